From an optimization exercise on the open Yosys and OpenROAD flow, aimed at small area and a short achievable clock period; shortcuts taken in it are not production practice.
At most, simulation tests tie the RTL to the original design; equivalence was not proved.
Order is by start time. A run may have started before the one above it ended, and the first run may already hold edits.
Some runs may be left out. An edit can pass the tests and still lose a function that they never use.
Function not checked in runs 1 to 3, 7, 8, 12, 15, 16, 26, 27, 34 and 35: the RTL went through the layout flow alone.
No activity file was given, so power comes from the tool's default toggle rates.

## run.sh

```bash
#!/bin/bash
# synth_recipe.tcl (not shown) runs the flow's synth.tcl, then flattens the netlist and writes it again
# the make line also repeats each setting of config.mk as NAME=value (left out here)
make -C /OpenROAD-flow-scripts/flow DESIGN_CONFIG=/design/flow/config.mk WORK_HOME=/design/flow/orfs CLKGATE_MAP_FILE= SYNTH_SCRIPT=/design/flow/synth_recipe.tcl finish
```

## config.mk

```make
export PLATFORM = sky130hd
export DESIGN_NAME = am_mult_top
export DESIGN_NICKNAME = am_mult_top
export VERILOG_FILES = /design/flow/design.v
export SDC_FILE = /design/flow/constraint.sdc
export NUM_CORES = 4
export LEC_CHECK = 0
export CAP_MARGIN = 20
export CORE_MARGIN = 2
export CORE_UTILIZATION = 40
export SLEW_MARGIN = 20
export SYNTH_HIERARCHICAL = 1
export SYNTH_MINIMUM_KEEP_SIZE = 0
```

## design.v

```verilog
package am_pkg;
  localparam int OP_W = 24;
  localparam int PROD_W = 2 * OP_W;
  localparam int NDIG = 12;
  localparam int CUT_W = 137;
endpackage
module pp_init_stage
(
  input  logic                     clk,
  input  logic [am_pkg::OP_W-1:0]  a,
  input  logic [am_pkg::OP_W-1:0]  b,
  output logic [am_pkg::OP_W-1:0]  a_q,
  output logic [am_pkg::NDIG-1:0]  one_q,
  output logic [am_pkg::NDIG-1:0]  two_q,
  output logic [am_pkg::NDIG-1:0]  neg_q,
  output logic                     b23_q
);
  logic [2:0][am_pkg::OP_W-1:0] a_r;
  logic [2:0][am_pkg::OP_W-1:0] b_r;
  logic [am_pkg::OP_W:0]        bx;
  logic [am_pkg::NDIG-1:0]      one;
  logic [am_pkg::NDIG-1:0]      two;
  logic [am_pkg::NDIG-1:0]      neg;
  always_ff @(posedge clk) begin
    a_r[0] <= a;
    b_r[0] <= b;
    for (int i = 1; i < 3; i++) begin
      a_r[i] <= a_r[i-1];
      b_r[i] <= b_r[i-1];
    end
  end
  assign bx = {b_r[2], 1'b0};
  always_comb begin
    for (int i = 0; i < am_pkg::NDIG; i++) begin
      one[i] = bx[2*i+1] ^ bx[2*i];
      two[i] = (bx[2*i+2] & ~bx[2*i+1] & ~bx[2*i]) | (~bx[2*i+2] & bx[2*i+1] & bx[2*i]);
      neg[i] = bx[2*i+2];
    end
  end
  always_ff @(posedge clk) begin
    a_q   <= a_r[2];
    one_q <= one;
    two_q <= two;
    neg_q <= neg;
    b23_q <= b_r[2][am_pkg::OP_W-1];
  end
endmodule
module am_fa
(
  input  logic x,
  input  logic y,
  input  logic z,
  output logic s,
  output logic c
);
  assign s = x ^ y ^ z;
  assign c = (x & y) | (x & z) | (y & z);
endmodule
module csa_row_stage
(
  input  logic                     clk,
  input  logic [am_pkg::OP_W-1:0]  a,
  input  logic [am_pkg::NDIG-1:0]  one,
  input  logic [am_pkg::NDIG-1:0]  two,
  input  logic [am_pkg::NDIG-1:0]  neg,
  input  logic                     b23,
  output logic [am_pkg::CUT_W-1:0] cs_q
);
  logic [am_pkg::CUT_W-1:0] cs;
  logic pp_0_0;
  logic pp_0_1;
  logic pp_0_2;
  logic pp_0_3;
  logic pp_0_4;
  logic pp_0_5;
  logic pp_0_6;
  logic pp_0_7;
  logic pp_0_8;
  logic pp_0_9;
  logic pp_0_10;
  logic pp_0_11;
  logic pp_0_12;
  logic pp_0_13;
  logic pp_0_14;
  logic pp_0_15;
  logic pp_0_16;
  logic pp_0_17;
  logic pp_0_18;
  logic pp_0_19;
  logic pp_0_20;
  logic pp_0_21;
  logic pp_0_22;
  logic pp_0_23;
  logic pp_0_24;
  logic ns_0;
  logic ng_0;
  logic pp_1_0;
  logic pp_1_1;
  logic pp_1_2;
  logic pp_1_3;
  logic pp_1_4;
  logic pp_1_5;
  logic pp_1_6;
  logic pp_1_7;
  logic pp_1_8;
  logic pp_1_9;
  logic pp_1_10;
  logic pp_1_11;
  logic pp_1_12;
  logic pp_1_13;
  logic pp_1_14;
  logic pp_1_15;
  logic pp_1_16;
  logic pp_1_17;
  logic pp_1_18;
  logic pp_1_19;
  logic pp_1_20;
  logic pp_1_21;
  logic pp_1_22;
  logic pp_1_23;
  logic pp_1_24;
  logic ns_1;
  logic ng_1;
  logic pp_2_0;
  logic pp_2_1;
  logic pp_2_2;
  logic pp_2_3;
  logic pp_2_4;
  logic pp_2_5;
  logic pp_2_6;
  logic pp_2_7;
  logic pp_2_8;
  logic pp_2_9;
  logic pp_2_10;
  logic pp_2_11;
  logic pp_2_12;
  logic pp_2_13;
  logic pp_2_14;
  logic pp_2_15;
  logic pp_2_16;
  logic pp_2_17;
  logic pp_2_18;
  logic pp_2_19;
  logic pp_2_20;
  logic pp_2_21;
  logic pp_2_22;
  logic pp_2_23;
  logic pp_2_24;
  logic ns_2;
  logic ng_2;
  logic pp_3_0;
  logic pp_3_1;
  logic pp_3_2;
  logic pp_3_3;
  logic pp_3_4;
  logic pp_3_5;
  logic pp_3_6;
  logic pp_3_7;
  logic pp_3_8;
  logic pp_3_9;
  logic pp_3_10;
  logic pp_3_11;
  logic pp_3_12;
  logic pp_3_13;
  logic pp_3_14;
  logic pp_3_15;
  logic pp_3_16;
  logic pp_3_17;
  logic pp_3_18;
  logic pp_3_19;
  logic pp_3_20;
  logic pp_3_21;
  logic pp_3_22;
  logic pp_3_23;
  logic pp_3_24;
  logic ns_3;
  logic ng_3;
  logic pp_4_0;
  logic pp_4_1;
  logic pp_4_2;
  logic pp_4_3;
  logic pp_4_4;
  logic pp_4_5;
  logic pp_4_6;
  logic pp_4_7;
  logic pp_4_8;
  logic pp_4_9;
  logic pp_4_10;
  logic pp_4_11;
  logic pp_4_12;
  logic pp_4_13;
  logic pp_4_14;
  logic pp_4_15;
  logic pp_4_16;
  logic pp_4_17;
  logic pp_4_18;
  logic pp_4_19;
  logic pp_4_20;
  logic pp_4_21;
  logic pp_4_22;
  logic pp_4_23;
  logic pp_4_24;
  logic ns_4;
  logic ng_4;
  logic pp_5_0;
  logic pp_5_1;
  logic pp_5_2;
  logic pp_5_3;
  logic pp_5_4;
  logic pp_5_5;
  logic pp_5_6;
  logic pp_5_7;
  logic pp_5_8;
  logic pp_5_9;
  logic pp_5_10;
  logic pp_5_11;
  logic pp_5_12;
  logic pp_5_13;
  logic pp_5_14;
  logic pp_5_15;
  logic pp_5_16;
  logic pp_5_17;
  logic pp_5_18;
  logic pp_5_19;
  logic pp_5_20;
  logic pp_5_21;
  logic pp_5_22;
  logic pp_5_23;
  logic pp_5_24;
  logic ns_5;
  logic ng_5;
  logic pp_6_0;
  logic pp_6_1;
  logic pp_6_2;
  logic pp_6_3;
  logic pp_6_4;
  logic pp_6_5;
  logic pp_6_6;
  logic pp_6_7;
  logic pp_6_8;
  logic pp_6_9;
  logic pp_6_10;
  logic pp_6_11;
  logic pp_6_12;
  logic pp_6_13;
  logic pp_6_14;
  logic pp_6_15;
  logic pp_6_16;
  logic pp_6_17;
  logic pp_6_18;
  logic pp_6_19;
  logic pp_6_20;
  logic pp_6_21;
  logic pp_6_22;
  logic pp_6_23;
  logic pp_6_24;
  logic ns_6;
  logic ng_6;
  logic pp_7_0;
  logic pp_7_1;
  logic pp_7_2;
  logic pp_7_3;
  logic pp_7_4;
  logic pp_7_5;
  logic pp_7_6;
  logic pp_7_7;
  logic pp_7_8;
  logic pp_7_9;
  logic pp_7_10;
  logic pp_7_11;
  logic pp_7_12;
  logic pp_7_13;
  logic pp_7_14;
  logic pp_7_15;
  logic pp_7_16;
  logic pp_7_17;
  logic pp_7_18;
  logic pp_7_19;
  logic pp_7_20;
  logic pp_7_21;
  logic pp_7_22;
  logic pp_7_23;
  logic pp_7_24;
  logic ns_7;
  logic ng_7;
  logic pp_8_0;
  logic pp_8_1;
  logic pp_8_2;
  logic pp_8_3;
  logic pp_8_4;
  logic pp_8_5;
  logic pp_8_6;
  logic pp_8_7;
  logic pp_8_8;
  logic pp_8_9;
  logic pp_8_10;
  logic pp_8_11;
  logic pp_8_12;
  logic pp_8_13;
  logic pp_8_14;
  logic pp_8_15;
  logic pp_8_16;
  logic pp_8_17;
  logic pp_8_18;
  logic pp_8_19;
  logic pp_8_20;
  logic pp_8_21;
  logic pp_8_22;
  logic pp_8_23;
  logic pp_8_24;
  logic ns_8;
  logic ng_8;
  logic pp_9_0;
  logic pp_9_1;
  logic pp_9_2;
  logic pp_9_3;
  logic pp_9_4;
  logic pp_9_5;
  logic pp_9_6;
  logic pp_9_7;
  logic pp_9_8;
  logic pp_9_9;
  logic pp_9_10;
  logic pp_9_11;
  logic pp_9_12;
  logic pp_9_13;
  logic pp_9_14;
  logic pp_9_15;
  logic pp_9_16;
  logic pp_9_17;
  logic pp_9_18;
  logic pp_9_19;
  logic pp_9_20;
  logic pp_9_21;
  logic pp_9_22;
  logic pp_9_23;
  logic pp_9_24;
  logic ns_9;
  logic ng_9;
  logic pp_10_0;
  logic pp_10_1;
  logic pp_10_2;
  logic pp_10_3;
  logic pp_10_4;
  logic pp_10_5;
  logic pp_10_6;
  logic pp_10_7;
  logic pp_10_8;
  logic pp_10_9;
  logic pp_10_10;
  logic pp_10_11;
  logic pp_10_12;
  logic pp_10_13;
  logic pp_10_14;
  logic pp_10_15;
  logic pp_10_16;
  logic pp_10_17;
  logic pp_10_18;
  logic pp_10_19;
  logic pp_10_20;
  logic pp_10_21;
  logic pp_10_22;
  logic pp_10_23;
  logic pp_10_24;
  logic ns_10;
  logic ng_10;
  logic pp_11_0;
  logic pp_11_1;
  logic pp_11_2;
  logic pp_11_3;
  logic pp_11_4;
  logic pp_11_5;
  logic pp_11_6;
  logic pp_11_7;
  logic pp_11_8;
  logic pp_11_9;
  logic pp_11_10;
  logic pp_11_11;
  logic pp_11_12;
  logic pp_11_13;
  logic pp_11_14;
  logic pp_11_15;
  logic pp_11_16;
  logic pp_11_17;
  logic pp_11_18;
  logic pp_11_19;
  logic pp_11_20;
  logic pp_11_21;
  logic pp_11_22;
  logic pp_11_23;
  logic pp_11_24;
  logic ns_11;
  logic ng_11;
  logic pp_12_0;
  logic pp_12_1;
  logic pp_12_2;
  logic pp_12_3;
  logic pp_12_4;
  logic pp_12_5;
  logic pp_12_6;
  logic pp_12_7;
  logic pp_12_8;
  logic pp_12_9;
  logic pp_12_10;
  logic pp_12_11;
  logic pp_12_12;
  logic pp_12_13;
  logic pp_12_14;
  logic pp_12_15;
  logic pp_12_16;
  logic pp_12_17;
  logic pp_12_18;
  logic pp_12_19;
  logic pp_12_20;
  logic pp_12_21;
  logic pp_12_22;
  logic pp_12_23;
  logic k_25;
  logic k_26;
  logic k_28;
  logic k_30;
  logic k_32;
  logic k_34;
  logic k_36;
  logic k_38;
  logic k_40;
  logic k_42;
  logic k_44;
  logic k_46;
  logic ts1;
  logic tc2;
  logic ts3;
  logic tc4;
  logic ts5;
  logic tc6;
  logic ts7;
  logic tc8;
  logic ts9;
  logic tc10;
  logic ts11;
  logic tc12;
  logic ts13;
  logic tc14;
  logic ts15;
  logic tc16;
  logic ts17;
  logic tc18;
  logic ts19;
  logic tc20;
  logic ts21;
  logic tc22;
  logic ts23;
  logic tc24;
  logic ts25;
  logic tc26;
  logic ts27;
  logic tc28;
  logic ts29;
  logic tc30;
  logic ts31;
  logic tc32;
  logic ts33;
  logic tc34;
  logic ts35;
  logic tc36;
  logic ts37;
  logic tc38;
  logic ts39;
  logic tc40;
  logic ts41;
  logic tc42;
  logic ts43;
  logic tc44;
  logic ts45;
  logic tc46;
  logic ts47;
  logic tc48;
  logic ts49;
  logic tc50;
  logic ts51;
  logic tc52;
  logic ts53;
  logic tc54;
  logic ts55;
  logic tc56;
  logic ts57;
  logic tc58;
  logic ts59;
  logic tc60;
  logic ts61;
  logic tc62;
  logic ts63;
  logic tc64;
  logic ts65;
  logic tc66;
  logic ts67;
  logic tc68;
  logic ts69;
  logic tc70;
  logic ts71;
  logic tc72;
  logic ts73;
  logic tc74;
  logic ts75;
  logic tc76;
  logic ts77;
  logic tc78;
  logic ts79;
  logic tc80;
  logic ts81;
  logic tc82;
  logic ts83;
  logic tc84;
  logic ts85;
  logic tc86;
  logic ts87;
  logic tc88;
  logic ts89;
  logic tc90;
  logic ts91;
  logic tc92;
  logic ts93;
  logic tc94;
  logic ts95;
  logic tc96;
  logic ts97;
  logic tc98;
  logic ts99;
  logic tc100;
  logic ts101;
  logic tc102;
  logic ts103;
  logic tc104;
  logic ts105;
  logic tc106;
  logic ts107;
  logic tc108;
  logic ts109;
  logic tc110;
  logic ts111;
  logic tc112;
  logic ts113;
  logic tc114;
  logic ts115;
  logic tc116;
  logic ts117;
  logic tc118;
  logic ts119;
  logic tc120;
  logic ts121;
  logic tc122;
  logic ts123;
  logic tc124;
  logic ts125;
  logic tc126;
  logic ts127;
  logic tc128;
  logic ts129;
  logic tc130;
  logic ts131;
  logic tc132;
  logic ts133;
  logic tc134;
  logic ts135;
  logic tc136;
  logic ts137;
  logic tc138;
  logic ts139;
  logic tc140;
  logic ts141;
  logic tc142;
  logic ts143;
  logic tc144;
  logic ts145;
  logic tc146;
  logic ts147;
  logic tc148;
  logic ts149;
  logic tc150;
  logic ts151;
  logic tc152;
  logic ts153;
  logic tc154;
  logic ts155;
  logic tc156;
  logic ts157;
  logic tc158;
  logic ts159;
  logic tc160;
  logic ts161;
  logic tc162;
  logic ts163;
  logic tc164;
  logic ts165;
  logic tc166;
  logic ts167;
  logic tc168;
  logic ts169;
  logic tc170;
  logic ts171;
  logic tc172;
  logic ts173;
  logic tc174;
  logic ts175;
  logic tc176;
  logic ts177;
  logic tc178;
  logic ts179;
  logic tc180;
  logic ts181;
  logic tc182;
  logic ts183;
  logic tc184;
  logic ts185;
  logic tc186;
  logic ts187;
  logic tc188;
  logic ts189;
  logic tc190;
  logic ts191;
  logic tc192;
  logic ts193;
  logic tc194;
  logic ts195;
  logic tc196;
  logic ts197;
  logic tc198;
  logic ts199;
  logic tc200;
  logic ts201;
  logic tc202;
  logic ts203;
  logic tc204;
  logic ts205;
  logic tc206;
  logic ts207;
  logic tc208;
  logic ts209;
  logic tc210;
  logic ts211;
  logic tc212;
  logic ts213;
  logic tc214;
  logic ts215;
  logic tc216;
  logic ts217;
  logic tc218;
  logic ts219;
  logic tc220;
  logic ts221;
  logic tc222;
  logic ts223;
  logic tc224;
  logic ts225;
  logic tc226;
  logic ts227;
  logic tc228;
  logic ts229;
  logic tc230;
  logic ts231;
  logic tc232;
  logic ts233;
  logic tc234;
  logic ts235;
  logic tc236;
  logic ts237;
  logic tc238;
  logic ts239;
  logic tc240;
  logic ts241;
  logic tc242;
  logic ts243;
  logic tc244;
  logic ts245;
  logic tc246;
  logic ts247;
  logic tc248;
  logic ts249;
  logic tc250;
  logic ts251;
  logic tc252;
  logic ts253;
  logic tc254;
  logic ts255;
  logic tc256;
  logic ts257;
  logic tc258;
  logic ts259;
  logic tc260;
  logic ts261;
  logic tc262;
  logic ts263;
  logic tc264;
  logic ts265;
  logic tc266;
  logic ts267;
  logic tc268;
  logic ts269;
  logic tc270;
  logic ts271;
  logic tc272;
  logic ts273;
  logic tc274;
  logic ts275;
  logic tc276;
  logic ts277;
  logic tc278;
  logic ts279;
  logic tc280;
  logic ts281;
  logic tc282;
  logic ts283;
  logic tc284;
  logic ts285;
  logic tc286;
  logic ts287;
  logic tc288;
  logic ts289;
  logic tc290;
  logic ts291;
  logic tc292;
  logic ts293;
  logic tc294;
  logic ts295;
  logic tc296;
  logic ts297;
  logic tc298;
  logic ts299;
  logic tc300;
  logic ts301;
  logic tc302;
  logic ts303;
  logic tc304;
  logic ts305;
  logic tc306;
  logic ts307;
  logic tc308;
  logic ts309;
  logic tc310;
  logic ts311;
  logic tc312;
  logic ts313;
  logic tc314;
  logic ts315;
  logic tc316;
  logic ts317;
  logic tc318;
  logic ts319;
  logic tc320;
  logic ts321;
  logic tc322;
  logic ts323;
  logic tc324;
  logic ts325;
  logic tc326;
  logic ts327;
  logic tc328;
  logic ts329;
  logic tc330;
  logic ts331;
  logic tc332;
  logic ts333;
  logic tc334;
  logic ts335;
  logic tc336;
  logic ts337;
  logic tc338;
  logic ts339;
  logic tc340;
  logic ts341;
  logic tc342;
  logic ts343;
  logic tc344;
  logic ts345;
  logic tc346;
  logic ts347;
  logic tc348;
  logic ts349;
  logic tc350;
  logic ts351;
  logic tc352;
  logic ts353;
  logic tc354;
  logic ts355;
  logic tc356;
  logic ts357;
  logic tc358;
  logic ts359;
  logic tc360;
  logic ts361;
  logic tc362;
  logic ts363;
  logic tc364;
  logic ts365;
  logic tc366;
  logic ts367;
  logic tc368;
  logic ts369;
  logic tc370;
  logic ts371;
  logic tc372;
  logic ts373;
  logic tc374;
  logic ts375;
  logic tc376;
  logic ts377;
  logic tc378;
  logic ts379;
  logic tc380;
  logic ts381;
  logic tc382;
  logic ts383;
  logic tc384;
  logic ts385;
  logic tc386;
  logic ts387;
  logic tc388;
  logic ts389;
  logic tc390;
  logic ts391;
  logic tc392;
  logic ts393;
  logic tc394;
  logic ts395;
  logic tc396;
  logic ts397;
  logic tc398;
  logic ts399;
  logic tc400;
  logic ts401;
  logic tc402;
  logic ts403;
  logic tc404;
  logic ts405;
  logic tc406;
  logic ts407;
  logic tc408;
  logic ts409;
  logic tc410;
  logic ts411;
  logic tc412;
  logic ts413;
  logic tc414;
  logic ts415;
  logic tc416;
  logic ts417;
  logic tc418;
  logic ts419;
  logic tc420;
  logic ts421;
  logic tc422;
  logic ts423;
  logic tc424;
  logic ts425;
  logic tc426;
  logic ts427;
  logic tc428;
  logic ts429;
  logic tc430;
  logic ts431;
  logic tc432;
  logic ts433;
  logic tc434;
  logic ts435;
  logic tc436;
  logic ts437;
  logic tc438;
  logic ts439;
  logic tc440;
  logic ts441;
  logic tc442;
  logic ts443;
  logic tc444;
  assign pp_0_0 = ~(((one[0] & a[0])) ^ neg[0]);
  assign pp_0_1 = ~(((one[0] & a[1]) | (two[0] & a[0])) ^ neg[0]);
  assign pp_0_2 = ~(((one[0] & a[2]) | (two[0] & a[1])) ^ neg[0]);
  assign pp_0_3 = ~(((one[0] & a[3]) | (two[0] & a[2])) ^ neg[0]);
  assign pp_0_4 = ~(((one[0] & a[4]) | (two[0] & a[3])) ^ neg[0]);
  assign pp_0_5 = ~(((one[0] & a[5]) | (two[0] & a[4])) ^ neg[0]);
  assign pp_0_6 = ~(((one[0] & a[6]) | (two[0] & a[5])) ^ neg[0]);
  assign pp_0_7 = ~(((one[0] & a[7]) | (two[0] & a[6])) ^ neg[0]);
  assign pp_0_8 = ~(((one[0] & a[8]) | (two[0] & a[7])) ^ neg[0]);
  assign pp_0_9 = ~(((one[0] & a[9]) | (two[0] & a[8])) ^ neg[0]);
  assign pp_0_10 = ~(((one[0] & a[10]) | (two[0] & a[9])) ^ neg[0]);
  assign pp_0_11 = ~(((one[0] & a[11]) | (two[0] & a[10])) ^ neg[0]);
  assign pp_0_12 = ~(((one[0] & a[12]) | (two[0] & a[11])) ^ neg[0]);
  assign pp_0_13 = ~(((one[0] & a[13]) | (two[0] & a[12])) ^ neg[0]);
  assign pp_0_14 = ~(((one[0] & a[14]) | (two[0] & a[13])) ^ neg[0]);
  assign pp_0_15 = ~(((one[0] & a[15]) | (two[0] & a[14])) ^ neg[0]);
  assign pp_0_16 = ~(((one[0] & a[16]) | (two[0] & a[15])) ^ neg[0]);
  assign pp_0_17 = ~(((one[0] & a[17]) | (two[0] & a[16])) ^ neg[0]);
  assign pp_0_18 = ~(((one[0] & a[18]) | (two[0] & a[17])) ^ neg[0]);
  assign pp_0_19 = ~(((one[0] & a[19]) | (two[0] & a[18])) ^ neg[0]);
  assign pp_0_20 = ~(((one[0] & a[20]) | (two[0] & a[19])) ^ neg[0]);
  assign pp_0_21 = ~(((one[0] & a[21]) | (two[0] & a[20])) ^ neg[0]);
  assign pp_0_22 = ~(((one[0] & a[22]) | (two[0] & a[21])) ^ neg[0]);
  assign pp_0_23 = ~(((one[0] & a[23]) | (two[0] & a[22])) ^ neg[0]);
  assign pp_0_24 = ~(((two[0] & a[23])) ^ neg[0]);
  assign ns_0 = ~(~neg[0]);
  assign ng_0 = ~(neg[0]);
  assign pp_1_0 = ~(((one[1] & a[0])) ^ neg[1]);
  assign pp_1_1 = ~(((one[1] & a[1]) | (two[1] & a[0])) ^ neg[1]);
  assign pp_1_2 = ~(((one[1] & a[2]) | (two[1] & a[1])) ^ neg[1]);
  assign pp_1_3 = ~(((one[1] & a[3]) | (two[1] & a[2])) ^ neg[1]);
  assign pp_1_4 = ~(((one[1] & a[4]) | (two[1] & a[3])) ^ neg[1]);
  assign pp_1_5 = ~(((one[1] & a[5]) | (two[1] & a[4])) ^ neg[1]);
  assign pp_1_6 = ~(((one[1] & a[6]) | (two[1] & a[5])) ^ neg[1]);
  assign pp_1_7 = ~(((one[1] & a[7]) | (two[1] & a[6])) ^ neg[1]);
  assign pp_1_8 = ~(((one[1] & a[8]) | (two[1] & a[7])) ^ neg[1]);
  assign pp_1_9 = ~(((one[1] & a[9]) | (two[1] & a[8])) ^ neg[1]);
  assign pp_1_10 = ~(((one[1] & a[10]) | (two[1] & a[9])) ^ neg[1]);
  assign pp_1_11 = ~(((one[1] & a[11]) | (two[1] & a[10])) ^ neg[1]);
  assign pp_1_12 = ~(((one[1] & a[12]) | (two[1] & a[11])) ^ neg[1]);
  assign pp_1_13 = ~(((one[1] & a[13]) | (two[1] & a[12])) ^ neg[1]);
  assign pp_1_14 = ~(((one[1] & a[14]) | (two[1] & a[13])) ^ neg[1]);
  assign pp_1_15 = ~(((one[1] & a[15]) | (two[1] & a[14])) ^ neg[1]);
  assign pp_1_16 = ~(((one[1] & a[16]) | (two[1] & a[15])) ^ neg[1]);
  assign pp_1_17 = ~(((one[1] & a[17]) | (two[1] & a[16])) ^ neg[1]);
  assign pp_1_18 = ~(((one[1] & a[18]) | (two[1] & a[17])) ^ neg[1]);
  assign pp_1_19 = ~(((one[1] & a[19]) | (two[1] & a[18])) ^ neg[1]);
  assign pp_1_20 = ~(((one[1] & a[20]) | (two[1] & a[19])) ^ neg[1]);
  assign pp_1_21 = ~(((one[1] & a[21]) | (two[1] & a[20])) ^ neg[1]);
  assign pp_1_22 = ~(((one[1] & a[22]) | (two[1] & a[21])) ^ neg[1]);
  assign pp_1_23 = ~(((one[1] & a[23]) | (two[1] & a[22])) ^ neg[1]);
  assign pp_1_24 = ~(((two[1] & a[23])) ^ neg[1]);
  assign ns_1 = ~(~neg[1]);
  assign ng_1 = ~(neg[1]);
  assign pp_2_0 = ~(((one[2] & a[0])) ^ neg[2]);
  assign pp_2_1 = ~(((one[2] & a[1]) | (two[2] & a[0])) ^ neg[2]);
  assign pp_2_2 = ~(((one[2] & a[2]) | (two[2] & a[1])) ^ neg[2]);
  assign pp_2_3 = ~(((one[2] & a[3]) | (two[2] & a[2])) ^ neg[2]);
  assign pp_2_4 = ~(((one[2] & a[4]) | (two[2] & a[3])) ^ neg[2]);
  assign pp_2_5 = ~(((one[2] & a[5]) | (two[2] & a[4])) ^ neg[2]);
  assign pp_2_6 = ~(((one[2] & a[6]) | (two[2] & a[5])) ^ neg[2]);
  assign pp_2_7 = ~(((one[2] & a[7]) | (two[2] & a[6])) ^ neg[2]);
  assign pp_2_8 = ~(((one[2] & a[8]) | (two[2] & a[7])) ^ neg[2]);
  assign pp_2_9 = ~(((one[2] & a[9]) | (two[2] & a[8])) ^ neg[2]);
  assign pp_2_10 = ~(((one[2] & a[10]) | (two[2] & a[9])) ^ neg[2]);
  assign pp_2_11 = ~(((one[2] & a[11]) | (two[2] & a[10])) ^ neg[2]);
  assign pp_2_12 = ~(((one[2] & a[12]) | (two[2] & a[11])) ^ neg[2]);
  assign pp_2_13 = ~(((one[2] & a[13]) | (two[2] & a[12])) ^ neg[2]);
  assign pp_2_14 = ~(((one[2] & a[14]) | (two[2] & a[13])) ^ neg[2]);
  assign pp_2_15 = ~(((one[2] & a[15]) | (two[2] & a[14])) ^ neg[2]);
  assign pp_2_16 = ~(((one[2] & a[16]) | (two[2] & a[15])) ^ neg[2]);
  assign pp_2_17 = ~(((one[2] & a[17]) | (two[2] & a[16])) ^ neg[2]);
  assign pp_2_18 = ~(((one[2] & a[18]) | (two[2] & a[17])) ^ neg[2]);
  assign pp_2_19 = ~(((one[2] & a[19]) | (two[2] & a[18])) ^ neg[2]);
  assign pp_2_20 = ~(((one[2] & a[20]) | (two[2] & a[19])) ^ neg[2]);
  assign pp_2_21 = ~(((one[2] & a[21]) | (two[2] & a[20])) ^ neg[2]);
  assign pp_2_22 = ~(((one[2] & a[22]) | (two[2] & a[21])) ^ neg[2]);
  assign pp_2_23 = ~(((one[2] & a[23]) | (two[2] & a[22])) ^ neg[2]);
  assign pp_2_24 = ~(((two[2] & a[23])) ^ neg[2]);
  assign ns_2 = ~(~neg[2]);
  assign ng_2 = ~(neg[2]);
  assign pp_3_0 = ~(((one[3] & a[0])) ^ neg[3]);
  assign pp_3_1 = ~(((one[3] & a[1]) | (two[3] & a[0])) ^ neg[3]);
  assign pp_3_2 = ~(((one[3] & a[2]) | (two[3] & a[1])) ^ neg[3]);
  assign pp_3_3 = ~(((one[3] & a[3]) | (two[3] & a[2])) ^ neg[3]);
  assign pp_3_4 = ~(((one[3] & a[4]) | (two[3] & a[3])) ^ neg[3]);
  assign pp_3_5 = ~(((one[3] & a[5]) | (two[3] & a[4])) ^ neg[3]);
  assign pp_3_6 = ~(((one[3] & a[6]) | (two[3] & a[5])) ^ neg[3]);
  assign pp_3_7 = ~(((one[3] & a[7]) | (two[3] & a[6])) ^ neg[3]);
  assign pp_3_8 = ~(((one[3] & a[8]) | (two[3] & a[7])) ^ neg[3]);
  assign pp_3_9 = ~(((one[3] & a[9]) | (two[3] & a[8])) ^ neg[3]);
  assign pp_3_10 = ~(((one[3] & a[10]) | (two[3] & a[9])) ^ neg[3]);
  assign pp_3_11 = ~(((one[3] & a[11]) | (two[3] & a[10])) ^ neg[3]);
  assign pp_3_12 = ~(((one[3] & a[12]) | (two[3] & a[11])) ^ neg[3]);
  assign pp_3_13 = ~(((one[3] & a[13]) | (two[3] & a[12])) ^ neg[3]);
  assign pp_3_14 = ~(((one[3] & a[14]) | (two[3] & a[13])) ^ neg[3]);
  assign pp_3_15 = ~(((one[3] & a[15]) | (two[3] & a[14])) ^ neg[3]);
  assign pp_3_16 = ~(((one[3] & a[16]) | (two[3] & a[15])) ^ neg[3]);
  assign pp_3_17 = ~(((one[3] & a[17]) | (two[3] & a[16])) ^ neg[3]);
  assign pp_3_18 = ~(((one[3] & a[18]) | (two[3] & a[17])) ^ neg[3]);
  assign pp_3_19 = ~(((one[3] & a[19]) | (two[3] & a[18])) ^ neg[3]);
  assign pp_3_20 = ~(((one[3] & a[20]) | (two[3] & a[19])) ^ neg[3]);
  assign pp_3_21 = ~(((one[3] & a[21]) | (two[3] & a[20])) ^ neg[3]);
  assign pp_3_22 = ~(((one[3] & a[22]) | (two[3] & a[21])) ^ neg[3]);
  assign pp_3_23 = ~(((one[3] & a[23]) | (two[3] & a[22])) ^ neg[3]);
  assign pp_3_24 = ~(((two[3] & a[23])) ^ neg[3]);
  assign ns_3 = ~(~neg[3]);
  assign ng_3 = ~(neg[3]);
  assign pp_4_0 = ~(((one[4] & a[0])) ^ neg[4]);
  assign pp_4_1 = ~(((one[4] & a[1]) | (two[4] & a[0])) ^ neg[4]);
  assign pp_4_2 = ~(((one[4] & a[2]) | (two[4] & a[1])) ^ neg[4]);
  assign pp_4_3 = ~(((one[4] & a[3]) | (two[4] & a[2])) ^ neg[4]);
  assign pp_4_4 = ~(((one[4] & a[4]) | (two[4] & a[3])) ^ neg[4]);
  assign pp_4_5 = ~(((one[4] & a[5]) | (two[4] & a[4])) ^ neg[4]);
  assign pp_4_6 = ~(((one[4] & a[6]) | (two[4] & a[5])) ^ neg[4]);
  assign pp_4_7 = ~(((one[4] & a[7]) | (two[4] & a[6])) ^ neg[4]);
  assign pp_4_8 = ~(((one[4] & a[8]) | (two[4] & a[7])) ^ neg[4]);
  assign pp_4_9 = ~(((one[4] & a[9]) | (two[4] & a[8])) ^ neg[4]);
  assign pp_4_10 = ~(((one[4] & a[10]) | (two[4] & a[9])) ^ neg[4]);
  assign pp_4_11 = ~(((one[4] & a[11]) | (two[4] & a[10])) ^ neg[4]);
  assign pp_4_12 = ~(((one[4] & a[12]) | (two[4] & a[11])) ^ neg[4]);
  assign pp_4_13 = ~(((one[4] & a[13]) | (two[4] & a[12])) ^ neg[4]);
  assign pp_4_14 = ~(((one[4] & a[14]) | (two[4] & a[13])) ^ neg[4]);
  assign pp_4_15 = ~(((one[4] & a[15]) | (two[4] & a[14])) ^ neg[4]);
  assign pp_4_16 = ~(((one[4] & a[16]) | (two[4] & a[15])) ^ neg[4]);
  assign pp_4_17 = ~(((one[4] & a[17]) | (two[4] & a[16])) ^ neg[4]);
  assign pp_4_18 = ~(((one[4] & a[18]) | (two[4] & a[17])) ^ neg[4]);
  assign pp_4_19 = ~(((one[4] & a[19]) | (two[4] & a[18])) ^ neg[4]);
  assign pp_4_20 = ~(((one[4] & a[20]) | (two[4] & a[19])) ^ neg[4]);
  assign pp_4_21 = ~(((one[4] & a[21]) | (two[4] & a[20])) ^ neg[4]);
  assign pp_4_22 = ~(((one[4] & a[22]) | (two[4] & a[21])) ^ neg[4]);
  assign pp_4_23 = ~(((one[4] & a[23]) | (two[4] & a[22])) ^ neg[4]);
  assign pp_4_24 = ~(((two[4] & a[23])) ^ neg[4]);
  assign ns_4 = ~(~neg[4]);
  assign ng_4 = ~(neg[4]);
  assign pp_5_0 = ~(((one[5] & a[0])) ^ neg[5]);
  assign pp_5_1 = ~(((one[5] & a[1]) | (two[5] & a[0])) ^ neg[5]);
  assign pp_5_2 = ~(((one[5] & a[2]) | (two[5] & a[1])) ^ neg[5]);
  assign pp_5_3 = ~(((one[5] & a[3]) | (two[5] & a[2])) ^ neg[5]);
  assign pp_5_4 = ~(((one[5] & a[4]) | (two[5] & a[3])) ^ neg[5]);
  assign pp_5_5 = ~(((one[5] & a[5]) | (two[5] & a[4])) ^ neg[5]);
  assign pp_5_6 = ~(((one[5] & a[6]) | (two[5] & a[5])) ^ neg[5]);
  assign pp_5_7 = ~(((one[5] & a[7]) | (two[5] & a[6])) ^ neg[5]);
  assign pp_5_8 = ~(((one[5] & a[8]) | (two[5] & a[7])) ^ neg[5]);
  assign pp_5_9 = ~(((one[5] & a[9]) | (two[5] & a[8])) ^ neg[5]);
  assign pp_5_10 = ~(((one[5] & a[10]) | (two[5] & a[9])) ^ neg[5]);
  assign pp_5_11 = ~(((one[5] & a[11]) | (two[5] & a[10])) ^ neg[5]);
  assign pp_5_12 = ~(((one[5] & a[12]) | (two[5] & a[11])) ^ neg[5]);
  assign pp_5_13 = ~(((one[5] & a[13]) | (two[5] & a[12])) ^ neg[5]);
  assign pp_5_14 = ~(((one[5] & a[14]) | (two[5] & a[13])) ^ neg[5]);
  assign pp_5_15 = ~(((one[5] & a[15]) | (two[5] & a[14])) ^ neg[5]);
  assign pp_5_16 = ~(((one[5] & a[16]) | (two[5] & a[15])) ^ neg[5]);
  assign pp_5_17 = ~(((one[5] & a[17]) | (two[5] & a[16])) ^ neg[5]);
  assign pp_5_18 = ~(((one[5] & a[18]) | (two[5] & a[17])) ^ neg[5]);
  assign pp_5_19 = ~(((one[5] & a[19]) | (two[5] & a[18])) ^ neg[5]);
  assign pp_5_20 = ~(((one[5] & a[20]) | (two[5] & a[19])) ^ neg[5]);
  assign pp_5_21 = ~(((one[5] & a[21]) | (two[5] & a[20])) ^ neg[5]);
  assign pp_5_22 = ~(((one[5] & a[22]) | (two[5] & a[21])) ^ neg[5]);
  assign pp_5_23 = ~(((one[5] & a[23]) | (two[5] & a[22])) ^ neg[5]);
  assign pp_5_24 = ~(((two[5] & a[23])) ^ neg[5]);
  assign ns_5 = ~(~neg[5]);
  assign ng_5 = ~(neg[5]);
  assign pp_6_0 = ~(((one[6] & a[0])) ^ neg[6]);
  assign pp_6_1 = ~(((one[6] & a[1]) | (two[6] & a[0])) ^ neg[6]);
  assign pp_6_2 = ~(((one[6] & a[2]) | (two[6] & a[1])) ^ neg[6]);
  assign pp_6_3 = ~(((one[6] & a[3]) | (two[6] & a[2])) ^ neg[6]);
  assign pp_6_4 = ~(((one[6] & a[4]) | (two[6] & a[3])) ^ neg[6]);
  assign pp_6_5 = ~(((one[6] & a[5]) | (two[6] & a[4])) ^ neg[6]);
  assign pp_6_6 = ~(((one[6] & a[6]) | (two[6] & a[5])) ^ neg[6]);
  assign pp_6_7 = ~(((one[6] & a[7]) | (two[6] & a[6])) ^ neg[6]);
  assign pp_6_8 = ~(((one[6] & a[8]) | (two[6] & a[7])) ^ neg[6]);
  assign pp_6_9 = ~(((one[6] & a[9]) | (two[6] & a[8])) ^ neg[6]);
  assign pp_6_10 = ~(((one[6] & a[10]) | (two[6] & a[9])) ^ neg[6]);
  assign pp_6_11 = ~(((one[6] & a[11]) | (two[6] & a[10])) ^ neg[6]);
  assign pp_6_12 = ~(((one[6] & a[12]) | (two[6] & a[11])) ^ neg[6]);
  assign pp_6_13 = ~(((one[6] & a[13]) | (two[6] & a[12])) ^ neg[6]);
  assign pp_6_14 = ~(((one[6] & a[14]) | (two[6] & a[13])) ^ neg[6]);
  assign pp_6_15 = ~(((one[6] & a[15]) | (two[6] & a[14])) ^ neg[6]);
  assign pp_6_16 = ~(((one[6] & a[16]) | (two[6] & a[15])) ^ neg[6]);
  assign pp_6_17 = ~(((one[6] & a[17]) | (two[6] & a[16])) ^ neg[6]);
  assign pp_6_18 = ~(((one[6] & a[18]) | (two[6] & a[17])) ^ neg[6]);
  assign pp_6_19 = ~(((one[6] & a[19]) | (two[6] & a[18])) ^ neg[6]);
  assign pp_6_20 = ~(((one[6] & a[20]) | (two[6] & a[19])) ^ neg[6]);
  assign pp_6_21 = ~(((one[6] & a[21]) | (two[6] & a[20])) ^ neg[6]);
  assign pp_6_22 = ~(((one[6] & a[22]) | (two[6] & a[21])) ^ neg[6]);
  assign pp_6_23 = ~(((one[6] & a[23]) | (two[6] & a[22])) ^ neg[6]);
  assign pp_6_24 = ~(((two[6] & a[23])) ^ neg[6]);
  assign ns_6 = ~(~neg[6]);
  assign ng_6 = ~(neg[6]);
  assign pp_7_0 = ~(((one[7] & a[0])) ^ neg[7]);
  assign pp_7_1 = ~(((one[7] & a[1]) | (two[7] & a[0])) ^ neg[7]);
  assign pp_7_2 = ~(((one[7] & a[2]) | (two[7] & a[1])) ^ neg[7]);
  assign pp_7_3 = ~(((one[7] & a[3]) | (two[7] & a[2])) ^ neg[7]);
  assign pp_7_4 = ~(((one[7] & a[4]) | (two[7] & a[3])) ^ neg[7]);
  assign pp_7_5 = ~(((one[7] & a[5]) | (two[7] & a[4])) ^ neg[7]);
  assign pp_7_6 = ~(((one[7] & a[6]) | (two[7] & a[5])) ^ neg[7]);
  assign pp_7_7 = ~(((one[7] & a[7]) | (two[7] & a[6])) ^ neg[7]);
  assign pp_7_8 = ~(((one[7] & a[8]) | (two[7] & a[7])) ^ neg[7]);
  assign pp_7_9 = ~(((one[7] & a[9]) | (two[7] & a[8])) ^ neg[7]);
  assign pp_7_10 = ~(((one[7] & a[10]) | (two[7] & a[9])) ^ neg[7]);
  assign pp_7_11 = ~(((one[7] & a[11]) | (two[7] & a[10])) ^ neg[7]);
  assign pp_7_12 = ~(((one[7] & a[12]) | (two[7] & a[11])) ^ neg[7]);
  assign pp_7_13 = ~(((one[7] & a[13]) | (two[7] & a[12])) ^ neg[7]);
  assign pp_7_14 = ~(((one[7] & a[14]) | (two[7] & a[13])) ^ neg[7]);
  assign pp_7_15 = ~(((one[7] & a[15]) | (two[7] & a[14])) ^ neg[7]);
  assign pp_7_16 = ~(((one[7] & a[16]) | (two[7] & a[15])) ^ neg[7]);
  assign pp_7_17 = ~(((one[7] & a[17]) | (two[7] & a[16])) ^ neg[7]);
  assign pp_7_18 = ~(((one[7] & a[18]) | (two[7] & a[17])) ^ neg[7]);
  assign pp_7_19 = ~(((one[7] & a[19]) | (two[7] & a[18])) ^ neg[7]);
  assign pp_7_20 = ~(((one[7] & a[20]) | (two[7] & a[19])) ^ neg[7]);
  assign pp_7_21 = ~(((one[7] & a[21]) | (two[7] & a[20])) ^ neg[7]);
  assign pp_7_22 = ~(((one[7] & a[22]) | (two[7] & a[21])) ^ neg[7]);
  assign pp_7_23 = ~(((one[7] & a[23]) | (two[7] & a[22])) ^ neg[7]);
  assign pp_7_24 = ~(((two[7] & a[23])) ^ neg[7]);
  assign ns_7 = ~(~neg[7]);
  assign ng_7 = ~(neg[7]);
  assign pp_8_0 = ~(((one[8] & a[0])) ^ neg[8]);
  assign pp_8_1 = ~(((one[8] & a[1]) | (two[8] & a[0])) ^ neg[8]);
  assign pp_8_2 = ~(((one[8] & a[2]) | (two[8] & a[1])) ^ neg[8]);
  assign pp_8_3 = ~(((one[8] & a[3]) | (two[8] & a[2])) ^ neg[8]);
  assign pp_8_4 = ~(((one[8] & a[4]) | (two[8] & a[3])) ^ neg[8]);
  assign pp_8_5 = ~(((one[8] & a[5]) | (two[8] & a[4])) ^ neg[8]);
  assign pp_8_6 = ~(((one[8] & a[6]) | (two[8] & a[5])) ^ neg[8]);
  assign pp_8_7 = ~(((one[8] & a[7]) | (two[8] & a[6])) ^ neg[8]);
  assign pp_8_8 = ~(((one[8] & a[8]) | (two[8] & a[7])) ^ neg[8]);
  assign pp_8_9 = ~(((one[8] & a[9]) | (two[8] & a[8])) ^ neg[8]);
  assign pp_8_10 = ~(((one[8] & a[10]) | (two[8] & a[9])) ^ neg[8]);
  assign pp_8_11 = ~(((one[8] & a[11]) | (two[8] & a[10])) ^ neg[8]);
  assign pp_8_12 = ~(((one[8] & a[12]) | (two[8] & a[11])) ^ neg[8]);
  assign pp_8_13 = ~(((one[8] & a[13]) | (two[8] & a[12])) ^ neg[8]);
  assign pp_8_14 = ~(((one[8] & a[14]) | (two[8] & a[13])) ^ neg[8]);
  assign pp_8_15 = ~(((one[8] & a[15]) | (two[8] & a[14])) ^ neg[8]);
  assign pp_8_16 = ~(((one[8] & a[16]) | (two[8] & a[15])) ^ neg[8]);
  assign pp_8_17 = ~(((one[8] & a[17]) | (two[8] & a[16])) ^ neg[8]);
  assign pp_8_18 = ~(((one[8] & a[18]) | (two[8] & a[17])) ^ neg[8]);
  assign pp_8_19 = ~(((one[8] & a[19]) | (two[8] & a[18])) ^ neg[8]);
  assign pp_8_20 = ~(((one[8] & a[20]) | (two[8] & a[19])) ^ neg[8]);
  assign pp_8_21 = ~(((one[8] & a[21]) | (two[8] & a[20])) ^ neg[8]);
  assign pp_8_22 = ~(((one[8] & a[22]) | (two[8] & a[21])) ^ neg[8]);
  assign pp_8_23 = ~(((one[8] & a[23]) | (two[8] & a[22])) ^ neg[8]);
  assign pp_8_24 = ~(((two[8] & a[23])) ^ neg[8]);
  assign ns_8 = ~(~neg[8]);
  assign ng_8 = ~(neg[8]);
  assign pp_9_0 = ~(((one[9] & a[0])) ^ neg[9]);
  assign pp_9_1 = ~(((one[9] & a[1]) | (two[9] & a[0])) ^ neg[9]);
  assign pp_9_2 = ~(((one[9] & a[2]) | (two[9] & a[1])) ^ neg[9]);
  assign pp_9_3 = ~(((one[9] & a[3]) | (two[9] & a[2])) ^ neg[9]);
  assign pp_9_4 = ~(((one[9] & a[4]) | (two[9] & a[3])) ^ neg[9]);
  assign pp_9_5 = ~(((one[9] & a[5]) | (two[9] & a[4])) ^ neg[9]);
  assign pp_9_6 = ~(((one[9] & a[6]) | (two[9] & a[5])) ^ neg[9]);
  assign pp_9_7 = ~(((one[9] & a[7]) | (two[9] & a[6])) ^ neg[9]);
  assign pp_9_8 = ~(((one[9] & a[8]) | (two[9] & a[7])) ^ neg[9]);
  assign pp_9_9 = ~(((one[9] & a[9]) | (two[9] & a[8])) ^ neg[9]);
  assign pp_9_10 = ~(((one[9] & a[10]) | (two[9] & a[9])) ^ neg[9]);
  assign pp_9_11 = ~(((one[9] & a[11]) | (two[9] & a[10])) ^ neg[9]);
  assign pp_9_12 = ~(((one[9] & a[12]) | (two[9] & a[11])) ^ neg[9]);
  assign pp_9_13 = ~(((one[9] & a[13]) | (two[9] & a[12])) ^ neg[9]);
  assign pp_9_14 = ~(((one[9] & a[14]) | (two[9] & a[13])) ^ neg[9]);
  assign pp_9_15 = ~(((one[9] & a[15]) | (two[9] & a[14])) ^ neg[9]);
  assign pp_9_16 = ~(((one[9] & a[16]) | (two[9] & a[15])) ^ neg[9]);
  assign pp_9_17 = ~(((one[9] & a[17]) | (two[9] & a[16])) ^ neg[9]);
  assign pp_9_18 = ~(((one[9] & a[18]) | (two[9] & a[17])) ^ neg[9]);
  assign pp_9_19 = ~(((one[9] & a[19]) | (two[9] & a[18])) ^ neg[9]);
  assign pp_9_20 = ~(((one[9] & a[20]) | (two[9] & a[19])) ^ neg[9]);
  assign pp_9_21 = ~(((one[9] & a[21]) | (two[9] & a[20])) ^ neg[9]);
  assign pp_9_22 = ~(((one[9] & a[22]) | (two[9] & a[21])) ^ neg[9]);
  assign pp_9_23 = ~(((one[9] & a[23]) | (two[9] & a[22])) ^ neg[9]);
  assign pp_9_24 = ~(((two[9] & a[23])) ^ neg[9]);
  assign ns_9 = ~(~neg[9]);
  assign ng_9 = ~(neg[9]);
  assign pp_10_0 = ~(((one[10] & a[0])) ^ neg[10]);
  assign pp_10_1 = ~(((one[10] & a[1]) | (two[10] & a[0])) ^ neg[10]);
  assign pp_10_2 = ~(((one[10] & a[2]) | (two[10] & a[1])) ^ neg[10]);
  assign pp_10_3 = ~(((one[10] & a[3]) | (two[10] & a[2])) ^ neg[10]);
  assign pp_10_4 = ~(((one[10] & a[4]) | (two[10] & a[3])) ^ neg[10]);
  assign pp_10_5 = ~(((one[10] & a[5]) | (two[10] & a[4])) ^ neg[10]);
  assign pp_10_6 = ~(((one[10] & a[6]) | (two[10] & a[5])) ^ neg[10]);
  assign pp_10_7 = ~(((one[10] & a[7]) | (two[10] & a[6])) ^ neg[10]);
  assign pp_10_8 = ~(((one[10] & a[8]) | (two[10] & a[7])) ^ neg[10]);
  assign pp_10_9 = ~(((one[10] & a[9]) | (two[10] & a[8])) ^ neg[10]);
  assign pp_10_10 = ~(((one[10] & a[10]) | (two[10] & a[9])) ^ neg[10]);
  assign pp_10_11 = ~(((one[10] & a[11]) | (two[10] & a[10])) ^ neg[10]);
  assign pp_10_12 = ~(((one[10] & a[12]) | (two[10] & a[11])) ^ neg[10]);
  assign pp_10_13 = ~(((one[10] & a[13]) | (two[10] & a[12])) ^ neg[10]);
  assign pp_10_14 = ~(((one[10] & a[14]) | (two[10] & a[13])) ^ neg[10]);
  assign pp_10_15 = ~(((one[10] & a[15]) | (two[10] & a[14])) ^ neg[10]);
  assign pp_10_16 = ~(((one[10] & a[16]) | (two[10] & a[15])) ^ neg[10]);
  assign pp_10_17 = ~(((one[10] & a[17]) | (two[10] & a[16])) ^ neg[10]);
  assign pp_10_18 = ~(((one[10] & a[18]) | (two[10] & a[17])) ^ neg[10]);
  assign pp_10_19 = ~(((one[10] & a[19]) | (two[10] & a[18])) ^ neg[10]);
  assign pp_10_20 = ~(((one[10] & a[20]) | (two[10] & a[19])) ^ neg[10]);
  assign pp_10_21 = ~(((one[10] & a[21]) | (two[10] & a[20])) ^ neg[10]);
  assign pp_10_22 = ~(((one[10] & a[22]) | (two[10] & a[21])) ^ neg[10]);
  assign pp_10_23 = ~(((one[10] & a[23]) | (two[10] & a[22])) ^ neg[10]);
  assign pp_10_24 = ~(((two[10] & a[23])) ^ neg[10]);
  assign ns_10 = ~(~neg[10]);
  assign ng_10 = ~(neg[10]);
  assign pp_11_0 = ~(((one[11] & a[0])) ^ neg[11]);
  assign pp_11_1 = ~(((one[11] & a[1]) | (two[11] & a[0])) ^ neg[11]);
  assign pp_11_2 = ~(((one[11] & a[2]) | (two[11] & a[1])) ^ neg[11]);
  assign pp_11_3 = ~(((one[11] & a[3]) | (two[11] & a[2])) ^ neg[11]);
  assign pp_11_4 = ~(((one[11] & a[4]) | (two[11] & a[3])) ^ neg[11]);
  assign pp_11_5 = ~(((one[11] & a[5]) | (two[11] & a[4])) ^ neg[11]);
  assign pp_11_6 = ~(((one[11] & a[6]) | (two[11] & a[5])) ^ neg[11]);
  assign pp_11_7 = ~(((one[11] & a[7]) | (two[11] & a[6])) ^ neg[11]);
  assign pp_11_8 = ~(((one[11] & a[8]) | (two[11] & a[7])) ^ neg[11]);
  assign pp_11_9 = ~(((one[11] & a[9]) | (two[11] & a[8])) ^ neg[11]);
  assign pp_11_10 = ~(((one[11] & a[10]) | (two[11] & a[9])) ^ neg[11]);
  assign pp_11_11 = ~(((one[11] & a[11]) | (two[11] & a[10])) ^ neg[11]);
  assign pp_11_12 = ~(((one[11] & a[12]) | (two[11] & a[11])) ^ neg[11]);
  assign pp_11_13 = ~(((one[11] & a[13]) | (two[11] & a[12])) ^ neg[11]);
  assign pp_11_14 = ~(((one[11] & a[14]) | (two[11] & a[13])) ^ neg[11]);
  assign pp_11_15 = ~(((one[11] & a[15]) | (two[11] & a[14])) ^ neg[11]);
  assign pp_11_16 = ~(((one[11] & a[16]) | (two[11] & a[15])) ^ neg[11]);
  assign pp_11_17 = ~(((one[11] & a[17]) | (two[11] & a[16])) ^ neg[11]);
  assign pp_11_18 = ~(((one[11] & a[18]) | (two[11] & a[17])) ^ neg[11]);
  assign pp_11_19 = ~(((one[11] & a[19]) | (two[11] & a[18])) ^ neg[11]);
  assign pp_11_20 = ~(((one[11] & a[20]) | (two[11] & a[19])) ^ neg[11]);
  assign pp_11_21 = ~(((one[11] & a[21]) | (two[11] & a[20])) ^ neg[11]);
  assign pp_11_22 = ~(((one[11] & a[22]) | (two[11] & a[21])) ^ neg[11]);
  assign pp_11_23 = ~(((one[11] & a[23]) | (two[11] & a[22])) ^ neg[11]);
  assign pp_11_24 = ~(((two[11] & a[23])) ^ neg[11]);
  assign ns_11 = ~(~neg[11]);
  assign ng_11 = ~(neg[11]);
  assign pp_12_0 = ~(a[0] & b23);
  assign pp_12_1 = ~(a[1] & b23);
  assign pp_12_2 = ~(a[2] & b23);
  assign pp_12_3 = ~(a[3] & b23);
  assign pp_12_4 = ~(a[4] & b23);
  assign pp_12_5 = ~(a[5] & b23);
  assign pp_12_6 = ~(a[6] & b23);
  assign pp_12_7 = ~(a[7] & b23);
  assign pp_12_8 = ~(a[8] & b23);
  assign pp_12_9 = ~(a[9] & b23);
  assign pp_12_10 = ~(a[10] & b23);
  assign pp_12_11 = ~(a[11] & b23);
  assign pp_12_12 = ~(a[12] & b23);
  assign pp_12_13 = ~(a[13] & b23);
  assign pp_12_14 = ~(a[14] & b23);
  assign pp_12_15 = ~(a[15] & b23);
  assign pp_12_16 = ~(a[16] & b23);
  assign pp_12_17 = ~(a[17] & b23);
  assign pp_12_18 = ~(a[18] & b23);
  assign pp_12_19 = ~(a[19] & b23);
  assign pp_12_20 = ~(a[20] & b23);
  assign pp_12_21 = ~(a[21] & b23);
  assign pp_12_22 = ~(a[22] & b23);
  assign pp_12_23 = ~(a[23] & b23);
  assign k_25 = ~ns_0;
  assign k_26 = ~ns_0;
  assign k_28 = ~pp_12_4;
  assign k_30 = ~pp_12_6;
  assign k_32 = ~pp_12_8;
  assign k_34 = ~pp_12_10;
  assign k_36 = ~pp_12_12;
  assign k_38 = ~pp_12_14;
  assign k_40 = ~pp_12_16;
  assign k_42 = ~pp_12_18;
  assign k_44 = ~pp_12_20;
  assign k_46 = ~pp_12_22;
  am_fa fa_ts1 (.x(ng_1), .y(pp_0_2), .z(pp_1_0), .s(ts1), .c(tc2));
  am_fa fa_ts3 (.x(pp_0_3), .y(pp_1_1), .z(tc2), .s(ts3), .c(tc4));
  am_fa fa_ts5 (.x(ng_2), .y(pp_0_4), .z(pp_1_2), .s(ts5), .c(tc6));
  am_fa fa_ts7 (.x(pp_2_0), .y(ts5), .z(tc4), .s(ts7), .c(tc8));
  am_fa fa_ts9 (.x(pp_0_5), .y(pp_1_3), .z(pp_2_1), .s(ts9), .c(tc10));
  am_fa fa_ts11 (.x(ng_3), .y(pp_0_6), .z(pp_1_4), .s(ts11), .c(tc12));
  am_fa fa_ts13 (.x(pp_2_2), .y(pp_3_0), .z(tc10), .s(ts13), .c(tc14));
  am_fa fa_ts15 (.x(pp_0_7), .y(pp_1_5), .z(pp_2_3), .s(ts15), .c(tc16));
  am_fa fa_ts17 (.x(pp_3_1), .y(tc12), .z(ts15), .s(ts17), .c(tc18));
  am_fa fa_ts19 (.x(ng_4), .y(pp_0_8), .z(pp_1_6), .s(ts19), .c(tc20));
  am_fa fa_ts21 (.x(pp_2_4), .y(pp_3_2), .z(pp_4_0), .s(ts21), .c(tc22));
  am_fa fa_ts23 (.x(tc16), .y(ts19), .z(ts21), .s(ts23), .c(tc24));
  am_fa fa_ts25 (.x(pp_0_9), .y(pp_1_7), .z(pp_2_5), .s(ts25), .c(tc26));
  am_fa fa_ts27 (.x(pp_3_3), .y(pp_4_1), .z(tc20), .s(ts27), .c(tc28));
  am_fa fa_ts29 (.x(tc22), .y(ts25), .z(tc24), .s(ts29), .c(tc30));
  am_fa fa_ts31 (.x(ng_5), .y(pp_0_10), .z(pp_1_8), .s(ts31), .c(tc32));
  am_fa fa_ts33 (.x(pp_2_6), .y(pp_3_4), .z(pp_4_2), .s(ts33), .c(tc34));
  am_fa fa_ts35 (.x(pp_5_0), .y(tc26), .z(ts31), .s(ts35), .c(tc36));
  am_fa fa_ts37 (.x(ts33), .y(tc28), .z(ts35), .s(ts37), .c(tc38));
  am_fa fa_ts39 (.x(pp_0_11), .y(pp_1_9), .z(pp_2_7), .s(ts39), .c(tc40));
  am_fa fa_ts41 (.x(pp_3_5), .y(pp_4_3), .z(pp_5_1), .s(ts41), .c(tc42));
  am_fa fa_ts43 (.x(tc32), .y(tc34), .z(ts39), .s(ts43), .c(tc44));
  am_fa fa_ts45 (.x(ts41), .y(tc36), .z(ts43), .s(ts45), .c(tc46));
  am_fa fa_ts47 (.x(ng_6), .y(pp_0_12), .z(pp_1_10), .s(ts47), .c(tc48));
  am_fa fa_ts49 (.x(pp_2_8), .y(pp_3_6), .z(pp_4_4), .s(ts49), .c(tc50));
  am_fa fa_ts51 (.x(pp_5_2), .y(pp_6_0), .z(tc40), .s(ts51), .c(tc52));
  am_fa fa_ts53 (.x(tc42), .y(ts47), .z(ts49), .s(ts53), .c(tc54));
  am_fa fa_ts55 (.x(tc44), .y(ts51), .z(ts53), .s(ts55), .c(tc56));
  am_fa fa_ts57 (.x(pp_0_13), .y(pp_1_11), .z(pp_2_9), .s(ts57), .c(tc58));
  am_fa fa_ts59 (.x(pp_3_7), .y(pp_4_5), .z(pp_5_3), .s(ts59), .c(tc60));
  am_fa fa_ts61 (.x(pp_6_1), .y(tc48), .z(tc50), .s(ts61), .c(tc62));
  am_fa fa_ts63 (.x(ts57), .y(ts59), .z(tc52), .s(ts63), .c(tc64));
  am_fa fa_ts65 (.x(ng_7), .y(pp_0_14), .z(pp_1_12), .s(ts65), .c(tc66));
  am_fa fa_ts67 (.x(pp_2_10), .y(pp_3_8), .z(pp_4_6), .s(ts67), .c(tc68));
  am_fa fa_ts69 (.x(pp_5_4), .y(pp_6_2), .z(pp_7_0), .s(ts69), .c(tc70));
  am_fa fa_ts71 (.x(tc58), .y(tc60), .z(ts65), .s(ts71), .c(tc72));
  am_fa fa_ts73 (.x(ts67), .y(ts69), .z(tc62), .s(ts73), .c(tc74));
  am_fa fa_ts75 (.x(pp_0_15), .y(pp_1_13), .z(pp_2_11), .s(ts75), .c(tc76));
  am_fa fa_ts77 (.x(pp_3_9), .y(pp_4_7), .z(pp_5_5), .s(ts77), .c(tc78));
  am_fa fa_ts79 (.x(pp_6_3), .y(pp_7_1), .z(tc66), .s(ts79), .c(tc80));
  am_fa fa_ts81 (.x(tc68), .y(tc70), .z(ts75), .s(ts81), .c(tc82));
  am_fa fa_ts83 (.x(ts77), .y(tc72), .z(ts79), .s(ts83), .c(tc84));
  am_fa fa_ts85 (.x(ng_8), .y(pp_0_16), .z(pp_1_14), .s(ts85), .c(tc86));
  am_fa fa_ts87 (.x(pp_2_12), .y(pp_3_10), .z(pp_4_8), .s(ts87), .c(tc88));
  am_fa fa_ts89 (.x(pp_5_6), .y(pp_6_4), .z(pp_7_2), .s(ts89), .c(tc90));
  am_fa fa_ts91 (.x(pp_8_0), .y(tc76), .z(tc78), .s(ts91), .c(tc92));
  am_fa fa_ts93 (.x(ts85), .y(ts87), .z(ts89), .s(ts93), .c(tc94));
  am_fa fa_ts95 (.x(tc80), .y(tc82), .z(ts91), .s(ts95), .c(tc96));
  am_fa fa_ts97 (.x(pp_0_17), .y(pp_1_15), .z(pp_2_13), .s(ts97), .c(tc98));
  am_fa fa_ts99 (.x(pp_3_11), .y(pp_4_9), .z(pp_5_7), .s(ts99), .c(tc100));
  am_fa fa_ts101 (.x(pp_6_5), .y(pp_7_3), .z(pp_8_1), .s(ts101), .c(tc102));
  am_fa fa_ts103 (.x(tc86), .y(tc88), .z(tc90), .s(ts103), .c(tc104));
  am_fa fa_ts105 (.x(ts101), .y(ts97), .z(ts99), .s(ts105), .c(tc106));
  am_fa fa_ts107 (.x(tc92), .y(tc94), .z(ts103), .s(ts107), .c(tc108));
  am_fa fa_ts109 (.x(ng_9), .y(pp_0_18), .z(pp_1_16), .s(ts109), .c(tc110));
  am_fa fa_ts111 (.x(pp_2_14), .y(pp_3_12), .z(pp_4_10), .s(ts111), .c(tc112));
  am_fa fa_ts113 (.x(pp_5_8), .y(pp_6_6), .z(pp_7_4), .s(ts113), .c(tc114));
  am_fa fa_ts115 (.x(pp_8_2), .y(pp_9_0), .z(tc100), .s(ts115), .c(tc116));
  am_fa fa_ts117 (.x(tc102), .y(tc98), .z(ts109), .s(ts117), .c(tc118));
  am_fa fa_ts119 (.x(ts111), .y(ts113), .z(tc104), .s(ts119), .c(tc120));
  am_fa fa_ts121 (.x(tc106), .y(ts115), .z(ts117), .s(ts121), .c(tc122));
  am_fa fa_ts123 (.x(pp_0_19), .y(pp_1_17), .z(pp_2_15), .s(ts123), .c(tc124));
  am_fa fa_ts125 (.x(pp_3_13), .y(pp_4_11), .z(pp_5_9), .s(ts125), .c(tc126));
  am_fa fa_ts127 (.x(pp_6_7), .y(pp_7_5), .z(pp_8_3), .s(ts127), .c(tc128));
  am_fa fa_ts129 (.x(pp_9_1), .y(tc110), .z(tc112), .s(ts129), .c(tc130));
  am_fa fa_ts131 (.x(tc114), .y(ts123), .z(ts125), .s(ts131), .c(tc132));
  am_fa fa_ts133 (.x(ts127), .y(tc116), .z(tc118), .s(ts133), .c(tc134));
  am_fa fa_ts135 (.x(ng_10), .y(pp_0_20), .z(pp_10_0), .s(ts135), .c(tc136));
  am_fa fa_ts137 (.x(pp_1_18), .y(pp_2_16), .z(pp_3_14), .s(ts137), .c(tc138));
  am_fa fa_ts139 (.x(pp_4_12), .y(pp_5_10), .z(pp_6_8), .s(ts139), .c(tc140));
  am_fa fa_ts141 (.x(pp_7_6), .y(pp_8_4), .z(pp_9_2), .s(ts141), .c(tc142));
  am_fa fa_ts143 (.x(tc124), .y(tc126), .z(tc128), .s(ts143), .c(tc144));
  am_fa fa_ts145 (.x(ts135), .y(ts137), .z(ts139), .s(ts145), .c(tc146));
  am_fa fa_ts147 (.x(ts141), .y(tc130), .z(tc132), .s(ts147), .c(tc148));
  am_fa fa_ts149 (.x(pp_0_21), .y(pp_10_1), .z(pp_1_19), .s(ts149), .c(tc150));
  am_fa fa_ts151 (.x(pp_2_17), .y(pp_3_15), .z(pp_4_13), .s(ts151), .c(tc152));
  am_fa fa_ts153 (.x(pp_5_11), .y(pp_6_9), .z(pp_7_7), .s(ts153), .c(tc154));
  am_fa fa_ts155 (.x(pp_8_5), .y(pp_9_3), .z(tc136), .s(ts155), .c(tc156));
  am_fa fa_ts157 (.x(tc138), .y(tc140), .z(tc142), .s(ts157), .c(tc158));
  am_fa fa_ts159 (.x(ts149), .y(ts151), .z(ts153), .s(ts159), .c(tc160));
  am_fa fa_ts161 (.x(tc144), .y(tc146), .z(ts155), .s(ts161), .c(tc162));
  am_fa fa_ts163 (.x(ng_11), .y(pp_0_22), .z(pp_10_2), .s(ts163), .c(tc164));
  am_fa fa_ts165 (.x(pp_11_0), .y(pp_1_20), .z(pp_2_18), .s(ts165), .c(tc166));
  am_fa fa_ts167 (.x(pp_3_16), .y(pp_4_14), .z(pp_5_12), .s(ts167), .c(tc168));
  am_fa fa_ts169 (.x(pp_6_10), .y(pp_7_8), .z(pp_8_6), .s(ts169), .c(tc170));
  am_fa fa_ts171 (.x(pp_9_4), .y(tc150), .z(tc152), .s(ts171), .c(tc172));
  am_fa fa_ts173 (.x(tc154), .y(ts163), .z(ts165), .s(ts173), .c(tc174));
  am_fa fa_ts175 (.x(ts167), .y(ts169), .z(tc156), .s(ts175), .c(tc176));
  am_fa fa_ts177 (.x(tc158), .y(tc160), .z(ts171), .s(ts177), .c(tc178));
  am_fa fa_ts179 (.x(pp_0_23), .y(pp_10_3), .z(pp_11_1), .s(ts179), .c(tc180));
  am_fa fa_ts181 (.x(pp_1_21), .y(pp_2_19), .z(pp_3_17), .s(ts181), .c(tc182));
  am_fa fa_ts183 (.x(pp_4_15), .y(pp_5_13), .z(pp_6_11), .s(ts183), .c(tc184));
  am_fa fa_ts185 (.x(pp_7_9), .y(pp_8_7), .z(pp_9_5), .s(ts185), .c(tc186));
  am_fa fa_ts187 (.x(tc164), .y(tc166), .z(tc168), .s(ts187), .c(tc188));
  am_fa fa_ts189 (.x(tc170), .y(ts179), .z(ts181), .s(ts189), .c(tc190));
  am_fa fa_ts191 (.x(ts183), .y(ts185), .z(tc172), .s(ts191), .c(tc192));
  am_fa fa_ts193 (.x(tc174), .y(ts187), .z(ts189), .s(ts193), .c(tc194));
  am_fa fa_ts195 (.x(pp_12_0), .y(pp_0_24), .z(pp_10_4), .s(ts195), .c(tc196));
  am_fa fa_ts197 (.x(pp_11_2), .y(pp_1_22), .z(pp_2_20), .s(ts197), .c(tc198));
  am_fa fa_ts199 (.x(pp_3_18), .y(pp_4_16), .z(pp_5_14), .s(ts199), .c(tc200));
  am_fa fa_ts201 (.x(pp_6_12), .y(pp_7_10), .z(pp_8_8), .s(ts201), .c(tc202));
  am_fa fa_ts203 (.x(pp_9_6), .y(tc180), .z(tc182), .s(ts203), .c(tc204));
  am_fa fa_ts205 (.x(tc184), .y(tc186), .z(ts195), .s(ts205), .c(tc206));
  am_fa fa_ts207 (.x(ts197), .y(ts199), .z(ts201), .s(ts207), .c(tc208));
  am_fa fa_ts209 (.x(tc188), .y(tc190), .z(ts203), .s(ts209), .c(tc210));
  am_fa fa_ts211 (.x(k_25), .y(pp_12_1), .z(pp_10_5), .s(ts211), .c(tc212));
  am_fa fa_ts213 (.x(pp_11_3), .y(pp_1_23), .z(pp_2_21), .s(ts213), .c(tc214));
  am_fa fa_ts215 (.x(pp_3_19), .y(pp_4_17), .z(pp_5_15), .s(ts215), .c(tc216));
  am_fa fa_ts217 (.x(pp_6_13), .y(pp_7_11), .z(pp_8_9), .s(ts217), .c(tc218));
  am_fa fa_ts219 (.x(pp_9_7), .y(tc196), .z(tc198), .s(ts219), .c(tc220));
  am_fa fa_ts221 (.x(tc200), .y(tc202), .z(ts211), .s(ts221), .c(tc222));
  am_fa fa_ts223 (.x(ts213), .y(ts215), .z(ts217), .s(ts223), .c(tc224));
  am_fa fa_ts225 (.x(tc204), .y(tc206), .z(tc208), .s(ts225), .c(tc226));
  am_fa fa_ts227 (.x(ts219), .y(ts221), .z(ts223), .s(ts227), .c(tc228));
  am_fa fa_ts229 (.x(k_26), .y(pp_12_2), .z(pp_10_6), .s(ts229), .c(tc230));
  am_fa fa_ts231 (.x(pp_11_4), .y(pp_1_24), .z(pp_2_22), .s(ts231), .c(tc232));
  am_fa fa_ts233 (.x(pp_3_20), .y(pp_4_18), .z(pp_5_16), .s(ts233), .c(tc234));
  am_fa fa_ts235 (.x(pp_6_14), .y(pp_7_12), .z(pp_8_10), .s(ts235), .c(tc236));
  am_fa fa_ts237 (.x(pp_9_8), .y(tc212), .z(tc214), .s(ts237), .c(tc238));
  am_fa fa_ts239 (.x(tc216), .y(tc218), .z(ts229), .s(ts239), .c(tc240));
  am_fa fa_ts241 (.x(ts231), .y(ts233), .z(ts235), .s(ts241), .c(tc242));
  am_fa fa_ts243 (.x(tc220), .y(tc222), .z(tc224), .s(ts243), .c(tc244));
  am_fa fa_ts245 (.x(ts237), .y(ts239), .z(ts241), .s(ts245), .c(tc246));
  am_fa fa_ts247 (.x(ns_0), .y(ns_1), .z(pp_12_3), .s(ts247), .c(tc248));
  am_fa fa_ts249 (.x(pp_10_7), .y(pp_11_5), .z(pp_2_23), .s(ts249), .c(tc250));
  am_fa fa_ts251 (.x(pp_3_21), .y(pp_4_19), .z(pp_5_17), .s(ts251), .c(tc252));
  am_fa fa_ts253 (.x(pp_6_15), .y(pp_7_13), .z(pp_8_11), .s(ts253), .c(tc254));
  am_fa fa_ts255 (.x(pp_9_9), .y(ts247), .z(tc230), .s(ts255), .c(tc256));
  am_fa fa_ts257 (.x(tc232), .y(tc234), .z(tc236), .s(ts257), .c(tc258));
  am_fa fa_ts259 (.x(ts249), .y(ts251), .z(ts253), .s(ts259), .c(tc260));
  am_fa fa_ts261 (.x(tc238), .y(tc240), .z(tc242), .s(ts261), .c(tc262));
  am_fa fa_ts263 (.x(ts255), .y(ts257), .z(ts259), .s(ts263), .c(tc264));
  am_fa fa_ts265 (.x(k_28), .y(pp_10_8), .z(pp_11_6), .s(ts265), .c(tc266));
  am_fa fa_ts267 (.x(pp_2_24), .y(pp_3_22), .z(pp_4_20), .s(ts267), .c(tc268));
  am_fa fa_ts269 (.x(pp_5_18), .y(pp_6_16), .z(pp_7_14), .s(ts269), .c(tc270));
  am_fa fa_ts271 (.x(pp_8_12), .y(pp_9_10), .z(tc248), .s(ts271), .c(tc272));
  am_fa fa_ts273 (.x(tc250), .y(tc252), .z(tc254), .s(ts273), .c(tc274));
  am_fa fa_ts275 (.x(ts265), .y(ts267), .z(ts269), .s(ts275), .c(tc276));
  am_fa fa_ts277 (.x(ts271), .y(tc256), .z(tc258), .s(ts277), .c(tc278));
  am_fa fa_ts279 (.x(tc260), .y(ts273), .z(ts275), .s(ts279), .c(tc280));
  am_fa fa_ts281 (.x(ns_2), .y(pp_12_4), .z(pp_12_5), .s(ts281), .c(tc282));
  am_fa fa_ts283 (.x(pp_10_9), .y(pp_11_7), .z(pp_3_23), .s(ts283), .c(tc284));
  am_fa fa_ts285 (.x(pp_4_21), .y(pp_5_19), .z(pp_6_17), .s(ts285), .c(tc286));
  am_fa fa_ts287 (.x(pp_7_15), .y(pp_8_13), .z(pp_9_11), .s(ts287), .c(tc288));
  am_fa fa_ts289 (.x(ts281), .y(tc266), .z(tc268), .s(ts289), .c(tc290));
  am_fa fa_ts291 (.x(tc270), .y(ts283), .z(ts285), .s(ts291), .c(tc292));
  am_fa fa_ts293 (.x(ts287), .y(tc272), .z(tc274), .s(ts293), .c(tc294));
  am_fa fa_ts295 (.x(tc276), .y(ts289), .z(ts291), .s(ts295), .c(tc296));
  am_fa fa_ts297 (.x(k_30), .y(pp_10_10), .z(pp_11_8), .s(ts297), .c(tc298));
  am_fa fa_ts299 (.x(pp_3_24), .y(pp_4_22), .z(pp_5_20), .s(ts299), .c(tc300));
  am_fa fa_ts301 (.x(pp_6_18), .y(pp_7_16), .z(pp_8_14), .s(ts301), .c(tc302));
  am_fa fa_ts303 (.x(pp_9_12), .y(tc282), .z(tc284), .s(ts303), .c(tc304));
  am_fa fa_ts305 (.x(tc286), .y(tc288), .z(ts297), .s(ts305), .c(tc306));
  am_fa fa_ts307 (.x(ts299), .y(ts301), .z(tc290), .s(ts307), .c(tc308));
  am_fa fa_ts309 (.x(tc292), .y(ts303), .z(ts305), .s(ts309), .c(tc310));
  am_fa fa_ts311 (.x(ns_3), .y(pp_12_6), .z(pp_12_7), .s(ts311), .c(tc312));
  am_fa fa_ts313 (.x(pp_10_11), .y(pp_11_9), .z(pp_4_23), .s(ts313), .c(tc314));
  am_fa fa_ts315 (.x(pp_5_21), .y(pp_6_19), .z(pp_7_17), .s(ts315), .c(tc316));
  am_fa fa_ts317 (.x(pp_8_15), .y(pp_9_13), .z(ts311), .s(ts317), .c(tc318));
  am_fa fa_ts319 (.x(tc298), .y(tc300), .z(tc302), .s(ts319), .c(tc320));
  am_fa fa_ts321 (.x(ts313), .y(ts315), .z(ts317), .s(ts321), .c(tc322));
  am_fa fa_ts323 (.x(tc304), .y(tc306), .z(ts319), .s(ts323), .c(tc324));
  am_fa fa_ts325 (.x(k_32), .y(pp_10_12), .z(pp_11_10), .s(ts325), .c(tc326));
  am_fa fa_ts327 (.x(pp_4_24), .y(pp_5_22), .z(pp_6_20), .s(ts327), .c(tc328));
  am_fa fa_ts329 (.x(pp_7_18), .y(pp_8_16), .z(pp_9_14), .s(ts329), .c(tc330));
  am_fa fa_ts331 (.x(tc312), .y(tc314), .z(tc316), .s(ts331), .c(tc332));
  am_fa fa_ts333 (.x(ts325), .y(ts327), .z(ts329), .s(ts333), .c(tc334));
  am_fa fa_ts335 (.x(tc318), .y(tc320), .z(ts331), .s(ts335), .c(tc336));
  am_fa fa_ts337 (.x(ns_4), .y(pp_12_8), .z(pp_12_9), .s(ts337), .c(tc338));
  am_fa fa_ts339 (.x(pp_10_13), .y(pp_11_11), .z(pp_5_23), .s(ts339), .c(tc340));
  am_fa fa_ts341 (.x(pp_6_21), .y(pp_7_19), .z(pp_8_17), .s(ts341), .c(tc342));
  am_fa fa_ts343 (.x(pp_9_15), .y(ts337), .z(tc326), .s(ts343), .c(tc344));
  am_fa fa_ts345 (.x(tc328), .y(tc330), .z(ts339), .s(ts345), .c(tc346));
  am_fa fa_ts347 (.x(ts341), .y(tc332), .z(tc334), .s(ts347), .c(tc348));
  am_fa fa_ts349 (.x(k_34), .y(pp_10_14), .z(pp_11_12), .s(ts349), .c(tc350));
  am_fa fa_ts351 (.x(pp_5_24), .y(pp_6_22), .z(pp_7_20), .s(ts351), .c(tc352));
  am_fa fa_ts353 (.x(pp_8_18), .y(pp_9_16), .z(tc338), .s(ts353), .c(tc354));
  am_fa fa_ts355 (.x(tc340), .y(tc342), .z(ts349), .s(ts355), .c(tc356));
  am_fa fa_ts357 (.x(ts351), .y(ts353), .z(tc344), .s(ts357), .c(tc358));
  am_fa fa_ts359 (.x(ns_5), .y(pp_12_10), .z(pp_12_11), .s(ts359), .c(tc360));
  am_fa fa_ts361 (.x(pp_10_15), .y(pp_11_13), .z(pp_6_23), .s(ts361), .c(tc362));
  am_fa fa_ts363 (.x(pp_7_21), .y(pp_8_19), .z(pp_9_17), .s(ts363), .c(tc364));
  am_fa fa_ts365 (.x(ts359), .y(tc350), .z(tc352), .s(ts365), .c(tc366));
  am_fa fa_ts367 (.x(ts361), .y(ts363), .z(tc354), .s(ts367), .c(tc368));
  am_fa fa_ts369 (.x(tc356), .y(ts365), .z(ts367), .s(ts369), .c(tc370));
  am_fa fa_ts371 (.x(k_36), .y(pp_10_16), .z(pp_11_14), .s(ts371), .c(tc372));
  am_fa fa_ts373 (.x(pp_6_24), .y(pp_7_22), .z(pp_8_20), .s(ts373), .c(tc374));
  am_fa fa_ts375 (.x(pp_9_18), .y(tc360), .z(tc362), .s(ts375), .c(tc376));
  am_fa fa_ts377 (.x(tc364), .y(ts371), .z(ts373), .s(ts377), .c(tc378));
  am_fa fa_ts379 (.x(tc366), .y(ts375), .z(ts377), .s(ts379), .c(tc380));
  am_fa fa_ts381 (.x(ns_6), .y(pp_12_12), .z(pp_12_13), .s(ts381), .c(tc382));
  am_fa fa_ts383 (.x(pp_10_17), .y(pp_11_15), .z(pp_7_23), .s(ts383), .c(tc384));
  am_fa fa_ts385 (.x(pp_8_21), .y(pp_9_19), .z(ts381), .s(ts385), .c(tc386));
  am_fa fa_ts387 (.x(tc372), .y(tc374), .z(ts383), .s(ts387), .c(tc388));
  am_fa fa_ts389 (.x(ts385), .y(tc376), .z(tc378), .s(ts389), .c(tc390));
  am_fa fa_ts391 (.x(k_38), .y(pp_10_18), .z(pp_11_16), .s(ts391), .c(tc392));
  am_fa fa_ts393 (.x(pp_7_24), .y(pp_8_22), .z(pp_9_20), .s(ts393), .c(tc394));
  am_fa fa_ts395 (.x(tc382), .y(tc384), .z(ts391), .s(ts395), .c(tc396));
  am_fa fa_ts397 (.x(ts393), .y(tc386), .z(tc388), .s(ts397), .c(tc398));
  am_fa fa_ts399 (.x(ns_7), .y(pp_12_14), .z(pp_12_15), .s(ts399), .c(tc400));
  am_fa fa_ts401 (.x(pp_10_19), .y(pp_11_17), .z(pp_8_23), .s(ts401), .c(tc402));
  am_fa fa_ts403 (.x(pp_9_21), .y(ts399), .z(tc392), .s(ts403), .c(tc404));
  am_fa fa_ts405 (.x(tc394), .y(ts401), .z(tc396), .s(ts405), .c(tc406));
  am_fa fa_ts407 (.x(k_40), .y(pp_10_20), .z(pp_11_18), .s(ts407), .c(tc408));
  am_fa fa_ts409 (.x(pp_8_24), .y(pp_9_22), .z(tc400), .s(ts409), .c(tc410));
  am_fa fa_ts411 (.x(tc402), .y(ts407), .z(ts409), .s(ts411), .c(tc412));
  am_fa fa_ts413 (.x(ns_8), .y(pp_12_16), .z(pp_12_17), .s(ts413), .c(tc414));
  am_fa fa_ts415 (.x(pp_10_21), .y(pp_11_19), .z(pp_9_23), .s(ts415), .c(tc416));
  am_fa fa_ts417 (.x(ts413), .y(tc408), .z(ts415), .s(ts417), .c(tc418));
  am_fa fa_ts419 (.x(tc410), .y(ts417), .z(tc412), .s(ts419), .c(tc420));
  am_fa fa_ts421 (.x(k_42), .y(pp_10_22), .z(pp_11_20), .s(ts421), .c(tc422));
  am_fa fa_ts423 (.x(pp_9_24), .y(tc414), .z(tc416), .s(ts423), .c(tc424));
  am_fa fa_ts425 (.x(ts421), .y(tc418), .z(ts423), .s(ts425), .c(tc426));
  am_fa fa_ts427 (.x(ns_9), .y(pp_12_18), .z(pp_12_19), .s(ts427), .c(tc428));
  am_fa fa_ts429 (.x(pp_10_23), .y(pp_11_21), .z(ts427), .s(ts429), .c(tc430));
  am_fa fa_ts431 (.x(tc422), .y(ts429), .z(tc424), .s(ts431), .c(tc432));
  am_fa fa_ts433 (.x(k_44), .y(pp_10_24), .z(pp_11_22), .s(ts433), .c(tc434));
  am_fa fa_ts435 (.x(tc428), .y(ts433), .z(tc430), .s(ts435), .c(tc436));
  am_fa fa_ts437 (.x(ns_10), .y(pp_12_20), .z(pp_12_21), .s(ts437), .c(tc438));
  am_fa fa_ts439 (.x(pp_11_23), .y(ts437), .z(tc434), .s(ts439), .c(tc440));
  am_fa fa_ts441 (.x(k_46), .y(pp_11_24), .z(tc438), .s(ts441), .c(tc442));
  am_fa fa_ts443 (.x(ns_11), .y(pp_12_22), .z(pp_12_23), .s(ts443), .c(tc444));
  assign cs = {ts443, tc442, ts441, tc440, ts439, tc436, ts435, tc432, ts431, tc426, ts425, tc420, ts419, tc406, ts411, tc404, ts405, tc398, ts403, ts397, tc390, ts395, tc380, ts389, ts387, tc370, ts379, tc368, ts369, tc358, ts357, tc348, ts355, tc346, ts347, tc336, ts345, ts343, ts335, tc324, tc322, ts333, tc310, ts323, tc308, ts321, ts309, tc296, ts307, tc294, ts295, tc280, ts293, tc278, ts279, tc264, ts277, tc262, ts263, tc246, ts261, tc244, ts245, tc228, ts243, tc226, ts227, ts225, tc210, tc194, ts209, tc192, ts207, ts205, ts193, ts191, tc178, tc176, ts177, ts175, tc162, ts173, ts161, tc148, ts159, ts157, ts147, tc134, ts145, ts143, tc122, ts133, tc120, ts131, ts129, ts121, ts119, tc108, ts107, tc96, ts105, ts95, tc84, ts93, ts83, tc74, ts81, ts73, tc64, ts71, tc56, ts63, ts61, tc54, ts55, tc46, ts45, tc38, ts37, tc30, ts29, ts27, ts23, tc18, ts17, tc14, ts13, ts11, tc8, ts9, tc6, ts7, ts3, ts1, pp_0_1, pp_0_0, ng_0};
  always_ff @(posedge clk) begin
    cs_q <= cs;
  end
endmodule
module cpa_stage
(
  input  logic                      clk,
  input  logic                      arst_n,
  input  logic                      valid,
  input  logic [am_pkg::CUT_W-1:0]  cs,
  output logic [am_pkg::PROD_W-1:0] product
);
  logic [am_pkg::PROD_W-1:0] x;
  logic [am_pkg::PROD_W-1:0] y;
  logic us1;
  logic uc2;
  logic us3;
  logic uc4;
  logic us5;
  logic uc6;
  logic us7;
  logic uc8;
  logic us9;
  logic uc10;
  logic us11;
  logic uc12;
  logic us13;
  logic uc14;
  logic us15;
  logic uc16;
  logic us17;
  logic uc18;
  logic us19;
  logic uc20;
  logic us21;
  logic uc22;
  logic us23;
  logic uc24;
  logic us25;
  logic uc26;
  logic us27;
  logic uc28;
  logic us29;
  logic uc30;
  logic us31;
  logic uc32;
  logic us33;
  logic uc34;
  logic us35;
  logic uc36;
  logic us37;
  logic uc38;
  logic us39;
  logic uc40;
  logic us41;
  logic uc42;
  logic us43;
  logic uc44;
  logic us45;
  logic uc46;
  logic us47;
  logic uc48;
  logic us49;
  logic uc50;
  logic us51;
  logic uc52;
  logic us53;
  logic uc54;
  logic us55;
  logic uc56;
  logic us57;
  logic uc58;
  logic us59;
  logic uc60;
  logic us61;
  logic uc62;
  logic us63;
  logic uc64;
  logic us65;
  logic uc66;
  logic us67;
  logic uc68;
  logic us69;
  logic uc70;
  logic us71;
  logic uc72;
  logic us73;
  logic uc74;
  logic us75;
  logic uc76;
  logic us77;
  logic uc78;
  logic us79;
  logic uc80;
  logic us81;
  logic uc82;
  logic us83;
  logic uc84;
  logic us85;
  logic uc86;
  logic us87;
  logic uc88;
  logic us89;
  logic uc90;
  logic us91;
  logic uc92;
  logic us93;
  logic uc94;
  logic us95;
  logic uc96;
  logic us97;
  logic uc98;
  logic us99;
  logic uc100;
  logic us101;
  logic uc102;
  logic us103;
  logic uc104;
  logic us105;
  logic uc106;
  logic us107;
  logic uc108;
  logic us109;
  logic uc110;
  logic us111;
  logic uc112;
  logic us113;
  logic uc114;
  logic us115;
  logic uc116;
  logic us117;
  logic uc118;
  logic us119;
  logic uc120;
  logic us121;
  logic uc122;
  logic us123;
  logic uc124;
  logic us125;
  logic uc126;
  logic us127;
  logic uc128;
  am_fa fa_us1 (.x(cs[6]), .y(cs[7]), .z(cs[8]), .s(us1), .c(uc2));
  am_fa fa_us3 (.x(cs[10]), .y(cs[9]), .z(uc2), .s(us3), .c(uc4));
  am_fa fa_us5 (.x(cs[11]), .y(cs[12]), .z(uc4), .s(us5), .c(uc6));
  am_fa fa_us7 (.x(cs[13]), .y(cs[14]), .z(uc6), .s(us7), .c(uc8));
  am_fa fa_us9 (.x(cs[15]), .y(cs[16]), .z(uc8), .s(us9), .c(uc10));
  am_fa fa_us11 (.x(cs[17]), .y(cs[18]), .z(uc10), .s(us11), .c(uc12));
  am_fa fa_us13 (.x(cs[19]), .y(cs[20]), .z(uc12), .s(us13), .c(uc14));
  am_fa fa_us15 (.x(cs[21]), .y(cs[22]), .z(uc14), .s(us15), .c(uc16));
  am_fa fa_us17 (.x(cs[23]), .y(cs[24]), .z(cs[25]), .s(us17), .c(uc18));
  am_fa fa_us19 (.x(cs[26]), .y(us17), .z(uc16), .s(us19), .c(uc20));
  am_fa fa_us21 (.x(cs[27]), .y(cs[28]), .z(cs[29]), .s(us21), .c(uc22));
  am_fa fa_us23 (.x(uc18), .y(us21), .z(uc20), .s(us23), .c(uc24));
  am_fa fa_us25 (.x(cs[30]), .y(cs[31]), .z(cs[32]), .s(us25), .c(uc26));
  am_fa fa_us27 (.x(uc22), .y(us25), .z(uc24), .s(us27), .c(uc28));
  am_fa fa_us29 (.x(cs[33]), .y(cs[34]), .z(cs[35]), .s(us29), .c(uc30));
  am_fa fa_us31 (.x(uc26), .y(us29), .z(uc28), .s(us31), .c(uc32));
  am_fa fa_us33 (.x(cs[36]), .y(cs[37]), .z(cs[38]), .s(us33), .c(uc34));
  am_fa fa_us35 (.x(uc30), .y(us33), .z(uc32), .s(us35), .c(uc36));
  am_fa fa_us37 (.x(cs[39]), .y(cs[40]), .z(cs[41]), .s(us37), .c(uc38));
  am_fa fa_us39 (.x(uc34), .y(us37), .z(uc36), .s(us39), .c(uc40));
  am_fa fa_us41 (.x(cs[42]), .y(cs[43]), .z(cs[44]), .s(us41), .c(uc42));
  am_fa fa_us43 (.x(cs[45]), .y(cs[46]), .z(uc38), .s(us43), .c(uc44));
  am_fa fa_us45 (.x(us41), .y(us43), .z(uc40), .s(us45), .c(uc46));
  am_fa fa_us47 (.x(cs[47]), .y(cs[48]), .z(cs[49]), .s(us47), .c(uc48));
  am_fa fa_us49 (.x(cs[50]), .y(uc42), .z(us47), .s(us49), .c(uc50));
  am_fa fa_us51 (.x(uc44), .y(us49), .z(uc46), .s(us51), .c(uc52));
  am_fa fa_us53 (.x(cs[51]), .y(cs[52]), .z(cs[53]), .s(us53), .c(uc54));
  am_fa fa_us55 (.x(cs[54]), .y(uc48), .z(us53), .s(us55), .c(uc56));
  am_fa fa_us57 (.x(uc50), .y(us55), .z(uc52), .s(us57), .c(uc58));
  am_fa fa_us59 (.x(cs[55]), .y(cs[56]), .z(cs[57]), .s(us59), .c(uc60));
  am_fa fa_us61 (.x(cs[58]), .y(uc54), .z(us59), .s(us61), .c(uc62));
  am_fa fa_us63 (.x(uc56), .y(us61), .z(uc58), .s(us63), .c(uc64));
  am_fa fa_us65 (.x(cs[59]), .y(cs[60]), .z(cs[61]), .s(us65), .c(uc66));
  am_fa fa_us67 (.x(cs[62]), .y(uc60), .z(us65), .s(us67), .c(uc68));
  am_fa fa_us69 (.x(uc62), .y(us67), .z(uc64), .s(us69), .c(uc70));
  am_fa fa_us71 (.x(cs[63]), .y(cs[64]), .z(cs[65]), .s(us71), .c(uc72));
  am_fa fa_us73 (.x(cs[66]), .y(cs[67]), .z(uc66), .s(us73), .c(uc74));
  am_fa fa_us75 (.x(us71), .y(uc68), .z(us73), .s(us75), .c(uc76));
  am_fa fa_us77 (.x(cs[68]), .y(cs[69]), .z(cs[70]), .s(us77), .c(uc78));
  am_fa fa_us79 (.x(uc72), .y(us77), .z(uc74), .s(us79), .c(uc80));
  am_fa fa_us81 (.x(cs[71]), .y(cs[72]), .z(cs[73]), .s(us81), .c(uc82));
  am_fa fa_us83 (.x(cs[74]), .y(uc78), .z(us81), .s(us83), .c(uc84));
  am_fa fa_us85 (.x(cs[75]), .y(cs[76]), .z(cs[77]), .s(us85), .c(uc86));
  am_fa fa_us87 (.x(cs[78]), .y(uc82), .z(us85), .s(us87), .c(uc88));
  am_fa fa_us89 (.x(cs[79]), .y(cs[80]), .z(cs[81]), .s(us89), .c(uc90));
  am_fa fa_us91 (.x(cs[82]), .y(uc86), .z(us89), .s(us91), .c(uc92));
  am_fa fa_us93 (.x(cs[83]), .y(cs[84]), .z(cs[85]), .s(us93), .c(uc94));
  am_fa fa_us95 (.x(cs[86]), .y(uc90), .z(us93), .s(us95), .c(uc96));
  am_fa fa_us97 (.x(cs[87]), .y(cs[88]), .z(cs[89]), .s(us97), .c(uc98));
  am_fa fa_us99 (.x(cs[90]), .y(uc94), .z(us97), .s(us99), .c(uc100));
  am_fa fa_us101 (.x(cs[91]), .y(cs[92]), .z(cs[93]), .s(us101), .c(uc102));
  am_fa fa_us103 (.x(cs[94]), .y(uc98), .z(us101), .s(us103), .c(uc104));
  am_fa fa_us105 (.x(cs[95]), .y(cs[96]), .z(cs[97]), .s(us105), .c(uc106));
  am_fa fa_us107 (.x(cs[98]), .y(uc102), .z(us105), .s(us107), .c(uc108));
  am_fa fa_us109 (.x(cs[100]), .y(cs[101]), .z(cs[102]), .s(us109), .c(uc110));
  am_fa fa_us111 (.x(cs[99]), .y(uc106), .z(us109), .s(us111), .c(uc112));
  am_fa fa_us113 (.x(cs[103]), .y(cs[104]), .z(cs[105]), .s(us113), .c(uc114));
  am_fa fa_us115 (.x(cs[106]), .y(uc110), .z(us113), .s(us115), .c(uc116));
  am_fa fa_us117 (.x(cs[107]), .y(cs[108]), .z(uc114), .s(us117), .c(uc118));
  am_fa fa_us119 (.x(cs[109]), .y(cs[110]), .z(cs[111]), .s(us119), .c(uc120));
  am_fa fa_us121 (.x(cs[112]), .y(cs[113]), .z(cs[114]), .s(us121), .c(uc122));
  am_fa fa_us123 (.x(cs[115]), .y(cs[116]), .z(cs[117]), .s(us123), .c(uc124));
  am_fa fa_us125 (.x(cs[118]), .y(cs[119]), .z(cs[120]), .s(us125), .c(uc126));
  am_fa fa_us127 (.x(cs[121]), .y(cs[122]), .z(cs[123]), .s(us127), .c(uc128));
  assign x = ~{cs[135], cs[133], cs[131], cs[129], cs[127], cs[125], cs[124], uc126, uc124, uc122, uc120, uc118, uc116, uc112, uc108, uc104, uc100, uc96, uc92, uc88, uc84, uc80, uc76, uc70, us69, us63, us57, us51, us45, us39, us35, us31, us27, us23, us19, us15, us13, us11, us9, us7, us5, us3, us1, cs[5], cs[4], cs[3], cs[2], cs[0]};
  assign y = ~{cs[136], cs[134], cs[132], cs[130], cs[128], cs[126], uc128, us127, us125, us123, us121, us119, us117, us115, us111, us107, us103, us99, us95, us91, us87, us83, us79, us75, 1'b1, 1'b1, 1'b1, 1'b1, 1'b1, 1'b1, 1'b1, 1'b1, 1'b1, 1'b1, 1'b1, 1'b1, 1'b1, 1'b1, 1'b1, 1'b1, 1'b1, 1'b1, 1'b1, 1'b1, 1'b1, 1'b1, 1'b1, cs[1]};
  always_ff @(posedge clk or negedge arst_n) begin
    if (!arst_n) begin
      product <= '0;
    end else begin
      product <= valid ? (x + y) : '0;
    end
  end
endmodule
module am_mult_top
(
  input  logic                      clk,
  input  logic                      arst_n,
  input  logic [am_pkg::OP_W-1:0]   a,
  input  logic [am_pkg::OP_W-1:0]   b,
  output logic [am_pkg::PROD_W-1:0] product
);
  logic [am_pkg::OP_W-1:0]  a_q;
  logic [am_pkg::NDIG-1:0]  one_q;
  logic [am_pkg::NDIG-1:0]  two_q;
  logic [am_pkg::NDIG-1:0]  neg_q;
  logic                     b23_q;
  logic [am_pkg::CUT_W-1:0] cs_q;
  logic [4:0]               valid;
  always_ff @(posedge clk or negedge arst_n) begin
    if (!arst_n) begin
      valid <= '0;
    end else begin
      valid <= {valid[3:0], 1'b1};
    end
  end
  pp_init_stage ops_i (
    .clk   (clk),
    .a     (a),
    .b     (b),
    .a_q   (a_q),
    .one_q (one_q),
    .two_q (two_q),
    .neg_q (neg_q),
    .b23_q (b23_q)
  );
  csa_row_stage tree_i (
    .clk  (clk),
    .a    (a_q),
    .one  (one_q),
    .two  (two_q),
    .neg  (neg_q),
    .b23  (b23_q),
    .cs_q (cs_q)
  );
  cpa_stage cpa_i (
    .clk     (clk),
    .arst_n  (arst_n),
    .valid   (valid[4]),
    .cs      (cs_q),
    .product (product)
  );
endmodule
```

## constraint.sdc

```tcl
create_clock -name core_clock -period 9.5 [get_ports {clk}]
set_input_delay 1.9000 -clock core_clock [delete_from_list [all_inputs] [get_ports {clk}]]
set_output_delay 1.9000 -clock core_clock [all_outputs]
set_load 0.01 [all_outputs]
```

==> impl.org, run 1 <==
** Run status
- Outcome :: timing/DRC/antenna clean

** Timing
- Final-report setup violation count :: 0
- Of the available clock period, the critical path in the final layout requires 96.6%.
- Max Clock Freq :: approximately 110 MHz
- For the final database, setup skew stands at around 0.028 ns.
- After routing, the total negative slack on setup checks comes to 0 ns.
- Headroom to the max-slew limit :: a little over a third
- The final number of hold-violating endpoints is 0.
- Number of pins with negative max-slew slack in the final report :: 0
- Least-Margin Pin Slew :: 0.955 ns
- Minimum period implied by the final worst setup slack :: approximately 9.2 ns

** CTS
- Clock-pin slew was measured on the worst setup and hold paths at 0.06 ns.
- Number of H-tree levels :: 2
- Buffers inserted to repair hold after CTS numbered 0.
- Clock tree from TritonCTS :: done
- Clock Latency Late Sink :: roughly 0.6 ns
- Clock tree sinks :: ~390
- CTS Buffer Depth :: 3
- Total CTS buffers :: 42
- Cell at the root of the clock tree :: clkbuf_16

** Min path
- Min-delay worst type :: flop to flop

** Setup path
- Required time at the endpoint of the critical path :: 9.96 ns
- Among all stages on the critical path, the largest delay is contributed by fa_1.
- CP Capture Type :: flop
- Kind of critical path :: flop to flop
- STA classifies the critical path startpoint as a flop.
- Worst-path fanout max :: 4
- On the worst path, the slowest cell contributes a delay of around 0.45 ns.
- In this design, the critical path's most frequently occurring cell is fa_2.
- STA puts the critical path data arrival time at 9.63 ns.

** Placement
- Routability congestion estimate from global placement :: about 0.83
- Count of input and output buffers :: 97
- Detail Placement HPWL :: 39.9 mm
- Once placement finished, the instance area stood at between 20000 and 25000 µm².

** Die
- After floorplanning, the core was sized to cover around 57000 µm².
- Vertical extent of the die :: 244 µm
- The initial utilization of the core area, before any placement, comes to about 40%.
- Die Wd :: roughly 240 µm
- After floorplanning, the core was divided into 88 placement rows.
- Die Area :: 59700 µm²
- between 90 and 100 I/O pins were placed.

** Global route
- The total overflow left after global routing is 0.
- met2 is the most crowded layer.
- Number of antenna violations at the first check in global routing :: 2
- Met3 routing resource usage after global routing :: under 10%
- For met1 alone, demand over resource in global routing was 27.4%.
- GR Util met2 :: about a third
- Maximum number of pins on one net before global-route repair :: 54
- Vias in the first global route :: 16565
- The first global-routing pass estimated 97.5 mm of wire.
- Overall Global Routing Usage :: 21.3%

** Cells and area
- After routing the design area is roughly 26000 µm².
- Cells with a size suffix above 1 make up between 10% and 20% of the layout.
- In the final design database the tool counted 2336 nets.
- Layout-stage area growth over the synthesis result :: 11.1%
- Number of fill cells in the layout :: approximately 5200

** Detailed routing
- Dividing the detail-routed wire length by the instance count gives 22.9 µm.
- Via Count :: around 15000
- Via density per instance :: 5.51
- Post-route DRC violation count :: 0
- The count of nets left with antenna violations once routing finished came out at 0.
- Iter 0 DRT Violations :: 1469
- First-pass iteration count of the detailed router :: 6
- For this block, the routed nets add up to roughly 64 mm of wire.

** Synthesis
- Largest area contributor in the synthesized netlist :: dfxtp_1
- Cell types with the largest area share after synthesis :: dfxtp_1 30%, fa_1 25%, xnor2_1 12%
- Most used flip-flop cell after synthesis :: dfxtp_1
- Synthesis produced a netlist with a net count of about 2300.
- Synthesis inferred 394 register bits.
- Summing the sequential cell areas from Yosys gives 35.3% of the chip area.
- The cell count after synthesis came out at between 1500 and 2000.
- Most common cell in the netlist :: dfxtp_1
- A synthesized cell averages roughly 12 µm².
- Count of unique library cells instantiated by Yosys :: 66
- The Yosys step of the flow raised 10 warnings.
- Combined area of all synthesized cells :: 23100 µm²
- Commonest cells in the netlist :: 341 x dfxtp_1, 314 x xnor2_1, 286 x fa_1
- Share of synthesized registers carrying an async set or reset :: 13.5%
- Area share of the leading cell type in the synthesized netlist :: 29.5%
- Yosys mapped a number of flops with a built-in enable equal to 0.

** Run
- Reported max-cap violation count :: 0
==> registers in the layout (all words and copies together) (netlist names) <==
signal and flops:
ops_i.two_q 12, ops_i.a_q 24, cpa_i.product 48, ops_i.neg_q 12
ops_i.one_q 12, ops_i.b_r 72, ops_i.a_r 72, tree_i.cs_q 137
valid 5
==> layout by cell type, fill, tap and decap left out, types with 44 or more instances in the layout <==
| master | count |
|---|---|
| buf_4 | 66 |
| dfrtp_1 | 53 |
| xnor2_1 | 314 |
| nand2_1 | 77 |
| inv_1 | 64 |
| fa_1 | 269 |
| a22oi_1 | 244 |
| nor2_1 | 51 |
| clkdlybuf4s50_1 | 96 |
| dfxtp_1 | 339 |
| clkbuf_16 | 44 |
==> layout make-up <==
| type | count | area (µm²) | share of cell area, % |
|---|---|---|---|
| Inverter | 76 | 285 | 1.11 |
| Clock buffer | 58 | 1210 | 4.73 |
| Tap cell | 765 | 957 | 3.73 |
| Clock inverter | 20 | 185 | 0.721 |
| Sequential cell | 394 | 8160 | 31.8 |
| Antenna cell | 1 | 2.50 | 0.00975 |
| Multi-Input combinational cell | 1298 | 13400 | 52.2 |
| Timing Repair Buffer | 163 | 1460 | 5.69 |
==> worst paths after layout <==
check,startpoint,endpoint,slack (ns),depth (start not counted)
max in group asynchronous,arst_n,cpa_i.product[35],7.60,2
max reg2reg,tree_i.cs_q[7],cpa_i.product[45],0.33,27
min in group asynchronous,arst_n,cpa_i.product[7],1.43,2
max,tree_i.cs_q[7],cpa_i.product[45],0.33,27
min,ops_i.b_r[17],ops_i.b_r[41],0.32,0
min reg2reg,ops_i.b_r[17],ops_i.b_r[41],0.32,0
==> modules after synthesis, one instance, submodules excluded <==
module | cells inside | flip-flops and latches | area, µm² | copies in the design
csa_row_stage | 929 | 137 | 9150 | 1
pp_init_stage | 250 | 204 | 4400 | 1
am_mult_top | 6 | 5 | 129 | 1
cpa_stage | 464 | 48 | 3710 | 1
am_fa | 1 | 0 | 20.0 | 286
==> what timing repair did <==
action,CTS,global route
setup buffers,1,0
hold endpoints to repair,0,0
gates resized for setup,12,8
gates cloned,0,0
endpoints found under the setup margin,23,21
pin swaps,0,6
==> critical path: cells and delay by family, from the launching register on <==
family	cells	cell delay, ns
adders and majority gates	20	7.41
and+or+nand+nor	3	0.74
AOI/OAI and AO/OA	2	0.39
DFF	1	0.32
muxes	1	0.14
buffers and inverters	1	0.07
==> routing by layer <==
layer  vias to the layer above  share of wire, %
li1                       6558                 -
met1                      7699                41
met2                       863                46
met3                       161               9.9
met4                         0               3.4
met5                         -                 0
==> stage by stage <==
| step | util, % | worst slack, ns | cells | hold slack [ns] |
|---|---|---|---|---|
| after floorplan | - | 0.0445 | 1935 | 0.310 |
| after global placement | 42.2 | -0.344 | 2695 | 0.310 |
| after detailed placement | 42.2 | -0.452 | 2695 | 0.312 |
| after CTS | 44.7 | 0.0426 | 2774 | 0.320 |
| after global routing | 44.8 | -0.0319 | 2774 | 0.327 |
| final | 44.8 | 0.327 | 2775 | 0.322 |
==> cell families after synthesis <==
family | after synthesis | share of synthesized area (%)
AO/OA/AOI/OAI | 387 | 12.7
XOR/XNOR | 340 | 12.9
adder cells (fa/ha/maj) | 311 | 26.1
buffers and inverters | 243 | 7.13
flip-flops | 394 | 35.3
multiplexers | 5 | 0.222
other | 1 | 0.0162
AND/OR/NAND/NOR | 254 | 5.68
Power of run 1 is not shown: the default activity estimate is doubtful for this run.
--- run 2: outline of the changes from run 1 ---
design.v: 1721 -> 1742 lines; modules unchanged: 3
  csa_row_stage: edited, 1402 -> 1363 lines, shown in part
  cpa_stage: edited, 212 -> 272 lines, not shown
  code outside the modules changed too, not shown
==> module csa_row_stage, changes in run 2, first 96 of 618 lines <==
@@ -370,28 +370,28 @@
   logic k_44;
   logic k_46;
-  logic ts1;
-  logic tc2;
-  logic ts3;
-  logic tc4;
+  logic th1;
+  logic tg2;
+  logic th3;
+  logic tg4;
   logic ts5;
   logic tc6;
-  logic ts7;
-  logic tc8;
+  logic th7;
+  logic tg8;
   logic ts9;
   logic tc10;
-  logic ts11;
-  logic tc12;
+  logic th11;
+  logic tg12;
   logic ts13;
   logic tc14;
   logic ts15;
   logic tc16;
-  logic ts17;
-  logic tc18;
+  logic th17;
+  logic tg18;
   logic ts19;
   logic tc20;
   logic ts21;
   logic tc22;
-  logic ts23;
-  logic tc24;
+  logic th23;
+  logic tg24;
   logic ts25;
   logic tc26;
@@ -400,6 +400,6 @@
   logic ts29;
   logic tc30;
-  logic ts31;
-  logic tc32;
+  logic th31;
+  logic tg32;
   logic ts33;
   logic tc34;
@@ -408,6 +408,6 @@
   logic ts37;
   logic tc38;
-  logic ts39;
-  logic tc40;
+  logic th39;
+  logic tg40;
   logic ts41;
   logic tc42;
@@ -466,28 +466,28 @@
   logic ts95;
   logic tc96;
-  logic ts97;
-  logic tc98;
-  logic ts99;
-  logic tc100;
+  logic th97;
+  logic tg98;
+  logic th99;
+  logic tg100;
   logic ts101;
   logic tc102;
-  logic ts103;
-  logic tc104;
+  logic th103;
+  logic tg104;
   logic ts105;
   logic tc106;
-  logic ts107;
-  logic tc108;
+  logic th107;
+  logic tg108;
   logic ts109;
   logic tc110;
   logic ts111;
   logic tc112;
-  logic ts113;
-  logic tc114;
+  logic th113;
+  logic tg114;
   logic ts115;
   logic tc116;
   logic ts117;
   logic tc118;
-  logic ts119;
-  logic tc120;
removed: run.sh
==> flow/run.sh (new file) <==
#!/bin/bash
set -euo pipefail
echo 'export BUFFER_PORTS_ARGS = -buffer_cell sky130_fd_sc_hd__buf_2' >> config.mk
bash standard.sh > standard.log 2>&1
==> standard.sh (new file) <==
#!/bin/bash
# synth_recipe.tcl (not shown) runs the flow's synth.tcl, then flattens the netlist and writes it again
# the make line also repeats each setting of config.mk as NAME=value (left out here)
make -C /OpenROAD-flow-scripts/flow DESIGN_CONFIG=/design/flow/config.mk WORK_HOME=/design/flow/orfs CLKGATE_MAP_FILE= SYNTH_SCRIPT=/design/flow/synth_recipe.tcl "${@:-finish}"
--- a/config.mk
+++ b/config.mk
@@ -12,2 +12,3 @@
 export SYNTH_HIERARCHICAL = 1
 export SYNTH_MINIMUM_KEEP_SIZE = 0
+export BUFFER_PORTS_ARGS = -buffer_cell sky130_fd_sc_hd__buf_2
==> impl.org, run 2 <==
** Detailed routing
- The first detailed-routing pass took 6 iterations.
- Post-route DRC violation count :: 0
- Dividing the detail-routed wire length by the instance count gives approximately 22 µm.
- Via density per instance :: about 5.4
- For this block, the initial DRC count from the detailed router was around 1700.
- Total wire length after detailed routing :: between 60 and 70 mm
- The routed layout has 15879 vias.
- Antenna-violating nets left :: 0

** Timing
- Across all hold checks on the routed design, the worst slack comes to approximately 0.32 ns.
- Fin Clk Skew :: about 0.017 ns
- The worst path meets setup with between 5 and 6 ns of slack.
- In the final timing run, aggregate negative setup slack is 0 ns.
- Setup repair after global routing missed its margin :: no
- Final-report setup violation count :: 0
- The number of max-slew violations in the final report came to 0.
- Headroom to the max-slew limit :: between 10% and 20%
- Counting I/O delays and the setup requirement, the final critical path takes slightly above 4 ns.
- Count of endpoints failing hold in the final timing report :: 0
- For the pin with the worst max-slew slack, the measured transition is approximately 1.2 ns.
- Max Clock Freq :: between 200 and 250 MHz
- The worst path uses 43.7% of the clock period.

** Cells and area
- For this run, the post-layout net count is around 2500.
- In the final layout, the registers with the most flip-flops are tree_i.cs_q (174), ops_i.a_r (72), ops_i.b_r (72).
- The area growth from synthesis to layout is 9.28%.
- Counting flops per register, the top entry is tree_i.cs_q.
- Number of non-filler instances in the completed layout :: between 2000 and 3000
- Commonest non-fill, non-tap cells in the layout :: 377 x dfxtp_1, 265 x fa_1, 258 x a22oi_1
- Leaving out fill and tap cells, the most frequent cell in the layout is dfxtp_1.
- Number of antenna diodes :: 0
- The register with the most flip-flops in the layout has 174 of them.
- In the final layout, the share of cells above drive strength 1 is 12.5%.

** Setup path
- The worst register-to-register path has a depth of 13.
- Across all register-to-register paths, the minimum setup slack is 5.35 ns.
- The critical path in this run is classified as flop to flop.
- CP Capture Type :: flop
- The startpoint identified for the worst register-to-register timing path is tree_i.cs_q[18].
- Along the worst path, the maximum fanout reaches 6.
- Arrival time of the worst setup path :: roughly 4.7 ns
- The worst register-to-register path ends at cpa_i.product[47].
- Required time at the endpoint of the critical path :: roughly 10 ns
- STA classifies the critical path startpoint as a flop.

** Placement
- Detail Placement HPWL :: around 42 mm
- Minimum setup slack after placement :: roughly 5.4 ns
- Routability congestion estimate from global placement :: 0.866
- Count of input and output buffers :: 97
- Once placement completed, the tool counted placed cells totaling approximately 2900.

** Synthesis
- Count of state elements after synthesis :: approximately 430
- Post-synthesis compound-gate area fraction :: between 10% and 20%
- By area, the combinational part of the netlist is dominated by adder cells.
- Sequential share of the synthesized area :: roughly 37%
- Commonest cells in the netlist :: 378 x dfxtp_1, 265 x fa_1, 258 x a22oi_1
- Multiplexer cells account for less than 1% of the synthesized area.
- Gate count after technology mapping :: about 2100
- Among all flip-flop cells after synthesis, the most frequent one is dfxtp_1.
- Synthesis produced a netlist with a net count of about 2500.
- The synthesized design devotes to its leading area cell type about 31% of total area.
- Most common cell in the netlist :: dfxtp_1
- A synthesized cell averages between 10 and 15 µm².
- The mapped netlist covers roughly 24000 µm².
- Simple logic cell fraction of the synthesized area :: under 10%
- Adder-cell share of the synthesized area :: 25.2%
- Largest area contributor in the synthesized netlist :: dfxtp_1
- Of the total synthesized cell area, the portion taken by XOR and XNOR cells is about an eighth.
- The synthesized design contains 0 enable-type register cells.
- Count of unique library cells instantiated by Yosys :: 70
- Yosys warnings :: 10
- Sorting the synthesized cells by area gives the leading types as dfxtp_1 31%, fa_1 22%, xnor2_1 9.1%.
- Share of synthesized registers carrying an async set or reset :: between 10 and 15%

** CTS
- Number of buffers inserted for hold repair after clock tree synthesis :: 0
- The cell sitting at the root of the clock tree is a clkbuf_16.
- The clock tree synthesis step divided the H-tree into 2 levels.
- Total CTS buffers :: 47
- Setup repair bufs after CTS :: 0
- Clock-pin slew was measured on the worst setup and hold paths at about 0.060 ns.
- The clock reaches the later pin of the worst-skew pair after between 0.5 and 0.6 ns.
- CTS Buffer Depth :: 3
- CTS-repair resized insts :: 0
- Clock tree sinks :: around 430
- Clock tree from TritonCTS :: done

** Min path
- The worst hold path belongs to the class flop to flop.
- Endpoint, Worst Hold :: ops_i.a_r[53]
- In this run the most critical hold path is launched from ops_i.a_r[29].
- Worst hold stages :: 0

** Global route
- Number of antenna violations at the first check in global routing :: 2
- Remaining Overflow, GRT :: 0
- Overall Global Routing Usage :: 20.7%
- The first global-routing pass estimated ~100 mm of wire.
- Entering global routing, the biggest net connects between 50 and 60 pins.
- The via count of the first global-routing pass came to between 15000 and 20000.

** Run
- Max-cap violations in this run came to 0.

** Die
- Row generation in the floorplan step produced 90 rows.
- Die Area :: about 63000 µm²
- The floorplan step set the die width to between 200 and 300 µm.
- Vertical extent of the die :: approximately 250 µm
- 98 I/O pins were placed.
- Core Area :: ~60000 µm²
- Initial core utilization :: approximately two fifths

** Run status
- Outcome :: timing/DRC/antenna clean
run 2: cell type report:
type                       count  area (µm²)
fill                        5557       33600
inverter                     162         608
multi-input combinational   1351       13600
tap                          782         978
timing repair buffer         151         891
sequential                   431        8890
clock buffer                  64        1410
clock inverter                21         274
run 2: routing by layer:
metal	GRT usage (%)	wire, µm	vias to the layer above
met2	31.3	28200	835
met1	27.9	27600	7819
li1	-	-	7058
met4	8.78	2380	0
met5	0	0	-
met3	5.58	6840	167
run 2: per-stage QoR:
stage	util [%]	cell area, µm²
after global placement	41.4	24900
after CTS	44.2	26600
final	44.2	26600
after floorplan	-	24400
after detailed placement	41.4	24900
after global routing	44.2	26600
run 2: worst max-delay path by stage:
stage | startpoint | end | slack, ns | cells past startpoint
3_3_place_gp | tree_i.cs_q[70] | cpa_i.product[46] | 5.45 | 13
2_1_floorplan | tree_i.cs_q[42] | cpa_i.product[41] | 5.73 | 14
6_report | tree_i.cs_q[18] | cpa_i.product[47] | 5.35 | 13
5_1_grt | tree_i.cs_q[42] | cpa_i.product[46] | 5.08 | 13
3_5_place_dp | tree_i.cs_q[14] | cpa_i.product[47] | 5.38 | 13
4_1_cts | tree_i.cs_q[14] | cpa_i.product[47] | 5.35 | 13
run 2: cells by family (layout without fill, tap and decap cells):
kind of cell               Yosys count  in the layout
and+or+nand+nor                    233            233
buffers and inverters              328            398
muxes                                3              3
adders and majority gates          332            332
AOI/OAI and AO/OA                  434            434
other                                1              1
xor gates and xnor gates           348            348
DFF                                431            431
run 2: modules after synthesis, one instance, submodules excluded:
module,cells,copies in the design,cell area (µm²),flops+latches
am_mult_top,6,1,129,5
csa_row_stage,1023,1,10100,174
pp_init_stage,250,1,4400,204
am_fa,1,265,20.0,0
cpa_stage,566,1,4410,48
run 2: worst max-delay path: stages (launching register included):
cell      delay (ns)
dfxtp_1         0.32
fa_1            0.49
fa_1            0.53
inv_1           0.04
ha_1            0.36
and2_1          0.15
o311ai_0        0.27
a22o_2          0.36
and3_1          0.21
o31ai_4         0.43
a31oi_2         0.22
nor4b_1         0.39
o21ai_0         0.13
a21oi_1         0.15
Power of run 2 is not shown: the default activity estimate is doubtful for this run.
==> run 3: too many edits to list; what changed since run 2 <==
design.v: 1742 -> 1742 lines; modules unchanged: 3
  csa_row_stage: edited, 1363 -> 1363 lines, shown in part
  cpa_stage: edited, 272 -> 272 lines, not shown
==> module csa_row_stage as of run 3, first 100 of 1363 lines <==
module csa_row_stage
(
  input  logic                     clk,
  input  logic [am_pkg::OP_W-1:0]  a,
  input  logic [am_pkg::NDIG-1:0]  one,
  input  logic [am_pkg::NDIG-1:0]  two,
  input  logic [am_pkg::NDIG-1:0]  neg,
  input  logic                     b23,
  output logic [am_pkg::CUT_W-1:0] cs_q
);
  logic [am_pkg::CUT_W-1:0] cs;
  logic pp_0_0;
  logic pp_0_1;
  logic pp_0_2;
  logic pp_0_3;
  logic pp_0_4;
  logic pp_0_5;
  logic pp_0_6;
  logic pp_0_7;
  logic pp_0_8;
  logic pp_0_9;
  logic pp_0_10;
  logic pp_0_11;
  logic pp_0_12;
  logic pp_0_13;
  logic pp_0_14;
  logic pp_0_15;
  logic pp_0_16;
  logic pp_0_17;
  logic pp_0_18;
  logic pp_0_19;
  logic pp_0_20;
  logic pp_0_21;
  logic pp_0_22;
  logic pp_0_23;
  logic pp_0_24;
  logic ns_0;
  logic ng_0;
  logic pp_1_0;
  logic pp_1_1;
  logic pp_1_2;
  logic pp_1_3;
  logic pp_1_4;
  logic pp_1_5;
  logic pp_1_6;
  logic pp_1_7;
  logic pp_1_8;
  logic pp_1_9;
  logic pp_1_10;
  logic pp_1_11;
  logic pp_1_12;
  logic pp_1_13;
  logic pp_1_14;
  logic pp_1_15;
  logic pp_1_16;
  logic pp_1_17;
  logic pp_1_18;
  logic pp_1_19;
  logic pp_1_20;
  logic pp_1_21;
  logic pp_1_22;
  logic pp_1_23;
  logic pp_1_24;
  logic ns_1;
  logic ng_1;
  logic pp_2_0;
  logic pp_2_1;
  logic pp_2_2;
  logic pp_2_3;
  logic pp_2_4;
  logic pp_2_5;
  logic pp_2_6;
  logic pp_2_7;
  logic pp_2_8;
  logic pp_2_9;
  logic pp_2_10;
  logic pp_2_11;
  logic pp_2_12;
  logic pp_2_13;
  logic pp_2_14;
  logic pp_2_15;
  logic pp_2_16;
  logic pp_2_17;
  logic pp_2_18;
  logic pp_2_19;
  logic pp_2_20;
  logic pp_2_21;
  logic pp_2_22;
  logic pp_2_23;
  logic pp_2_24;
  logic ns_2;
  logic ng_2;
  logic pp_3_0;
  logic pp_3_1;
  logic pp_3_2;
  logic pp_3_3;
  logic pp_3_4;
  logic pp_3_5;
  logic pp_3_6;
  logic pp_3_7;
==> impl.org, run 3 <==
** Run status
- The run finished with no timing, DRC or antenna violations.

** Timing
- Least setup slack across all paths after layout :: ~5.8 ns
- Headroom to the max-slew limit :: around two fifths
- Number of pins with negative max-slew slack in the final report :: 0
- Final-report setup violation count :: 0
- After routing, the total negative slack on setup checks comes to 0 ns.
- Setup repair after global routing missed its margin :: no
- The final number of hold-violating endpoints is 0.
- Post-route clock period utilization :: a little under 40%
- Fin Clk Skew :: around 0.014 ns
- Based on the critical path, the design can be clocked at up to 268 MHz.
- Counting I/O delays and the setup requirement, the final critical path takes about 3.7 ns.
- Least-Margin Pin Slew :: 0.884 ns

** Setup path
- STA puts the critical path data required time at ~10 ns.
- Kind of critical path :: flop to flop
- For the worst setup path, the data arrival time is between 4 and 5 ns.
- CP Capture Type :: flop
- Worst setup SP type :: flop
- For flop-to-flop paths, the worst setup slack is approximately 5.8 ns.
- Critical Path Source :: tree_i.cs_q[38]
- Worst flop-to-flop path endpoint :: cpa_i.product[35]
- Following the worst setup path forward leads to its endpoint at cpa_i.product[35].
- Along the worst path, the maximum fanout reaches 6.
- The worst register-to-register path has a depth of 11.
- The startpoint identified for the worst register-to-register timing path is tree_i.cs_q[38].

** Synthesis
- Area share of the leading cell type in the synthesized netlist :: around 31%
- Gate count after technology mapping :: approximately 2000
- Adder-cell share of the synthesized area :: about a quarter
- Share of cell area taken by muxes after synthesis :: 0.336%
- Share of synthesized registers carrying an async set or reset :: between 10 and 15%
- Dividing the synthesized area by the synthesized cell count gives between 10 and 15 µm².
- Sequential cells were found to cover 36.2% of the synthesized design area.
- Summing the areas of all compound-gate instances in the mapped netlist gives roughly 14% of the synthesized area.
- Combined area of all synthesized cells :: ~25000 µm²
- Summing the areas of all and, or, nand and nor instances in the mapped netlist gives 5.40% of the synthesized area.
- Count of unique library cells instantiated by Yosys :: 74
- Fraction of synthesized cell area in xor and xnor cells :: between 10 and 15%
- Most common cell in the netlist :: dfxtp_1
- Mapped Nets :: 2422
- Commonest cells in the netlist :: 378 x dfxtp_1, 317 x xnor2_1, 265 x fa_1
- Largest family of logic cells by synthesized area :: adder cells
- After synthesis, the cell types taking the most area are dfxtp_1 31%, fa_1 22%, xnor2_1 11%.
- Yosys warnings :: 10
- The synthesized design spends more area on one cell type than any other, namely dfxtp_1.
- Yosys mapped a number of flops with a built-in enable equal to 0.
- Count of state elements after synthesis :: 431
- In the synthesized netlist the dominant register cell turns out to be dfxtp_1.

** CTS
- For this design, the CTS-stage hold fixing added 0 buffers.
- Clock Latency Late Sink :: between 0.5 and 0.6 ns
- Number of H-tree levels :: 2
- Register clock-pin slew on the reported worst setup and hold paths :: approximately 0.070 ns
- CTS-repair resized insts :: 0
- Once the clock tree was built, the setup fixing pass inserted 0 buffers.
- Cell at the root of the clock tree :: clkbuf_16
- CTS Buffer Depth :: 3
- Total CTS buffers :: 47
- Clock tree sinks :: roughly 430
- TritonCTS built the clock tree.

** Cells and area
- The filler cells instantiated in the layout total 5646.
- Registers with the most flip-flops :: tree_i.cs_q (174), ops_i.a_r (72), ops_i.b_r (72)
- Most common cell after layout, fill and taps aside :: dfxtp_1
- Summing all non-filler instances in the final layout gives an area of between 20000 and 30000 µm².
- The register with the most flip-flops in the layout has roughly 170 of them.
- From synthesis to final layout, the design area changed by 8.22%.
- The final layout contains around 2500 nets.
- Fraction of final layout cells with drive strength greater than 1 :: between 10% and 20%
- Register containing the most flip-flops in the final layout :: tree_i.cs_q
- Number of non-filler instances in the completed layout :: ~2900
- Commonest non-fill, non-tap cells in the layout :: 376 x dfxtp_1, 317 x xnor2_1, 265 x fa_1
- Number of antenna diodes :: 0

** Die
- Once the floorplan was initialized, standard cells occupied between 40% and 50% of the core.
- The die is roughly 250 µm tall.
- Num ports :: 98
- The initialized floorplan defines 90 standard-cell rows.
- After floorplanning, the core was sized to cover slightly above 60000 µm².
- In this run the horizontal extent of the chip is about 250 µm.
- Die Area :: between 60000 and 70000 µm²

** Run
- Reported max-cap violation count :: 0

** Placement
- Count of input and output buffers :: 97
- Placed cell area :: between 20000 and 25000 µm²
- Once detailed placement completed, the half-perimeter wirelength came to a little over 40 mm.
- Routability congestion estimate from global placement :: approximately 0.87
- Before CTS, the worst setup slack after placement is approximately 5.8 ns.
- Counting tap cells, the placed design contains a total of 2801 instances.

** Detailed routing
- Antenna-violating nets left :: 0
- The first TritonRoute pass finished after 6 iterations.
- The final route contains approximately 16000 vias.
- Post-route DRC violation count :: 0
- Via density per instance :: between 5 and 6
- Iter 0 DRT Violations :: 1592
- After detailed routing, the total wire length is between 60 and 70 mm.
- Wire per inst :: approximately 23 µm

** Global route
- The initial antenna violation count was 3.
- Maximum number of pins on one net before global-route repair :: 54
- The total overflow left after global routing is 0.
- The via count of the first global-routing pass was 17007.
- The first global-routing pass estimated between 100 and 150 mm of wire.
- Across every metal layer, demand over resource in global routing totals a little over a fifth.

** Min path
- Min-delay worst type :: flop to flop
-- run 3: changes by cell type in the layout (fill, tap and decap cells not counted), moves of 9 or more --
cell / delta
inv_1: -124
inv_2: -9
o21ai_1: +16
nor2_1: +9
and2_1: +15
xnor2_1: +65
a22oi_2: +28
xor2_1: -69
a22oi_1: -28
-- run 3: worst min path at each step --
stage / from / end / slack [ns] / cells past startpoint
3_3_place_gp: ops_i.a_r[1] / ops_i.a_r[25] / 0.31 / 0
3_5_place_dp: ops_i.a_r[63] / ops_i.a_q[15] / 0.31 / 0
6_report: ops_i.a_r[49] / ops_i.a_q[1] / 0.32 / 0
5_1_grt: ops_i.a_r[54] / ops_i.a_q[6] / 0.33 / 0
4_1_cts: ops_i.a_r[26] / ops_i.a_r[50] / 0.32 / 0
2_1_floorplan: ops_i.a_r[48] / ops_i.a_q[0] / 0.31 / 0
-- run 3: logic make-up after synthesis --
logic type,Yosys count
compound gates,446
flops,431
xor+xnor,344
fa+ha+maj,332
simple gates,269
buf+inv,209
mux,8
other cells,1
-- run 3: Yosys stat by module (local to each module, per instance) --
module,times used,cells
csa_row_stage,1,996
pp_init_stage,1,250
cpa_stage,1,523
am_mult_top,1,6
am_fa,265,1
-- run 3: final cells by class --
| class | instances | area [µm²] | share of cell area [%] |
|---|---|---|---|
| tap | 782 | 978 | 3.68 |
| sequential | 431 | 8900 | 33.5 |
| clock buffer | 59 | 1370 | 5.14 |
| inverter | 29 | 109 | 0.410 |
| clock inverter | 25 | 267 | 1.00 |
| multi-input combinational | 1400 | 14000 | 52.7 |
| timing repair buffer | 159 | 951 | 3.58 |
-- run 3: stage by stage --
stage / util (%) / hold WS, ns
final: 43.9 / 0.320
after global routing: 43.9 / 0.326
after CTS: 43.9 / 0.317
after detailed placement: 41.2 / 0.312
after global placement: 41.2 / 0.311
after floorplan: - / 0.310
-- run 3: worst max-delay path, cell delays in order, from the launching register on --
cell      delay [ns]
dfxtp_1         0.32
fa_1            0.56
fa_1            0.43
ha_1            0.38
a21oi_1         0.31
o21ai_1         0.15
a21oi_1         0.23
o221ai_1        0.19
a21oi_2         0.35
o21bai_1        0.20
mux2_1          0.35
o311ai_1        0.13
-- run 3: per-layer routing --
| metal | GRT usage, % | vias to the layer above | wire length [µm] |
|---|---|---|---|
| li1 | - | 6994 | - |
| met1 | 28.4 | 8024 | 28300 |
| met2 | 32.6 | 834 | 29600 |
| met3 | 5.49 | 172 | 6430 |
| met4 | 6.97 | 4 | 1990 |
| met5 | 0 | - | 26 |
Power of run 3 is not shown: default switching activity piles up to over one toggle a cycle in this logic, so the estimate is an artifact.
==> inputs of run 4 (changes only) <==
--- a/design.v
+++ b/design.v
@@ -1596,4 +1596,455 @@
   logic us165;
   logic uc166;
+  logic [am_pkg::PROD_W-1:0] p, g, cy, sum;
+  logic pg167;
+  logic pp168;
+  logic pg169;
+  logic pp170;
+  logic pg171;
+  logic pp172;
+  logic pg173;
+  logic pp174;
+  logic pg175;
+  logic pp176;
+  logic pg177;
+  logic pp178;
+  logic pg179;
+  logic pp180;
+  logic pg181;
+  logic pp182;
+  logic pg183;
+  logic pp184;
+  logic pg185;
+  logic pp186;
+  logic pg187;
+  logic pp188;
+  logic pg189;
+  logic pp190;
+  logic pg191;
+  logic pp192;
+  logic pg193;
+  logic pp194;
+  logic pg195;
+  logic pp196;
+  logic pg197;
+  logic pp198;
+  logic pg199;
+  logic pp200;
+  logic pg201;
+  logic pp202;
+  logic pg203;
+  logic pp204;
+  logic pg205;
+  logic pp206;
+  logic pg207;
+  logic pp208;
+  logic pg209;
+  logic pp210;
+  logic pg211;
+  logic pp212;
+  logic pg213;
+  logic pp214;
+  logic pg215;
+  logic pp216;
+  logic pg217;
+  logic pp218;
+  logic pg219;
+  logic pp220;
+  logic pg221;
+  logic pp222;
+  logic pg223;
+  logic pp224;
+  logic pg225;
+  logic pp226;
+  logic pg227;
+  logic pp228;
+  logic pg229;
+  logic pp230;
+  logic pg231;
+  logic pp232;
+  logic pg233;
+  logic pp234;
+  logic pg235;
+  logic pp236;
+  logic pg237;
+  logic pp238;
+  logic pg239;
+  logic pp240;
+  logic pg241;
+  logic pp242;
+  logic pg243;
+  logic pp244;
+  logic pg245;
+  logic pp246;
+  logic pg247;
+  logic pp248;
+  logic pg249;
+  logic pp250;
+  logic pg251;
+  logic pp252;
+  logic pg253;
+  logic pp254;
+  logic pg255;
+  logic pp256;
+  logic pg257;
+  logic pp258;
+  logic pg259;
+  logic pp260;
+  logic pg261;
+  logic pp262;
+  logic pg263;
+  logic pp264;
+  logic pg265;
+  logic pp266;
+  logic pg267;
+  logic pp268;
+  logic pg269;
+  logic pp270;
+  logic pg271;
+  logic pp272;
+  logic pg273;
+  logic pp274;
+  logic pg275;
+  logic pp276;
+  logic pg277;
+  logic pp278;
+  logic pg279;
+  logic pp280;
+  logic pg281;
+  logic pp282;
+  logic pg283;
+  logic pp284;
+  logic pg285;
+  logic pp286;
+  logic pg287;
+  logic pp288;
+  logic pg289;
+  logic pp290;
+  logic pg291;
+  logic pp292;
+  logic pg293;
+  logic pp294;
+  logic pg295;
+  logic pp296;
+  logic pg297;
+  logic pp298;
+  logic pg299;
+  logic pp300;
+  logic pg301;
+  logic pp302;
+  logic pg303;
+  logic pp304;
+  logic pg305;
+  logic pp306;
+  logic pg307;
+  logic pp308;
+  logic pg309;
+  logic pp310;
+  logic pg311;
+  logic pp312;
+  logic pg313;
+  logic pp314;
+  logic pg315;
+  logic pp316;
+  logic pg317;
+  logic pp318;
+  logic pg319;
+  logic pp320;
+  logic pg321;
+  logic pp322;
+  logic pg323;
+  logic pp324;
+  logic pg325;
+  logic pp326;
+  logic pg327;
+  logic pp328;
+  logic pg329;
+  logic pp330;
+  logic pg331;
+  logic pp332;
+  logic pg333;
+  logic pp334;
+  logic pg335;
+  logic pp336;
+  logic pg337;
+  logic pp338;
+  logic pg339;
+  logic pp340;
+  logic pg341;
+  logic pp342;
+  logic pg343;
+  logic pp344;
+  logic pg345;
+  logic pp346;
+  logic pg347;
+  logic pp348;
+  logic pg349;
+  logic pp350;
+  logic pg351;
+  logic pp352;
+  logic pg353;
+  logic pp354;
+  logic pg355;
+  logic pp356;
+  logic pg357;
+  logic pp358;
+  logic pg359;
+  logic pp360;
+  logic pg361;
+  logic pp362;
+  logic pg363;
+  logic pp364;
+  logic pg365;
+  logic pp366;
+  logic pg367;
+  logic pp368;
+  logic pg369;
+  logic pp370;
+  logic pg371;
+  logic pp372;
+  logic pg373;
+  logic pp374;
+  logic pg375;
+  logic pp376;
+  logic pg377;
+  logic pp378;
+  logic pg379;
+  logic pp380;
+  logic pg381;
+  logic pp382;
+  logic pg383;
+  logic pp384;
+  logic pg385;
+  logic pp386;
+  logic pg387;
+  logic pp388;
+  logic pg389;
+  logic pp390;
+  logic pg391;
+  logic pp392;
+  logic pg393;
+  logic pp394;
+  logic pg395;
+  logic pp396;
+  logic pg397;
+  logic pp398;
+  logic pg399;
+  logic pp400;
+  logic pg401;
+  logic pp402;
+  logic pg403;
+  logic pp404;
+  logic pg405;
+  logic pp406;
+  logic pg407;
+  logic pp408;
+  logic pg409;
+  logic pp410;
+  logic pg411;
+  logic pp412;
+  logic pg413;
+  logic pp414;
+  logic pg415;
+  logic pp416;
+  logic pg417;
+  logic pp418;
+  logic pg419;
+  logic pp420;
+  logic pg421;
+  logic pp422;
+  logic pg423;
+  logic pp424;
+  logic pg425;
+  logic pp426;
+  logic pg427;
+  logic pp428;
+  logic pg429;
+  logic pp430;
+  logic pg431;
+  logic pp432;
+  logic pg433;
+  logic pp434;
+  logic pg435;
+  logic pp436;
+  logic pg437;
+  logic pp438;
+  logic pg439;
+  logic pp440;
+  logic pg441;
+  logic pp442;
+  logic pg443;
+  logic pp444;
+  logic pg445;
+  logic pp446;
+  logic pg447;
+  logic pp448;
+  logic pg449;
+  logic pp450;
+  logic pg451;
+  logic pp452;
+  logic pg453;
+  logic pp454;
+  logic pg455;
+  logic pp456;
+  logic pg457;
+  logic pp458;
+  logic pg459;
+  logic pp460;
+  logic pg461;
+  logic pp462;
+  logic pg463;
+  logic pp464;
+  logic pg465;
+  logic pp466;
+  logic pg467;
+  logic pp468;
+  logic pg469;
+  logic pp470;
+  logic pg471;
+  logic pp472;
+  logic pg473;
+  logic pp474;
+  logic pg475;
+  logic pp476;
+  logic pg477;
+  logic pp478;
+  logic pg479;
+  logic pp480;
+  logic pg481;
+  logic pp482;
+  logic pg483;
+  logic pp484;
+  logic pg485;
+  logic pp486;
+  logic pg487;
+  logic pp488;
+  logic pg489;
+  logic pp490;
+  logic pg491;
+  logic pp492;
+  logic pg493;
+  logic pp494;
+  logic pg495;
+  logic pp496;
+  logic pg497;
+  logic pp498;
+  logic pg499;
+  logic pp500;
+  logic pg501;
+  logic pp502;
+  logic pg503;
+  logic pp504;
+  logic pg505;
+  logic pp506;
+  logic pg507;
+  logic pp508;
+  logic pg509;
+  logic pp510;
+  logic pg511;
+  logic pp512;
+  logic pg513;
+  logic pp514;
+  logic pg515;
+  logic pp516;
+  logic pg517;
+  logic pp518;
+  logic pg519;
+  logic pp520;
+  logic pg521;
+  logic pp522;
+  logic pg523;
+  logic pp524;
+  logic pg525;
+  logic pp526;
+  logic pg527;
+  logic pp528;
+  logic pg529;
+  logic pp530;
+  logic pg531;
+  logic pp532;
+  logic pg533;
+  logic pp534;
+  logic pg535;
+  logic pp536;
+  logic pg537;
+  logic pp538;
+  logic pg539;
+  logic pp540;
+  logic pg541;
+  logic pp542;
+  logic pg543;
+  logic pp544;
+  logic pg545;
+  logic pp546;
+  logic pg547;
+  logic pp548;
+  logic pg549;
+  logic pp550;
+  logic pg551;
+  logic pp552;
+  logic pg553;
+  logic pp554;
+  logic pg555;
+  logic pp556;
+  logic pg557;
+  logic pp558;
+  logic pg559;
+  logic pp560;
+  logic pg561;
+  logic pp562;
+  logic pg563;
+  logic pp564;
+  logic pg565;
+  logic pp566;
+  logic pg567;
+  logic pp568;
+  logic pg569;
+  logic pp570;
+  logic pg571;
+  logic pp572;
+  logic pg573;
+  logic pp574;
+  logic pg575;
+  logic pp576;
+  logic pg577;
+  logic pp578;
+  logic pg579;
+  logic pp580;
+  logic pg581;
+  logic pp582;
+  logic pg583;
+  logic pp584;
+  logic pg585;
+  logic pp586;
+  logic pg587;
+  logic pp588;
+  logic pg589;
+  logic pp590;
+  logic pg591;
+  logic pp592;
+  logic pg593;
+  logic pp594;
+  logic pg595;
+  logic pp596;
+  logic pg597;
+  logic pp598;
+  logic pg599;
+  logic pp600;
+  logic pg601;
+  logic pp602;
+  logic pg603;
+  logic pp604;
+  logic pg605;
+  logic pp606;
+  logic pg607;
+  logic pp608;
+  logic pg609;
+  logic pp610;
+  logic pg611;
+  logic pp612;
+  logic pg613;
+  logic pp614;
+  logic pg615;
+  logic pp616;
   assign uh1 = cs[10] ^ cs[11];
   assign ug2 = cs[10] & cs[11];
@@ -1684,9 +2135,463 @@
   assign x = {cs[172], cs[171], uc164, uc162, uc160, uc158, uc156, uc154, uc152, uc150, uc148, uc146, uc144, uc142, uc140, uc138, uc136, uc134, uc132, uc130, uc128, uc126, uc124, uc122, uc120, uc118, uc116, uc114, uc112, uc110, uc108, uc106, uc104, uc102, uc100, uc98, uc96, uc94, uc92, uc90, uc88, uc86, ug84, ug82, cs[6], cs[3], cs[2], cs[0]};
   assign y = {cs[173], uc166, us165, us163, us161, us159, us157, us155, us153, us151, us149, us147, us145, us143, us141, us139, us137, us135, us133, us131, us129, us127, us125, us123, us121, us119, us117, us115, us113, us111, us109, us107, us105, us103, us101, us99, us97, us95, us93, us91, us89, us87, us85, uh83, uh81, 1'b0, 1'b0, cs[1]};
+  assign p = x ^ y;
+  assign g = x & y;
+  assign pg167 = g[1] | (p[1] & g[0]);
+  assign pp168 = p[1] & p[0];
+  assign pg169 = g[2] | (p[2] & g[1]);
+  assign pp170 = p[2] & p[1];
+  assign pg171 = g[3] | (p[3] & g[2]);
+  assign pp172 = p[3] & p[2];
+  assign pg173 = g[4] | (p[4] & g[3]);
+  assign pp174 = p[4] & p[3];
+  assign pg175 = g[5] | (p[5] & g[4]);
+  assign pp176 = p[5] & p[4];
+  assign pg177 = g[6] | (p[6] & g[5]);
+  assign pp178 = p[6] & p[5];
+  assign pg179 = g[7] | (p[7] & g[6]);
+  assign pp180 = p[7] & p[6];
+  assign pg181 = g[8] | (p[8] & g[7]);
+  assign pp182 = p[8] & p[7];
+  assign pg183 = g[9] | (p[9] & g[8]);
+  assign pp184 = p[9] & p[8];
+  assign pg185 = g[10] | (p[10] & g[9]);
+  assign pp186 = p[10] & p[9];
+  assign pg187 = g[11] | (p[11] & g[10]);
+  assign pp188 = p[11] & p[10];
+  assign pg189 = g[12] | (p[12] & g[11]);
+  assign pp190 = p[12] & p[11];
+  assign pg191 = g[13] | (p[13] & g[12]);
+  assign pp192 = p[13] & p[12];
+  assign pg193 = g[14] | (p[14] & g[13]);
+  assign pp194 = p[14] & p[13];
+  assign pg195 = g[15] | (p[15] & g[14]);
+  assign pp196 = p[15] & p[14];
+  assign pg197 = g[16] | (p[16] & g[15]);
+  assign pp198 = p[16] & p[15];
+  assign pg199 = g[17] | (p[17] & g[16]);
+  assign pp200 = p[17] & p[16];
+  assign pg201 = g[18] | (p[18] & g[17]);
+  assign pp202 = p[18] & p[17];
+  assign pg203 = g[19] | (p[19] & g[18]);
+  assign pp204 = p[19] & p[18];
+  assign pg205 = g[20] | (p[20] & g[19]);
+  assign pp206 = p[20] & p[19];
+  assign pg207 = g[21] | (p[21] & g[20]);
+  assign pp208 = p[21] & p[20];
+  assign pg209 = g[22] | (p[22] & g[21]);
+  assign pp210 = p[22] & p[21];
+  assign pg211 = g[23] | (p[23] & g[22]);
+  assign pp212 = p[23] & p[22];
+  assign pg213 = g[24] | (p[24] & g[23]);
+  assign pp214 = p[24] & p[23];
+  assign pg215 = g[25] | (p[25] & g[24]);
+  assign pp216 = p[25] & p[24];
+  assign pg217 = g[26] | (p[26] & g[25]);
+  assign pp218 = p[26] & p[25];
+  assign pg219 = g[27] | (p[27] & g[26]);
+  assign pp220 = p[27] & p[26];
+  assign pg221 = g[28] | (p[28] & g[27]);
+  assign pp222 = p[28] & p[27];
+  assign pg223 = g[29] | (p[29] & g[28]);
+  assign pp224 = p[29] & p[28];
+  assign pg225 = g[30] | (p[30] & g[29]);
+  assign pp226 = p[30] & p[29];
+  assign pg227 = g[31] | (p[31] & g[30]);
+  assign pp228 = p[31] & p[30];
+  assign pg229 = g[32] | (p[32] & g[31]);
+  assign pp230 = p[32] & p[31];
+  assign pg231 = g[33] | (p[33] & g[32]);
+  assign pp232 = p[33] & p[32];
+  assign pg233 = g[34] | (p[34] & g[33]);
+  assign pp234 = p[34] & p[33];
+  assign pg235 = g[35] | (p[35] & g[34]);
+  assign pp236 = p[35] & p[34];
+  assign pg237 = g[36] | (p[36] & g[35]);
+  assign pp238 = p[36] & p[35];
+  assign pg239 = g[37] | (p[37] & g[36]);
+  assign pp240 = p[37] & p[36];
+  assign pg241 = g[38] | (p[38] & g[37]);
+  assign pp242 = p[38] & p[37];
+  assign pg243 = g[39] | (p[39] & g[38]);
+  assign pp244 = p[39] & p[38];
+  assign pg245 = g[40] | (p[40] & g[39]);
+  assign pp246 = p[40] & p[39];
+  assign pg247 = g[41] | (p[41] & g[40]);
+  assign pp248 = p[41] & p[40];
+  assign pg249 = g[42] | (p[42] & g[41]);
+  assign pp250 = p[42] & p[41];
+  assign pg251 = g[43] | (p[43] & g[42]);
+  assign pp252 = p[43] & p[42];
+  assign pg253 = g[44] | (p[44] & g[43]);
+  assign pp254 = p[44] & p[43];
+  assign pg255 = g[45] | (p[45] & g[44]);
+  assign pp256 = p[45] & p[44];
+  assign pg257 = g[46] | (p[46] & g[45]);
+  assign pp258 = p[46] & p[45];
+  assign pg259 = g[47] | (p[47] & g[46]);
+  assign pp260 = p[47] & p[46];
+  assign pg261 = pg169 | (pp170 & g[0]);
+  assign pp262 = pp170 & p[0];
+  assign pg263 = pg171 | (pp172 & pg167);
+  assign pp264 = pp172 & pp168;
+  assign pg265 = pg173 | (pp174 & pg169);
+  assign pp266 = pp174 & pp170;
+  assign pg267 = pg175 | (pp176 & pg171);
+  assign pp268 = pp176 & pp172;
+  assign pg269 = pg177 | (pp178 & pg173);
+  assign pp270 = pp178 & pp174;
+  assign pg271 = pg179 | (pp180 & pg175);
+  assign pp272 = pp180 & pp176;
+  assign pg273 = pg181 | (pp182 & pg177);
+  assign pp274 = pp182 & pp178;
+  assign pg275 = pg183 | (pp184 & pg179);
+  assign pp276 = pp184 & pp180;
+  assign pg277 = pg185 | (pp186 & pg181);
+  assign pp278 = pp186 & pp182;
+  assign pg279 = pg187 | (pp188 & pg183);
+  assign pp280 = pp188 & pp184;
+  assign pg281 = pg189 | (pp190 & pg185);
+  assign pp282 = pp190 & pp186;
+  assign pg283 = pg191 | (pp192 & pg187);
+  assign pp284 = pp192 & pp188;
+  assign pg285 = pg193 | (pp194 & pg189);
+  assign pp286 = pp194 & pp190;
+  assign pg287 = pg195 | (pp196 & pg191);
+  assign pp288 = pp196 & pp192;
+  assign pg289 = pg197 | (pp198 & pg193);
+  assign pp290 = pp198 & pp194;
+  assign pg291 = pg199 | (pp200 & pg195);
+  assign pp292 = pp200 & pp196;
+  assign pg293 = pg201 | (pp202 & pg197);
+  assign pp294 = pp202 & pp198;
+  assign pg295 = pg203 | (pp204 & pg199);
+  assign pp296 = pp204 & pp200;
+  assign pg297 = pg205 | (pp206 & pg201);
+  assign pp298 = pp206 & pp202;
+  assign pg299 = pg207 | (pp208 & pg203);
+  assign pp300 = pp208 & pp204;
+  assign pg301 = pg209 | (pp210 & pg205);
+  assign pp302 = pp210 & pp206;
+  assign pg303 = pg211 | (pp212 & pg207);
+  assign pp304 = pp212 & pp208;
+  assign pg305 = pg213 | (pp214 & pg209);
+  assign pp306 = pp214 & pp210;
+  assign pg307 = pg215 | (pp216 & pg211);
+  assign pp308 = pp216 & pp212;
+  assign pg309 = pg217 | (pp218 & pg213);
+  assign pp310 = pp218 & pp214;
+  assign pg311 = pg219 | (pp220 & pg215);
+  assign pp312 = pp220 & pp216;
+  assign pg313 = pg221 | (pp222 & pg217);
+  assign pp314 = pp222 & pp218;
+  assign pg315 = pg223 | (pp224 & pg219);
+  assign pp316 = pp224 & pp220;
+  assign pg317 = pg225 | (pp226 & pg221);
+  assign pp318 = pp226 & pp222;
+  assign pg319 = pg227 | (pp228 & pg223);
+  assign pp320 = pp228 & pp224;
+  assign pg321 = pg229 | (pp230 & pg225);
+  assign pp322 = pp230 & pp226;
+  assign pg323 = pg231 | (pp232 & pg227);
+  assign pp324 = pp232 & pp228;
+  assign pg325 = pg233 | (pp234 & pg229);
+  assign pp326 = pp234 & pp230;
+  assign pg327 = pg235 | (pp236 & pg231);
+  assign pp328 = pp236 & pp232;
+  assign pg329 = pg237 | (pp238 & pg233);
+  assign pp330 = pp238 & pp234;
+  assign pg331 = pg239 | (pp240 & pg235);
+  assign pp332 = pp240 & pp236;
+  assign pg333 = pg241 | (pp242 & pg237);
+  assign pp334 = pp242 & pp238;
+  assign pg335 = pg243 | (pp244 & pg239);
+  assign pp336 = pp244 & pp240;
+  assign pg337 = pg245 | (pp246 & pg241);
+  assign pp338 = pp246 & pp242;
+  assign pg339 = pg247 | (pp248 & pg243);
+  assign pp340 = pp248 & pp244;
+  assign pg341 = pg249 | (pp250 & pg245);
+  assign pp342 = pp250 & pp246;
+  assign pg343 = pg251 | (pp252 & pg247);
+  assign pp344 = pp252 & pp248;
+  assign pg345 = pg253 | (pp254 & pg249);
+  assign pp346 = pp254 & pp250;
+  assign pg347 = pg255 | (pp256 & pg251);
+  assign pp348 = pp256 & pp252;
+  assign pg349 = pg257 | (pp258 & pg253);
+  assign pp350 = pp258 & pp254;
+  assign pg351 = pg259 | (pp260 & pg255);
+  assign pp352 = pp260 & pp256;
+  assign pg353 = pg265 | (pp266 & g[0]);
+  assign pp354 = pp266 & p[0];
+  assign pg355 = pg267 | (pp268 & pg167);
+  assign pp356 = pp268 & pp168;
+  assign pg357 = pg269 | (pp270 & pg261);
+  assign pp358 = pp270 & pp262;
+  assign pg359 = pg271 | (pp272 & pg263);
+  assign pp360 = pp272 & pp264;
+  assign pg361 = pg273 | (pp274 & pg265);
+  assign pp362 = pp274 & pp266;
+  assign pg363 = pg275 | (pp276 & pg267);
+  assign pp364 = pp276 & pp268;
+  assign pg365 = pg277 | (pp278 & pg269);
+  assign pp366 = pp278 & pp270;
+  assign pg367 = pg279 | (pp280 & pg271);
+  assign pp368 = pp280 & pp272;
+  assign pg369 = pg281 | (pp282 & pg273);
+  assign pp370 = pp282 & pp274;
+  assign pg371 = pg283 | (pp284 & pg275);
+  assign pp372 = pp284 & pp276;
+  assign pg373 = pg285 | (pp286 & pg277);
+  assign pp374 = pp286 & pp278;
+  assign pg375 = pg287 | (pp288 & pg279);
+  assign pp376 = pp288 & pp280;
+  assign pg377 = pg289 | (pp290 & pg281);
+  assign pp378 = pp290 & pp282;
+  assign pg379 = pg291 | (pp292 & pg283);
+  assign pp380 = pp292 & pp284;
+  assign pg381 = pg293 | (pp294 & pg285);
+  assign pp382 = pp294 & pp286;
+  assign pg383 = pg295 | (pp296 & pg287);
+  assign pp384 = pp296 & pp288;
+  assign pg385 = pg297 | (pp298 & pg289);
+  assign pp386 = pp298 & pp290;
+  assign pg387 = pg299 | (pp300 & pg291);
+  assign pp388 = pp300 & pp292;
+  assign pg389 = pg301 | (pp302 & pg293);
+  assign pp390 = pp302 & pp294;
+  assign pg391 = pg303 | (pp304 & pg295);
+  assign pp392 = pp304 & pp296;
+  assign pg393 = pg305 | (pp306 & pg297);
+  assign pp394 = pp306 & pp298;
+  assign pg395 = pg307 | (pp308 & pg299);
+  assign pp396 = pp308 & pp300;
+  assign pg397 = pg309 | (pp310 & pg301);
+  assign pp398 = pp310 & pp302;
+  assign pg399 = pg311 | (pp312 & pg303);
+  assign pp400 = pp312 & pp304;
+  assign pg401 = pg313 | (pp314 & pg305);
+  assign pp402 = pp314 & pp306;
+  assign pg403 = pg315 | (pp316 & pg307);
+  assign pp404 = pp316 & pp308;
+  assign pg405 = pg317 | (pp318 & pg309);
+  assign pp406 = pp318 & pp310;
+  assign pg407 = pg319 | (pp320 & pg311);
+  assign pp408 = pp320 & pp312;
+  assign pg409 = pg321 | (pp322 & pg313);
+  assign pp410 = pp322 & pp314;
+  assign pg411 = pg323 | (pp324 & pg315);
+  assign pp412 = pp324 & pp316;
+  assign pg413 = pg325 | (pp326 & pg317);
+  assign pp414 = pp326 & pp318;
+  assign pg415 = pg327 | (pp328 & pg319);
+  assign pp416 = pp328 & pp320;
+  assign pg417 = pg329 | (pp330 & pg321);
+  assign pp418 = pp330 & pp322;
+  assign pg419 = pg331 | (pp332 & pg323);
+  assign pp420 = pp332 & pp324;
+  assign pg421 = pg333 | (pp334 & pg325);
+  assign pp422 = pp334 & pp326;
+  assign pg423 = pg335 | (pp336 & pg327);
+  assign pp424 = pp336 & pp328;
+  assign pg425 = pg337 | (pp338 & pg329);
+  assign pp426 = pp338 & pp330;
+  assign pg427 = pg339 | (pp340 & pg331);
+  assign pp428 = pp340 & pp332;
+  assign pg429 = pg341 | (pp342 & pg333);
+  assign pp430 = pp342 & pp334;
+  assign pg431 = pg343 | (pp344 & pg335);
+  assign pp432 = pp344 & pp336;
+  assign pg433 = pg345 | (pp346 & pg337);
+  assign pp434 = pp346 & pp338;
+  assign pg435 = pg347 | (pp348 & pg339);
+  assign pp436 = pp348 & pp340;
+  assign pg437 = pg349 | (pp350 & pg341);
+  assign pp438 = pp350 & pp342;
+  assign pg439 = pg351 | (pp352 & pg343);
+  assign pp440 = pp352 & pp344;
+  assign pg441 = pg361 | (pp362 & g[0]);
+  assign pp442 = pp362 & p[0];
+  assign pg443 = pg363 | (pp364 & pg167);
+  assign pp444 = pp364 & pp168;
+  assign pg445 = pg365 | (pp366 & pg261);
+  assign pp446 = pp366 & pp262;
+  assign pg447 = pg367 | (pp368 & pg263);
+  assign pp448 = pp368 & pp264;
+  assign pg449 = pg369 | (pp370 & pg353);
+  assign pp450 = pp370 & pp354;
+  assign pg451 = pg371 | (pp372 & pg355);
+  assign pp452 = pp372 & pp356;
+  assign pg453 = pg373 | (pp374 & pg357);
+  assign pp454 = pp374 & pp358;
+  assign pg455 = pg375 | (pp376 & pg359);
+  assign pp456 = pp376 & pp360;
+  assign pg457 = pg377 | (pp378 & pg361);
+  assign pp458 = pp378 & pp362;
+  assign pg459 = pg379 | (pp380 & pg363);
+  assign pp460 = pp380 & pp364;
+  assign pg461 = pg381 | (pp382 & pg365);
+  assign pp462 = pp382 & pp366;
+  assign pg463 = pg383 | (pp384 & pg367);
+  assign pp464 = pp384 & pp368;
+  assign pg465 = pg385 | (pp386 & pg369);
+  assign pp466 = pp386 & pp370;
+  assign pg467 = pg387 | (pp388 & pg371);
+  assign pp468 = pp388 & pp372;
+  assign pg469 = pg389 | (pp390 & pg373);
+  assign pp470 = pp390 & pp374;
+  assign pg471 = pg391 | (pp392 & pg375);
+  assign pp472 = pp392 & pp376;
+  assign pg473 = pg393 | (pp394 & pg377);
+  assign pp474 = pp394 & pp378;
+  assign pg475 = pg395 | (pp396 & pg379);
+  assign pp476 = pp396 & pp380;
+  assign pg477 = pg397 | (pp398 & pg381);
+  assign pp478 = pp398 & pp382;
+  assign pg479 = pg399 | (pp400 & pg383);
+  assign pp480 = pp400 & pp384;
+  assign pg481 = pg401 | (pp402 & pg385);
+  assign pp482 = pp402 & pp386;
+  assign pg483 = pg403 | (pp404 & pg387);
+  assign pp484 = pp404 & pp388;
+  assign pg485 = pg405 | (pp406 & pg389);
+  assign pp486 = pp406 & pp390;
+  assign pg487 = pg407 | (pp408 & pg391);
+  assign pp488 = pp408 & pp392;
+  assign pg489 = pg409 | (pp410 & pg393);
+  assign pp490 = pp410 & pp394;
+  assign pg491 = pg411 | (pp412 & pg395);
+  assign pp492 = pp412 & pp396;
+  assign pg493 = pg413 | (pp414 & pg397);
+  assign pp494 = pp414 & pp398;
+  assign pg495 = pg415 | (pp416 & pg399);
+  assign pp496 = pp416 & pp400;
+  assign pg497 = pg417 | (pp418 & pg401);
+  assign pp498 = pp418 & pp402;
+  assign pg499 = pg419 | (pp420 & pg403);
+  assign pp500 = pp420 & pp404;
+  assign pg501 = pg421 | (pp422 & pg405);
+  assign pp502 = pp422 & pp406;
+  assign pg503 = pg423 | (pp424 & pg407);
+  assign pp504 = pp424 & pp408;
+  assign pg505 = pg425 | (pp426 & pg409);
+  assign pp506 = pp426 & pp410;
+  assign pg507 = pg427 | (pp428 & pg411);
+  assign pp508 = pp428 & pp412;
+  assign pg509 = pg429 | (pp430 & pg413);
+  assign pp510 = pp430 & pp414;
+  assign pg511 = pg431 | (pp432 & pg415);
+  assign pp512 = pp432 & pp416;
+  assign pg513 = pg433 | (pp434 & pg417);
+  assign pp514 = pp434 & pp418;
+  assign pg515 = pg435 | (pp436 & pg419);
+  assign pp516 = pp436 & pp420;
+  assign pg517 = pg437 | (pp438 & pg421);
+  assign pp518 = pp438 & pp422;
+  assign pg519 = pg439 | (pp440 & pg423);
+  assign pp520 = pp440 & pp424;
+  assign pg521 = pg457 | (pp458 & g[0]);
+  assign pp522 = pp458 & p[0];
+  assign pg523 = pg459 | (pp460 & pg167);
+  assign pp524 = pp460 & pp168;
+  assign pg525 = pg461 | (pp462 & pg261);
+  assign pp526 = pp462 & pp262;
+  assign pg527 = pg463 | (pp464 & pg263);
+  assign pp528 = pp464 & pp264;
+  assign pg529 = pg465 | (pp466 & pg353);
+  assign pp530 = pp466 & pp354;
+  assign pg531 = pg467 | (pp468 & pg355);
+  assign pp532 = pp468 & pp356;
+  assign pg533 = pg469 | (pp470 & pg357);
+  assign pp534 = pp470 & pp358;
+  assign pg535 = pg471 | (pp472 & pg359);
+  assign pp536 = pp472 & pp360;
+  assign pg537 = pg473 | (pp474 & pg441);
+  assign pp538 = pp474 & pp442;
+  assign pg539 = pg475 | (pp476 & pg443);
+  assign pp540 = pp476 & pp444;
+  assign pg541 = pg477 | (pp478 & pg445);
+  assign pp542 = pp478 & pp446;
+  assign pg543 = pg479 | (pp480 & pg447);
+  assign pp544 = pp480 & pp448;
+  assign pg545 = pg481 | (pp482 & pg449);
+  assign pp546 = pp482 & pp450;
+  assign pg547 = pg483 | (pp484 & pg451);
+  assign pp548 = pp484 & pp452;
+  assign pg549 = pg485 | (pp486 & pg453);
+  assign pp550 = pp486 & pp454;
+  assign pg551 = pg487 | (pp488 & pg455);
+  assign pp552 = pp488 & pp456;
+  assign pg553 = pg489 | (pp490 & pg457);
+  assign pp554 = pp490 & pp458;
+  assign pg555 = pg491 | (pp492 & pg459);
+  assign pp556 = pp492 & pp460;
+  assign pg557 = pg493 | (pp494 & pg461);
+  assign pp558 = pp494 & pp462;
+  assign pg559 = pg495 | (pp496 & pg463);
+  assign pp560 = pp496 & pp464;
+  assign pg561 = pg497 | (pp498 & pg465);
+  assign pp562 = pp498 & pp466;
+  assign pg563 = pg499 | (pp500 & pg467);
+  assign pp564 = pp500 & pp468;
+  assign pg565 = pg501 | (pp502 & pg469);
+  assign pp566 = pp502 & pp470;
+  assign pg567 = pg503 | (pp504 & pg471);
+  assign pp568 = pp504 & pp472;
+  assign pg569 = pg505 | (pp506 & pg473);
+  assign pp570 = pp506 & pp474;
+  assign pg571 = pg507 | (pp508 & pg475);
+  assign pp572 = pp508 & pp476;
+  assign pg573 = pg509 | (pp510 & pg477);
+  assign pp574 = pp510 & pp478;
+  assign pg575 = pg511 | (pp512 & pg479);
+  assign pp576 = pp512 & pp480;
+  assign pg577 = pg513 | (pp514 & pg481);
+  assign pp578 = pp514 & pp482;
+  assign pg579 = pg515 | (pp516 & pg483);
+  assign pp580 = pp516 & pp484;
+  assign pg581 = pg517 | (pp518 & pg485);
+  assign pp582 = pp518 & pp486;
+  assign pg583 = pg519 | (pp520 & pg487);
+  assign pp584 = pp520 & pp488;
+  assign pg585 = pg553 | (pp554 & g[0]);
+  assign pp586 = pp554 & p[0];
+  assign pg587 = pg555 | (pp556 & pg167);
+  assign pp588 = pp556 & pp168;
+  assign pg589 = pg557 | (pp558 & pg261);
+  assign pp590 = pp558 & pp262;
+  assign pg591 = pg559 | (pp560 & pg263);
+  assign pp592 = pp560 & pp264;
+  assign pg593 = pg561 | (pp562 & pg353);
+  assign pp594 = pp562 & pp354;
+  assign pg595 = pg563 | (pp564 & pg355);
+  assign pp596 = pp564 & pp356;
+  assign pg597 = pg565 | (pp566 & pg357);
+  assign pp598 = pp566 & pp358;
+  assign pg599 = pg567 | (pp568 & pg359);
+  assign pp600 = pp568 & pp360;
+  assign pg601 = pg569 | (pp570 & pg441);
+  assign pp602 = pp570 & pp442;
+  assign pg603 = pg571 | (pp572 & pg443);
+  assign pp604 = pp572 & pp444;
+  assign pg605 = pg573 | (pp574 & pg445);
+  assign pp606 = pp574 & pp446;
+  assign pg607 = pg575 | (pp576 & pg447);
+  assign pp608 = pp576 & pp448;
+  assign pg609 = pg577 | (pp578 & pg449);
+  assign pp610 = pp578 & pp450;
+  assign pg611 = pg579 | (pp580 & pg451);
+  assign pp612 = pp580 & pp452;
+  assign pg613 = pg581 | (pp582 & pg453);
+  assign pp614 = pp582 & pp454;
+  assign pg615 = pg583 | (pp584 & pg455);
+  assign pp616 = pp584 & pp456;
+  assign cy = {pg615, pg613, pg611, pg609, pg607, pg605, pg603, pg601, pg599, pg597, pg595, pg593, pg591, pg589, pg587, pg585, pg551, pg549, pg547, pg545, pg543, pg541, pg539, pg537, pg535, pg533, pg531, pg529, pg527, pg525, pg523, pg521, pg455, pg453, pg451, pg449, pg447, pg445, pg443, pg441, pg359, pg357, pg355, pg353, pg263, pg261, pg167, g[0]};
+  assign sum = p ^ {cy[am_pkg::PROD_W-2:0], 1'b0};
   always_ff @(posedge clk or negedge arst_n) begin
     if (!arst_n) begin
       product <= '0;
     end else begin
-      product <= valid ? (x + y) : '0;
+      product <= valid ? sum : '0;
     end
   end
--- a/config.mk
+++ b/config.mk
@@ -6,8 +6,8 @@
 export NUM_CORES = 4
 export LEC_CHECK = 0
-export CAP_MARGIN = 20
+export CAP_MARGIN = 50
 export CORE_MARGIN = 2
 export CORE_UTILIZATION = 40
-export SLEW_MARGIN = 20
+export SLEW_MARGIN = 70
 export SYNTH_HIERARCHICAL = 1
 export SYNTH_MINIMUM_KEEP_SIZE = 0
==> impl.org, run 4 <==
** Die
- From bottom edge to top edge, the die measures around 250 µm.
- Pin placement for this block handled between 90 and 100 I/O pins.
- The die covers roughly 63000 µm².
- Measured along the x axis, the die boundary spans roughly 250 µm.
- Core Area :: 60500 µm²
- Core Rows :: 90
- Initial core utilization :: between 40% and 50%

** Detailed routing
- In this run, the number of DRC markers left after iteration 0 of detailed routing was roughly 1500.
- For this run, the detailed router's first-pass iteration total came to 5.
- The count of nets left with antenna violations once routing finished came out at 0.
- The final route contains ~16000 vias.
- Via density per instance :: between 5 and 6
- In the routed design, unresolved DRC markers number 0.
- For this block, the routed nets add up to 66.5 mm of wire.
- Dividing the detail-routed wire length by the instance count gives about 23 µm.

** Setup path
- STA classifies the critical path endpoint as a flop.
- The worst setup path is launched from a flop.
- Data on the critical path is required at its endpoint by about 10 ns.
- Kind of critical path :: flop to flop
- Of all nets on the critical path, the largest fanout is 6.
- Arrival time of the worst setup path :: just over 4 ns

** Timing
- Setup repair after global routing left no endpoint under its margin.
- After layout, the worst path uses around two fifths of the clock period.
- Number of pins with negative max-slew slack in the final report :: 0
- Setup violations remaining at the end of the flow were counted as 0.
- Fin Clk Skew :: roughly 0.023 ns
- Final worst hold slack :: 0.321 ns
- Once routing completed, OpenROAD measured the worst setup slack at 5.85 ns.
- For the finished layout, the period the worst path requires is about 3.7 ns.
- The final number of hold-violating endpoints came to 0.
- Setup tns final :: 0 ns
- Derived from the worst setup path, the maximum achievable clock frequency is 274 MHz.

** Global route
- Maximum number of pins on one net before global-route repair :: 54
- The via count of the first global-routing pass is 17065.
- Overall Global Routing Usage :: around a fifth
- Wire length of the first global-routing pass :: between 100 and 150 mm
- Remaining Overflow, GRT :: 0
- The initial antenna violation count came to 0.

** Placement
- Once detailed placement completed, the half-perimeter wirelength came to between 40 and 50 mm.
- # placed instances :: 2800
- Count of input and output buffers :: 97
- The congestion estimate from routability-driven global placement came to 0.896.
- OpenSTA, run right after detailed placement, puts the worst setup slack at around 5.9 ns.

** Synthesis
- In the post-synthesis netlist, the biggest area contributors are dfxtp_1 31%, fa_1 22%, xnor2_1 11%.
- Largest area contributor in the synthesized netlist :: dfxtp_1
- For this run, the register share of the synthesized area comes to 36.3%.
- Most used flip-flop cell after synthesis :: dfxtp_1
- Commonest cells in the netlist :: 378 x dfxtp_1, 317 x xnor2_1, 265 x fa_1
- Count of state elements after synthesis :: around 430
- Summing every instance area after synthesis gives 24500 µm².
- The synthesized design devotes to its leading area cell type a little under a third of total area.
- Most common cell in the netlist :: dfxtp_1
- After synthesis, the share of flip-flops with an asynchronous set or reset is about 12%.
- In this run the mean area of a mapped cell was ~12 µm².
- The synthesized netlist contains 73 unique library cells.
- The synthesized design contains 0 enable-type register cells.
- Yosys warnings :: 10
- The number of nets in the synthesized netlist is roughly 2400.
- In the synthesized netlist, the number of instances is about 2000.

** Cells and area
- More flip-flops sit in one register than any other, and that register is tree_i.cs_q.
- The post-route netlist has between 10% and 20% of its cells at a drive strength greater than 1.
- Number of fill cells in the layout :: between 5000 and 6000
- Registers with the most flip-flops :: tree_i.cs_q (174), ops_i.a_r (72), ops_i.b_r (72)
- The register with the most flip-flops in the layout has approximately 170 of them.
- Relative to the synthesized area, the layout overhead comes to 9.34%.
- The number of antenna diodes in the final layout is 0.
- At the end of the flow, the number of nets in the layout was approximately 2500.
- Commonest non-fill, non-tap cells in the layout :: 374 x dfxtp_1, 317 x xnor2_1, 265 x fa_1
- Excluding fillers, the count of instances in the completed layout stands at around 2900.
- The library cell used most frequently in the layout, excluding fill and tap cells, is dfxtp_1.

** CTS
- Clock-pin slew was measured on the worst setup and hold paths at approximately 0.060 ns.
- For the worst-skew pair, the clock arrives at the later sink with an insertion delay of 0.60 ns.
- Number of H-tree levels :: 2
- Clock tree synthesis selected as its root buffer the cell clkbuf_16.
- Setup repair bufs after CTS :: 0
- The clock net in this run drives a total of around 430 sinks.
- The clock passes through at most 3 buffers.
- Counting the buffers created by CTS gives between 40 and 50.
- CTS-repair resized insts :: 0
- Hold repair after CTS inserted 0 buffers.
- Clock tree from TritonCTS :: done

** Min path
- The path class of the tightest hold or removal check is flop to flop.

** Run
- The tool flagged a number of max-cap violations equal to 0.

** Run status
- Outcome :: timing/DRC/antenna clean
[run 4: area by class of cell]
class | count | area [µm²] | area share (%)
Multi-Input combinational cell | 1392 | 14000 | 52.2
Sequential cell | 431 | 8910 | 33.3
Clock buffer | 69 | 1420 | 5.31
Timing Repair Buffer | 163 | 1130 | 4.23
Tap cell | 782 | 978 | 3.65
Clock inverter | 19 | 220 | 0.822
Inverter | 35 | 131 | 0.491
[run 4: cell families (layout without fill, tap and decap cells)]
| kind of cell | after synthesis | count (layout) | synth area share [%] |
|---|---|---|---|
| other cells | 1 | 1 | 0.0153 |
| simple gates | 256 | 256 | 5.09 |
| mux | 8 | 8 | 0.327 |
| compound gates | 450 | 450 | 14.1 |
| buf+inv | 208 | 286 | 6.70 |
| flops | 431 | 431 | 36.3 |
| xor+xnor | 345 | 345 | 12.3 |
| fa+ha+maj | 332 | 332 | 25.1 |
[run 4: final timing paths]
| check | slack (ns) | start | to | cells past startpoint |
|---|---|---|---|---|
| min in group asynchronous | 1.24 | arst_n | cpa_i.product[11] | 2 |
| min | 0.32 | ops_i.a_r[44] | ops_i.a_r[68] | 0 |
| max reg2reg | 5.85 | tree_i.cs_q[66] | cpa_i.product[32] | 11 |
| max in group asynchronous | 7.85 | arst_n | cpa_i.product[43] | 3 |
| max | 5.85 | tree_i.cs_q[66] | cpa_i.product[32] | 11 |
| min reg2reg | 0.32 | ops_i.a_r[44] | ops_i.a_r[68] | 0 |
[run 4: stage by stage]
stage / util, % / area, µm²
3_5_place_dp: 41.4 / 25100
2_1_floorplan: - / 24500
4_1_cts: 44.1 / 26700
6_report: 44.3 / 26800
3_3_place_gp: 41.2 / 24900
5_1_grt: 44.3 / 26800
[run 4: critical path, cell delays in order (launching register included)]
cell and delay, ns:
dfxtp_1 0.32, fa_1 0.48, fa_1 0.50, ha_1 0.42
a21oi_1 0.27, o21ai_0 0.20, and4_1 0.29, nor3_1 0.28
o21ai_0 0.26, a31oi_1 0.27, xor2_1 0.17, nor2_1 0.05
[run 4: per-layer routing]
layer	global-route usage [%]	wire (µm)
met2	33.2	30200
met1	27.6	28100
met5	0	0
met4	8.66	2250
met3	4.88	6020
[run 4: Yosys stat by module (local to each module, per instance)]
module         cell area, µm²  cells
csa_row_stage           10400    996
pp_init_stage            4400    250
am_mult_top               129      6
cpa_stage                4280    514
am_fa                    20.0      1
Power of run 4 is left out for the same reason.
==> inputs of run 5 (changes only) <==
--- a/config.mk
+++ b/config.mk
@@ -6,8 +6,8 @@
 export NUM_CORES = 4
 export LEC_CHECK = 0
-export CAP_MARGIN = 50
+export CAP_MARGIN = 20
 export CORE_MARGIN = 2
 export CORE_UTILIZATION = 40
-export SLEW_MARGIN = 70
+export SLEW_MARGIN = 20
 export SYNTH_HIERARCHICAL = 1
 export SYNTH_MINIMUM_KEEP_SIZE = 0
==> impl.org, run 5 <==
** Timing
- Least-Margin Pin Slew :: a little over 0.9 ns
- The worst path uses 40.1% of the clock period.
- Setup repair after global routing left no endpoint under its margin.
- Setup violations remaining at the end of the flow were counted as 0.
- The final number of hold-violating endpoints is 0.
- Setup total negative slack on the finished layout was measured at 0 ns.
- In this run the tightest slew margin relative to its limit is 38.8%.
- The clock period could shrink to 3.81 ns.
- The number of max-slew violations in the final report was 0.
- Final worst hold slack :: about 0.32 ns
- Timing would allow up to around 260 MHz.
- The clock arrives with 0.0275 ns of skew.

** Synthesis
- Share of cell area taken by muxes after synthesis :: less than 1%
- Mapped Nets :: 2413
- Adder-cell share of the synthesized area :: approximately 25%
- Post-synthesis compound-gate area fraction :: between 10% and 20%
- Gate count after technology mapping :: 2031
- After synthesis, the largest family of logic cells by area is adder cells.
- Simple logic cell fraction of the synthesized area :: 5.09%
- Largest area contributor in the synthesized netlist :: dfxtp_1
- Cell types with the largest area share after synthesis :: dfxtp_1 31%, fa_1 22%, xnor2_1 11%
- Yosys warnings :: 10
- Count of unique library cells instantiated by Yosys :: 73
- Of the synthesized area, sequential elements account for between 30 and 40%.
- Of the post-synthesis cell area, the dominant cell type holds a little under a third.
- After synthesis, the share of flip-flops with an asynchronous set or reset is between 10% and 20%.
- After synthesis, the mean cell area works out to approximately 12 µm².
- Combined area of all synthesized cells :: 24500 µm²
- Commonest cells in the netlist :: 378 x dfxtp_1, 317 x xnor2_1, 265 x fa_1
- Number of enable flip-flop cells after synthesis :: 0
- dfxtp_1 is the most common cell in the netlist.
- Synthesis inferred around 430 register bits.
- Of the total synthesized cell area, the portion taken by XOR and XNOR cells is 12.3%.
- The most used flip-flop cell after synthesis is dfxtp_1.

** CTS
- The tree is rooted in a clkbuf_16.
- Register clock-pin slew on the reported worst setup and hold paths :: about 0.06 ns
- CTS built an H-tree with a depth of 2.
- TritonCTS built the clock tree.
- The number of clock buffers added by TritonCTS is 48.
- Once the clock tree was built, the resizer swapped 0 gates to a different size.
- Clock tree sinks :: 431
- In this run the deepest clock path goes through 3 buffers.
- Setup repair bufs after CTS :: 0
- The number of hold buffers added after CTS was 0.
- At the later pin of the worst-skew pair, clock insertion delay measures a little over 0.6 ns.

** Min path
- Min-delay worst type :: flop to flop
- In this run the most critical hold path is launched from ops_i.a_r[0].

** Die
- Num ports :: 98
- The region available for standard cell placement spans 60500 µm².
- Vertical extent of the die :: between 200 and 300 µm
- Die Wd :: 251 µm
- Core Rows :: 90
- Die Area :: between 60000 and 70000 µm²
- Initial core utilization :: around two fifths

** Setup path
- Data arrives at the worst endpoint at 4.27 ns.
- Of all nets on the critical path, the largest fanout is 6.
- Critical path cell sequence :: fa_1, fa_1, ha_1, a21oi_1, o21ai_0, a21oi_1, o21bai_1, a311oi_1, mux2i_1, a41oi_1, o41ai_1
- The critical path starts at tree_i.cs_q[118].
- Critical path's slowest cell :: fa_1
- The worst setup path is captured at a flop.
- Cell type group with the largest total delay on the critical path :: compound AO/OA/AOI/OAI gates
- Worst setup SP type :: flop
- Required time at the endpoint of the critical path :: 9.96 ns
- In this run the critical register-to-register path is launched from tree_i.cs_q[118].
- Critical Path Max Stage Delay :: roughly 0.57 ns
- The critical path is of the flop to flop type.
- Count of buffer and inverter cells on the critical path :: 0

** Cells and area
- Most common cell after layout, fill and taps aside :: dfxtp_1
- Number of fill cells in the layout :: about 5500
- The register with the most flip-flops in the layout has roughly 170 of them.
- In the layout the commonest cells are 375 x dfxtp_1, 317 x xnor2_1, 265 x fa_1.
- The largest registers in the layout are tree_i.cs_q (174), ops_i.a_r (72), ops_i.b_r (72).
- Register containing the most flip-flops in the final layout :: tree_i.cs_q
- The final layout contains 2448 nets.
- Of the cells placed in the final design, the portion with a size suffix greater than 1 is 14.8%.
- Relative to the synthesized area, the layout overhead comes to 8.57%.
- The number of antenna diodes in the final layout is 0.

** Placement
- Detail Placement HPWL :: between 40 and 50 mm
- Routability congestion estimate from global placement :: 0.896
- Count of input and output buffers :: 97

** Detailed routing
- Wire per inst :: around 23 µm
- Post-route DRC violation count :: 0
- Antenna-violating nets left :: 0
- First-pass iteration count of the detailed router :: 6
- Via Count :: 15939
- Via density per instance :: roughly 5.5
- Iter 0 DRT Violations :: around 1500
- Total wire length after detailed routing :: around 66 mm

** Global route
- For this run the aggregate overflow at the end of global routing stands at 0.
- Number of antenna violations at the first check in global routing :: 0
- Entering global routing, the biggest net connects 54 pins.
- Wire length of the first global-routing pass :: 101 mm
- Overall Global Routing Usage :: between 20% and 30%
- The via count of the first global-routing pass is 17105.

** Run
- The tool flagged a number of max-cap violations equal to 0.

** Run status
- The run finished with no timing, DRC or antenna violations.
==> run 5: changes by cell type in the layout (fill, tap and decap cells not counted), moves of 3 or more <==
cell and delta:
buf_4 +17, o21ai_0 +4, buf_8 -3, clkinv_2 +5, clkbuf_8 -5, o21ai_1 -4
dfxtp_4 -3, buf_6 -14
==> run 5: modules after synthesis, one instance, submodules excluded <==
module / flops+latches / cell area [µm²]
csa_row_stage: 174 / 10400
pp_init_stage: 204 / 4400
cpa_stage: 48 / 4280
am_mult_top: 5 / 129
am_fa: 0 / 20.0
==> run 5: cells by family after synthesis <==
logic type,Yosys count
AOI/OAI and AO/OA,450
xor gates and xnor gates,345
adders and majority gates,332
buffers and inverters,208
DFF,431
muxes,8
other,1
and+or+nand+nor,256
==> run 5: worst paths after layout <==
kind | end | depth (start not counted) | slack (ns)
max | cpa_i.product[45] | 11 | 5.69
min | ops_i.a_r[24] | 0 | 0.32
max reg2reg | cpa_i.product[45] | 11 | 5.69
min reg2reg | ops_i.a_r[24] | 0 | 0.32
max in group asynchronous | cpa_i.product[43] | 2 | 7.61
min in group asynchronous | cpa_i.product[6] | 2 | 1.41
==> run 5: cell type report <==
class                   instances  area (µm²)  share of cell area [%]
clock buffers                  62        1340                    5.02
clock inverters                26         328                    1.23
inverters                      35         131                   0.494
multi-input cells            1392       14000                    52.5
flip-flops and latches        431        8900                    33.5
well taps                     782         978                    3.68
repair buffers                158         963                    3.62
==> run 5: routing by layer <==
| metal | vias up | share of wire [%] | GRT usage (%) | wire [µm] |
|---|---|---|---|---|
| li1 | 6951 | - | - | - |
| met1 | 7945 | 41 | 27.2 | 27400 |
| met2 | 862 | 46 | 33.6 | 30300 |
| met3 | 181 | 9.9 | 5.18 | 6550 |
| met4 | 0 | 3.2 | 7.93 | 2090 |
| met5 | - | 0 | 0 | 0 |
==> run 5: per-stage QoR <==
step / std cells / worst slack (ns) / cell area [µm²] / utilization (%)
5_1_grt: 2886 / 5.53 / 26600 / 44.0
3_3_place_gp: 2797 / 5.87 / 24900 / 41.2
4_1_cts: 2886 / 5.76 / 26600 / 44.0
6_report: 2886 / 5.69 / 26600 / 44.0
2_1_floorplan: 2031 / 6.35 / 24500 / -
3_5_place_dp: 2798 / 5.79 / 24900 / 41.2
Power of run 5 is left out for the same reason.
==> inputs of run 6 (changes only) <==
==> flow/run.sh (replaced) <==
#!/bin/bash
set -euo pipefail
echo 'export BUFFER_PORTS_ARGS = -buffer_cell sky130_fd_sc_hd__buf_2' >> config.mk
echo 'export SETUP_SLACK_MARGIN = 6.3' >> config.mk
bash standard.sh > standard.log 2>&1
--- a/config.mk
+++ b/config.mk
@@ -6,9 +6,10 @@
 export NUM_CORES = 4
 export LEC_CHECK = 0
-export CAP_MARGIN = 20
+export CAP_MARGIN = 50
 export CORE_MARGIN = 2
 export CORE_UTILIZATION = 40
-export SLEW_MARGIN = 20
+export SLEW_MARGIN = 70
 export SYNTH_HIERARCHICAL = 1
 export SYNTH_MINIMUM_KEEP_SIZE = 0
 export BUFFER_PORTS_ARGS = -buffer_cell sky130_fd_sc_hd__buf_2
+export SETUP_SLACK_MARGIN = 6.3
==> impl.org, run 6 <==
** Run status
- The run finished with no timing, DRC or antenna violations.

** Cells and area
- Ranked by flip-flop count, first place goes to tree_i.cs_q.
- Net count of the finished layout :: roughly 2500
- Of the cells placed in the final design, the portion with a size suffix greater than 1 is between 20% and 30%.
- Most common cell after layout, fill and taps aside :: dfxtp_1
- From synthesis to final layout, the design area changed by 15.1%.
- Commonest non-fill, non-tap cells in the layout :: 369 x dfxtp_1, 315 x xnor2_1, 248 x fa_1
- The repair_antennas step left the layout with diodes totalling 0.
- Number of flip-flops under the largest register name :: approximately 170
- The largest registers in the layout are tree_i.cs_q (174), ops_i.a_r (72), ops_i.b_r (72).

** CTS
- Clock tree synthesis selected as its root buffer the cell clkbuf_16.
- In this run the number of H-tree levels came out at 2.
- Hold repair after CTS inserted 0 buffers.
- CTS Buffer Depth :: 3
- Clock Latency Late Sink :: 0.60 ns
- Total CTS buffers :: 48
- Clock tree sinks :: 431
- Clock tree from TritonCTS :: done
- Clock-pin slew was measured on the worst setup and hold paths at approximately 0.060 ns.

** Global route
- Number of antenna violations at the first check in global routing :: 0
- Global routing consumed, over all layers together, between 20% and 30% of the routing resources.
- Entering global routing, the biggest net connects 54 pins.
- Remaining Overflow, GRT :: 0
- The first global-routing pass estimated 103 mm of wire.
- Vias in the first global route :: 17289

** Synthesis
- Counting distinct cell types in the post-synthesis netlist gives 73.
- The synthesized netlist devotes between 10 and 15% of its cell area to compound gates.
- Cell types with the largest area share after synthesis :: dfxtp_1 31%, fa_1 22%, xnor2_1 11%
- The synthesized design devotes to its leading area cell type ~31% of total area.
- Most common cell in the netlist :: dfxtp_1
- When the netlist entered floorplanning its net count stood at about 2400.
- Gate count after technology mapping :: around 2000
- Combined area of all synthesized cells :: between 20000 and 25000 µm²
- After synthesis, the share of flip-flops with an asynchronous set or reset is 12.3%.
- Simple logic cell fraction of the synthesized area :: about 5.1%
- Largest area contributor in the synthesized netlist :: dfxtp_1
- Share of cell area taken by muxes after synthesis :: less than 1%
- Number of enable flip-flop cells after synthesis :: 0
- Count of state elements after synthesis :: 431
- In the synthesized netlist the dominant register cell turns out to be dfxtp_1.
- Sequential share of the synthesized area :: between 30% and 40%
- The synthesized netlist devotes ~12% of its cell area to XOR and XNOR gates.
- Yosys warnings :: 10
- The synthesized netlist devotes between 20% and 30% of its cell area to adder and majority cells.
- Largest family of logic cells by synthesized area :: adder cells
- A synthesized cell averages approximately 12 µm².
- Commonest cells in the netlist :: 378 x dfxtp_1, 317 x xnor2_1, 265 x fa_1

** Setup path
- Data on the critical path arrives at its endpoint at between 3 and 4 ns.
- Worst setup SP type :: flop
- The worst setup path is captured at a flop.
- Worst-path fanout max :: 5
- FF-to-FF setup slack :: 6.24 ns
- Kind of critical path :: flop to flop
- STA puts the critical path data required time at about 10 ns.

** Timing
- Setup total negative slack on the finished layout was measured at 0 ns.
- Setup repair after global routing could not meet its margin everywhere.
- Max Clock Freq :: between 300 and 400 MHz
- The final number of hold-violating endpoints came to 0.
- Minimum period implied by the final worst setup slack :: 3.26 ns
- The number of max-slew violations in the final report was 0.
- Fin Clk Skew :: ~0.021 ns
- The final critical path takes up approximately 34% of the cycle.
- Setup violations remaining at the end of the flow were counted as 0.

** Detailed routing
- Wire per inst :: about 23 µm
- The first detailed-routing pass took 5 iterations.
- Total wire length after detailed routing :: between 60 and 70 mm
- In the routed design, unresolved DRC markers number 0.
- In this run the remaining antenna-violating nets after routing total 0.
- The first routing iteration left about 1700 violations.
- The routed layout has approximately 16000 vias.
- Via density per instance :: ~5.6

** Die
- Core Rows :: 90
- Die Area :: around 63000 µm²
- 98 I/O pins were placed.
- Die Wd :: around 250 µm
- Core Area :: 60500 µm²
- Vertical extent of the die :: ~250 µm
- Once the floorplan was initialized, standard cells occupied between 40% and 50% of the core.

** Placement
- During placement, the flow inserted port buffers numbering 97.
- The HPWL after detailed placement is ~42 mm.
- Routability congestion estimate from global placement :: approximately 0.90

** Run
- Reported max-cap violation count :: 0

** Min path
- The worst hold path belongs to the class flop to flop.
==> run 6: cell counts after synthesis <==
Identical to the previous run, type by type.
==> run 6: kinds of logic after synthesis <==
| logic type | count (synthesis) |
|---|---|
| multiplexers | 8 |
| AO/OA/AOI/OAI | 450 |
| buffers and inverters | 208 |
| adder cells (fa/ha/maj) | 332 |
| other | 1 |
| XOR/XNOR | 345 |
| flip-flops | 431 |
| AND/OR/NAND/NOR | 256 |
==> run 6: metrics by stage <==
| stage | area, µm² | std cells | utilization (%) | hold slack [ns] | setup WS, ns |
|---|---|---|---|---|---|
| 6_report | 28200 | 2926 | 46.6 | 0.321 | 6.24 |
| 4_1_cts | 27600 | 2908 | 45.6 | 0.323 | 6.22 |
| 3_3_place_gp | 24900 | 2797 | 41.2 | 0.310 | 5.87 |
| 2_1_floorplan | 24500 | 2031 | - | 0.310 | 6.35 |
| 3_5_place_dp | 25100 | 2800 | 41.4 | 0.312 | 5.90 |
| 5_1_grt | 28200 | 2926 | 46.6 | 0.328 | 6.16 |
==> run 6: area by class of cell <==
cell class	instances	area [µm²]
fill	5375	32300
multi-input combinational	1392	15100
sequential	431	8910
timing repair buffer	198	1450
clock buffer	69	1420
tap	782	978
clock inverter	19	220
inverter	35	131
==> run 6: path summary, 6_finish.rpt <==
path / cells past startpoint / endpoint / startpoint
setup / recovery: 11 / cpa_i.product[46] / tree_i.cs_q[123]
max in group asynchronous: 3 / cpa_i.product[43] / arst_n
setup reg to reg: 11 / cpa_i.product[46] / tree_i.cs_q[123]
min in group asynchronous: 2 / cpa_i.product[10] / arst_n
hold / removal: 0 / ops_i.a_r[68] / ops_i.a_r[44]
hold reg to reg: 0 / ops_i.a_r[68] / ops_i.a_r[44]
==> run 6: what timing repair did <==
item / CTS / global route
gates cloned: 0 / 0
gates resized for setup: 150 / 86
setup buffers: 20 / 14
setup endpoints to repair: 26 / 26
pin swaps: 55 / 62
==> run 6: per-module statistics from Yosys, one instance, submodules excluded <==
module | flops+latches | area, µm² | copies in the design
csa_row_stage | 174 | 10400 | 1
pp_init_stage | 204 | 4400 | 1
cpa_stage | 48 | 4280 | 1
am_mult_top | 5 | 129 | 1
am_fa | 0 | 20.0 | 265
==> run 6: metal layers <==
layer	vias up	GRT usage [%]	part of all wire [%]
li1	7034	-	-
met1	8136	27.8	42
met2	894	33.9	46
met3	180	4.97	9.2
met4	0	8.57	3.3
met5	-	0	0
==> run 6: critical path, cell delays in order, from the launching register on <==
cell	delay, ns
dfxtp_1	0.31
fa_1	0.51
fa_2	0.64
ha_4	0.24
a21oi_2	0.17
o21ai_1	0.08
a21o_1	0.18
a21oi_2	0.20
o21ai_2	0.08
a221o_1	0.31
a41oi_2	0.17
mux2i_1	0.25
Power of run 6 is left out for the same reason.
## Run 7: large edit since run 6, in outline
design.v: 2647 -> 2259 lines; modules unchanged: 4
  cpa_stage: edited, 1177 -> 789 lines, shown in part
==> module cpa_stage as of run 7, first 117 of 789 lines <==
module cpa_stage
(
  input  logic                      clk,
  input  logic                      arst_n,
  input  logic                      valid,
  input  logic [am_pkg::CUT_W-1:0]  cs,
  output logic [am_pkg::PROD_W-1:0] product
);
  logic [am_pkg::PROD_W-1:0] x;
  logic [am_pkg::PROD_W-1:0] y;
  logic uh1;
  logic ug2;
  logic us3;
  logic uc4;
  logic us5;
  logic uc6;
  logic us7;
  logic uc8;
  logic us9;
  logic uc10;
  logic us11;
  logic uc12;
  logic us13;
  logic uc14;
  logic us15;
  logic uc16;
  logic us17;
  logic uc18;
  logic us19;
  logic uc20;
  logic us21;
  logic uc22;
  logic us23;
  logic uc24;
  logic us25;
  logic uc26;
  logic us27;
  logic uc28;
  logic us29;
  logic uc30;
  logic us31;
  logic uc32;
  logic us33;
  logic uc34;
  logic us35;
  logic uc36;
  logic us37;
  logic uc38;
  logic us39;
  logic uc40;
  logic us41;
  logic uc42;
  logic us43;
  logic uc44;
  logic us45;
  logic uc46;
  logic us47;
  logic uc48;
  logic us49;
  logic uc50;
  logic us51;
  logic uc52;
  logic us53;
  logic uc54;
  logic us55;
  logic uc56;
  logic us57;
  logic uc58;
  logic us59;
  logic uc60;
  logic us61;
  logic uc62;
  logic us63;
  logic uc64;
  logic us65;
  logic uc66;
  logic us67;
  logic uc68;
  logic us69;
  logic uc70;
  logic us71;
  logic uc72;
  logic us73;
  logic uc74;
  logic us75;
  logic uc76;
  logic us77;
  logic uc78;
  logic us79;
  logic uc80;
  logic uh81;
  logic ug82;
  logic uh83;
  logic ug84;
  logic us85;
  logic uc86;
  logic us87;
  logic uc88;
  logic us89;
  logic uc90;
  logic us91;
  logic uc92;
  logic us93;
  logic uc94;
  logic us95;
  logic uc96;
  logic us97;
  logic uc98;
  logic us99;
  logic uc100;
  logic us101;
  logic uc102;
  logic us103;
  logic uc104;
  logic us105;
  logic uc106;
  logic us107;
==> impl.org, run 7 <==
** Run status
- The run finished with no timing, DRC or antenna violations.

** Global route
- Global routing finished with a remaining overflow of 0.
- Overall Global Routing Usage :: 20.3%
- Entering global routing, the biggest net connects 54 pins.
- Wire length of the first global-routing pass :: 94.3 mm
- The via count of the first global-routing pass came to 15736.
- Number of antenna violations at the first check in global routing :: 0

** Synthesis
- Avg Cell Area, Syn :: 12.7 µm²
- Yosys mapped a number of flops with a built-in enable equal to 0.
- Sequential share of the synthesized area :: around 38%
- In this run, distinct cell masters in the synthesized netlist total 60.
- Counting flops and latches in the post-synthesis netlist gives roughly 430.
- Share of synthesized registers carrying an async set or reset :: between 10% and 20%
- The largest total area in the synthesized netlist belongs to dfxtp_1.
- The synthesized netlist occupies a cell area of 23700 µm².
- Mapped Nets :: 2259
- Area share of the leading cell type in the synthesized netlist :: a little under a third
- Synthesis produced around 1900 cells.
- Most common cell in the netlist :: dfxtp_1
- Yosys warnings :: 10
- Most used flip-flop cell after synthesis :: dfxtp_1
- Commonest cells in the netlist :: 378 x dfxtp_1, 318 x xnor2_1, 269 x fa_1
- In the post-synthesis netlist, the biggest area contributors are dfxtp_1 32%, fa_1 23%, xnor2_1 12%.

** CTS
- The clock passes through at most 3 buffers.
- Buffers inserted during clock tree synthesis total 46.
- Clock tree sinks :: between 400 and 500
- Hold repair after CTS inserted 0 buffers.
- After clock tree synthesis, the clock-pin slew on the worst setup and hold paths is ~0.060 ns.
- Cell at the root of the clock tree :: clkbuf_16
- CTS built an H-tree with a depth of 2.
- Clock tree from TritonCTS :: done
- At the later pin of the worst-skew pair, clock insertion delay measures between 0.5 and 0.6 ns.

** Cells and area
- Register containing the most flip-flops in the final layout :: tree_i.cs_q
- Number of flip-flops under the largest register name :: 174
- After routing the design area is 26500 µm².
- Number of antenna diodes :: 0
- Commonest non-fill, non-tap cells in the layout :: 373 x dfxtp_1, 316 x xnor2_1, 264 x fa_1
- The layout has ~5400 filler cells.
- The area growth from synthesis to layout is 12.1%.
- The largest registers in the layout are tree_i.cs_q (174), ops_i.a_r (72), ops_i.b_r (72).
- Area of the multi-input gates :: about 14000 µm²
- Most common cell after layout, fill and taps aside :: dfxtp_1
- At the end of the flow, the number of nets in the layout was roughly 2300.
- Fraction of final layout cells with drive strength greater than 1 :: between 15 and 20%
- Registers take around 8900 µm².

** Detailed routing
- Via density per instance :: approximately 5.4
- Post-route DRC violation count :: 0
- Via Count :: approximately 15000
- Iter 0 DRT Violations :: approximately 1600
- Antenna-violating nets left :: 0
- Total wire length after detailed routing :: 61.9 mm
- Wire per inst :: roughly 23 µm
- First-pass iteration count of the detailed router :: 7

** Setup path
- For the worst setup path, the data required time is between 9 and 10 ns.
- STA classifies the critical path endpoint as a flop.
- Critical path cell sequence :: fa_1, fa_1, ha_4, nand4_1, nor2_2, a221o_1, a21o_4, a31oi_4, buf_4, buf_4, nor4_2, o21a_1, nor3_1
- Kind of critical path :: flop to flop
- STA puts the critical path data arrival time at around 4.1 ns.
- STA classifies the critical path startpoint as a flop.
- In this run the worst path has a maximum fanout of 5.
- Together, buffers and inverters on the worst path number 2.
- Critical path's slowest cell :: fa_1
- The kind of cell with the highest combined delay along the critical path is adder cells.
- Critical Path Max Stage Delay :: roughly 0.61 ns

** Timing
- Post-route clock period utilization :: 38.1%
- The final number of hold-violating endpoints was 0.
- Max Clock Freq :: 276 MHz
- Minimum period implied by the final worst setup slack :: about 3.6 ns
- Setup tns final :: 0 ns
- The number of max-slew violations in the final report was 0.
- Fin Clk Skew :: around 0.016 ns
- Setup repair after global routing could not meet its margin everywhere.
- Final-report setup violation count :: 0

** Run
- Max-cap violations in this run came to 0.

** Die
- The total area inside the core boundary comes to around 59000 µm².
- The floorplan step defined a die boundary enclosing a little over 60000 µm².
- Initial core utilization :: around two fifths
- Num ports :: between 90 and 100
- Vertical extent of the die :: 247 µm
- The floorplan has 89 rows.
- Die Wd :: 247 µm

** Min path
- Min-delay worst type :: flop to flop

** Placement
- Detail Placement HPWL :: just under 40 mm
- Routability congestion estimate from global placement :: between 0.8 and 0.9
- Placed cell area :: 24300 µm²
- Count of input and output buffers :: 97
-- run 7: metal layers --
layer | track usage, % | up-vias | wire length [µm]
met3 | 4.66 | 122 | 5890
met4 | 6.94 | 0 | 1440
met1 | 28.3 | 7446 | 27000
met5 | 0 | - | 0
met2 | 30.9 | 743 | 27600
li1 | - | 6429 | -
-- run 7: final cells by class --
cell class,instances,share of cell area (%)
clock buffer,57,4.72
clock inverter,28,1.21
multi-input combinational,1238,51.3
inverter,39,0.556
sequential,431,33.5
tap,773,3.64
timing repair buffer,185,4.98
-- run 7: worst paths after layout --
| check | from | to | slack [ns] | depth (start not counted) |
|---|---|---|---|---|
| setup / recovery | tree_i.cs_q[49] | cpa_i.product[44] | 5.88 | 13 |
| hold / removal | ops_i.a_r[38] | ops_i.a_r[62] | 0.33 | 0 |
| setup reg to reg | tree_i.cs_q[49] | cpa_i.product[44] | 5.88 | 13 |
| hold reg to reg | ops_i.a_r[38] | ops_i.a_r[62] | 0.33 | 0 |
| max in group asynchronous | arst_n | cpa_i.product[35] | 7.82 | 3 |
| min in group asynchronous | arst_n | cpa_i.product[2] | 1.23 | 2 |
-- run 7: stage by stage --
step | util, % | setup slack [ns] | cells | hold WS (ns)
global placement | 41.2 | 5.94 | 2639 | 0.310
floorplan | - | 6.17 | 1872 | 0.310
finish | 45.1 | 5.88 | 2751 | 0.326
global route | 45.1 | 5.78 | 2751 | 0.329
CTS | 44.5 | 5.97 | 2737 | 0.325
detailed placement | 41.4 | 5.93 | 2639 | 0.312
-- run 7: timing repair --
item,in CTS,in global routing
setup buffers,13,8
setup endpoints to repair,25,34
resized for setup,34,28
pin swaps,29,21
-- run 7: logic make-up after synthesis --
family / after synthesis / share of synthesized area (%)
adder cells (fa/ha/maj): 337 / 26.3
flip-flops: 431 / 37.5
other: 1 / 0.0158
AO/OA/AOI/OAI: 378 / 12.7
AND/OR/NAND/NOR: 179 / 3.82
multiplexers: 8 / 0.338
XOR/XNOR: 335 / 12.4
buffers and inverters: 203 / 6.85
-- run 7: modules after synthesis, one instance, submodules excluded --
module,copies in the design,area (µm²),flip-flops and latches,cells
cpa_stage,1,3470,48,355
pp_init_stage,1,4400,204,250
csa_row_stage,1,10400,174,996
am_mult_top,1,129,5,6
am_fa,265,20.0,0,1
Power of run 7 is not shown: the default activity estimate is doubtful for this run.
==> inputs of run 8 (changes only) <==
==> flow/run.sh (replaced) <==
#!/bin/bash
set -euo pipefail
echo 'export BUFFER_PORTS_ARGS = -buffer_cell sky130_fd_sc_hd__buf_2' >> config.mk
bash standard.sh > standard.log 2>&1
--- a/config.mk
+++ b/config.mk
@@ -13,3 +13,2 @@
 export SYNTH_MINIMUM_KEEP_SIZE = 0
 export BUFFER_PORTS_ARGS = -buffer_cell sky130_fd_sc_hd__buf_2
-export SETUP_SLACK_MARGIN = 6.3
==> impl.org, run 8 <==
** Setup path
- Required time at the endpoint of the critical path :: approximately 10 ns
- Worst-path fanout max :: 4
- Worst setup SP type :: flop
- The critical path is of the flop to flop type.
- Arrival time of the worst setup path :: between 4 and 5 ns
- The worst setup path is captured at a flop.

** Placement
- Count of input and output buffers :: 97
- OpenSTA, run right after detailed placement, puts the worst setup slack at around 5.8 ns.
- Detailed placement finished with a half-perimeter wire length of 38.0 mm.
- In this run the cell area measured after placement is roughly 24000 µm².
- Routability congestion estimate from global placement :: 0.813

** Global route
- Vias in the first global route :: ~16000
- For this run, the total global-route usage over all layers was measured as approximately a fifth.
- Wire length of the first global-routing pass :: 91.9 mm
- Number of antenna violations at the first check in global routing :: 2
- Summed over all layers, the global routing overflow is 0.
- Maximum number of pins on one net before global-route repair :: 54

** Synthesis
- Avg Cell Area, Syn :: between 10 and 15 µm²
- Count of unique library cells instantiated by Yosys :: 60
- Ranked by instance count, the synthesized netlist is headed by 378 x dfxtp_1, 318 x xnor2_1, 269 x fa_1.
- Yosys warnings :: 10
- Count of state elements after synthesis :: about 430
- Combined area of all synthesized cells :: 23700 µm²
- Synthesis handed over a netlist of 1872 instances.
- Share of synthesized registers carrying an async set or reset :: between 10 and 15%
- Sequential elements use 37.5% of the synthesized area.
- Most common cell in the netlist :: dfxtp_1
- Of the post-synthesis cell area, the dominant cell type holds between 30% and 40%.
- In the synthesized netlist the dominant register cell turns out to be dfxtp_1.
- The largest total area in the synthesized netlist belongs to dfxtp_1.
- Ranked by total cell area, the synthesized netlist is headed by dfxtp_1 32%, fa_1 23%, xnor2_1 12%.
- Number of enable flip-flop cells after synthesis :: 0
- Mapped Nets :: about 2300

** CTS
- Buffers inserted during clock tree synthesis total 46.
- TritonCTS built the clock tree.
- Counting every sink on the clock net gives 431.
- Clock tree synthesis selected as its root buffer the cell clkbuf_16.
- Number of buffers inserted for hold repair after clock tree synthesis :: 0
- CTS Buffer Depth :: 3
- In this run the post-CTS setup repair buffer count came out at 0.
- After clock tree synthesis, the clock-pin slew on the worst setup and hold paths is approximately 0.06 ns.
- The clock tree synthesis step divided the H-tree into 2 levels.
- Post-CTS repair changed the size of 0 cells.
- The later pin in the worst-skew pair is clocked with a latency of slightly below 0.6 ns.

** Min path
- Min-delay worst type :: flop to flop

** Detailed routing
- After detailed routing, the total wire length is ~60 mm.
- In this run the remaining antenna-violating nets after routing total 0.
- Iter 0 DRT Violations :: 1183
- Post-route DRC violation count :: 0
- The first TritonRoute pass finished after 6 iterations.
- Dividing the detail-routed via count by the number of cells gives 5.33.
- Dividing the detail-routed wire length by the instance count gives approximately 22 µm.
- Via Count :: 14535

** Timing
- Minimum period implied by the final worst setup slack :: 3.73 ns
- After layout, the worst path uses around two fifths of the clock period.
- Setup repair after global routing missed its margin :: no
- Setup tns final :: 0 ns
- In the post-route analysis, the smallest setup slack over all paths is slightly below 6 ns.
- Number of pins with negative max-slew slack in the final report :: 0
- Timing would allow up to 268 MHz.
- Final-report setup violation count :: 0
- Count of endpoints failing hold in the final timing report :: 0
- On the final layout, the worst clock skew is ~0.012 ns.

** Cells and area
- Layout-stage area growth over the synthesis result :: 9.25%
- Most common cell after layout, fill and taps aside :: dfxtp_1
- The finished cells cover approximately 26000 µm².
- The register with the most flip-flops in the layout has ~170 of them.
- Net count of the finished layout :: about 2300
- Final Core Density :: ~44%
- The top cell types in the final layout, fill and taps aside, are 377 x dfxtp_1, 318 x xnor2_1, 269 x fa_1.
- The largest registers in the layout are tree_i.cs_q (174), ops_i.a_r (72), ops_i.b_r (72).
- The register with the most flip-flops in the final layout is tree_i.cs_q.
- The post-route netlist has between 10% and 20% of its cells at a drive strength greater than 1.

** Run status
- Outcome :: timing/DRC/antenna clean

** Die
- The floorplan step defined a die boundary enclosing 61200 µm².
- Num ports :: 98
- Initial core utilization :: between 40% and 50%
- Vertical extent of the die :: 247 µm
- Core Area :: approximately 59000 µm²
- The floorplan has around 90 rows.
- Die Wd :: ~250 µm

** Run
- Reported max-cap violation count :: 0
## run 8: kinds of logic (layout without fill, tap and decap cells)
logic type | after synthesis | after routing | synth area share, %
buffers and inverters | 203 | 284 | 6.85
adder cells (fa/ha/maj) | 337 | 337 | 26.3
flip-flops | 431 | 431 | 37.5
AO/OA/AOI/OAI | 378 | 378 | 12.7
XOR/XNOR | 335 | 335 | 12.4
multiplexers | 8 | 8 | 0.338
other | 1 | 3 | 0.0158
AND/OR/NAND/NOR | 179 | 179 | 3.82
## run 8: per-layer routing
metal / wire length [µm] / global-route usage (%) / part of all wire, % / vias up
met3: 5160 / 4.83 / 8.7 / 128
met4: 1370 / 6.29 / 2.3 / 0
met5: 0 / 0 / 0 / -
li1: - / - / - / 6392
met2: 26600 / 30.6 / 45 / 700
met1: 26600 / 26.8 / 45 / 7315
## run 8: area by class of cell
| type | count | area, µm² |
|---|---|---|
| Clock inverter | 26 | 293 |
| Inverter | 39 | 146 |
| Clock buffer | 57 | 1310 |
| Multi-Input combinational cell | 1238 | 13200 |
| Antenna cell | 2 | 5.00 |
| Timing Repair Buffer | 162 | 1080 |
| Fill cell | 5441 | 32900 |
| Tap cell | 773 | 967 |
| Sequential cell | 431 | 8900 |
## run 8: final timing paths
path,startpoint,to,slack (ns),cells past startpoint
worst max-delay path,tree_i.cs_q[18],cpa_i.product[19],5.77,12
worst min-delay path,ops_i.b_r[41],ops_i.b_r[65],0.32,0
worst max register to register,tree_i.cs_q[18],cpa_i.product[19],5.77,12
worst min register to register,ops_i.b_r[41],ops_i.b_r[65],0.32,0
max in group asynchronous,arst_n,cpa_i.product[38],7.82,3
min in group asynchronous,arst_n,cpa_i.product[4],1.24,2
## run 8: through the flow
step | instances | hold WS, ns
3_3_place_gp | 2640 | 0.311
5_1_grt | 2726 | 0.329
2_1_floorplan | 1872 | 0.310
3_5_place_dp | 2640 | 0.312
4_1_cts | 2723 | 0.320
6_report | 2728 | 0.320
## run 8: critical path: stages, from the launching register on
cell	delay [ns]
dfxtp_1	0.32
fa_1	0.56
fa_1	0.42
ha_1	0.34
a21oi_1	0.17
o21ai_1	0.14
a221oi_1	0.31
clkdlybuf4s50_1	0.58
a21boi_1	0.09
o21ai_0	0.24
a21boi_1	0.15
o21a_1	0.18
nor3_1	0.13
## run 8: per-module statistics from Yosys (local to each module, per instance)
module | area (µm²) | flip-flops and latches
csa_row_stage | 10400 | 174
am_mult_top | 129 | 5
cpa_stage | 3470 | 48
pp_init_stage | 4400 | 204
am_fa | 20.0 | 0
Power of run 8 is not shown: the default activity estimate is doubtful for this run.
==> inputs of run 9 (changes only) <==
==> design.v: back to that of run 4 <==
==> flow/run.sh (replaced) <==
#!/bin/bash
set -euo pipefail
echo 'export BUFFER_PORTS_ARGS = -buffer_cell sky130_fd_sc_hd__buf_2' >> config.mk
echo 'export SETUP_SLACK_MARGIN = 6.3' >> config.mk
bash standard.sh > standard.log 2>&1
--- a/config.mk
+++ b/config.mk
@@ -8,7 +8,8 @@
 export CAP_MARGIN = 50
 export CORE_MARGIN = 2
-export CORE_UTILIZATION = 40
+export CORE_UTILIZATION = 65
 export SLEW_MARGIN = 70
 export SYNTH_HIERARCHICAL = 1
 export SYNTH_MINIMUM_KEEP_SIZE = 0
 export BUFFER_PORTS_ARGS = -buffer_cell sky130_fd_sc_hd__buf_2
+export SETUP_SLACK_MARGIN = 6.3
==> impl.org, run 9 <==
** Run status
- The flow ran to the end and the layout has no timing, DRC or antenna violations.

** Setup path
- Worst-path fanout max :: 5
- Kind of critical path :: flop to flop
- The endpoint identified for the worst register-to-register timing path is cpa_i.product[34].
- Data arrives at the worst endpoint at approximately 3.7 ns.
- CP Capture Type :: flop
- The number of buffers and inverters on the critical path is 1.
- The signal on the critical path passes through fa_1, fa_1, ha_4, nand2_1, o21ai_2, a2bb2oi_4, o211ai_2, a21oi_2, o31ai_4, buf_6, a31oi_2, mux2i_1.
- STA classifies the critical path startpoint as a flop.
- For this run, the slowest stage of the critical path takes 0.53 ns.
- On the critical path the largest part of the delay comes from adder cells.
- For the worst flop-to-flop path, the logic depth is 12.
- The critical path runs through a total of 12 cells.
- Launch instance of the worst register-to-register path :: tree_i.cs_q[25]
- Data on the critical path is required at its endpoint by about 10 ns.
- FF-to-FF setup slack :: 6.23 ns
- The cell that appears most often on the critical path is fa_1.
- Among all stages on the critical path, the largest delay is contributed by fa_1.

** Cells and area
- Leaving out fill and tap cells, the most frequent cells in the layout are 370 x dfxtp_1, 315 x xnor2_1, 250 x fa_1.
- Fraction of final layout cells with drive strength greater than 1 :: roughly 22%
- Cells fill around 73% of the core in the end.
- The multi-input combinational cells in the finished layout cover a total of ~15000 µm².
- The layout has between 2000 and 3000 filler cells.
- Number of antenna diodes :: 0
- The largest registers in the layout are tree_i.cs_q (174), ops_i.a_r (72), ops_i.b_r (72).
- Summing all flip-flop and latch instances after layout gives 8910 µm².
- Layout-stage area growth over the synthesis result :: 12.0%
- Net count of the finished layout :: between 2000 and 2500
- Register containing the most flip-flops in the final layout :: tree_i.cs_q
- The library cell used most frequently in the layout, excluding fill and tap cells, is dfxtp_1.
- Number of flip-flops under the largest register name :: ~170

** Global route
- The initial antenna violation count was 0.
- Wire length of the first global-routing pass :: just under 100 mm
- Vias in the first global route :: ~17000
- Overall Global Routing Usage :: 33.4%
- Maximum number of pins on one net before global-route repair :: 54
- Remaining Overflow, GRT :: 0

** Synthesis
- Most common cell in the netlist :: dfxtp_1
- The commonest cells after synthesis are 378 x dfxtp_1, 317 x xnor2_1, 265 x fa_1.
- The synthesized netlist devotes between 10 and 15% of its cell area to compound gates.
- The synthesized design devotes to its leading area cell type 30.9% of total area.
- Fraction of synthesized cell area in xor and xnor cells :: between 10 and 15%
- By area the synthesized netlist is led by dfxtp_1 31%, fa_1 22%, xnor2_1 11%.
- Gate count after technology mapping :: around 2000
- After Yosys synthesis, and, or, nand and nor cells account for around 5% of the synthesized area.
- Avg Cell Area, Syn :: between 10 and 15 µm²
- After synthesis the cells add up to around 24000 µm².
- Largest area contributor in the synthesized netlist :: dfxtp_1
- Most used flip-flop cell after synthesis :: dfxtp_1
- Adder-cell share of the synthesized area :: about 25%
- The number of nets in the synthesized netlist is 2413.
- Count of unique library cells instantiated by Yosys :: 73
- Number of enable flip-flop cells after synthesis :: 0
- Share of synthesized registers carrying an async set or reset :: 12.3%
- After synthesis, the largest family of logic cells by area is adder cells.
- In the synthesized netlist, mux cells make up less than 1% of the area.
- Counting flops and latches in the post-synthesis netlist gives between 400 and 500.
- For this run, the register share of the synthesized area comes to roughly 36%.
- During synthesis, Yosys emitted a total of 10 warnings.

** Detailed routing
- The routed design has 65.2 mm of wire.
- After detailed routing, the number of remaining DRC violations is 0.
- Dividing the detail-routed wire length by the instance count gives 24.7 µm.
- Via density per instance :: between 6 and 7
- For this block, the via count after detailed routing is 16437.
- After the first detailed-routing iteration, the DRC count stood at approximately 1500.
- Before antenna repair, the detailed router went through 6 iterations.
- Antenna-violating nets left :: 0

** Timing
- Setup repair after global routing missed its margin :: yes
- The worst path needs between 3 and 4 ns of the cycle, external delays included.
- Final-report setup violation count :: 0
- Dividing the final minimum period by the clock period gives roughly a third.
- Least setup slack across all paths after layout :: 6.23 ns
- The number of max-slew violations in the final report is 0.
- Count of endpoints failing hold in the final timing report :: 0
- Max Clock Freq :: 305 MHz
- The clock arrives with just over 0.03 ns of skew.
- Setup total negative slack on the finished layout was measured at 0 ns.

** Die
- 98 I/O pins were placed.
- The die is ~200 µm wide.
- In this run the vertical extent of the chip is approximately 200 µm.
- Initial core utilization :: ~65%
- Core Rows :: 71
- The floorplan step defined a die boundary enclosing around 39000 µm².
- In this run the standard cell core region covers roughly 37000 µm².

** CTS
- The tree is rooted in a clkbuf_16.
- Register clock-pin slew on the reported worst setup and hold paths :: approximately 0.06 ns
- TritonCTS built the clock tree.
- Clock Latency Late Sink :: approximately 0.59 ns
- Counting along the longest clock path gives a buffer depth of 3.
- The tree built by TritonCTS fans out to 431 sinks.
- Total CTS buffers :: 45
- Number of H-tree levels :: 2

** Placement
- At the end of routability-driven placement, the weighted congestion stood at slightly above 0.9.
- Detail Placement HPWL :: between 30 and 40 mm
- Minimum setup slack after placement :: between 6 and 7 ns
- Buffers placed on the I/O ports in this run total 97.

** Min path
- The path with the worst hold slack has its endpoint at ops_i.a_r[68].
- The worst hold path begins at ops_i.a_r[44].
- Worst hold stages :: 0
- The min-delay analysis places its worst path in the category flop to flop.

** Run
- Reported max-cap violation count :: 0
-- run 9: logic make-up after synthesis --
family / Yosys count
adders and majority gates: 332
DFF: 431
AOI/OAI and AO/OA: 450
other: 1
buffers and inverters: 208
muxes: 8
xor gates and xnor gates: 345
and+or+nand+nor: 256
-- run 9: worst max-delay path by stage --
stage / startpoint / to / slack [ns]
floorplan: tree_i.cs_q[18] / cpa_i.product[39] / 6.35
global placement: tree_i.cs_q[30] / cpa_i.product[41] / 6.02
detailed placement: tree_i.cs_q[97] / cpa_i.product[46] / 6.01
CTS: tree_i.cs_q[17] / cpa_i.product[43] / 6.24
global route: tree_i.cs_q[25] / cpa_i.product[46] / 6.14
finish: tree_i.cs_q[25] / cpa_i.product[34] / 6.23
-- run 9: per-stage QoR --
stage | instances | hold slack, ns | area [µm²]
global placement | 2526 | 0.310 | 24600
detailed placement | 2528 | 0.312 | 24700
global route | 2637 | 0.324 | 27400
finish | 2637 | 0.320 | 27400
floorplan | 2031 | 0.310 | 24500
CTS | 2623 | 0.320 | 26900
-- run 9: final cells by class --
type	count	area share [%]
flip-flops and latches	431	32.5
repair buffers	188	4.69
clock inverters	18	1.03
clock buffers	62	4.67
well taps	511	2.33
multi-input cells	1392	54.3
inverters	35	0.479
-- run 9: layer usage --
layer  global-route usage [%]  part of all wire, %  vias to the layer above
met5                        0                    0                        -
met3                     8.77                   11                      213
met2                     53.1                   46                     1012
li1                         -                    -                     7031
met4                     13.4                  3.6                        0
met1                     43.6                   40                     8181
-- run 9: timing repair --
item | 4_1_cts | 5_1_grt
hold buffers | 0 | 0
endpoints found under the setup margin | 22 | 24
pin swaps | 42 | 53
gates cloned | 0 | 0
resized for setup | 124 | 89
hold endpoints to repair | 0 | 0
setup buffers | 15 | 14
-- run 9: Yosys stat by module (local to each module, per instance) --
module,copies in the design,cells inside,flops+latches
csa_row_stage,1,996,174
pp_init_stage,1,250,204
cpa_stage,1,514,48
am_mult_top,1,6,5
am_fa,265,1,0
Power of run 9 is left out: the tool's default activity adds up to more than one toggle a clock period on the data nets, which glitch-free logic cannot reach.
==> inputs of run 10 (changes only) <==
--- a/config.mk
+++ b/config.mk
@@ -9,4 +9,5 @@
 export CORE_MARGIN = 2
 export CORE_UTILIZATION = 65
+export CTS_BUF_LIST = sky130_fd_sc_hd__clkbuf_8 sky130_fd_sc_hd__clkbuf_4
 export SLEW_MARGIN = 70
 export SYNTH_HIERARCHICAL = 1
==> impl.org, run 10 <==
** Timing
- Minimum period implied by the final worst setup slack :: between 3 and 4 ns
- Least setup slack across all paths after layout :: 6.12 ns
- Setup violations remaining at the end of the flow were counted as 0.
- Number of pins with negative max-slew slack in the final report :: 0
- The final number of hold-violating endpoints was 0.
- Setup repair after global routing missed its margin :: yes
- Max Clock Freq :: 296 MHz
- Post-route clock period utilization :: 35.6%
- Clock skew on the completed layout was measured at approximately 0.042 ns.
- Adding up every negative setup slack in the final design gives 0 ns.

** Global route
- The first global-routing pass estimated 98.2 mm of wire.
- Global routing consumed, over all layers together, between 30% and 40% of the routing resources.
- Number of antenna violations at the first check in global routing :: 0
- Global routing finished with a remaining overflow of 0.
- Vias in the first global route :: roughly 17000
- Entering global routing, the biggest net connects between 50 and 60 pins.

** Synthesis
- Synthesis produced a netlist with a net count of 2413.
- The cell area that synthesis handed to floorplanning was between 20000 and 25000 µm².
- For this run, the leading register cell type out of synthesis is dfxtp_1.
- The synthesized design contains 0 enable-type register cells.
- Synthesis inferred roughly 430 register bits.
- The Yosys step of the flow raised 10 warnings.
- Sorting the synthesized cells by how often they occur yields 378 x dfxtp_1, 317 x xnor2_1, 265 x fa_1.
- By area the synthesized netlist is led by dfxtp_1 31%, fa_1 22%, xnor2_1 11%.
- Avg Cell Area, Syn :: around 12 µm²
- Summed over its instances, the top area cell type makes up between 30% and 40% of the synthesized netlist area.
- Adder-cell share of the synthesized area :: 25.1%
- Fraction of synthesized cell area in xor and xnor cells :: between 10 and 15%
- The biggest area contributor in the post-synthesis netlist is dfxtp_1.
- Sequential share of the synthesized area :: between 30% and 40%
- Count of unique library cells instantiated by Yosys :: 73
- Largest family of logic cells by synthesized area :: adder cells
- Gate count after technology mapping :: 2031
- Most common cell in the netlist :: dfxtp_1
- Share of synthesized registers carrying an async set or reset :: approximately an eighth
- Share of cell area taken by muxes after synthesis :: less than 1%
- Post-synthesis compound-gate area fraction :: 14.1%
- Simple logic cell fraction of the synthesized area :: roughly 5.1%

** Detailed routing
- The first TritonRoute pass finished after 6 iterations.
- Antenna-violating nets left :: 0
- Dividing the detail-routed via count by the number of cells gives approximately 6.1.
- After detailed routing, the average wire length per cell comes to ~24 µm.
- For this block, the initial DRC count from the detailed router was 1486.
- After detailed routing, the number of remaining DRC violations is 0.
- The final layout contains routed wiring with a total length of roughly 64 mm.
- Detailed routing inserted a total of approximately 16000 vias.

** Cells and area
- The library cells used most frequently in the layout, excluding fill and tap cells, are 371 x dfxtp_1, 315 x xnor2_1, 252 x fa_1.
- The sequential cells in the finished layout cover a total of slightly below 9000 µm².
- For this run, the post-layout net count is roughly 2500.
- Registers with the most flip-flops :: tree_i.cs_q (174), ops_i.a_r (72), ops_i.b_r (72)
- Counting the fill cells in the layout gives 2618.
- Number of flip-flops under the largest register name :: 174
- Most common cell after layout, fill and taps aside :: dfxtp_1
- Fraction of final layout cells with drive strength greater than 1 :: ~23%
- Layout-stage area growth over the synthesis result :: 11.6%
- The number of antenna diodes in the final layout is 0.
- In the final layout, the multi-input gates occupy between 10000 and 15000 µm².
- Counting flops per register, the top entry is tree_i.cs_q.

** CTS
- Clock tree sinks :: 431
- Total CTS buffers :: 70
- Clock Latency Late Sink :: 0.65 ns
- Clock-pin slew was measured on the worst setup and hold paths at 0.06 ns.
- TritonCTS built the clock tree.
- Counting along the longest clock path gives a buffer depth of 3.
- Cell at the root of the clock tree :: clkbuf_8
- The clock tree synthesis step divided the H-tree into 3 levels.
- After clock tree synthesis, the flow added hold-fix buffers numbering 0.

** Die
- In this run the horizontal extent of the chip is between 150 and 200 µm.
- Core Rows :: slightly above 70
- In this run the standard cell core region covers ~37000 µm².
- For this design the top-level I/O count stands at between 90 and 100.
- Initial core utilization :: between 60% and 70%
- Die Area :: approximately 39000 µm²
- The die is around 200 µm tall.

** Placement
- Detailed placement finished with a half-perimeter wire length of about 40 mm.
- Input and output buffers added on the ports amount to 97.
- Routability congestion estimate from global placement :: roughly 0.92
- Minimum setup slack after placement :: ~6.0 ns

** Setup path
- Along the worst path, the maximum fanout reaches 4.
- Kind of critical path :: flop to flop
- The worst setup path is launched from a flop.
- The worst register-to-register path ends at cpa_i.product[43].
- FF-to-FF path depth :: 12
- Across all register-to-register paths, the minimum setup slack is between 6 and 7 ns.
- Launch instance of the worst register-to-register path :: tree_i.cs_q[18]
- Required time at the endpoint of the critical path :: ~10 ns
- CP Capture Type :: flop
- Arrival time of the worst setup path :: 3.93 ns

** Min path
- The min-delay analysis places its worst path in the category flop to flop.
- The worst hold path was traced through 0 stages.
- Endpoint, Worst Hold :: ops_i.a_q[21]
- HP Start :: ops_i.a_r[69]

** Run status
- Outcome :: timing/DRC/antenna clean

** Run
- Reported max-cap violation count :: 0
[run 10: layer usage]
metal	track usage (%)	up-vias	routed length [µm]
met5	0	-	0
met3	10.1	198	7210
met2	51.9	1056	29100
met4	13.8	0	2180
met1	43.3	8116	25700
li1	-	7069	-
[run 10: layout make-up]
class                           count  area share (%)
Multi-Input combinational cell   1392            54.1
Sequential cell                   431            32.6
Clock buffer                      102            4.63
Timing Repair Buffer              182            4.50
Tap cell                          511            2.34
Clock inverter                     26            1.39
Inverter                           35           0.481
[run 10: worst max-delay path: stages, from the launching register on]
cell and delay, ns:
dfxtp_1 0.32, fa_1 0.46, fa_1 0.60, ha_4 0.23, a21oi_1 0.21, o21a_1 0.24, buf_4 0.15, o211ai_2 0.11
a31oi_2 0.26, o31a_4 0.24, o21ai_4 0.08, a21oi_2 0.20, mux2i_1 0.20
[run 10: cell families (layout without fill, tap and decap cells)]
| group | Yosys count | count (layout) |
|---|---|---|
| buf+inv | 208 | 345 |
| fa+ha+maj | 332 | 332 |
| compound gates | 450 | 450 |
| xor+xnor | 345 | 345 |
| mux | 8 | 8 |
| other cells | 1 | 1 |
| flops | 431 | 431 |
| simple gates | 256 | 256 |
[run 10: stage by stage]
stage | hold WS (ns) | cells | util, % | cell area, µm²
final | 0.321 | 2679 | 73.1 | 27300
after floorplan | 0.310 | 2031 | - | 24500
after global routing | 0.326 | 2679 | 73.1 | 27300
after global placement | 0.310 | 2526 | 65.7 | 24600
after detailed placement | 0.312 | 2528 | 66.0 | 24700
after CTS | 0.321 | 2661 | 71.5 | 26700
[run 10: worst max-delay path by stage]
stage,startpoint,to,depth (start not counted)
after floorplan,tree_i.cs_q[18],cpa_i.product[39],11
after global placement,tree_i.cs_q[30],cpa_i.product[41],10
after CTS,tree_i.cs_q[18],cpa_i.product[39],11
final,tree_i.cs_q[18],cpa_i.product[43],12
after detailed placement,tree_i.cs_q[97],cpa_i.product[46],11
after global routing,tree_i.cs_q[22],cpa_i.product[43],12
[run 10: repair_timing]
| item | in CTS | in global routing |
|---|---|---|
| resized for setup | 86 | 93 |
| pin swaps | 26 | 39 |
| endpoints found under the hold margin | 0 | 0 |
| setup buffers | 5 | 18 |
| setup endpoints to repair | 22 | 25 |
[run 10: per-module statistics from Yosys (local to each module, per instance)]
module | cells inside | times used
csa_row_stage | 996 | 1
pp_init_stage | 250 | 1
cpa_stage | 514 | 1
am_mult_top | 6 | 1
am_fa | 1 | 265
Power of run 10 is left out for the same reason.
==> inputs of run 11 (changes only) <==
--- a/flow/run.sh
+++ b/flow/run.sh
@@ -1,3 +1,8 @@
 #!/bin/bash
+# The standard layout, with two changes to how ORFS builds it:
+#  - ports are buffered with buf_2 (buffer_ports otherwise picks a slow
+#    delay cell, which sits on every output path);
+#  - repair_timing aims for 6.3 ns of setup slack at the design's period,
+#    so that it sizes the critical paths (the SDC is not changed).
 set -euo pipefail
 echo 'export BUFFER_PORTS_ARGS = -buffer_cell sky130_fd_sc_hd__buf_2' >> config.mk
--- a/config.mk
+++ b/config.mk
@@ -9,5 +9,4 @@
 export CORE_MARGIN = 2
 export CORE_UTILIZATION = 65
-export CTS_BUF_LIST = sky130_fd_sc_hd__clkbuf_8 sky130_fd_sc_hd__clkbuf_4
 export SLEW_MARGIN = 70
 export SYNTH_HIERARCHICAL = 1
==> impl.org, run 11 <==
** Cells and area
- Net count of the finished layout :: 2475
- Cells fill 73.4% of the core in the end.
- The finished cells cover around 27000 µm².
- The register with the most flip-flops in the layout has between 150 and 200 of them.
- The layout has between 2000 and 3000 filler cells.
- Layout-stage area growth over the synthesis result :: 12.0%
- tree_i.cs_q holds more flip-flops than any other register.
- Fraction of final layout cells with drive strength greater than 1 :: 22.2%
- In the layout the commonest cells are 370 x dfxtp_1, 315 x xnor2_1, 250 x fa_1.
- 0 antenna diodes ended up in the layout.
- Registers with the most flip-flops :: tree_i.cs_q (174), ops_i.a_r (72), ops_i.b_r (72)
- Most common cell after layout, fill and taps aside :: dfxtp_1

** Placement
- Summing all placed instances gives a cell area of approximately 25000 µm².
- In this run the tool buffered the top-level ports with 97 buffer cells.
- Detail Placement HPWL :: between 30 and 40 mm
- Routability congestion estimate from global placement :: about 0.92

** Detailed routing
- In this run, the number of DRC markers left after iteration 0 of detailed routing was 1524.
- The routed layout has ~16000 vias.
- Post-route DRC violation count :: 0
- Total wire length after detailed routing :: ~65 mm
- Wire per inst :: 24.7 µm
- First-pass iteration count of the detailed router :: 6
- Once detail routing completed, the nets flagged for antenna violations numbered 0.
- Via density per instance :: slightly above 6

** Timing
- Setup repair after global routing missed its margin :: yes
- Between clock sinks in the finished design, the worst skew comes to just over 0.03 ns.
- The final number of hold-violating endpoints is 0.
- Setup tns final :: 0 ns
- Based on the critical path, the design can be clocked at up to around 300 MHz.
- The number of max-slew violations in the final report came to 0.
- Post-route clock period utilization :: between 30 and 40%
- Final-report setup violation count :: 0
- Minimum period implied by the final worst setup slack :: 3.27 ns

** Setup path
- STA classifies the critical path endpoint as a flop.
- Worst flop-to-flop path endpoint :: cpa_i.product[34]
- Worst setup SP type :: flop
- Worst-path fanout max :: 5
- Required time at the endpoint of the critical path :: around 10 ns
- Launch instance of the worst register-to-register path :: tree_i.cs_q[25]
- The setup check on the worst reg-to-reg path leaves a slack of about 6.2 ns.
- By startpoint and endpoint, the worst setup path is classified as flop to flop.
- FF-to-FF path depth :: 12
- Worst setup path endpoint :: cpa_i.product[34]
- Critical Path Source :: tree_i.cs_q[25]
- At the worst endpoint, the arrival time is 3.74 ns.

** Synthesis
- Gate count after technology mapping :: between 2000 and 2500
- Area share of the leading cell type in the synthesized netlist :: a little over 30%
- For this run, the number of Yosys warnings is 10.
- In the post-synthesis netlist, the cell with the most instances is dfxtp_1.
- Counting flops with a built-in enable in the synthesized netlist gives 0.
- Share of synthesized registers carrying an async set or reset :: 12.3%
- The mapped netlist covers 24500 µm².
- Count of state elements after synthesis :: ~430
- Most used flip-flop cell after synthesis :: dfxtp_1
- Count of unique library cells instantiated by Yosys :: 73
- Largest area contributor in the synthesized netlist :: dfxtp_1
- By area the synthesized netlist is led by dfxtp_1 31%, fa_1 22%, xnor2_1 11%.
- Counting instances in the post-synthesis netlist gives the leading cell types as 378 x dfxtp_1, 317 x xnor2_1, 265 x fa_1.
- Sequential share of the synthesized area :: roughly 36%
- Mapped Nets :: 2413
- Avg Cell Area, Syn :: 12.1 µm²

** Global route
- Number of antenna violations at the first check in global routing :: 0
- Wire length of the first global-routing pass :: 98.5 mm
- The total overflow left after global routing is 0.
- Maximum number of pins on one net before global-route repair :: 54
- Overall Global Routing Usage :: between 30% and 40%
- Vias in the first global route :: between 15000 and 20000

** Run status
- Outcome :: timing/DRC/antenna clean

** CTS
- Counting along the longest clock path gives a buffer depth of 3.
- Cell at the root of the clock tree :: clkbuf_16
- Number of buffers inserted for hold repair after clock tree synthesis :: 0
- Clock Latency Late Sink :: a little under 0.6 ns
- Total CTS buffers :: 45
- The clock net in this run drives a total of 431 sinks.
- Clock tree from TritonCTS :: done
- CTS built an H-tree with a depth of 2.
- Clock-pin slew was measured on the worst setup and hold paths at about 0.06 ns.

** Die
- Die Area :: 39300 µm²
- In this run the vertical extent of the chip is between 150 and 200 µm.
- Core Rows :: a little over 70
- For this configuration, the core starts out at a cell density of between 60% and 70%.
- Die Wd :: roughly 200 µm
- Num ports :: slightly below 100
- The region available for standard cell placement spans roughly 37000 µm².

** Min path
- The worst hold path belongs to the class flop to flop.

** Run
- Max-cap violations in this run came to 0.
run 11: final cells by class:
cell class / instances / area, µm² / share of cell area (%)
multi-input cells: 1392 / 14900 / 54.3
flip-flops and latches: 431 / 8910 / 32.5
repair buffers: 188 / 1290 / 4.69
clock buffers: 62 / 1280 / 4.67
well taps: 511 / 639 / 2.33
clock inverters: 18 / 282 / 1.03
inverters: 35 / 131 / 0.479
run 11: worst min-delay path by stage:
stage | slack, ns | depth (start not counted) | to | from
after floorplan | 0.31 | 0 | ops_i.a_q[0] | ops_i.a_r[48]
after global placement | 0.31 | 0 | ops_i.a_q[1] | ops_i.a_r[49]
after detailed placement | 0.31 | 0 | ops_i.a_q[23] | ops_i.a_r[71]
after CTS | 0.32 | 0 | ops_i.a_r[68] | ops_i.a_r[44]
after global routing | 0.32 | 0 | ops_i.a_r[68] | ops_i.a_r[44]
final | 0.32 | 0 | ops_i.a_r[68] | ops_i.a_r[44]
run 11: what timing repair did:
action                     in CTS  in global routing
setup endpoints to repair      22                 24
pin swaps                      42                 53
setup buffers                  15                 14
gates resized for setup       124                 89
run 11: critical path, stage by stage, from the launching register on:
cell	delay, ns
dfxtp_2	0.32
fa_1	0.50
fa_1	0.53
ha_4	0.35
nand2_1	0.11
o21ai_2	0.25
a2bb2oi_4	0.10
o211ai_2	0.15
a21oi_2	0.10
o31ai_4	0.24
buf_6	0.18
a31oi_2	0.09
mux2i_1	0.23
run 11: per-layer routing:
metal	track usage, %	share of wire, %	routed length (µm)	vias up
met4	13.4	3.6	2330	0
met1	43.6	40	25800	8181
met3	8.77	11	6890	213
met2	53.1	46	30100	1012
met5	0	0	0	-
li1	-	-	-	7031
run 11: logic make-up after synthesis:
kind of cell	Yosys count	share of synthesized area, %
mux	8	0.327
other cells	1	0.0153
compound gates	450	14.1
buf+inv	208	6.70
flops	431	36.3
xor+xnor	345	12.3
fa+ha+maj	332	25.1
simple gates	256	5.09
run 11: per-module statistics from Yosys (local to each module, per instance):
module | times used | area, µm² | cells inside | flip-flops and latches
cpa_stage | 1 | 4280 | 514 | 48
am_fa | 265 | 20.0 | 1 | 0
pp_init_stage | 1 | 4400 | 250 | 204
am_mult_top | 1 | 129 | 6 | 5
csa_row_stage | 1 | 10400 | 996 | 174
run 11: stage by stage:
step           hold WS [ns]  cells  setup slack [ns]
6_report              0.320   2637              6.23
5_1_grt               0.324   2637              6.14
4_1_cts               0.320   2623              6.24
3_5_place_dp          0.312   2528              6.01
3_3_place_gp          0.310   2526              6.02
2_1_floorplan         0.310   2031              6.35
Power of run 11 is left out for the same reason.
==> run 12: too many edits to list; what changed since run 11 <==
design.v: 2647 -> 2885 lines; modules unchanged: 4
  cpa_stage: edited, 1177 -> 1415 lines, shown in part
==> module cpa_stage as of run 12, first 117 of 1415 lines <==
module cpa_stage
(
  input  logic                      clk,
  input  logic                      arst_n,
  input  logic                      valid,
  input  logic [am_pkg::CUT_W-1:0]  cs,
  output logic [am_pkg::PROD_W-1:0] product
);
  logic [am_pkg::PROD_W-1:0] x;
  logic [am_pkg::PROD_W-1:0] y;
  logic vs1;
  logic vc2;
  logic vh3;
  logic vg4;
  logic va5;
  logic vb6;
  logic vt7;
  logic vo8;
  logic vs9;
  logic vc10;
  logic va11;
  logic vb12;
  logic vt13;
  logic vo14;
  logic vs15;
  logic vc16;
  logic va17;
  logic vb18;
  logic vt19;
  logic vo20;
  logic vs21;
  logic vc22;
  logic va23;
  logic vb24;
  logic vt25;
  logic vo26;
  logic vs27;
  logic vc28;
  logic va29;
  logic vb30;
  logic vt31;
  logic vo32;
  logic vs33;
  logic vc34;
  logic va35;
  logic vb36;
  logic vt37;
  logic vo38;
  logic vs39;
  logic vc40;
  logic va41;
  logic vb42;
  logic vt43;
  logic vo44;
  logic vs45;
  logic vc46;
  logic va47;
  logic vb48;
  logic vt49;
  logic vo50;
  logic vs51;
  logic vc52;
  logic va53;
  logic vb54;
  logic vt55;
  logic vo56;
  logic vs57;
  logic vc58;
  logic va59;
  logic vb60;
  logic vt61;
  logic vo62;
  logic vs63;
  logic vc64;
  logic va65;
  logic vb66;
  logic vt67;
  logic vo68;
  logic vs69;
  logic vc70;
  logic va71;
  logic vb72;
  logic vt73;
  logic vo74;
  logic vs75;
  logic vc76;
  logic va77;
  logic vb78;
  logic vt79;
  logic vo80;
  logic vs81;
  logic vc82;
  logic va83;
  logic vb84;
  logic vt85;
  logic vo86;
  logic vs87;
  logic vc88;
  logic va89;
  logic vb90;
  logic vt91;
  logic vo92;
  logic vs93;
  logic vc94;
  logic va95;
  logic vb96;
  logic vt97;
  logic vo98;
  logic vs99;
  logic vc100;
  logic va101;
  logic vb102;
  logic vt103;
  logic vo104;
  logic vs105;
  logic vc106;
  logic va107;
==> impl.org, run 12 <==
** Detailed routing
- Via density per instance :: 6.18
- Via Count :: about 18000
- The detail route stage leaves a number of antenna-violating nets equal to 0.
- For this run, design rule violations remaining after detail routing come to 0.
- Dividing the detail-routed wire length by the instance count gives between 20 and 25 µm.
- Iter 0 DRT Violations :: between 1500 and 2000
- The first detailed-routing pass ran for 7 iterations.
- The routed design has about 67 mm of wire.

** Die
- The floorplan step set the die height to 201 µm.
- The initial utilization of the core area, before any placement, comes to roughly two thirds.
- The floorplan step set the die width to 201 µm.
- Core Rows :: slightly above 70
- Num ports :: around 100
- The die covers roughly 40000 µm².
- Core Area :: roughly 38000 µm²

** Global route
- Global routing used 32.5% of the available tracks.
- Remaining Overflow, GRT :: 0
- Wire length of the first global-routing pass :: between 100 and 150 mm
- Maximum number of pins on one net before global-route repair :: between 50 and 60
- Vias in the first global route :: ~18000
- The initial antenna violation count was 1.

** Synthesis
- Mapped Nets :: around 2600
- Number of enable flip-flop cells after synthesis :: 0
- In the post-synthesis netlist, the biggest area contributors are dfxtp_1 30%, xnor2_1 15%, fa_1 15%.
- Area share of the leading cell type in the synthesized netlist :: ~30%
- xnor2_1 is the most common cell in the netlist.
- Largest area contributor in the synthesized netlist :: dfxtp_1
- In the synthesized netlist the async set-or-reset flop fraction comes to 12.3%.
- Yosys warnings :: 10
- The most used flip-flop cell after synthesis is dfxtp_1.
- Sequential cells were found to cover a little over a third of the synthesized design area.
- Combined area of all synthesized cells :: ~25000 µm²
- Gate count after technology mapping :: about 2300
- Count of state elements after synthesis :: about 430
- Synthesis instantiated between 60 and 70 different standard cells from the library.
- Avg Cell Area, Syn :: ~11 µm²
- Commonest cells in the netlist :: 445 x xnor2_1, 378 x dfxtp_1, 231 x a22oi_1

** Cells and area
- Net count of the finished layout :: approximately 2600
- Across the whole layout, storage elements account for slightly below 9000 µm².
- Number of fill cells in the layout :: between 2000 and 3000
- Layout-stage area growth over the synthesis result :: 11.9%
- Register containing the most flip-flops in the final layout :: tree_i.cs_q
- Cells with a size suffix above 1 make up 21.3% of the layout.
- Most common cell after layout, fill and taps aside :: xnor2_1
- Commonest non-fill, non-tap cells in the layout :: 409 x xnor2_1, 368 x dfxtp_1, 230 x a22oi_1
- Once layout is complete, the utilization of the core stands at approximately 73%.
- Number of antenna diodes :: 0
- In the final layout, the registers with the most flip-flops are tree_i.cs_q (174), ops_i.a_r (72), ops_i.b_r (72).
- Area of the multi-input gates :: between 15000 and 20000 µm²
- The register with the most flip-flops in the layout has ~170 of them.

** Setup path
- Worst flop-to-flop path endpoint :: cpa_i.product[47]
- CP Capture Type :: flop
- Critical path's slowest cell :: or3_4
- Critical Path Max Stage Delay :: ~0.4 ns
- Launch instance of the worst register-to-register path :: tree_i.cs_q[102]
- The critical path contains buffers and inverters numbering 0 combined.
- FF-to-FF path depth :: 12
- For flop-to-flop paths, the worst setup slack is 6.27 ns.
- Critical path depth :: 12
- For the worst setup path, the data arrival time is about 3.7 ns.
- In this run the worst setup path begins at tree_i.cs_q[102].
- STA classifies the critical path startpoint as a flop.
- Cell type group with the largest total delay on the critical path :: simple AND/OR/NAND/NOR gates
- By startpoint and endpoint, the worst setup path is classified as flop to flop.
- The signal on the critical path passes through maj3_2, xnor2_2, xnor2_1, ha_2, nand2_4, or3_4, or2_4, a311oi_4, nor3_4, o21ai_2, a221oi_2, mux2_4.
- Worst setup path endpoint :: cpa_i.product[47]
- Worst-path fanout max :: 5
- Required time at the endpoint of the critical path :: around 10 ns

** Run
- Max-cap violations in this run came to 0.

** Placement
- Input and output buffers added on the ports amount to between 90 and 100.
- Minimum setup slack after placement :: 5.96 ns
- The congestion estimate from routability-driven global placement came to between 0.8 and 0.9.
- Detail Placement HPWL :: 40.9 mm

** Timing
- Count of endpoints failing hold in the final timing report :: 0
- On the final layout, the worst clock skew is about 0.020 ns.
- Final-report setup violation count :: 0
- Post-route clock period utilization :: between 30% and 40%
- Across all setup checks in the final design, the least slack found is between 6 and 7 ns.
- Number of pins with negative max-slew slack in the final report :: 0
- Static timing analysis puts the maximum clock frequency at between 300 and 400 MHz.
- Hold is met by about 0.32 ns.
- For the final routed database, the setup TNS stands at 0 ns.
- The routed design could run at a clock period as short as about 3.2 ns.
- Setup repair after global routing could not meet its margin everywhere.

** CTS
- CTS Buffer Depth :: 3
- Register clock-pin slew on the reported worst setup and hold paths :: roughly 0.06 ns
- In this run, CTS created clock tree buffers numbering 44.
- Clock tree from TritonCTS :: done
- The cell sitting at the root of the clock tree is a clkbuf_16.
- Clock Latency Late Sink :: a little under 0.6 ns
- The clock net in this run drives a total of 431 sinks.
- Number of H-tree levels :: 2

** Run status
- The flow ran to the end and the layout has no timing, DRC or antenna violations.

** Min path
- The path class of the tightest hold or removal check is flop to flop.
## run 12: cell types whose count changed after synthesis, sizes merged, moves of 4 or more
cell | before | now
inv | 34 | 64
a21o | 12 | 16
fa | 265 | 187
mux2i | 8 | 3
clkbuf | 27 | 31
o21a | 12 | 28
xnor2 | 317 | 445
nor2 | 59 | 86
nand2 | 88 | 97
xor2 | 28 | 63
buf | 146 | 151
maj3 | 0 | 51
nand3 | 6 | 15
## run 12: worst reg2reg max path, cell delays in order (launching register included)
cell      delay [ns]
dfxtp_1         0.32
maj3_2          0.34
xnor2_2         0.15
xnor2_1         0.16
ha_2            0.37
nand2_4         0.08
or3_4           0.40
or2_4           0.26
a311oi_4        0.36
nor3_4          0.10
o21ai_2         0.18
a221oi_2        0.09
mux2_4          0.30
## run 12: area by class of cell
cell class              count  area share (%)
multi-input cells        1585            55.3
flip-flops and latches    431            31.5
inverters                  64           0.850
well taps                 518            2.29
clock inverters            21           0.917
repair buffers            196            4.71
clock buffers              59            4.42
## run 12: through the flow
stage	cells	area, µm²
final	2874	28300
after global routing	2874	28300
after floorplan	2262	25200
after CTS	2853	27500
after detailed placement	2756	25400
after global placement	2755	25300
## run 12: worst min path at each step
stage	start	end	slack [ns]	depth (start not counted)
final	ops_i.a_r[70]	ops_i.a_q[22]	0.32	0
after global routing	ops_i.b_r[34]	ops_i.b_r[58]	0.33	0
after CTS	ops_i.a_r[53]	ops_i.a_q[5]	0.33	0
after detailed placement	ops_i.a_r[70]	ops_i.a_q[22]	0.31	0
after global placement	ops_i.a_r[2]	ops_i.a_r[26]	0.31	0
after floorplan	ops_i.a_r[48]	ops_i.a_q[0]	0.31	0
## run 12: cells by family after synthesis
| logic type | after synthesis | synth area share (%) |
|---|---|---|
| xor gates and xnor gates | 508 | 17.6 |
| AOI/OAI and AO/OA | 478 | 14.4 |
| DFF | 431 | 35.2 |
| adders and majority gates | 302 | 20.0 |
| and+or+nand+nor | 292 | 5.44 |
| buffers and inverters | 246 | 7.09 |
| muxes | 4 | 0.178 |
| other | 1 | 0.0149 |
## run 12: per-module statistics from Yosys, one instance, submodules excluded
| module | flops+latches | cell area (µm²) | times used |
|---|---|---|---|
| cpa_stage | 48 | 6580 | 1 |
| pp_init_stage | 204 | 4400 | 1 |
| csa_row_stage | 174 | 10400 | 1 |
| am_fa | 0 | 20.0 | 187 |
| am_mult_top | 5 | 129 | 1 |
## run 12: repair_timing
item                       4_1_cts  5_1_grt
setup endpoints to repair       19       21
pin swaps                       37       75
setup buffers                   17       21
hold buffers                     0        0
cloned                           0        0
gates resized for setup         83      118
## run 12: per-layer routing
| metal | global-route usage [%] | vias to the layer above | wire, µm |
|---|---|---|---|
| met5 | 0 | - | 13 |
| met2 | 50.5 | 1159 | 29700 |
| li1 | - | 7752 | - |
| met4 | 12.0 | 2 | 2540 |
| met3 | 8.90 | 248 | 7570 |
| met1 | 43.7 | 8613 | 27300 |
Power of run 12 is left out for the same reason.
==> inputs of run 13 (changes only) <==
==> design.v: back to that of run 4 <==
--- a/config.mk
+++ b/config.mk
@@ -8,5 +8,5 @@
 export CAP_MARGIN = 50
 export CORE_MARGIN = 2
-export CORE_UTILIZATION = 65
+export CORE_UTILIZATION = 75
 export SLEW_MARGIN = 70
 export SYNTH_HIERARCHICAL = 1
==> impl.org, run 13 <==
** Run status
- The flow ran to the end and the layout has no timing, DRC or antenna violations.

** Cells and area
- The area growth from synthesis to layout is 10.9%.
- Registers with the most flip-flops :: tree_i.cs_q (174), ops_i.a_r (72), ops_i.b_r (72)
- Net count of the finished layout :: about 2500
- Counting flops per register, the top entry is tree_i.cs_q.
- Number of flip-flops under the largest register name :: ~170
- 0 antenna diodes ended up in the layout.
- Of the cells placed in the final design, the portion with a size suffix greater than 1 is 21.4%.
- After filler insertion, the fill cell instance count of the layout stands at 1700.
- Most common cell after layout, fill and taps aside :: dfxtp_1
- Leaving out fill and tap cells, the most frequent cells in the layout are 365 x dfxtp_1, 316 x xnor2_1, 252 x fa_1.

** CTS
- Clock Latency Late Sink :: 0.57 ns
- Number of buffers inserted for hold repair after clock tree synthesis :: 0
- Cell at the root of the clock tree :: clkbuf_16
- Number of H-tree levels :: 2
- Total CTS buffers :: 43
- Clock tree sinks :: between 400 and 500
- Clock-pin slew was measured on the worst setup and hold paths at about 0.07 ns.
- The clock passes through at most 3 buffers.
- Clock tree from TritonCTS :: done

** Synthesis
- Count of unique library cells instantiated by Yosys :: 73
- dfxtp_1 is the most common cell in the netlist.
- Number of enable flip-flop cells after synthesis :: 0
- Count of state elements after synthesis :: 431
- Largest area contributor in the synthesized netlist :: dfxtp_1
- A synthesized cell averages approximately 12 µm².
- Area share of the leading cell type in the synthesized netlist :: a little under a third
- Commonest cells in the netlist :: 378 x dfxtp_1, 317 x xnor2_1, 265 x fa_1
- Cell types with the largest area share after synthesis :: dfxtp_1 31%, fa_1 22%, xnor2_1 11%
- Most used flip-flop cell after synthesis :: dfxtp_1
- Counting flops with an async set or reset pin after synthesis yields a share of roughly an eighth.
- Combined area of all synthesized cells :: between 20000 and 25000 µm²
- Synthesis produced a netlist with a net count of approximately 2400.
- After synthesis, flip-flops and latches occupy between 30% and 40% of the total area.
- Yosys warnings :: 10
- Gate count after technology mapping :: 2031

** Timing
- Max Clock Freq :: roughly 300 MHz
- Post-route clock period utilization :: between 30% and 40%
- Setup repair after global routing missed its margin :: yes
- Minimum period implied by the final worst setup slack :: between 3 and 4 ns
- Setup violations remaining at the end of the flow were counted as 0.
- In the final timing run, aggregate negative setup slack is 0 ns.
- Fin Clk Skew :: between 0.02 and 0.03 ns
- Count of endpoints failing hold in the final timing report :: 0
- The number of max-slew violations in the final report was 0.

** Die
- The die is around 180 µm tall.
- Die Area :: approximately 34000 µm²
- Die Wd :: 185 µm
- The floorplan has 66 rows.
- In this run the count of I/O pins placed on the die edge is between 90 and 100.
- The region available for standard cell placement spans 32400 µm².
- Initial core utilization :: about three quarters

** Detailed routing
- Wire per inst :: 26.9 µm
- Dividing the detail-routed via count by the number of cells gives about 6.8.
- First-pass iteration count of the detailed router :: 9
- Post-route DRC violation count :: 0
- Total wire length after detailed routing :: 68.6 mm
- In this run the remaining antenna-violating nets after routing total 0.
- Iter 0 DRT Violations :: 2183
- Via Count :: 17309

** Placement
- Summed over all nets, the half-perimeter wirelength after detailed placement is 39.2 mm.
- Count of input and output buffers :: just under 100
- At the end of routability-driven placement, the weighted congestion stood at roughly 0.94.

** Min path
- Min-delay worst type :: flop to flop

** Global route
- Number of antenna violations at the first check in global routing :: 3
- GR Util met2 :: roughly 64%
- Vias in the first global route :: around 18000
- Wire length of the first global-routing pass :: ~100 mm
- For this run the aggregate overflow at the end of global routing stands at 0.
- Maximum number of pins on one net before global-route repair :: 54
- For met3 alone, demand over resource in global routing was a little under an eighth.
- Across every metal layer, demand over resource in global routing totals 39.3%.
- Global routing consumed, on the met1 layer, about half of the routing resources.
- In this run the most used layer during global routing was met2.

** Setup path
- Worst setup SP type :: flop
- Critical path's slowest cell :: fa_1
- Critical path's most frequent cell :: fa_1
- Critical path cell sequence :: fa_1, fa_1, ha_4, nand2_1, o21ai_2, a2bb2oi_4, o211ai_2, a21oi_2, o31ai_4, buf_12, a31oi_2, mux2i_1
- Arrival time of the worst setup path :: about 3.9 ns
- Worst-path fanout max :: 6
- Kind of critical path :: flop to flop
- For the worst setup path, the data required time is 9.96 ns.
- STA classifies the critical path endpoint as a flop.
- Critical Path Max Stage Delay :: roughly 0.58 ns

** Run
- Reported max-cap violation count :: 0
run 13: area by class of cell:
type	count	area, µm²	share of cell area, %
clock buffer	56	1200	4.40
sequential	431	8920	32.8
multi-input combinational	1392	14800	54.6
inverter	35	131	0.484
clock inverter	22	364	1.34
tap	442	553	2.04
timing repair buffer	175	1170	4.32
run 13: layer usage:
| metal | wire (µm) | up-vias |
|---|---|---|
| met5 | 24 | - |
| met4 | 3540 | 4 |
| met3 | 8680 | 395 |
| met2 | 32000 | 1509 |
| met1 | 24400 | 8416 |
| li1 | - | 6985 |
run 13: critical path: cells and delay by family (launching register included):
family	cells	cell delay (ns)
fa+ha+maj	3	1.44
compound gates	6	1.01
flops	1	0.33
mux	1	0.20
buf+inv	1	0.17
simple gates	1	0.12
run 13: kinds of logic after synthesis:
logic type / share of synthesized area [%]
simple gates: 5.09
fa+ha+maj: 25.1
xor+xnor: 12.3
mux: 0.327
other cells: 0.0153
compound gates: 14.1
flops: 36.3
buf+inv: 6.70
run 13: per-stage QoR:
stage / hold slack (ns) / cell area, µm² / worst slack (ns) / instances / utilization, %
5_1_grt: 0.329 / 27200 / 6.04 / 2553 / 83.9
2_1_floorplan: 0.310 / 24500 / 6.35 / 2031 / -
6_report: 0.323 / 27200 / 6.11 / 2553 / 83.9
4_1_cts: 0.325 / 26700 / 6.25 / 2543 / 82.4
3_3_place_gp: 0.310 / 24500 / 6.00 / 2455 / 75.6
3_5_place_dp: 0.312 / 24500 / 5.96 / 2455 / 75.8
run 13: worst paths after layout:
kind / startpoint / to / slack [ns] / cells past startpoint
worst min-delay path: ops_i.b_r[28] / ops_i.b_r[52] / 0.32 / 0
worst max-delay path: tree_i.cs_q[26] / cpa_i.product[34] / 6.11 / 12
worst max register to register: tree_i.cs_q[26] / cpa_i.product[34] / 6.11 / 12
max in group asynchronous: arst_n / cpa_i.product[47] / 7.82 / 3
worst min register to register: ops_i.b_r[28] / ops_i.b_r[52] / 0.32 / 0
min in group asynchronous: arst_n / valid[2] / 1.26 / 2
run 13: per-module statistics from Yosys, one instance, submodules excluded:
module         flip-flops and latches  cells  times used
am_fa                               0      1         265
pp_init_stage                     204    250           1
csa_row_stage                     174    996           1
cpa_stage                          48    514           1
am_mult_top                         5      6           1
run 13: timing repair:
item | CTS | global route
gates resized for setup | 112 | 80
setup endpoints to repair | 25 | 27
setup buffers | 10 | 7
cloned | 0 | 0
pin swaps | 45 | 30
Power of run 13 is left out for the same reason.
==> inputs of run 14 (changes only) <==
--- a/config.mk
+++ b/config.mk
@@ -8,8 +8,9 @@
 export CAP_MARGIN = 50
 export CORE_MARGIN = 2
-export CORE_UTILIZATION = 75
+export CORE_UTILIZATION = 65
 export SLEW_MARGIN = 70
 export SYNTH_HIERARCHICAL = 1
 export SYNTH_MINIMUM_KEEP_SIZE = 0
+export TNS_END_PERCENT = 20
 export BUFFER_PORTS_ARGS = -buffer_cell sky130_fd_sc_hd__buf_2
 export SETUP_SLACK_MARGIN = 6.3
==> impl.org, run 14 <==
** Detailed routing
- For this block, the routed nets add up to approximately 65 mm of wire.
- Wire per inst :: 24.6 µm
- In the routed layout, each cell is associated on average with a via count of 6.25.
- Post-route DRC violation count :: 0
- Iter 0 DRT Violations :: 1420
- First-pass iteration count of the detailed router :: 6
- In this run the remaining antenna-violating nets after routing total 0.
- The detailed router placed between 15000 and 20000 vias in this run.

** Global route
- In the global route stage, overall resource usage came out at about a third.
- The via count of the first global-routing pass is around 17000.
- Number of antenna violations at the first check in global routing :: 0
- Remaining Overflow, GRT :: 0
- Maximum number of pins on one net before global-route repair :: 54
- The first global-routing pass estimated about 100 mm of wire.

** Setup path
- The worst register-to-register path ends at cpa_i.product[47].
- The most critical setup path has its startpoint at tree_i.cs_q[70].
- Critical path's slowest cell :: fa_1
- Kind of critical path :: flop to flop
- Arrival time of the worst setup path :: 3.83 ns
- The worst register-to-register path begins at tree_i.cs_q[70].
- On the critical path the largest part of the delay comes from adder cells.
- Required time at the endpoint of the critical path :: ~10 ns
- Critical path cell sequence :: fa_1, fa_1, ha_1, a21oi_1, o21bai_1, a21oi_1, a2bb2oi_2, nand2_1, and2_4, or3_1, a21oi_1
- Critical path depth :: 11
- On the worst path, the slowest cell contributes a delay of around 0.56 ns.
- Worst setup SP type :: flop
- In this run the worst path has a maximum fanout of 5.
- FF-to-FF setup slack :: 6.16 ns
- FF-to-FF path depth :: 11
- Together, buffers and inverters on the worst path number 0.
- Critical path's most frequent cell :: a21oi_1
- STA classifies the critical path endpoint as a flop.

** Min path
- The startpoint identified for the worst hold timing path is ops_i.a_r[44].
- Min-delay worst type :: flop to flop
- Worst hold stages :: 0
- Endpoint, Worst Hold :: ops_i.a_r[68]

** Placement
- # placed instances :: ~2500
- At the end of routability-driven placement, the weighted congestion stood at around 0.9.
- Count of input and output buffers :: 97
- After legalization and detailed placement, the total HPWL measured about 40 mm.
- At the placement stage, the worst setup path has a slack of ~6.0 ns.

** Synthesis
- During synthesis, Yosys emitted a total of 10 warnings.
- Counting every net in the synthesized netlist gives 2413.
- After technology mapping, the gate count stands at slightly above 2000.
- In this run the biggest area consumer among cell types represents a little over 30% of the synthesized area.
- Synthesis inferred around 430 register bits.
- Most used flip-flop cell after synthesis :: dfxtp_1
- Cell types with the largest area share after synthesis :: dfxtp_1 31%, fa_1 22%, xnor2_1 11%
- Sequential share of the synthesized area :: 36.3%
- In this run the cell area of the synthesized design comes to around 24000 µm².
- In the synthesized netlist, mux cells make up less than 1% of the area.
- Commonest cells in the netlist :: 378 x dfxtp_1, 317 x xnor2_1, 265 x fa_1
- Count of unique library cells instantiated by Yosys :: 73
- Counting flops with a built-in enable in the synthesized netlist gives 0.
- Share of synthesized registers carrying an async set or reset :: 12.3%
- Of the total synthesized cell area, the portion taken by AND, OR, NAND and NOR gates is 5.09%.
- The biggest area contributor in the post-synthesis netlist is dfxtp_1.
- Most common cell in the netlist :: dfxtp_1
- Post-synthesis compound-gate area fraction :: roughly 14%
- Adder-cell share of the synthesized area :: 25.1%
- Averaged over all synthesized cells, the footprint is 12.1 µm².
- Largest family of logic cells by synthesized area :: adder cells
- Fraction of synthesized cell area in xor and xnor cells :: 12.3%

** Die
- Initial core utilization :: about two thirds
- Core Rows :: between 70 and 80
- Die Wd :: between 150 and 200 µm
- Vertical extent of the die :: roughly 200 µm
- The core region is approximately 37000 µm².
- The floorplan step defined a die boundary enclosing between 30000 and 40000 µm².
- Num ports :: 98

** CTS
- After clock tree synthesis, the clock-pin slew on the worst setup and hold paths is roughly 0.06 ns.
- Clock tree from TritonCTS :: done
- CTS Buffer Depth :: 3
- The H-tree generated during clock tree synthesis spans 2 levels.
- Clock tree sinks :: ~430
- After clock tree synthesis, the flow added hold-fix buffers numbering 0.
- Cell at the root of the clock tree :: clkbuf_16
- Total CTS buffers :: between 40 and 50
- Clock Latency Late Sink :: approximately 0.6 ns

** Timing
- For the final routed database, the setup TNS stands at 0 ns.
- Setup repair after global routing missed its margin :: yes
- For this run, the top clock speed supported by timing is 300 MHz.
- For the final database, setup skew stands at about 0.033 ns.
- After layout, the worst setup slack is roughly 6.2 ns.
- Minimum period implied by the final worst setup slack :: between 3 and 4 ns
- The number of max-slew violations in the final report was 0.
- Setup violations remaining at the end of the flow were counted as 0.
- Count of endpoints failing hold in the final timing report :: 0
- Post-route clock period utilization :: a little over a third

** Cells and area
- Register containing the most flip-flops in the final layout :: tree_i.cs_q
- Cells with a size suffix above 1 make up about 20% of the layout.
- Number of flip-flops under the largest register name :: ~170
- Final Core Density :: between 70% and 80%
- Net count of the finished layout :: about 2500
- The top cell types in the final layout, fill and taps aside, are 372 x dfxtp_1, 317 x xnor2_1, 256 x fa_1.
- The largest registers in the layout are tree_i.cs_q (174), ops_i.a_r (72), ops_i.b_r (72).
- Compared with the post-synthesis result, the final layout area differs by 10.8%.
- Number of non-filler instances in the completed layout :: around 2600
- Number of fill cells in the layout :: around 2600
- Most common cell after layout, fill and taps aside :: dfxtp_1

** Run status
- The flow ran to the end and the layout has no timing, DRC or antenna violations.

** Run
- The tool flagged a number of max-cap violations equal to 0.
run 14: cell counts after synthesis:
No cell type changed its count.
run 14: worst reg2reg max path, stage by stage, from the launching register on:
cell and delay [ns]:
dfxtp_1 0.31, fa_1 0.56, fa_1 0.44, ha_1 0.40, a21oi_1 0.28, o21bai_1 0.09
a21oi_1 0.26, a2bb2oi_2 0.21, nand2_1 0.10, and2_4 0.14, or3_1 0.33, a21oi_1 0.12
run 14: logic make-up (layout without fill, tap and decap cells):
family | count (synthesis) | in the layout
mux | 8 | 8
xor+xnor | 345 | 345
simple gates | 256 | 256
buf+inv | 208 | 295
flops | 431 | 431
fa+ha+maj | 332 | 332
other cells | 1 | 2
compound gates | 450 | 450
run 14: layer usage:
metal	up-vias	wire length, µm	global-route usage, %
li1	7002	-	-
met1	8210	25700	43.5
met2	1007	29600	53.3
met3	209	7050	9.01
met4	0	2300	13.0
met5	-	0	0
run 14: how the worst max path moves through the flow:
| stage | end |
|---|---|
| after floorplan | cpa_i.product[39] |
| after global placement | cpa_i.product[41] |
| after detailed placement | cpa_i.product[46] |
| after CTS | cpa_i.product[43] |
| after global routing | cpa_i.product[43] |
| final | cpa_i.product[47] |
run 14: Yosys stat by module, one instance, submodules excluded:
module / copies in the design / flip-flops and latches / area (µm²) / cells inside
csa_row_stage: 1 / 174 / 10400 / 996
pp_init_stage: 1 / 204 / 4400 / 250
cpa_stage: 1 / 48 / 4280 / 514
am_mult_top: 1 / 5 / 129 / 6
am_fa: 265 / 0 / 20.0 / 1
run 14: per-stage QoR:
| stage | area [µm²] | hold WS, ns |
|---|---|---|
| 6_report | 27100 | 0.320 |
| 5_1_grt | 27100 | 0.324 |
| 4_1_cts | 26700 | 0.320 |
| 3_5_place_dp | 24700 | 0.312 |
| 3_3_place_gp | 24600 | 0.310 |
| 2_1_floorplan | 24500 | 0.310 |
run 14: layout make-up:
type,count,area (µm²),share of cell area [%]
multi-input cells,1392,14700,54.1
flip-flops and latches,431,8910,32.8
clock buffers,62,1280,4.72
repair buffers,180,1220,4.49
well taps,511,639,2.36
clock inverters,18,282,1.04
inverters,35,131,0.484
diodes,1,2.50,0.00922
run 14: repair_timing:
action                                  4_1_cts  5_1_grt
setup buffers                                10       11
pin swaps                                    38       27
hold endpoints to repair                      0        0
endpoints found under the setup margin       22       26
gates resized for setup                      94       57
Power of run 14 is left out for the same reason.
## Run 15: large edit since run 14, in outline
design.v: 2647 -> 2647 lines; modules unchanged: 3
  csa_row_stage: edited, 1363 -> 1482 lines, not shown
  cpa_stage: edited, 1177 -> 1058 lines, shown in part
  code outside the modules changed too, not shown
==> module cpa_stage, changes in run 15, first 112 of 1270 lines <==
@@ -89,91 +89,91 @@
   logic us79;
   logic uc80;
-  logic uh81;
-  logic ug82;
-  logic uh83;
-  logic ug84;
+  logic us81;
+  logic uc82;
+  logic us83;
+  logic uc84;
   logic us85;
   logic uc86;
   logic us87;
   logic uc88;
-  logic us89;
-  logic uc90;
-  logic us91;
-  logic uc92;
-  logic us93;
-  logic uc94;
-  logic us95;
-  logic uc96;
-  logic us97;
-  logic uc98;
-  logic us99;
-  logic uc100;
-  logic us101;
-  logic uc102;
-  logic us103;
-  logic uc104;
-  logic us105;
-  logic uc106;
-  logic us107;
-  logic uc108;
-  logic us109;
-  logic uc110;
-  logic us111;
-  logic uc112;
-  logic us113;
-  logic uc114;
-  logic us115;
-  logic uc116;
-  logic us117;
-  logic uc118;
-  logic us119;
-  logic uc120;
-  logic us121;
-  logic uc122;
-  logic us123;
-  logic uc124;
-  logic us125;
-  logic uc126;
-  logic us127;
-  logic uc128;
-  logic us129;
-  logic uc130;
-  logic us131;
-  logic uc132;
-  logic us133;
-  logic uc134;
-  logic us135;
-  logic uc136;
-  logic us137;
-  logic uc138;
-  logic us139;
-  logic uc140;
-  logic us141;
-  logic uc142;
-  logic us143;
-  logic uc144;
-  logic us145;
-  logic uc146;
-  logic us147;
-  logic uc148;
-  logic us149;
-  logic uc150;
-  logic us151;
-  logic uc152;
-  logic us153;
-  logic uc154;
-  logic us155;
-  logic uc156;
-  logic us157;
-  logic uc158;
-  logic us159;
-  logic uc160;
-  logic us161;
-  logic uc162;
-  logic us163;
-  logic uc164;
-  logic us165;
-  logic uc166;
   logic [am_pkg::PROD_W-1:0] p, g, cy, sum;
+  logic pg89;
+  logic pp90;
+  logic pg91;
+  logic pp92;
+  logic pg93;
+  logic pp94;
+  logic pg95;
+  logic pp96;
+  logic pg97;
+  logic pp98;
+  logic pg99;
+  logic pp100;
+  logic pg101;
+  logic pp102;
+  logic pg103;
+  logic pp104;
+  logic pg105;
+  logic pp106;
--- a/config.mk
+++ b/config.mk
@@ -12,5 +12,4 @@
 export SYNTH_HIERARCHICAL = 1
 export SYNTH_MINIMUM_KEEP_SIZE = 0
-export TNS_END_PERCENT = 20
 export BUFFER_PORTS_ARGS = -buffer_cell sky130_fd_sc_hd__buf_2
 export SETUP_SLACK_MARGIN = 6.3
==> impl.org, run 15 <==
** Global route
- Across every metal layer, demand over resource in global routing totals approximately 33%.
- Number of antenna violations at the first check in global routing :: 0
- The first global-routing pass estimated ~96 mm of wire.
- Entering global routing, the biggest net connects 58 pins.
- The via count of the first global-routing pass is around 17000.
- Global routing finished with a remaining overflow of 0.

** Cells and area
- Cells with a size suffix above 1 make up between 15 and 20% of the layout.
- Net count of the finished layout :: 2422
- The library cell used most frequently in the layout, excluding fill and tap cells, is dfxtp_1.
- Number of flip-flops under the largest register name :: about 140
- In the final layout, the multi-input gates occupy around 14000 µm².
- Commonest non-fill, non-tap cells in the layout :: 333 x dfxtp_1, 321 x xnor2_1, 262 x fa_1
- The area growth from synthesis to layout is 9.07%.
- The filler cells instantiated in the layout total around 2600.
- Area taken by flip-flops and latches :: around 8200 µm²
- Registers with the most flip-flops :: tree_i.cs_q (137), ops_i.a_r (72), ops_i.b_r (72)
- Counting flops per register, the top entry is tree_i.cs_q.
- 0 antenna diodes ended up in the layout.

** CTS
- Total CTS buffers :: 43
- Number of buffers inserted for hold repair after clock tree synthesis :: 0
- Clock Latency Late Sink :: about 0.59 ns
- Clock-pin slew was measured on the worst setup and hold paths at 0.06 ns.
- The cell sitting at the root of the clock tree is a clkbuf_16.
- Clock tree from TritonCTS :: done
- CTS Buffer Depth :: 3
- CTS saw ~390 sinks.
- Number of H-tree levels :: 2

** Detailed routing
- Wires add up to just over 60 mm.
- Wire per inst :: about 25 µm
- Via Count :: roughly 16000
- Via density per instance :: around 6.3
- The count of nets left with antenna violations once routing finished came out at 0.
- First-pass iteration count of the detailed router :: 6
- Post-route DRC violation count :: 0
- In this run, the number of DRC markers left after iteration 0 of detailed routing was 1400.

** Setup path
- STA classifies the critical path endpoint as a flop.
- Launch instance of the worst register-to-register path :: tree_i.cs_q[26]
- Along the worst path, the maximum fanout reaches 5.
- Kind of critical path :: flop to flop
- The worst setup path is launched from a flop.
- In this run the worst setup path begins at tree_i.cs_q[26].
- At the worst endpoint, the arrival time is around 3.7 ns.
- For the worst setup path, the data required time is around 10 ns.

** Timing
- Post-route clock period utilization :: around a third
- Minimum period implied by the final worst setup slack :: around 3.2 ns
- Across the routed clock network, the largest skew measured is approximately 0.024 ns.
- Setup tns final :: 0 ns
- Setup repair after global routing missed its margin :: yes
- The final number of hold-violating endpoints is 0.
- Static timing analysis puts the maximum clock frequency at between 300 and 400 MHz.
- Number of pins with negative max-slew slack in the final report :: 0
- Final-report setup violation count :: 0
- Once routing completed, OpenROAD measured the worst setup slack at ~6.3 ns.

** Synthesis
- Fraction of synthesized cell area in xor and xnor cells :: about an eighth
- Share of cell area taken by muxes after synthesis :: less than 1%
- Cell types with the largest area share after synthesis :: dfxtp_1 29%, fa_1 22%, xnor2_1 12%
- Largest family of logic cells by synthesized area :: adder cells
- After technology mapping, the gate count stands at roughly 2000.
- Counting flops with an async set or reset pin after synthesis yields a share of 13.5%.
- Area share of the leading cell type in the synthesized netlist :: roughly 29%
- The synthesized design contains 0 enable-type register cells.
- Most common cell in the netlist :: dfxtp_1
- Simple logic cell fraction of the synthesized area :: 5.60%
- Sorting the synthesized cells by how often they occur yields 341 x dfxtp_1, 321 x xnor2_1, 265 x fa_1.
- During synthesis, Yosys emitted a total of 10 warnings.
- The synthesized netlist devotes 14.1% of its cell area to compound gates.
- The number of different library cells used by synthesis comes to 66.
- Counting every net in the synthesized netlist gives between 2000 and 2500.
- The cell area that synthesis handed to floorplanning was about 24000 µm².
- Counting flops and latches in the post-synthesis netlist gives between 300 and 400.
- After Yosys synthesis, full adders, half adders and majority gates account for 25.8% of the synthesized area.
- Avg Cell Area, Syn :: 11.9 µm²
- The biggest area contributor in the post-synthesis netlist is dfxtp_1.
- Among all flip-flop cells after synthesis, the most frequent one is dfxtp_1.
- The share of the Yosys chip area taken by registers is ~34%.

** Run status
- Outcome :: timing/DRC/antenna clean

** Min path
- The worst hold path begins at ops_i.b_r[9].
- Min-delay worst type :: flop to flop

** Placement
- In this run the tool buffered the top-level ports with between 90 and 100 buffer cells.
- Routability-driven placement finished with a final weighted congestion of 0.907.
- At the placement stage, the worst setup path has a slack of roughly 6 ns.
- Summed over all nets, the half-perimeter wirelength after detailed placement is 38.1 mm.

** Die
- Core Area :: about 36000 µm²
- Row generation in the floorplan step produced 70 rows.
- Initial core utilization :: around two thirds
- The die covers between 30000 and 40000 µm².
- The die is between 150 and 200 µm tall.
- In this run the horizontal extent of the chip is 195 µm.
- Num ports :: 98

** Run
- The tool flagged a number of max-cap violations equal to 0.
==> run 15: worst paths after layout <==
kind | endpoint | slack [ns] | cells after the start
max | cpa_i.product[37] | 6.32 | 12
min | ops_i.b_r[33] | 0.32 | 0
max reg2reg | cpa_i.product[37] | 6.32 | 12
min reg2reg | ops_i.b_r[33] | 0.32 | 0
max in group asynchronous | cpa_i.product[44] | 7.85 | 3
min in group asynchronous | cpa_i.product[0] | 1.24 | 2
==> run 15: logic make-up after synthesis <==
group	count (synthesis)
AND/OR/NAND/NOR	250
XOR/XNOR	345
buffers and inverters	213
flip-flops	394
multiplexers	8
AO/OA/AOI/OAI	458
adder cells (fa/ha/maj)	332
other	1
==> run 15: worst max-delay path: stages (launching register included) <==
cell	delay (ns)
dfxtp_1	0.32
fa_1	0.53
ha_4	0.33
o21ai_0	0.09
nand2b_1	0.19
a21oi_2	0.08
or4_4	0.52
a2111oi_4	0.38
buf_4	0.20
buf_6	0.11
o21bai_4	0.06
a21o_1	0.16
a21boi_1	0.13
==> run 15: through the flow <==
step           std cells  util, %  cell area [µm²]  hold WS (ns)
6_report            2541     71.4            25900         0.321
4_1_cts             2533     70.2            25500         0.322
2_1_floorplan       2001        -            23800         0.310
3_5_place_dp        2442     65.5            23800         0.312
5_1_grt             2541     71.4            25900         0.326
3_3_place_gp        2442     65.3            23700         0.310
==> run 15: modules after synthesis (local to each module, per instance) <==
module	flip-flops and latches	cell area [µm²]	copies in the design
am_mult_top	5	129	1
am_fa	0	20.0	265
cpa_stage	48	4410	1
pp_init_stage	204	4400	1
csa_row_stage	137	9540	1
==> run 15: final cells by class <==
cell class	instances	area share [%]
clock buffers	53	4.45
clock inverters	25	1.01
inverters	31	0.449
multi-input cells	1394	55.2
flip-flops and latches	394	31.5
well taps	468	2.26
repair buffers	176	5.10
==> run 15: repair_timing <==
action                                  4_1_cts  5_1_grt
setup buffers                                13        7
resized for setup                            36       85
endpoints found under the hold margin         0        0
pin swaps                                    20       23
endpoints found under the setup margin       15       44
==> run 15: routing by layer <==
layer / global-route usage [%] / vias to the layer above / wire, µm
met5: 0 / - / 0
met3: 10.1 / 191 / 7200
li1: - / 6891 / -
met2: 51.4 / 1036 / 28200
met4: 12.7 / 0 / 2090
met1: 43.7 / 7936 / 24800
Power of run 15 is not shown: the default activity estimate is doubtful for this run.
==> run 16: too many edits to list; what changed since run 15 <==
design.v: 2647 -> 2099 lines; modules unchanged: 4
  cpa_stage: edited, 1058 -> 510 lines, shown in part
==> module cpa_stage as of run 16, first 115 of 510 lines <==
module cpa_stage
(
  input  logic                      clk,
  input  logic                      arst_n,
  input  logic                      valid,
  input  logic [am_pkg::CUT_W-1:0]  cs,
  output logic [am_pkg::PROD_W-1:0] product
);
  logic [am_pkg::PROD_W-1:0] x;
  logic [am_pkg::PROD_W-1:0] y;
  logic uh1;
  logic ug2;
  logic us3;
  logic uc4;
  logic us5;
  logic uc6;
  logic us7;
  logic uc8;
  logic us9;
  logic uc10;
  logic us11;
  logic uc12;
  logic us13;
  logic uc14;
  logic us15;
  logic uc16;
  logic us17;
  logic uc18;
  logic us19;
  logic uc20;
  logic us21;
  logic uc22;
  logic us23;
  logic uc24;
  logic us25;
  logic uc26;
  logic us27;
  logic uc28;
  logic us29;
  logic uc30;
  logic us31;
  logic uc32;
  logic us33;
  logic uc34;
  logic us35;
  logic uc36;
  logic us37;
  logic uc38;
  logic us39;
  logic uc40;
  logic us41;
  logic uc42;
  logic us43;
  logic uc44;
  logic us45;
  logic uc46;
  logic us47;
  logic uc48;
  logic us49;
  logic uc50;
  logic us51;
  logic uc52;
  logic us53;
  logic uc54;
  logic us55;
  logic uc56;
  logic us57;
  logic uc58;
  logic us59;
  logic uc60;
  logic us61;
  logic uc62;
  logic us63;
  logic uc64;
  logic us65;
  logic uc66;
  logic us67;
  logic uc68;
  logic us69;
  logic uc70;
  logic us71;
  logic uc72;
  logic us73;
  logic uc74;
  logic us75;
  logic uc76;
  logic us77;
  logic uc78;
  logic us79;
  logic uc80;
  logic us81;
  logic uc82;
  logic us83;
  logic uc84;
  logic us85;
  logic uc86;
  logic us87;
  logic uc88;
  logic [am_pkg::PROD_W-1:0] p, g, cy, sum;
  logic pg89;
  logic pp90;
  logic pg91;
  logic pp92;
  logic pg93;
  logic pp94;
  logic pg95;
  logic pp96;
  logic pg97;
  logic pp98;
  logic pg99;
  logic pp100;
  logic pg101;
  logic pp102;
  logic pg103;
  logic pp104;
==> impl.org, run 16 <==
** Run status
- The run finished with no timing, DRC or antenna violations.

** Global route
- Entering global routing, the biggest net connects 54 pins.
- Wire length of the first global-routing pass :: 86.4 mm
- The via count of the first global-routing pass came to 15560.
- Global routing finished with a remaining overflow of 0.
- Number of antenna violations at the first check in global routing :: 0
- Across every metal layer, demand over resource in global routing totals 31.2%.

** CTS
- CTS Buffer Depth :: 3
- In this run, CTS created clock tree buffers numbering 39.
- Clock-pin slew was measured on the worst setup and hold paths at 0.06 ns.
- Clock Latency Late Sink :: 0.58 ns
- Clock tree from TritonCTS :: done
- Number of buffers inserted for hold repair after clock tree synthesis :: 0
- Number of H-tree levels :: 2
- Clock tree sinks :: a little under 400
- Cell at the root of the clock tree :: clkbuf_16

** Timing
- Number of pins with negative max-slew slack in the final report :: 0
- Once routing completed, OpenROAD measured the worst setup slack at ~6 ns.
- Setup repair after global routing missed its margin :: yes
- Post-route clock period utilization :: approximately two fifths
- Max Clock Freq :: ~270 MHz
- Final-report setup violation count :: 0
- Final worst hold slack :: roughly 0.32 ns
- For the finished layout, the period the worst path requires is 3.66 ns.
- The final number of hold-violating endpoints was 0.
- Fin Clk Skew :: between 0.02 and 0.025 ns
- For the final routed database, the setup TNS stands at 0 ns.

** Die
- Initial core utilization :: about 66%
- In this run the vertical extent of the chip is 192 µm.
- After floorplanning, the core was sized to cover roughly 35000 µm².
- During I/O placement, the number of pins put on the boundary was ~100.
- Core Rows :: between 60 and 70
- Die Wd :: approximately 190 µm
- The die covers between 30000 and 40000 µm².

** Synthesis
- Of the total synthesized cell area, the portion taken by XOR and XNOR cells is roughly 13%.
- Summing the areas of all compound-gate instances in the mapped netlist gives about an eighth of the synthesized area.
- The most used flip-flop cell after synthesis is dfxtp_1.
- By area, the combinational part of the netlist is dominated by adder cells.
- The mapped netlist covers about 23000 µm².
- The share of the Yosys chip area taken by registers is 35.5%.
- In the synthesized netlist, mux cells make up 0% of the area.
- Adder-cell share of the synthesized area :: roughly 29%
- The synthesized netlist contains 45 unique library cells.
- Mapped Nets :: ~2200
- Avg Cell Area, Syn :: approximately 13 µm²
- Most common cell in the netlist :: dfxtp_1
- During synthesis, Yosys emitted a total of 10 warnings.
- By area the synthesized netlist is led by dfxtp_1 30%, fa_1 25%, xnor2_1 12%.
- The synthesized design contains 394 register bits.
- After synthesis, the share of flip-flops with an asynchronous set or reset is roughly 13%.
- In the synthesized netlist, the cells that appear most often are 341 x dfxtp_1, 318 x xnor2_1, 287 x fa_1.
- The synthesized design contains 0 enable-type register cells.
- Summed over its instances, the top area cell type makes up 29.7% of the synthesized netlist area.
- Largest area contributor in the synthesized netlist :: dfxtp_1
- Synthesis handed over a netlist of 1817 instances.
- Simple logic cell fraction of the synthesized area :: 3.62%

** Cells and area
- For this run, the share of the core covered by cells in the final layout is 72.5%.
- The register with the most flip-flops in the layout has about 140 of them.
- Number of fill cells in the layout :: around 2400
- Number of non-filler instances in the completed layout :: ~2400
- The largest registers in the layout are tree_i.cs_q (137), ops_i.a_r (72), ops_i.b_r (72).
- Cells with a size suffix above 1 make up 16.9% of the layout.
- Finished layout cell area :: around 25000 µm²
- Layout-stage area growth over the synthesis result :: 9.40%
- Register containing the most flip-flops in the final layout :: tree_i.cs_q
- In the layout the commonest cells are 330 x dfxtp_1, 317 x xnor2_1, 275 x fa_1.
- Number of antenna diodes :: 0
- Most common cell after layout, fill and taps aside :: dfxtp_1
- Net count of the finished layout :: roughly 2300

** Setup path
- The slowest stage of the critical path belongs to the cell fa_1.
- The worst register-to-register path begins at tree_i.cs_q[8].
- The critical path is of the flop to flop type.
- Required time at the endpoint of the critical path :: about 10 ns
- At the worst endpoint, the arrival time is 4.13 ns.
- In this run the worst path has a maximum fanout of 3.
- The critical path goes through fa_1, ha_1, nand4_1, a211oi_2, nor2_4, o31ai_4, buf_12, a31oi_4, o31ai_4, a211oi_2, o21a_1, fa_1, xnor2_1, and2_1.
- For flop-to-flop paths, the worst setup slack is just under 6 ns.
- STA classifies the critical path endpoint as a flop.
- Worst flop-to-flop path endpoint :: cpa_i.product[47]
- FF-to-FF path depth :: 14
- Worst setup SP type :: flop
- For this run, the slowest stage of the critical path takes 0.50 ns.

** Power and ir drop
- Cell Pwr Density :: roughly 390 nW/µm²
- Reported leakage power :: roughly 10 nW
- Power after layout :: 9.75 mW
- VDD sags by at most 0.579 mV.

** Placement
- The congestion estimate from routability-driven global placement came to roughly 0.89.
- At the placement stage, the worst setup path has a slack of approximately 5.7 ns.
- # placed instances :: approximately 2300
- Placed cell area :: approximately 23000 µm²
- Once detailed placement completed, the half-perimeter wirelength came to ~34 mm.
- Buffers placed on the I/O ports in this run total 97.

** Detailed routing
- In the routed layout, each cell is associated on average with a via count of 6.07.
- The routed layout has 14268 vias.
- In this run, the number of DRC markers left after iteration 0 of detailed routing was around 1300.
- Total wire length after detailed routing :: roughly 55 mm
- After detailed routing, the average wire length per cell comes to 23.5 µm.
- First-pass iteration count of the detailed router :: 6
- Antenna-violating nets left :: 0
- After detailed routing, the number of remaining DRC violations is 0.

** Min path
- The worst hold path begins at ops_i.a_r[53].
- Endpoint, Worst Hold :: ops_i.a_q[5]
- Worst hold stages :: 0
- The tightest min-delay check is of the flop to flop type.

** Run
- Reported max-cap violation count :: 0
run 16: routing by layer:
| layer | wire length [µm] | vias up | global-route usage (%) |
|---|---|---|---|
| li1 | - | 6124 | - |
| met1 | 22400 | 7169 | 42.1 |
| met2 | 24700 | 830 | 48.3 |
| met3 | 6190 | 145 | 8.26 |
| met4 | 1810 | 0 | 12.5 |
| met5 | 0 | - | 0 |
run 16: cell families (layout without fill, tap and decap cells):
group	count (synthesis)	count (layout)
xor gates and xnor gates	335	335
AOI/OAI and AO/OA	354	354
DFF	394	394
other	1	1
buffers and inverters	229	307
and+or+nand+nor	150	150
adders and majority gates	354	354
run 16: final cells by class:
| class | count | area (µm²) | share of cell area (%) |
|---|---|---|---|
| clock inverter | 17 | 255 | 1.02 |
| tap | 455 | 569 | 2.27 |
| timing repair buffer | 173 | 1460 | 5.80 |
| clock buffer | 52 | 1070 | 4.25 |
| multi-input combinational | 1194 | 13300 | 53.1 |
| sequential | 394 | 8180 | 32.6 |
| inverter | 65 | 244 | 0.972 |
run 16: repair_timing:
action / in CTS / in global routing
resized for setup: 55 / 71
setup buffers: 12 / 2
endpoints found under the setup margin: 46 / 59
pin swaps: 12 / 10
run 16: power by group:
| group | switching (mW) | leakage [nW] | total (mW) | internal (mW) |
|---|---|---|---|---|
| Sequential | 0.197 | 3.55 | 2.32 | 2.12 |
| Combinational | 3.06 | 5.87 | 5.87 | 2.81 |
| Clock | 0.649 | 0.634 | 1.56 | 0.911 |
run 16: worst max path at each step:
stage	start	end
floorplan	tree_i.cs_q[8]	cpa_i.product[47]
global placement	tree_i.cs_q[8]	cpa_i.product[47]
detailed placement	tree_i.cs_q[8]	cpa_i.product[47]
CTS	tree_i.cs_q[8]	cpa_i.product[47]
global route	tree_i.cs_q[8]	cpa_i.product[47]
finish	tree_i.cs_q[8]	cpa_i.product[47]
run 16: worst max-delay path: cells and delay by family, from the launching register on:
family / cells / cell delay (ns)
simple gates: 3 / 0.38
xor+xnor: 1 / 0.13
compound gates: 6 / 1.34
fa+ha+maj: 3 / 1.20
buf+inv: 1 / 0.15
flops: 1 / 0.32
run 16: modules after synthesis (local to each module, per instance):
module | flip-flops and latches | area (µm²) | times used | cells inside
pp_init_stage | 204 | 4400 | 1 | 250
am_fa | 0 | 20.0 | 265 | 1
csa_row_stage | 137 | 9540 | 1 | 961
cpa_stage | 48 | 3570 | 1 | 335
am_mult_top | 5 | 129 | 1 | 6
==> inputs of run 17 (changes only) <==
--- a/design.v
+++ b/design.v
@@ -1814,4 +1814,84 @@
   logic pg263;
   logic pp264;
+  logic pg265;
+  logic pp266;
+  logic pg267;
+  logic pp268;
+  logic pg269;
+  logic pp270;
+  logic pg271;
+  logic pp272;
+  logic pg273;
+  logic pp274;
+  logic pg275;
+  logic pp276;
+  logic pg277;
+  logic pp278;
+  logic pg279;
+  logic pp280;
+  logic pg281;
+  logic pp282;
+  logic pg283;
+  logic pp284;
+  logic pg285;
+  logic pp286;
+  logic pg287;
+  logic pp288;
+  logic pg289;
+  logic pp290;
+  logic pg291;
+  logic pp292;
+  logic pg293;
+  logic pp294;
+  logic pg295;
+  logic pp296;
+  logic pg297;
+  logic pp298;
+  logic pg299;
+  logic pp300;
+  logic pg301;
+  logic pp302;
+  logic pg303;
+  logic pp304;
+  logic pg305;
+  logic pp306;
+  logic pg307;
+  logic pp308;
+  logic pg309;
+  logic pp310;
+  logic pg311;
+  logic pp312;
+  logic pg313;
+  logic pp314;
+  logic pg315;
+  logic pp316;
+  logic pg317;
+  logic pp318;
+  logic pg319;
+  logic pp320;
+  logic pg321;
+  logic pp322;
+  logic pg323;
+  logic pp324;
+  logic pg325;
+  logic pp326;
+  logic pg327;
+  logic pp328;
+  logic pg329;
+  logic pp330;
+  logic pg331;
+  logic pp332;
+  logic pg333;
+  logic pp334;
+  logic pg335;
+  logic pp336;
+  logic pg337;
+  logic pp338;
+  logic pg339;
+  logic pp340;
+  logic pg341;
+  logic pp342;
+  logic pg343;
+  logic pp344;
   assign uh1 = cs[4] ^ cs[5];
   assign ug2 = cs[4] & cs[5];
@@ -1911,133 +1991,213 @@
   assign pg135 = g[47] | (p[47] & g[46]);
   assign pp136 = p[47] & p[46];
-  assign pg137 = pg91 | (pp92 & pg89);
-  assign pp138 = pp92 & pp90;
-  assign pg139 = pg95 | (pp96 & pg93);
-  assign pp140 = pp96 & pp94;
-  assign pg141 = pg99 | (pp100 & pg97);
-  assign pp142 = pp100 & pp98;
-  assign pg143 = pg103 | (pp104 & pg101);
-  assign pp144 = pp104 & pp102;
-  assign pg145 = pg107 | (pp108 & pg105);
-  assign pp146 = pp108 & pp106;
-  assign pg147 = pg111 | (pp112 & pg109);
-  assign pp148 = pp112 & pp110;
-  assign pg149 = pg115 | (pp116 & pg113);
-  assign pp150 = pp116 & pp114;
-  assign pg151 = pg119 | (pp120 & pg117);
-  assign pp152 = pp120 & pp118;
-  assign pg153 = pg123 | (pp124 & pg121);
-  assign pp154 = pp124 & pp122;
-  assign pg155 = pg127 | (pp128 & pg125);
-  assign pp156 = pp128 & pp126;
-  assign pg157 = pg131 | (pp132 & pg129);
-  assign pp158 = pp132 & pp130;
-  assign pg159 = pg135 | (pp136 & pg133);
-  assign pp160 = pp136 & pp134;
-  assign pg161 = pg139 | (pp140 & pg137);
-  assign pp162 = pp140 & pp138;
-  assign pg163 = pg143 | (pp144 & pg141);
-  assign pp164 = pp144 & pp142;
-  assign pg165 = pg147 | (pp148 & pg145);
-  assign pp166 = pp148 & pp146;
-  assign pg167 = pg151 | (pp152 & pg149);
-  assign pp168 = pp152 & pp150;
-  assign pg169 = pg155 | (pp156 & pg153);
-  assign pp170 = pp156 & pp154;
-  assign pg171 = pg159 | (pp160 & pg157);
-  assign pp172 = pp160 & pp158;
-  assign pg173 = pg163 | (pp164 & pg161);
-  assign pp174 = pp164 & pp162;
-  assign pg175 = pg167 | (pp168 & pg165);
-  assign pp176 = pp168 & pp166;
-  assign pg177 = pg171 | (pp172 & pg169);
-  assign pp178 = pp172 & pp170;
-  assign pg179 = pg175 | (pp176 & pg173);
-  assign pp180 = pp176 & pp174;
-  assign pg181 = pg177 | (pp178 & pg179);
-  assign pp182 = pp178 & pp180;
-  assign pg183 = pg165 | (pp166 & pg173);
-  assign pp184 = pp166 & pp174;
-  assign pg185 = pg169 | (pp170 & pg179);
-  assign pp186 = pp170 & pp180;
-  assign pg187 = pg141 | (pp142 & pg161);
-  assign pp188 = pp142 & pp162;
-  assign pg189 = pg145 | (pp146 & pg173);
-  assign pp190 = pp146 & pp174;
-  assign pg191 = pg149 | (pp150 & pg183);
-  assign pp192 = pp150 & pp184;
-  assign pg193 = pg153 | (pp154 & pg179);
-  assign pp194 = pp154 & pp180;
-  assign pg195 = pg157 | (pp158 & pg185);
-  assign pp196 = pp158 & pp186;
-  assign pg197 = pg93 | (pp94 & pg137);
-  assign pp198 = pp94 & pp138;
-  assign pg199 = pg97 | (pp98 & pg161);
-  assign pp200 = pp98 & pp162;
-  assign pg201 = pg101 | (pp102 & pg187);
-  assign pp202 = pp102 & pp188;
-  assign pg203 = pg105 | (pp106 & pg173);
-  assign pp204 = pp106 & pp174;
-  assign pg205 = pg109 | (pp110 & pg189);
-  assign pp206 = pp110 & pp190;
-  assign pg207 = pg113 | (pp114 & pg183);
-  assign pp208 = pp114 & pp184;
-  assign pg209 = pg117 | (pp118 & pg191);
-  assign pp210 = pp118 & pp192;
-  assign pg211 = pg121 | (pp122 & pg179);
-  assign pp212 = pp122 & pp180;
-  assign pg213 = pg125 | (pp126 & pg193);
-  assign pp214 = pp126 & pp194;
-  assign pg215 = pg129 | (pp130 & pg185);
-  assign pp216 = pp130 & pp186;
-  assign pg217 = pg133 | (pp134 & pg195);
-  assign pp218 = pp134 & pp196;
-  assign pg219 = g[2] | (p[2] & pg89);
-  assign pp220 = p[2] & pp90;
-  assign pg221 = g[4] | (p[4] & pg137);
-  assign pp222 = p[4] & pp138;
-  assign pg223 = g[6] | (p[6] & pg197);
-  assign pp224 = p[6] & pp198;
-  assign pg225 = g[8] | (p[8] & pg161);
-  assign pp226 = p[8] & pp162;
-  assign pg227 = g[10] | (p[10] & pg199);
-  assign pp228 = p[10] & pp200;
-  assign pg229 = g[12] | (p[12] & pg187);
-  assign pp230 = p[12] & pp188;
-  assign pg231 = g[14] | (p[14] & pg201);
-  assign pp232 = p[14] & pp202;
-  assign pg233 = g[16] | (p[16] & pg173);
-  assign pp234 = p[16] & pp174;
-  assign pg235 = g[18] | (p[18] & pg203);
-  assign pp236 = p[18] & pp204;
-  assign pg237 = g[20] | (p[20] & pg189);
-  assign pp238 = p[20] & pp190;
-  assign pg239 = g[22] | (p[22] & pg205);
-  assign pp240 = p[22] & pp206;
-  assign pg241 = g[24] | (p[24] & pg183);
-  assign pp242 = p[24] & pp184;
-  assign pg243 = g[26] | (p[26] & pg207);
-  assign pp244 = p[26] & pp208;
-  assign pg245 = g[28] | (p[28] & pg191);
-  assign pp246 = p[28] & pp192;
-  assign pg247 = g[30] | (p[30] & pg209);
-  assign pp248 = p[30] & pp210;
-  assign pg249 = g[32] | (p[32] & pg179);
-  assign pp250 = p[32] & pp180;
-  assign pg251 = g[34] | (p[34] & pg211);
-  assign pp252 = p[34] & pp212;
-  assign pg253 = g[36] | (p[36] & pg193);
-  assign pp254 = p[36] & pp194;
-  assign pg255 = g[38] | (p[38] & pg213);
-  assign pp256 = p[38] & pp214;
-  assign pg257 = g[40] | (p[40] & pg185);
-  assign pp258 = p[40] & pp186;
-  assign pg259 = g[42] | (p[42] & pg215);
-  assign pp260 = p[42] & pp216;
-  assign pg261 = g[44] | (p[44] & pg195);
-  assign pp262 = p[44] & pp196;
-  assign pg263 = g[46] | (p[46] & pg217);
-  assign pp264 = p[46] & pp218;
-  assign cy = {pg181, pg263, pg217, pg261, pg195, pg259, pg215, pg257, pg185, pg255, pg213, pg253, pg193, pg251, pg211, pg249, pg179, pg247, pg209, pg245, pg191, pg243, pg207, pg241, pg183, pg239, pg205, pg237, pg189, pg235, pg203, pg233, pg173, pg231, pg201, pg229, pg187, pg227, pg199, pg225, pg161, pg223, pg197, pg221, pg137, pg219, pg89, g[0]};
+  assign pg137 = g[2] | (p[2] & pg89);
+  assign pp138 = p[2] & pp90;
+  assign pg139 = pg91 | (pp92 & pg89);
+  assign pp140 = pp92 & pp90;
+  assign pg141 = g[6] | (p[6] & pg93);
+  assign pp142 = p[6] & pp94;
+  assign pg143 = pg95 | (pp96 & pg93);
+  assign pp144 = pp96 & pp94;
+  assign pg145 = g[10] | (p[10] & pg97);
+  assign pp146 = p[10] & pp98;
+  assign pg147 = pg99 | (pp100 & pg97);
+  assign pp148 = pp100 & pp98;
+  assign pg149 = g[14] | (p[14] & pg101);
+  assign pp150 = p[14] & pp102;
+  assign pg151 = pg103 | (pp104 & pg101);
+  assign pp152 = pp104 & pp102;
+  assign pg153 = g[18] | (p[18] & pg105);
+  assign pp154 = p[18] & pp106;
+  assign pg155 = pg107 | (pp108 & pg105);
+  assign pp156 = pp108 & pp106;
+  assign pg157 = g[22] | (p[22] & pg109);
+  assign pp158 = p[22] & pp110;
+  assign pg159 = pg111 | (pp112 & pg109);
+  assign pp160 = pp112 & pp110;
+  assign pg161 = g[26] | (p[26] & pg113);
+  assign pp162 = p[26] & pp114;
+  assign pg163 = pg115 | (pp116 & pg113);
+  assign pp164 = pp116 & pp114;
+  assign pg165 = g[30] | (p[30] & pg117);
+  assign pp166 = p[30] & pp118;
+  assign pg167 = pg119 | (pp120 & pg117);
+  assign pp168 = pp120 & pp118;
+  assign pg169 = g[34] | (p[34] & pg121);
+  assign pp170 = p[34] & pp122;
+  assign pg171 = pg123 | (pp124 & pg121);
+  assign pp172 = pp124 & pp122;
+  assign pg173 = g[38] | (p[38] & pg125);
+  assign pp174 = p[38] & pp126;
+  assign pg175 = pg127 | (pp128 & pg125);
+  assign pp176 = pp128 & pp126;
+  assign pg177 = g[42] | (p[42] & pg129);
+  assign pp178 = p[42] & pp130;
+  assign pg179 = pg131 | (pp132 & pg129);
+  assign pp180 = pp132 & pp130;
+  assign pg181 = g[46] | (p[46] & pg133);
+  assign pp182 = p[46] & pp134;
+  assign pg183 = pg135 | (pp136 & pg133);
+  assign pp184 = pp136 & pp134;
+  assign pg185 = g[4] | (p[4] & pg139);
+  assign pp186 = p[4] & pp140;
+  assign pg187 = pg93 | (pp94 & pg139);
+  assign pp188 = pp94 & pp140;
+  assign pg189 = pg141 | (pp142 & pg139);
+  assign pp190 = pp142 & pp140;
+  assign pg191 = pg143 | (pp144 & pg139);
+  assign pp192 = pp144 & pp140;
+  assign pg193 = g[12] | (p[12] & pg147);
+  assign pp194 = p[12] & pp148;
+  assign pg195 = pg101 | (pp102 & pg147);
+  assign pp196 = pp102 & pp148;
+  assign pg197 = pg149 | (pp150 & pg147);
+  assign pp198 = pp150 & pp148;
+  assign pg199 = pg151 | (pp152 & pg147);
+  assign pp200 = pp152 & pp148;
+  assign pg201 = g[20] | (p[20] & pg155);
+  assign pp202 = p[20] & pp156;
+  assign pg203 = pg109 | (pp110 & pg155);
+  assign pp204 = pp110 & pp156;
+  assign pg205 = pg157 | (pp158 & pg155);
+  assign pp206 = pp158 & pp156;
+  assign pg207 = pg159 | (pp160 & pg155);
+  assign pp208 = pp160 & pp156;
+  assign pg209 = g[28] | (p[28] & pg163);
+  assign pp210 = p[28] & pp164;
+  assign pg211 = pg117 | (pp118 & pg163);
+  assign pp212 = pp118 & pp164;
+  assign pg213 = pg165 | (pp166 & pg163);
+  assign pp214 = pp166 & pp164;
+  assign pg215 = pg167 | (pp168 & pg163);
+  assign pp216 = pp168 & pp164;
+  assign pg217 = g[36] | (p[36] & pg171);
+  assign pp218 = p[36] & pp172;
+  assign pg219 = pg125 | (pp126 & pg171);
+  assign pp220 = pp126 & pp172;
+  assign pg221 = pg173 | (pp174 & pg171);
+  assign pp222 = pp174 & pp172;
+  assign pg223 = pg175 | (pp176 & pg171);
+  assign pp224 = pp176 & pp172;
+  assign pg225 = g[44] | (p[44] & pg179);
+  assign pp226 = p[44] & pp180;
+  assign pg227 = pg133 | (pp134 & pg179);
+  assign pp228 = pp134 & pp180;
+  assign pg229 = pg181 | (pp182 & pg179);
+  assign pp230 = pp182 & pp180;
+  assign pg231 = pg183 | (pp184 & pg179);
+  assign pp232 = pp184 & pp180;
+  assign pg233 = g[8] | (p[8] & pg191);
+  assign pp234 = p[8] & pp192;
+  assign pg235 = pg97 | (pp98 & pg191);
+  assign pp236 = pp98 & pp192;
+  assign pg237 = pg145 | (pp146 & pg191);
+  assign pp238 = pp146 & pp192;
+  assign pg239 = pg147 | (pp148 & pg191);
+  assign pp240 = pp148 & pp192;
+  assign pg241 = pg193 | (pp194 & pg191);
+  assign pp242 = pp194 & pp192;
+  assign pg243 = pg195 | (pp196 & pg191);
+  assign pp244 = pp196 & pp192;
+  assign pg245 = pg197 | (pp198 & pg191);
+  assign pp246 = pp198 & pp192;
+  assign pg247 = pg199 | (pp200 & pg191);
+  assign pp248 = pp200 & pp192;
+  assign pg249 = g[24] | (p[24] & pg207);
+  assign pp250 = p[24] & pp208;
+  assign pg251 = pg113 | (pp114 & pg207);
+  assign pp252 = pp114 & pp208;
+  assign pg253 = pg161 | (pp162 & pg207);
+  assign pp254 = pp162 & pp208;
+  assign pg255 = pg163 | (pp164 & pg207);
+  assign pp256 = pp164 & pp208;
+  assign pg257 = pg209 | (pp210 & pg207);
+  assign pp258 = pp210 & pp208;
+  assign pg259 = pg211 | (pp212 & pg207);
+  assign pp260 = pp212 & pp208;
+  assign pg261 = pg213 | (pp214 & pg207);
+  assign pp262 = pp214 & pp208;
+  assign pg263 = pg215 | (pp216 & pg207);
+  assign pp264 = pp216 & pp208;
+  assign pg265 = g[40] | (p[40] & pg223);
+  assign pp266 = p[40] & pp224;
+  assign pg267 = pg129 | (pp130 & pg223);
+  assign pp268 = pp130 & pp224;
+  assign pg269 = pg177 | (pp178 & pg223);
+  assign pp270 = pp178 & pp224;
+  assign pg271 = pg179 | (pp180 & pg223);
+  assign pp272 = pp180 & pp224;
+  assign pg273 = pg225 | (pp226 & pg223);
+  assign pp274 = pp226 & pp224;
+  assign pg275 = pg227 | (pp228 & pg223);
+  assign pp276 = pp228 & pp224;
+  assign pg277 = pg229 | (pp230 & pg223);
+  assign pp278 = pp230 & pp224;
+  assign pg279 = pg231 | (pp232 & pg223);
+  assign pp280 = pp232 & pp224;
+  assign pg281 = g[16] | (p[16] & pg247);
+  assign pp282 = p[16] & pp248;
+  assign pg283 = pg105 | (pp106 & pg247);
+  assign pp284 = pp106 & pp248;
+  assign pg285 = pg153 | (pp154 & pg247);
+  assign pp286 = pp154 & pp248;
+  assign pg287 = pg155 | (pp156 & pg247);
+  assign pp288 = pp156 & pp248;
+  assign pg289 = pg201 | (pp202 & pg247);
+  assign pp290 = pp202 & pp248;
+  assign pg291 = pg203 | (pp204 & pg247);
+  assign pp292 = pp204 & pp248;
+  assign pg293 = pg205 | (pp206 & pg247);
+  assign pp294 = pp206 & pp248;
+  assign pg295 = pg207 | (pp208 & pg247);
+  assign pp296 = pp208 & pp248;
+  assign pg297 = pg249 | (pp250 & pg247);
+  assign pp298 = pp250 & pp248;
+  assign pg299 = pg251 | (pp252 & pg247);
+  assign pp300 = pp252 & pp248;
+  assign pg301 = pg253 | (pp254 & pg247);
+  assign pp302 = pp254 & pp248;
+  assign pg303 = pg255 | (pp256 & pg247);
+  assign pp304 = pp256 & pp248;
+  assign pg305 = pg257 | (pp258 & pg247);
+  assign pp306 = pp258 & pp248;
+  assign pg307 = pg259 | (pp260 & pg247);
+  assign pp308 = pp260 & pp248;
+  assign pg309 = pg261 | (pp262 & pg247);
+  assign pp310 = pp262 & pp248;
+  assign pg311 = pg263 | (pp264 & pg247);
+  assign pp312 = pp264 & pp248;
+  assign pg313 = g[32] | (p[32] & pg311);
+  assign pp314 = p[32] & pp312;
+  assign pg315 = pg121 | (pp122 & pg311);
+  assign pp316 = pp122 & pp312;
+  assign pg317 = pg169 | (pp170 & pg311);
+  assign pp318 = pp170 & pp312;
+  assign pg319 = pg171 | (pp172 & pg311);
+  assign pp320 = pp172 & pp312;
+  assign pg321 = pg217 | (pp218 & pg311);
+  assign pp322 = pp218 & pp312;
+  assign pg323 = pg219 | (pp220 & pg311);
+  assign pp324 = pp220 & pp312;
+  assign pg325 = pg221 | (pp222 & pg311);
+  assign pp326 = pp222 & pp312;
+  assign pg327 = pg223 | (pp224 & pg311);
+  assign pp328 = pp224 & pp312;
+  assign pg329 = pg265 | (pp266 & pg311);
+  assign pp330 = pp266 & pp312;
+  assign pg331 = pg267 | (pp268 & pg311);
+  assign pp332 = pp268 & pp312;
+  assign pg333 = pg269 | (pp270 & pg311);
+  assign pp334 = pp270 & pp312;
+  assign pg335 = pg271 | (pp272 & pg311);
+  assign pp336 = pp272 & pp312;
+  assign pg337 = pg273 | (pp274 & pg311);
+  assign pp338 = pp274 & pp312;
+  assign pg339 = pg275 | (pp276 & pg311);
+  assign pp340 = pp276 & pp312;
+  assign pg341 = pg277 | (pp278 & pg311);
+  assign pp342 = pp278 & pp312;
+  assign pg343 = pg279 | (pp280 & pg311);
+  assign pp344 = pp280 & pp312;
+  assign cy = {pg343, pg341, pg339, pg337, pg335, pg333, pg331, pg329, pg327, pg325, pg323, pg321, pg319, pg317, pg315, pg313, pg311, pg309, pg307, pg305, pg303, pg301, pg299, pg297, pg295, pg293, pg291, pg289, pg287, pg285, pg283, pg281, pg247, pg245, pg243, pg241, pg239, pg237, pg235, pg233, pg191, pg189, pg187, pg185, pg139, pg137, pg89, g[0]};
   assign sum = p ^ {cy[am_pkg::PROD_W-2:0], 1'b0};
   always_ff @(posedge clk or negedge arst_n) begin
==> impl.org, run 17 <==
** Cells and area
- Number of antenna diodes :: 0
- The library cell used most frequently in the layout, excluding fill and tap cells, is dfxtp_1.
- The filler cells instantiated in the layout total roughly 2400.
- Layout-stage area growth over the synthesis result :: 8.19%
- Summing all flip-flop and latch instances after layout gives 8160 µm².
- Registers with the most flip-flops :: tree_i.cs_q (137), ops_i.a_r (72), ops_i.b_r (72)
- Commonest non-fill, non-tap cells in the layout :: 339 x dfxtp_1, 317 x xnor2_1, 269 x fa_1
- At the end of the flow, the number of nets in the layout was approximately 2300.
- The register with the most flip-flops in the layout has roughly 140 of them.
- Fraction of final layout cells with drive strength greater than 1 :: roughly 15%
- Register containing the most flip-flops in the final layout :: tree_i.cs_q
- In the final layout, the multi-input gates occupy between 10000 and 15000 µm².

** Synthesis
- Share of synthesized registers carrying an async set or reset :: between 10% and 20%
- The synthesized netlist devotes a little over a quarter of its cell area to adder and majority cells.
- In this run, synthesis produced a sequential element count of between 300 and 400.
- After Yosys synthesis, XOR and XNOR cells account for approximately an eighth of the synthesized area.
- Sequential share of the synthesized area :: around 36%
- Largest family of logic cells by synthesized area :: adder cells
- By area the synthesized netlist is led by dfxtp_1 30%, fa_1 24%, xnor2_1 12%.
- The commonest cells after synthesis are 341 x dfxtp_1, 318 x xnor2_1, 269 x fa_1.
- Among all flip-flop cells after synthesis, the most frequent one is dfxtp_1.
- Summing the areas of all compound-gate instances in the mapped netlist gives around an eighth of the synthesized area.
- After technology mapping, the gate count stands at ~1800.
- Yosys warnings :: 10
- Summing every instance area after synthesis gives ~23000 µm².
- Area share of the leading cell type in the synthesized netlist :: roughly 30%
- Avg Cell Area, Syn :: roughly 12 µm²
- Most common cell in the netlist :: dfxtp_1
- Simple logic cell fraction of the synthesized area :: around 4.3%
- Largest area contributor in the synthesized netlist :: dfxtp_1
- Yosys mapped the design onto 61 distinct sky130hd cell types.
- Number of enable flip-flop cells after synthesis :: 0
- When the netlist entered floorplanning its net count stood at 2231.
- Share of cell area taken by muxes after synthesis :: 0.219%

** Detailed routing
- Antenna-violating nets left :: 0
- Wire per inst :: 23.7 µm
- Using the TritonRoute via totals, the vias-per-cell ratio works out to approximately 6.2.
- Via Count :: about 15000
- Post-route DRC violation count :: 0
- First-pass iteration count of the detailed router :: 6
- Iter 0 DRT Violations :: roughly 1400
- For this block, the routed nets add up to about 56 mm of wire.

** Min path
- The path class of the tightest hold or removal check is flop to flop.
- HP Start :: ops_i.a_r[54]

** Timing
- Setup tns final :: 0 ns
- Max Clock Freq :: about 320 MHz
- Setup violations remaining at the end of the flow were counted as 0.
- The number of max-slew violations in the final report is 0.
- Across the routed clock network, the largest skew measured is between 0.02 and 0.025 ns.
- Setup repair after global routing missed its margin :: no
- The final number of hold-violating endpoints came to 0.
- Post-route clock period utilization :: between 30% and 40%
- For the finished layout, the period the worst path requires is between 3 and 4 ns.
- Least setup slack across all paths after layout :: between 6 and 7 ns

** Setup path
- Critical path's most frequent cell :: fa_1
- CP Capture Type :: flop
- Critical path's slowest cell :: fa_1
- Data arrives at the worst endpoint at around 3.6 ns.
- In this design, the stage delay of the slowest critical-path cell is around 0.50 ns.
- Count of buffer and inverter cells on the critical path :: 1
- Launch instance of the worst register-to-register path :: ops_i.a_q[17]
- Along the worst path, the maximum fanout reaches 25.
- Required time at the endpoint of the critical path :: 9.92 ns
- Kind of critical path :: flop to flop
- Critical path cell sequence :: buf_6, a22oi_1, xnor2_1, fa_1, fa_1, fa_1, fa_1
- On the critical path the largest part of the delay comes from adder cells.
- In this run the worst setup path begins at ops_i.a_q[17].
- Worst setup SP type :: flop

** Die
- Num ports :: between 90 and 100
- Die Wd :: about 190 µm
- From bottom edge to top edge, the die measures roughly 190 µm.
- Row generation in the floorplan step produced between 60 and 70 rows.
- The region available for standard cell placement spans between 30000 and 40000 µm².
- The floorplan step defined a die boundary enclosing 36700 µm².
- For this configuration, the core starts out at a cell density of about two thirds.

** CTS
- Clock tree from TritonCTS :: done
- Counting along the longest clock path gives a buffer depth of 3.
- Number of H-tree levels :: 2
- Cell at the root of the clock tree :: clkbuf_16
- The clock net in this run drives a total of between 300 and 400 sinks.
- Register clock-pin slew on the reported worst setup and hold paths :: 0.07 ns
- Total CTS buffers :: 40
- Clock Latency Late Sink :: 0.56 ns

** Placement
- Detail Placement HPWL :: about 35 mm
- Routability-driven placement finished with a final weighted congestion of between 0.8 and 0.9.
- Prior to clock tree synthesis, the placed netlist has a worst setup slack of around 6.3 ns.
- Input and output buffers added on the ports amount to between 90 and 100.

** Global route
- Entering global routing, the biggest net connects 54 pins.
- Wire length of the first global-routing pass :: roughly 86 mm
- Vias in the first global route :: ~15000
- The total overflow left after global routing is 0.
- Overall Global Routing Usage :: between 30% and 40%
- The initial antenna violation count is 0.

** Run
- Reported max-cap violation count :: 0

** Run status
- Outcome :: timing/DRC/antenna clean

** Power and ir drop
- Reported leakage power :: 9.88 nW
- Power spread over the standard cell area amounts to 370 nW/µm².
- IR analysis of the VDD net gives a maximum drop of about 0.29 mV.
==> run 17: cell types whose count changed after synthesis, sizes merged, moves of 11 or more <==
| cell | change |
|---|---|
| nor2 | +27 |
| and2 | -24 |
| inv | -20 |
| fa | -18 |
| nor2b | -18 |
| nand2 | +15 |
| nor3 | +11 |
==> run 17: final cells by class <==
class	count	share of cell area, %
clock buffer	57	4.93
clock inverter	16	0.834
tap	455	2.30
timing repair buffer	160	5.11
multi-input combinational	1240	53.2
inverter	45	0.693
sequential	394	33.0
==> run 17: metrics by stage <==
step                util (%)  std cells  area [µm²]  hold slack (ns)  power, mW
floorplan                  -       1844       22900            0.310       5.96
global placement        66.2       2291       22900            0.310       7.18
detailed placement      66.4       2292       23000            0.312       7.37
CTS                     70.6       2365       24500            0.310       9.07
global route            71.4       2367       24700            0.317       9.90
finish                  71.4       2367       24700            0.305       9.15
==> run 17: path summary, 6_finish.rpt <==
kind | depth (start not counted) | to | slack (ns)
worst max-delay path | 7 | tree_i.cs_q[78] | 6.34
max in group asynchronous | 2 | cpa_i.product[42] | 7.94
worst min register to register | 0 | ops_i.a_q[6] | 0.31
worst max register to register | 7 | tree_i.cs_q[78] | 6.34
min in group asynchronous | 1 | cpa_i.product[5] | 1.14
worst min-delay path | 0 | ops_i.a_q[6] | 0.31
==> run 17: Yosys stat by module (local to each module, per instance) <==
module         copies in the design  cells  flip-flops and latches
csa_row_stage                     1    961                     137
pp_init_stage                     1    250                     204
cpa_stage                         1    362                      48
am_mult_top                       1      6                       5
am_fa                           265      1                       0
==> run 17: repair_timing <==
action	4_1_cts	5_1_grt
setup buffers	0	1
hold buffers	0	0
setup endpoints to repair	3	37
pin swaps	0	8
gates resized for setup	6	67
==> run 17: report_power, final <==
group	total, mW	leakage (nW)	internal (mW)	switching, mW
Combinational	5.18	5.63	2.27	2.91
Clock	1.65	0.704	1.01	0.641
Sequential	2.32	3.55	2.12	0.196
Total	9.15	9.88	5.40	3.75
==> run 17: cell families after synthesis <==
kind of cell	count (synthesis)
AND/OR/NAND/NOR	192
adder cells (fa/ha/maj)	337
other	1
XOR/XNOR	333
multiplexers	5
buffers and inverters	210
flip-flops	394
AO/OA/AOI/OAI	372
==> run 17: routing by layer <==
layer | global-route usage [%] | share of wire, % | wire, µm | up-vias
li1 | - | - | - | 6292
met1 | 44.1 | 42 | 23400 | 7272
met2 | 45.4 | 43 | 24000 | 959
met3 | 9.80 | 12 | 6840 | 168
met4 | 12.6 | 3.3 | 1850 | 0
met5 | 0 | 0 | 0 | -
==> inputs of run 18 (changes only) <==
--- a/config.mk
+++ b/config.mk
@@ -9,4 +9,6 @@
 export CORE_MARGIN = 2
 export CORE_UTILIZATION = 65
+export CTS_CLUSTER_DIAMETER = 150
+export CTS_CLUSTER_SIZE = 30
 export SLEW_MARGIN = 70
 export SYNTH_HIERARCHICAL = 1
==> impl.org, run 18 <==
** Min path
- Min-delay worst type :: flop to flop
- Endpoint, Worst Hold :: ops_i.b_r[27]
- HP Start :: ops_i.b_r[3]
- The worst hold path was traced through 0 stages.

** Timing
- For the final routed database, the setup TNS stands at 0 ns.
- Setup violations remaining at the end of the flow were counted as 0.
- The clock period could shrink to roughly 3.2 ns.
- Post-route clock period utilization :: between 30% and 40%
- Setup repair after global routing left no endpoint under its margin.
- The final number of hold-violating endpoints is 0.
- On the final layout, the worst clock skew is 0.0278 ns.
- On the final layout, the worst hold slack is approximately 0.3 ns.
- Max Clock Freq :: approximately 320 MHz
- Number of pins with negative max-slew slack in the final report :: 0

** Power and ir drop
- Reported leakage power :: around 9.4 nW
- Part of the power in the clock network :: about a tenth
- In this run switching power makes up roughly 43% of total power.
- For this design the ratio of total power to cell area is ~350 nW/µm².
- Across the VDD grid, the largest voltage drop is 0.298 mV.
- Cell internal power dissipation :: approximately 4.7 mW
- Power after layout :: between 8 and 9 mW
- Of the total power, registers draw between 20% and 30%.
- Combinational cells account for roughly 62% of the total power.
- Switching power :: between 3 and 4 mW

** Synthesis
- The netlist uses 61 different library cells.
- dfxtp_1 is the most common cell in the netlist.
- By area, the combinational part of the netlist is dominated by adder cells.
- Count of state elements after synthesis :: 394
- Cell types with the largest area share after synthesis :: dfxtp_1 30%, fa_1 24%, xnor2_1 12%
- Yosys mapped a number of flops with a built-in enable equal to 0.
- Largest area contributor in the synthesized netlist :: dfxtp_1
- Of the post-synthesis cell area, the part taken by muxes is less than 1%.
- During synthesis, Yosys emitted a total of 10 warnings.
- Synthesis produced a netlist with a net count of between 2000 and 2500.
- Of the post-synthesis cell area, the dominant cell type holds ~30%.
- Adder-cell share of the synthesized area :: 27.3%
- Fraction of synthesized cell area in xor and xnor cells :: about an eighth
- Of all flip-flops after synthesis, the portion carrying an async set or reset was a little over an eighth.
- The mapped netlist covers around 23000 µm².
- The cell count after synthesis came out at roughly 1800.
- Post-synthesis compound-gate area fraction :: around an eighth
- Sequential share of the synthesized area :: 35.7%
- For this run, the leading register cell type out of synthesis is dfxtp_1.
- The commonest cells after synthesis are 341 x dfxtp_1, 318 x xnor2_1, 269 x fa_1.
- Summing the areas of all and, or, nand and nor instances in the mapped netlist gives 4.28% of the synthesized area.
- Avg Cell Area, Syn :: 12.4 µm²

** Detailed routing
- Total wire length after detailed routing :: 54.5 mm
- In this run the remaining antenna-violating nets after routing total 0.
- Post-route DRC violation count :: 0
- Wire per inst :: ~24 µm
- Using the TritonRoute via totals, the vias-per-cell ratio works out to 6.20.
- The first TritonRoute pass finished after 7 iterations.
- Iter 0 DRT Violations :: 1429
- The routed layout has roughly 14000 vias.

** Cells and area
- Number of flip-flops under the largest register name :: approximately 140
- More flip-flops sit in one register than any other, and that register is tree_i.cs_q.
- The number of antenna diodes in the final layout is 0.
- The multi-input combinational cells in the finished layout cover a total of about 13000 µm².
- The largest registers in the layout are tree_i.cs_q (137), ops_i.a_r (72), ops_i.b_r (72).
- The area growth from synthesis to layout is 4.01%.
- The library cell used most frequently in the layout, excluding fill and tap cells, is dfxtp_1.
- With fillers left out, the area of the finished cells amounts to roughly 24000 µm².
- Number of fill cells in the layout :: 2580
- Commonest non-fill, non-tap cells in the layout :: 339 x dfxtp_1, 318 x xnor2_1, 269 x fa_1
- Of the cells placed in the final design, the portion with a size suffix greater than 1 is 12.7%.
- The net count of the finished layout is ~2200.
- Area taken by flip-flops and latches :: between 8000 and 9000 µm²
- Once layout is complete, the cells apart from fillers number 2317.

** CTS
- Register clock-pin slew on the reported worst setup and hold paths :: around 0.11 ns
- Clock tree synthesis inserted a total of 17 buffers.
- Counting every sink on the clock net gives between 300 and 400.
- CTS built an H-tree with a depth of 1.
- The cell sitting at the root of the clock tree is a clkbuf_16.
- TritonCTS built the clock tree.
- CTS Buffer Depth :: 3
- Clock Latency Late Sink :: between 0.5 and 0.6 ns

** Setup path
- For the worst setup path, the data arrival time is 3.59 ns.
- Kind of critical path :: flop to flop
- The worst register-to-register path begins at ops_i.a_q[23].
- Worst flop-to-flop path endpoint :: tree_i.cs_q[78]
- FF-to-FF setup slack :: around 6.3 ns
- FF-to-FF path depth :: 7
- STA puts the critical path data required time at approximately 10 ns.
- Worst setup SP type :: flop
- Of all nets on the critical path, the largest fanout is 25.
- The worst setup path is captured at a flop.

** Global route
- Number of antenna violations at the first check in global routing :: 0
- Maximum number of pins on one net before global-route repair :: between 50 and 60
- The total overflow left after global routing is 0.
- Global routing used between 30% and 40% of the available tracks.
- Vias in the first global route :: roughly 15000
- The first global-routing pass estimated around 84 mm of wire.

** Die
- Core Rows :: between 60 and 70
- Die Wd :: between 150 and 200 µm
- The floorplan step defined a core boundary enclosing 34600 µm².
- In this run the vertical extent of the chip is about 190 µm.
- Num ports :: approximately 100
- Die Area :: between 30000 and 40000 µm²
- The initial utilization of the core area, before any placement, comes to around two thirds.

** Placement
- # placed instances :: 2292
- Routability-driven placement finished with a final weighted congestion of approximately 0.90.
- Detailed placement ended at an HPWL of 34.8 mm.
- Count of input and output buffers :: just under 100
- Placed cell area :: 23000 µm²

** Run status
- Outcome :: timing/DRC/antenna clean

** Run
- Max-cap violations in this run came to 0.
## run 18: cell type report
cell class / count / area share (%)
Inverter: 45 / 0.721
Timing Repair Buffer: 160 / 5.36
Sequential cell: 394 / 34.3
Multi-Input combinational cell: 1240 / 55.2
Tap cell: 455 / 2.39
Clock buffer: 21 / 1.85
Clock inverter: 2 / 0.163
## run 18: cells by family (layout without fill, tap and decap cells)
logic type | after synthesis | after routing
AND/OR/NAND/NOR | 192 | 192
XOR/XNOR | 333 | 333
multiplexers | 5 | 5
buffers and inverters | 210 | 228
AO/OA/AOI/OAI | 372 | 372
adder cells (fa/ha/maj) | 337 | 337
other | 1 | 1
flip-flops | 394 | 394
## run 18: metal layers
| layer | GRT usage, % | wire length, µm | share of wire (%) | vias up |
|---|---|---|---|---|
| li1 | - | - | - | 6204 |
| met1 | 44.1 | 23300 | 43 | 7108 |
| met5 | 0 | 0 | 0 | - |
| met4 | 9.20 | 1500 | 2.8 | 0 |
| met2 | 44.2 | 23100 | 42 | 904 |
| met3 | 8.35 | 6670 | 12 | 141 |
## run 18: critical path, stage by stage, from the launching register on
cell and delay [ns]:
dfxtp_1 0.32, buf_4 0.33, a22oi_1 0.18, xnor2_1 0.18, fa_1 0.50, fa_1 0.55, fa_1 0.50, fa_1 0.49
## run 18: how the worst max path moves through the flow
| stage | from | endpoint | slack, ns | cells after the start |
|---|---|---|---|---|
| after floorplan | ops_i.neg_q[11] | tree_i.cs_q[96] | 6.48 | 8 |
| after global placement | ops_i.neg_q[11] | tree_i.cs_q[96] | 6.30 | 7 |
| after detailed placement | ops_i.a_q[1] | tree_i.cs_q[66] | 6.28 | 7 |
| after CTS | ops_i.one_q[4] | tree_i.cs_q[69] | 6.30 | 7 |
| after global routing | tree_i.cs_q[29] | cpa_i.product[27] | 6.29 | 11 |
| final | ops_i.a_q[23] | tree_i.cs_q[78] | 6.33 | 7 |
## run 18: Yosys stat by module, one instance, submodules excluded
module | cell area [µm²] | cells inside | copies in the design | flops+latches
am_mult_top | 129 | 6 | 1 | 5
pp_init_stage | 4400 | 250 | 1 | 204
csa_row_stage | 9540 | 961 | 1 | 137
am_fa | 20.0 | 1 | 265 | 0
cpa_stage | 3490 | 362 | 1 | 48
## run 18: stage by stage
stage / utilization [%] / setup slack [ns]
4_1_cts: 67.9 / 6.30
3_5_place_dp: 66.4 / 6.28
5_1_grt: 68.7 / 6.29
6_report: 68.7 / 6.33
2_1_floorplan: - / 6.48
3_3_place_gp: 66.2 / 6.30
## run 18: power groups by stage
stage,registers [mW],clock network [mW],logic (mW)
after detailed placement,2.35,0,5.02
after global placement,2.34,0,4.85
after global routing,2.35,0.919,5.77
after CTS,2.31,0.867,5.04
after floorplan,2.35,0,3.61
final,2.31,0.837,5.14
## run 18: what timing repair did
| action | 4_1_cts | 5_1_grt |
|---|---|---|
| hold buffers | 0 | 0 |
| setup buffers | 0 | 1 |
| gates resized for setup | 6 | 65 |
| pin swaps | 0 | 11 |
| setup endpoints to repair | 3 | 38 |
| cloned | 0 | 0 |
| hold endpoints to repair | 0 | 0 |
==> inputs of run 19 (changes only) <==
--- a/config.mk
+++ b/config.mk
@@ -6,10 +6,8 @@
 export NUM_CORES = 4
 export LEC_CHECK = 0
-export CAP_MARGIN = 50
+export CAP_MARGIN = 20
 export CORE_MARGIN = 2
 export CORE_UTILIZATION = 65
-export CTS_CLUSTER_DIAMETER = 150
-export CTS_CLUSTER_SIZE = 30
-export SLEW_MARGIN = 70
+export SLEW_MARGIN = 20
 export SYNTH_HIERARCHICAL = 1
 export SYNTH_MINIMUM_KEEP_SIZE = 0
==> impl.org, run 19 <==
** Timing
- Post-route clock period utilization :: roughly a third
- The clock period could shrink to ~3.2 ns.
- Measured against its own limit, the worst slew margin works out to 44.0%.
- The number of max-slew violations in the final report is 0.
- The final number of hold-violating endpoints came to 0.
- Max Clock Freq :: between 300 and 400 MHz
- Fin Clk Skew :: 0.0132 ns
- At the pin with the least slew margin, the transition time is between 0.8 and 0.9 ns.
- Setup violations remaining at the end of the flow were counted as 0.
- Setup repair after global routing could not meet its margin everywhere.
- Adding up every negative setup slack in the final design gives 0 ns.

** Die
- Die Area :: 36700 µm²
- The total area inside the core boundary comes to 34600 µm².
- Initial core utilization :: between 60 and 70%
- Vertical extent of the die :: ~190 µm
- Core Rows :: 68
- The die is roughly 190 µm wide.
- For this design the top-level I/O count stands at 98.

** Synthesis
- For this run, asynchronously set or reset flops after synthesis account for 13.5%.
- Gate count after technology mapping :: between 1500 and 2000
- Sequential share of the synthesized area :: between 30% and 40%
- Synthesis produced a netlist with a net count of around 2200.
- Avg Cell Area, Syn :: about 12 µm²
- Synthesis inferred 394 register bits.
- Yosys instantiated no cell more often than dfxtp_1.
- Commonest cells in the netlist :: 341 x dfxtp_1, 318 x xnor2_1, 269 x fa_1
- Most used flip-flop cell after synthesis :: dfxtp_1
- Yosys warnings :: 10
- The number of different library cells used by synthesis comes to 61.
- Largest area contributor in the synthesized netlist :: dfxtp_1
- Number of enable flip-flop cells after synthesis :: 0
- Area share of the leading cell type in the synthesized netlist :: approximately 30%
- Sorting the synthesized cells by area gives the leading types as dfxtp_1 30%, fa_1 24%, xnor2_1 12%.
- Combined area of all synthesized cells :: around 23000 µm²

** CTS
- Total CTS buffers :: 40
- The tree is rooted in a clkbuf_16.
- Clock tree synthesis found a total of between 300 and 400 sinks.
- Number of H-tree levels :: 2
- TritonCTS built the clock tree.
- Register clock-pin slew on the reported worst setup and hold paths :: approximately 0.07 ns
- Number of buffers inserted for hold repair after clock tree synthesis :: 0
- Clock Latency Late Sink :: approximately 0.57 ns
- The clock passes through at most 3 buffers.

** Setup path
- At the worst endpoint, the required time is 9.93 ns.
- The worst setup path is launched from a flop.
- The critical path is of the flop to flop type.
- CP Capture Type :: flop
- Worst-path fanout max :: 25
- STA puts the critical path data arrival time at about 3.6 ns.

** Global route
- GR peak layer :: met2
- Wire length of the first global-routing pass :: between 80 and 90 mm
- Overall Global Routing Usage :: roughly a third
- The initial antenna violation count was 1.
- Maximum number of pins on one net before global-route repair :: 54
- For this run, global-route usage on met2 was measured as a little under half.
- For this run the aggregate overflow at the end of global routing stands at 0.
- Met1 GRT Util :: 44.0%
- In the global route stage, met3 resource usage came out at 9.86%.
- Vias in the first global route :: roughly 15000

** Power and ir drop
- For this design the ratio of total power to cell area is between 300 and 400 nW/µm².
- The share of total power dissipated in the clock network is 17.4%.
- Per report_power, the combinational group accounts for between 50% and 60% of the total.
- Reported leakage power :: approximately 10 nW
- Cell internal power dissipation :: ~5.3 mW
- Switching power :: roughly 3.8 mW
- Sequential cells burn between 20% and 30% of the power.
- Switching portion of total power :: between 40% and 50%
- Max VDD drop :: 0.274 mV

** Run status
- The run finished with no timing, DRC or antenna violations.

** Cells and area
- Finished layout cell area :: between 20000 and 25000 µm²
- The library cell used most frequently in the layout, excluding fill and tap cells, is dfxtp_1.
- Number of flip-flops under the largest register name :: ~140
- Compared with the post-synthesis result, the final layout area differs by 7.80%.
- Fraction of final layout cells with drive strength greater than 1 :: 14.7%
- Commonest non-fill, non-tap cells in the layout :: 339 x dfxtp_1, 318 x xnor2_1, 267 x fa_1
- tree_i.cs_q holds more flip-flops than any other register.
- The net count of the finished layout is ~2300.
- The largest registers in the layout are tree_i.cs_q (137), ops_i.a_r (72), ops_i.b_r (72).

** Run
- The tool flagged a number of max-cap violations equal to 0.

** Placement
- The congestion estimate from routability-driven global placement came to between 0.8 and 0.9.
- Detail Placement HPWL :: roughly 35 mm
- In this run the tool buffered the top-level ports with just under 100 buffer cells.
- The placed instances occupy a cell area of 22900 µm².

** Detailed routing
- After detailed routing, the average wire length per cell comes to roughly 24 µm.
- Detailed routing inserted a total of between 10000 and 15000 vias.
- Total wire length after detailed routing :: 55.9 mm
- For this run, design rule violations remaining after detail routing come to 0.
- First-pass iteration count of the detailed router :: 7
- Iter 0 DRT Violations :: 1488
- Antenna-violating nets left :: 0
- In the routed layout, each cell is associated on average with a via count of around 6.1.

** Min path
- The worst hold path belongs to the class flop to flop.
## run 19: what timing repair did
action	CTS	global route
pin swaps	0	3
resized for setup	9	81
gates cloned	0	0
setup buffers	0	1
endpoints found under the setup margin	4	35
## run 19: worst paths after layout
kind,startpoint,endpoint,slack [ns],cells past startpoint
worst max-delay path,ops_i.a_q[15],tree_i.cs_q[78],6.34,7
worst min-delay path,ops_i.a_r[54],ops_i.a_q[6],0.31,0
worst max register to register,ops_i.a_q[15],tree_i.cs_q[78],6.34,7
worst min register to register,ops_i.a_r[54],ops_i.a_q[6],0.31,0
max in group asynchronous,arst_n,cpa_i.product[42],7.71,1
min in group asynchronous,arst_n,cpa_i.product[7],1.35,1
## run 19: final cells by class
class	instances	area, µm²
antenna	1	2.50
clock buffer	56	1160
clock inverter	16	191
fill	2445	9980
inverter	45	169
multi-input combinational	1240	13100
sequential	394	8160
tap	455	569
timing repair buffer	158	1260
## run 19: worst max-delay path: stages (launching register included)
cell and delay, ns:
dfxtp_1 0.33, buf_6 0.28, a22oi_1 0.13, xnor2_1 0.28, fa_1 0.52, fa_1 0.47
fa_1 0.50, fa_1 0.49
## run 19: logic make-up (layout without fill, tap and decap cells)
family                     Yosys count  count (layout)  synth area share (%)
xor gates and xnor gates           333             333                  12.8
AOI/OAI and AO/OA                  372             372                  12.7
muxes                                5               5                 0.219
adders and majority gates          337             337                  27.3
DFF                                394             394                  35.7
buffers and inverters              210             275                  7.07
other                                1               2                0.0164
and+or+nand+nor                    192             192                  4.28
## run 19: stage by stage
step / util (%) / hold slack (ns) / total power [mW] / setup slack [ns] / std cells
2_1_floorplan: - / 0.310 / 5.96 / 6.48 / 1844
3_3_place_gp: 66.2 / 0.310 / 7.18 / 6.30 / 2291
3_5_place_dp: 66.2 / 0.312 / 7.34 / 6.27 / 2291
4_1_cts: 70.2 / 0.318 / 8.97 / 6.28 / 2363
5_1_grt: 71.2 / 0.327 / 9.84 / 6.26 / 2364
6_report: 71.2 / 0.314 / 9.10 / 6.34 / 2365
## run 19: layer usage
layer / vias up / wire length (µm)
li1: 6278 / -
met1: 7180 / 23600
met2: 932 / 23900
met3: 137 / 6870
met4: 0 / 1570
met5: - / 0
## run 19: power by group through the flow
stage               Sequential [mW]  Clock (mW)  Combinational (mW)
global route                   2.36        1.68                5.80
finish                         2.32        1.59                5.20
floorplan                      2.35           0                3.61
global placement               2.34           0                4.85
detailed placement             2.35           0                4.99
CTS                            2.32        1.62                5.03
## run 19: modules after synthesis, one instance, submodules excluded
module / cell area [µm²] / cells inside / flops+latches / copies in the design
am_fa: 20.0 / 1 / 0 / 265
am_mult_top: 129 / 6 / 5 / 1
cpa_stage: 3490 / 362 / 48 / 1
csa_row_stage: 9540 / 961 / 137 / 1
pp_init_stage: 4400 / 250 / 204 / 1
==> inputs of run 20 (changes only) <==
--- a/config.mk
+++ b/config.mk
@@ -9,4 +9,6 @@
 export CORE_MARGIN = 2
 export CORE_UTILIZATION = 65
+export CTS_CLUSTER_DIAMETER = 120
+export CTS_CLUSTER_SIZE = 26
 export SLEW_MARGIN = 20
 export SYNTH_HIERARCHICAL = 1
==> impl.org, run 20 <==
** Global route
- For this run, global-route usage on met3 was measured as under 10%.
- Maximum number of pins on one net before global-route repair :: 54
- Wire length of the first global-routing pass :: 84.5 mm
- GR Util met2 :: 44.8%
- Met1 GRT Util :: between 40% and 50%
- Global routing finished with a remaining overflow of 0.
- Overall Global Routing Usage :: a little under a third
- The via count of the first global-routing pass was 14665.
- The initial antenna violation count is 1.
- GR peak layer :: met2

** Synthesis
- The top cell type by area accounts for ~30% of the synthesized area.
- Largest area contributor in the synthesized netlist :: dfxtp_1
- Combined area of all synthesized cells :: about 23000 µm²
- For this run, the register share of the synthesized area comes to a little over a third.
- The most used flip-flop cell after synthesis is dfxtp_1.
- Cell types with the largest area share after synthesis :: dfxtp_1 30%, fa_1 24%, xnor2_1 12%
- Share of synthesized registers carrying an async set or reset :: between 10% and 20%
- Count of state elements after synthesis :: around 390
- Avg Cell Area, Syn :: 12.4 µm²
- The Yosys step of the flow raised 10 warnings.
- Counting instances in the post-synthesis netlist gives the leading cell types as 341 x dfxtp_1, 318 x xnor2_1, 269 x fa_1.
- Count of unique library cells instantiated by Yosys :: between 60 and 70
- Synthesis produced a netlist whose cell count is ~1800.
- Mapped Nets :: 2231
- Counting flops with a built-in enable in the synthesized netlist gives 0.
- Most common cell in the netlist :: dfxtp_1

** Cells and area
- Number of flip-flops under the largest register name :: between 100 and 150
- The largest registers in the layout are tree_i.cs_q (137), ops_i.a_r (72), ops_i.b_r (72).
- In the layout the commonest cells are 339 x dfxtp_1, 318 x xnor2_1, 268 x fa_1.
- Number of antenna diodes :: 0
- Layout-stage area growth over the synthesis result :: 4.04%
- Fraction of final layout cells with drive strength greater than 1 :: between 10% and 20%
- Register containing the most flip-flops in the final layout :: tree_i.cs_q
- With fillers left out, the area of the finished cells amounts to about 24000 µm².
- Net count of the finished layout :: ~2200
- The library cell used most frequently in the layout, excluding fill and tap cells, is dfxtp_1.

** Placement
- At the end of routability-driven placement, the weighted congestion stood at about 0.9.
- Placed cell area :: approximately 23000 µm²
- Port buffering added 97 buffers.
- Detailed placement finished with a half-perimeter wire length of between 30 and 40 mm.

** Setup path
- STA classifies the critical path startpoint as a flop.
- FF-to-FF path depth :: 7
- Kind of critical path :: flop to flop
- Data on the critical path is required at its endpoint by between 9 and 10 ns.
- The worst setup path is captured at a flop.
- Worst-path fanout max :: 25
- For the worst setup path, the data arrival time is 3.62 ns.

** Timing
- Post-route clock period utilization :: approximately 34%
- The worst path in the final design needs a cycle of between 3 and 4 ns, including I/O delays and setup.
- Setup violations remaining at the end of the flow were counted as 0.
- Least-Margin Pin Slew :: between 0.8 and 0.9 ns
- Hold timing on the final database bottoms out at a slack of 0.318 ns.
- Setup tns final :: 0 ns
- Setup repair after global routing could not meet its margin everywhere.
- Max Clock Freq :: roughly 310 MHz
- The final number of hold-violating endpoints is 0.
- Headroom to the max-slew limit :: between 40 and 50%
- Number of pins with negative max-slew slack in the final report :: 0
- Across the routed clock network, the largest skew measured is 0.0255 ns.

** Power and ir drop
- In this run the power density over the cells is 351 nW/µm².
- The clock network is responsible for 10.7% of the overall power.
- In this run, the combinational gates consume 61.6% of the power.
- Switching portion of total power :: a little over two fifths
- The analysis attributes to net switching a power of about 3.6 mW.
- Cell internal power dissipation :: 4.77 mW
- The share of total power dissipated in sequential elements is between 20% and 30%.
- Reported leakage power :: roughly 9.4 nW
- Max VDD drop :: between 0.2 and 0.3 mV
- Power after layout :: roughly 8.3 mW

** Detailed routing
- The first routing iteration left approximately 1500 violations.
- For this run, design rule violations remaining after detail routing come to 0.
- For this block, the routed nets add up to about 55 mm of wire.
- Via Count :: around 14000
- Dividing the detail-routed wire length by the instance count gives approximately 24 µm.
- Antenna-violating nets left :: 0
- Via density per instance :: 6.16
- The first detailed-routing pass ran for 6 iterations.

** Die
- The die is 192 µm tall.
- The die covers about 37000 µm².
- Die Wd :: around 190 µm
- The floorplan has slightly below 70 rows.
- The initial utilization of the core area, before any placement, comes to 66.0%.
- The core region is between 30000 and 40000 µm².
- Num ports :: 98

** Run status
- The flow ran to the end and the layout has no timing, DRC or antenna violations.

** Min path
- Counting instances, the worst hold path has a depth of 0.
- The min-delay analysis places its worst path in the category flop to flop.

** CTS
- Total CTS buffers :: 19
- Number of buffers inserted for hold repair after clock tree synthesis :: 0
- Counting every sink on the clock net gives approximately 400.
- Register clock-pin slew on the reported worst setup and hold paths :: about 0.1 ns
- Number of H-tree levels :: 1
- Cell at the root of the clock tree :: clkbuf_16
- Clock Latency Late Sink :: 0.55 ns
- TritonCTS built the clock tree.
- The clock passes through at most 3 buffers.

** Run
- Reported max-cap violation count :: 0
## run 20: layout make-up
type / count / area [µm²]
clock inverter: 3 / 33.8
timing repair buffer: 158 / 1240
inverter: 45 / 169
sequential: 394 / 8160
clock buffer: 24 / 504
multi-input combinational: 1240 / 13100
tap: 455 / 569
fill: 2571 / 10800
## run 20: power groups by stage
| stage | registers (mW) | clock network [mW] | logic [mW] |
|---|---|---|---|
| floorplan | 2.35 | 0 | 3.61 |
| global placement | 2.34 | 0 | 4.85 |
| detailed placement | 2.35 | 0 | 4.99 |
| CTS | 2.31 | 0.926 | 5.02 |
| global route | 2.35 | 0.978 | 5.75 |
| finish | 2.31 | 0.895 | 5.14 |
## run 20: metal layers
layer	part of all wire [%]	up-vias	routed length (µm)
li1	-	6216	-
met3	12	142	6840
met4	3.1	0	1730
met1	42	7044	23300
met2	42	889	23000
met5	0	-	0
## run 20: what timing repair did
action,CTS,global route
pin swaps,0,4
setup buffers,0,1
resized for setup,7,74
endpoints found under the setup margin,3,34
## run 20: logic make-up after synthesis
group	count (synthesis)	synth area share (%)
AOI/OAI and AO/OA	372	12.7
and+or+nand+nor	192	4.28
other	1	0.0164
adders and majority gates	337	27.3
muxes	5	0.219
xor gates and xnor gates	333	12.8
buffers and inverters	210	7.07
DFF	394	35.7
## run 20: final timing paths
| check | start | endpoint | slack, ns |
|---|---|---|---|
| max | ops_i.a_q[3] | tree_i.cs_q[69] | 6.28 |
| min reg2reg | ops_i.a_r[60] | ops_i.a_q[12] | 0.32 |
| max reg2reg | ops_i.a_q[3] | tree_i.cs_q[69] | 6.28 |
| max in group asynchronous | arst_n | cpa_i.product[37] | 7.71 |
| min | ops_i.a_r[60] | ops_i.a_q[12] | 0.32 |
| min in group asynchronous | arst_n | cpa_i.product[6] | 1.36 |
## run 20: modules after synthesis, one instance, submodules excluded
module	flip-flops and latches	times used	cell area, µm²
pp_init_stage	204	1	4400
csa_row_stage	137	1	9540
am_mult_top	5	1	129
cpa_stage	48	1	3490
am_fa	0	265	20.0
## run 20: per-stage QoR
step / utilization [%] / setup WS (ns) / cells
after floorplan: - / 6.48 / 1844
after global placement: 66.2 / 6.30 / 2291
after detailed placement: 66.2 / 6.27 / 2291
after CTS: 67.8 / 6.30 / 2318
after global routing: 68.7 / 6.23 / 2319
final: 68.7 / 6.28 / 2319
## run 20: worst max-delay path: stages (launching register included)
cell and delay, ns:
dfxtp_1 0.32, buf_4 0.36, a22oi_1 0.17, xnor2_1 0.19
fa_1 0.58, fa_1 0.45, fa_1 0.44, fa_1 0.56
==> inputs of run 21 (changes only) <==
==> flow/run.sh (replaced) <==
#!/bin/bash
# The standard layout, with two changes to how ORFS builds it:
#  - ports are buffered with buf_2 (buffer_ports otherwise picks a slow
#    delay cell, which sits on every output path);
#  - repair_timing aims for 6.5 ns of setup slack at the design's period,
#    so that it sizes the critical paths (the SDC is not changed).
set -euo pipefail
echo 'export BUFFER_PORTS_ARGS = -buffer_cell sky130_fd_sc_hd__buf_2' >> config.mk
echo 'export SETUP_SLACK_MARGIN = 6.5' >> config.mk
bash standard.sh > standard.log 2>&1
--- a/config.mk
+++ b/config.mk
@@ -9,9 +9,7 @@
 export CORE_MARGIN = 2
 export CORE_UTILIZATION = 65
-export CTS_CLUSTER_DIAMETER = 120
-export CTS_CLUSTER_SIZE = 26
 export SLEW_MARGIN = 20
 export SYNTH_HIERARCHICAL = 1
 export SYNTH_MINIMUM_KEEP_SIZE = 0
 export BUFFER_PORTS_ARGS = -buffer_cell sky130_fd_sc_hd__buf_2
-export SETUP_SLACK_MARGIN = 6.3
+export SETUP_SLACK_MARGIN = 6.5
==> impl.org, run 21 <==
** CTS
- Buffers inserted during clock tree synthesis total 40.
- Number of H-tree levels :: 2
- CTS Buffer Depth :: 3
- The root buffer cell chosen for the clock tree is clkbuf_16.
- TritonCTS built the clock tree.
- For this design, the sink count on the clock tree is about 400.
- Clock-pin slew was measured on the worst setup and hold paths at ~0.06 ns.
- Clock Latency Late Sink :: approximately 0.57 ns
- In this run, post-CTS hold repair placed 0 buffers.

** Cells and area
- Finished layout cell area :: ~26000 µm²
- Area of the multi-input gates :: about 14000 µm²
- Net count of the finished layout :: between 2000 and 2500
- Cells with a size suffix above 1 make up between 20 and 25% of the layout.
- The number of antenna diodes in the final layout is 0.
- In the final layout, the registers with the most flip-flops are tree_i.cs_q (137), ops_i.a_r (72), ops_i.b_r (72).
- The filler cells instantiated in the layout total 2236.
- Area taken by flip-flops and latches :: 8230 µm²
- Number of flip-flops under the largest register name :: around 140
- From synthesis to final layout, the design area changed by 15.8%.
- Most common cell after layout, fill and taps aside :: dfxtp_1
- Commonest non-fill, non-tap cells in the layout :: 309 x dfxtp_1, 308 x xnor2_1, 246 x fa_1
- More flip-flops sit in one register than any other, and that register is tree_i.cs_q.

** Global route
- The via count of the first global-routing pass was 15792.
- Wire length of the first global-routing pass :: approximately 90 mm
- Global routing used roughly a third of the available tracks.
- Number of antenna violations at the first check in global routing :: 1
- Remaining Overflow, GRT :: 0
- Maximum number of pins on one net before global-route repair :: 54

** Synthesis
- Mapped Nets :: 2231
- In the synthesized netlist the dominant register cell turns out to be dfxtp_1.
- Counting every instance in the synthesized netlist gives between 1500 and 2000.
- After synthesis, the netlist uses about 60 different library cells.
- Counting flops with an async set or reset pin after synthesis yields a share of around 13%.
- Combined area of all synthesized cells :: roughly 23000 µm²
- Sequential share of the synthesized area :: approximately 36%
- Number of enable flip-flop cells after synthesis :: 0
- Commonest cells in the netlist :: 341 x dfxtp_1, 318 x xnor2_1, 269 x fa_1
- The largest total area in the synthesized netlist belongs to dfxtp_1.
- Area share of the leading cell type in the synthesized netlist :: between 20% and 30%
- During synthesis, Yosys emitted a total of 10 warnings.
- dfxtp_1 is the most common cell in the netlist.
- Cell types with the largest area share after synthesis :: dfxtp_1 30%, fa_1 24%, xnor2_1 12%
- In this run, synthesis produced a sequential element count of slightly below 400.
- In this run the mean area of a mapped cell was around 12 µm².

** Setup path
- Measured in cells, the most critical reg-to-reg path has a length of 7.
- In this run the worst path has a maximum fanout of 7.
- Kind of critical path :: flop to flop
- FF-to-FF setup slack :: 6.44 ns
- In this run the critical register-to-register path is captured at tree_i.cs_q[78].
- In this run the worst setup path terminates at tree_i.cs_q[78].
- Launch instance of the worst register-to-register path :: ops_i.a_q[16]
- Required time at the endpoint of the critical path :: just under 10 ns
- Critical Path Source :: ops_i.a_q[16]
- The worst setup path is captured at a flop.
- Data on the critical path arrives at its endpoint at between 3 and 4 ns.
- STA classifies the critical path startpoint as a flop.

** Placement
- Placed cell area :: between 20000 and 25000 µm²
- Detail Placement HPWL :: between 30 and 40 mm
- Routability congestion estimate from global placement :: between 0.8 and 0.9
- Count of input and output buffers :: a little under 100

** Die
- Measured along the y axis, the die boundary spans 192 µm.
- 98 I/O pins were placed.
- Initial core utilization :: between 60 and 70%
- After floorplanning, the core was sized to cover about 35000 µm².
- Row generation in the floorplan step produced 68 rows.
- The die covers ~37000 µm².
- The floorplan step set the die width to 192 µm.

** Detailed routing
- After detailed routing, the average wire length per cell comes to approximately 26 µm.
- The count of nets left with antenna violations once routing finished came out at 0.
- Iter 0 DRT Violations :: approximately 2200
- For this block, the routed nets add up to ~63 mm of wire.
- Post-route DRC violation count :: 0
- The pre-antenna-repair detailed-routing pass consisted of 7 iterations.
- Via density per instance :: 6.44
- The routed layout has approximately 16000 vias.

** Timing
- Minimum period implied by the final worst setup slack :: approximately 3.1 ns
- Adding up every negative setup slack in the final design gives 0 ns.
- Number of pins with negative max-slew slack in the final report :: 0
- Headroom to the max-slew limit came out at approximately 57%.
- Least-Margin Pin Slew :: about 0.65 ns
- The final number of hold-violating endpoints was 0.
- Final worst hold slack :: ~0.31 ns
- Final-report setup violation count :: 0
- Timing would allow up to approximately 330 MHz.
- After layout, the worst path uses 32.2% of the clock period.
- Setup repair after global routing missed its margin :: yes
- Fin Clk Skew :: approximately 0.023 ns

** Min path
- Min-delay worst type :: flop to flop

** Run
- Across the run, the number of max-cap violations was 0.

** Power and ir drop
- Across the VDD grid, the largest voltage drop is approximately 0.36 mV.
- Reported leakage power :: between 10 and 15 nW
- Dividing total power by cell area gives a power density of around 370 nW/µm².

** Run status
- The flow ran to the end and the layout has no timing, DRC or antenna violations.
## run 21: logic make-up after synthesis
group | after synthesis | share of synthesized area, %
mux | 5 | 0.219
compound gates | 372 | 12.7
xor+xnor | 333 | 12.8
flops | 394 | 35.7
other cells | 1 | 0.0164
fa+ha+maj | 337 | 27.3
simple gates | 192 | 4.28
buf+inv | 210 | 7.07
## run 21: power by group
group | leakage, nW | internal, mW | switching, mW
clock | 0.684 | 0.979 | 0.658
sequential | 3.56 | 2.12 | 0.216
combinational | 6.26 | 2.70 | 3.18
total | 10.5 | 5.81 | 4.05
## run 21: how the worst min path moves through the flow
stage,start,end,cells past startpoint
detailed placement,ops_i.a_r[3],ops_i.a_r[27],0
floorplan,ops_i.a_r[48],ops_i.a_q[0],0
CTS,ops_i.a_r[3],ops_i.a_r[27],0
global placement,ops_i.a_r[27],ops_i.a_r[51],0
finish,ops_i.a_r[60],ops_i.a_q[12],0
global route,ops_i.a_r[60],ops_i.a_q[12],0
## run 21: area by class of cell
type	count	area share, %
Timing Repair Buffer	197	9.30
Clock inverter	17	0.794
Tap cell	455	2.15
Clock buffer	57	4.45
Multi-Input combinational cell	1240	51.6
Sequential cell	394	31.1
Inverter	45	0.638
## run 21: timing repair
item,4_1_cts,5_1_grt
setup buffers,1,7
pin swaps,7,75
hold endpoints to repair,0,0
cloned,6,24
endpoints found under the setup margin,48,61
resized for setup,135,170
## run 21: Yosys stat by module, one instance, submodules excluded
| module | copies in the design | area (µm²) | flops+latches | cells |
|---|---|---|---|---|
| am_fa | 265 | 20.0 | 0 | 1 |
| am_mult_top | 1 | 129 | 5 | 6 |
| pp_init_stage | 1 | 4400 | 204 | 250 |
| cpa_stage | 1 | 3490 | 48 | 362 |
| csa_row_stage | 1 | 9540 | 137 | 961 |
## run 21: worst max-delay path: stages (launching register included)
cell and delay [ns]:
dfxtp_4 0.41, buf_12 0.16, a22oi_2 0.09, xnor2_1 0.30, fa_2 0.53, fa_2 0.42, fa_1 0.51, fa_1 0.49
## run 21: layer usage
layer / share of wire, % / wire, µm / vias to the layer above / global-route usage [%]
li1: - / - / 6384 / -
met1: 39 / 24700 / 7581 / 44.7
met2: 42 / 26900 / 1262 / 49.0
met3: 14 / 8930 / 273 / 9.53
met4: 4.4 / 2800 / 0 / 12.5
met5: 0 / 0 / - / 0
## run 21: per-stage QoR
step | std cells | utilization (%) | power [mW] | worst slack (ns)
after floorplan | 1844 | - | 5.96 | 6.51
after global placement | 2293 | 66.3 | 7.16 | 6.32
after detailed placement | 2293 | 66.3 | 7.37 | 6.24
after CTS | 2374 | 72.4 | 9.16 | 6.50
after global routing | 2405 | 76.4 | 10.5 | 6.33
final | 2405 | 76.4 | 9.86 | 6.44
==> inputs of run 22 (changes only) <==
==> flow/run.sh (replaced) <==
#!/bin/bash
set -euo pipefail
echo 'export BUFFER_PORTS_ARGS = -buffer_cell sky130_fd_sc_hd__buf_2' >> config.mk
bash standard.sh > standard.log 2>&1
--- a/config.mk
+++ b/config.mk
@@ -9,7 +9,8 @@
 export CORE_MARGIN = 2
 export CORE_UTILIZATION = 65
+export CTS_CLUSTER_DIAMETER = 120
+export CTS_CLUSTER_SIZE = 22
 export SLEW_MARGIN = 20
 export SYNTH_HIERARCHICAL = 1
 export SYNTH_MINIMUM_KEEP_SIZE = 0
 export BUFFER_PORTS_ARGS = -buffer_cell sky130_fd_sc_hd__buf_2
-export SETUP_SLACK_MARGIN = 6.5
==> impl.org, run 22 <==
** Placement
- Detail Placement HPWL :: between 30 and 40 mm
- # placed instances :: around 2300
- OpenSTA, run right after detailed placement, puts the worst setup slack at between 6 and 7 ns.
- Count of input and output buffers :: 97
- At the end of routability-driven placement, the weighted congestion stood at 0.900.

** Cells and area
- Net count of the finished layout :: ~2200
- Cells with a size suffix above 1 make up roughly 12% of the layout.
- Area taken by flip-flops and latches :: about 8200 µm²
- Most common cell after layout, fill and taps aside :: dfxtp_1
- In the layout the commonest cells are 340 x dfxtp_1, 318 x xnor2_1, 269 x fa_1.
- Summing all multi-input logic gate instances after layout gives between 10000 and 15000 µm².
- Register containing the most flip-flops in the final layout :: tree_i.cs_q
- Layout-stage area growth over the synthesis result :: 2.72%
- Number of fill cells in the layout :: approximately 2600
- Number of flip-flops under the largest register name :: ~140
- The number of antenna diodes in the final layout is 0.
- Number of non-filler instances in the completed layout :: 2318
- The largest registers in the layout are tree_i.cs_q (137), ops_i.a_r (72), ops_i.b_r (72).

** Timing
- The tightest hold path in the finished design has a slack of 0.320 ns.
- Count of endpoints failing hold in the final timing report :: 0
- Setup tns final :: 0 ns
- The final critical path takes up 34.4% of the cycle.
- Setup repair after global routing missed its margin :: no
- The number of max-slew violations in the final report is 0.
- For the finished layout, the period the worst path requires is roughly 3.3 ns.
- Headroom to the max-slew limit :: between 40 and 50%
- Final-report setup violation count :: 0
- Max Clock Freq :: around 310 MHz
- At the pin with the least slew margin, the transition time is around 0.83 ns.
- Fin Clk Skew :: 0.0207 ns
- Least setup slack across all paths after layout :: 6.23 ns

** Setup path
- Tracing the worst setup path back leads to its startpoint at ops_i.a_q[1].
- FF-to-FF path depth :: 7
- Count of buffer and inverter cells on the critical path :: 1
- For the worst setup path, the data required time is between 9 and 10 ns.
- Critical path's slowest cell :: fa_1
- The startpoint identified for the worst register-to-register timing path is ops_i.a_q[1].
- CP Capture Type :: flop
- Critical Path Max Stage Delay :: approximately 0.56 ns
- Cell type group with the largest total delay on the critical path :: adder cells
- FF-to-FF setup slack :: roughly 6.2 ns
- Kind of critical path :: flop to flop
- Data arrives at the worst endpoint at ~3.7 ns.
- By instance count, the cell type seen most on the critical path is fa_1.
- In this run the worst path has a maximum fanout of 25.
- STA classifies the critical path startpoint as a flop.
- Worst flop-to-flop path endpoint :: tree_i.cs_q[66]
- The signal on the critical path passes through buf_4, a22oi_1, xnor2_1, fa_1, fa_1, fa_1, fa_1.

** Global route
- Met1 GRT Util :: between 40% and 50%
- The via count of the first global-routing pass is approximately 15000.
- GR peak layer :: met2
- Global routing consumed, on the met3 layer, under 10% of the routing resources.
- GR Util met2 :: ~45%
- The first global-routing pass estimated roughly 85 mm of wire.
- Entering global routing, the biggest net connects 54 pins.
- For this run, the total global-route usage over all layers was measured as between 30% and 40%.
- Number of antenna violations at the first check in global routing :: 0
- Remaining Overflow, GRT :: 0

** Synthesis
- Count of unique library cells instantiated by Yosys :: 61
- Largest area contributor in the synthesized netlist :: dfxtp_1
- In the synthesized netlist the dominant register cell turns out to be dfxtp_1.
- During synthesis, Yosys emitted a total of 10 warnings.
- Area share of the leading cell type in the synthesized netlist :: ~30%
- The commonest cells after synthesis are 341 x dfxtp_1, 318 x xnor2_1, 269 x fa_1.
- Share of synthesized registers carrying an async set or reset :: 13.5%
- Gate count after technology mapping :: around 1800
- By instance count, the leading cell after synthesis is dfxtp_1.
- The synthesized netlist occupies a cell area of about 23000 µm².
- Cell types with the largest area share after synthesis :: dfxtp_1 30%, fa_1 24%, xnor2_1 12%
- Mapped Nets :: between 2000 and 2500
- Avg Cell Area, Syn :: approximately 12 µm²
- Counting flops and latches in the post-synthesis netlist gives roughly 390.
- Number of enable flip-flop cells after synthesis :: 0
- Sequential share of the synthesized area :: a little over a third

** Die
- After floorplanning, the core was divided into between 60 and 70 placement rows.
- Num ports :: between 90 and 100
- Initial core utilization :: around two thirds
- Die Wd :: approximately 190 µm
- The die covers 36700 µm².
- Vertical extent of the die :: about 190 µm
- The floorplan step defined a core boundary enclosing 34600 µm².

** Min path
- In this run the most critical hold path is launched from ops_i.a_r[70].
- Min-delay worst type :: flop to flop
- Worst hold stages :: 0
- For hold timing, the worst endpoint is ops_i.a_q[22].

** CTS
- In this run the post-CTS setup repair buffer count came out at 0.
- Clock Latency Late Sink :: about 0.56 ns
- Clock tree sinks :: between 300 and 400
- Total CTS buffers :: 21
- Counting along the longest clock path gives a buffer depth of 3.
- Register clock-pin slew on the reported worst setup and hold paths :: ~0.090 ns
- CTS placed an instance of clkbuf_16 at the clock tree root.
- Number of buffers inserted for hold repair after clock tree synthesis :: 0
- TritonCTS built the clock tree.
- The number of gates resized after CTS was 0.
- In this run the number of H-tree levels came out at 1.

** Detailed routing
- Antenna-violating nets left :: 0
- The first detailed-routing pass ran for 8 iterations.
- Dividing the detail-routed via count by the number of cells gives about 6.
- For this block, the initial DRC count from the detailed router was approximately 1500.
- Via Count :: ~14000
- Total wire length after detailed routing :: approximately 55 mm
- After detailed routing, the number of remaining DRC violations is 0.
- Wire per inst :: approximately 24 µm

** Power and ir drop
- Power after layout :: between 8 and 9 mW
- VDD sags by at most roughly 0.26 mV.
- For this design the static power due to leakage is roughly 9.3 nW.
- Cell Pwr Density :: ~350 nW/µm²

** Run
- The tool flagged a number of max-cap violations equal to 0.

** Run status
- The run finished with no timing, DRC or antenna violations.
run 22: through the flow:
step	instance area (µm²)	utilization, %
6_report	23500	67.8
5_1_grt	23500	67.8
4_1_cts	23500	67.8
3_5_place_dp	22900	66.2
3_3_place_gp	22900	66.2
2_1_floorplan	22900	-
run 22: area by class of cell:
cell class,count,share of cell area (%)
Clock buffer,26,2.36
Timing Repair Buffer,157,3.99
Clock inverter,1,0.0373
Tap cell,455,2.42
Sequential cell,394,34.7
Multi-Input combinational cell,1240,55.8
Inverter,45,0.719
run 22: routing by layer:
layer,vias up,wire (µm)
met4,0,1490
met2,871,23100
li1,6207,-
met3,146,6800
met1,7069,23500
met5,-,0
run 22: worst register-to-register path, delay by kind of cell (launching register included):
family / cells / cell delay, ns
buffers and inverters: 1 / 0.40
xor gates and xnor gates: 1 / 0.18
AOI/OAI and AO/OA: 1 / 0.19
adders and majority gates: 4 / 2.05
DFF: 1 / 0.32
run 22: how the worst max path moves through the flow:
stage	to	slack (ns)	cells after the start
floorplan	tree_i.cs_q[96]	6.48	8
global placement	tree_i.cs_q[96]	6.30	7
detailed placement	tree_i.cs_q[66]	6.27	7
CTS	tree_i.cs_q[66]	6.27	7
global route	tree_i.cs_q[96]	6.14	7
finish	tree_i.cs_q[66]	6.23	7
run 22: modules after synthesis (local to each module, per instance):
module | cells inside | area [µm²] | flops+latches
am_mult_top | 6 | 129 | 5
csa_row_stage | 961 | 9540 | 137
cpa_stage | 362 | 3490 | 48
pp_init_stage | 250 | 4400 | 204
am_fa | 1 | 20.0 | 0
run 22: cells by family after synthesis:
logic type,Yosys count,synth area share [%]
DFF,394,35.7
AOI/OAI and AO/OA,372,12.7
adders and majority gates,337,27.3
xor gates and xnor gates,333,12.8
buffers and inverters,210,7.07
and+or+nand+nor,192,4.28
muxes,5,0.219
other,1,0.0164
run 22: report_power, final:
part	leakage [nW]	total [mW]	internal [mW]	switching, mW
clock network	0.275	0.926	0.412	0.514
logic	5.50	5.07	2.22	2.85
registers	3.55	2.31	2.12	0.191
==> inputs of run 23 (changes only) <==
==> flow/run.sh (replaced) <==
#!/bin/bash
# The standard layout, with two changes to how ORFS builds it:
#  - ports are buffered with buf_2 (buffer_ports otherwise picks a slow
#    delay cell, which sits on every output path);
#  - repair_timing aims for 6.3 ns of setup slack at the design's period,
#    so that it sizes the critical paths (the SDC is not changed).
set -euo pipefail
echo 'export BUFFER_PORTS_ARGS = -buffer_cell sky130_fd_sc_hd__buf_2' >> config.mk
echo 'export SETUP_SLACK_MARGIN = 6.3' >> config.mk
bash standard.sh > standard.log 2>&1
--- a/config.mk
+++ b/config.mk
@@ -15,2 +15,3 @@
 export SYNTH_MINIMUM_KEEP_SIZE = 0
 export BUFFER_PORTS_ARGS = -buffer_cell sky130_fd_sc_hd__buf_2
+export SETUP_SLACK_MARGIN = 6.3
==> impl.org, run 23 <==
** Run status
- The run finished with no timing, DRC or antenna violations.

** Die
- Die Area :: about 37000 µm²
- Num ports :: 98
- Measured along the x axis, the die boundary spans 192 µm.
- The initial utilization of the core area, before any placement, comes to 66.0%.
- Vertical extent of the die :: between 150 and 200 µm
- Core Area :: between 30000 and 40000 µm²
- Core Rows :: 68

** Synthesis
- Commonest cells in the netlist :: 341 x dfxtp_1, 318 x xnor2_1, 269 x fa_1
- Most used flip-flop cell after synthesis :: dfxtp_1
- The number of nets in the synthesized netlist is between 2000 and 2500.
- For this run, the register share of the synthesized area comes to between 30% and 40%.
- Count of unique library cells instantiated by Yosys :: roughly 60
- Most common cell in the netlist :: dfxtp_1
- Share of synthesized registers carrying an async set or reset :: 13.5%
- Cell types with the largest area share after synthesis :: dfxtp_1 30%, fa_1 24%, xnor2_1 12%
- Counting flops and latches in the post-synthesis netlist gives approximately 390.
- The Yosys step of the flow raised 10 warnings.
- The biggest area contributor in the post-synthesis netlist is dfxtp_1.
- Gate count after technology mapping :: around 1800
- Combined area of all synthesized cells :: around 23000 µm²
- Avg Cell Area, Syn :: ~12 µm²
- Number of enable flip-flop cells after synthesis :: 0
- After synthesis, the largest area contributor takes up 29.9% of total cell area.

** Power and ir drop
- Cell Pwr Density :: 352 nW/µm²
- Max VDD drop :: 0.264 mV
- Reported leakage power :: 9.46 nW

** Cells and area
- Fill cells in the final layout number between 2000 and 3000.
- The library cell used most frequently in the layout, excluding fill and tap cells, is dfxtp_1.
- Relative to the synthesized area, the layout overhead comes to 4.46%.
- Net count of the finished layout :: 2247
- More flip-flops sit in one register than any other, and that register is tree_i.cs_q.
- The largest registers in the layout are tree_i.cs_q (137), ops_i.a_r (72), ops_i.b_r (72).
- Cells with a size suffix above 1 make up approximately 13% of the layout.
- Leaving out fill and tap cells, the most frequent cells in the layout are 339 x dfxtp_1, 318 x xnor2_1, 267 x fa_1.
- Number of flip-flops under the largest register name :: 137
- The count of cells in the finished layout, fillers not included, comes to 2319.
- The repair_antennas step left the layout with diodes totalling 0.
- Summing all flip-flop and latch instances after layout gives just over 8000 µm².
- The multi-input combinational cells in the finished layout cover a total of 13100 µm².

** Placement
- The count of buffers added on input and output ports is 97.
- At the end of routability-driven placement, the weighted congestion stood at approximately 0.90.
- The number of placed instances, taps included, is 2291.
- The HPWL after detailed placement is ~35 mm.

** CTS
- In this run the number of H-tree levels came out at 1.
- Clock-pin slew was measured on the worst setup and hold paths at about 0.090 ns.
- Clock tree sinks :: 394
- Clock Latency Late Sink :: between 0.5 and 0.6 ns
- Cell at the root of the clock tree :: clkbuf_16
- Clock tree from TritonCTS :: done
- Counting the buffers created by CTS gives 21.
- The longest clock path from root to sink contains 3 buffers.

** Detailed routing
- The routed layout has 14239 vias.
- After detailed routing, the number of remaining DRC violations is 0.
- Via density per instance :: ~6
- Iter 0 DRT Violations :: roughly 1400
- The routed design has ~55 mm of wire.
- Once detail routing completed, the nets flagged for antenna violations numbered 0.
- First-pass iteration count of the detailed router :: 6
- After detailed routing, the average wire length per cell comes to 23.6 µm.

** Timing
- Setup violations remaining at the end of the flow were counted as 0.
- Setup repair after global routing missed its margin :: no
- Fin Clk Skew :: roughly 0.024 ns
- Static timing analysis puts the maximum clock frequency at 316 MHz.
- Minimum period implied by the final worst setup slack :: between 3 and 4 ns
- For the final routed database, the setup TNS stands at 0 ns.
- The number of max-slew violations in the final report was 0.
- Measured against its own limit, the worst slew margin works out to roughly 44%.
- Count of endpoints failing hold in the final timing report :: 0
- In the finished design, the share of the clock period the worst path needs comes to between 30% and 40%.
- At the pin with the least slew margin, the transition time is about 0.83 ns.

** Setup path
- Launch instance of the worst register-to-register path :: ops_i.a_q[12]
- The worst register-to-register path has a setup slack of 6.33 ns.
- STA classifies the critical path endpoint as a flop.
- For the worst setup path, the data arrival time is ~3.6 ns.
- Of all nets on the critical path, the largest fanout is 25.
- Kind of critical path :: flop to flop
- STA puts the critical path data required time at just under 10 ns.
- Worst setup SP type :: flop
- Worst flop-to-flop path endpoint :: tree_i.cs_q[66]
- FF-to-FF path depth :: 7

** Global route
- The via count of the first global-routing pass is roughly 15000.
- Number of antenna violations at the first check in global routing :: 0
- Maximum number of pins on one net before global-route repair :: 54
- For this run, the total global-route usage over all layers was measured as 30.6%.
- The first global-routing pass estimated about 85 mm of wire.
- After global routing the overflow that remains totals 0.

** Min path
- In this run the most critical hold path is launched from ops_i.a_r[70].
- Worst hold stages :: 0
- Min-delay worst type :: flop to flop
- For hold timing, the worst endpoint is ops_i.a_q[22].

** Run
- Reported max-cap violation count :: 0
run 23: cell counts after synthesis:
Identical to the previous run, type by type.
run 23: worst max path at each step:
stage / start / slack [ns] / end / depth (start not counted)
detailed placement: ops_i.a_q[1] / 6.27 / tree_i.cs_q[66] / 7
floorplan: ops_i.neg_q[11] / 6.48 / tree_i.cs_q[96] / 8
global placement: ops_i.neg_q[11] / 6.30 / tree_i.cs_q[96] / 7
global route: ops_i.a_q[15] / 6.29 / tree_i.cs_q[78] / 7
finish: ops_i.a_q[12] / 6.33 / tree_i.cs_q[66] / 7
CTS: ops_i.a_q[19] / 6.30 / tree_i.cs_q[69] / 7
run 23: layout make-up:
type / count / share of cell area [%]
inverters: 45 / 0.707
repair buffers: 158 / 5.43
clock inverters: 1 / 0.0367
flip-flops and latches: 394 / 34.1
well taps: 455 / 2.38
multi-input cells: 1240 / 55.0
clock buffers: 26 / 2.32
run 23: kinds of logic (layout without fill, tap and decap cells):
logic type / Yosys count / in the layout / share of synthesized area [%]
flip-flops: 394 / 394 / 35.7
multiplexers: 5 / 5 / 0.219
adder cells (fa/ha/maj): 337 / 337 / 27.3
buffers and inverters: 210 / 230 / 7.07
other: 1 / 1 / 0.0164
XOR/XNOR: 333 / 333 / 12.8
AND/OR/NAND/NOR: 192 / 192 / 4.28
AO/OA/AOI/OAI: 372 / 372 / 12.7
run 23: report_power, final:
| part | leakage [nW] | total [mW] | switching, mW | internal, mW |
|---|---|---|---|---|
| sequential | 3.55 | 2.31 | 0.195 | 2.12 |
| clock | 0.275 | 0.925 | 0.514 | 0.412 |
| combinational | 5.63 | 5.16 | 2.88 | 2.28 |
run 23: per-layer routing:
layer  part of all wire [%]  vias up  routed length (µm)  global-route usage (%)
met3                     13      147                6930                    9.27
met2                     42      872               22900                    45.3
li1                       -     6204                   -                       -
met4                    2.8        0                1540                    9.08
met1                     43     7016               23500                    43.7
met5                      0        -                   0                       0
run 23: repair_timing:
item	4_1_cts	5_1_grt
setup endpoints to repair	4	34
pin swaps	0	5
cloned	0	0
gates resized for setup	7	89
setup buffers	0	1
hold buffers	0	0
run 23: modules after synthesis, one instance, submodules excluded:
| module | cells | copies in the design | flip-flops and latches | cell area [µm²] |
|---|---|---|---|---|
| am_fa | 1 | 265 | 0 | 20.0 |
| cpa_stage | 362 | 1 | 48 | 3490 |
| am_mult_top | 6 | 1 | 5 | 129 |
| pp_init_stage | 250 | 1 | 204 | 4400 |
| csa_row_stage | 961 | 1 | 137 | 9540 |
run 23: critical path, stage by stage, from the launching register on:
cell	delay [ns]
dfxtp_1	0.35
buf_8	0.24
a22oi_1	0.15
xnor2_1	0.27
fa_1	0.50
fa_1	0.51
fa_1	0.44
fa_1	0.54
run 23: through the flow:
stage / area, µm² / power, mW / hold WS [ns] / setup slack, ns / utilization, %
2_1_floorplan: 22900 / 5.96 / 0.310 / 6.48 / -
3_3_place_gp: 22900 / 7.18 / 0.310 / 6.30 / 66.2
3_5_place_dp: 22900 / 7.34 / 0.312 / 6.27 / 66.2
4_1_cts: 23500 / 8.28 / 0.322 / 6.30 / 67.9
5_1_grt: 23900 / 9.14 / 0.328 / 6.29 / 69.0
6_report: 23900 / 8.40 / 0.321 / 6.33 / 69.0
==> inputs of run 24 (changes only) <==
==> flow/run.sh (replaced) <==
#!/bin/bash
# The standard layout (standard.sh), with one change to how ORFS builds
# it: the ports are buffered with buf_2. buffer_ports otherwise picks a slow
# delay cell (clkdlybuf4s50), which then sits on every output path.
set -euo pipefail
echo 'export BUFFER_PORTS_ARGS = -buffer_cell sky130_fd_sc_hd__buf_2' >> config.mk
bash standard.sh > standard.log 2>&1
--- a/config.mk
+++ b/config.mk
@@ -15,3 +15,2 @@
 export SYNTH_MINIMUM_KEEP_SIZE = 0
 export BUFFER_PORTS_ARGS = -buffer_cell sky130_fd_sc_hd__buf_2
-export SETUP_SLACK_MARGIN = 6.3
==> impl.org, run 24 <==
** Setup path
- Together, buffers and inverters on the worst path number 1.
- Critical path's most frequent cell :: fa_1
- Critical Path Max Stage Delay :: ~0.56 ns
- FF-to-FF setup slack :: about 6.2 ns
- CP Capture Type :: flop
- For the worst flop-to-flop path, the logic depth is 7.
- Worst setup SP type :: flop
- The worst register-to-register path ends at tree_i.cs_q[66].
- Critical path cell sequence :: buf_4, a22oi_1, xnor2_1, fa_1, fa_1, fa_1, fa_1
- Kind of critical path :: flop to flop
- For this design, the slowest cell found on the critical path is fa_1.
- Launch instance of the worst register-to-register path :: ops_i.a_q[1]
- Arrival time of the worst setup path :: 3.69 ns
- Of all nets on the critical path, the largest fanout is 25.
- Required time at the endpoint of the critical path :: ~10 ns
- Cell type group with the largest total delay on the critical path :: adder cells

** Synthesis
- Sequential share of the synthesized area :: a little over a third
- Each instance of the synthesized netlist takes up on average 12.4 µm².
- Counting flops and latches in the post-synthesis netlist gives 394.
- The cell area that synthesis handed to floorplanning was 22900 µm².
- Cell types with the largest area share after synthesis :: dfxtp_1 30%, fa_1 24%, xnor2_1 12%
- Most used flip-flop cell after synthesis :: dfxtp_1
- Synthesis produced a netlist whose cell count is 1844.
- In the synthesized netlist, the cells that appear most often are 341 x dfxtp_1, 318 x xnor2_1, 269 x fa_1.
- Synthesis instantiated roughly 60 different standard cells from the library.
- Number of enable flip-flop cells after synthesis :: 0
- During synthesis, Yosys emitted a total of 10 warnings.
- dfxtp_1 is the most common cell in the netlist.
- In this run the biggest area consumer among cell types represents about 30% of the synthesized area.
- The biggest area contributor in the post-synthesis netlist is dfxtp_1.
- Mapped Nets :: ~2200
- After synthesis, the share of flip-flops with an asynchronous set or reset is between 10% and 20%.

** Cells and area
- Layout-stage area growth over the synthesis result :: 2.72%
- Cells fill 67.8% of the core in the end.
- Registers with the most flip-flops :: tree_i.cs_q (137), ops_i.a_r (72), ops_i.b_r (72)
- Number of antenna diodes :: 0
- In the final design database the tool counted about 2200 nets.
- More flip-flops sit in one register than any other, and that register is tree_i.cs_q.
- After filler insertion, the fill cell instance count of the layout stands at roughly 2600.
- Commonest non-fill, non-tap cells in the layout :: 340 x dfxtp_1, 318 x xnor2_1, 269 x fa_1
- The library cell used most frequently in the layout, excluding fill and tap cells, is dfxtp_1.
- Number of flip-flops under the largest register name :: about 140
- Fraction of final layout cells with drive strength greater than 1 :: between 10 and 15%

** Global route
- The total overflow left after global routing is 0.
- The via count of the first global-routing pass is 14792.
- Number of antenna violations at the first check in global routing :: 0
- Entering global routing, the biggest net connects 54 pins.
- Wire length of the first global-routing pass :: around 85 mm
- Overall Global Routing Usage :: between 30 and 40%

** CTS
- Clock-pin slew was measured on the worst setup and hold paths at 0.09 ns.
- In this run, CTS created clock tree buffers numbering 21.
- Clock tree sinks :: approximately 390
- The clock passes through at most 3 buffers.
- Post-CTS timing repair inserted 0 buffers for setup.
- For the worst-skew pair, the clock arrives at the later sink with an insertion delay of around 0.56 ns.
- TritonCTS built the clock tree.
- The number of hold buffers added after CTS was 0.
- In this run the number of H-tree levels came out at 1.
- Cell at the root of the clock tree :: clkbuf_16
- CTS-repair resized insts :: 0

** Die
- Num ports :: a little under 100
- Initial core utilization :: 66.0%
- In this run the core area contains 68 standard-cell rows.
- The total area inside the core boundary comes to roughly 35000 µm².
- Vertical extent of the die :: approximately 190 µm
- From left edge to right edge, the die measures between 150 and 200 µm.
- The die covers around 37000 µm².

** Run
- Reported max-cap violation count :: 0

** Detailed routing
- Iter 0 DRT Violations :: around 1500
- Via Count :: ~14000
- The first detailed-routing pass ran for 8 iterations.
- The final layout contains routed wiring with a total length of about 55 mm.
- Wire per inst :: between 20 and 25 µm
- In the routed layout, each cell is associated on average with a via count of 6.17.
- Antenna-violating nets left :: 0
- For this run, design rule violations remaining after detail routing come to 0.

** Power and ir drop
- Power after layout :: 8.30 mW
- Of the total power, combinational logic draws between 60% and 70%.
- In this run, the clock network consumes 11.2% of the power.
- Of the total power, registers draw between 20% and 30%.
- Cell Pwr Density :: between 300 and 400 nW/µm²
- Net switching is a little over two fifths of the power.
- Cell internal power dissipation :: between 4 and 5 mW
- VDD sags by at most approximately 0.26 mV.
- For this design the static power due to leakage is between 9 and 10 nW.
- Summed over all nets, the switching power comes to approximately 3.6 mW.

** Min path
- Min-delay worst type :: flop to flop
- The worst hold path begins at ops_i.a_r[70].
- The worst hold path passes through 0 cells.
- For hold timing, the worst endpoint is ops_i.a_q[22].

** Timing
- Count of endpoints failing hold in the final timing report :: 0
- Setup tns final :: 0 ns
- For this run, the top clock speed supported by timing is slightly above 300 MHz.
- The routed design could run at a clock period as short as 3.27 ns.
- Headroom to the max-slew limit :: roughly 45%
- Setup repair after global routing left no endpoint under its margin.
- Least-Margin Pin Slew :: a little over 0.8 ns
- Post-route clock period utilization :: 34.4%
- Fin Clk Skew :: between 0.02 and 0.025 ns
- Setup violations remaining at the end of the flow were counted as 0.
- Number of pins with negative max-slew slack in the final report :: 0

** Placement
- Routability congestion estimate from global placement :: between 0.8 and 0.9
- Port buffering added 97 buffers.
- The wire-length estimate of the detail-placed layout is 34.9 mm.

** Run status
- Outcome :: timing/DRC/antenna clean
[run 24: worst reg2reg max path, stage by stage, from the launching register on]
cell and delay (ns):
dfxtp_1 0.32, buf_4 0.40, a22oi_1 0.19, xnor2_1 0.18, fa_1 0.50, fa_1 0.47, fa_1 0.52, fa_1 0.56
[run 24: cell type report]
cell class	instances	area, µm²	area share [%]
repair buffers	157	938	3.99
clock buffers	26	554	2.36
flip-flops and latches	394	8150	34.7
inverters	45	169	0.719
clock inverters	1	8.76	0.0373
well taps	455	569	2.42
multi-input cells	1240	13100	55.8
[run 24: power groups by stage]
stage / Sequential, mW / Combinational (mW) / Clock [mW]
final: 2.31 / 5.07 / 0.926
after global routing: 2.35 / 5.68 / 1.01
after CTS: 2.31 / 5.01 / 0.957
after detailed placement: 2.35 / 4.99 / 0
after global placement: 2.34 / 4.85 / 0
after floorplan: 2.35 / 3.61 / 0
[run 24: worst max-delay path by stage]
stage,from,to,slack (ns),depth (start not counted)
floorplan,ops_i.neg_q[11],tree_i.cs_q[96],6.48,8
global placement,ops_i.neg_q[11],tree_i.cs_q[96],6.30,7
detailed placement,ops_i.a_q[1],tree_i.cs_q[66],6.27,7
CTS,ops_i.a_q[1],tree_i.cs_q[66],6.27,7
global route,ops_i.neg_q[11],tree_i.cs_q[96],6.14,7
finish,ops_i.a_q[1],tree_i.cs_q[66],6.23,7
[run 24: logic make-up (layout without fill, tap and decap cells)]
| family | after synthesis | after routing | share of synthesized area, % |
|---|---|---|---|
| XOR/XNOR | 333 | 333 | 12.8 |
| other | 1 | 1 | 0.0164 |
| AND/OR/NAND/NOR | 192 | 192 | 4.28 |
| adder cells (fa/ha/maj) | 337 | 337 | 27.3 |
| buffers and inverters | 210 | 229 | 7.07 |
| flip-flops | 394 | 394 | 35.7 |
| multiplexers | 5 | 5 | 0.219 |
| AO/OA/AOI/OAI | 372 | 372 | 12.7 |
[run 24: Yosys stat by module (local to each module, per instance)]
module | flops+latches | area [µm²] | cells | times used
cpa_stage | 48 | 3490 | 362 | 1
am_fa | 0 | 20.0 | 1 | 265
pp_init_stage | 204 | 4400 | 250 | 1
csa_row_stage | 137 | 9540 | 961 | 1
am_mult_top | 5 | 129 | 6 | 1
[run 24: routing by layer]
metal | GRT usage (%) | share of wire [%]
met4 | 9.62 | 2.7
met2 | 45.1 | 42
met1 | 43.5 | 43
met5 | 0 | 0
met3 | 9.55 | 12
[run 24: through the flow]
stage	std cells	setup WS, ns	instance area (µm²)	hold slack, ns
detailed placement	2291	6.27	22900	0.312
finish	2318	6.23	23500	0.320
CTS	2318	6.27	23500	0.322
global route	2318	6.14	23500	0.328
floorplan	1844	6.48	22900	0.310
global placement	2291	6.30	22900	0.310
==> inputs of run 25 (changes only) <==
==> flow/run.sh (replaced) <==
#!/bin/bash
# The standard layout (standard.sh), with one change to how ORFS builds
# it: the ports are buffered with buf_1. buffer_ports otherwise picks a slow
# delay cell (clkdlybuf4s50), which then sits on every output path.
set -euo pipefail
echo 'export BUFFER_PORTS_ARGS = -buffer_cell sky130_fd_sc_hd__buf_1' >> config.mk
bash standard.sh > standard.log 2>&1
--- a/config.mk
+++ b/config.mk
@@ -14,3 +14,3 @@
 export SYNTH_HIERARCHICAL = 1
 export SYNTH_MINIMUM_KEEP_SIZE = 0
-export BUFFER_PORTS_ARGS = -buffer_cell sky130_fd_sc_hd__buf_2
+export BUFFER_PORTS_ARGS = -buffer_cell sky130_fd_sc_hd__buf_1
==> impl.org, run 25 <==
** Run status
- The run finished with no timing, DRC or antenna violations.

** Min path
- Min-delay worst type :: flop to flop
- Worst hold stages :: 0
- In this run the most critical hold path is launched from ops_i.a_r[29].
- The worst hold path terminates at ops_i.a_r[53].

** Synthesis
- Area share of the leading cell type in the synthesized netlist :: about 30%
- Of all cell types, the one taking the most synthesized area is dfxtp_1.
- Avg Cell Area, Syn :: roughly 12 µm²
- Sequential share of the synthesized area :: a little over a third
- Yosys mapped a number of flops with a built-in enable equal to 0.
- Gate count after technology mapping :: between 1500 and 2000
- Commonest cells in the netlist :: 341 x dfxtp_1, 318 x xnor2_1, 269 x fa_1
- When the netlist entered floorplanning its net count stood at 2231.
- In this run, synthesis produced a sequential element count of ~390.
- Share of synthesized registers carrying an async set or reset :: between 10% and 20%
- Counting distinct cell types in the post-synthesis netlist gives 61.
- Cell types with the largest area share after synthesis :: dfxtp_1 30%, fa_1 24%, xnor2_1 12%
- For this run, the leading register cell type out of synthesis is dfxtp_1.
- In the post-synthesis netlist, the cell with the most instances is dfxtp_1.
- Yosys warnings :: 10
- The mapped netlist covers 22900 µm².

** CTS
- Cell at the root of the clock tree :: clkbuf_16
- The number of clock buffers added by TritonCTS is 21.
- After clock tree synthesis, the flow added hold-fix buffers numbering 0.
- TritonCTS built the clock tree.
- CTS Buffer Depth :: 3
- CTS-repair resized insts :: 0
- In this run the post-CTS setup repair buffer count came out at 0.
- After clock tree synthesis, the clock-pin slew on the worst setup and hold paths is ~0.10 ns.
- Clock tree sinks :: around 390
- Clock Latency Late Sink :: about 0.57 ns
- Number of H-tree levels :: 1

** Power and ir drop
- Max VDD drop :: 0.268 mV
- Switching portion of total power :: 42.9%
- For this design the total switching power over the nets is between 3 and 4 mW.
- The clock network is responsible for around 11% of the overall power.
- In this run the static leakage power is 9.03 nW.
- Per report_power, the combinational group accounts for 60.7% of the total.
- Dividing total power by cell area gives a power density of about 350 nW/µm².
- The internal power of the cells totals 4.72 mW.
- The share of total power dissipated in sequential elements is 28.1%.

** Detailed routing
- Via density per instance :: 6.23
- First-pass iteration count of the detailed router :: 6
- Post-route DRC violation count :: 0
- Via Count :: about 14000
- Iter 0 DRT Violations :: 1502
- Antenna-violating nets left :: 0
- Wires add up to about 55 mm.
- Wire per inst :: about 24 µm

** Die
- Row generation in the floorplan step produced 68 rows.
- From bottom edge to top edge, the die measures around 190 µm.
- Num ports :: between 90 and 100
- The die covers 36700 µm².
- The total area inside the core boundary comes to ~35000 µm².
- Once the floorplan was initialized, standard cells occupied between 60 and 70% of the core.
- Die Wd :: approximately 190 µm

** Setup path
- Worst flop-to-flop path endpoint :: tree_i.cs_q[60]
- Required time at the endpoint of the critical path :: slightly below 10 ns
- Critical path cell sequence :: buf_4, a22oi_1, xnor2_1, fa_1, fa_1, fa_1, fa_1
- The startpoint identified for the worst register-to-register timing path is ops_i.one_q[3].
- Critical path depth :: 7
- Count of buffer and inverter cells on the critical path :: 1
- Critical path's most frequent cell :: fa_1
- STA classifies the critical path endpoint as a flop.
- Critical path's slowest cell :: dfxtp_1
- FF-to-FF setup slack :: 6.04 ns
- For the worst setup path, the data arrival time is about 3.9 ns.
- Kind of critical path :: flop to flop
- Critical Path Max Stage Delay :: 0.78 ns
- Worst setup SP type :: flop
- Cell type group with the largest total delay on the critical path :: adder cells
- The worst register-to-register path has a depth of 7.
- Worst-path fanout max :: 13

** Timing
- Fin Clk Skew :: approximately 0.047 ns
- Count of endpoints failing hold in the final timing report :: 0
- Derived from the worst setup path, the maximum achievable clock frequency is approximately 290 MHz.
- Number of pins with negative max-slew slack in the final report :: 0
- Setup violations remaining at the end of the flow were counted as 0.
- Setup repair after global routing missed its margin :: no
- For the final routed database, the setup TNS stands at 0 ns.
- Least setup slack across all paths after layout :: 6.04 ns
- For the pin with the worst max-slew slack, the measured transition is roughly 0.84 ns.
- Headroom to the max-slew limit came out at around 44%.
- Counting I/O delays and the setup requirement, the final critical path takes 3.46 ns.
- Post-route clock period utilization :: a little over a third

** Placement
- Routability congestion estimate from global placement :: between 0.8 and 0.9
- Timing analysis after detailed placement gives a worst setup slack of ~6.1 ns.
- Count of input and output buffers :: 97
- After detailed placement, the design holds a cell count of 2292.
- Detail Placement HPWL :: ~35 mm

** Cells and area
- Of the cells placed in the final design, the portion with a size suffix greater than 1 is about 7.2%.
- In the final layout, the multi-input gates occupy 13100 µm².
- Commonest non-fill, non-tap cells in the layout :: 340 x dfxtp_1, 318 x xnor2_1, 269 x fa_1
- Fill cells in the final layout number between 2000 and 3000.
- Number of non-filler instances in the completed layout :: 2320
- Layout-stage area growth over the synthesis result :: 2.24%
- Number of antenna diodes :: 0
- Leaving out fill and tap cells, the most frequent cell in the layout is dfxtp_1.
- Registers with the most flip-flops :: tree_i.cs_q (137), ops_i.a_r (72), ops_i.b_r (72)
- tree_i.cs_q holds more flip-flops than any other register.
- Net count of the finished layout :: around 2200
- In the final layout, flip-flops and latches occupy between 8000 and 9000 µm².
- The register with the most flip-flops in the layout has approximately 140 of them.

** Global route
- Vias in the first global route :: around 15000
- Wire length of the first global-routing pass :: roughly 86 mm
- After global routing the overflow that remains totals 0.
- For this run, the total global-route usage over all layers was measured as between 30% and 40%.
- The initial antenna violation count was 1.
- Maximum number of pins on one net before global-route repair :: 54

** Run
- Reported max-cap violation count :: 0
==> run 25: worst register-to-register path, delay by kind of cell, from the launching register on <==
kind,cells,cell delay (ns)
AOI/OAI and AO/OA,1,0.13
xor gates and xnor gates,1,0.22
adders and majority gates,4,1.89
buffers and inverters,1,0.35
DFF,1,0.78
==> run 25: per-layer routing <==
metal | track usage, % | wire length (µm) | share of wire, %
met1 | 43.6 | 23100 | 42
met2 | 45.8 | 23500 | 42
met3 | 9.22 | 6960 | 13
met4 | 10.7 | 1770 | 3.2
met5 | 0 | 0 | 0
==> run 25: kinds of logic after synthesis <==
family	after synthesis	synth area share, %
compound gates	372	12.7
xor+xnor	333	12.8
fa+ha+maj	337	27.3
buf+inv	210	7.07
flops	394	35.7
mux	5	0.219
other cells	1	0.0164
simple gates	192	4.28
==> run 25: worst max path at each step <==
stage	end	startpoint	slack [ns]
6_report	tree_i.cs_q[60]	ops_i.one_q[3]	6.04
5_1_grt	tree_i.cs_q[60]	ops_i.one_q[3]	6.02
4_1_cts	tree_i.cs_q[60]	ops_i.one_q[3]	6.12
3_5_place_dp	tree_i.cs_q[60]	ops_i.one_q[3]	6.14
3_3_place_gp	tree_i.cs_q[63]	ops_i.one_q[3]	6.20
2_1_floorplan	tree_i.cs_q[96]	ops_i.neg_q[11]	6.48
==> run 25: stage by stage <==
stage               power [mW]  cell area [µm²]  util (%)  hold WS, ns
global placement          7.13            22800      65.9        0.310
finish                    8.26            23400      67.5        0.285
CTS                       8.24            23400      67.5        0.315
global route              8.98            23400      67.5        0.300
detailed placement        7.31            22800      65.9        0.312
floorplan                 5.96            22900         -        0.310
==> run 25: Yosys stat by module (local to each module, per instance) <==
module,copies in the design,area (µm²)
cpa_stage,1,3490
am_mult_top,1,129
pp_init_stage,1,4400
csa_row_stage,1,9540
am_fa,265,20.0
==> run 25: area by class of cell <==
class	instances	area share, %
inverter	45	0.723
sequential	394	34.9
multi-input combinational	1240	56.0
clock buffer	27	2.39
timing repair buffer	158	3.52
clock inverter	1	0.0375
tap	455	2.44
==> run 25: power by group through the flow <==
stage	logic (mW)	registers, mW	clock network [mW]
2_1_floorplan	3.61	2.35	0
3_3_place_gp	4.79	2.35	0
3_5_place_dp	4.94	2.37	0
4_1_cts	4.96	2.33	0.953
5_1_grt	5.61	2.37	1.00
6_report	5.01	2.32	0.924
--- run 26: outline of the changes from run 25 ---
design.v: 2259 -> 2260 lines; modules unchanged: 3
  csa_row_stage: edited, 1482 -> 1482 lines, shown in part
  cpa_stage: edited, 670 -> 671 lines, not shown
==> module csa_row_stage as of run 26, first 88 of 1482 lines <==
module csa_row_stage
(
  input  logic                     clk,
  input  logic [am_pkg::OP_W-1:0]  a,
  input  logic [am_pkg::NDIG-1:0]  one,
  input  logic [am_pkg::NDIG-1:0]  two,
  input  logic [am_pkg::NDIG-1:0]  neg,
  input  logic                     b23,
  output logic [am_pkg::CUT_W-1:0] cs_q
);
  logic [am_pkg::CUT_W-1:0] cs;
  logic pp_0_0;
  logic pp_0_1;
  logic pp_0_2;
  logic pp_0_3;
  logic pp_0_4;
  logic pp_0_5;
  logic pp_0_6;
  logic pp_0_7;
  logic pp_0_8;
  logic pp_0_9;
  logic pp_0_10;
  logic pp_0_11;
  logic pp_0_12;
  logic pp_0_13;
  logic pp_0_14;
  logic pp_0_15;
  logic pp_0_16;
  logic pp_0_17;
  logic pp_0_18;
  logic pp_0_19;
  logic pp_0_20;
  logic pp_0_21;
  logic pp_0_22;
  logic pp_0_23;
  logic pp_0_24;
  logic ns_0;
  logic ng_0;
  logic pp_1_0;
  logic pp_1_1;
  logic pp_1_2;
  logic pp_1_3;
  logic pp_1_4;
  logic pp_1_5;
  logic pp_1_6;
  logic pp_1_7;
  logic pp_1_8;
  logic pp_1_9;
  logic pp_1_10;
  logic pp_1_11;
  logic pp_1_12;
  logic pp_1_13;
  logic pp_1_14;
  logic pp_1_15;
  logic pp_1_16;
  logic pp_1_17;
  logic pp_1_18;
  logic pp_1_19;
  logic pp_1_20;
  logic pp_1_21;
  logic pp_1_22;
  logic pp_1_23;
  logic pp_1_24;
  logic ns_1;
  logic ng_1;
  logic pp_2_0;
  logic pp_2_1;
  logic pp_2_2;
  logic pp_2_3;
  logic pp_2_4;
  logic pp_2_5;
  logic pp_2_6;
  logic pp_2_7;
  logic pp_2_8;
  logic pp_2_9;
  logic pp_2_10;
  logic pp_2_11;
  logic pp_2_12;
  logic pp_2_13;
  logic pp_2_14;
  logic pp_2_15;
  logic pp_2_16;
  logic pp_2_17;
  logic pp_2_18;
  logic pp_2_19;
  logic pp_2_20;
  logic pp_2_21;
  logic pp_2_22;
==> flow/run.sh (replaced) <==
#!/bin/bash
# The standard layout (standard.sh), with one change to how ORFS builds
# it: the ports are buffered with buf_2. buffer_ports otherwise picks a slow
# delay cell (clkdlybuf4s50), which then sits on every output path.
set -euo pipefail
echo 'export BUFFER_PORTS_ARGS = -buffer_cell sky130_fd_sc_hd__buf_2' >> config.mk
bash standard.sh > standard.log 2>&1
--- a/config.mk
+++ b/config.mk
@@ -14,3 +14,3 @@
 export SYNTH_HIERARCHICAL = 1
 export SYNTH_MINIMUM_KEEP_SIZE = 0
-export BUFFER_PORTS_ARGS = -buffer_cell sky130_fd_sc_hd__buf_1
+export BUFFER_PORTS_ARGS = -buffer_cell sky130_fd_sc_hd__buf_2
==> impl.org, run 26 <==
** Power and ir drop
- IR analysis of the VDD net gives a maximum drop of between 0.3 and 0.4 mV.
- For this design the static power due to leakage is 9.97 nW.
- Cell Pwr Density :: ~350 nW/µm²
- Power after layout :: between 8 and 9 mW

** Synthesis
- Among all cell types in the netlist, the one instantiated most often is dfxtp_1.
- Yosys mapped the design onto 66 distinct sky130hd cell types.
- Share of synthesized registers carrying an async set or reset :: 13.5%
- Sequential share of the synthesized area :: between 30% and 40%
- The top cell type by area accounts for ~30% of the synthesized area.
- The average instance in the mapped netlist occupies about 12 µm².
- The number of nets handed over by synthesis was approximately 2300.
- Yosys warnings :: 10
- Combined area of all synthesized cells :: 23300 µm²
- After synthesis the netlist holds a flip-flop and latch count of between 300 and 400.
- Number of enable flip-flop cells after synthesis :: 0
- Among all flip-flop cells after synthesis, the most frequent one is dfxtp_1.
- In the synthesized netlist, the cells that appear most often are 341 x dfxtp_1, 269 x fa_1, 230 x xnor2_1.
- Gate count after technology mapping :: approximately 2000
- The synthesized design spends more area on one cell type than any other, namely dfxtp_1.
- Yosys attributes the largest share of cell area to dfxtp_1 29%, fa_1 23%, xnor2_1 8.7%.

** Detailed routing
- For this block, the initial DRC count from the detailed router was approximately 1500.
- Post-route DRC violation count :: 0
- Routed length on met1 :: ~24 mm
- The first TritonRoute pass finished after 6 iterations.
- In this run the remaining antenna-violating nets after routing total 0.
- Via density per instance :: roughly 6.1
- Wires add up to a little under 60 mm.
- Via Count :: approximately 15000
- The routed design uses around 25 mm of met2 wire.
- Signal routing reaches up to met4.
- Wire segments on met3 add up to 7.68 mm in the final route.
- Wire per inst :: approximately 24 µm

** Global route
- The via count of the first global-routing pass is between 15000 and 20000.
- Overall Global Routing Usage :: between 30% and 40%
- Remaining Overflow, GRT :: 0
- Maximum number of pins on one net before global-route repair :: between 50 and 60
- Number of antenna violations at the first check in global routing :: 0
- Wire length of the first global-routing pass :: 90.3 mm

** Cells and area
- Fraction of final layout cells with drive strength greater than 1 :: between 10% and 20%
- The largest registers in the layout are tree_i.cs_q (137), ops_i.a_r (72), ops_i.b_r (72).
- Finished layout cell area :: around 24000 µm²
- Leaving out fill and tap cells, the most frequent cell in the layout is dfxtp_1.
- Relative to the synthesized area, the layout overhead comes to 2.90%.
- tree_i.cs_q holds more flip-flops than any other register.
- The register with the most flip-flops in the layout has approximately 140 of them.
- Number of antenna diodes :: 0
- For this run, the post-layout net count is approximately 2400.
- Final Core Density :: 67.7%
- Leaving out fill and tap cells, the most frequent cells in the layout are 341 x dfxtp_1, 269 x fa_1, 230 x xnor2_1.
- Excluding fillers, the count of instances in the completed layout stands at about 2400.

** Setup path
- For the worst setup path, the data arrival time is approximately 4.1 ns.
- STA puts the critical path data required time at approximately 9.9 ns.
- FF-to-FF setup slack :: about 6 ns
- Worst setup SP type :: flop
- The worst setup path is of the flop to flop kind.
- Worst-path fanout max :: 24
- CP Capture Type :: flop

** Die
- Vertical extent of the die :: between 150 and 200 µm
- The die covers 37400 µm².
- Core Area :: 35400 µm²
- Once the floorplan was initialized, standard cells occupied about 66% of the core.
- Num ports :: slightly below 100
- Die Wd :: ~190 µm
- Row generation in the floorplan step produced 69 rows.

** CTS
- The number of clock buffers added by TritonCTS is 21.
- Clock tree from TritonCTS :: done
- The number of gates resized after CTS was 0.
- Number of buffers inserted for hold repair after clock tree synthesis :: 0
- Clock Latency Late Sink :: around 0.57 ns
- Number of H-tree levels :: 1
- Register clock-pin slew on the reported worst setup and hold paths :: about 0.090 ns
- After clock tree synthesis, the setup repair step added 0 buffers.
- The clock passes through at most 3 buffers.
- CTS placed an instance of clkbuf_16 at the clock tree root.
- CTS saw just under 400 sinks.

** Placement
- Detail Placement HPWL :: between 30 and 40 mm
- The number of placed instances, taps included, is ~2400.
- Routability-driven placement finished with a final weighted congestion of 0.901.
- Count of input and output buffers :: 97
- OpenSTA, run right after detailed placement, puts the worst setup slack at around 6 ns.
- Placed cell area :: between 20000 and 25000 µm²

** Timing
- The number of max-slew violations in the final report was 0.
- Final worst hold slack :: roughly 0.29 ns
- The worst path uses roughly two fifths of the clock period.
- Final-report setup violation count :: 0
- Minimum period implied by the final worst setup slack :: roughly 3.6 ns
- Summed over all failing endpoints, the final setup total negative slack is 0 ns.
- The final number of hold-violating endpoints is 0.
- Least-Margin Pin Slew :: ~1.0 ns
- Least setup slack across all paths after layout :: roughly 5.9 ns
- Setup repair after global routing left no endpoint under its margin.
- Fin Clk Skew :: roughly 0.047 ns
- Derived from the worst setup path, the maximum achievable clock frequency is ~280 MHz.
- Headroom to the max-slew limit :: 32.3%

** Min path
- Min-delay worst type :: flop to flop

** Run
- Reported max-cap violation count :: 0

** Run status
- Outcome :: timing/DRC/antenna clean
==> run 26: cell families (layout without fill, tap and decap cells) <==
logic type	after synthesis	in the layout	synth area share, %
other cells	1	1	0.0161
fa+ha+maj	337	337	26.8
flops	394	394	35.0
compound gates	372	372	12.9
simple gates	188	188	4.02
mux	6	6	0.258
xor+xnor	336	336	12.6
buf+inv	325	341	8.43
==> run 26: Yosys stat by module, one instance, submodules excluded <==
module         cells  times used  area (µm²)  flip-flops and latches
am_fa              1         265        20.0                       0
csa_row_stage    992           1        9670                     137
cpa_stage        446           1        3780                      48
am_mult_top        6           1         129                       5
pp_init_stage    250           1        4400                     204
==> run 26: worst paths after layout <==
path,endpoint,cells past startpoint,from
max,tree_i.cs_q[69],6,ops_i.one_q[6]
min,ops_i.a_q[14],0,ops_i.a_r[62]
max reg2reg,tree_i.cs_q[69],6,ops_i.one_q[6]
min reg2reg,ops_i.a_q[14],0,ops_i.a_r[62]
max in group asynchronous,cpa_i.product[23],2,arst_n
min in group asynchronous,valid[0],2,arst_n
==> run 26: critical path, stage by stage (launching register included) <==
cell and delay [ns]:
dfxtp_1 0.87, a22oi_1 0.22, xnor2_1 0.41, fa_1 0.52, fa_1 0.45, fa_1 0.52
fa_1 0.51
==> run 26: area by class of cell <==
type | count | area [µm²]
timing repair buffer | 150 | 883
fill | 2724 | 11400
sequential | 394 | 8150
multi-input combinational | 1240 | 13200
clock buffer | 27 | 558
inverter | 164 | 618
tap | 461 | 577
==> run 26: report_power, final <==
part           switching (mW)  internal, mW  total [mW]
logic                    2.92          2.24        5.16
registers               0.190          2.12        2.31
clock network           0.513         0.411       0.924
total                    3.62          4.77        8.39
==> run 26: per-layer routing <==
layer / up-vias / GRT usage, %
li1: 6432 / -
met5: - / 0
met3: 168 / 9.12
met2: 962 / 46.0
met4: 0 / 11.3
met1: 7345 / 45.1
--- run 27: outline of the changes from run 26 ---
design.v: 2260 -> 1742 lines; modules unchanged: 3
  csa_row_stage: edited, 1482 -> 1482 lines, shown in part
  cpa_stage: edited, 671 -> 153 lines, not shown
==> module csa_row_stage as of run 27, first 100 of 1482 lines <==
module csa_row_stage
(
  input  logic                     clk,
  input  logic [am_pkg::OP_W-1:0]  a,
  input  logic [am_pkg::NDIG-1:0]  one,
  input  logic [am_pkg::NDIG-1:0]  two,
  input  logic [am_pkg::NDIG-1:0]  neg,
  input  logic                     b23,
  output logic [am_pkg::CUT_W-1:0] cs_q
);
  logic [am_pkg::CUT_W-1:0] cs;
  logic pp_0_0;
  logic pp_0_1;
  logic pp_0_2;
  logic pp_0_3;
  logic pp_0_4;
  logic pp_0_5;
  logic pp_0_6;
  logic pp_0_7;
  logic pp_0_8;
  logic pp_0_9;
  logic pp_0_10;
  logic pp_0_11;
  logic pp_0_12;
  logic pp_0_13;
  logic pp_0_14;
  logic pp_0_15;
  logic pp_0_16;
  logic pp_0_17;
  logic pp_0_18;
  logic pp_0_19;
  logic pp_0_20;
  logic pp_0_21;
  logic pp_0_22;
  logic pp_0_23;
  logic pp_0_24;
  logic ns_0;
  logic ng_0;
  logic pp_1_0;
  logic pp_1_1;
  logic pp_1_2;
  logic pp_1_3;
  logic pp_1_4;
  logic pp_1_5;
  logic pp_1_6;
  logic pp_1_7;
  logic pp_1_8;
  logic pp_1_9;
  logic pp_1_10;
  logic pp_1_11;
  logic pp_1_12;
  logic pp_1_13;
  logic pp_1_14;
  logic pp_1_15;
  logic pp_1_16;
  logic pp_1_17;
  logic pp_1_18;
  logic pp_1_19;
  logic pp_1_20;
  logic pp_1_21;
  logic pp_1_22;
  logic pp_1_23;
  logic pp_1_24;
  logic ns_1;
  logic ng_1;
  logic pp_2_0;
  logic pp_2_1;
  logic pp_2_2;
  logic pp_2_3;
  logic pp_2_4;
  logic pp_2_5;
  logic pp_2_6;
  logic pp_2_7;
  logic pp_2_8;
  logic pp_2_9;
  logic pp_2_10;
  logic pp_2_11;
  logic pp_2_12;
  logic pp_2_13;
  logic pp_2_14;
  logic pp_2_15;
  logic pp_2_16;
  logic pp_2_17;
  logic pp_2_18;
  logic pp_2_19;
  logic pp_2_20;
  logic pp_2_21;
  logic pp_2_22;
  logic pp_2_23;
  logic pp_2_24;
  logic ns_2;
  logic ng_2;
  logic pp_3_0;
  logic pp_3_1;
  logic pp_3_2;
  logic pp_3_3;
  logic pp_3_4;
  logic pp_3_5;
  logic pp_3_6;
  logic pp_3_7;
==> impl.org, run 27 <==
** Synthesis
- Synthesis instantiated 55 different standard cells from the library.
- The commonest cells after synthesis are 341 x dfxtp_1, 319 x xnor2_1, 265 x fa_1.
- Of all flip-flops after synthesis, the portion carrying an async set or reset was a little over an eighth.
- Avg Cell Area, Syn :: about 12 µm²
- Sequential share of the synthesized area :: between 30% and 40%
- Yosys printed 10 warnings.
- Count of state elements after synthesis :: roughly 400
- When the netlist entered floorplanning its net count stood at 2363.
- Area share of the leading cell type in the synthesized netlist :: ~29%
- Combined area of all synthesized cells :: between 20000 and 25000 µm²
- Ranked by total cell area, the synthesized netlist is headed by dfxtp_1 29%, fa_1 23%, xnor2_1 12%.
- The cell count after synthesis came out at 1981.
- Most used flip-flop cell after synthesis :: dfxtp_1
- Most common cell in the netlist :: dfxtp_1
- Number of enable flip-flop cells after synthesis :: 0
- The biggest area contributor in the post-synthesis netlist is dfxtp_1.

** Timing
- Setup slack on the critical path of the routed design comes to about 5.7 ns.
- In the final timing run, aggregate negative setup slack is 0 ns.
- Static timing analysis puts the maximum clock frequency at between 200 and 300 MHz.
- Number of pins with negative max-slew slack in the final report :: 0
- Setup repair after global routing missed its margin :: no
- The routed design could run at a clock period as short as roughly 3.8 ns.
- Setup violations remaining at the end of the flow were counted as 0.
- Headroom to the max-slew limit :: a little under a fifth
- The worst path uses between 30% and 40% of the clock period.
- Count of endpoints failing hold in the final timing report :: 0
- Least-Margin Pin Slew :: 1.21 ns
- The clock arrives with slightly above 0.03 ns of skew.

** Die
- Core Rows :: 69
- Num ports :: 98
- Core Area :: around 36000 µm²
- Vertical extent of the die :: a little under 200 µm
- Die Area :: 37800 µm²
- Die Wd :: between 150 and 200 µm
- Initial core utilization :: between 60% and 70%

** Setup path
- Cell type group with the largest total delay on the critical path :: adder cells
- Worst-path fanout max :: 24
- The worst setup path is captured at a flop.
- The worst setup path is of the flop to flop kind.
- The number of buffers and inverters on the critical path is 0.
- Among all stages on the critical path, the largest delay is contributed by dfxtp_1.
- FF-to-FF setup slack :: 5.75 ns
- Arrival time of the worst setup path :: approximately 4.2 ns
- In this design, the stage delay of the slowest critical-path cell is about 1.1 ns.
- Critical path's most frequent cell :: fa_1
- The signal on the critical path passes through a22oi_1, xnor2_1, fa_1, fa_1, fa_1, fa_1.
- Required time at the endpoint of the critical path :: between 9 and 10 ns
- STA classifies the critical path startpoint as a flop.

** CTS
- In this run, CTS created clock tree buffers numbering 21.
- In this run the number of H-tree levels came out at 1.
- After clock tree synthesis, the clock-pin slew on the worst setup and hold paths is roughly 0.10 ns.
- CTS Buffer Depth :: 3
- Clock tree from TritonCTS :: done
- Cell at the root of the clock tree :: clkbuf_16
- Number of buffers inserted for hold repair after clock tree synthesis :: 0
- The tree built by TritonCTS fans out to 394 sinks.
- Clock Latency Late Sink :: 0.56 ns
- Setup repair bufs after CTS :: 0
- CTS-repair resized insts :: 0

** Detailed routing
- Summing over every cut layer, the via total after detailed routing is approximately 16000.
- After detailed routing, the total wire length is about 60 mm.
- Iter 0 DRT Violations :: between 2000 and 2500
- First-pass iteration count of the detailed router :: 28
- In the routed design, unresolved DRC markers number 0.
- In the routed layout, each cell is associated on average with a via count of 6.37.
- Antenna-violating nets left :: 0
- After detailed routing, the average wire length per cell comes to ~25 µm.

** Min path
- In this run the worst hold path is classified as flop to flop.

** Global route
- The initial antenna violation count came to 1.
- For this run, the total global-route usage over all layers was measured as roughly a third.
- Maximum number of pins on one net before global-route repair :: 57
- The first global-routing pass estimated just over 90 mm of wire.
- Vias in the first global route :: roughly 16000
- Remaining Overflow, GRT :: 0

** Placement
- Before CTS, the worst setup slack after placement is 5.86 ns.
- Routability congestion estimate from global placement :: between 0.8 and 0.9
- Detail Placement HPWL :: 38.7 mm
- Counting tap cells, the placed design contains a total of about 2400 instances.
- In this run the tool buffered the top-level ports with 97 buffer cells.

** Cells and area
- Register containing the most flip-flops in the final layout :: tree_i.cs_q
- Number of flip-flops under the largest register name :: ~140
- Number of non-filler instances in the completed layout :: approximately 2400
- Fraction of final layout cells with drive strength greater than 1 :: 10.7%
- The area growth from synthesis to layout is 2.32%.
- Summing all multi-input logic gate instances after layout gives about 14000 µm².
- In the layout the commonest cells are 337 x dfxtp_1, 319 x xnor2_1, 265 x fa_1.
- Number of fill cells in the layout :: about 2700
- After the last flow step, the layout net total stands at 2362.
- Area taken by flip-flops and latches :: ~8000 µm²
- Most common cell after layout, fill and taps aside :: dfxtp_1
- The largest registers in the layout are tree_i.cs_q (137), ops_i.a_r (72), ops_i.b_r (72).

** Run status
- The flow ran to the end and the layout has no timing, DRC or antenna violations.

** Run
- Reported max-cap violation count :: 0
## run 27: cell types whose count changed in the layout (fill, tap and decap cells not counted), sizes merged, moves of 24 or more
cell and delta:
xnor2 +89, xor2 -81, a21oi +27, and2 +41
inv -131, o21ai +24
## run 27: cell families (layout without fill, tap and decap cells)
kind of cell | Yosys count | in the layout | share of synthesized area, %
simple gates | 254 | 254 | 5.63
buf+inv | 207 | 210 | 6.82
compound gates | 441 | 441 | 13.7
flops | 394 | 394 | 34.6
fa+ha+maj | 332 | 332 | 26.1
xor+xnor | 344 | 344 | 12.8
mux | 8 | 8 | 0.340
other cells | 1 | 2 | 0.0159
## run 27: cell type report
class | count | area share (%)
clock buffers | 27 | 2.31
diodes | 1 | 0.0104
multi-input cells | 1380 | 57.3
repair buffers | 150 | 3.66
well taps | 461 | 2.39
inverters | 33 | 0.514
flip-flops and latches | 394 | 33.8
## run 27: per-stage QoR
step	hold slack (ns)	util (%)	area, µm²
finish	0.297	67.6	24100
global placement	0.310	66.0	23500
floorplan	0.310	-	23600
global route	0.312	67.6	24100
CTS	0.303	67.6	24100
detailed placement	0.312	66.0	23500
## run 27: modules after synthesis (local to each module, per instance)
| module | copies in the design | cell area (µm²) |
|---|---|---|
| pp_init_stage | 1 | 4400 |
| cpa_stage | 1 | 4190 |
| am_fa | 265 | 20.0 |
| am_mult_top | 1 | 129 |
| csa_row_stage | 1 | 9540 |
## run 27: path summary, 6_finish.rpt
kind                                      start           endpoint  cells after the start
worst max-delay path            ops_i.one_q[10]    tree_i.cs_q[84]                      6
worst min-delay path              ops_i.b_r[14]      ops_i.b_r[38]                      0
worst max register to register  ops_i.one_q[10]    tree_i.cs_q[84]                      6
worst min register to register    ops_i.b_r[14]      ops_i.b_r[38]                      0
max in group asynchronous                arst_n  cpa_i.product[24]                      2
min in group asynchronous                arst_n   cpa_i.product[1]                      2
## run 27: metal layers
layer | global-route usage, % | up-vias | share of wire (%)
met3 | 9.77 | 205 | 13
met1 | 43.5 | 7598 | 40
met5 | 0 | - | 0.017
li1 | - | 6677 | -
met2 | 49.1 | 1099 | 43
met4 | 11.4 | 2 | 3.8
Power of run 27 is not shown: the default activity estimate is doubtful for this run.
==> inputs of run 28 (changes only) <==
==> design.v: back to that of run 17 <==
--- a/config.mk
+++ b/config.mk
@@ -6,10 +6,10 @@
 export NUM_CORES = 4
 export LEC_CHECK = 0
-export CAP_MARGIN = 20
+export CAP_MARGIN = 50
 export CORE_MARGIN = 2
 export CORE_UTILIZATION = 65
 export CTS_CLUSTER_DIAMETER = 120
 export CTS_CLUSTER_SIZE = 22
-export SLEW_MARGIN = 20
+export SLEW_MARGIN = 70
 export SYNTH_HIERARCHICAL = 1
 export SYNTH_MINIMUM_KEEP_SIZE = 0
==> impl.org, run 28 <==
** Run status
- The flow ran to the end and the layout has no timing, DRC or antenna violations.

** CTS
- Register clock-pin slew on the reported worst setup and hold paths :: about 0.10 ns
- Number of buffers inserted for hold repair after clock tree synthesis :: 0
- Clock Latency Late Sink :: 0.55 ns
- Clock tree sinks :: ~390
- Once the clock tree was built, the setup fixing pass inserted 0 buffers.
- Once the clock tree was built, the resizer swapped 0 gates to a different size.
- Cell at the root of the clock tree :: clkbuf_16
- Number of H-tree levels :: 1
- In this run the deepest clock path goes through 3 buffers.
- TritonCTS built the clock tree.
- Total CTS buffers :: 21

** Cells and area
- Relative to the synthesized area, the layout overhead comes to 3.14%.
- Fraction of final layout cells with drive strength greater than 1 :: approximately 13%
- Number of flip-flops under the largest register name :: between 100 and 150
- Registers with the most flip-flops :: tree_i.cs_q (137), ops_i.a_r (72), ops_i.b_r (72)
- Most common cell after layout, fill and taps aside :: dfxtp_1
- Number of antenna diodes :: 0
- After the flow finishes, the layout carries non-filler instances totaling 2321.
- Summing all non-filler instances in the final layout gives an area of roughly 24000 µm².
- Net count of the finished layout :: about 2200
- Counting flops per register, the top entry is tree_i.cs_q.
- Commonest non-fill, non-tap cells in the layout :: 339 x dfxtp_1, 318 x xnor2_1, 269 x fa_1
- Once layout is complete, the utilization of the core stands at 68.1%.

** Timing
- Post-route clock period utilization :: around a third
- Setup repair after global routing left no endpoint under its margin.
- Setup tns final :: 0 ns
- Least setup slack across all paths after layout :: 6.24 ns
- The number of max-slew violations in the final report came to 0.
- The worst path needs 3.26 ns of the cycle, external delays included.
- Setup violations remaining at the end of the flow were counted as 0.
- Max Clock Freq :: between 300 and 400 MHz
- On the final layout, the worst clock skew is between 0.02 and 0.03 ns.
- Final worst hold slack :: approximately 0.32 ns
- Count of endpoints failing hold in the final timing report :: 0

** Detailed routing
- For this run, the detailed router's first-pass iteration total came to 6.
- Iter 0 DRT Violations :: 1457
- Post-route DRC violation count :: 0
- For this block, the routed nets add up to 54.7 mm of wire.
- In this run the remaining antenna-violating nets after routing total 0.
- Wire per inst :: roughly 24 µm
- The routed layout has 14397 vias.
- Via density per instance :: a little over 6

** Placement
- At the end of routability-driven placement, the weighted congestion stood at around 0.9.
- Count of input and output buffers :: 97
- Detailed placement ended at an HPWL of between 30 and 40 mm.
- At the placement stage, the worst setup path has a slack of 6.28 ns.
- Placed cell area :: 23000 µm²
- In this run, placement finished with an instance count of around 2300.

** Synthesis
- Commonest cells in the netlist :: 341 x dfxtp_1, 318 x xnor2_1, 269 x fa_1
- In this run, distinct cell masters in the synthesized netlist total 61.
- Summed over all instances, the cell type with the most area after synthesis is dfxtp_1.
- Mapped Nets :: 2231
- Gate count after technology mapping :: around 1800
- Combined area of all synthesized cells :: approximately 23000 µm²
- Among all cell types in the netlist, the one instantiated most often is dfxtp_1.
- Sequential share of the synthesized area :: approximately 36%
- Synthesis inferred slightly below 400 register bits.
- Each instance of the synthesized netlist takes up on average about 12 µm².
- Number of enable flip-flop cells after synthesis :: 0
- Yosys warnings :: 10
- Sorting the synthesized cells by area gives the leading types as dfxtp_1 30%, fa_1 24%, xnor2_1 12%.
- After synthesis, the largest area contributor takes up about 30% of total cell area.
- In the synthesized netlist the dominant register cell turns out to be dfxtp_1.
- Counting flops with an async set or reset pin after synthesis yields a share of about 13%.

** Power and ir drop
- Reported leakage power :: ~9.4 nW
- Max VDD drop :: between 0.2 and 0.3 mV
- Power after layout :: 8.31 mW
- Cell Pwr Density :: around 350 nW/µm²

** Die
- The floorplan step defined a die boundary enclosing around 37000 µm².
- Core Area :: roughly 35000 µm²
- Core Rows :: 68
- The die is ~190 µm tall.
- For this configuration, the core starts out at a cell density of around two thirds.
- For this design the top-level I/O count stands at 98.
- The die is around 190 µm wide.

** Setup path
- Launch instance of the worst register-to-register path :: ops_i.a_q[12]
- At the worst endpoint, the arrival time is between 3 and 4 ns.
- Required time at the endpoint of the critical path :: 9.92 ns
- Worst-path fanout max :: 25
- STA classifies the critical path endpoint as a flop.
- Kind of critical path :: flop to flop
- The critical path starts at ops_i.a_q[12].
- Worst setup SP type :: flop

** Global route
- Number of antenna violations at the first check in global routing :: 0
- The via count of the first global-routing pass is roughly 15000.
- Wire length of the first global-routing pass :: 84.2 mm
- Overall Global Routing Usage :: ~30%
- Remaining Overflow, GRT :: 0
- Maximum number of pins on one net before global-route repair :: 54

** Min path
- HP Start :: ops_i.a_r[29]
- Min-delay worst type :: flop to flop

** Run
- Across the run, the number of max-cap violations was 0.
==> run 28: cell types whose count changed after synthesis, sizes merged, moves of 5 or more <==
cell    previous run  this run
a21oi             52        22
nor3               7        12
o21a               8         3
nand3             15         8
inv               33        45
xor2              25        15
o21ai             45        26
and2              50        21
nand2             85        60
clkbuf            27        17
o21bai            11         6
==> run 28: power by group <==
| part | internal, mW | leakage [nW] | switching [mW] |
|---|---|---|---|
| logic | 2.23 | 5.54 | 2.86 |
| clock network | 0.406 | 0.270 | 0.507 |
| registers | 2.12 | 3.55 | 0.190 |
| total | 4.76 | 9.36 | 3.55 |
==> run 28: cell type report <==
cell class,count,area (µm²)
Multi-Input combinational cell,1240,13100
Fill cell,2603,11000
Sequential cell,394,8160
Timing Repair Buffer,159,1020
Tap cell,455,569
Clock buffer,27,548
Inverter,45,171
Clock inverter,1,8.76
==> run 28: per-layer routing <==
metal	vias up	share of wire (%)	track usage, %
met5	-	0	0
met4	0	2.9	9.02
met3	146	13	8.48
met2	941	42	44.8
met1	7093	42	44.0
li1	6217	-	-
==> run 28: cell families after synthesis <==
group / after synthesis / synth area share (%)
other cells: 1 / 0.0164
buf+inv: 210 / 7.07
fa+ha+maj: 337 / 27.3
xor+xnor: 333 / 12.8
flops: 394 / 35.7
compound gates: 372 / 12.7
mux: 5 / 0.219
simple gates: 192 / 4.28
==> run 28: worst max-delay path: stages (launching register included) <==
cell,delay [ns]
dfxtp_1,0.31
buf_4,0.38
a22oi_1,0.20
xnor2_1,0.27
fa_1,0.50
fa_1,0.51
fa_1,0.44
fa_1,0.53
==> run 28: worst paths after layout <==
path | slack [ns] | endpoint | depth (start not counted)
worst max-delay path | 6.24 | tree_i.cs_q[66] | 7
worst min register to register | 0.32 | ops_i.a_r[53] | 0
worst max register to register | 6.24 | tree_i.cs_q[66] | 7
worst min-delay path | 0.32 | ops_i.a_r[53] | 0
min in group asynchronous | 1.14 | cpa_i.product[9] | 1
max in group asynchronous | 7.94 | cpa_i.product[38] | 2
==> run 28: per-module statistics from Yosys, one instance, submodules excluded <==
| module | area [µm²] | cells |
|---|---|---|
| cpa_stage | 3490 | 362 |
| am_fa | 20.0 | 1 |
| am_mult_top | 129 | 6 |
| csa_row_stage | 9540 | 961 |
| pp_init_stage | 4400 | 250 |
==> inputs of run 29 (changes only) <==
--- a/config.mk
+++ b/config.mk
@@ -6,10 +6,11 @@
 export NUM_CORES = 4
 export LEC_CHECK = 0
-export CAP_MARGIN = 50
+export CAP_MARGIN = 20
 export CORE_MARGIN = 2
 export CORE_UTILIZATION = 65
 export CTS_CLUSTER_DIAMETER = 120
 export CTS_CLUSTER_SIZE = 22
-export SLEW_MARGIN = 70
+export PLACE_DENSITY = 0.8
+export SLEW_MARGIN = 20
 export SYNTH_HIERARCHICAL = 1
 export SYNTH_MINIMUM_KEEP_SIZE = 0
==> impl.org, run 29 <==
** Synthesis
- Dividing the synthesized area by the synthesized cell count gives about 12 µm².
- The most used flip-flop cell after synthesis is dfxtp_1.
- In this run the cell area of the synthesized design comes to between 20000 and 25000 µm².
- After synthesis, the share of flip-flops with an asynchronous set or reset is 13.5%.
- Yosys mapped the design onto 61 distinct sky130hd cell types.
- In the post-synthesis netlist, the cell with the most instances is dfxtp_1.
- The number of nets in the synthesized netlist is roughly 2200.
- Number of enable flip-flop cells after synthesis :: 0
- Largest area contributor in the synthesized netlist :: dfxtp_1
- In the synthesized netlist, the cells that appear most often are 341 x dfxtp_1, 318 x xnor2_1, 269 x fa_1.
- Yosys warnings :: 10
- Area share of the leading cell type in the synthesized netlist :: 29.9%
- By area the synthesized netlist is led by dfxtp_1 30%, fa_1 24%, xnor2_1 12%.
- Counting flops and latches in the post-synthesis netlist gives approximately 400.
- For this run, the register share of the synthesized area comes to between 30% and 40%.
- Synthesis produced a netlist whose cell count is around 1800.

** Detailed routing
- Via Count :: around 15000
- Post-route DRC violation count :: 0
- Dividing the detail-routed via count by the number of cells gives between 6 and 7.
- Before antenna repair, the detailed router went through 8 iterations.
- In this run the remaining antenna-violating nets after routing total 0.
- Wire per inst :: between 20 and 25 µm
- Wires add up to roughly 55 mm.
- Iter 0 DRT Violations :: 1521

** Die
- Num ports :: 98
- The region available for standard cell placement spans roughly 35000 µm².
- Die Area :: around 37000 µm²
- The floorplan has between 60 and 70 rows.
- Vertical extent of the die :: approximately 190 µm
- From left edge to right edge, the die measures between 150 and 200 µm.
- The initial utilization of the core area, before any placement, comes to roughly two thirds.

** Min path
- Min-delay worst type :: flop to flop
- Worst hold stages :: 0
- The worst hold path terminates at ops_i.a_q[8].
- HP Start :: ops_i.a_r[56]

** CTS
- Clock tree sinks :: just under 400
- Clock tree from TritonCTS :: done
- Total CTS buffers :: 21
- CTS Buffer Depth :: 3
- After clock tree synthesis, the repair step resized 0 gates.
- Clock-pin slew was measured on the worst setup and hold paths at 0.10 ns.
- Number of buffers inserted for hold repair after clock tree synthesis :: 0
- Cell at the root of the clock tree :: clkbuf_16
- CTS built an H-tree with a depth of 1.
- Clock latency on the worst-skew pair, taken at its later pin, is 0.56 ns.
- After clock tree synthesis, the setup repair step added 0 buffers.

** Power and ir drop
- Max VDD drop :: 0.287 mV
- Fraction of power consumed by sequential logic :: between 20% and 30%
- Switching power :: roughly 3.5 mW
- The share of total power dissipated in combinational logic is about three fifths.
- Switching portion of total power :: roughly 43%
- Part of the power in the clock network :: ~11%
- Cell internal power dissipation :: ~4.7 mW
- Cell Pwr Density :: 352 nW/µm²
- Reported leakage power :: 9.30 nW

** Cells and area
- Commonest non-fill, non-tap cells in the layout :: 338 x dfxtp_1, 318 x xnor2_1, 269 x fa_1
- Final Core Density :: about two thirds
- Number of antenna diodes :: 0
- The register with the most flip-flops in the final layout is tree_i.cs_q.
- Layout-stage area growth over the synthesis result :: 2.56%
- Most common cell after layout, fill and taps aside :: dfxtp_1
- For this run, the post-layout net count is about 2200.
- The largest registers in the layout are tree_i.cs_q (137), ops_i.a_r (72), ops_i.b_r (72).
- Fraction of final layout cells with drive strength greater than 1 :: around an eighth
- Finished layout cell area :: approximately 23000 µm²
- Number of flip-flops under the largest register name :: approximately 140

** Timing
- At the pin with the least slew margin, the transition time is 1.19 ns.
- Number of pins with negative max-slew slack in the final report :: 0
- In this run the tightest slew margin relative to its limit is 20.5%.
- Count of endpoints failing hold in the final timing report :: 0
- Setup repair after global routing left no endpoint under its margin.
- Fin Clk Skew :: around 0.02 ns
- For the finished layout, the period the worst path requires is about 3.7 ns.
- Setup tns final :: 0 ns
- After layout, the worst path uses about two fifths of the clock period.
- Hold timing on the final database bottoms out at a slack of 0.309 ns.
- Setup violations remaining at the end of the flow were counted as 0.
- Max Clock Freq :: 268 MHz

** Global route
- For this run, global-route usage on met2 was measured as between 40 and 50%.
- Global routing finished with a remaining overflow of 0.
- The initial antenna violation count was 0.
- The global routing stage identified its most utilized layer as met2.
- For this run, the total global-route usage over all layers was measured as between 30% and 40%.
- The first global-routing pass estimated roughly 85 mm of wire.
- In the global route stage, met1 resource usage came out at ~40%.
- Entering global routing, the biggest net connects 54 pins.
- Vias in the first global route :: approximately 16000
- Global routing used 9.77% of the available met3 tracks.

** Placement
- Detail Placement HPWL :: ~35 mm
- Count of input and output buffers :: a little under 100
- Routability congestion estimate from global placement :: between 0.9 and 1
- Placed cell area :: between 20000 and 25000 µm²

** Setup path
- The worst register-to-register path has a setup slack of around 5.8 ns.
- STA puts the critical path data arrival time at 4.18 ns.
- Worst-path fanout max :: 24
- Worst flop-to-flop path endpoint :: tree_i.cs_q[78]
- STA classifies the critical path endpoint as a flop.
- At the worst endpoint, the required time is approximately 10 ns.
- Launch instance of the worst register-to-register path :: ops_i.one_q[8]
- Kind of critical path :: flop to flop
- Counting cells, the worst reg-to-reg path comes to 6.
- Worst setup SP type :: flop

** Run
- Reported max-cap violation count :: 0

** Run status
- Outcome :: timing/DRC/antenna clean
## run 29: cell counts after synthesis
Identical to the previous run, type by type.
## run 29: critical path: stages, from the launching register on
cell and delay [ns]:
dfxtp_1 1.13, a22oi_1 0.28, xnor2_1 0.31, fa_1 0.48, fa_1 0.51, fa_1 0.45, fa_1 0.46
## run 29: cell type report
| cell class | instances | area [µm²] |
|---|---|---|
| Multi-Input combinational cell | 1240 | 13100 |
| Fill cell | 2538 | 11200 |
| Sequential cell | 394 | 8160 |
| Timing Repair Buffer | 151 | 891 |
| Tap cell | 455 | 569 |
| Clock buffer | 28 | 562 |
| Inverter | 45 | 169 |
| Clock inverter | 1 | 8.76 |
## run 29: per-stage QoR
step / power, mW / instances / worst slack, ns
floorplan: 5.96 / 1844 / 6.48
global placement: 7.00 / 2285 / 5.84
detailed placement: 7.27 / 2285 / 5.83
CTS: 8.22 / 2314 / 5.84
global route: 8.94 / 2314 / 5.69
finish: 8.25 / 2314 / 5.77
## run 29: cells by family (layout without fill, tap and decap cells)
logic type	Yosys count	in the layout	share of synthesized area, %
compound gates	372	372	12.7
flops	394	394	35.7
mux	5	5	0.219
xor+xnor	333	333	12.8
fa+ha+maj	337	337	27.3
simple gates	192	192	4.28
other cells	1	1	0.0164
buf+inv	210	225	7.07
## run 29: worst max path at each step
stage | from | to
after global placement | ops_i.a_q[18] | tree_i.cs_q[54]
after detailed placement | ops_i.a_q[16] | tree_i.cs_q[78]
final | ops_i.one_q[8] | tree_i.cs_q[78]
after global routing | ops_i.a_q[9] | tree_i.cs_q[75]
after floorplan | ops_i.neg_q[11] | tree_i.cs_q[96]
after CTS | ops_i.a_q[16] | tree_i.cs_q[72]
## run 29: per-module statistics from Yosys (local to each module, per instance)
module         area [µm²]  flip-flops and latches
am_fa                20.0                       0
am_mult_top           129                       5
cpa_stage            3490                      48
csa_row_stage        9540                     137
pp_init_stage        4400                     204
## run 29: layer usage
metal  wire, µm  up-vias  share of wire, %
li1           -     6202                 -
met1      21000     7081                38
met2      23800     1105                44
met3       7680      211                14
met4       2240        0               4.1
met5          0        -                 0
## run 29: power groups by stage
stage	combinational (mW)	clock [mW]	sequential, mW
detailed placement	4.89	0	2.37
CTS	4.92	0.958	2.34
floorplan	3.61	0	2.35
global placement	4.64	0	2.36
finish	4.98	0.932	2.34
global route	5.55	1.01	2.38
==> inputs of run 30 (changes only) <==
--- a/config.mk
+++ b/config.mk
@@ -11,5 +11,5 @@
 export CTS_CLUSTER_DIAMETER = 120
 export CTS_CLUSTER_SIZE = 22
-export PLACE_DENSITY = 0.8
+export PLACE_DENSITY = 0.9
 export SLEW_MARGIN = 20
 export SYNTH_HIERARCHICAL = 1
==> impl.org, run 30 <==
** Die
- Die Area :: approximately 37000 µm²
- Core Rows :: 68
- 98 I/O pins were placed.
- Core Area :: roughly 35000 µm²
- Once the floorplan was initialized, standard cells occupied between 60% and 70% of the core.
- The die is between 150 and 200 µm wide.
- The die is approximately 190 µm tall.

** Power and ir drop
- Max VDD drop :: 0.252 mV
- Cell Pwr Density :: 355 nW/µm²
- Reported leakage power :: 9.34 nW

** Cells and area
- In the final layout, the multi-input gates occupy about 13000 µm².
- Leaving out fill and tap cells, the most frequent cell in the layout is dfxtp_1.
- Cells with a size suffix above 1 make up between 10 and 15% of the layout.
- The area growth from synthesis to layout is 2.79%.
- For this run, the post-layout net count is 2247.
- Ranked by flip-flop count, first place goes to tree_i.cs_q.
- After routing the design area is ~24000 µm².
- The filler cells instantiated in the layout total between 2000 and 2500.
- Registers take 8160 µm².
- The register with the most flip-flops in the layout has 137 of them.
- The largest registers in the layout are tree_i.cs_q (137), ops_i.a_r (72), ops_i.b_r (72).
- Number of antenna diodes :: 0
- In the layout the commonest cells are 339 x dfxtp_1, 318 x xnor2_1, 269 x fa_1.

** CTS
- In this run the deepest clock path goes through 3 buffers.
- TritonCTS built the clock tree.
- CTS-repair resized insts :: 0
- After clock tree synthesis, the clock-pin slew on the worst setup and hold paths is 0.10 ns.
- Cell at the root of the clock tree :: clkbuf_16
- Total CTS buffers :: 21
- Number of H-tree levels :: 1
- Number of buffers inserted for hold repair after clock tree synthesis :: 0
- Clock tree sinks :: between 300 and 400
- Setup repair bufs after CTS :: 0
- Clock latency on the worst-skew pair, taken at its later pin, is 0.56 ns.

** Placement
- Placed cell area :: ~23000 µm²
- Routability-driven placement finished with a final weighted congestion of between 0.9 and 1.
- Count of input and output buffers :: 97
- Detail Placement HPWL :: 36.0 mm

** Setup path
- The slowest stage of the critical path belongs to the cell dfxtp_1.
- Critical path cell sequence :: a22oi_1, xnor2_1, fa_1, fa_1, fa_1, fa_1
- CP Capture Type :: flop
- Cell type group with the largest total delay on the critical path :: adder cells
- The worst setup path is launched from a flop.
- Data on the critical path is required at its endpoint by between 9 and 10 ns.
- On the worst path, the slowest cell contributes a delay of roughly 1.1 ns.
- Kind of critical path :: flop to flop
- Worst-path fanout max :: 25
- Critical path's most frequent cell :: fa_1
- Arrival time of the worst setup path :: between 4 and 5 ns
- Count of buffer and inverter cells on the critical path :: 0

** Synthesis
- Combined area of all synthesized cells :: between 20000 and 25000 µm²
- For this run, asynchronously set or reset flops after synthesis account for between 10% and 20%.
- The largest total area in the synthesized netlist belongs to dfxtp_1.
- Count of unique library cells instantiated by Yosys :: roughly 60
- Gate count after technology mapping :: about 1800
- Among all cell types in the netlist, the one instantiated most often is dfxtp_1.
- By count the netlist is led by 341 x dfxtp_1, 318 x xnor2_1, 269 x fa_1.
- The Yosys step of the flow raised 10 warnings.
- Of the post-synthesis cell area, the dominant cell type holds ~30%.
- Cell types with the largest area share after synthesis :: dfxtp_1 30%, fa_1 24%, xnor2_1 12%
- Mapped Nets :: around 2200
- Sequential cells were found to cover a little over a third of the synthesized design area.
- The average instance in the mapped netlist occupies roughly 12 µm².
- Counting flops with a built-in enable in the synthesized netlist gives 0.
- The most used flip-flop cell after synthesis is dfxtp_1.
- In this run, synthesis produced a sequential element count of around 390.

** Timing
- Post-route clock period utilization :: between 30% and 40%
- Measured against its own limit, the worst slew margin works out to between 20% and 30%.
- At the pin with the least slew margin, the transition time is between 1 and 1.5 ns.
- Max Clock Freq :: approximately 270 MHz
- Across the routed clock network, the largest skew measured is 0.0322 ns.
- After routing, the total negative slack on setup checks comes to 0 ns.
- The final number of hold-violating endpoints came to 0.
- Final-report setup violation count :: 0
- Setup repair after global routing missed its margin :: no
- The number of max-slew violations in the final report came to 0.
- Counting I/O delays and the setup requirement, the final critical path takes ~3.7 ns.

** Global route
- The via count of the first global-routing pass was between 15000 and 20000.
- Overall Global Routing Usage :: 31.7%
- The total overflow left after global routing is 0.
- Wire length of the first global-routing pass :: between 80 and 90 mm
- The initial antenna violation count was 1.
- Entering global routing, the biggest net connects 54 pins.

** Detailed routing
- After detailed routing, the number of vias per cell comes to about 6.5.
- Antenna-violating nets left :: 0
- After detailed routing, the number of remaining DRC violations is 0.
- First-pass iteration count of the detailed router :: 7
- For this block, the routed nets add up to slightly below 60 mm of wire.
- Via Count :: approximately 15000
- In this run, the number of DRC markers left after iteration 0 of detailed routing was about 1900.
- After detailed routing, the average wire length per cell comes to approximately 25 µm.

** Run
- Across the run, the number of max-cap violations was 0.

** Min path
- The tightest min-delay check is of the flop to flop type.

** Run status
- Outcome :: timing/DRC/antenna clean
## run 30: Yosys stat by module (local to each module, per instance)
module / flops+latches / cells inside / copies in the design
pp_init_stage: 204 / 250 / 1
csa_row_stage: 137 / 961 / 1
cpa_stage: 48 / 362 / 1
am_mult_top: 5 / 6 / 1
am_fa: 0 / 1 / 265
## run 30: through the flow
stage	hold slack (ns)	util (%)	setup WS [ns]	power, mW	cells
3_3_place_gp	0.310	66.2	5.95	6.94	2292
6_report	0.320	67.9	5.79	8.34	2321
4_1_cts	0.317	67.9	5.85	8.24	2321
3_5_place_dp	0.312	66.2	5.86	7.30	2292
2_1_floorplan	0.310	-	6.48	5.96	1844
5_1_grt	0.327	67.9	5.73	8.96	2321
## run 30: layout make-up
class	instances	share of cell area, %
well taps	455	2.42
clock buffers	28	2.39
inverters	45	0.719
repair buffers	158	4.01
multi-input cells	1240	55.7
clock inverters	1	0.0373
flip-flops and latches	394	34.7
## run 30: final timing paths
kind	from	slack [ns]	cells after the start	to
setup / recovery	ops_i.a_q[21]	5.79	6	tree_i.cs_q[78]
hold / removal	ops_i.a_r[65]	0.32	0	ops_i.a_q[17]
hold reg to reg	ops_i.a_r[65]	0.32	0	ops_i.a_q[17]
max in group asynchronous	arst_n	7.61	2	cpa_i.product[47]
setup reg to reg	ops_i.a_q[21]	5.79	6	tree_i.cs_q[78]
min in group asynchronous	arst_n	1.44	2	cpa_i.product[5]
## run 30: routing by layer
layer  vias to the layer above  share of wire, %  track usage, %
met5                         -             0.022               0
met3                       365                14            9.73
li1                       6209                 -               -
met2                      1345                45            49.8
met1                      7237                35            39.4
met4                         2               5.9            16.7
## run 30: logic make-up after synthesis
kind of cell / Yosys count / synth area share [%]
AO/OA/AOI/OAI: 372 / 12.7
XOR/XNOR: 333 / 12.8
adder cells (fa/ha/maj): 337 / 27.3
buffers and inverters: 210 / 7.07
flip-flops: 394 / 35.7
multiplexers: 5 / 0.219
other: 1 / 0.0164
AND/OR/NAND/NOR: 192 / 4.28
## run 30: report_power, final
group	internal [mW]	switching, mW
logic	2.20	2.88
registers	2.12	0.209
clock network	0.415	0.519
total	4.74	3.61
## run 30: worst register-to-register path, stage by stage (launching register included)
cell	delay, ns
dfxtp_1	1.11
a22oi_1	0.24
xnor2_1	0.32
fa_1	0.49
fa_1	0.42
fa_1	0.52
fa_1	0.50
==> inputs of run 31 (changes only) <==
==> flow/run.sh (replaced) <==
#!/bin/bash
# The standard layout, with two changes to how ORFS builds it:
#  - ports are buffered with buf_2 (buffer_ports otherwise picks a slow
#    delay cell, which sits on every output path);
#  - repair_timing aims for 6.3 ns of setup slack at the design's period,
#    so that it sizes the critical paths (the SDC is not changed).
set -euo pipefail
echo 'export BUFFER_PORTS_ARGS = -buffer_cell sky130_fd_sc_hd__buf_2' >> config.mk
echo 'export SETUP_SLACK_MARGIN = 6.3' >> config.mk
bash standard.sh > standard.log 2>&1
--- a/config.mk
+++ b/config.mk
@@ -6,12 +6,12 @@
 export NUM_CORES = 4
 export LEC_CHECK = 0
-export CAP_MARGIN = 20
+export CAP_MARGIN = 50
 export CORE_MARGIN = 2
 export CORE_UTILIZATION = 65
 export CTS_CLUSTER_DIAMETER = 120
 export CTS_CLUSTER_SIZE = 22
-export PLACE_DENSITY = 0.9
-export SLEW_MARGIN = 20
+export SLEW_MARGIN = 70
 export SYNTH_HIERARCHICAL = 1
 export SYNTH_MINIMUM_KEEP_SIZE = 0
 export BUFFER_PORTS_ARGS = -buffer_cell sky130_fd_sc_hd__buf_2
+export SETUP_SLACK_MARGIN = 6.3
==> impl.org, run 31 <==
** Min path
- Worst hold stages :: 0
- Endpoint, Worst Hold :: ops_i.a_r[34]
- HP Start :: ops_i.a_r[10]
- The worst hold path belongs to the class flop to flop.

** Setup path
- Kind of critical path :: flop to flop
- The endpoint identified for the worst register-to-register timing path is tree_i.cs_q[78].
- The number of cells on the worst reg-to-reg path is 7.
- STA puts the critical path data required time at 9.92 ns.
- The startpoint identified for the worst register-to-register timing path is ops_i.one_q[4].
- At the worst endpoint, the arrival time is approximately 3.6 ns.
- The worst setup path is launched from a flop.
- STA classifies the critical path endpoint as a flop.
- The setup check on the worst reg-to-reg path leaves a slack of between 6 and 7 ns.
- Worst-path fanout max :: 24

** Cells and area
- Registers with the most flip-flops :: tree_i.cs_q (137), ops_i.a_r (72), ops_i.b_r (72)
- Register containing the most flip-flops in the final layout :: tree_i.cs_q
- From synthesis to final layout, the design area changed by 4.18%.
- The final layout contains between 2000 and 2500 nets.
- Most common cell after layout, fill and taps aside :: dfxtp_1
- The library cells used most frequently in the layout, excluding fill and tap cells, are 339 x dfxtp_1, 318 x xnor2_1, 269 x fa_1.
- Number of non-filler instances in the completed layout :: about 2300
- 0 antenna diodes ended up in the layout.
- The register with the most flip-flops in the layout has 137 of them.
- Once layout is complete, the utilization of the core stands at 68.8%.
- Fraction of final layout cells with drive strength greater than 1 :: between 10% and 20%

** Die
- The die is roughly 190 µm wide.
- Core Rows :: 68
- During I/O placement, the number of pins put on the boundary was approximately 100.
- The floorplan step defined a core boundary enclosing between 30000 and 40000 µm².
- Die Area :: roughly 37000 µm²
- Vertical extent of the die :: ~190 µm
- The initial utilization of the core area, before any placement, comes to between 60% and 70%.

** Synthesis
- Mapped Nets :: approximately 2200
- In this run the biggest area consumer among cell types represents between 20% and 30% of the synthesized area.
- Share of synthesized registers carrying an async set or reset :: ~13%
- Combined area of all synthesized cells :: about 23000 µm²
- Most used flip-flop cell after synthesis :: dfxtp_1
- The number of different library cells used by synthesis comes to 61.
- Count of state elements after synthesis :: around 390
- Avg Cell Area, Syn :: about 12 µm²
- For this run, the number of Yosys warnings is 10.
- Yosys mapped a number of flops with a built-in enable equal to 0.
- Sequential share of the synthesized area :: a little over a third
- By area the synthesized netlist is led by dfxtp_1 30%, fa_1 24%, xnor2_1 12%.
- The synthesized design spends more area on one cell type than any other, namely dfxtp_1.
- Commonest cells in the netlist :: 341 x dfxtp_1, 318 x xnor2_1, 269 x fa_1
- The most common cell in the synthesized netlist is dfxtp_1.
- Gate count after technology mapping :: about 1800

** CTS
- After clock tree synthesis, the clock-pin slew on the worst setup and hold paths is around 0.090 ns.
- Clock tree from TritonCTS :: done
- The tree built by TritonCTS fans out to between 300 and 400 sinks.
- Total CTS buffers :: 21
- The tree is rooted in a clkbuf_16.
- Number of H-tree levels :: 1
- Clock Latency Late Sink :: about 0.55 ns
- The clock passes through at most 3 buffers.

** Global route
- For this run, global-route usage on met3 was measured as 8.48%.
- The layer flagged by global routing as most heavily used is met2.
- In the global route stage, met1 resource usage came out at between 40 and 50%.
- Maximum number of pins on one net before global-route repair :: 54
- The first global-routing pass estimated 84.2 mm of wire.
- For met2 alone, demand over resource in global routing was about 45%.
- Overall Global Routing Usage :: between 30% and 40%
- The via count of the first global-routing pass is approximately 15000.
- Number of antenna violations at the first check in global routing :: 0
- Remaining Overflow, GRT :: 0

** Detailed routing
- Total wire length after detailed routing :: roughly 55 mm
- Via density per instance :: approximately 6.2
- Wire per inst :: 23.6 µm
- The first detailed-routing pass ran for 7 iterations.
- Across all layers, the routed design uses between 10000 and 15000 vias.
- Post-route DRC violation count :: 0
- Antenna-violating nets left :: 0
- The first routing iteration left 1367 violations.

** Timing
- Post-route clock period utilization :: around a third
- The number of max-slew violations in the final report came to 0.
- Final worst hold slack :: 0.319 ns
- Minimum period implied by the final worst setup slack :: between 3 and 4 ns
- The final number of hold-violating endpoints came to 0.
- Setup violations remaining at the end of the flow were counted as 0.
- Fin Clk Skew :: approximately 0.030 ns
- Setup tns final :: 0 ns
- Max Clock Freq :: between 300 and 400 MHz
- Setup repair after global routing left no endpoint under its margin.

** Run
- Reported max-cap violation count :: 0

** Placement
- In this run the tool buffered the top-level ports with 97 buffer cells.
- In this run, placement finished with an instance count of 2292.
- The HPWL after detailed placement is 34.8 mm.
- At the end of routability-driven placement, the weighted congestion stood at between 0.8 and 0.9.

** Power and ir drop
- For this design the static power due to leakage is approximately 9.4 nW.
- Cell Pwr Density :: ~350 nW/µm²
- Max VDD drop :: roughly 0.26 mV

** Run status
- Outcome :: timing/DRC/antenna clean
[run 31: stage by stage]
step / worst slack, ns / power, mW / instance area (µm²)
global route: 6.28 / 9.11 / 23800
detailed placement: 6.28 / 7.37 / 23000
CTS: 6.30 / 8.30 / 23600
global placement: 6.30 / 7.18 / 22900
finish: 6.36 / 8.36 / 23800
floorplan: 6.48 / 5.96 / 22900
[run 31: repair_timing]
item	4_1_cts	5_1_grt
pin swaps	0	7
setup endpoints to repair	2	38
resized for setup	2	60
setup buffers	0	1
hold buffers	0	0
[run 31: per-module statistics from Yosys (local to each module, per instance)]
| module | area [µm²] | cells | copies in the design |
|---|---|---|---|
| cpa_stage | 3490 | 362 | 1 |
| csa_row_stage | 9540 | 961 | 1 |
| pp_init_stage | 4400 | 250 | 1 |
| am_mult_top | 129 | 6 | 1 |
| am_fa | 20.0 | 1 | 265 |
[run 31: worst max-delay path, cell delays in order, from the launching register on]
cell,delay [ns]
dfxtp_1,0.34
buf_6,0.26
a22oi_1,0.15
xnor2_1,0.29
fa_1,0.50
fa_1,0.48
fa_1,0.50
fa_1,0.49
[run 31: report_power, final]
group / switching, mW / leakage, nW / internal, mW
clock network: 0.507 / 0.270 / 0.406
logic: 2.88 / 5.61 / 2.26
registers: 0.193 / 3.55 / 2.12
[run 31: cells by family (layout without fill, tap and decap cells)]
family	after synthesis	after routing	share of synthesized area [%]
DFF	394	394	35.7
AOI/OAI and AO/OA	372	372	12.7
adders and majority gates	337	337	27.3
xor gates and xnor gates	333	333	12.8
buffers and inverters	210	233	7.07
and+or+nand+nor	192	192	4.28
muxes	5	5	0.219
other	1	1	0.0164
[run 31: worst max-delay path by stage]
stage,start,to,slack (ns),depth (start not counted)
finish,ops_i.one_q[4],tree_i.cs_q[78],6.36,7
global route,tree_i.cs_q[29],cpa_i.product[46],6.28,11
CTS,ops_i.one_q[6],tree_i.cs_q[69],6.30,7
detailed placement,ops_i.a_q[1],tree_i.cs_q[66],6.28,7
global placement,ops_i.neg_q[11],tree_i.cs_q[96],6.30,7
floorplan,ops_i.neg_q[11],tree_i.cs_q[96],6.48,8
[run 31: cell type report]
cell class              instances  area, µm²
well taps                     455        569
clock inverters                 1       8.76
inverters                      45        171
repair buffers                160       1230
multi-input cells            1240      13100
flip-flops and latches        394       8160
clock buffers                  27        548
fillers                      2577      10800
[run 31: metal layers]
layer	vias up	wire [µm]
met5	-	0
li1	6218	-
met1	7116	23600
met3	139	6480
met2	917	23000
met4	0	1610
==> inputs of run 32 (changes only) <==
==> flow/run.sh (replaced) <==
#!/bin/bash
# The standard layout, with two changes to how ORFS builds it:
#  - ports are buffered with buf_2 (buffer_ports otherwise picks a slow
#    delay cell, which sits on every output path);
#  - repair_timing aims for 6.4 ns of setup slack at the design's period,
#    so that it sizes the critical paths (the SDC is not changed).
set -euo pipefail
echo 'export BUFFER_PORTS_ARGS = -buffer_cell sky130_fd_sc_hd__buf_2' >> config.mk
echo 'export SETUP_SLACK_MARGIN = 6.4' >> config.mk
bash standard.sh > standard.log 2>&1
--- a/config.mk
+++ b/config.mk
@@ -15,3 +15,3 @@
 export SYNTH_MINIMUM_KEEP_SIZE = 0
 export BUFFER_PORTS_ARGS = -buffer_cell sky130_fd_sc_hd__buf_2
-export SETUP_SLACK_MARGIN = 6.3
+export SETUP_SLACK_MARGIN = 6.4
==> impl.org, run 32 <==
** Run status
- The run finished with no timing, DRC or antenna violations.

** CTS
- For this design, the sink count on the clock tree is 394.
- In this run, CTS created clock tree buffers numbering 21.
- Clock tree from TritonCTS :: done
- Cell at the root of the clock tree :: clkbuf_16
- Register clock-pin slew on the reported worst setup and hold paths :: roughly 0.10 ns
- Clock latency on the worst-skew pair, taken at its later pin, is around 0.55 ns.
- CTS Buffer Depth :: 3
- In this run the number of H-tree levels came out at 1.

** Cells and area
- Fraction of final layout cells with drive strength greater than 1 :: between 10% and 20%
- Net count of the finished layout :: ~2300
- Most common cell after layout, fill and taps aside :: dfxtp_1
- The layout has approximately 2500 filler cells.
- The library cells used most frequently in the layout, excluding fill and tap cells, are 323 x dfxtp_1, 317 x xnor2_1, 263 x fa_1.
- Final Core Density :: between 70 and 80%
- The finished cells cover 24700 µm².
- Register containing the most flip-flops in the final layout :: tree_i.cs_q
- Layout-stage area growth over the synthesis result :: 8.16%
- Area of the multi-input gates :: approximately 13000 µm²
- Number of flip-flops under the largest register name :: 137
- Number of antenna diodes :: 0
- In the final layout, the registers with the most flip-flops are tree_i.cs_q (137), ops_i.a_r (72), ops_i.b_r (72).
- Area taken by flip-flops and latches :: 8200 µm²

** Detailed routing
- First-pass iteration count of the detailed router :: 7
- After the first detailed-routing iteration, the DRC count stood at about 1500.
- After detailed routing, the average wire length per cell comes to ~25 µm.
- Dividing the detail-routed via count by the number of cells gives roughly 6.3.
- The detailed router placed approximately 15000 vias in this run.
- The routed design has roughly 58 mm of wire.
- For this run, design rule violations remaining after detail routing come to 0.
- Antenna-violating nets left :: 0

** Synthesis
- Combined area of all synthesized cells :: around 23000 µm²
- Cell types with the largest area share after synthesis :: dfxtp_1 30%, fa_1 24%, xnor2_1 12%
- Area share of the leading cell type in the synthesized netlist :: between 20 and 30%
- Most used flip-flop cell after synthesis :: dfxtp_1
- When the netlist entered floorplanning its net count stood at approximately 2200.
- Commonest cells in the netlist :: 341 x dfxtp_1, 318 x xnor2_1, 269 x fa_1
- Avg Cell Area, Syn :: about 12 µm²
- Most common cell in the netlist :: dfxtp_1
- Number of enable flip-flop cells after synthesis :: 0
- In the synthesized netlist the async set-or-reset flop fraction comes to about 13%.
- Counting flops and latches in the post-synthesis netlist gives 394.
- Count of unique library cells instantiated by Yosys :: 61
- Largest area contributor in the synthesized netlist :: dfxtp_1
- Synthesis produced a netlist whose cell count is between 1500 and 2000.
- Sequential share of the synthesized area :: 35.7%
- Yosys warnings :: 10

** Timing
- Max Clock Freq :: 315 MHz
- Fin Clk Skew :: 0.0296 ns
- The final number of hold-violating endpoints came to 0.
- Setup repair after global routing could not meet its margin everywhere.
- Counting I/O delays and the setup requirement, the final critical path takes around 3.2 ns.
- Final worst hold slack :: approximately 0.32 ns
- Number of pins with negative max-slew slack in the final report :: 0
- Post-route clock period utilization :: between 30% and 40%
- Setup tns final :: 0 ns
- Final-report setup violation count :: 0

** Placement
- Placed cell area :: ~23000 µm²
- Routability congestion estimate from global placement :: 0.900
- Port buffering added 97 buffers.
- Detail Placement HPWL :: between 30 and 40 mm

** Die
- Initial core utilization :: around 66%
- Die Wd :: 192 µm
- From bottom edge to top edge, the die measures 192 µm.
- Core Rows :: 68
- Num ports :: between 90 and 100
- Core Area :: ~35000 µm²
- The floorplan step defined a die boundary enclosing 36700 µm².

** Setup path
- At the worst endpoint, the arrival time is roughly 3.6 ns.
- Worst flop-to-flop path endpoint :: tree_i.cs_q[66]
- On the worst path, the slowest cell contributes a delay of between 0.5 and 0.6 ns.
- Along the worst path, the maximum fanout reaches 25.
- Critical path's slowest cell :: fa_1
- STA classifies the critical path endpoint as a flop.
- STA puts the critical path data required time at 9.92 ns.
- Critical path's most frequent cell :: fa_1
- FF-to-FF path depth :: 7
- FF-to-FF setup slack :: between 6 and 7 ns
- Worst setup path endpoint :: tree_i.cs_q[66]
- The worst register-to-register path begins at ops_i.a_q[12].
- By startpoint and endpoint, the worst setup path is classified as flop to flop.
- Worst setup SP type :: flop
- In this design, the largest share of critical-path delay is due to adder cells.
- The critical path runs through a total of 7 cells.
- Count of buffer and inverter cells on the critical path :: 1
- In this run the worst setup path begins at ops_i.a_q[12].
- Traced cell by cell, the critical path runs through buf_12, a22oi_1, xnor2_1, fa_1, fa_1, fa_1, fa_1.

** Global route
- Vias in the first global route :: ~15000
- Wire length of the first global-routing pass :: 84.3 mm
- Global routing used 45.1% of the available met2 tracks.
- The initial antenna violation count was 0.
- Entering global routing, the biggest net connects 54 pins.
- For this run, the total global-route usage over all layers was measured as 30.4%.
- Global routing used 43.9% of the available met1 tracks.
- In this run the most used layer during global routing was met2.
- Remaining Overflow, GRT :: 0
- In the global route stage, met3 resource usage came out at under 10%.

** Run
- Reported max-cap violation count :: 0

** Power and ir drop
- Max VDD drop :: approximately 0.28 mV
- Reported leakage power :: around 10 nW
- Dividing total power by cell area gives a power density of approximately 350 nW/µm².

** Min path
- The path class of the tightest hold or removal check is flop to flop.
==> run 32: worst reg2reg max path, cell delays in order (launching register included) <==
cell	delay (ns)
dfxtp_1	0.36
buf_12	0.22
a22oi_1	0.17
xnor2_1	0.31
fa_1	0.51
fa_1	0.51
fa_1	0.44
fa_1	0.53
==> run 32: where the power goes <==
group	internal (mW)	switching, mW	total (mW)
clock network	0.406	0.509	0.916
registers	2.12	0.204	2.32
logic	2.41	3.00	5.41
total	4.93	3.71	8.64
==> run 32: logic make-up after synthesis <==
kind of cell | synth area share, %
DFF | 35.7
AOI/OAI and AO/OA | 12.7
adders and majority gates | 27.3
xor gates and xnor gates | 12.8
buffers and inverters | 7.07
and+or+nand+nor | 4.28
muxes | 0.219
other | 0.0164
==> run 32: repair_timing <==
action | CTS | global route
hold buffers | 0 | 0
setup buffers | 0 | 3
pin swaps | 1 | 33
resized for setup | 49 | 141
setup endpoints to repair | 15 | 44
cloned | 0 | 14
==> run 32: area by class of cell <==
cell class / count / area share (%)
tap: 455 / 2.30
inverter: 45 / 0.693
sequential: 394 / 33.1
multi-input combinational: 1240 / 53.9
clock buffer: 27 / 2.22
timing repair buffer: 176 / 7.76
clock inverter: 1 / 0.0354
==> run 32: through the flow <==
stage	worst slack, ns	cells	power (mW)
global placement	6.30	2291	7.18
global route	6.29	2338	9.38
detailed placement	6.28	2292	7.37
floorplan	6.48	1844	5.96
finish	6.32	2338	8.64
CTS	6.38	2320	8.32
==> run 32: routing by layer <==
| layer | share of wire [%] | up-vias |
|---|---|---|
| met5 | 0 | - |
| met3 | 14 | 147 |
| met1 | 41 | 7208 |
| li1 | - | 6256 |
| met2 | 43 | 1059 |
| met4 | 3.0 | 0 |
==> run 32: worst min path at each step <==
| stage | startpoint | slack [ns] | endpoint | depth (start not counted) |
|---|---|---|---|---|
| final | ops_i.a_r[29] | 0.32 | ops_i.a_r[53] | 0 |
| after global placement | ops_i.b_r[44] | 0.31 | ops_i.b_r[68] | 0 |
| after floorplan | ops_i.a_r[48] | 0.31 | ops_i.a_q[0] | 0 |
| after detailed placement | ops_i.a_r[26] | 0.31 | ops_i.a_r[50] | 0 |
| after global routing | ops_i.a_r[35] | 0.33 | ops_i.a_r[59] | 0 |
| after CTS | ops_i.a_r[29] | 0.32 | ops_i.a_r[53] | 0 |
==> run 32: Yosys stat by module, one instance, submodules excluded <==
module,cells inside,flip-flops and latches,copies in the design,area [µm²]
cpa_stage,362,48,1,3490
am_fa,1,0,265,20.0
am_mult_top,6,5,1,129
csa_row_stage,961,137,1,9540
pp_init_stage,250,204,1,4400
==> inputs of run 33 (changes only) <==
==> flow/run.sh (replaced) <==
#!/bin/bash
# The standard layout, with two changes to how ORFS builds it:
#  - ports are buffered with buf_2 (buffer_ports otherwise picks a slow
#    delay cell, which sits on every output path);
#  - repair_timing aims for 6.3 ns of setup slack at the design's period,
#    so that it sizes the critical paths (the SDC is not changed).
set -euo pipefail
echo 'export BUFFER_PORTS_ARGS = -buffer_cell sky130_fd_sc_hd__buf_2' >> config.mk
echo 'export SETUP_SLACK_MARGIN = 6.3' >> config.mk
bash standard.sh > standard.log 2>&1
--- a/config.mk
+++ b/config.mk
@@ -8,5 +8,5 @@
 export CAP_MARGIN = 50
 export CORE_MARGIN = 2
-export CORE_UTILIZATION = 65
+export CORE_UTILIZATION = 70
 export CTS_CLUSTER_DIAMETER = 120
 export CTS_CLUSTER_SIZE = 22
@@ -15,3 +15,3 @@
 export SYNTH_MINIMUM_KEEP_SIZE = 0
 export BUFFER_PORTS_ARGS = -buffer_cell sky130_fd_sc_hd__buf_2
-export SETUP_SLACK_MARGIN = 6.4
+export SETUP_SLACK_MARGIN = 6.3
==> impl.org, run 33 <==
** Run status
- The run finished with no timing, DRC or antenna violations.

** Timing
- Setup tns final :: 0 ns
- Timing would allow up to roughly 320 MHz.
- Post-route clock period utilization :: 33.1%
- Minimum period implied by the final worst setup slack :: between 3 and 4 ns
- Count of endpoints failing hold in the final timing report :: 0
- Final worst hold slack :: between 0.3 and 0.4 ns
- Setup repair after global routing missed its margin :: no
- Final-report setup violation count :: 0
- Fin Clk Skew :: around 0.016 ns
- The number of max-slew violations in the final report is 0.

** Global route
- Number of antenna violations at the first check in global routing :: 0
- Vias in the first global route :: roughly 16000
- Entering global routing, the biggest net connects 54 pins.
- Wire length of the first global-routing pass :: around 86 mm
- For this run, the total global-route usage over all layers was measured as around a third.
- Remaining Overflow, GRT :: 0

** Setup path
- Required time at the endpoint of the critical path :: just under 10 ns
- The worst setup path is launched from a flop.
- Walking the worst path, the cells encountered are buf_4, a22oi_1, xnor2_1, fa_1, fa_1, fa_1, fa_1.
- The most numerous cell type found on the critical path is fa_1.
- In this design, the stage delay of the slowest critical-path cell is roughly 0.56 ns.
- The number of buffers and inverters on the critical path is 1.
- By startpoint and endpoint, the worst setup path is classified as flop to flop.
- CP Capture Type :: flop
- Across all register-to-register paths, the minimum setup slack is 6.35 ns.
- At the worst endpoint, the arrival time is between 3 and 4 ns.
- In this run the worst path has a maximum fanout of 25.
- Among all stages on the critical path, the largest delay is contributed by fa_1.
- Cell type group with the largest total delay on the critical path :: adder cells

** CTS
- Number of buffers inserted for hold repair after clock tree synthesis :: 0
- TritonCTS built the clock tree.
- CTS Buffer Depth :: 3
- Number of H-tree levels :: 1
- Register clock-pin slew on the reported worst setup and hold paths :: ~0.090 ns
- The number of setup buffers added after CTS is 0.
- Clock tree synthesis found a total of 394 sinks.
- Clock Latency Late Sink :: about 0.55 ns
- Total CTS buffers :: 21
- Cell at the root of the clock tree :: clkbuf_16

** Placement
- # placed instances :: ~2300
- Detail Placement HPWL :: 34.9 mm
- Once placement finished, the instance area stood at 23000 µm².
- Routability-driven placement finished with a final weighted congestion of between 0.9 and 1.
- In this run the tool buffered the top-level ports with 97 buffer cells.

** Cells and area
- Most common cell after layout, fill and taps aside :: dfxtp_1
- The number of antenna diodes in the final layout is 0.
- Finished layout cell area :: between 20000 and 25000 µm²
- The area growth from synthesis to layout is 3.90%.
- Fraction of final layout cells with drive strength greater than 1 :: between 10% and 20%
- Commonest non-fill, non-tap cells in the layout :: 337 x dfxtp_1, 318 x xnor2_1, 269 x fa_1
- The register with the most flip-flops in the layout has between 100 and 150 of them.
- After filler insertion, the fill cell instance count of the layout stands at ~2300.
- At the end of the flow, the number of nets in the layout was 2247.
- Excluding fillers, the count of instances in the completed layout stands at 2310.
- tree_i.cs_q holds more flip-flops than any other register.
- In the final layout, the registers with the most flip-flops are tree_i.cs_q (137), ops_i.a_r (72), ops_i.b_r (72).

** Synthesis
- dfxtp_1 is the most common cell in the netlist.
- The synthesized design contains 0 enable-type register cells.
- Of the post-synthesis cell area, the dominant cell type holds 29.9%.
- Sequential share of the synthesized area :: ~36%
- Yosys warnings :: 10
- Gate count after technology mapping :: between 1500 and 2000
- Largest area contributor in the synthesized netlist :: dfxtp_1
- By count the netlist is led by 341 x dfxtp_1, 318 x xnor2_1, 269 x fa_1.
- Summing every instance area after synthesis gives between 20000 and 25000 µm².
- Count of unique library cells instantiated by Yosys :: just over 60
- Ranked by total cell area, the synthesized netlist is headed by dfxtp_1 30%, fa_1 24%, xnor2_1 12%.
- Share of synthesized registers carrying an async set or reset :: 13.5%
- Avg Cell Area, Syn :: between 10 and 15 µm²
- The most used flip-flop cell after synthesis is dfxtp_1.
- Count of state elements after synthesis :: slightly below 400
- Mapped Nets :: roughly 2200

** Die
- Core Rows :: 66
- Core Area :: between 30000 and 40000 µm²
- Once the floorplan was initialized, standard cells occupied between 70% and 80% of the core.
- The die covers 34100 µm².
- For this design the top-level I/O count stands at 98.
- Die Wd :: 185 µm
- From bottom edge to top edge, the die measures approximately 180 µm.

** Power and ir drop
- Cell Pwr Density :: between 300 and 400 nW/µm²
- Switching power :: between 3 and 4 mW
- Reported leakage power :: between 9 and 10 nW
- Fraction of power consumed by combinational cells :: approximately three fifths
- Fraction of power consumed by sequential logic :: about 28%
- The share of total power dissipated in the clock network is between 10 and 15%.
- The internal portion of the total power is 4.79 mW.
- Net switching is approximately 43% of the power.
- The worst-case IR drop observed on VDD is 0.210 mV.

** Run
- Reported max-cap violation count :: 0

** Detailed routing
- Antenna-violating nets left :: 0
- After detailed routing, the number of remaining DRC violations is 0.
- The final layout contains routed wiring with a total length of 55.3 mm.
- The detailed router finished its first iteration with about 1400 violations.
- Via Count :: between 10000 and 15000
- Wire per inst :: 23.9 µm
- Via density per instance :: 6.33
- First-pass iteration count of the detailed router :: 7

** Min path
- Min-delay worst type :: flop to flop
run 33: changes by cell type in the layout (fill, tap and decap cells not counted), sizes merged:
| cell | delta |
|---|---|
| clkbuf | -12 |
| buf | -3 |
run 33: final timing paths:
path	endpoint	cells past startpoint	startpoint
max	tree_i.cs_q[81]	7	ops_i.a_q[5]
min	ops_i.a_r[62]	0	ops_i.a_r[38]
min in group asynchronous	cpa_i.product[9]	2	arst_n
max in group asynchronous	valid[4]	3	arst_n
min reg2reg	ops_i.a_r[62]	0	ops_i.a_r[38]
max reg2reg	tree_i.cs_q[81]	7	ops_i.a_q[5]
run 33: area by class of cell:
class                   count  area, µm²  area share (%)
clock inverters             1       8.76          0.0369
well taps                 442        553            2.33
multi-input cells        1240      13100            55.3
flip-flops and latches    394       8170            34.4
clock buffers              30        569            2.40
repair buffers            158       1160            4.88
inverters                  45        171           0.722
run 33: metal layers:
layer | global-route usage, % | wire length [µm] | vias to the layer above | part of all wire (%)
met5 | 0 | 0 | - | 0
met4 | 12.4 | 2160 | 0 | 3.9
met3 | 12.2 | 7940 | 197 | 14
met2 | 50.0 | 24000 | 1133 | 43
met1 | 44.7 | 21100 | 7081 | 38
li1 | - | - | 6220 | -
run 33: cells by family (layout without fill, tap and decap cells):
logic type               count (synthesis)  count (layout)  share of synthesized area (%)
AO/OA/AOI/OAI                          372             372                           12.7
XOR/XNOR                               333             333                           12.8
adder cells (fa/ha/maj)                337             337                           27.3
buffers and inverters                  210             234                           7.07
flip-flops                             394             394                           35.7
multiplexers                             5               5                          0.219
other                                    1               1                         0.0164
AND/OR/NAND/NOR                        192             192                           4.28
run 33: power by group through the flow:
| stage | Combinational (mW) | Sequential (mW) | Clock (mW) |
|---|---|---|---|
| floorplan | 3.61 | 2.35 | 0 |
| global placement | 4.75 | 2.35 | 0 |
| detailed placement | 4.99 | 2.36 | 0 |
| CTS | 5.01 | 2.32 | 0.957 |
| global route | 5.70 | 2.37 | 1.01 |
| finish | 5.10 | 2.32 | 0.933 |
run 33: per-module statistics from Yosys, one instance, submodules excluded:
module / flops+latches / cells inside / cell area (µm²) / times used
am_mult_top: 5 / 6 / 129 / 1
cpa_stage: 48 / 362 / 3490 / 1
pp_init_stage: 204 / 250 / 4400 / 1
csa_row_stage: 137 / 961 / 9540 / 1
am_fa: 0 / 1 / 20.0 / 265
run 33: repair_timing:
action,CTS,global route
setup endpoints to repair,1,26
hold endpoints to repair,0,0
pin swaps,0,8
resized for setup,1,38
cloned,0,0
run 33: stage by stage:
| stage | setup WS, ns | power (mW) | utilization, % |
|---|---|---|---|
| 2_1_floorplan | 6.48 | 5.96 | - |
| 5_1_grt | 6.28 | 9.08 | 73.4 |
| 3_5_place_dp | 6.29 | 7.35 | 71.0 |
| 4_1_cts | 6.31 | 8.29 | 72.8 |
| 6_report | 6.35 | 8.36 | 73.4 |
| 3_3_place_gp | 5.98 | 7.10 | 70.7 |
--- run 34: outline of the changes from run 33 ---
design.v: 2259 -> 1799 lines; modules unchanged: 1
  pp_init_stage: edited, 41 -> 55 lines, not shown
  csa_row_stage: edited, 1482 -> 1004 lines, shown in part
  cpa_stage: edited, 670 -> 665 lines, not shown
  am_mult_top: edited, 49 -> 58 lines
  code outside the modules changed too, not shown
==> module csa_row_stage, changes in run 34, first 41 of 1551 lines <==
@@ -3,6 +3,9 @@
   input  logic                     clk,
   input  logic [am_pkg::OP_W-1:0]  a,
-  input  logic [am_pkg::NDIG-1:0]  one,
-  input  logic [am_pkg::NDIG-1:0]  two,
+  input  logic [am_pkg::OP_W+1:0]  t3,
+  input  logic [am_pkg::NDIG-1:0]  m1,
+  input  logic [am_pkg::NDIG-1:0]  m2,
+  input  logic [am_pkg::NDIG-1:0]  m3,
+  input  logic [am_pkg::NDIG-1:0]  m4,
   input  logic [am_pkg::NDIG-1:0]  neg,
   input  logic                     b23,
@@ -35,4 +38,5 @@
   logic pp_0_23;
   logic pp_0_24;
+  logic pp_0_25;
   logic ns_0;
   logic ng_0;
@@ -62,4 +66,5 @@
   logic pp_1_23;
   logic pp_1_24;
+  logic pp_1_25;
   logic ns_1;
   logic ng_1;
@@ -89,4 +94,5 @@
   logic pp_2_23;
   logic pp_2_24;
+  logic pp_2_25;
   logic ns_2;
   logic ng_2;
@@ -116,4 +122,5 @@
   logic pp_3_23;
   logic pp_3_24;
+  logic pp_3_25;
   logic ns_3;
   logic ng_3;
@@ -143,4 +150,5 @@
   logic pp_4_23;
   logic pp_4_24;
+  logic pp_4_25;
   logic ns_4;
==> module am_mult_top, changes in run 34 <==
@@ -8,6 +8,9 @@
 );
   logic [am_pkg::OP_W-1:0]  a_q;
-  logic [am_pkg::NDIG-1:0]  one_q;
-  logic [am_pkg::NDIG-1:0]  two_q;
+  logic [am_pkg::OP_W+1:0]  t3_q;
+  logic [am_pkg::NDIG-1:0]  m1_q;
+  logic [am_pkg::NDIG-1:0]  m2_q;
+  logic [am_pkg::NDIG-1:0]  m3_q;
+  logic [am_pkg::NDIG-1:0]  m4_q;
   logic [am_pkg::NDIG-1:0]  neg_q;
   logic                     b23_q;
@@ -26,6 +29,9 @@
     .b     (b),
     .a_q   (a_q),
-    .one_q (one_q),
-    .two_q (two_q),
+    .t3_q  (t3_q),
+    .m1_q  (m1_q),
+    .m2_q  (m2_q),
+    .m3_q  (m3_q),
+    .m4_q  (m4_q),
     .neg_q (neg_q),
     .b23_q (b23_q)
@@ -34,6 +40,9 @@
     .clk  (clk),
     .a    (a_q),
-    .one  (one_q),
-    .two  (two_q),
+    .t3   (t3_q),
+    .m1   (m1_q),
+    .m2   (m2_q),
+    .m3   (m3_q),
+    .m4   (m4_q),
     .neg  (neg_q),
     .b23  (b23_q),
--- a/config.mk
+++ b/config.mk
@@ -8,5 +8,5 @@
 export CAP_MARGIN = 50
 export CORE_MARGIN = 2
-export CORE_UTILIZATION = 70
+export CORE_UTILIZATION = 65
 export CTS_CLUSTER_DIAMETER = 120
 export CTS_CLUSTER_SIZE = 22
==> impl.org, run 34 <==
** Setup path
- The number of buffers and inverters on the critical path is 2.
- Required time at the endpoint of the critical path :: roughly 10 ns
- Critical Path Max Stage Delay :: between 0.5 and 0.6 ns
- The worst setup path is launched from a flop.
- The critical path is of the flop to flop type.
- In this run the worst path has a maximum fanout of 3.
- Cell type group with the largest total delay on the critical path :: adder cells
- Arrival time of the worst setup path :: between 3 and 4 ns
- Traced cell by cell, the critical path runs through fa_1, ha_4, a21o_1, a21o_1, a2111oi_4, buf_4, a21oi_4, o41ai_4, inv_1, fa_2, and2_1.
- FF-to-FF setup slack :: between 6 and 7 ns
- The worst setup path is captured at a flop.
- Critical path's most frequent cell :: a21o_1
- The slowest stage of the critical path is the fa_1 cell.

** Die
- Num ports :: between 90 and 100
- Core Rows :: between 60 and 70
- Once the floorplan was initialized, standard cells occupied between 60% and 70% of the core.
- Vertical extent of the die :: about 190 µm
- Core Area :: about 36000 µm²
- The die covers 37800 µm².
- Die Wd :: slightly below 200 µm

** Synthesis
- Mapped Nets :: between 2000 and 2500
- Gate count after technology mapping :: 2000
- Most common cell in the netlist :: dfxtp_1
- Sequential share of the synthesized area :: 36.6%
- Simple logic cell fraction of the synthesized area :: roughly 5.3%
- The mapped netlist covers between 20000 and 25000 µm².
- Yosys printed 10 warnings.
- Largest area contributor in the synthesized netlist :: dfxtp_1
- Fraction of synthesized cell area in xor and xnor cells :: approximately a tenth
- Summing the areas of all compound-gate instances in the mapped netlist gives 22.9% of the synthesized area.
- Avg Cell Area, Syn :: between 10 and 15 µm²
- Share of cell area taken by muxes after synthesis :: 0.0478%
- Count of state elements after synthesis :: 418
- Counting flops with an async set or reset pin after synthesis yields a share of ~13%.
- The synthesized netlist devotes 19.6% of its cell area to adder and majority cells.
- Largest family of logic cells by synthesized area :: compound AO/OA/AOI/OAI gates
- Area share of the leading cell type in the synthesized netlist :: 31.0%
- Most used flip-flop cell after synthesis :: dfxtp_1
- Commonest cells in the netlist :: 365 x dfxtp_1, 246 x xnor2_1, 174 x fa_1
- Number of enable flip-flop cells after synthesis :: 0
- Counting distinct cell types in the post-synthesis netlist gives 69.
- Cell types with the largest area share after synthesis :: dfxtp_1 31%, fa_1 15%, a221oi_2 9.2%

** Timing
- Minimum period implied by the final worst setup slack :: 3.16 ns
- Number of pins with negative max-slew slack in the final report :: 0
- Count of endpoints failing hold in the final timing report :: 0
- Post-route clock period utilization :: between 30% and 40%
- Fin Clk Skew :: 0.0355 ns
- Setup tns final :: 0 ns
- Final-report setup violation count :: 0
- Least setup slack across all paths after layout :: 6.34 ns
- Timing would allow up to 316 MHz.
- Setup repair after global routing missed its margin :: yes

** Detailed routing
- The first TritonRoute pass finished after 25 iterations.
- Via Count :: approximately 16000
- Dividing the detail-routed wire length by the instance count gives 25.1 µm.
- For this block, the initial DRC count from the detailed router was 1622.
- In this run the remaining antenna-violating nets after routing total 0.
- In the routed layout, each cell is associated on average with a via count of roughly 6.7.
- Total wire length after detailed routing :: just over 60 mm
- Post-route DRC violation count :: 0

** Cells and area
- After the last flow step, the layout net total stands at 2305.
- Commonest non-fill, non-tap cells in the layout :: 331 x dfxtp_1, 245 x xnor2_1, 173 x fa_1
- In the final layout, flip-flops and latches occupy between 8000 and 9000 µm².
- The register with the most flip-flops in the layout has about 130 of them.
- Layout-stage area growth over the synthesis result :: 6.39%
- Register containing the most flip-flops in the final layout :: tree_i.cs_q
- Most common cell after layout, fill and taps aside :: dfxtp_1
- Area of the multi-input gates :: ~14000 µm²
- Fill cells in the final layout number between 2000 and 3000.
- Registers with the most flip-flops :: tree_i.cs_q (132), ops_i.a_r (72), ops_i.b_r (72)
- Fraction of final layout cells with drive strength greater than 1 :: a little over a fifth
- Measured on the finished design, the core utilization comes to between 70% and 80%.

** Run status
- Outcome :: timing/DRC/antenna clean

** Global route
- Entering global routing, the biggest net connects 54 pins.
- Number of antenna violations at the first check in global routing :: 1
- The via count of the first global-routing pass was around 16000.
- The first global-routing pass estimated 95.2 mm of wire.
- Global routing used roughly 32% of the available tracks across all layers.
- Remaining Overflow, GRT :: 0

** Placement
- OpenSTA, run right after detailed placement, puts the worst setup slack at 6.02 ns.
- At the end of routability-driven placement, the weighted congestion stood at between 0.9 and 1.
- Input and output buffers added on the ports amount to 97.
- Detailed placement finished with a half-perimeter wire length of slightly above 40 mm.

** CTS
- Clock Latency Late Sink :: 0.56 ns
- Register clock-pin slew on the reported worst setup and hold paths :: approximately 0.090 ns
- Counting every sink on the clock net gives 418.
- The clock passes through at most 3 buffers.
- Cell at the root of the clock tree :: clkbuf_16
- In this run the number of H-tree levels came out at 1.
- Total CTS buffers :: 22
- Clock tree from TritonCTS :: done

** Min path
- Min-delay worst type :: flop to flop

** Run
- The tool flagged a number of max-cap violations equal to 0.

** Power and ir drop
- Reported leakage power :: roughly 10 nW
- Total power for the finished layout comes to 8.57 mW.
- Cell Pwr Density :: between 300 and 400 nW/µm²
- Max VDD drop :: ~0.2 mV
## run 34: worst paths after layout
kind | endpoint | startpoint | cells after the start
min | ops_i.b_r[71] | ops_i.b_r[47] | 0
max in group asynchronous | cpa_i.product[46] | arst_n | 2
max | cpa_i.product[32] | tree_i.cs_q[31] | 11
max reg2reg | cpa_i.product[32] | tree_i.cs_q[31] | 11
min reg2reg | ops_i.b_r[71] | ops_i.b_r[47] | 0
min in group asynchronous | cpa_i.product[6] | arst_n | 1
## run 34: repair_timing
| action | 4_1_cts | 5_1_grt |
|---|---|---|
| hold buffers | 0 | 0 |
| setup buffers | 3 | 6 |
| pin swaps | 8 | 26 |
| endpoints found under the setup margin | 12 | 25 |
| resized for setup | 5 | 35 |
| cloned | 0 | 0 |
## run 34: Yosys stat by module (local to each module, per instance)
module,cell area [µm²],times used,cells
cpa_stage,3360,1,353
pp_init_stage,6350,1,493
am_fa,20.0,170,1
csa_row_stage,10300,1,978
am_mult_top,129,1,6
## run 34: routing by layer
metal	vias to the layer above	global-route usage [%]	part of all wire (%)
met1	7894	45.6	41
met3	206	9.61	13
met2	1128	47.0	41
li1	7162	-	-
met5	-	0	0
met4	0	12.0	4.3
## run 34: area by class of cell
type                       instances  share of cell area, %
antenna                            1                0.00998
timing repair buffer             173                   4.94
clock buffer                      33                   2.44
tap                              461                   2.30
inverter                          40                  0.599
multi-input combinational       1336                   55.0
sequential                       418                   34.7
## run 34: cell families (layout without fill, tap and decap cells)
kind of cell,count (synthesis),after routing
buf+inv,246,246
other cells,1,2
xor+xnor,262,262
mux,1,1
simple gates,258,258
fa+ha+maj,264,264
flops,418,418
compound gates,550,550
## run 34: power by group
part	total (mW)	switching [mW]	internal [mW]	leakage, nW
Sequential	2.50	0.295	2.21	3.75
Clock	0.973	0.527	0.446	0.295
Combinational	5.09	2.79	2.31	5.92
## run 34: stage by stage
step / cell area (µm²) / std cells / hold slack [ns]
floorplan: 23600 / 2000 / 0.310
global placement: 23900 / 2411 / 0.310
detailed placement: 24100 / 2415 / 0.312
CTS: 24800 / 2451 / 0.295
global route: 25100 / 2461 / 0.309
finish: 25100 / 2462 / 0.298
## Run 35: large edit since run 34, in outline
design.v: 1799 -> 2255 lines; modules unchanged: 1
  pp_init_stage: edited, 55 -> 31 lines
  csa_row_stage: edited, 1004 -> 1482 lines, shown in part
  cpa_stage: edited, 665 -> 676 lines, not shown
  am_mult_top: edited, 58 -> 49 lines, not shown
  code outside the modules changed too, not shown
==> module pp_init_stage as of run 35 <==
module pp_init_stage
(
  input  logic                     clk,
  input  logic [am_pkg::OP_W-1:0]  a,
  input  logic [am_pkg::OP_W-1:0]  b,
  output logic [am_pkg::OP_W-1:0]  a_q,
  output logic [am_pkg::NDIG-1:0]  one_q,
  output logic [am_pkg::NDIG-1:0]  two_q,
  output logic [am_pkg::NDIG-1:0]  neg_q,
  output logic                     b23_q
);
  logic [am_pkg::OP_W:0]   bx;
  logic [am_pkg::NDIG-1:0] one;
  logic [am_pkg::NDIG-1:0] two;
  logic [am_pkg::NDIG-1:0] neg;
  assign bx = {b, 1'b0};
  always_comb begin
    for (int i = 0; i < am_pkg::NDIG; i++) begin
      one[i] = bx[2*i+1] ^ bx[2*i];
      two[i] = (bx[2*i+2] & ~bx[2*i+1] & ~bx[2*i]) | (~bx[2*i+2] & bx[2*i+1] & bx[2*i]);
      neg[i] = bx[2*i+2];
    end
  end
  always_ff @(posedge clk) begin
    a_q   <= a;
    one_q <= one;
    two_q <= two;
    neg_q <= neg;
    b23_q <= b[am_pkg::OP_W-1];
  end
endmodule
==> module csa_row_stage, changes in run 35, first 57 of 1551 lines <==
@@ -3,9 +3,6 @@
   input  logic                     clk,
   input  logic [am_pkg::OP_W-1:0]  a,
-  input  logic [am_pkg::OP_W+1:0]  t3,
-  input  logic [am_pkg::NDIG-1:0]  m1,
-  input  logic [am_pkg::NDIG-1:0]  m2,
-  input  logic [am_pkg::NDIG-1:0]  m3,
-  input  logic [am_pkg::NDIG-1:0]  m4,
+  input  logic [am_pkg::NDIG-1:0]  one,
+  input  logic [am_pkg::NDIG-1:0]  two,
   input  logic [am_pkg::NDIG-1:0]  neg,
   input  logic                     b23,
@@ -38,5 +35,4 @@
   logic pp_0_23;
   logic pp_0_24;
-  logic pp_0_25;
   logic ns_0;
   logic ng_0;
@@ -66,5 +62,4 @@
   logic pp_1_23;
   logic pp_1_24;
-  logic pp_1_25;
   logic ns_1;
   logic ng_1;
@@ -94,5 +89,4 @@
   logic pp_2_23;
   logic pp_2_24;
-  logic pp_2_25;
   logic ns_2;
   logic ng_2;
@@ -122,5 +116,4 @@
   logic pp_3_23;
   logic pp_3_24;
-  logic pp_3_25;
   logic ns_3;
   logic ng_3;
@@ -150,5 +143,4 @@
   logic pp_4_23;
   logic pp_4_24;
-  logic pp_4_25;
   logic ns_4;
   logic ng_4;
@@ -178,5 +170,4 @@
   logic pp_5_23;
   logic pp_5_24;
-  logic pp_5_25;
   logic ns_5;
   logic ng_5;
@@ -206,5 +197,4 @@
   logic pp_6_23;
   logic pp_6_24;
-  logic pp_6_25;
   logic ns_6;
   logic ng_6;
@@ -234,5 +224,4 @@
   logic pp_7_23;
   logic pp_7_24;
==> impl.org, run 35 <==
** Run status
- Outcome :: timing/DRC/antenna clean

** Global route
- Wire length of the first global-routing pass :: ~86 mm
- The total overflow left after global routing is 0.
- Overall Global Routing Usage :: 30.9%
- Entering global routing, the biggest net connects 54 pins.
- The initial antenna violation count is 0.
- Vias in the first global route :: 14990

** Timing
- Minimum period implied by the final worst setup slack :: between 3 and 4 ns
- Setup repair after global routing missed its margin :: yes
- Least-Margin Pin Slew :: approximately 0.52 ns
- For this run, the top clock speed supported by timing is around 300 MHz.
- Headroom to the max-slew limit :: around two thirds
- Post-route clock period utilization :: 34.6%
- Final hold analysis gives a worst-case slack of about 0.31 ns.
- Setup tns final :: 0 ns
- Final-report setup violation count :: 0
- Across the routed clock network, the largest skew measured is 0.0401 ns.
- Count of endpoints failing hold in the final timing report :: 0
- Number of pins with negative max-slew slack in the final report :: 0

** Setup path
- Measured in cells, the most critical reg-to-reg path has a length of 11.
- The worst register-to-register path ends at cpa_i.p_r[37].
- The worst setup path is launched from a flop.
- Critical path's slowest cell :: fa_1
- STA classifies the critical path endpoint as a flop.
- Cell type group with the largest total delay on the critical path :: compound AO/OA/AOI/OAI gates
- Launch instance of the worst register-to-register path :: tree_i.cs_q[35]
- Worst-path fanout max :: 4
- Critical Path Max Stage Delay :: approximately 0.57 ns
- Critical path cell sequence :: fa_1, ha_4, a21o_1, and3_4, a2111oi_4, a31oi_4, o211ai_4, a21oi_4, o21a_1, or4_4, o311ai_2
- Data on the critical path is required at its endpoint by 9.95 ns.
- FF-to-FF setup slack :: ~6.2 ns
- Arrival time of the worst setup path :: around 3.7 ns
- Count of buffer and inverter cells on the critical path :: 0
- By startpoint and endpoint, the worst setup path is classified as flop to flop.
- The critical path runs through a total of 11 cells.

** Cells and area
- The register with the most flip-flops in the layout has 144 of them.
- Registers take a little over 8000 µm².
- Of the cells placed in the final design, the portion with a size suffix greater than 1 is about 15%.
- In the final layout, the multi-input gates occupy between 10000 and 15000 µm².
- The filler cells instantiated in the layout total ~2500.
- Number of antenna diodes :: 0
- Most common cell after layout, fill and taps aside :: dfxtp_1
- Registers with the most flip-flops :: cpa_i.p_r (144), tree_i.cs_q (137), cpa_i.product (48)
- Commonest non-fill, non-tap cells in the layout :: 336 x dfxtp_1, 314 x xnor2_1, 269 x fa_1
- Layout-stage area growth over the synthesis result :: 5.79%
- Finished layout cell area :: 24300 µm²
- After the last flow step, the layout net total stands at approximately 2300.
- Number of non-filler instances in the completed layout :: about 2300
- Register containing the most flip-flops in the final layout :: cpa_i.p_r

** Min path
- Min-delay worst type :: flop to flop
- Worst hold stages :: 0
- The path with the worst hold slack has its endpoint at cpa_i.p_r[117].
- In this run the most critical hold path is launched from cpa_i.p_r[69].

** Die
- The die covers about 37000 µm².
- The floorplan has 68 rows.
- In this run the vertical extent of the chip is roughly 190 µm.
- Initial core utilization :: approximately two thirds
- Core Area :: between 30000 and 40000 µm²
- From left edge to right edge, the die measures roughly 190 µm.
- Num ports :: 98

** Synthesis
- The synthesized design contains roughly 390 register bits.
- Sequential share of the synthesized area :: between 30 and 40%
- Simple logic cell fraction of the synthesized area :: 4.60%
- dfxtp_1 is the most common cell in the netlist.
- Largest family of logic cells by synthesized area :: adder cells
- By count the netlist is led by 341 x dfxtp_1, 315 x xnor2_1, 269 x fa_1.
- Combined area of all synthesized cells :: ~23000 µm²
- Yosys warnings :: 10
- Among all flip-flop cells after synthesis, the most frequent one is dfxtp_1.
- Adder-cell share of the synthesized area :: between 20 and 30%
- Largest area contributor in the synthesized netlist :: dfxtp_1
- Number of enable flip-flop cells after synthesis :: 0
- When the netlist entered floorplanning its net count stood at ~2200.
- Of the post-synthesis cell area, the dominant cell type holds about 30%.
- Each instance of the synthesized netlist takes up on average 12.5 µm².
- Share of synthesized registers carrying an async set or reset :: between 10 and 15%
- Cell types with the largest area share after synthesis :: dfxtp_1 30%, fa_1 23%, xnor2_1 12%
- Gate count after technology mapping :: roughly 1800
- The portion of synthesized area spent on multiplexers is 0%.
- The synthesized netlist devotes roughly an eighth of its cell area to compound gates.
- Fraction of synthesized cell area in xor and xnor cells :: a little over an eighth
- Synthesis instantiated 61 different standard cells from the library.

** CTS
- CTS Buffer Depth :: 3
- Counting the buffers created by CTS gives 21.
- Number of buffers inserted for hold repair after clock tree synthesis :: 0
- Clock tree from TritonCTS :: done
- Clock tree synthesis selected as its root buffer the cell clkbuf_16.
- The later pin in the worst-skew pair is clocked with a latency of 0.58 ns.
- Register clock-pin slew on the reported worst setup and hold paths :: 0.09 ns
- CTS built an H-tree with a depth of 1.
- Clock tree sinks :: roughly 400

** Placement
- Placed cell area :: 23100 µm²
- In this run the tool buffered the top-level ports with 97 buffer cells.
- After detailed placement, the design holds a cell count of around 2300.
- Detail Placement HPWL :: 34.8 mm
- At the end of routability-driven placement, the weighted congestion stood at about 0.88.

** Detailed routing
- Wire per inst :: 23.9 µm
- After detailed routing, the total wire length is roughly 56 mm.
- For this run, design rule violations remaining after detail routing come to 0.
- Iter 0 DRT Violations :: 1385
- The count of nets left with antenna violations once routing finished came out at 0.
- Summing over every cut layer, the via total after detailed routing is about 14000.
- First-pass iteration count of the detailed router :: 7
- Using the TritonRoute via totals, the vias-per-cell ratio works out to just over 6.

** Power and ir drop
- Reported leakage power :: approximately 9.6 nW
- Max VDD drop :: around 0.22 mV
- Cell Pwr Density :: roughly 370 nW/µm²

** Run
- Reported max-cap violation count :: 0
-- run 35: worst max-delay path by stage --
stage,from,end,slack (ns)
6_report,tree_i.cs_q[35],cpa_i.p_r[37],6.21
5_1_grt,tree_i.cs_q[35],cpa_i.p_r[37],6.13
4_1_cts,tree_i.cs_q[34],cpa_i.p_r[37],6.24
3_5_place_dp,tree_i.cs_q[35],cpa_i.p_r[38],6.05
3_3_place_gp,tree_i.cs_q[35],cpa_i.p_r[38],6.02
2_1_floorplan,ops_i.neg_q[11],tree_i.cs_q[96],6.43
-- run 35: worst reg2reg max path, stage by stage, from the launching register on --
cell and delay, ns:
dfxtp_2 0.33, fa_1 0.57, ha_4 0.21, a21o_1 0.19
and3_4 0.16, a2111oi_4 0.38, a31oi_4 0.18, o211ai_4 0.30
a21oi_4 0.12, o21a_1 0.22, or4_4 0.42, o311ai_2 0.09
-- run 35: area by class of cell --
class                      count  share of cell area, %
multi-input combinational   1245                   55.3
clock buffer                  31                   2.36
tap                          455                   2.34
inverter                      41                  0.633
clock inverter                 1                 0.0360
timing repair buffer         167                   5.72
sequential                   394                   33.6
-- run 35: layer usage --
| layer | track usage, % | vias to the layer above | part of all wire [%] |
|---|---|---|---|
| met5 | 0 | - | 0 |
| met2 | 46.6 | 897 | 43 |
| met4 | 9.42 | 0 | 3.1 |
| met3 | 7.05 | 139 | 12 |
| li1 | - | 6221 | - |
| met1 | 44.6 | 7229 | 42 |
-- run 35: per-module statistics from Yosys (local to each module, per instance) --
module / copies in the design / flops+latches / area, µm²
pp_init_stage: 1 / 60 / 1520
csa_row_stage: 1 / 137 / 9590
cpa_stage: 1 / 192 / 6440
am_fa: 265 / 0 / 20.0
am_mult_top: 1 / 5 / 129
-- run 35: logic make-up after synthesis --
family	after synthesis
AO/OA/AOI/OAI	372
XOR/XNOR	343
adder cells (fa/ha/maj)	337
buffers and inverters	205
other	1
flip-flops	394
AND/OR/NAND/NOR	192
-- run 35: power breakdown --
part           internal, mW  switching (mW)  leakage [nW]  total, mW
logic                  2.49            2.98          5.80       5.47
clock network         0.419           0.519         0.281      0.938
registers              2.42           0.227          3.55       2.64
-- run 35: timing repair --
item / 4_1_cts / 5_1_grt
pin swaps: 11 / 23
cloned: 0 / 2
gates resized for setup: 27 / 85
endpoints found under the setup margin: 22 / 46
setup buffers: 2 / 4
-- run 35: per-stage QoR --
step	setup slack (ns)	total power [mW]	util [%]
2_1_floorplan	6.43	6.24	-
3_3_place_gp	6.02	7.47	66.4
3_5_place_dp	6.05	7.68	66.6
4_1_cts	6.24	8.77	68.7
5_1_grt	6.13	9.79	70.0
6_report	6.21	9.06	70.0
==> run 36: too many edits to list; what changed since run 35 <==
design.v: 2255 -> 2259 lines; modules unchanged: 2
  pp_init_stage: edited, 31 -> 41 lines, not shown
  csa_row_stage: edited, 1482 -> 1482 lines, not shown
  cpa_stage: edited, 676 -> 670 lines, not shown
==> flow/run.sh (replaced) <==
#!/bin/bash
# The standard layout (standard.sh), with one change to how ORFS builds
# it: the ports are buffered with buf_2. buffer_ports otherwise picks a slow
# delay cell (clkdlybuf4s50), which then sits on every output path.
set -euo pipefail
echo 'export BUFFER_PORTS_ARGS = -buffer_cell sky130_fd_sc_hd__buf_2' >> config.mk
bash standard.sh > standard.log 2>&1
--- a/config.mk
+++ b/config.mk
@@ -6,12 +6,11 @@
 export NUM_CORES = 4
 export LEC_CHECK = 0
-export CAP_MARGIN = 50
+export CAP_MARGIN = 20
 export CORE_MARGIN = 2
 export CORE_UTILIZATION = 65
 export CTS_CLUSTER_DIAMETER = 120
 export CTS_CLUSTER_SIZE = 22
-export SLEW_MARGIN = 70
+export SLEW_MARGIN = 20
 export SYNTH_HIERARCHICAL = 1
 export SYNTH_MINIMUM_KEEP_SIZE = 0
 export BUFFER_PORTS_ARGS = -buffer_cell sky130_fd_sc_hd__buf_2
-export SETUP_SLACK_MARGIN = 6.3
==> impl.org, run 36 <==
** Run status
- The run finished with no timing, DRC or antenna violations.

** Synthesis
- dfxtp_1 is the most common cell in the netlist.
- Yosys warnings :: 10
- Largest area contributor in the synthesized netlist :: dfxtp_1
- Count of state elements after synthesis :: just under 400
- Mapped Nets :: between 2000 and 2500
- Gate count after technology mapping :: 1844
- The synthesized design contains 0 enable-type register cells.
- Summed over its instances, the top area cell type makes up ~30% of the synthesized netlist area.
- In this run the cell area of the synthesized design comes to between 20000 and 25000 µm².
- Avg Cell Area, Syn :: about 12 µm²
- Count of unique library cells instantiated by Yosys :: 61
- By area the synthesized netlist is led by dfxtp_1 30%, fa_1 24%, xnor2_1 12%.
- Sequential share of the synthesized area :: ~36%
- In the synthesized netlist, the cells that appear most often are 341 x dfxtp_1, 318 x xnor2_1, 269 x fa_1.
- Share of synthesized registers carrying an async set or reset :: between 10% and 20%
- For this run, the leading register cell type out of synthesis is dfxtp_1.

** Detailed routing
- Iter 0 DRT Violations :: ~1300
- The detail route stage leaves a number of antenna-violating nets equal to 0.
- Post-route DRC violation count :: 0
- Via Count :: 14203
- Dividing the detail-routed wire length by the instance count gives 23.6 µm.
- Dividing the detail-routed via count by the number of cells gives roughly 6.1.
- Total wire length after detailed routing :: around 55 mm
- The first detailed-routing pass ran for 7 iterations.

** CTS
- TritonCTS built the clock tree.
- Clock Latency Late Sink :: about 0.56 ns
- The clock passes through at most 3 buffers.
- Post-CTS timing repair inserted 0 buffers for setup.
- Clock tree sinks :: 394
- In this run the number of H-tree levels came out at 1.
- After clock tree synthesis, the clock-pin slew on the worst setup and hold paths is about 0.1 ns.
- Hold repair after CTS inserted 0 buffers.
- In this run the clock root is driven by a clkbuf_16.
- Total CTS buffers :: 21
- Gates resized during post-CTS repair numbered 0.

** Setup path
- By instance count, the cell type seen most on the critical path is fa_1.
- CP Capture Type :: flop
- For the worst setup path, the data required time is 9.94 ns.
- Data arrives at the worst endpoint at between 3 and 4 ns.
- Traced cell by cell, the critical path runs through buf_4, a22oi_1, xnor2_1, fa_1, fa_1, fa_1, fa_1.
- The number of cells on the worst reg-to-reg path is 7.
- Worst-path fanout max :: 13
- Critical path's slowest cell :: dfxtp_1
- The critical path in this run is classified as flop to flop.
- Launch instance of the worst register-to-register path :: ops_i.one_q[6]
- Count of buffer and inverter cells on the critical path :: 1
- The worst setup path is launched from a flop.
- FF-to-FF setup slack :: approximately 6.2 ns
- The endpoint identified for the worst register-to-register timing path is tree_i.cs_q[87].
- The cell family contributing the most delay on the critical path is adder cells.
- On the worst path, the slowest cell contributes a delay of ~0.7 ns.

** Global route
- Maximum number of pins on one net before global-route repair :: 54
- The via count of the first global-routing pass came to 14771.
- The first global-routing pass estimated 85.3 mm of wire.
- Summed over all layers, the global routing overflow is 0.
- Overall Global Routing Usage :: between 30 and 40%
- Number of antenna violations at the first check in global routing :: 0

** Placement
- # placed instances :: roughly 2300
- At the end of routability-driven placement, the weighted congestion stood at 0.877.
- OpenSTA, run right after detailed placement, puts the worst setup slack at 5.93 ns.
- Detailed placement finished with a half-perimeter wire length of around 35 mm.
- Count of input and output buffers :: between 90 and 100

** Timing
- Across all hold checks on the routed design, the worst slack comes to roughly 0.32 ns.
- Derived from the worst setup path, the maximum achievable clock frequency is approximately 300 MHz.
- Setup repair after global routing missed its margin :: no
- Headroom to the max-slew limit :: about two fifths
- The worst path needs 3.31 ns of the cycle, external delays included.
- Least-Margin Pin Slew :: 0.887 ns
- Count of endpoints failing hold in the final timing report :: 0
- The number of max-slew violations in the final report came to 0.
- For the final routed database, the setup TNS stands at 0 ns.
- Final-report setup violation count :: 0
- Between clock sinks in the finished design, the worst skew comes to 0.0357 ns.
- Least setup slack across all paths after layout :: 6.19 ns
- Post-route clock period utilization :: 34.8%

** Power and ir drop
- Cell Pwr Density :: 349 nW/µm²
- The analysis attributes to cell leakage a power of 9.33 nW.
- Power after layout :: roughly 8.2 mW
- The worst-case IR drop observed on VDD is between 0.2 and 0.3 mV.

** Cells and area
- Leaving out fill and tap cells, the most frequent cells in the layout are 339 x dfxtp_1, 318 x xnor2_1, 269 x fa_1.
- The register with the most flip-flops in the layout has 137 of them.
- Of the cells placed in the final design, the portion with a size suffix greater than 1 is 12.4%.
- Net count of the finished layout :: 2246
- Registers with the most flip-flops :: tree_i.cs_q (137), ops_i.a_r (72), ops_i.b_r (72)
- Number of fill cells in the layout :: approximately 2600
- The library cell used most frequently in the layout, excluding fill and tap cells, is dfxtp_1.
- The finished layout holds around 2300 standard cells, fillers aside.
- Number of antenna diodes :: 0
- The area growth from synthesis to layout is 2.72%.
- Register containing the most flip-flops in the final layout :: tree_i.cs_q

** Min path
- Counting instances, the worst hold path has a depth of 0.
- The path with the worst hold slack has its endpoint at ops_i.a_r[34].
- The startpoint identified for the worst hold timing path is ops_i.a_r[10].
- The worst hold path belongs to the class flop to flop.

** Die
- Die Wd :: ~190 µm
- Core Rows :: just under 70
- Core Area :: 34600 µm²
- Once the floorplan was initialized, standard cells occupied 66.0% of the core.
- Pin placement for this block handled roughly 100 I/O pins.
- The die covers 36700 µm².
- The die is 192 µm tall.

** Run
- Reported max-cap violation count :: 0
run 36: cell count changes after synthesis, sizes merged, moves of 6 or more:
| cell | delta |
|---|---|
| and2 | -44 |
| nor2 | +19 |
| xor2 | -13 |
| nand2 | +10 |
| o21ai | +6 |
run 36: per-module statistics from Yosys, one instance, submodules excluded:
module	area, µm²	times used
cpa_stage	3490	1
csa_row_stage	9540	1
am_mult_top	129	1
pp_init_stage	4400	1
am_fa	20.0	265
run 36: report_power, final:
part / total [mW] / internal [mW] / switching [mW]
clock network: 0.927 / 0.412 / 0.516
registers: 2.31 / 2.12 / 0.194
logic: 4.96 / 2.18 / 2.78
run 36: worst max-delay path by stage:
stage                    start           endpoint  slack [ns]  cells after the start
5_1_grt        tree_i.cs_q[34]  cpa_i.product[27]        6.07                     10
4_1_cts          ops_i.a_q[23]    tree_i.cs_q[69]        5.94                      6
3_3_place_gp     ops_i.a_q[23]    tree_i.cs_q[75]        6.00                      6
3_5_place_dp     ops_i.a_q[23]    tree_i.cs_q[69]        5.93                      6
6_report        ops_i.one_q[6]    tree_i.cs_q[87]        6.19                      7
2_1_floorplan  ops_i.neg_q[11]    tree_i.cs_q[72]        6.56                      8
run 36: final cells by class:
type | count | area [µm²] | area share (%)
flip-flops and latches | 394 | 8160 | 34.7
inverters | 45 | 169 | 0.719
multi-input cells | 1240 | 13100 | 55.8
clock buffers | 26 | 554 | 2.36
repair buffers | 157 | 936 | 3.98
clock inverters | 1 | 8.76 | 0.0373
well taps | 455 | 569 | 2.42
run 36: stage by stage:
| stage | instance area, µm² | utilization [%] |
|---|---|---|
| 2_1_floorplan | 22900 | - |
| 3_3_place_gp | 22900 | 66.2 |
| 3_5_place_dp | 22900 | 66.2 |
| 4_1_cts | 23500 | 67.8 |
| 5_1_grt | 23500 | 67.8 |
| 6_report | 23500 | 67.8 |
run 36: kinds of logic (layout without fill, tap and decap cells):
family | after synthesis | after routing | share of synthesized area (%)
mux | 5 | 5 | 0.219
flops | 394 | 394 | 35.7
xor+xnor | 333 | 333 | 12.8
fa+ha+maj | 337 | 337 | 27.3
compound gates | 372 | 372 | 12.7
other cells | 1 | 1 | 0.0164
buf+inv | 210 | 229 | 7.07
simple gates | 192 | 192 | 4.28
run 36: metal layers:
layer / vias up / share of wire (%) / wire [µm] / track usage, %
met5: - / 0.086 / 47 / 0.962
li1: 6207 / - / - / -
met1: 7084 / 42 / 22900 / 43.3
met2: 783 / 43 / 23800 / 46.5
met4: 3 / 2.6 / 1400 / 8.14
met3: 126 / 12 / 6580 / 9.40
run 36: worst register-to-register path, delay by kind of cell, from the launching register on:
| kind | cells | cell delay (ns) |
|---|---|---|
| AO/OA/AOI/OAI | 1 | 0.13 |
| XOR/XNOR | 1 | 0.22 |
| flip-flops | 1 | 0.68 |
| buffers and inverters | 1 | 0.32 |
| adder cells (fa/ha/maj) | 4 | 1.84 |
==> inputs of run 37 (changes only) <==
==> flow/run.sh (replaced) <==
#!/bin/bash
# The standard layout, with two changes to how ORFS builds it:
#  - ports are buffered with buf_2 (buffer_ports otherwise picks a slow
#    delay cell, which sits on every output path);
#  - repair_timing aims for 6.3 ns of setup slack at the design's period,
#    so that it sizes the critical paths (the SDC is not changed).
set -euo pipefail
echo 'export BUFFER_PORTS_ARGS = -buffer_cell sky130_fd_sc_hd__buf_2' >> config.mk
echo 'export SETUP_SLACK_MARGIN = 6.3' >> config.mk
bash standard.sh > standard.log 2>&1
--- a/config.mk
+++ b/config.mk
@@ -6,11 +6,12 @@
 export NUM_CORES = 4
 export LEC_CHECK = 0
-export CAP_MARGIN = 20
+export CAP_MARGIN = 50
 export CORE_MARGIN = 2
 export CORE_UTILIZATION = 65
 export CTS_CLUSTER_DIAMETER = 120
 export CTS_CLUSTER_SIZE = 22
-export SLEW_MARGIN = 20
+export SLEW_MARGIN = 70
 export SYNTH_HIERARCHICAL = 1
 export SYNTH_MINIMUM_KEEP_SIZE = 0
 export BUFFER_PORTS_ARGS = -buffer_cell sky130_fd_sc_hd__buf_2
+export SETUP_SLACK_MARGIN = 6.3
==> impl.org, run 37 <==
** Detailed routing
- Total wire length after detailed routing :: 54.9 mm
- Post-route DRC violation count :: 0
- Summing over every cut layer, the via total after detailed routing is around 14000.
- Via density per instance :: ~6.1
- The first TritonRoute pass finished after 6 iterations.
- The first routing iteration left roughly 1400 violations.
- Antenna-violating nets left :: 0
- Dividing the detail-routed wire length by the instance count gives 23.6 µm.

** Global route
- Remaining Overflow, GRT :: 0
- Number of antenna violations at the first check in global routing :: 0
- Maximum number of pins on one net before global-route repair :: between 50 and 60
- The first global-routing pass estimated between 80 and 90 mm of wire.
- The via count of the first global-routing pass is 14724.
- Overall Global Routing Usage :: 30.7%

** Synthesis
- Mapped Nets :: about 2200
- Sequential share of the synthesized area :: 35.7%
- For this run, the number of Yosys warnings is 10.
- Yosys attributes the largest share of cell area to dfxtp_1 30%, fa_1 24%, xnor2_1 12%.
- In the synthesized netlist the async set-or-reset flop fraction comes to 13.5%.
- Count of state elements after synthesis :: around 390
- The biggest area contributor in the post-synthesis netlist is dfxtp_1.
- Area share of the leading cell type in the synthesized netlist :: between 20% and 30%
- Number of enable flip-flop cells after synthesis :: 0
- Counting distinct cell types in the post-synthesis netlist gives roughly 60.
- Gate count after technology mapping :: 1844
- The most used flip-flop cell after synthesis is dfxtp_1.
- Combined area of all synthesized cells :: 22900 µm²
- Averaged over all synthesized cells, the footprint is between 10 and 15 µm².
- Counting instances in the post-synthesis netlist gives the leading cell types as 341 x dfxtp_1, 318 x xnor2_1, 269 x fa_1.
- Most common cell in the netlist :: dfxtp_1

** Die
- 98 I/O pins were placed.
- Core Area :: ~35000 µm²
- Die Area :: between 30000 and 40000 µm²
- Initial core utilization :: approximately two thirds
- Die Wd :: ~190 µm
- The initialized floorplan defines between 60 and 70 standard-cell rows.
- Vertical extent of the die :: ~190 µm

** CTS
- Number of buffers inserted for hold repair after clock tree synthesis :: 0
- Clock tree synthesis found a total of slightly below 400 sinks.
- Total CTS buffers :: 21
- The clock reaches the later pin of the worst-skew pair after 0.56 ns.
- CTS built an H-tree with a depth of 1.
- TritonCTS built the clock tree.
- CTS placed an instance of clkbuf_16 at the clock tree root.
- In this run the deepest clock path goes through 3 buffers.
- Setup repair bufs after CTS :: 0
- Register clock-pin slew on the reported worst setup and hold paths :: ~0.1 ns

** Placement
- Detail Placement HPWL :: roughly 35 mm
- Count of input and output buffers :: 97
- After detailed placement, the design holds a cell count of approximately 2300.
- Routability congestion estimate from global placement :: roughly 0.9

** Timing
- The final number of hold-violating endpoints came to 0.
- Setup repair after global routing missed its margin :: yes
- Between clock sinks in the finished design, the worst skew comes to 0.0281 ns.
- Final-report setup violation count :: 0
- Max Clock Freq :: 319 MHz
- After layout, the minimum clock period comes to 3.13 ns.
- Post-route clock period utilization :: between 30% and 40%
- Number of pins with negative max-slew slack in the final report :: 0
- After routing, the total negative slack on setup checks comes to 0 ns.

** Setup path
- STA classifies the critical path startpoint as a flop.
- For the worst setup path, the data required time is 9.92 ns.
- Kind of critical path :: flop to flop
- Of all nets on the critical path, the largest fanout is 25.
- CP Capture Type :: flop
- For the worst setup path, the data arrival time is approximately 3.6 ns.

** Cells and area
- More flip-flops sit in one register than any other, and that register is tree_i.cs_q.
- Registers with the most flip-flops :: tree_i.cs_q (137), ops_i.a_r (72), ops_i.b_r (72)
- Fraction of final layout cells with drive strength greater than 1 :: 13.3%
- Net count of the finished layout :: roughly 2200
- Commonest non-fill, non-tap cells in the layout :: 335 x dfxtp_1, 318 x xnor2_1, 269 x fa_1
- The number of antenna diodes in the final layout is 0.
- Number of non-filler instances in the completed layout :: 2323
- Most common cell after layout, fill and taps aside :: dfxtp_1
- Relative to the synthesized area, the layout overhead comes to 3.55%.
- Number of flip-flops under the largest register name :: between 100 and 150

** Power and ir drop
- Reported leakage power :: 9.38 nW
- Cell Pwr Density :: between 300 and 400 nW/µm²
- Max VDD drop :: 0.348 mV
- Power after layout :: 8.31 mW

** Run status
- The run finished with no timing, DRC or antenna violations.

** Run
- Reported max-cap violation count :: 0

** Min path
- Min-delay worst type :: flop to flop
==> run 37: timing repair <==
action,CTS,global route
pin swaps,0,4
endpoints found under the setup margin,1,26
resized for setup,1,16
==> run 37: final timing paths <==
path                       depth (start not counted)     startpoint          endpoint  slack, ns
setup / recovery                                   7  ops_i.a_q[14]   tree_i.cs_q[84]       6.37
min in group asynchronous                          2         arst_n  cpa_i.product[7]       1.25
hold / removal                                     0  ops_i.b_r[38]     ops_i.b_r[62]       0.31
hold reg to reg                                    0  ops_i.b_r[38]     ops_i.b_r[62]       0.31
max in group asynchronous                          3         arst_n          valid[4]       7.83
setup reg to reg                                   7  ops_i.a_q[14]   tree_i.cs_q[84]       6.37
==> run 37: area by class of cell <==
| cell class | count | area (µm²) |
|---|---|---|
| multi-input combinational | 1240 | 13100 |
| fill | 2594 | 10900 |
| sequential | 394 | 8170 |
| timing repair buffer | 160 | 1050 |
| tap | 455 | 569 |
| clock buffer | 28 | 562 |
| inverter | 45 | 171 |
| clock inverter | 1 | 8.76 |
==> run 37: logic make-up after synthesis <==
logic type | synth area share, %
AOI/OAI and AO/OA | 12.7
xor gates and xnor gates | 12.8
adders and majority gates | 27.3
buffers and inverters | 7.07
DFF | 35.7
muxes | 0.219
other | 0.0164
and+or+nand+nor | 4.28
==> run 37: stage by stage <==
stage          instance area, µm²  utilization (%)  hold WS, ns  setup slack [ns]
6_report                    23700             68.4        0.308              6.37
3_5_place_dp                23000             66.4        0.312              6.33
5_1_grt                     23700             68.4        0.331              6.30
3_3_place_gp                22900             66.2        0.309              6.00
2_1_floorplan               22900                -        0.310              6.56
4_1_cts                     23600             68.1        0.314              6.34
==> run 37: modules after synthesis (local to each module, per instance) <==
module,times used,flip-flops and latches,cells,cell area (µm²)
am_fa,265,0,1,20.0
cpa_stage,1,48,362,3490
pp_init_stage,1,204,250,4400
csa_row_stage,1,137,961,9540
am_mult_top,1,5,6,129
==> run 37: routing by layer <==
metal	wire length, µm	vias to the layer above	global-route usage (%)	part of all wire [%]
li1	-	6212	-	-
met1	22800	7100	42.8	42
met2	24000	824	46.6	44
met3	6570	124	9.23	12
met4	1450	0	8.88	2.6
met5	0	-	0	0
==> run 37: where the power goes <==
group	switching [mW]	internal (mW)	leakage, nW
registers	0.193	2.12	3.55
logic	2.83	2.23	5.56
clock network	0.523	0.415	0.278
==> run 37: critical path: stages (launching register included) <==
cell and delay (ns):
dfxtp_1 0.31, buf_4 0.39, a22oi_1 0.18, xnor2_1 0.24, fa_1 0.47, fa_1 0.54
fa_1 0.42, fa_1 0.44

## re-timing with driven ports
How much do the figures lean on ideal ports? The routed layouts below were timed once more, with nothing changed but the port constraints. Step 1 (the two cells are an assumption about what drives the block):
set clk [get_ports {clk}]
set_driving_cell -lib_cell sky130_fd_sc_hd__clkbuf_16 $clk
set_driving_cell -lib_cell sky130_fd_sc_hd__buf_2 [delete_from_list [all_inputs] $clk]
Step 2 moves the port delays by t, midway between the first and last clock arrival at a register: inputs arrive t later, outputs are due t later. That takes back most of the time a late clock gives input paths. Slacks: ideal ports / drivers / drivers and shift; pairs: ideal ports / drivers.
run | shift t [ns] | slack for setup (ns) | worst setup path at the end | latest minus earliest clock arrival (ns) | worst slew at a driven data input, ns
run 1 | 0.643 | 0.327 / 0.327 / 0.327 | register to register | 0.031 / 0.031 | 0.05
run 2 | 0.627 | 5.351 / 5.351 / 5.351 | register to register | 0.018 / 0.018 | 0.05
run 3 | 0.643 | 5.765 / 5.765 / 5.765 | register to register | 0.018 / 0.018 | 0.03
run 4 | 0.647 | 5.845 / 5.845 / 5.845 | register to register | 0.023 / 0.023 | 0.03
run 5 | 0.651 | 5.690 / 5.690 / 5.690 | register to register | 0.029 / 0.029 | 0.03
run 6 | 0.645 | 6.241 / 6.241 / 6.241 | register to register | 0.021 / 0.022 | 0.03
run 7 | 0.637 | 5.878 / 5.878 / 5.878 | register to register | 0.016 / 0.016 | 0.03
run 8 | 0.631 | 5.766 / 5.766 / 5.766 | register to register | 0.013 / 0.013 | 0.05
run 9 | 0.635 | 6.225 / 6.225 / 6.225 | register to register | 0.031 / 0.030 | 0.04
run 10 | 0.682 | 6.121 / 6.121 / 6.121 | register to register | 0.042 / 0.042 | 0.05
run 11 | 0.635 | 6.225 / 6.225 / 6.225 | register to register | 0.031 / 0.030 | 0.04
run 12 | 0.633 | 6.269 / 6.269 / 6.269 | register to register | 0.020 / 0.021 | 0.05
run 13 | 0.612 | 6.113 / 6.113 / 6.113 | register to register | 0.028 / 0.028 | 0.04
run 14 | 0.637 | 6.163 / 6.163 / 6.163 | register to register | 0.033 / 0.033 | 0.04
run 15 | 0.627 | 6.319 / 6.319 / 6.319 | register to register | 0.026 / 0.026 | 0.04
run 16 | 0.617 | 5.837 / 5.837 / 5.837 | register to register | 0.025 / 0.025 | 0.03
run 17 | 0.608 | 6.337 / 6.337 / 6.337 | register to register | 0.024 / 0.024 | 0.05
run 18 | 0.585 | 6.329 / 6.329 / 6.329 | register to register | 0.042 / 0.043 | 0.05
run 19 | 0.618 | 6.343 / 6.343 / 6.343 | register to register | 0.013 / 0.014 | 0.04
run 20 | 0.591 | 6.280 / 6.280 / 6.280 | register to register | 0.028 / 0.029 | 0.03
run 21 | 0.614 | 6.444 / 6.444 / 6.444 | register to register | 0.023 / 0.024 | 0.03
run 22 | 0.605 | 6.232 / 6.232 / 6.232 | register to register | 0.023 / 0.023 | 0.04
run 23 | 0.605 | 6.332 / 6.332 / 6.332 | register to register | 0.025 / 0.025 | 0.04
run 24 | 0.605 | 6.232 / 6.232 / 6.232 | register to register | 0.023 / 0.023 | 0.04
run 25 | 0.596 | 6.043 / 6.043 / 6.043 | register to register | 0.049 / 0.048 | 0.04
run 26 | 0.597 | 5.878 / 5.878 / 5.878 | register to register | 0.050 / 0.049 | 0.05
run 27 | 0.599 | 5.745 / 5.745 / 5.745 | register to register | 0.032 / 0.031 | 0.03
run 28 | 0.594 | 6.238 / 6.238 / 6.238 | register to register | 0.032 / 0.032 | 0.05
run 29 | 0.601 | 5.772 / 5.772 / 5.772 | register to register | 0.021 / 0.021 | 0.03
run 30 | 0.597 | 5.793 / 5.793 / 5.793 | register to register | 0.033 / 0.033 | 0.03
run 31 | 0.594 | 6.356 / 6.356 / 6.356 | register to register | 0.032 / 0.032 | 0.05
run 32 | 0.593 | 6.325 / 6.325 / 6.325 | register to register | 0.031 / 0.032 | 0.05
run 33 | 0.601 | 6.353 / 6.353 / 6.353 | register to register | 0.018 / 0.018 | 0.04
run 34 | 0.591 | 6.339 / 6.339 / 6.339 | register to register | 0.037 / 0.037 | 0.05
run 35 | 0.613 | 6.214 / 6.214 / 6.214 | register to register | 0.044 / 0.044 | 0.03
run 36 | 0.597 | 6.191 / 6.191 / 6.191 | register to register | 0.037 / 0.037 | 0.04
run 37 | 0.601 | 6.366 / 6.366 / 6.366 | register to register | 0.029 / 0.029 | 0.04
After both steps every run listed still meets setup and hold.
